From an optimization exercise on the open Yosys and OpenROAD flow, aimed at small area, a short achievable clock period and few clock cycles per item; shortcuts taken in it are not production practice. At most, simulation tests tie the RTL to the original design; equivalence was not proved. Order is by start time. A run may have started before the one above it ended, and the first run may already hold edits. Some runs may be left out. An edit can pass the tests and still lose a function that they never use. For runs 2 to 7, 9, 11 to 14, 17 to 22, 27 to 29, 32, 33, 39 to 42 and 49, only the layout was checked, not whether the RTL still works. Power and IR drop assume default switching activity.

File: flow/config.mk
export PLATFORM = sky130hd
export DESIGN_NAME = wallace_mac
export DESIGN_NICKNAME = wallace_mac
export VERILOG_FILES = /design/flow/design.v
export SDC_FILE = /design/flow/constraint.sdc
export NUM_CORES = 4
export LEC_CHECK = 0
export CAP_MARGIN = 20
export CORE_MARGIN = 2
export CORE_UTILIZATION = 40
export SLEW_MARGIN = 20
File: flow/constraint.sdc
create_clock -name core_clock -period 6.0 [get_ports {clk}]
set_input_delay 1.2000 -clock core_clock [delete_from_list [all_inputs] [get_ports {clk}]]
set_output_delay 1.2000 -clock core_clock [all_outputs]
set_load 0.01 [all_outputs]
File: flow/design.v
`default_nettype none
package mac_pkg;
    localparam int OP_WIDTH  = 16;
    localparam int ACC_WIDTH = 32;
    localparam int RES_WIDTH = ACC_WIDTH + 1;
    localparam int PP_ROWS   = OP_WIDTH;
    typedef logic [OP_WIDTH-1:0]  operand_t;
    typedef logic [ACC_WIDTH-1:0] acc_t;
    typedef logic [RES_WIDTH-1:0] row_t;
    typedef enum logic [1:0] {
        HS_IDLE,
        HS_BUSY,
        HS_DONE
    } hs_state_e;
endpackage
`default_nettype wire
`timescale 1ns/1ps
`default_nettype none
module wallace_mac (
    input  wire        clk,
    input  wire        arst_n,
    input  wire        req,
    output logic       ack,
    input  wire [15:0] a,
    input  wire [15:0] b,
    input  wire [31:0] acc,
    input  wire        cin,
    output logic [32:0] result
);
    always_ff @(posedge clk or negedge arst_n) begin
        if (!arst_n) ack <= 1'b0;
        else         ack <= req;
    end
    wire pp_0_0;
    wire pp_0_1;
    wire pp_0_2;
    wire pp_0_3;
    wire pp_0_4;
    wire pp_0_5;
    wire pp_0_6;
    wire pp_0_7;
    wire pp_0_8;
    wire pp_0_9;
    wire pp_0_10;
    wire pp_0_11;
    wire pp_0_12;
    wire pp_0_13;
    wire pp_0_14;
    wire pp_0_15;
    wire pp_1_0;
    wire pp_1_1;
    wire pp_1_2;
    wire pp_1_3;
    wire pp_1_4;
    wire pp_1_5;
    wire pp_1_6;
    wire pp_1_7;
    wire pp_1_8;
    wire pp_1_9;
    wire pp_1_10;
    wire pp_1_11;
    wire pp_1_12;
    wire pp_1_13;
    wire pp_1_14;
    wire pp_1_15;
    wire pp_2_0;
    wire pp_2_1;
    wire pp_2_2;
    wire pp_2_3;
    wire pp_2_4;
    wire pp_2_5;
    wire pp_2_6;
    wire pp_2_7;
    wire pp_2_8;
    wire pp_2_9;
    wire pp_2_10;
    wire pp_2_11;
    wire pp_2_12;
    wire pp_2_13;
    wire pp_2_14;
    wire pp_2_15;
    wire pp_3_0;
    wire pp_3_1;
    wire pp_3_2;
    wire pp_3_3;
    wire pp_3_4;
    wire pp_3_5;
    wire pp_3_6;
    wire pp_3_7;
    wire pp_3_8;
    wire pp_3_9;
    wire pp_3_10;
    wire pp_3_11;
    wire pp_3_12;
    wire pp_3_13;
    wire pp_3_14;
    wire pp_3_15;
    wire pp_4_0;
    wire pp_4_1;
    wire pp_4_2;
    wire pp_4_3;
    wire pp_4_4;
    wire pp_4_5;
    wire pp_4_6;
    wire pp_4_7;
    wire pp_4_8;
    wire pp_4_9;
    wire pp_4_10;
    wire pp_4_11;
    wire pp_4_12;
    wire pp_4_13;
    wire pp_4_14;
    wire pp_4_15;
    wire pp_5_0;
    wire pp_5_1;
    wire pp_5_2;
    wire pp_5_3;
    wire pp_5_4;
    wire pp_5_5;
    wire pp_5_6;
    wire pp_5_7;
    wire pp_5_8;
    wire pp_5_9;
    wire pp_5_10;
    wire pp_5_11;
    wire pp_5_12;
    wire pp_5_13;
    wire pp_5_14;
    wire pp_5_15;
    wire pp_6_0;
    wire pp_6_1;
    wire pp_6_2;
    wire pp_6_3;
    wire pp_6_4;
    wire pp_6_5;
    wire pp_6_6;
    wire pp_6_7;
    wire pp_6_8;
    wire pp_6_9;
    wire pp_6_10;
    wire pp_6_11;
    wire pp_6_12;
    wire pp_6_13;
    wire pp_6_14;
    wire pp_6_15;
    wire pp_7_0;
    wire pp_7_1;
    wire pp_7_2;
    wire pp_7_3;
    wire pp_7_4;
    wire pp_7_5;
    wire pp_7_6;
    wire pp_7_7;
    wire pp_7_8;
    wire pp_7_9;
    wire pp_7_10;
    wire pp_7_11;
    wire pp_7_12;
    wire pp_7_13;
    wire pp_7_14;
    wire pp_7_15;
    wire pp_8_0;
    wire pp_8_1;
    wire pp_8_2;
    wire pp_8_3;
    wire pp_8_4;
    wire pp_8_5;
    wire pp_8_6;
    wire pp_8_7;
    wire pp_8_8;
    wire pp_8_9;
    wire pp_8_10;
    wire pp_8_11;
    wire pp_8_12;
    wire pp_8_13;
    wire pp_8_14;
    wire pp_8_15;
    wire pp_9_0;
    wire pp_9_1;
    wire pp_9_2;
    wire pp_9_3;
    wire pp_9_4;
    wire pp_9_5;
    wire pp_9_6;
    wire pp_9_7;
    wire pp_9_8;
    wire pp_9_9;
    wire pp_9_10;
    wire pp_9_11;
    wire pp_9_12;
    wire pp_9_13;
    wire pp_9_14;
    wire pp_9_15;
    wire pp_10_0;
    wire pp_10_1;
    wire pp_10_2;
    wire pp_10_3;
    wire pp_10_4;
    wire pp_10_5;
    wire pp_10_6;
    wire pp_10_7;
    wire pp_10_8;
    wire pp_10_9;
    wire pp_10_10;
    wire pp_10_11;
    wire pp_10_12;
    wire pp_10_13;
    wire pp_10_14;
    wire pp_10_15;
    wire pp_11_0;
    wire pp_11_1;
    wire pp_11_2;
    wire pp_11_3;
    wire pp_11_4;
    wire pp_11_5;
    wire pp_11_6;
    wire pp_11_7;
    wire pp_11_8;
    wire pp_11_9;
    wire pp_11_10;
    wire pp_11_11;
    wire pp_11_12;
    wire pp_11_13;
    wire pp_11_14;
    wire pp_11_15;
    wire pp_12_0;
    wire pp_12_1;
    wire pp_12_2;
    wire pp_12_3;
    wire pp_12_4;
    wire pp_12_5;
    wire pp_12_6;
    wire pp_12_7;
    wire pp_12_8;
    wire pp_12_9;
    wire pp_12_10;
    wire pp_12_11;
    wire pp_12_12;
    wire pp_12_13;
    wire pp_12_14;
    wire pp_12_15;
    wire pp_13_0;
    wire pp_13_1;
    wire pp_13_2;
    wire pp_13_3;
    wire pp_13_4;
    wire pp_13_5;
    wire pp_13_6;
    wire pp_13_7;
    wire pp_13_8;
    wire pp_13_9;
    wire pp_13_10;
    wire pp_13_11;
    wire pp_13_12;
    wire pp_13_13;
    wire pp_13_14;
    wire pp_13_15;
    wire pp_14_0;
    wire pp_14_1;
    wire pp_14_2;
    wire pp_14_3;
    wire pp_14_4;
    wire pp_14_5;
    wire pp_14_6;
    wire pp_14_7;
    wire pp_14_8;
    wire pp_14_9;
    wire pp_14_10;
    wire pp_14_11;
    wire pp_14_12;
    wire pp_14_13;
    wire pp_14_14;
    wire pp_14_15;
    wire pp_15_0;
    wire pp_15_1;
    wire pp_15_2;
    wire pp_15_3;
    wire pp_15_4;
    wire pp_15_5;
    wire pp_15_6;
    wire pp_15_7;
    wire pp_15_8;
    wire pp_15_9;
    wire pp_15_10;
    wire pp_15_11;
    wire pp_15_12;
    wire pp_15_13;
    wire pp_15_14;
    wire pp_15_15;
    wire hs_1;
    wire hc_1;
    wire fs_1;
    wire fc_1;
    wire hs_2;
    wire hc_2;
    wire fs_2;
    wire fc_2;
    wire fs_3;
    wire fc_3;
    wire hs_3;
    wire hc_3;
    wire fs_4;
    wire fc_4;
    wire fs_5;
    wire fc_5;
    wire fs_6;
    wire fc_6;
    wire hs_4;
    wire hc_4;
    wire fs_7;
    wire fc_7;
    wire fs_8;
    wire fc_8;
    wire fs_9;
    wire fc_9;
    wire hs_5;
    wire hc_5;
    wire fs_10;
    wire fc_10;
    wire fs_11;
    wire fc_11;
    wire fs_12;
    wire fc_12;
    wire fs_13;
    wire fc_13;
    wire fs_14;
    wire fc_14;
    wire fs_15;
    wire fc_15;
    wire hs_6;
    wire hc_6;
    wire fs_16;
    wire fc_16;
    wire hs_7;
    wire hc_7;
    wire fs_17;
    wire fc_17;
    wire fs_18;
    wire fc_18;
    wire hs_8;
    wire hc_8;
    wire fs_19;
    wire fc_19;
    wire fs_20;
    wire fc_20;
    wire fs_21;
    wire fc_21;
    wire hs_9;
    wire hc_9;
    wire fs_22;
    wire fc_22;
    wire fs_23;
    wire fc_23;
    wire fs_24;
    wire fc_24;
    wire fs_25;
    wire fc_25;
    wire fs_26;
    wire fc_26;
    wire fs_27;
    wire fc_27;
    wire fs_28;
    wire fc_28;
    wire fs_29;
    wire fc_29;
    wire fs_30;
    wire fc_30;
    wire fs_31;
    wire fc_31;
    wire fs_32;
    wire fc_32;
    wire fs_33;
    wire fc_33;
    wire fs_34;
    wire fc_34;
    wire fs_35;
    wire fc_35;
    wire fs_36;
    wire fc_36;
    wire fs_37;
    wire fc_37;
    wire fs_38;
    wire fc_38;
    wire fs_39;
    wire fc_39;
    wire fs_40;
    wire fc_40;
    wire fs_41;
    wire fc_41;
    wire fs_42;
    wire fc_42;
    wire fs_43;
    wire fc_43;
    wire fs_44;
    wire fc_44;
    wire fs_45;
    wire fc_45;
    wire fs_46;
    wire fc_46;
    wire fs_47;
    wire fc_47;
    wire fs_48;
    wire fc_48;
    wire fs_49;
    wire fc_49;
    wire fs_50;
    wire fc_50;
    wire fs_51;
    wire fc_51;
    wire fs_52;
    wire fc_52;
    wire fs_53;
    wire fc_53;
    wire fs_54;
    wire fc_54;
    wire fs_55;
    wire fc_55;
    wire fs_56;
    wire fc_56;
    wire fs_57;
    wire fc_57;
    wire fs_58;
    wire fc_58;
    wire fs_59;
    wire fc_59;
    wire fs_60;
    wire fc_60;
    wire fs_61;
    wire fc_61;
    wire fs_62;
    wire fc_62;
    wire fs_63;
    wire fc_63;
    wire hs_10;
    wire hc_10;
    wire fs_64;
    wire fc_64;
    wire hs_11;
    wire hc_11;
    wire fs_65;
    wire fc_65;
    wire fs_66;
    wire fc_66;
    wire hs_12;
    wire hc_12;
    wire fs_67;
    wire fc_67;
    wire fs_68;
    wire fc_68;
    wire fs_69;
    wire fc_69;
    wire fs_70;
    wire fc_70;
    wire fs_71;
    wire fc_71;
    wire fs_72;
    wire fc_72;
    wire fs_73;
    wire fc_73;
    wire fs_74;
    wire fc_74;
    wire fs_75;
    wire fc_75;
    wire fs_76;
    wire fc_76;
    wire fs_77;
    wire fc_77;
    wire fs_78;
    wire fc_78;
    wire fs_79;
    wire fc_79;
    wire fs_80;
    wire fc_80;
    wire fs_81;
    wire fc_81;
    wire fs_82;
    wire fc_82;
    wire fs_83;
    wire fc_83;
    wire fs_84;
    wire fc_84;
    wire fs_85;
    wire fc_85;
    wire fs_86;
    wire fc_86;
    wire fs_87;
    wire fc_87;
    wire fs_88;
    wire fc_88;
    wire fs_89;
    wire fc_89;
    wire fs_90;
    wire fc_90;
    wire fs_91;
    wire fc_91;
    wire fs_92;
    wire fc_92;
    wire fs_93;
    wire fc_93;
    wire fs_94;
    wire fc_94;
    wire fs_95;
    wire fc_95;
    wire fs_96;
    wire fc_96;
    wire fs_97;
    wire fc_97;
    wire fs_98;
    wire fc_98;
    wire fs_99;
    wire fc_99;
    wire fs_100;
    wire fc_100;
    wire fs_101;
    wire fc_101;
    wire fs_102;
    wire fc_102;
    wire fs_103;
    wire fc_103;
    wire fs_104;
    wire fc_104;
    wire fs_105;
    wire fc_105;
    wire fs_106;
    wire fc_106;
    wire fs_107;
    wire fc_107;
    wire fs_108;
    wire fc_108;
    wire fs_109;
    wire fc_109;
    wire fs_110;
    wire fc_110;
    wire fs_111;
    wire fc_111;
    wire fs_112;
    wire fc_112;
    wire fs_113;
    wire fc_113;
    wire fs_114;
    wire fc_114;
    wire fs_115;
    wire fc_115;
    wire fs_116;
    wire fc_116;
    wire fs_117;
    wire fc_117;
    wire fs_118;
    wire fc_118;
    wire fs_119;
    wire fc_119;
    wire fs_120;
    wire fc_120;
    wire hs_13;
    wire hc_13;
    wire fs_121;
    wire fc_121;
    wire hs_14;
    wire hc_14;
    wire fs_122;
    wire fc_122;
    wire fs_123;
    wire fc_123;
    wire fs_124;
    wire fc_124;
    wire fs_125;
    wire fc_125;
    wire fs_126;
    wire fc_126;
    wire fs_127;
    wire fc_127;
    wire fs_128;
    wire fc_128;
    wire fs_129;
    wire fc_129;
    wire fs_130;
    wire fc_130;
    wire fs_131;
    wire fc_131;
    wire fs_132;
    wire fc_132;
    wire fs_133;
    wire fc_133;
    wire fs_134;
    wire fc_134;
    wire fs_135;
    wire fc_135;
    wire fs_136;
    wire fc_136;
    wire fs_137;
    wire fc_137;
    wire fs_138;
    wire fc_138;
    wire fs_139;
    wire fc_139;
    wire fs_140;
    wire fc_140;
    wire fs_141;
    wire fc_141;
    wire fs_142;
    wire fc_142;
    wire fs_143;
    wire fc_143;
    wire fs_144;
    wire fc_144;
    wire fs_145;
    wire fc_145;
    wire fs_146;
    wire fc_146;
    wire fs_147;
    wire fc_147;
    wire fs_148;
    wire fc_148;
    wire fs_149;
    wire fc_149;
    wire fs_150;
    wire fc_150;
    wire fs_151;
    wire fc_151;
    wire fs_152;
    wire fc_152;
    wire fs_153;
    wire fc_153;
    wire fs_154;
    wire fc_154;
    wire fs_155;
    wire fc_155;
    wire fs_156;
    wire fc_156;
    wire fs_157;
    wire fc_157;
    wire fs_158;
    wire fc_158;
    wire fs_159;
    wire fc_159;
    wire fs_160;
    wire fc_160;
    wire fs_161;
    wire fc_161;
    wire fs_162;
    wire fc_162;
    wire fs_163;
    wire fc_163;
    wire fs_164;
    wire fc_164;
    wire fs_165;
    wire fc_165;
    wire fs_166;
    wire fc_166;
    wire fs_167;
    wire fc_167;
    wire fs_168;
    wire fc_168;
    wire hs_15;
    wire hc_15;
    wire fs_169;
    wire fc_169;
    wire fs_170;
    wire fc_170;
    wire fs_171;
    wire fc_171;
    wire fs_172;
    wire fc_172;
    wire fs_173;
    wire fc_173;
    wire fs_174;
    wire fc_174;
    wire fs_175;
    wire fc_175;
    wire fs_176;
    wire fc_176;
    wire fs_177;
    wire fc_177;
    wire fs_178;
    wire fc_178;
    wire fs_179;
    wire fc_179;
    wire fs_180;
    wire fc_180;
    wire fs_181;
    wire fc_181;
    wire fs_182;
    wire fc_182;
    wire fs_183;
    wire fc_183;
    wire fs_184;
    wire fc_184;
    wire fs_185;
    wire fc_185;
    wire fs_186;
    wire fc_186;
    wire fs_187;
    wire fc_187;
    wire fs_188;
    wire fc_188;
    wire fs_189;
    wire fc_189;
    wire fs_190;
    wire fc_190;
    wire fs_191;
    wire fc_191;
    wire fs_192;
    wire fc_192;
    wire fs_193;
    wire fc_193;
    wire fs_194;
    wire fc_194;
    wire fs_195;
    wire fc_195;
    wire hs_16;
    wire hc_16;
    wire fs_196;
    wire fc_196;
    wire fs_197;
    wire fc_197;
    wire fs_198;
    wire fc_198;
    wire fs_199;
    wire fc_199;
    wire fs_200;
    wire fc_200;
    wire fs_201;
    wire fc_201;
    wire fs_202;
    wire fc_202;
    wire fs_203;
    wire fc_203;
    wire fs_204;
    wire fc_204;
    wire fs_205;
    wire fc_205;
    wire fs_206;
    wire fc_206;
    wire fs_207;
    wire fc_207;
    wire fs_208;
    wire fc_208;
    wire fs_209;
    wire fc_209;
    wire fs_210;
    wire fc_210;
    wire fs_211;
    wire fc_211;
    wire fs_212;
    wire fc_212;
    wire fs_213;
    wire fc_213;
    wire fs_214;
    wire fc_214;
    wire fs_215;
    wire fc_215;
    wire fs_216;
    wire fc_216;
    wire fs_217;
    wire fc_217;
    wire fs_218;
    wire fc_218;
    wire fs_219;
    wire fc_219;
    wire fs_220;
    wire fc_220;
    wire fs_221;
    wire fc_221;
    wire fs_222;
    wire fc_222;
    wire fs_223;
    wire fc_223;
    wire fs_224;
    wire fc_224;
    wire fs_225;
    wire fc_225;
    wire g0_0;
    wire p0_0;
    wire g0_1;
    wire p0_1;
    wire g0_2;
    wire p0_2;
    wire g0_3;
    wire p0_3;
    wire g0_4;
    wire p0_4;
    wire g0_5;
    wire p0_5;
    wire g0_6;
    wire p0_6;
    wire g0_7;
    wire p0_7;
    wire g0_8;
    wire p0_8;
    wire g0_9;
    wire p0_9;
    wire g0_10;
    wire p0_10;
    wire g0_11;
    wire p0_11;
    wire g0_12;
    wire p0_12;
    wire g0_13;
    wire p0_13;
    wire g0_14;
    wire p0_14;
    wire g0_15;
    wire p0_15;
    wire g0_16;
    wire p0_16;
    wire g0_17;
    wire p0_17;
    wire g0_18;
    wire p0_18;
    wire g0_19;
    wire p0_19;
    wire g0_20;
    wire p0_20;
    wire g0_21;
    wire p0_21;
    wire g0_22;
    wire p0_22;
    wire g0_23;
    wire p0_23;
    wire g0_24;
    wire p0_24;
    wire g0_25;
    wire p0_25;
    wire g0_26;
    wire p0_26;
    wire g0_27;
    wire p0_27;
    wire g0_28;
    wire p0_28;
    wire g0_29;
    wire p0_29;
    wire g0_30;
    wire p0_30;
    wire g0_31;
    wire p0_31;
    wire G1_1;
    wire P1_1;
    wire G1_3;
    wire P1_3;
    wire G1_5;
    wire P1_5;
    wire G1_7;
    wire P1_7;
    wire G1_9;
    wire P1_9;
    wire G1_11;
    wire P1_11;
    wire G1_13;
    wire P1_13;
    wire G1_15;
    wire P1_15;
    wire G1_17;
    wire P1_17;
    wire G1_19;
    wire P1_19;
    wire G1_21;
    wire P1_21;
    wire G1_23;
    wire P1_23;
    wire G1_25;
    wire P1_25;
    wire G1_27;
    wire P1_27;
    wire G1_29;
    wire P1_29;
    wire G1_31;
    wire P1_31;
    wire G2_2;
    wire P2_2;
    wire G2_3;
    wire P2_3;
    wire G2_6;
    wire P2_6;
    wire G2_7;
    wire P2_7;
    wire G2_10;
    wire P2_10;
    wire G2_11;
    wire P2_11;
    wire G2_14;
    wire P2_14;
    wire G2_15;
    wire P2_15;
    wire G2_18;
    wire P2_18;
    wire G2_19;
    wire P2_19;
    wire G2_22;
    wire P2_22;
    wire G2_23;
    wire P2_23;
    wire G2_26;
    wire P2_26;
    wire G2_27;
    wire P2_27;
    wire G2_30;
    wire P2_30;
    wire G2_31;
    wire P2_31;
    wire G3_4;
    wire P3_4;
    wire G3_5;
    wire P3_5;
    wire G3_6;
    wire P3_6;
    wire G3_7;
    wire P3_7;
    wire G3_12;
    wire P3_12;
    wire G3_13;
    wire P3_13;
    wire G3_14;
    wire P3_14;
    wire G3_15;
    wire P3_15;
    wire G3_20;
    wire P3_20;
    wire G3_21;
    wire P3_21;
    wire G3_22;
    wire P3_22;
    wire G3_23;
    wire P3_23;
    wire G3_28;
    wire P3_28;
    wire G3_29;
    wire P3_29;
    wire G3_30;
    wire P3_30;
    wire G3_31;
    wire P3_31;
    wire G4_8;
    wire P4_8;
    wire G4_9;
    wire P4_9;
    wire G4_10;
    wire P4_10;
    wire G4_11;
    wire P4_11;
    wire G4_12;
    wire P4_12;
    wire G4_13;
    wire P4_13;
    wire G4_14;
    wire P4_14;
    wire G4_15;
    wire P4_15;
    wire G4_24;
    wire P4_24;
    wire G4_25;
    wire P4_25;
    wire G4_26;
    wire P4_26;
    wire G4_27;
    wire P4_27;
    wire G4_28;
    wire P4_28;
    wire G4_29;
    wire P4_29;
    wire G4_30;
    wire P4_30;
    wire G4_31;
    wire P4_31;
    wire G5_16;
    wire P5_16;
    wire G5_17;
    wire P5_17;
    wire G5_18;
    wire P5_18;
    wire G5_19;
    wire P5_19;
    wire G5_20;
    wire P5_20;
    wire G5_21;
    wire P5_21;
    wire G5_22;
    wire P5_22;
    wire G5_23;
    wire P5_23;
    wire G5_24;
    wire P5_24;
    wire G5_25;
    wire P5_25;
    wire G5_26;
    wire P5_26;
    wire G5_27;
    wire P5_27;
    wire G5_28;
    wire P5_28;
    wire G5_29;
    wire P5_29;
    wire G5_30;
    wire P5_30;
    wire G5_31;
    wire P5_31;
    wire G6_32;
    wire P6_32;
    wire s_1;
    wire s_2;
    wire s_3;
    wire s_4;
    wire s_5;
    wire s_6;
    wire s_7;
    wire s_8;
    wire s_9;
    wire s_10;
    wire s_11;
    wire s_12;
    wire s_13;
    wire s_14;
    wire s_15;
    wire s_16;
    wire s_17;
    wire s_18;
    wire s_19;
    wire s_20;
    wire s_21;
    wire s_22;
    wire s_23;
    wire s_24;
    wire s_25;
    wire s_26;
    wire s_27;
    wire s_28;
    wire s_29;
    wire s_30;
    wire s_31;
    wire s_32;
    logic r_fc_140;
    logic r_fs_142;
    logic r_fc_141;
    logic r_fc_142;
    logic r_fs_144;
    logic r_fc_143;
    logic r_fc_144;
    logic r_fs_146;
    logic r_fc_145;
    logic r_fc_146;
    logic r_fs_148;
    logic r_fc_147;
    logic r_fs_150;
    logic r_fc_148;
    logic r_fc_149;
    logic r_fc_150;
    logic r_fs_152;
    logic r_fs_153;
    logic r_fs_135;
    logic r_fc_176;
    logic r_fs_177;
    logic r_fs_137;
    logic r_fc_177;
    logic r_fs_178;
    logic r_fs_139;
    logic r_fc_178;
    logic r_fs_179;
    logic r_fs_141;
    logic r_fc_179;
    logic r_fs_180;
    logic r_fs_143;
    logic r_fc_180;
    logic r_fs_145;
    logic r_fc_181;
    logic r_fs_147;
    logic r_fs_149;
    logic r_fs_151;
    logic r_fc_151;
    logic r_fc_153;
    logic r_fs_187;
    logic r_fc_155;
    logic r_fs_188;
    logic r_fc_187;
    logic r_fs_159;
    logic r_fc_188;
    logic r_fs_189;
    logic r_fc_159;
    logic r_fc_189;
    logic r_fs_190;
    logic r_fc_161;
    logic r_fs_191;
    logic r_fc_190;
    logic r_fc_202;
    logic r_fs_203;
    logic r_fc_203;
    logic r_fs_204;
    logic r_fc_204;
    logic r_fs_205;
    logic r_fc_205;
    logic r_fs_221;
    logic r_fs_222;
    logic r_fc_221;
    logic r_g0_7;
    logic r_p0_7;
    logic r_g0_6;
    logic r_p0_6;
    logic r_g0_29;
    logic r_p0_29;
    logic r_g0_28;
    logic r_p0_28;
    logic r_G1_5;
    logic r_P1_5;
    logic r_g0_30;
    logic r_p0_30;
    logic r_G1_31;
    logic r_P1_31;
    logic r_G2_3;
    logic r_P2_3;
    logic r_p0_5;
    logic r_G3_4;
    logic r_p0_31;
    logic r_p0_0;
    logic r_s_1;
    logic r_s_2;
    logic r_s_3;
    logic r_s_4;
    assign pp_0_0 = a[0] & b[0];
    assign pp_0_1 = a[0] & b[1];
    assign pp_0_2 = a[0] & b[2];
    assign pp_0_3 = a[0] & b[3];
    assign pp_0_4 = a[0] & b[4];
    assign pp_0_5 = a[0] & b[5];
    assign pp_0_6 = a[0] & b[6];
    assign pp_0_7 = a[0] & b[7];
    assign pp_0_8 = a[0] & b[8];
    assign pp_0_9 = a[0] & b[9];
    assign pp_0_10 = a[0] & b[10];
    assign pp_0_11 = a[0] & b[11];
    assign pp_0_12 = a[0] & b[12];
    assign pp_0_13 = a[0] & b[13];
    assign pp_0_14 = a[0] & b[14];
    assign pp_0_15 = a[0] & b[15];
    assign pp_1_0 = a[1] & b[0];
    assign pp_1_1 = a[1] & b[1];
    assign pp_1_2 = a[1] & b[2];
    assign pp_1_3 = a[1] & b[3];
    assign pp_1_4 = a[1] & b[4];
    assign pp_1_5 = a[1] & b[5];
    assign pp_1_6 = a[1] & b[6];
    assign pp_1_7 = a[1] & b[7];
    assign pp_1_8 = a[1] & b[8];
    assign pp_1_9 = a[1] & b[9];
    assign pp_1_10 = a[1] & b[10];
    assign pp_1_11 = a[1] & b[11];
    assign pp_1_12 = a[1] & b[12];
    assign pp_1_13 = a[1] & b[13];
    assign pp_1_14 = a[1] & b[14];
    assign pp_1_15 = a[1] & b[15];
    assign pp_2_0 = a[2] & b[0];
    assign pp_2_1 = a[2] & b[1];
    assign pp_2_2 = a[2] & b[2];
    assign pp_2_3 = a[2] & b[3];
    assign pp_2_4 = a[2] & b[4];
    assign pp_2_5 = a[2] & b[5];
    assign pp_2_6 = a[2] & b[6];
    assign pp_2_7 = a[2] & b[7];
    assign pp_2_8 = a[2] & b[8];
    assign pp_2_9 = a[2] & b[9];
    assign pp_2_10 = a[2] & b[10];
    assign pp_2_11 = a[2] & b[11];
    assign pp_2_12 = a[2] & b[12];
    assign pp_2_13 = a[2] & b[13];
    assign pp_2_14 = a[2] & b[14];
    assign pp_2_15 = a[2] & b[15];
    assign pp_3_0 = a[3] & b[0];
    assign pp_3_1 = a[3] & b[1];
    assign pp_3_2 = a[3] & b[2];
    assign pp_3_3 = a[3] & b[3];
    assign pp_3_4 = a[3] & b[4];
    assign pp_3_5 = a[3] & b[5];
    assign pp_3_6 = a[3] & b[6];
    assign pp_3_7 = a[3] & b[7];
    assign pp_3_8 = a[3] & b[8];
    assign pp_3_9 = a[3] & b[9];
    assign pp_3_10 = a[3] & b[10];
    assign pp_3_11 = a[3] & b[11];
    assign pp_3_12 = a[3] & b[12];
    assign pp_3_13 = a[3] & b[13];
    assign pp_3_14 = a[3] & b[14];
    assign pp_3_15 = a[3] & b[15];
    assign pp_4_0 = a[4] & b[0];
    assign pp_4_1 = a[4] & b[1];
    assign pp_4_2 = a[4] & b[2];
    assign pp_4_3 = a[4] & b[3];
    assign pp_4_4 = a[4] & b[4];
    assign pp_4_5 = a[4] & b[5];
    assign pp_4_6 = a[4] & b[6];
    assign pp_4_7 = a[4] & b[7];
    assign pp_4_8 = a[4] & b[8];
    assign pp_4_9 = a[4] & b[9];
    assign pp_4_10 = a[4] & b[10];
    assign pp_4_11 = a[4] & b[11];
    assign pp_4_12 = a[4] & b[12];
    assign pp_4_13 = a[4] & b[13];
    assign pp_4_14 = a[4] & b[14];
    assign pp_4_15 = a[4] & b[15];
    assign pp_5_0 = a[5] & b[0];
    assign pp_5_1 = a[5] & b[1];
    assign pp_5_2 = a[5] & b[2];
    assign pp_5_3 = a[5] & b[3];
    assign pp_5_4 = a[5] & b[4];
    assign pp_5_5 = a[5] & b[5];
    assign pp_5_6 = a[5] & b[6];
    assign pp_5_7 = a[5] & b[7];
    assign pp_5_8 = a[5] & b[8];
    assign pp_5_9 = a[5] & b[9];
    assign pp_5_10 = a[5] & b[10];
    assign pp_5_11 = a[5] & b[11];
    assign pp_5_12 = a[5] & b[12];
    assign pp_5_13 = a[5] & b[13];
    assign pp_5_14 = a[5] & b[14];
    assign pp_5_15 = a[5] & b[15];
    assign pp_6_0 = a[6] & b[0];
    assign pp_6_1 = a[6] & b[1];
    assign pp_6_2 = a[6] & b[2];
    assign pp_6_3 = a[6] & b[3];
    assign pp_6_4 = a[6] & b[4];
    assign pp_6_5 = a[6] & b[5];
    assign pp_6_6 = a[6] & b[6];
    assign pp_6_7 = a[6] & b[7];
    assign pp_6_8 = a[6] & b[8];
    assign pp_6_9 = a[6] & b[9];
    assign pp_6_10 = a[6] & b[10];
    assign pp_6_11 = a[6] & b[11];
    assign pp_6_12 = a[6] & b[12];
    assign pp_6_13 = a[6] & b[13];
    assign pp_6_14 = a[6] & b[14];
    assign pp_6_15 = a[6] & b[15];
    assign pp_7_0 = a[7] & b[0];
    assign pp_7_1 = a[7] & b[1];
    assign pp_7_2 = a[7] & b[2];
    assign pp_7_3 = a[7] & b[3];
    assign pp_7_4 = a[7] & b[4];
    assign pp_7_5 = a[7] & b[5];
    assign pp_7_6 = a[7] & b[6];
    assign pp_7_7 = a[7] & b[7];
    assign pp_7_8 = a[7] & b[8];
    assign pp_7_9 = a[7] & b[9];
    assign pp_7_10 = a[7] & b[10];
    assign pp_7_11 = a[7] & b[11];
    assign pp_7_12 = a[7] & b[12];
    assign pp_7_13 = a[7] & b[13];
    assign pp_7_14 = a[7] & b[14];
    assign pp_7_15 = a[7] & b[15];
    assign pp_8_0 = a[8] & b[0];
    assign pp_8_1 = a[8] & b[1];
    assign pp_8_2 = a[8] & b[2];
    assign pp_8_3 = a[8] & b[3];
    assign pp_8_4 = a[8] & b[4];
    assign pp_8_5 = a[8] & b[5];
    assign pp_8_6 = a[8] & b[6];
    assign pp_8_7 = a[8] & b[7];
    assign pp_8_8 = a[8] & b[8];
    assign pp_8_9 = a[8] & b[9];
    assign pp_8_10 = a[8] & b[10];
    assign pp_8_11 = a[8] & b[11];
    assign pp_8_12 = a[8] & b[12];
    assign pp_8_13 = a[8] & b[13];
    assign pp_8_14 = a[8] & b[14];
    assign pp_8_15 = a[8] & b[15];
    assign pp_9_0 = a[9] & b[0];
    assign pp_9_1 = a[9] & b[1];
    assign pp_9_2 = a[9] & b[2];
    assign pp_9_3 = a[9] & b[3];
    assign pp_9_4 = a[9] & b[4];
    assign pp_9_5 = a[9] & b[5];
    assign pp_9_6 = a[9] & b[6];
    assign pp_9_7 = a[9] & b[7];
    assign pp_9_8 = a[9] & b[8];
    assign pp_9_9 = a[9] & b[9];
    assign pp_9_10 = a[9] & b[10];
    assign pp_9_11 = a[9] & b[11];
    assign pp_9_12 = a[9] & b[12];
    assign pp_9_13 = a[9] & b[13];
    assign pp_9_14 = a[9] & b[14];
    assign pp_9_15 = a[9] & b[15];
    assign pp_10_0 = a[10] & b[0];
    assign pp_10_1 = a[10] & b[1];
    assign pp_10_2 = a[10] & b[2];
    assign pp_10_3 = a[10] & b[3];
    assign pp_10_4 = a[10] & b[4];
    assign pp_10_5 = a[10] & b[5];
    assign pp_10_6 = a[10] & b[6];
    assign pp_10_7 = a[10] & b[7];
    assign pp_10_8 = a[10] & b[8];
    assign pp_10_9 = a[10] & b[9];
    assign pp_10_10 = a[10] & b[10];
    assign pp_10_11 = a[10] & b[11];
    assign pp_10_12 = a[10] & b[12];
    assign pp_10_13 = a[10] & b[13];
    assign pp_10_14 = a[10] & b[14];
    assign pp_10_15 = a[10] & b[15];
    assign pp_11_0 = a[11] & b[0];
    assign pp_11_1 = a[11] & b[1];
    assign pp_11_2 = a[11] & b[2];
    assign pp_11_3 = a[11] & b[3];
    assign pp_11_4 = a[11] & b[4];
    assign pp_11_5 = a[11] & b[5];
    assign pp_11_6 = a[11] & b[6];
    assign pp_11_7 = a[11] & b[7];
    assign pp_11_8 = a[11] & b[8];
    assign pp_11_9 = a[11] & b[9];
    assign pp_11_10 = a[11] & b[10];
    assign pp_11_11 = a[11] & b[11];
    assign pp_11_12 = a[11] & b[12];
    assign pp_11_13 = a[11] & b[13];
    assign pp_11_14 = a[11] & b[14];
    assign pp_11_15 = a[11] & b[15];
    assign pp_12_0 = a[12] & b[0];
    assign pp_12_1 = a[12] & b[1];
    assign pp_12_2 = a[12] & b[2];
    assign pp_12_3 = a[12] & b[3];
    assign pp_12_4 = a[12] & b[4];
    assign pp_12_5 = a[12] & b[5];
    assign pp_12_6 = a[12] & b[6];
    assign pp_12_7 = a[12] & b[7];
    assign pp_12_8 = a[12] & b[8];
    assign pp_12_9 = a[12] & b[9];
    assign pp_12_10 = a[12] & b[10];
    assign pp_12_11 = a[12] & b[11];
    assign pp_12_12 = a[12] & b[12];
    assign pp_12_13 = a[12] & b[13];
    assign pp_12_14 = a[12] & b[14];
    assign pp_12_15 = a[12] & b[15];
    assign pp_13_0 = a[13] & b[0];
    assign pp_13_1 = a[13] & b[1];
    assign pp_13_2 = a[13] & b[2];
    assign pp_13_3 = a[13] & b[3];
    assign pp_13_4 = a[13] & b[4];
    assign pp_13_5 = a[13] & b[5];
    assign pp_13_6 = a[13] & b[6];
    assign pp_13_7 = a[13] & b[7];
    assign pp_13_8 = a[13] & b[8];
    assign pp_13_9 = a[13] & b[9];
    assign pp_13_10 = a[13] & b[10];
    assign pp_13_11 = a[13] & b[11];
    assign pp_13_12 = a[13] & b[12];
    assign pp_13_13 = a[13] & b[13];
    assign pp_13_14 = a[13] & b[14];
    assign pp_13_15 = a[13] & b[15];
    assign pp_14_0 = a[14] & b[0];
    assign pp_14_1 = a[14] & b[1];
    assign pp_14_2 = a[14] & b[2];
    assign pp_14_3 = a[14] & b[3];
    assign pp_14_4 = a[14] & b[4];
    assign pp_14_5 = a[14] & b[5];
    assign pp_14_6 = a[14] & b[6];
    assign pp_14_7 = a[14] & b[7];
    assign pp_14_8 = a[14] & b[8];
    assign pp_14_9 = a[14] & b[9];
    assign pp_14_10 = a[14] & b[10];
    assign pp_14_11 = a[14] & b[11];
    assign pp_14_12 = a[14] & b[12];
    assign pp_14_13 = a[14] & b[13];
    assign pp_14_14 = a[14] & b[14];
    assign pp_14_15 = a[14] & b[15];
    assign pp_15_0 = a[15] & b[0];
    assign pp_15_1 = a[15] & b[1];
    assign pp_15_2 = a[15] & b[2];
    assign pp_15_3 = a[15] & b[3];
    assign pp_15_4 = a[15] & b[4];
    assign pp_15_5 = a[15] & b[5];
    assign pp_15_6 = a[15] & b[6];
    assign pp_15_7 = a[15] & b[7];
    assign pp_15_8 = a[15] & b[8];
    assign pp_15_9 = a[15] & b[9];
    assign pp_15_10 = a[15] & b[10];
    assign pp_15_11 = a[15] & b[11];
    assign pp_15_12 = a[15] & b[12];
    assign pp_15_13 = a[15] & b[13];
    assign pp_15_14 = a[15] & b[14];
    assign pp_15_15 = a[15] & b[15];
    assign hs_1 = acc[12] ^ pp_0_12;
    assign hc_1 = acc[12] & pp_0_12;
    assign fs_1 = acc[13] ^ pp_0_13 ^ pp_1_12;
    assign fc_1 = (acc[13] & pp_0_13) | (acc[13] & pp_1_12) | (pp_0_13 & pp_1_12);
    assign hs_2 = pp_2_11 ^ pp_3_10;
    assign hc_2 = pp_2_11 & pp_3_10;
    assign fs_2 = acc[14] ^ pp_0_14 ^ pp_1_13;
    assign fc_2 = (acc[14] & pp_0_14) | (acc[14] & pp_1_13) | (pp_0_14 & pp_1_13);
    assign fs_3 = pp_2_12 ^ pp_3_11 ^ pp_4_10;
    assign fc_3 = (pp_2_12 & pp_3_11) | (pp_2_12 & pp_4_10) | (pp_3_11 & pp_4_10);
    assign hs_3 = pp_5_9 ^ pp_6_8;
    assign hc_3 = pp_5_9 & pp_6_8;
    assign fs_4 = acc[15] ^ pp_0_15 ^ pp_1_14;
    assign fc_4 = (acc[15] & pp_0_15) | (acc[15] & pp_1_14) | (pp_0_15 & pp_1_14);
    assign fs_5 = pp_2_13 ^ pp_3_12 ^ pp_4_11;
    assign fc_5 = (pp_2_13 & pp_3_12) | (pp_2_13 & pp_4_11) | (pp_3_12 & pp_4_11);
    assign fs_6 = pp_5_10 ^ pp_6_9 ^ pp_7_8;
    assign fc_6 = (pp_5_10 & pp_6_9) | (pp_5_10 & pp_7_8) | (pp_6_9 & pp_7_8);
    assign hs_4 = pp_8_7 ^ pp_9_6;
    assign hc_4 = pp_8_7 & pp_9_6;
    assign fs_7 = acc[16] ^ pp_1_15 ^ pp_2_14;
    assign fc_7 = (acc[16] & pp_1_15) | (acc[16] & pp_2_14) | (pp_1_15 & pp_2_14);
    assign fs_8 = pp_3_13 ^ pp_4_12 ^ pp_5_11;
    assign fc_8 = (pp_3_13 & pp_4_12) | (pp_3_13 & pp_5_11) | (pp_4_12 & pp_5_11);
    assign fs_9 = pp_6_10 ^ pp_7_9 ^ pp_8_8;
    assign fc_9 = (pp_6_10 & pp_7_9) | (pp_6_10 & pp_8_8) | (pp_7_9 & pp_8_8);
    assign hs_5 = pp_9_7 ^ pp_10_6;
    assign hc_5 = pp_9_7 & pp_10_6;
    assign fs_10 = acc[17] ^ pp_2_15 ^ pp_3_14;
    assign fc_10 = (acc[17] & pp_2_15) | (acc[17] & pp_3_14) | (pp_2_15 & pp_3_14);
    assign fs_11 = pp_4_13 ^ pp_5_12 ^ pp_6_11;
    assign fc_11 = (pp_4_13 & pp_5_12) | (pp_4_13 & pp_6_11) | (pp_5_12 & pp_6_11);
    assign fs_12 = pp_7_10 ^ pp_8_9 ^ pp_9_8;
    assign fc_12 = (pp_7_10 & pp_8_9) | (pp_7_10 & pp_9_8) | (pp_8_9 & pp_9_8);
    assign fs_13 = acc[18] ^ pp_3_15 ^ pp_4_14;
    assign fc_13 = (acc[18] & pp_3_15) | (acc[18] & pp_4_14) | (pp_3_15 & pp_4_14);
    assign fs_14 = pp_5_13 ^ pp_6_12 ^ pp_7_11;
    assign fc_14 = (pp_5_13 & pp_6_12) | (pp_5_13 & pp_7_11) | (pp_6_12 & pp_7_11);
    assign fs_15 = acc[19] ^ pp_4_15 ^ pp_5_14;
    assign fc_15 = (acc[19] & pp_4_15) | (acc[19] & pp_5_14) | (pp_4_15 & pp_5_14);
    assign hs_6 = acc[8] ^ pp_0_8;
    assign hc_6 = acc[8] & pp_0_8;
    assign fs_16 = acc[9] ^ pp_0_9 ^ pp_1_8;
    assign fc_16 = (acc[9] & pp_0_9) | (acc[9] & pp_1_8) | (pp_0_9 & pp_1_8);
    assign hs_7 = pp_2_7 ^ pp_3_6;
    assign hc_7 = pp_2_7 & pp_3_6;
    assign fs_17 = acc[10] ^ pp_0_10 ^ pp_1_9;
    assign fc_17 = (acc[10] & pp_0_10) | (acc[10] & pp_1_9) | (pp_0_10 & pp_1_9);
    assign fs_18 = pp_2_8 ^ pp_3_7 ^ pp_4_6;
    assign fc_18 = (pp_2_8 & pp_3_7) | (pp_2_8 & pp_4_6) | (pp_3_7 & pp_4_6);
    assign hs_8 = pp_5_5 ^ pp_6_4;
    assign hc_8 = pp_5_5 & pp_6_4;
    assign fs_19 = acc[11] ^ pp_0_11 ^ pp_1_10;
    assign fc_19 = (acc[11] & pp_0_11) | (acc[11] & pp_1_10) | (pp_0_11 & pp_1_10);
    assign fs_20 = pp_2_9 ^ pp_3_8 ^ pp_4_7;
    assign fc_20 = (pp_2_9 & pp_3_8) | (pp_2_9 & pp_4_7) | (pp_3_8 & pp_4_7);
    assign fs_21 = pp_5_6 ^ pp_6_5 ^ pp_7_4;
    assign fc_21 = (pp_5_6 & pp_6_5) | (pp_5_6 & pp_7_4) | (pp_6_5 & pp_7_4);
    assign hs_9 = pp_8_3 ^ pp_9_2;
    assign hc_9 = pp_8_3 & pp_9_2;
    assign fs_22 = pp_1_11 ^ pp_2_10 ^ pp_3_9;
    assign fc_22 = (pp_1_11 & pp_2_10) | (pp_1_11 & pp_3_9) | (pp_2_10 & pp_3_9);
    assign fs_23 = pp_4_8 ^ pp_5_7 ^ pp_6_6;
    assign fc_23 = (pp_4_8 & pp_5_7) | (pp_4_8 & pp_6_6) | (pp_5_7 & pp_6_6);
    assign fs_24 = pp_7_5 ^ pp_8_4 ^ pp_9_3;
    assign fc_24 = (pp_7_5 & pp_8_4) | (pp_7_5 & pp_9_3) | (pp_8_4 & pp_9_3);
    assign fs_25 = pp_10_2 ^ pp_11_1 ^ pp_12_0;
    assign fc_25 = (pp_10_2 & pp_11_1) | (pp_10_2 & pp_12_0) | (pp_11_1 & pp_12_0);
    assign fs_26 = pp_4_9 ^ pp_5_8 ^ pp_6_7;
    assign fc_26 = (pp_4_9 & pp_5_8) | (pp_4_9 & pp_6_7) | (pp_5_8 & pp_6_7);
    assign fs_27 = pp_7_6 ^ pp_8_5 ^ pp_9_4;
    assign fc_27 = (pp_7_6 & pp_8_5) | (pp_7_6 & pp_9_4) | (pp_8_5 & pp_9_4);
    assign fs_28 = pp_10_3 ^ pp_11_2 ^ pp_12_1;
    assign fc_28 = (pp_10_3 & pp_11_2) | (pp_10_3 & pp_12_1) | (pp_11_2 & pp_12_1);
    assign fs_29 = pp_13_0 ^ hc_1 ^ hs_2;
    assign fc_29 = (pp_13_0 & hc_1) | (pp_13_0 & hs_2) | (hc_1 & hs_2);
    assign fs_30 = pp_7_7 ^ pp_8_6 ^ pp_9_5;
    assign fc_30 = (pp_7_7 & pp_8_6) | (pp_7_7 & pp_9_5) | (pp_8_6 & pp_9_5);
    assign fs_31 = pp_10_4 ^ pp_11_3 ^ pp_12_2;
    assign fc_31 = (pp_10_4 & pp_11_3) | (pp_10_4 & pp_12_2) | (pp_11_3 & pp_12_2);
    assign fs_32 = pp_13_1 ^ pp_14_0 ^ hc_2;
    assign fc_32 = (pp_13_1 & pp_14_0) | (pp_13_1 & hc_2) | (pp_14_0 & hc_2);
    assign fs_33 = hs_3 ^ fc_1 ^ fs_2;
    assign fc_33 = (hs_3 & fc_1) | (hs_3 & fs_2) | (fc_1 & fs_2);
    assign fs_34 = pp_10_5 ^ pp_11_4 ^ pp_12_3;
    assign fc_34 = (pp_10_5 & pp_11_4) | (pp_10_5 & pp_12_3) | (pp_11_4 & pp_12_3);
    assign fs_35 = pp_13_2 ^ pp_14_1 ^ pp_15_0;
    assign fc_35 = (pp_13_2 & pp_14_1) | (pp_13_2 & pp_15_0) | (pp_14_1 & pp_15_0);
    assign fs_36 = hc_3 ^ hs_4 ^ fc_2;
    assign fc_36 = (hc_3 & hs_4) | (hc_3 & fc_2) | (hs_4 & fc_2);
    assign fs_37 = fc_3 ^ fs_4 ^ fs_5;
    assign fc_37 = (fc_3 & fs_4) | (fc_3 & fs_5) | (fs_4 & fs_5);
    assign fs_38 = pp_11_5 ^ pp_12_4 ^ pp_13_3;
    assign fc_38 = (pp_11_5 & pp_12_4) | (pp_11_5 & pp_13_3) | (pp_12_4 & pp_13_3);
    assign fs_39 = pp_14_2 ^ pp_15_1 ^ hc_4;
    assign fc_39 = (pp_14_2 & pp_15_1) | (pp_14_2 & hc_4) | (pp_15_1 & hc_4);
    assign fs_40 = hs_5 ^ fc_4 ^ fc_5;
    assign fc_40 = (hs_5 & fc_4) | (hs_5 & fc_5) | (fc_4 & fc_5);
    assign fs_41 = fc_6 ^ fs_7 ^ fs_8;
    assign fc_41 = (fc_6 & fs_7) | (fc_6 & fs_8) | (fs_7 & fs_8);
    assign fs_42 = pp_10_7 ^ pp_11_6 ^ pp_12_5;
    assign fc_42 = (pp_10_7 & pp_11_6) | (pp_10_7 & pp_12_5) | (pp_11_6 & pp_12_5);
    assign fs_43 = pp_13_4 ^ pp_14_3 ^ pp_15_2;
    assign fc_43 = (pp_13_4 & pp_14_3) | (pp_13_4 & pp_15_2) | (pp_14_3 & pp_15_2);
    assign fs_44 = hc_5 ^ fc_7 ^ fc_8;
    assign fc_44 = (hc_5 & fc_7) | (hc_5 & fc_8) | (fc_7 & fc_8);
    assign fs_45 = fc_9 ^ fs_10 ^ fs_11;
    assign fc_45 = (fc_9 & fs_10) | (fc_9 & fs_11) | (fs_10 & fs_11);
    assign fs_46 = pp_8_10 ^ pp_9_9 ^ pp_10_8;
    assign fc_46 = (pp_8_10 & pp_9_9) | (pp_8_10 & pp_10_8) | (pp_9_9 & pp_10_8);
    assign fs_47 = pp_11_7 ^ pp_12_6 ^ pp_13_5;
    assign fc_47 = (pp_11_7 & pp_12_6) | (pp_11_7 & pp_13_5) | (pp_12_6 & pp_13_5);
    assign fs_48 = pp_14_4 ^ pp_15_3 ^ fc_10;
    assign fc_48 = (pp_14_4 & pp_15_3) | (pp_14_4 & fc_10) | (pp_15_3 & fc_10);
    assign fs_49 = fc_11 ^ fc_12 ^ fs_13;
    assign fc_49 = (fc_11 & fc_12) | (fc_11 & fs_13) | (fc_12 & fs_13);
    assign fs_50 = pp_6_13 ^ pp_7_12 ^ pp_8_11;
    assign fc_50 = (pp_6_13 & pp_7_12) | (pp_6_13 & pp_8_11) | (pp_7_12 & pp_8_11);
    assign fs_51 = pp_9_10 ^ pp_10_9 ^ pp_11_8;
    assign fc_51 = (pp_9_10 & pp_10_9) | (pp_9_10 & pp_11_8) | (pp_10_9 & pp_11_8);
    assign fs_52 = pp_12_7 ^ pp_13_6 ^ pp_14_5;
    assign fc_52 = (pp_12_7 & pp_13_6) | (pp_12_7 & pp_14_5) | (pp_13_6 & pp_14_5);
    assign fs_53 = pp_15_4 ^ fc_13 ^ fc_14;
    assign fc_53 = (pp_15_4 & fc_13) | (pp_15_4 & fc_14) | (fc_13 & fc_14);
    assign fs_54 = acc[20] ^ pp_5_15 ^ pp_6_14;
    assign fc_54 = (acc[20] & pp_5_15) | (acc[20] & pp_6_14) | (pp_5_15 & pp_6_14);
    assign fs_55 = pp_7_13 ^ pp_8_12 ^ pp_9_11;
    assign fc_55 = (pp_7_13 & pp_8_12) | (pp_7_13 & pp_9_11) | (pp_8_12 & pp_9_11);
    assign fs_56 = pp_10_10 ^ pp_11_9 ^ pp_12_8;
    assign fc_56 = (pp_10_10 & pp_11_9) | (pp_10_10 & pp_12_8) | (pp_11_9 & pp_12_8);
    assign fs_57 = pp_13_7 ^ pp_14_6 ^ pp_15_5;
    assign fc_57 = (pp_13_7 & pp_14_6) | (pp_13_7 & pp_15_5) | (pp_14_6 & pp_15_5);
    assign fs_58 = acc[21] ^ pp_6_15 ^ pp_7_14;
    assign fc_58 = (acc[21] & pp_6_15) | (acc[21] & pp_7_14) | (pp_6_15 & pp_7_14);
    assign fs_59 = pp_8_13 ^ pp_9_12 ^ pp_10_11;
    assign fc_59 = (pp_8_13 & pp_9_12) | (pp_8_13 & pp_10_11) | (pp_9_12 & pp_10_11);
    assign fs_60 = pp_11_10 ^ pp_12_9 ^ pp_13_8;
    assign fc_60 = (pp_11_10 & pp_12_9) | (pp_11_10 & pp_13_8) | (pp_12_9 & pp_13_8);
    assign fs_61 = acc[22] ^ pp_7_15 ^ pp_8_14;
    assign fc_61 = (acc[22] & pp_7_15) | (acc[22] & pp_8_14) | (pp_7_15 & pp_8_14);
    assign fs_62 = pp_9_13 ^ pp_10_12 ^ pp_11_11;
    assign fc_62 = (pp_9_13 & pp_10_12) | (pp_9_13 & pp_11_11) | (pp_10_12 & pp_11_11);
    assign fs_63 = acc[23] ^ pp_8_15 ^ pp_9_14;
    assign fc_63 = (acc[23] & pp_8_15) | (acc[23] & pp_9_14) | (pp_8_15 & pp_9_14);
    assign hs_10 = acc[5] ^ pp_0_5;
    assign hc_10 = acc[5] & pp_0_5;
    assign fs_64 = acc[6] ^ pp_0_6 ^ pp_1_5;
    assign fc_64 = (acc[6] & pp_0_6) | (acc[6] & pp_1_5) | (pp_0_6 & pp_1_5);
    assign hs_11 = pp_2_4 ^ pp_3_3;
    assign hc_11 = pp_2_4 & pp_3_3;
    assign fs_65 = acc[7] ^ pp_0_7 ^ pp_1_6;
    assign fc_65 = (acc[7] & pp_0_7) | (acc[7] & pp_1_6) | (pp_0_7 & pp_1_6);
    assign fs_66 = pp_2_5 ^ pp_3_4 ^ pp_4_3;
    assign fc_66 = (pp_2_5 & pp_3_4) | (pp_2_5 & pp_4_3) | (pp_3_4 & pp_4_3);
    assign hs_12 = pp_5_2 ^ pp_6_1;
    assign hc_12 = pp_5_2 & pp_6_1;
    assign fs_67 = pp_1_7 ^ pp_2_6 ^ pp_3_5;
    assign fc_67 = (pp_1_7 & pp_2_6) | (pp_1_7 & pp_3_5) | (pp_2_6 & pp_3_5);
    assign fs_68 = pp_4_4 ^ pp_5_3 ^ pp_6_2;
    assign fc_68 = (pp_4_4 & pp_5_3) | (pp_4_4 & pp_6_2) | (pp_5_3 & pp_6_2);
    assign fs_69 = pp_7_1 ^ pp_8_0 ^ hs_6;
    assign fc_69 = (pp_7_1 & pp_8_0) | (pp_7_1 & hs_6) | (pp_8_0 & hs_6);
    assign fs_70 = pp_4_5 ^ pp_5_4 ^ pp_6_3;
    assign fc_70 = (pp_4_5 & pp_5_4) | (pp_4_5 & pp_6_3) | (pp_5_4 & pp_6_3);
    assign fs_71 = pp_7_2 ^ pp_8_1 ^ pp_9_0;
    assign fc_71 = (pp_7_2 & pp_8_1) | (pp_7_2 & pp_9_0) | (pp_8_1 & pp_9_0);
    assign fs_72 = hc_6 ^ hs_7 ^ fs_16;
    assign fc_72 = (hc_6 & hs_7) | (hc_6 & fs_16) | (hs_7 & fs_16);
    assign fs_73 = pp_7_3 ^ pp_8_2 ^ pp_9_1;
    assign fc_73 = (pp_7_3 & pp_8_2) | (pp_7_3 & pp_9_1) | (pp_8_2 & pp_9_1);
    assign fs_74 = pp_10_0 ^ hc_7 ^ hs_8;
    assign fc_74 = (pp_10_0 & hc_7) | (pp_10_0 & hs_8) | (hc_7 & hs_8);
    assign fs_75 = fc_16 ^ fs_17 ^ fs_18;
    assign fc_75 = (fc_16 & fs_17) | (fc_16 & fs_18) | (fs_17 & fs_18);
    assign fs_76 = pp_10_1 ^ pp_11_0 ^ hc_8;
    assign fc_76 = (pp_10_1 & pp_11_0) | (pp_10_1 & hc_8) | (pp_11_0 & hc_8);
    assign fs_77 = hs_9 ^ fc_17 ^ fc_18;
    assign fc_77 = (hs_9 & fc_17) | (hs_9 & fc_18) | (fc_17 & fc_18);
    assign fs_78 = fs_19 ^ fs_20 ^ fs_21;
    assign fc_78 = (fs_19 & fs_20) | (fs_19 & fs_21) | (fs_20 & fs_21);
    assign fs_79 = hc_9 ^ hs_1 ^ fc_19;
    assign fc_79 = (hc_9 & hs_1) | (hc_9 & fc_19) | (hs_1 & fc_19);
    assign fs_80 = fc_20 ^ fc_21 ^ fs_22;
    assign fc_80 = (fc_20 & fc_21) | (fc_20 & fs_22) | (fc_21 & fs_22);
    assign fs_81 = fs_23 ^ fs_24 ^ fs_25;
    assign fc_81 = (fs_23 & fs_24) | (fs_23 & fs_25) | (fs_24 & fs_25);
    assign fs_82 = fc_22 ^ fc_23 ^ fc_24;
    assign fc_82 = (fc_22 & fc_23) | (fc_22 & fc_24) | (fc_23 & fc_24);
    assign fs_83 = fc_25 ^ fs_26 ^ fs_27;
    assign fc_83 = (fc_25 & fs_26) | (fc_25 & fs_27) | (fs_26 & fs_27);
    assign fs_84 = fs_28 ^ fs_1 ^ fs_29;
    assign fc_84 = (fs_28 & fs_1) | (fs_28 & fs_29) | (fs_1 & fs_29);
    assign fs_85 = fc_26 ^ fc_27 ^ fc_28;
    assign fc_85 = (fc_26 & fc_27) | (fc_26 & fc_28) | (fc_27 & fc_28);
    assign fs_86 = fs_30 ^ fs_31 ^ fs_3;
    assign fc_86 = (fs_30 & fs_31) | (fs_30 & fs_3) | (fs_31 & fs_3);
    assign fs_87 = fs_32 ^ fc_29 ^ fs_33;
    assign fc_87 = (fs_32 & fc_29) | (fs_32 & fs_33) | (fc_29 & fs_33);
    assign fs_88 = fc_30 ^ fc_31 ^ fs_34;
    assign fc_88 = (fc_30 & fc_31) | (fc_30 & fs_34) | (fc_31 & fs_34);
    assign fs_89 = fs_35 ^ fs_6 ^ fc_32;
    assign fc_89 = (fs_35 & fs_6) | (fs_35 & fc_32) | (fs_6 & fc_32);
    assign fs_90 = fs_36 ^ fc_33 ^ fs_37;
    assign fc_90 = (fs_36 & fc_33) | (fs_36 & fs_37) | (fc_33 & fs_37);
    assign fs_91 = fc_34 ^ fc_35 ^ fs_38;
    assign fc_91 = (fc_34 & fc_35) | (fc_34 & fs_38) | (fc_35 & fs_38);
    assign fs_92 = fs_9 ^ fs_39 ^ fc_36;
    assign fc_92 = (fs_9 & fs_39) | (fs_9 & fc_36) | (fs_39 & fc_36);
    assign fs_93 = fc_37 ^ fs_40 ^ fs_41;
    assign fc_93 = (fc_37 & fs_40) | (fc_37 & fs_41) | (fs_40 & fs_41);
    assign fs_94 = fc_38 ^ fs_42 ^ fs_43;
    assign fc_94 = (fc_38 & fs_42) | (fc_38 & fs_43) | (fs_42 & fs_43);
    assign fs_95 = fs_12 ^ fc_39 ^ fc_40;
    assign fc_95 = (fs_12 & fc_39) | (fs_12 & fc_40) | (fc_39 & fc_40);
    assign fs_96 = fc_41 ^ fs_44 ^ fs_45;
    assign fc_96 = (fc_41 & fs_44) | (fc_41 & fs_45) | (fs_44 & fs_45);
    assign fs_97 = fc_42 ^ fc_43 ^ fs_46;
    assign fc_97 = (fc_42 & fc_43) | (fc_42 & fs_46) | (fc_43 & fs_46);
    assign fs_98 = fs_47 ^ fs_14 ^ fs_48;
    assign fc_98 = (fs_47 & fs_14) | (fs_47 & fs_48) | (fs_14 & fs_48);
    assign fs_99 = fc_44 ^ fc_45 ^ fs_49;
    assign fc_99 = (fc_44 & fc_45) | (fc_44 & fs_49) | (fc_45 & fs_49);
    assign fs_100 = fc_46 ^ fc_47 ^ fs_50;
    assign fc_100 = (fc_46 & fc_47) | (fc_46 & fs_50) | (fc_47 & fs_50);
    assign fs_101 = fs_51 ^ fs_52 ^ fs_15;
    assign fc_101 = (fs_51 & fs_52) | (fs_51 & fs_15) | (fs_52 & fs_15);
    assign fs_102 = fc_48 ^ fc_49 ^ fs_53;
    assign fc_102 = (fc_48 & fc_49) | (fc_48 & fs_53) | (fc_49 & fs_53);
    assign fs_103 = fc_50 ^ fc_51 ^ fc_52;
    assign fc_103 = (fc_50 & fc_51) | (fc_50 & fc_52) | (fc_51 & fc_52);
    assign fs_104 = fc_15 ^ fs_54 ^ fs_55;
    assign fc_104 = (fc_15 & fs_54) | (fc_15 & fs_55) | (fs_54 & fs_55);
    assign fs_105 = fs_56 ^ fs_57 ^ fc_53;
    assign fc_105 = (fs_56 & fs_57) | (fs_56 & fc_53) | (fs_57 & fc_53);
    assign fs_106 = pp_14_7 ^ pp_15_6 ^ fc_54;
    assign fc_106 = (pp_14_7 & pp_15_6) | (pp_14_7 & fc_54) | (pp_15_6 & fc_54);
    assign fs_107 = fc_55 ^ fc_56 ^ fc_57;
    assign fc_107 = (fc_55 & fc_56) | (fc_55 & fc_57) | (fc_56 & fc_57);
    assign fs_108 = fs_58 ^ fs_59 ^ fs_60;
    assign fc_108 = (fs_58 & fs_59) | (fs_58 & fs_60) | (fs_59 & fs_60);
    assign fs_109 = pp_12_10 ^ pp_13_9 ^ pp_14_8;
    assign fc_109 = (pp_12_10 & pp_13_9) | (pp_12_10 & pp_14_8) | (pp_13_9 & pp_14_8);
    assign fs_110 = pp_15_7 ^ fc_58 ^ fc_59;
    assign fc_110 = (pp_15_7 & fc_58) | (pp_15_7 & fc_59) | (fc_58 & fc_59);
    assign fs_111 = fc_60 ^ fs_61 ^ fs_62;
    assign fc_111 = (fc_60 & fs_61) | (fc_60 & fs_62) | (fs_61 & fs_62);
    assign fs_112 = pp_10_13 ^ pp_11_12 ^ pp_12_11;
    assign fc_112 = (pp_10_13 & pp_11_12) | (pp_10_13 & pp_12_11) | (pp_11_12 & pp_12_11);
    assign fs_113 = pp_13_10 ^ pp_14_9 ^ pp_15_8;
    assign fc_113 = (pp_13_10 & pp_14_9) | (pp_13_10 & pp_15_8) | (pp_14_9 & pp_15_8);
    assign fs_114 = fc_61 ^ fc_62 ^ fs_63;
    assign fc_114 = (fc_61 & fc_62) | (fc_61 & fs_63) | (fc_62 & fs_63);
    assign fs_115 = acc[24] ^ pp_9_15 ^ pp_10_14;
    assign fc_115 = (acc[24] & pp_9_15) | (acc[24] & pp_10_14) | (pp_9_15 & pp_10_14);
    assign fs_116 = pp_11_13 ^ pp_12_12 ^ pp_13_11;
    assign fc_116 = (pp_11_13 & pp_12_12) | (pp_11_13 & pp_13_11) | (pp_12_12 & pp_13_11);
    assign fs_117 = pp_14_10 ^ pp_15_9 ^ fc_63;
    assign fc_117 = (pp_14_10 & pp_15_9) | (pp_14_10 & fc_63) | (pp_15_9 & fc_63);
    assign fs_118 = acc[25] ^ pp_10_15 ^ pp_11_14;
    assign fc_118 = (acc[25] & pp_10_15) | (acc[25] & pp_11_14) | (pp_10_15 & pp_11_14);
    assign fs_119 = pp_12_13 ^ pp_13_12 ^ pp_14_11;
    assign fc_119 = (pp_12_13 & pp_13_12) | (pp_12_13 & pp_14_11) | (pp_13_12 & pp_14_11);
    assign fs_120 = acc[26] ^ pp_11_15 ^ pp_12_14;
    assign fc_120 = (acc[26] & pp_11_15) | (acc[26] & pp_12_14) | (pp_11_15 & pp_12_14);
    assign hs_13 = acc[3] ^ pp_0_3;
    assign hc_13 = acc[3] & pp_0_3;
    assign fs_121 = acc[4] ^ pp_0_4 ^ pp_1_3;
    assign fc_121 = (acc[4] & pp_0_4) | (acc[4] & pp_1_3) | (pp_0_4 & pp_1_3);
    assign hs_14 = pp_2_2 ^ pp_3_1;
    assign hc_14 = pp_2_2 & pp_3_1;
    assign fs_122 = pp_1_4 ^ pp_2_3 ^ pp_3_2;
    assign fc_122 = (pp_1_4 & pp_2_3) | (pp_1_4 & pp_3_2) | (pp_2_3 & pp_3_2);
    assign fs_123 = pp_4_1 ^ pp_5_0 ^ hs_10;
    assign fc_123 = (pp_4_1 & pp_5_0) | (pp_4_1 & hs_10) | (pp_5_0 & hs_10);
    assign fs_124 = pp_4_2 ^ pp_5_1 ^ pp_6_0;
    assign fc_124 = (pp_4_2 & pp_5_1) | (pp_4_2 & pp_6_0) | (pp_5_1 & pp_6_0);
    assign fs_125 = hc_10 ^ hs_11 ^ fs_64;
    assign fc_125 = (hc_10 & hs_11) | (hc_10 & fs_64) | (hs_11 & fs_64);
    assign fs_126 = pp_7_0 ^ hc_11 ^ hs_12;
    assign fc_126 = (pp_7_0 & hc_11) | (pp_7_0 & hs_12) | (hc_11 & hs_12);
    assign fs_127 = fc_64 ^ fs_65 ^ fs_66;
    assign fc_127 = (fc_64 & fs_65) | (fc_64 & fs_66) | (fs_65 & fs_66);
    assign fs_128 = hc_12 ^ fc_65 ^ fc_66;
    assign fc_128 = (hc_12 & fc_65) | (hc_12 & fc_66) | (fc_65 & fc_66);
    assign fs_129 = fs_67 ^ fs_68 ^ fs_69;
    assign fc_129 = (fs_67 & fs_68) | (fs_67 & fs_69) | (fs_68 & fs_69);
    assign fs_130 = fc_67 ^ fc_68 ^ fs_70;
    assign fc_130 = (fc_67 & fc_68) | (fc_67 & fs_70) | (fc_68 & fs_70);
    assign fs_131 = fs_71 ^ fc_69 ^ fs_72;
    assign fc_131 = (fs_71 & fc_69) | (fs_71 & fs_72) | (fc_69 & fs_72);
    assign fs_132 = fc_70 ^ fc_71 ^ fs_73;
    assign fc_132 = (fc_70 & fc_71) | (fc_70 & fs_73) | (fc_71 & fs_73);
    assign fs_133 = fs_74 ^ fc_72 ^ fs_75;
    assign fc_133 = (fs_74 & fc_72) | (fs_74 & fs_75) | (fc_72 & fs_75);
    assign fs_134 = fc_73 ^ fs_76 ^ fc_74;
    assign fc_134 = (fc_73 & fs_76) | (fc_73 & fc_74) | (fs_76 & fc_74);
    assign fs_135 = fc_75 ^ fs_77 ^ fs_78;
    assign fc_135 = (fc_75 & fs_77) | (fc_75 & fs_78) | (fs_77 & fs_78);
    assign fs_136 = fc_76 ^ fs_79 ^ fc_77;
    assign fc_136 = (fc_76 & fs_79) | (fc_76 & fc_77) | (fs_79 & fc_77);
    assign fs_137 = fc_78 ^ fs_80 ^ fs_81;
    assign fc_137 = (fc_78 & fs_80) | (fc_78 & fs_81) | (fs_80 & fs_81);
    assign fs_138 = fc_79 ^ fc_80 ^ fc_81;
    assign fc_138 = (fc_79 & fc_80) | (fc_79 & fc_81) | (fc_80 & fc_81);
    assign fs_139 = fs_82 ^ fs_83 ^ fs_84;
    assign fc_139 = (fs_82 & fs_83) | (fs_82 & fs_84) | (fs_83 & fs_84);
    assign fs_140 = fc_82 ^ fc_83 ^ fs_85;
    assign fc_140 = (fc_82 & fc_83) | (fc_82 & fs_85) | (fc_83 & fs_85);
    assign fs_141 = fs_86 ^ fc_84 ^ fs_87;
    assign fc_141 = (fs_86 & fc_84) | (fs_86 & fs_87) | (fc_84 & fs_87);
    assign fs_142 = fc_85 ^ fc_86 ^ fs_88;
    assign fc_142 = (fc_85 & fc_86) | (fc_85 & fs_88) | (fc_86 & fs_88);
    assign fs_143 = fs_89 ^ fc_87 ^ fs_90;
    assign fc_143 = (fs_89 & fc_87) | (fs_89 & fs_90) | (fc_87 & fs_90);
    assign fs_144 = fc_88 ^ fc_89 ^ fs_91;
    assign fc_144 = (fc_88 & fc_89) | (fc_88 & fs_91) | (fc_89 & fs_91);
    assign fs_145 = fs_92 ^ fc_90 ^ fs_93;
    assign fc_145 = (fs_92 & fc_90) | (fs_92 & fs_93) | (fc_90 & fs_93);
    assign fs_146 = fc_91 ^ fs_94 ^ fc_92;
    assign fc_146 = (fc_91 & fs_94) | (fc_91 & fc_92) | (fs_94 & fc_92);
    assign fs_147 = fs_95 ^ fc_93 ^ fs_96;
    assign fc_147 = (fs_95 & fc_93) | (fs_95 & fs_96) | (fc_93 & fs_96);
    assign fs_148 = fc_94 ^ fs_97 ^ fc_95;
    assign fc_148 = (fc_94 & fs_97) | (fc_94 & fc_95) | (fs_97 & fc_95);
    assign fs_149 = fs_98 ^ fc_96 ^ fs_99;
    assign fc_149 = (fs_98 & fc_96) | (fs_98 & fs_99) | (fc_96 & fs_99);
    assign fs_150 = fc_97 ^ fs_100 ^ fs_101;
    assign fc_150 = (fc_97 & fs_100) | (fc_97 & fs_101) | (fs_100 & fs_101);
    assign fs_151 = fc_98 ^ fc_99 ^ fs_102;
    assign fc_151 = (fc_98 & fc_99) | (fc_98 & fs_102) | (fc_99 & fs_102);
    assign fs_152 = fc_100 ^ fc_101 ^ fs_103;
    assign fc_152 = (fc_100 & fc_101) | (fc_100 & fs_103) | (fc_101 & fs_103);
    assign fs_153 = fs_104 ^ fs_105 ^ fc_102;
    assign fc_153 = (fs_104 & fs_105) | (fs_104 & fc_102) | (fs_105 & fc_102);
    assign fs_154 = fs_106 ^ fc_103 ^ fc_104;
    assign fc_154 = (fs_106 & fc_103) | (fs_106 & fc_104) | (fc_103 & fc_104);
    assign fs_155 = fs_107 ^ fs_108 ^ fc_105;
    assign fc_155 = (fs_107 & fs_108) | (fs_107 & fc_105) | (fs_108 & fc_105);
    assign fs_156 = fs_109 ^ fc_106 ^ fc_107;
    assign fc_156 = (fs_109 & fc_106) | (fs_109 & fc_107) | (fc_106 & fc_107);
    assign fs_157 = fc_108 ^ fs_110 ^ fs_111;
    assign fc_157 = (fc_108 & fs_110) | (fc_108 & fs_111) | (fs_110 & fs_111);
    assign fs_158 = fc_109 ^ fs_112 ^ fs_113;
    assign fc_158 = (fc_109 & fs_112) | (fc_109 & fs_113) | (fs_112 & fs_113);
    assign fs_159 = fc_110 ^ fc_111 ^ fs_114;
    assign fc_159 = (fc_110 & fc_111) | (fc_110 & fs_114) | (fc_111 & fs_114);
    assign fs_160 = fc_112 ^ fc_113 ^ fs_115;
    assign fc_160 = (fc_112 & fc_113) | (fc_112 & fs_115) | (fc_113 & fs_115);
    assign fs_161 = fs_116 ^ fs_117 ^ fc_114;
    assign fc_161 = (fs_116 & fs_117) | (fs_116 & fc_114) | (fs_117 & fc_114);
    assign fs_162 = pp_15_10 ^ fc_115 ^ fc_116;
    assign fc_162 = (pp_15_10 & fc_115) | (pp_15_10 & fc_116) | (fc_115 & fc_116);
    assign fs_163 = fs_118 ^ fs_119 ^ fc_117;
    assign fc_163 = (fs_118 & fs_119) | (fs_118 & fc_117) | (fs_119 & fc_117);
    assign fs_164 = pp_13_13 ^ pp_14_12 ^ pp_15_11;
    assign fc_164 = (pp_13_13 & pp_14_12) | (pp_13_13 & pp_15_11) | (pp_14_12 & pp_15_11);
    assign fs_165 = fc_118 ^ fc_119 ^ fs_120;
    assign fc_165 = (fc_118 & fc_119) | (fc_118 & fs_120) | (fc_119 & fs_120);
    assign fs_166 = acc[27] ^ pp_12_15 ^ pp_13_14;
    assign fc_166 = (acc[27] & pp_12_15) | (acc[27] & pp_13_14) | (pp_12_15 & pp_13_14);
    assign fs_167 = pp_14_13 ^ pp_15_12 ^ fc_120;
    assign fc_167 = (pp_14_13 & pp_15_12) | (pp_14_13 & fc_120) | (pp_15_12 & fc_120);
    assign fs_168 = acc[28] ^ pp_13_15 ^ pp_14_14;
    assign fc_168 = (acc[28] & pp_13_15) | (acc[28] & pp_14_14) | (pp_13_15 & pp_14_14);
    assign hs_15 = acc[2] ^ pp_0_2;
    assign hc_15 = acc[2] & pp_0_2;
    assign fs_169 = pp_1_2 ^ pp_2_1 ^ pp_3_0;
    assign fc_169 = (pp_1_2 & pp_2_1) | (pp_1_2 & pp_3_0) | (pp_2_1 & pp_3_0);
    assign fs_170 = pp_4_0 ^ hc_13 ^ hs_14;
    assign fc_170 = (pp_4_0 & hc_13) | (pp_4_0 & hs_14) | (hc_13 & hs_14);
    assign fs_171 = hc_14 ^ fc_121 ^ fs_122;
    assign fc_171 = (hc_14 & fc_121) | (hc_14 & fs_122) | (fc_121 & fs_122);
    assign fs_172 = fc_122 ^ fs_124 ^ fc_123;
    assign fc_172 = (fc_122 & fs_124) | (fc_122 & fc_123) | (fs_124 & fc_123);
    assign fs_173 = fc_124 ^ fs_126 ^ fc_125;
    assign fc_173 = (fc_124 & fs_126) | (fc_124 & fc_125) | (fs_126 & fc_125);
    assign fs_174 = fc_126 ^ fc_127 ^ fs_128;
    assign fc_174 = (fc_126 & fc_127) | (fc_126 & fs_128) | (fc_127 & fs_128);
    assign fs_175 = fc_128 ^ fs_130 ^ fc_129;
    assign fc_175 = (fc_128 & fs_130) | (fc_128 & fc_129) | (fs_130 & fc_129);
    assign fs_176 = fc_130 ^ fs_132 ^ fc_131;
    assign fc_176 = (fc_130 & fs_132) | (fc_130 & fc_131) | (fs_132 & fc_131);
    assign fs_177 = fc_132 ^ fs_134 ^ fc_133;
    assign fc_177 = (fc_132 & fs_134) | (fc_132 & fc_133) | (fs_134 & fc_133);
    assign fs_178 = fc_134 ^ fs_136 ^ fc_135;
    assign fc_178 = (fc_134 & fs_136) | (fc_134 & fc_135) | (fs_136 & fc_135);
    assign fs_179 = fc_136 ^ fc_137 ^ fs_138;
    assign fc_179 = (fc_136 & fc_137) | (fc_136 & fs_138) | (fc_137 & fs_138);
    assign fs_180 = fc_138 ^ fs_140 ^ fc_139;
    assign fc_180 = (fc_138 & fs_140) | (fc_138 & fc_139) | (fs_140 & fc_139);
    assign fc_181 = (fc_140 & fs_142) | (fc_140 & fc_141) | (fs_142 & fc_141);
    assign fs_187 = fc_152 ^ fs_154 ^ fs_155;
    assign fc_187 = (fc_152 & fs_154) | (fc_152 & fs_155) | (fs_154 & fs_155);
    assign fs_188 = fs_156 ^ fc_154 ^ fs_157;
    assign fc_188 = (fs_156 & fc_154) | (fs_156 & fs_157) | (fc_154 & fs_157);
    assign fs_189 = fs_158 ^ fc_156 ^ fc_157;
    assign fc_189 = (fs_158 & fc_156) | (fs_158 & fc_157) | (fc_156 & fc_157);
    assign fs_190 = fc_158 ^ fs_160 ^ fs_161;
    assign fc_190 = (fc_158 & fs_160) | (fc_158 & fs_161) | (fs_160 & fs_161);
    assign fs_191 = fc_160 ^ fs_162 ^ fs_163;
    assign fc_191 = (fc_160 & fs_162) | (fc_160 & fs_163) | (fs_162 & fs_163);
    assign fs_192 = fs_164 ^ fc_162 ^ fs_165;
    assign fc_192 = (fs_164 & fc_162) | (fs_164 & fs_165) | (fc_162 & fs_165);
    assign fs_193 = fc_164 ^ fs_166 ^ fs_167;
    assign fc_193 = (fc_164 & fs_166) | (fc_164 & fs_167) | (fs_166 & fs_167);
    assign fs_194 = pp_15_13 ^ fc_166 ^ fs_168;
    assign fc_194 = (pp_15_13 & fc_166) | (pp_15_13 & fs_168) | (fc_166 & fs_168);
    assign fs_195 = acc[29] ^ pp_14_15 ^ pp_15_14;
    assign fc_195 = (acc[29] & pp_14_15) | (acc[29] & pp_15_14) | (pp_14_15 & pp_15_14);
    assign hs_16 = acc[0] ^ cin;
    assign hc_16 = acc[0] & cin;
    assign fs_196 = acc[1] ^ pp_0_1 ^ pp_1_0;
    assign fc_196 = (acc[1] & pp_0_1) | (acc[1] & pp_1_0) | (pp_0_1 & pp_1_0);
    assign fs_197 = pp_1_1 ^ pp_2_0 ^ hs_15;
    assign fc_197 = (pp_1_1 & pp_2_0) | (pp_1_1 & hs_15) | (pp_2_0 & hs_15);
    assign fs_198 = hc_15 ^ hs_13 ^ fs_169;
    assign fc_198 = (hc_15 & hs_13) | (hc_15 & fs_169) | (hs_13 & fs_169);
    assign fs_199 = fc_169 ^ fs_121 ^ fs_170;
    assign fc_199 = (fc_169 & fs_121) | (fc_169 & fs_170) | (fs_121 & fs_170);
    assign fs_200 = fc_170 ^ fs_123 ^ fs_171;
    assign fc_200 = (fc_170 & fs_123) | (fc_170 & fs_171) | (fs_123 & fs_171);
    assign fs_201 = fc_171 ^ fs_125 ^ fs_172;
    assign fc_201 = (fc_171 & fs_125) | (fc_171 & fs_172) | (fs_125 & fs_172);
    assign fs_202 = fc_172 ^ fs_127 ^ fs_173;
    assign fc_202 = (fc_172 & fs_127) | (fc_172 & fs_173) | (fs_127 & fs_173);
    assign fs_203 = fs_129 ^ fc_173 ^ fs_174;
    assign fc_203 = (fs_129 & fc_173) | (fs_129 & fs_174) | (fc_173 & fs_174);
    assign fs_204 = fs_131 ^ fc_174 ^ fs_175;
    assign fc_204 = (fs_131 & fc_174) | (fs_131 & fs_175) | (fc_174 & fs_175);
    assign fs_205 = fc_175 ^ fs_133 ^ fs_176;
    assign fc_205 = (fc_175 & fs_133) | (fc_175 & fs_176) | (fs_133 & fs_176);
    assign fs_221 = fc_163 ^ fs_192 ^ fc_191;
    assign fc_221 = (fc_163 & fs_192) | (fc_163 & fc_191) | (fs_192 & fc_191);
    assign fs_222 = fc_165 ^ fs_193 ^ fc_192;
    assign fc_222 = (fc_165 & fs_193) | (fc_165 & fc_192) | (fs_193 & fc_192);
    assign fs_223 = fc_167 ^ fs_194 ^ fc_193;
    assign fc_223 = (fc_167 & fs_194) | (fc_167 & fc_193) | (fs_194 & fc_193);
    assign fs_224 = fc_168 ^ fs_195 ^ fc_194;
    assign fc_224 = (fc_168 & fs_195) | (fc_168 & fc_194) | (fs_195 & fc_194);
    assign fs_225 = acc[30] ^ pp_15_15 ^ fc_195;
    assign fc_225 = (acc[30] & pp_15_15) | (acc[30] & fc_195) | (pp_15_15 & fc_195);
    assign g0_0 = hs_16 & pp_0_0;
    assign p0_0 = hs_16 ^ pp_0_0;
    assign g0_1 = hc_16 & fs_196;
    assign p0_1 = hc_16 ^ fs_196;
    assign g0_2 = fc_196 & fs_197;
    assign p0_2 = fc_196 ^ fs_197;
    assign g0_3 = fc_197 & fs_198;
    assign p0_3 = fc_197 ^ fs_198;
    assign g0_4 = fc_198 & fs_199;
    assign p0_4 = fc_198 ^ fs_199;
    assign g0_5 = fc_199 & fs_200;
    assign p0_5 = fc_199 ^ fs_200;
    assign g0_6 = fc_200 & fs_201;
    assign p0_6 = fc_200 ^ fs_201;
    assign g0_7 = fc_201 & fs_202;
    assign p0_7 = fc_201 ^ fs_202;
    assign g0_28 = fs_223 & fc_222;
    assign p0_28 = fs_223 ^ fc_222;
    assign g0_29 = fs_224 & fc_223;
    assign p0_29 = fs_224 ^ fc_223;
    assign g0_30 = fs_225 & fc_224;
    assign p0_30 = fs_225 ^ fc_224;
    assign g0_31 = acc[31] & fc_225;
    assign p0_31 = acc[31] ^ fc_225;
    assign G1_1 = g0_1 | (p0_1 & g0_0);
    assign P1_1 = p0_1 & p0_0;
    assign G1_3 = g0_3 | (p0_3 & g0_2);
    assign P1_3 = p0_3 & p0_2;
    assign G1_5 = g0_5 | (p0_5 & g0_4);
    assign P1_5 = p0_5 & p0_4;
    assign G1_31 = g0_31 | (p0_31 & g0_30);
    assign P1_31 = p0_31 & p0_30;
    assign G2_2 = g0_2 | (p0_2 & G1_1);
    assign P2_2 = p0_2 & P1_1;
    assign G2_3 = G1_3 | (P1_3 & G1_1);
    assign P2_3 = P1_3 & P1_1;
    assign G3_4 = g0_4 | (p0_4 & G2_3);
    assign P3_4 = p0_4 & P2_3;
    assign s_1 = p0_1 ^ g0_0;
    assign s_2 = p0_2 ^ G1_1;
    assign s_3 = p0_3 ^ G2_2;
    assign s_4 = p0_4 ^ G2_3;
    always_ff @(posedge clk) begin
        r_fc_140 <= fc_140;
        r_fs_142 <= fs_142;
        r_fc_141 <= fc_141;
        r_fc_142 <= fc_142;
        r_fs_144 <= fs_144;
        r_fc_143 <= fc_143;
        r_fc_144 <= fc_144;
        r_fs_146 <= fs_146;
        r_fc_145 <= fc_145;
        r_fc_146 <= fc_146;
        r_fs_148 <= fs_148;
        r_fc_147 <= fc_147;
        r_fs_150 <= fs_150;
        r_fc_148 <= fc_148;
        r_fc_149 <= fc_149;
        r_fc_150 <= fc_150;
        r_fs_152 <= fs_152;
        r_fs_153 <= fs_153;
        r_fs_135 <= fs_135;
        r_fc_176 <= fc_176;
        r_fs_177 <= fs_177;
        r_fs_137 <= fs_137;
        r_fc_177 <= fc_177;
        r_fs_178 <= fs_178;
        r_fs_139 <= fs_139;
        r_fc_178 <= fc_178;
        r_fs_179 <= fs_179;
        r_fs_141 <= fs_141;
        r_fc_179 <= fc_179;
        r_fs_180 <= fs_180;
        r_fs_143 <= fs_143;
        r_fc_180 <= fc_180;
        r_fs_145 <= fs_145;
        r_fc_181 <= fc_181;
        r_fs_147 <= fs_147;
        r_fs_149 <= fs_149;
        r_fs_151 <= fs_151;
        r_fc_151 <= fc_151;
        r_fc_153 <= fc_153;
        r_fs_187 <= fs_187;
        r_fc_155 <= fc_155;
        r_fs_188 <= fs_188;
        r_fc_187 <= fc_187;
        r_fs_159 <= fs_159;
        r_fc_188 <= fc_188;
        r_fs_189 <= fs_189;
        r_fc_159 <= fc_159;
        r_fc_189 <= fc_189;
        r_fs_190 <= fs_190;
        r_fc_161 <= fc_161;
        r_fs_191 <= fs_191;
        r_fc_190 <= fc_190;
        r_fc_202 <= fc_202;
        r_fs_203 <= fs_203;
        r_fc_203 <= fc_203;
        r_fs_204 <= fs_204;
        r_fc_204 <= fc_204;
        r_fs_205 <= fs_205;
        r_fc_205 <= fc_205;
        r_fs_221 <= fs_221;
        r_fs_222 <= fs_222;
        r_fc_221 <= fc_221;
        r_g0_7 <= g0_7;
        r_p0_7 <= p0_7;
        r_g0_6 <= g0_6;
        r_p0_6 <= p0_6;
        r_g0_29 <= g0_29;
        r_p0_29 <= p0_29;
        r_g0_28 <= g0_28;
        r_p0_28 <= p0_28;
        r_G1_5 <= G1_5;
        r_P1_5 <= P1_5;
        r_g0_30 <= g0_30;
        r_p0_30 <= p0_30;
        r_G1_31 <= G1_31;
        r_P1_31 <= P1_31;
        r_G2_3 <= G2_3;
        r_P2_3 <= P2_3;
        r_p0_5 <= p0_5;
        r_G3_4 <= G3_4;
        r_p0_31 <= p0_31;
        r_p0_0 <= p0_0;
        r_s_1 <= s_1;
        r_s_2 <= s_2;
        r_s_3 <= s_3;
        r_s_4 <= s_4;
    end
    assign fs_181 = r_fc_140 ^ r_fs_142 ^ r_fc_141;
    assign fs_182 = r_fc_142 ^ r_fs_144 ^ r_fc_143;
    assign fc_182 = (r_fc_142 & r_fs_144) | (r_fc_142 & r_fc_143) | (r_fs_144 & r_fc_143);
    assign fs_183 = r_fc_144 ^ r_fs_146 ^ r_fc_145;
    assign fc_183 = (r_fc_144 & r_fs_146) | (r_fc_144 & r_fc_145) | (r_fs_146 & r_fc_145);
    assign fs_184 = r_fc_146 ^ r_fs_148 ^ r_fc_147;
    assign fc_184 = (r_fc_146 & r_fs_148) | (r_fc_146 & r_fc_147) | (r_fs_148 & r_fc_147);
    assign fs_185 = r_fs_150 ^ r_fc_148 ^ r_fc_149;
    assign fc_185 = (r_fs_150 & r_fc_148) | (r_fs_150 & r_fc_149) | (r_fc_148 & r_fc_149);
    assign fs_186 = r_fc_150 ^ r_fs_152 ^ r_fs_153;
    assign fc_186 = (r_fc_150 & r_fs_152) | (r_fc_150 & r_fs_153) | (r_fs_152 & r_fs_153);
    assign fs_206 = r_fs_135 ^ r_fc_176 ^ r_fs_177;
    assign fc_206 = (r_fs_135 & r_fc_176) | (r_fs_135 & r_fs_177) | (r_fc_176 & r_fs_177);
    assign fs_207 = r_fs_137 ^ r_fc_177 ^ r_fs_178;
    assign fc_207 = (r_fs_137 & r_fc_177) | (r_fs_137 & r_fs_178) | (r_fc_177 & r_fs_178);
    assign fs_208 = r_fs_139 ^ r_fc_178 ^ r_fs_179;
    assign fc_208 = (r_fs_139 & r_fc_178) | (r_fs_139 & r_fs_179) | (r_fc_178 & r_fs_179);
    assign fs_209 = r_fs_141 ^ r_fc_179 ^ r_fs_180;
    assign fc_209 = (r_fs_141 & r_fc_179) | (r_fs_141 & r_fs_180) | (r_fc_179 & r_fs_180);
    assign fs_210 = r_fs_143 ^ r_fc_180 ^ fs_181;
    assign fc_210 = (r_fs_143 & r_fc_180) | (r_fs_143 & fs_181) | (r_fc_180 & fs_181);
    assign fs_211 = r_fs_145 ^ r_fc_181 ^ fs_182;
    assign fc_211 = (r_fs_145 & r_fc_181) | (r_fs_145 & fs_182) | (r_fc_181 & fs_182);
    assign fs_212 = r_fs_147 ^ fc_182 ^ fs_183;
    assign fc_212 = (r_fs_147 & fc_182) | (r_fs_147 & fs_183) | (fc_182 & fs_183);
    assign fs_213 = r_fs_149 ^ fc_183 ^ fs_184;
    assign fc_213 = (r_fs_149 & fc_183) | (r_fs_149 & fs_184) | (fc_183 & fs_184);
    assign fs_214 = r_fs_151 ^ fc_184 ^ fs_185;
    assign fc_214 = (r_fs_151 & fc_184) | (r_fs_151 & fs_185) | (fc_184 & fs_185);
    assign fs_215 = r_fc_151 ^ fc_185 ^ fs_186;
    assign fc_215 = (r_fc_151 & fc_185) | (r_fc_151 & fs_186) | (fc_185 & fs_186);
    assign fs_216 = r_fc_153 ^ r_fs_187 ^ fc_186;
    assign fc_216 = (r_fc_153 & r_fs_187) | (r_fc_153 & fc_186) | (r_fs_187 & fc_186);
    assign fs_217 = r_fc_155 ^ r_fs_188 ^ r_fc_187;
    assign fc_217 = (r_fc_155 & r_fs_188) | (r_fc_155 & r_fc_187) | (r_fs_188 & r_fc_187);
    assign fs_218 = r_fs_159 ^ r_fc_188 ^ r_fs_189;
    assign fc_218 = (r_fs_159 & r_fc_188) | (r_fs_159 & r_fs_189) | (r_fc_188 & r_fs_189);
    assign fs_219 = r_fc_159 ^ r_fc_189 ^ r_fs_190;
    assign fc_219 = (r_fc_159 & r_fc_189) | (r_fc_159 & r_fs_190) | (r_fc_189 & r_fs_190);
    assign fs_220 = r_fc_161 ^ r_fs_191 ^ r_fc_190;
    assign fc_220 = (r_fc_161 & r_fs_191) | (r_fc_161 & r_fc_190) | (r_fs_191 & r_fc_190);
    assign g0_8 = r_fc_202 & r_fs_203;
    assign p0_8 = r_fc_202 ^ r_fs_203;
    assign g0_9 = r_fc_203 & r_fs_204;
    assign p0_9 = r_fc_203 ^ r_fs_204;
    assign g0_10 = r_fc_204 & r_fs_205;
    assign p0_10 = r_fc_204 ^ r_fs_205;
    assign g0_11 = r_fc_205 & fs_206;
    assign p0_11 = r_fc_205 ^ fs_206;
    assign g0_12 = fc_206 & fs_207;
    assign p0_12 = fc_206 ^ fs_207;
    assign g0_13 = fc_207 & fs_208;
    assign p0_13 = fc_207 ^ fs_208;
    assign g0_14 = fc_208 & fs_209;
    assign p0_14 = fc_208 ^ fs_209;
    assign g0_15 = fc_209 & fs_210;
    assign p0_15 = fc_209 ^ fs_210;
    assign g0_16 = fc_210 & fs_211;
    assign p0_16 = fc_210 ^ fs_211;
    assign g0_17 = fc_211 & fs_212;
    assign p0_17 = fc_211 ^ fs_212;
    assign g0_18 = fc_212 & fs_213;
    assign p0_18 = fc_212 ^ fs_213;
    assign g0_19 = fc_213 & fs_214;
    assign p0_19 = fc_213 ^ fs_214;
    assign g0_20 = fc_214 & fs_215;
    assign p0_20 = fc_214 ^ fs_215;
    assign g0_21 = fs_216 & fc_215;
    assign p0_21 = fs_216 ^ fc_215;
    assign g0_22 = fs_217 & fc_216;
    assign p0_22 = fs_217 ^ fc_216;
    assign g0_23 = fc_217 & fs_218;
    assign p0_23 = fc_217 ^ fs_218;
    assign g0_24 = fs_219 & fc_218;
    assign p0_24 = fs_219 ^ fc_218;
    assign g0_25 = fs_220 & fc_219;
    assign p0_25 = fs_220 ^ fc_219;
    assign g0_26 = r_fs_221 & fc_220;
    assign p0_26 = r_fs_221 ^ fc_220;
    assign g0_27 = r_fs_222 & r_fc_221;
    assign p0_27 = r_fs_222 ^ r_fc_221;
    assign G1_7 = r_g0_7 | (r_p0_7 & r_g0_6);
    assign P1_7 = r_p0_7 & r_p0_6;
    assign G1_9 = g0_9 | (p0_9 & g0_8);
    assign P1_9 = p0_9 & p0_8;
    assign G1_11 = g0_11 | (p0_11 & g0_10);
    assign P1_11 = p0_11 & p0_10;
    assign G1_13 = g0_13 | (p0_13 & g0_12);
    assign P1_13 = p0_13 & p0_12;
    assign G1_15 = g0_15 | (p0_15 & g0_14);
    assign P1_15 = p0_15 & p0_14;
    assign G1_17 = g0_17 | (p0_17 & g0_16);
    assign P1_17 = p0_17 & p0_16;
    assign G1_19 = g0_19 | (p0_19 & g0_18);
    assign P1_19 = p0_19 & p0_18;
    assign G1_21 = g0_21 | (p0_21 & g0_20);
    assign P1_21 = p0_21 & p0_20;
    assign G1_23 = g0_23 | (p0_23 & g0_22);
    assign P1_23 = p0_23 & p0_22;
    assign G1_25 = g0_25 | (p0_25 & g0_24);
    assign P1_25 = p0_25 & p0_24;
    assign G1_27 = g0_27 | (p0_27 & g0_26);
    assign P1_27 = p0_27 & p0_26;
    assign G1_29 = r_g0_29 | (r_p0_29 & r_g0_28);
    assign P1_29 = r_p0_29 & r_p0_28;
    assign G2_6 = r_g0_6 | (r_p0_6 & r_G1_5);
    assign P2_6 = r_p0_6 & r_P1_5;
    assign G2_7 = G1_7 | (P1_7 & r_G1_5);
    assign P2_7 = P1_7 & r_P1_5;
    assign G2_10 = g0_10 | (p0_10 & G1_9);
    assign P2_10 = p0_10 & P1_9;
    assign G2_11 = G1_11 | (P1_11 & G1_9);
    assign P2_11 = P1_11 & P1_9;
    assign G2_14 = g0_14 | (p0_14 & G1_13);
    assign P2_14 = p0_14 & P1_13;
    assign G2_15 = G1_15 | (P1_15 & G1_13);
    assign P2_15 = P1_15 & P1_13;
    assign G2_18 = g0_18 | (p0_18 & G1_17);
    assign P2_18 = p0_18 & P1_17;
    assign G2_19 = G1_19 | (P1_19 & G1_17);
    assign P2_19 = P1_19 & P1_17;
    assign G2_22 = g0_22 | (p0_22 & G1_21);
    assign P2_22 = p0_22 & P1_21;
    assign G2_23 = G1_23 | (P1_23 & G1_21);
    assign P2_23 = P1_23 & P1_21;
    assign G2_26 = g0_26 | (p0_26 & G1_25);
    assign P2_26 = p0_26 & P1_25;
    assign G2_27 = G1_27 | (P1_27 & G1_25);
    assign P2_27 = P1_27 & P1_25;
    assign G2_30 = r_g0_30 | (r_p0_30 & G1_29);
    assign P2_30 = r_p0_30 & P1_29;
    assign G2_31 = r_G1_31 | (r_P1_31 & G1_29);
    assign P2_31 = r_P1_31 & P1_29;
    assign G3_5 = r_G1_5 | (r_P1_5 & r_G2_3);
    assign P3_5 = r_P1_5 & r_P2_3;
    assign G3_6 = G2_6 | (P2_6 & r_G2_3);
    assign P3_6 = P2_6 & r_P2_3;
    assign G3_7 = G2_7 | (P2_7 & r_G2_3);
    assign P3_7 = P2_7 & r_P2_3;
    assign G3_12 = g0_12 | (p0_12 & G2_11);
    assign P3_12 = p0_12 & P2_11;
    assign G3_13 = G1_13 | (P1_13 & G2_11);
    assign P3_13 = P1_13 & P2_11;
    assign G3_14 = G2_14 | (P2_14 & G2_11);
    assign P3_14 = P2_14 & P2_11;
    assign G3_15 = G2_15 | (P2_15 & G2_11);
    assign P3_15 = P2_15 & P2_11;
    assign G3_20 = g0_20 | (p0_20 & G2_19);
    assign P3_20 = p0_20 & P2_19;
    assign G3_21 = G1_21 | (P1_21 & G2_19);
    assign P3_21 = P1_21 & P2_19;
    assign G3_22 = G2_22 | (P2_22 & G2_19);
    assign P3_22 = P2_22 & P2_19;
    assign G3_23 = G2_23 | (P2_23 & G2_19);
    assign P3_23 = P2_23 & P2_19;
    assign G3_28 = r_g0_28 | (r_p0_28 & G2_27);
    assign P3_28 = r_p0_28 & P2_27;
    assign G3_29 = G1_29 | (P1_29 & G2_27);
    assign P3_29 = P1_29 & P2_27;
    assign G3_30 = G2_30 | (P2_30 & G2_27);
    assign P3_30 = P2_30 & P2_27;
    assign G3_31 = G2_31 | (P2_31 & G2_27);
    assign P3_31 = P2_31 & P2_27;
    assign G4_8 = g0_8 | (p0_8 & G3_7);
    assign P4_8 = p0_8 & P3_7;
    assign G4_9 = G1_9 | (P1_9 & G3_7);
    assign P4_9 = P1_9 & P3_7;
    assign G4_10 = G2_10 | (P2_10 & G3_7);
    assign P4_10 = P2_10 & P3_7;
    assign G4_11 = G2_11 | (P2_11 & G3_7);
    assign P4_11 = P2_11 & P3_7;
    assign G4_12 = G3_12 | (P3_12 & G3_7);
    assign P4_12 = P3_12 & P3_7;
    assign G4_13 = G3_13 | (P3_13 & G3_7);
    assign P4_13 = P3_13 & P3_7;
    assign G4_14 = G3_14 | (P3_14 & G3_7);
    assign P4_14 = P3_14 & P3_7;
    assign G4_15 = G3_15 | (P3_15 & G3_7);
    assign P4_15 = P3_15 & P3_7;
    assign G4_24 = g0_24 | (p0_24 & G3_23);
    assign P4_24 = p0_24 & P3_23;
    assign G4_25 = G1_25 | (P1_25 & G3_23);
    assign P4_25 = P1_25 & P3_23;
    assign G4_26 = G2_26 | (P2_26 & G3_23);
    assign P4_26 = P2_26 & P3_23;
    assign G4_27 = G2_27 | (P2_27 & G3_23);
    assign P4_27 = P2_27 & P3_23;
    assign G4_28 = G3_28 | (P3_28 & G3_23);
    assign P4_28 = P3_28 & P3_23;
    assign G4_29 = G3_29 | (P3_29 & G3_23);
    assign P4_29 = P3_29 & P3_23;
    assign G4_30 = G3_30 | (P3_30 & G3_23);
    assign P4_30 = P3_30 & P3_23;
    assign G4_31 = G3_31 | (P3_31 & G3_23);
    assign P4_31 = P3_31 & P3_23;
    assign G5_16 = g0_16 | (p0_16 & G4_15);
    assign P5_16 = p0_16 & P4_15;
    assign G5_17 = G1_17 | (P1_17 & G4_15);
    assign P5_17 = P1_17 & P4_15;
    assign G5_18 = G2_18 | (P2_18 & G4_15);
    assign P5_18 = P2_18 & P4_15;
    assign G5_19 = G2_19 | (P2_19 & G4_15);
    assign P5_19 = P2_19 & P4_15;
    assign G5_20 = G3_20 | (P3_20 & G4_15);
    assign P5_20 = P3_20 & P4_15;
    assign G5_21 = G3_21 | (P3_21 & G4_15);
    assign P5_21 = P3_21 & P4_15;
    assign G5_22 = G3_22 | (P3_22 & G4_15);
    assign P5_22 = P3_22 & P4_15;
    assign G5_23 = G3_23 | (P3_23 & G4_15);
    assign P5_23 = P3_23 & P4_15;
    assign G5_24 = G4_24 | (P4_24 & G4_15);
    assign P5_24 = P4_24 & P4_15;
    assign G5_25 = G4_25 | (P4_25 & G4_15);
    assign P5_25 = P4_25 & P4_15;
    assign G5_26 = G4_26 | (P4_26 & G4_15);
    assign P5_26 = P4_26 & P4_15;
    assign G5_27 = G4_27 | (P4_27 & G4_15);
    assign P5_27 = P4_27 & P4_15;
    assign G5_28 = G4_28 | (P4_28 & G4_15);
    assign P5_28 = P4_28 & P4_15;
    assign G5_29 = G4_29 | (P4_29 & G4_15);
    assign P5_29 = P4_29 & P4_15;
    assign G5_30 = G4_30 | (P4_30 & G4_15);
    assign P5_30 = P4_30 & P4_15;
    assign G5_31 = G4_31 | (P4_31 & G4_15);
    assign P5_31 = P4_31 & P4_15;
    assign G6_32 = 1'b0 | (1'b0 & G5_31);
    assign P6_32 = 1'b0 & P5_31;
    assign s_5 = r_p0_5 ^ r_G3_4;
    assign s_6 = r_p0_6 ^ G3_5;
    assign s_7 = r_p0_7 ^ G3_6;
    assign s_8 = p0_8 ^ G3_7;
    assign s_9 = p0_9 ^ G4_8;
    assign s_10 = p0_10 ^ G4_9;
    assign s_11 = p0_11 ^ G4_10;
    assign s_12 = p0_12 ^ G4_11;
    assign s_13 = p0_13 ^ G4_12;
    assign s_14 = p0_14 ^ G4_13;
    assign s_15 = p0_15 ^ G4_14;
    assign s_16 = p0_16 ^ G4_15;
    assign s_17 = p0_17 ^ G5_16;
    assign s_18 = p0_18 ^ G5_17;
    assign s_19 = p0_19 ^ G5_18;
    assign s_20 = p0_20 ^ G5_19;
    assign s_21 = p0_21 ^ G5_20;
    assign s_22 = p0_22 ^ G5_21;
    assign s_23 = p0_23 ^ G5_22;
    assign s_24 = p0_24 ^ G5_23;
    assign s_25 = p0_25 ^ G5_24;
    assign s_26 = p0_26 ^ G5_25;
    assign s_27 = p0_27 ^ G5_26;
    assign s_28 = r_p0_28 ^ G5_27;
    assign s_29 = r_p0_29 ^ G5_28;
    assign s_30 = r_p0_30 ^ G5_29;
    assign s_31 = r_p0_31 ^ G5_30;
    assign s_32 = 1'b0 ^ G5_31;
    assign result = {s_32, s_31, s_30, s_29, s_28, s_27, s_26, s_25, s_24, s_23, s_22, s_21, s_20, s_19, s_18, s_17, s_16, s_15, s_14, s_13, s_12, s_11, s_10, s_9, s_8, s_7, s_6, s_5, r_s_4, r_s_3, r_s_2, r_s_1, r_p0_0};
endmodule
`default_nettype wire
File: flow/run.sh
#!/bin/bash
# synth_recipe.tcl (not shown) runs the flow's synth.tcl, then flattens the netlist and writes it again
# the make line also repeats each setting of config.mk as NAME=value (left out here)
make -C /OpenROAD-flow-scripts/flow DESIGN_CONFIG=/design/flow/config.mk WORK_HOME=/design/flow/orfs CLKGATE_MAP_FILE= SYNTH_SCRIPT=/design/flow/synth_recipe.tcl finish
==> reports/metrics.yaml, run 1 <==
floorplan:
  core_area_um2: 26000
  ios: 102
  die_h_um: 166
  initial_core_util_pct: 40.5
  die_area_um2: 27600
  fp.dieW_um: 166
  fp-row-count: 59
yosys:
  synth_xor_area_share_pct: 2.00
  synth_top_flop_cell: "dfxtp_1"
  yosys-top-cells-count: "276 x inv_1, 229 x fa_1, 135 x nand2_1"
  syn_area_um2: 10500
  synth_compound_area_share_pct: 4.55
  synth.avg_cell_area_um2: 9.69
  synth_comb_area_leader: "adder cells"
  yosys.area.top_type: "fa_1"
  yosysMostFrequentCell: "inv_1"
  synth_cell_types: 52
  synth_area_leaders: "fa_1 44%, dfxtp_1 16%, inv_1 9.8%"
  syn_inst: 1086
  synthMuxAreaShare_pct: 0.0951
  seq_area_frac_synth_pct: 16.4
  async_reset_ff_share_pct: 1.16
  synth-seq-cells: 86
  synth_top_area_share_pct: 43.5
  synth-simple-area-share_pct: 14.4
  synth_edf_count: 0
  synth_fa_ha_area_share_pct: 49.2
  ys_warn_count: 1
setup_path:
  slowest_stage: "o21ai_0"
  startpoint_type: "flip-flop"
  max_stage_delay_ns: 0.64
  worst-path-stages: 11
  crit_type: "flip-flop to output pin"
  required_ns: 4.80
  path_cells: "inv_1 -> fa_1 -> inv_1 -> ha_1 -> nand2_2 -> o21ai_0 -> a21oi_1 -> o21a_1 -> fa_1 -> xnor2_1 -> clkdlybuf4s50_1"
  path_max_fanout: 3
  crit_buf_inv: 3
  crit_family: "adder cells"
  critPathArrivalTime_ns: 4.01
  end_kind: "output pin"
global_routing:
  grt.overflow.total: 0
  use_met3_pct: 4.36
  grt_pass1_vias: 7747
  grt_usage_pct: 19.2
  grt_pass1_wl_mm: 41.1
  antenna_found_initial: 0
  grt_max_degree: 17
  gr-usage-met2_pct: 32.9
  busiest_layer: "met2"
  grtUsageMet1_pct: 25.1
place:
  dp_slack_ns: 1.09
  place_congestion: 0.857
  hpwl_mm: 19.4
  portBuffers: 101
flow_run:
  max_cap_violations: 0
timing:
  worst_slew_pin_slew_ns: 0.878
  max_freq_mhz: 192
  slew_violations: 0
  setup_violations: 0
  finalHoldViolations: 0
  period_minus_slack_ns: 5.21
  setup_slack_ns: 0.789
  relSlewSlack_pct: 41.3
  rsz0062_at_grt: "false"
  fin_setup_tns_ns: 0
  finalCritPeriodShare_pct: 86.8
drt:
  vias: 6945
  detail-route-antenna-nets: 0
  drtIter0Drc: 303
  drc: 0
  wl_per_cell_um: 16.6
  drt-vias-per-instance: 4.69
  finalWirelength_mm: 24.5
  first_pass_iters: 4
clocking:
  numCtsBuffers: 9
  max-clock-path-buffers: 2
  clkTransAtPathRegs_ns: 0.06
  htree_num_levels: 3
  cts_hold_buf: 0
  cts_root_buffer: "clkbuf_16"
  cts_resized: 0
  cts_tree: "done"
  cts_sinks: 86
  postCtsSetupBuffers: 0
worst_hold_path:
  worstHoldPathType: "input pin to asynchronous set/reset pin"
layout:
  final_layout_size_suffix_gt1_share_pct: 3.58
  final.fill_count: 2528
  fin_util_pct: 45.9
  area_delta_synth_final_pct: 13.3
  seq_area_um2: 1730
  multi_input_area_um2: 7400
  diodes: 0
  nets: 1484
outcome:
  status: "complete, no violations"
==> final timing paths <==
check,to,startpoint
max,result[17],r_fs_135
min,ack,arst_n
max in group asynchronous,ack,arst_n
min in group core_clock,ack,req
==> per-layer routing <==
| metal | part of all wire, % | up-vias |
|---|---|---|
| li1 | - | 3193 |
| met1 | 43 | 3554 |
| met2 | 50 | 177 |
| met3 | 5.5 | 21 |
| met4 | 1.3 | 0 |
| met5 | 0 | - |
==> metrics by stage <==
step,hold WS [ns],std cells,area [um2]
global placement,1.35,1464,11600
global route,0.977,1480,11900
finish,0.986,1480,11900
floorplan,0.904,1086,10500
CTS,0.966,1480,11900
detailed placement,1.35,1464,11600
==> cell type report <==
type / count / share of cell area (%)
repair buffers: 108 / 8.92
inverters: 276 / 8.69
clock inverters: 6 / 0.378
multi-input cells: 659 / 62.0
flip-flops and latches: 86 / 14.5
clock buffers: 10 / 2.00
well taps: 335 / 3.51
==> logic make-up (layout without fill, tap and decap cells) <==
| family | count (synthesis) | count (layout) |
|---|---|---|
| xor gates and xnor gates | 24 | 24 |
| buffers and inverters | 341 | 400 |
| adders and majority gates | 277 | 277 |
| AOI/OAI and AO/OA | 61 | 61 |
| muxes | 1 | 1 |
| and+or+nand+nor | 296 | 296 |
| DFF | 86 | 86 |
==> placed cells by master, fill, tap and decap left out, drive strengths merged, types with 2 or more instances in the layout <==
cell | Yosys | final
o21bai | 6 | 6
nand4 | 2 | 2
and3 | 2 | 2
clkdlybuf4s50 | 0 | 101
ha | 47 | 47
a31oi | 5 | 5
xor2 | 8 | 8
nor2b | 2 | 2
inv | 276 | 277
a21oi | 17 | 17
a311o | 2 | 2
nand2 | 136 | 136
nor4 | 2 | 2
nor3 | 3 | 3
fa | 229 | 229
and2 | 132 | 132
clkinvlp | 0 | 3
o311ai | 2 | 2
a211oi | 3 | 3
xnor2 | 16 | 16
buf | 33 | 7
o21ai | 9 | 9
o21a | 3 | 3
clkinv | 0 | 2
nand3 | 2 | 2
a21o | 8 | 8
dfxtp | 85 | 85
nor2 | 12 | 12
clkbuf | 32 | 10
Testbench counts, summed over its fixed seeds: cycles 16,000, items 8,000.
Power of run 1 is not shown: the default activity estimate is doubtful for this run.
## Run 2: large edit since run 1, in outline
flow/design.v: 2202 -> 2202 lines; modules unchanged: 0
  wallace_mac: edited, 2183 -> 2183 lines, shown in part
==> module wallace_mac, changes in run 2, first 35 of 458 lines <==
@@ -1010,13 +1010,4 @@
     wire s_31;
     wire s_32;
-    logic r_fc_140;
-    logic r_fs_142;
-    logic r_fc_141;
-    logic r_fc_142;
-    logic r_fs_144;
-    logic r_fc_143;
-    logic r_fc_144;
-    logic r_fs_146;
-    logic r_fc_145;
     logic r_fc_146;
     logic r_fs_148;
@@ -1025,10 +1016,4 @@
     logic r_fc_148;
     logic r_fc_149;
-    logic r_fc_150;
-    logic r_fs_152;
-    logic r_fs_153;
-    logic r_fs_135;
-    logic r_fc_176;
-    logic r_fs_177;
     logic r_fs_137;
     logic r_fc_177;
@@ -1042,12 +1027,21 @@
     logic r_fs_143;
     logic r_fc_180;
+    logic r_fs_181;
     logic r_fs_145;
     logic r_fc_181;
+    logic r_fs_182;
     logic r_fs_147;
+    logic r_fc_182;
+    logic r_fs_183;
--- a/flow/config.mk
+++ b/flow/config.mk
@@ -9,3 +9,4 @@
 export CORE_MARGIN = 2
 export CORE_UTILIZATION = 40
+export SETUP_SLACK_MARGIN = 2.5
 export SLEW_MARGIN = 20
==> run 2 against run 1 <==
  * Still clean
  * Global-route usage rose by 0.98 points
  * Synthesized cell count decreased by 1.7%
  * Via count is 0.49% higher
  * Synthesized area decreased by 2.0%
  * Sequential share of layout area shrank 1.2 points
  * Non-clock buffer count grew 45
  * Die area fell by 2.0%
  * Wire length up 1.9%
  * Count of clock-buffer cells in the layout decreased by 1
  * Highest routed layer unchanged
  * First-iteration DRC count down 17%
==> reports/metrics.yaml, run 2 <==
setup_path:
  crit_type: "flip-flop to output pin"
  critPathArrivalTime_ns: 3.34  # -0.67 ns
  path_max_fanout: 4  # +1
  startpoint_type: "flip-flop"
  max_stage_delay_ns: 0.50  # -0.14 ns
  required_ns: 4.80  # about the same
  slowest_stage: "fa_1"
  path_cells: "xor2_2 -> xnor2_1 -> fa_1 -> inv_2 -> ha_4 -> a2111oi_4 -> o21a_1 -> o31ai_4 -> a31oi_2 -> o21ai_4 -> buf_4 -> o22ai_4 -> xnor2_2 -> buf_2"
  crit_buf_inv: 3  # unchanged
  crit_family: "compound AO/OA/AOI/OAI gates"
  end_kind: "output pin"
  crit_path_start: "r_fs_150"
layout:
  final_layout_size_suffix_gt1_share_pct: 28.4  # +25 points
  final_cell_mix: "212 x inv_1, 171 x fa_1, 111 x nand2_1"
  area_delta_synth_final_pct: 26.3
  final_area_um2: 13000  # +9.3%
  seq_area_um2: 1730  # +0.36%
  multi_input_area_um2: 8030  # +8.6%
  diodes: 0  # unchanged
  final_common_cell: "inv_1"
  nets: 1507  # +1.5%
  final.fill_count: 2339  # -7.5%
clocking:
  clkTransAtPathRegs_ns: 0.07  # about the same
  numCtsBuffers: 9  # unchanged
  cts_tree: "done"
  cts_sinks: 86  # unchanged
  max-clock-path-buffers: 2  # unchanged
  cts_hold_buf: 0  # unchanged
  htree_num_levels: 3  # unchanged
  cts_root_buffer: "clkbuf_16"
drt:
  drt-vias-per-instance: 4.65  # -0.92%
  first_pass_iters: 4  # unchanged
  drc: 0  # unchanged
  detail-route-antenna-nets: 0  # unchanged
  vias: 6979  # +0.49%
  finalWirelength_mm: 25.0  # +1.9%
  wl_per_cell_um: 16.7  # +0.46%
  drtIter0Drc: 252  # -17%
floorplan:
  ios: 102  # unchanged
  die_h_um: 165  # -0.98%
  die_area_um2: 27100  # -2.0%
  fp-row-count: 58  # -1.7%
  initial_core_util_pct: 40.8  # +0.33 points
  core_area_um2: 25300  # -2.8%
  fp.dieW_um: 165  # -0.98%
power:
  ir_drop_mv: 0.500
  powerDensity_nw_per_um2: 494
  power.leakage_nw: 6.16
timing:
  relSlewSlack_pct: 73.1  # +32 points
  finalCritPeriodShare_pct: 75.6  # -11 points
  whs_ns: 0.984  # -0.00162 ns
  finalHoldViolations: 0  # unchanged
  slew_violations: 0  # unchanged
  worst_slew_pin_slew_ns: 0.402  # -0.476 ns
  setup_violations: 0  # unchanged
  setup_slack_ns: 1.46  # +0.674 ns
  period_minus_slack_ns: 4.54  # -0.674 ns
  fin_setup_tns_ns: 0  # unchanged
  rsz0062_at_grt: "true"
  max_freq_mhz: 220  # +15%
outcome:
  status: "complete, no violations"
place:
  place_area_um2: 11900  # +1.9%
  dp_slack_ns: 1.08  # -0.00387 ns
  hpwl_mm: 19.3  # -0.51%
  place_congestion: 0.830  # -3.1%
  portBuffers: 101  # unchanged
yosys:
  synth_cell_types: 40  # -23%
  synth_top_area_share_pct: 43.7  # +0.12 points
  async_reset_ff_share_pct: 1.16  # unchanged
  synth-seq-cells: 86  # unchanged
  synth_edf_count: 0  # unchanged
  synth_top_flop_cell: "dfxtp_1"
  yosysMostFrequentCell: "inv_1"
  syn_area_um2: 10300  # -2.0%
  synth.avg_cell_area_um2: 9.67  # -0.26%
  yosys-top-cells-count: "260 x inv_1, 225 x fa_1, 138 x nand2_1"
  yosys.area.top_type: "fa_1"
  synth_area_leaders: "fa_1 44%, dfxtp_1 16%, inv_1 9.5%"
  seq_area_frac_synth_pct: 16.7  # +0.34 points
  ys_warn_count: 1  # unchanged
  syn_inst: 1067  # -1.7%
worst_hold_path:
  worstHoldPathType: "input pin to asynchronous set/reset pin"
global_routing:
  grt_pass1_vias: 7761  # +0.18%
  grt.overflow.total: 0  # unchanged
  grt_pass1_wl_mm: 41.0  # about the same
  antenna_found_initial: 0  # unchanged
  grt_usage_pct: 20.2  # +0.98 points
  grt_max_degree: 17  # unchanged
flow_run:
  max_cap_violations: 0  # unchanged
run 2: worst paths after layout:
path	cells past startpoint	slack (ns)	end
worst max-delay path	14	1.46	result[29]
min in group core_clock	1	1.28	ack
worst min-delay path	1	0.98	ack
max in group asynchronous	1	4.92	ack
run 2: where the power goes:
group / internal [mW] / switching (mW)
Sequential: 0.854 / 0.130
Clock: 0.324 / 0.252
Combinational: 2.37 / 2.51
run 2: routing by layer:
metal | up-vias | share of wire, % | GRT usage [%]
li1 | 3224 | - | -
met4 | 0 | 2.1 | 5.18
met3 | 31 | 5.1 | 3.57
met5 | - | 0 | 0
met2 | 158 | 49 | 34.7
met1 | 3566 | 43 | 26.4
run 2: cell families (layout without fill, tap and decap cells):
family          count (synthesis)  count (layout)  share of synthesized area, %
simple gates                  301             301                          14.6
flops                          86              86                          16.7
buf+inv                       325             429                          13.0
xor+xnor                       29              29                          2.46
compound gates                 49              49                          3.35
fa+ha+maj                     277             277                          49.9
run 2: final cells by class:
cell class,count,share of cell area (%)
clock inverter,7,0.567
multi-input combinational,656,61.6
sequential,86,13.3
inverter,260,7.49
tap,330,3.17
clock buffer,9,1.73
timing repair buffer,153,12.1
run 2: stage by stage:
stage | power [mW] | utilization (%) | std cells
global placement | 5.56 | 47.0 | 1445
floorplan | 4.53 | - | 1067
finish | 6.44 | 51.6 | 1501
detailed placement | 5.60 | 47.0 | 1445
CTS | 6.26 | 50.6 | 1493
global route | 7.11 | 51.6 | 1501
run 2: what timing repair did:
item | 4_1_cts | 5_1_grt
hold endpoints to repair | 0 | 0
pin swaps | 98 | 70
cloned | 1 | 0
resized for setup | 424 | 72
setup buffers | 31 | 8
endpoints found under the setup margin | 103 | 52
==> run 3: changes to the inputs <==
--- a/flow/config.mk
+++ b/flow/config.mk
@@ -9,4 +9,4 @@
 export CORE_MARGIN = 2
 export CORE_UTILIZATION = 40
-export SETUP_SLACK_MARGIN = 2.5
+export SETUP_SLACK_MARGIN = 1.5
 export SLEW_MARGIN = 20
==> run 3 against run 2 <==
  * Highest routed layer unchanged
  * Worst hold slack improved by 0.0015 ns
  * Core utilization decreased by 4.2 points
  * Critical endpoint is now result[30]
  * Largest cell class unchanged
  * Power decreased by 3.7%
==> reports/metrics.yaml, run 3 <==
setup_path:
  max_stage_delay_ns: 0.58  # +0.08 ns
  end_kind: "output pin"
  path_max_fanout: 4  # unchanged
  path_cells: "fa_1 -> ha_4 -> and2_4 -> o31a_1 -> or3_4 -> o21ai_4 -> buf_6 -> o21ai_4 -> o31ai_4 -> xnor2_1 -> clkbuf_2"
  crit_type: "flip-flop to output pin"
  startpoint_type: "flip-flop"
  critPathArrivalTime_ns: 3.37  # +0.03 ns
  crit_buf_inv: 2  # -1
  required_ns: 4.80  # about the same
power:
  sequentialPowerShare_pct: 15.8  # +0.5 points
  comb_power_share_pct: 74.2  # -1.6 points
  power.switching_mw: 2.75  # -4.9%
  power.leakage_nw: 5.88  # -4.5%
  power.group.top: "combinational logic"
  ir_drop_mv: 0.399  # -20%
  comb_power_mw: 4.61  # -5.5%
  power.share.clock_pct: 10.0  # +1.1 points
  internal_power_mw: 3.46  # -2.6%
  powerSeq_uw: 980  # about the same
  sw_frac_of_total_pct: 44.3  # -0.60 points
  clock_net_power_uw: 622  # +8.0%
place:
  place_congestion: 0.830  # about the same
  portBuffers: 101  # unchanged
  dp_slack_ns: 0.932  # -0.151 ns
timing:
  finalCritPeriodShare_pct: 76.2  # +0.63 points
  worst_slew_pin_slew_ns: 0.834  # +0.432 ns
  slew_violations: 0  # unchanged
  period_minus_slack_ns: 4.57  # +0.0380 ns
  finalHoldViolations: 0  # unchanged
clocking:
  cts_root_buffer: "clkbuf_16"
  max-clock-path-buffers: 2  # unchanged
  htree_num_levels: 3  # unchanged
  cts_sinks: 86  # unchanged
floorplan:
  core_area_um2: 25300  # unchanged
  die_area_um2: 27100  # unchanged
  initial_core_util_pct: 40.8  # unchanged
  fp.dieW_um: 165  # unchanged
worst_hold_path:
  worstHoldPathType: "input pin to asynchronous set/reset pin"
yosys:
  synth.avg_cell_area_um2: 9.67  # unchanged
  synth_area_leaders: "fa_1 44%, dfxtp_1 16%, inv_1 9.5%"
  yosysMostFrequentCell: "inv_1"
  syn_inst: 1067  # unchanged
  synth-simple-area-share_pct: 14.6  # unchanged
  synth_edf_count: 0  # unchanged
  synthMuxAreaShare_pct: 0  # unchanged
  yosys-top-cells-count: "260 x inv_1, 225 x fa_1, 138 x nand2_1"
  yosys.area.top_type: "fa_1"
  synth_top_flop_cell: "dfxtp_1"
  ys_warn_count: 1  # unchanged
  seq_area_frac_synth_pct: 16.7  # unchanged
  synth_compound_area_share_pct: 3.35  # unchanged
  synth_xor_area_share_pct: 2.46  # unchanged
layout:
  final_layout_size_suffix_gt1_share_pct: 6.72  # -22 points
  layoutNonFillerInstCount: 1461  # -2.7%
  area_delta_synth_final_pct: 16.1
  nets: 1467  # -2.7%
  final_common_cell: "inv_1"
  final_cell_mix: "258 x inv_1, 224 x fa_1, 137 x nand2_1"
  final_area_um2: 12000  # -8.1%
  final.fill_count: 2459  # +5.1%
  diodes: 0  # unchanged
global_routing:
  grt_pass1_vias: 7590  # -2.2%
  antenna_found_initial: 0  # unchanged
  grt_max_degree: 17  # unchanged
  grt.overflow.total: 0  # unchanged
  grt_pass1_wl_mm: 40.1  # -2.3%
drt:
  drc: 0  # unchanged
  drt-vias-per-instance: 4.61  # -0.93%
  wl_per_cell_um: 16.3  # -2.1%
  finalWirelength_mm: 23.8  # -4.8%
outcome:
  status: "complete, no violations"
run 3: changes by cell type in the layout (fill, tap and decap cells not counted), sizes merged:
cell / delta
clkbuf: +1
clkinv: -2
clkdlybuf4s15: -3
clkinvlp: -1
bufinv: +1
clkdlybuf4s50: +28
dlygate4sd2: +6
inv: +2
dlymetal6s2s: +9
buf: -81
run 3: metal layers:
metal	GRT usage (%)	vias to the layer above	wire, um
li1	-	3135	-
met1	26.3	3440	10500
met2	33.0	138	11700
met3	2.91	17	1260
met4	4.19	0	323
met5	0	-	0
run 3: final cells by class:
class                      instances  area [um2]  area share (%)
tap                              330         413            3.45
sequential                        86        1730            14.5
multi-input combinational        656        7460            62.3
clock buffer                       9         225            1.88
inverter                         260         976            8.15
timing repair buffer             113        1060            8.87
clock inverter                     7         104           0.867
run 3: kinds of logic (layout without fill, tap and decap cells):
kind of cell               after synthesis  in the layout
buffers and inverters                  325            389
AOI/OAI and AO/OA                       49             49
and+or+nand+nor                        301            301
xor gates and xnor gates                29             29
adders and majority gates              277            277
DFF                                     86             86
run 3: metrics by stage:
step	hold WS, ns	power (mW)
after floorplan	0.904	4.24
after global placement	1.35	5.27
after detailed placement	1.35	5.31
after CTS	0.976	6.06
after global routing	0.982	6.88
final	0.985	6.21
run 3: timing repair:
item,CTS,global route
hold buffers,0,0
setup buffers,4,3
resized for setup,73,50
pin swaps,14,17
endpoints found under the hold margin,0,0
setup endpoints to repair,32,33
run 3: worst max path at each step:
stage / from / endpoint / slack, ns / cells past startpoint
floorplan: r_fs_150 / result[30] / 1.89 / 13
global placement: a[1] / r_G1_7 / 1.01 / 8
detailed placement: a[4] / r_fs_206 / 0.93 / 10
CTS: r_fs_180 / result[30] / 1.33 / 11
global route: r_fc_149 / result[30] / 1.28 / 13
finish: r_fs_141 / result[30] / 1.43 / 11
## Run 4: large edit since run 3, in outline
flow/design.v: 2202 -> 2055 lines; modules unchanged: 0
  mac_fa: new, 10 lines, not shown
  mac_hai: new, 8 lines, not shown
  mac_ha: new, 9 lines
  wallace_mac: edited, 2183 -> 2006 lines, not shown
  code outside the modules changed too, not shown
==> module mac_ha as of run 4 <==
module mac_ha (
    input  wire  x,
    input  wire  y,
    output logic s,
    output logic c
);
    assign s = x ^ y;
    assign c = x & y;
endmodule
--- a/flow/config.mk
+++ b/flow/config.mk
@@ -9,4 +9,6 @@
 export CORE_MARGIN = 2
 export CORE_UTILIZATION = 40
-export SETUP_SLACK_MARGIN = 1.5
+export SETUP_SLACK_MARGIN = 2.0
 export SLEW_MARGIN = 20
+export SYNTH_HIERARCHICAL = 1
+export SYNTH_MINIMUM_KEEP_SIZE = 0
==> run 4 against run 3 <==
  * Still clean on timing, DRC and antenna
  * Via count shrank 5.9%
  * Fmax shrank 7.6%
  * Worst hold slack gained 0.0038 ns
  * Final cell count shrank 13%
  * Non-clock buffer count grew 44
  * Core utilization grew 0.73 points
  * Critical path depth grew 2
  * Global-route usage grew 1.1 points
  * Synthesized area shrank 8.9%
  * Wire length shrank 1.8%
  * Critical endpoint unchanged
  * Largest cell class unchanged
==> reports/metrics.yaml, run 4 <==
outcome:
  status: "complete, no violations"
yosys:
  syn_inst: 882  # -17%
  syn_area_um2: 9400
  synth_area_leaders: "fa_1 52%, dfxtp_1 18%, nand2_1 11%"
  synth_compound_area_share_pct: 3.49  # +0.14 points
  synth-simple-area-share_pct: 12.7  # -1.8 points
  synth_top_flop_cell: "dfxtp_1"
  async_reset_ff_share_pct: 1.18
  yosys.area.top_type: "fa_1"
  synthMuxAreaShare_pct: 0  # unchanged
  yosysMostFrequentCell: "nand2_1"
  ys_warn_count: 7  # +6
  synth_xor_area_share_pct: 1.86  # -0.60 points
  yosys-top-cells-count: "264 x nand2_1, 244 x fa_1, 84 x dfxtp_1"
  synth_comb_area_leader: "adder cells"
  seq_area_frac_synth_pct: 18.2  # +1.4 points
  synth-seq-cells: 85
  synth.avg_cell_area_um2: 10.7  # +10%
  synth_edf_count: 0  # unchanged
clocking:
  htree_num_levels: 3  # unchanged
  cts_hold_buf: 0  # unchanged
  cts_sinks: 85  # -1.2%
  cts_root_buffer: "clkbuf_16"
  max-clock-path-buffers: 2  # unchanged
  numCtsBuffers: 9
  clkTransAtPathRegs_ns: 0.07
setup_path:
  crit_type: "flip-flop to output pin"
  max_stage_delay_ns: 0.56  # -0.02 ns
  startpoint_type: "flip-flop"
  required_ns: 4.80  # about the same
  end_kind: "output pin"
  cp-endpoint: "result[30]"
  path_cells: "fa_1 -> fa_2 -> ha_4 -> nand4_4 -> nor3_2 -> nor3_2 -> a31o_4 -> a31oi_4 -> a41o_4 -> a211oi_4 -> o21bai_2 -> xnor2_1 -> buf_2"
  critPathArrivalTime_ns: 3.75  # +0.38 ns
  worst-path-stages: 13  # +2
  crit_buf_inv: 1  # -1
  path_max_fanout: 5  # +1
layout:
  final_layout_size_suffix_gt1_share_pct: 15.9  # +9.2 points
  diodes: 0  # unchanged
  area_delta_synth_final_pct: 19.1
  nets: 1297  # -12%
  final_cell_mix: "261 x nand2_1, 227 x fa_1, 83 x dfxtp_1"
  final_common_cell: "nand2_1"
  final.fill_count: 2150  # -13%
global_routing:
  grt_pass1_vias: 7203  # -5.1%
  antenna_found_initial: 1  # +1
  grt_pass1_wl_mm: 38.0  # -5.1%
  grt.overflow.total: 0  # unchanged
  use_met3_pct: 6.22  # +3.3 points
  grt_max_degree: 17  # unchanged
  gr-usage-met2_pct: 33.4  # +0.44 points
  grtUsageMet1_pct: 26.8  # +0.51 points
  busiest_layer: "met2"
place:
  portBuffers: 101  # unchanged
  place_congestion: 0.826  # -0.41%
  dp_slack_ns: 0.956  # +0.0240 ns
drt:
  first_pass_iters: 6
  drc: 0  # unchanged
  finalWirelength_mm: 23.4  # -1.8%
  wl_per_cell_um: 18.3  # +12%
timing:
  finalHoldViolations: 0  # unchanged
  finalCritPeriodShare_pct: 82.5  # +6.2 points
  worst_slew_pin_slew_ns: 0.838  # +0.00386 ns
  period_minus_slack_ns: 4.95  # +0.374 ns
  setup_slack_ns: 1.05
  slew_violations: 0  # unchanged
floorplan:
  core_area_um2: 23300  # -7.9%
  initial_core_util_pct: 40.4  # -0.43 points
  die_area_um2: 24700  # -8.7%
  fp.dieW_um: 157  # -4.4%
worst_hold_path:
  worstHoldPathType: "input pin to asynchronous set/reset pin"
## run 4: through the flow
stage                     hold WS [ns]  cell area (um2)  cells
final                            0.989            11200   1276
after global routing             0.990            11200   1276
after CTS                        0.977            11100   1272
after detailed placement          1.35            10600   1234
after global placement            1.35            10600   1234
after floorplan                  0.904             9730    882
## run 4: worst min path at each step
stage / startpoint / endpoint / slack, ns / cells after the start
after global placement: arst_n / ack / 1.35 / 1
final: arst_n / ack / 0.99 / 1
after global routing: arst_n / ack / 0.99 / 1
after CTS: arst_n / ack / 0.98 / 1
after detailed placement: arst_n / ack / 1.35 / 1
after floorplan: arst_n / ack / 0.90 / 0
## run 4: layout make-up
class	count	area [um2]	area share (%)
Sequential cell	85	1710	15.2
Clock inverter	5	42.5	0.380
Tap cell	319	399	3.56
Multi-Input combinational cell	656	7220	64.5
Timing Repair Buffer	157	1420	12.7
Inverter	44	165	1.47
Clock buffer	10	239	2.13
## run 4: what timing repair did
action	4_1_cts	5_1_grt
endpoints found under the setup margin	74	37
pin swaps	37	30
resized for setup	136	54
setup buffers	23	4
## run 4: routing by layer
| metal | wire length [um] | part of all wire (%) |
|---|---|---|
| met1 | 9640 | 41 |
| met2 | 11100 | 47 |
| met3 | 2270 | 9.7 |
| met4 | 410 | 1.8 |
| met5 | 13 | 0.056 |
## run 4: cell families (layout without fill, tap and decap cells)
family | count (synthesis) | count (layout)
adders and majority gates | 276 | 276
and+or+nand+nor | 300 | 300
buffers and inverters | 141 | 216
DFF | 85 | 85
AOI/OAI and AO/OA | 45 | 45
other | 15 | 15
xor gates and xnor gates | 20 | 20
## run 4: modules after synthesis (local to each module, per instance)
module	flip-flops and latches	copies in the design
wallace_mac	85	1
mac_fa	0	241
mac_hai	0	15
Power of run 4 is not shown: the default activity estimate is doubtful for this run.
==> run 5: changes to the inputs <==
--- a/flow/config.mk
+++ b/flow/config.mk
@@ -9,5 +9,5 @@
 export CORE_MARGIN = 2
 export CORE_UTILIZATION = 40
-export SETUP_SLACK_MARGIN = 2.0
+export SETUP_SLACK_MARGIN = 1.5
 export SLEW_MARGIN = 20
 export SYNTH_HIERARCHICAL = 1
==> run 5 against run 4 <==
  * Worst setup slack better by 0.030 ns
  * Sequential cell count stayed put
  * Sequential share of layout area is 0.35 points higher
  * Fmax is 0.61% higher
  * Synthesized cell count stayed put
  * Non-clock buffer count is 16 lower
  * Final area is 2.2% lower
  * Synthesized area stayed put
  * Global-route usage is 0.31 points lower
  * Via count is 4.2% lower
  * Critical path type unchanged
  * Critical endpoint unchanged
  * Largest cell class unchanged
==> reports/metrics.yaml, run 5 <==
timing:
  finalHoldViolations: 0  # unchanged
  slew_violations: 0  # unchanged
  relSlewSlack_pct: 42.1
  worst_slew_pin_slew_ns: 0.865  # +0.0274 ns
  period_minus_slack_ns: 4.92  # -0.0299 ns
  finalCritPeriodShare_pct: 82.0  # -0.50 points
floorplan:
  initial_core_util_pct: 40.4  # unchanged
  die_area_um2: 24700  # unchanged
  fp.dieW_um: 157  # unchanged
  core_area_um2: 23300  # unchanged
global_routing:
  grt_pass1_wl_mm: 37.2  # -2.3%
  grt_usage_pct: 20.2
  use_met3_pct: 5.01  # -1.2 points
  grtUsageMet1_pct: 27.0  # +0.15 points
  busiest_layer: "met2"
  grt_pass1_vias: 6844  # -5.0%
  grt_max_degree: 17  # unchanged
  gr-usage-met2_pct: 32.9  # -0.50 points
  grt.overflow.total: 0  # unchanged
  antenna_found_initial: 0  # -1
yosys:
  seq_area_frac_synth_pct: 18.2  # unchanged
  synth-simple-area-share_pct: 12.7  # unchanged
  ys_warn_count: 7  # unchanged
  synth_compound_area_share_pct: 3.49  # unchanged
  synth-seq-cells: 85  # unchanged
  yosysMostFrequentCell: "nand2_1"
  synth_comb_area_leader: "adder cells"
  syn_area_um2: 9400  # unchanged
  yosys.area.top_type: "fa_1"
  synth_area_leaders: "fa_1 52%, dfxtp_1 18%, nand2_1 11%"
  async_reset_ff_share_pct: 1.18  # unchanged
  synthMuxAreaShare_pct: 0  # unchanged
  synth_edf_count: 0  # unchanged
  synth_top_flop_cell: "dfxtp_1"
  synth_top_area_share_pct: 52.0
  synth.avg_cell_area_um2: 10.7  # unchanged
  synth_xor_area_share_pct: 1.86  # unchanged
setup_path:
  startpoint_type: "flip-flop"
  max_stage_delay_ns: 0.54  # -0.02 ns
  path_max_fanout: 6  # +1
  crit_buf_inv: 1  # unchanged
  required_ns: 4.80  # about the same
  path_cells: "fa_1 -> fa_1 -> ha_4 -> nand4_4 -> nor3_2 -> nor3_2 -> a31o_4 -> a31oi_4 -> a41o_4 -> a211oi_4 -> o21bai_2 -> xnor2_1 -> buf_2"
  end_kind: "output pin"
  crit_type: "flip-flop to output pin"
drt:
  met2_length_mm: 11.0  # -0.92%
  routed.top_layer: "met4"
  wl_per_cell_um: 18.2  # -0.69%
  first_pass_iters: 5  # -1
  route.layer.met1.wl_mm: 9.65  # +0.10%
  route.met3.wl_mm: 1.98  # -12%
  finalWirelength_mm: 22.9  # -1.9%
  drt-vias-per-instance: 4.82
  drc: 0  # unchanged
place:
  place_congestion: 0.838  # +1.5%
  hpwl_mm: 18.2
  portBuffers: 101  # unchanged
layout:
  final_cell_mix: "263 x nand2_1, 244 x fa_1, 83 x dfxtp_1"
  diodes: 0  # unchanged
  final_common_cell: "nand2_1"
  final_layout_size_suffix_gt1_share_pct: 10.2  # -5.7 points
  nets: 1281  # -1.2%
  area_delta_synth_final_pct: 16.4
clocking:
  cts_root_buffer: "clkbuf_16"
  max-clock-path-buffers: 2  # unchanged
  htree_num_levels: 3  # unchanged
  clkTransAtPathRegs_ns: 0.06  # about the same
  numCtsBuffers: 9  # unchanged
  cts_sinks: 85  # unchanged
outcome:
  status: "complete, no violations"
worst_hold_path:
  worstHoldPathType: "input pin to asynchronous set/reset pin"
-- run 5: cell types whose count changed in the layout (fill, tap and decap cells not counted), moves of 4 or more --
| cell | before | now |
|---|---|---|
| clkdlybuf4s15_2 | 5 | 0 |
| clkdlybuf4s50_1 | 51 | 80 |
| fa_1 | 227 | 244 |
| buf_8 | 7 | 0 |
| buf_6 | 8 | 1 |
| dlygate4sd2_1 | 10 | 0 |
| buf_2 | 17 | 13 |
| dlymetal6s2s_1 | 8 | 4 |
| fa_2 | 17 | 0 |
| ha_1 | 27 | 31 |
-- run 5: how the worst max path moves through the flow --
stage                     startpoint    endpoint  slack, ns  depth (start not counted)
after CTS                   r_fs_144  result[30]       1.05                         13
after global placement      r_fs_144  result[28]       0.96                         13
after floorplan             r_fs_148  result[28]       1.58                         12
after global routing        r_fs_144  result[30]       0.94                         13
after detailed placement    r_fs_144  result[28]       0.91                         13
final                       r_fs_144  result[30]       1.08                         13
-- run 5: area by class of cell --
| class | count | area (um2) |
|---|---|---|
| inverters | 44 | 165 |
| well taps | 319 | 399 |
| repair buffers | 141 | 1240 |
| clock buffers | 11 | 243 |
| fillers | 2193 | 12300 |
| clock inverters | 4 | 72.6 |
| multi-input cells | 656 | 7120 |
| flip-flops and latches | 85 | 1710 |
-- run 5: what timing repair did --
item | CTS | global route
resized for setup | 57 | 27
hold buffers | 0 | 0
hold endpoints to repair | 0 | 0
setup buffers | 3 | 4
pin swaps | 13 | 8
endpoints found under the setup margin | 23 | 20
-- run 5: per-stage QoR --
step / cell area, um2 / util (%) / hold slack, ns / setup slack, ns / cells
2_1_floorplan: 9400 / - / 0.904 / 1.58 / 882
3_3_place_gp: 10600 / 45.4 / 1.35 / 0.956 / 1238
3_5_place_dp: 10600 / 45.4 / 1.35 / 0.905 / 1238
4_1_cts: 10900 / 46.8 / 0.970 / 1.05 / 1256
5_1_grt: 10900 / 47.1 / 0.973 / 0.942 / 1260
6_report: 10900 / 47.1 / 0.984 / 1.08 / 1260
Power of run 5 is not shown: the default activity estimate is doubtful for this run.
--- run 6: outline of the changes from run 5 ---
flow/design.v: 2055 -> 2033 lines; modules unchanged: 3
  wallace_mac: edited, 2006 -> 1984 lines, shown in part
==> module wallace_mac, changes in run 6, first 32 of 522 lines <==
@@ -1043,83 +1043,70 @@
     wire s_31;
     wire s_32;
-    logic r_fc_142;
-    logic r_fs_144;
-    logic r_fc_143;
-    logic r_fc_144;
-    logic r_fs_146;
-    logic r_fc_145;
-    logic r_fc_146;
-    logic r_fs_148;
-    logic r_fc_147;
-    logic r_fs_150;
-    logic r_fc_148;
-    logic r_fc_149;
-    logic r_fs_152;
-    logic r_fc_150;
-    logic r_fc_151;
-    logic r_fc_152;
-    logic r_fs_154;
-    logic r_fs_155;
-    logic r_fs_137;
-    logic r_fc_179;
-    logic r_fs_180;
-    logic r_fs_139;
-    logic r_fc_180;
-    logic r_fs_181;
-    logic r_fs_141;
-    logic r_fc_181;
-    logic r_fs_182;
-    logic r_fs_143;
-    logic r_fc_182;
--- a/flow/config.mk
+++ b/flow/config.mk
@@ -9,5 +9,5 @@
 export CORE_MARGIN = 2
 export CORE_UTILIZATION = 40
-export SETUP_SLACK_MARGIN = 1.5
+export SETUP_SLACK_MARGIN = 2.0
 export SLEW_MARGIN = 20
 export SYNTH_HIERARCHICAL = 1
==> run 6 against run 5 <==
  * Still clean on timing, DRC and antenna
  * Critical path depth down 2
  * Synthesized cell count down 1.5%
  * Synthesized area down 2.4%
  * Wire length up 4.5%
  * Sequential cell count down 11
  * Core utilization up 4.0 points
  * Die area down 2.3%
  * First-iteration DRC count up 6.3%
  * Non-clock buffer count up 36
  * Fmax up 14%
  * Worst setup slack better by 0.62 ns
  * Critical endpoint unchanged
==> reports/metrics.yaml, run 6 <==
drt:
  drt-vias-per-instance: 5.01  # +4.1%
  first_pass_iters: 5  # unchanged
  wl_per_cell_um: 19.2  # +5.4%
  drc: 0  # unchanged
  finalWirelength_mm: 24.0  # +4.5%
yosys:
  async_reset_ff_share_pct: 1.35  # +0.17 points
  synth_cell_types: 37
  synth_area_leaders: "fa_1 53%, dfxtp_1 16%, nand2_1 11%"
  synth_top_area_share_pct: 53.2  # +1.3 points
  synth.avg_cell_area_um2: 10.6  # -0.89%
  yosys.area.top_type: "fa_1"
  synth-seq-cells: 74  # -13%
  syn_area_um2: 9180  # -2.4%
  synth_edf_count: 0  # unchanged
  seq_area_frac_synth_pct: 16.2  # -2.0 points
  ys_warn_count: 7  # unchanged
  syn_inst: 869
  yosysMostFrequentCell: "nand2_1"
  synth_top_flop_cell: "dfxtp_1"
place:
  place_area_um2: 10400  # -1.5%
  place_congestion: 0.897  # +7.1%
  portBuffers: 101  # unchanged
  dp.cells: 1189  # -4.0%
  dp_slack_ns: 0.892  # -0.0130 ns
  hpwl_mm: 19.1  # +4.9%
global_routing:
  grt_pass1_vias: 7242  # +5.8%
  use_met3_pct: 4.37  # -0.64 points
  grt_pass1_wl_mm: 39.0  # +4.8%
  grt_usage_pct: 21.5  # +1.3 points
  antenna_found_initial: 0  # unchanged
  grt_max_degree: 17  # unchanged
  grtUsageMet1_pct: 26.9  # -0.11 points
  grt.overflow.total: 0  # unchanged
  busiest_layer: "met2"
  gr-usage-met2_pct: 36.9  # +3.9 points
worst_hold_path:
  worstHoldPathType: "input pin to asynchronous set/reset pin"
timing:
  slew_violations: 0  # unchanged
  whs_ns: 0.986  # +0.00227 ns
  finalHoldViolations: 0  # unchanged
  setup_slack_ns: 1.70  # +0.616 ns
  finalCritPeriodShare_pct: 71.7  # -10 points
floorplan:
  core_area_um2: 22600  # -3.0%
  fp.dieW_um: 155  # -1.2%
  initial_core_util_pct: 40.7  # +0.26 points
  die_area_um2: 24200  # -2.3%
layout:
  area_delta_synth_final_pct: 25.7
  diodes: 0  # unchanged
  final_common_cell: "nand2_1"
  nets: 1304  # +1.8%
  final_area_um2: 11500  # +5.4%
  fin_util_pct: 51.1  # +4.0 points
  final_layout_size_suffix_gt1_share_pct: 26.8  # +17 points
  layoutNonFillerInstCount: 1249  # -0.87%
  final_cell_mix: "240 x nand2_1, 195 x fa_1, 71 x dfxtp_1"
setup_path:
  startpoint_type: "flip-flop"
  path_max_fanout: 4  # -2
  path_cells: "fa_1 -> ha_4 -> and4_4 -> nand2b_4 -> o21ai_4 -> a31oi_4 -> o211ai_1 -> buf_4 -> a21o_1 -> xnor2_1 -> buf_2"
  required_ns: 4.80  # about the same
  crit_type: "flip-flop to output pin"
  crit_buf_inv: 2  # +1
  max_stage_delay_ns: 0.52  # -0.02 ns
  end_kind: "output pin"
clocking:
  cts_root_buffer: "clkbuf_16"
  clkTransAtPathRegs_ns: 0.06  # about the same
  numCtsBuffers: 9  # unchanged
  cts_sinks: 74  # -13%
  max-clock-path-buffers: 2  # unchanged
  htree_num_levels: 3  # unchanged
flow_run:
  max_cap_violations: 0
power:
  power.leakage_nw: 4.57
outcome:
  status: "complete, no violations"
## run 6: cell count changes after synthesis, sizes merged, moves of 3 or more
cell | before | now
or2 | 4 | 1
nand3 | 3 | 0
clkbuf | 55 | 64
and2 | 3 | 6
dfxtp | 84 | 73
a21oi | 15 | 11
o21a | 5 | 1
buf | 42 | 33
## run 6: power by group through the flow
stage,logic (mW),registers (mW),clock network [mW]
6_report,4.60,0.903,0.545
5_1_grt,5.17,0.931,0.580
2_1_floorplan,3.11,0.877,0
3_5_place_dp,4.06,0.904,0
4_1_cts,4.34,0.901,0.561
3_3_place_gp,4.01,0.902,0
## run 6: cells by family after synthesis
group,share of synthesized area (%)
buffers and inverters,7.11
AO/OA/AOI/OAI,3.57
XOR/XNOR,2.19
flip-flops,16.2
other,0.613
AND/OR/NAND/NOR,12.7
adder cells (fa/ha/maj),57.6
## run 6: worst max-delay path by stage
stage	cells past startpoint	endpoint	slack (ns)	from
4_1_cts	12	result[30]	1.66	r_fs_145
3_3_place_gp	8	r_fs_210	0.90	a[3]
3_5_place_dp	9	r_G1_9	0.89	a[1]
6_report	11	result[30]	1.70	r_fc_185
5_1_grt	11	result[30]	1.55	r_fc_187
2_1_floorplan	9	r_p0_11	1.79	a[5]
## run 6: timing repair
item / in CTS / in global routing
setup buffers: 36 / 9
hold buffers: 0 / 0
resized for setup: 329 / 72
pin swaps: 64 / 64
setup endpoints to repair: 81 / 32
## run 6: final cells by class
| class | instances | area [um2] |
|---|---|---|
| Clock buffer | 10 | 239 |
| Tap cell | 285 | 357 |
| Fill cell | 2032 | 11000 |
| Sequential cell | 74 | 1490 |
| Timing Repair Buffer | 177 | 1740 |
| Clock inverter | 5 | 55.1 |
| Multi-Input combinational cell | 654 | 7500 |
| Inverter | 44 | 165 |
## run 6: per-layer routing
metal | share of wire [%] | up-vias
met5 | 0 | -
met4 | 2.7 | 0
met3 | 6.4 | 37
met2 | 51 | 230
met1 | 40 | 3260
li1 | - | 2731
--- run 7: outline of the changes from run 6 ---
flow/design.v: 2033 -> 2027 lines; modules unchanged: 3
  wallace_mac: edited, 1984 -> 1978 lines, shown in part
==> module wallace_mac, changes in run 7, first 43 of 417 lines <==
@@ -1043,10 +1043,4 @@
     wire s_31;
     wire s_32;
-    logic r_fs_145;
-    logic r_fc_183;
-    logic r_fs_184;
-    logic r_fs_147;
-    logic r_fc_184;
-    logic r_fs_185;
     logic r_fs_149;
     logic r_fc_185;
@@ -1061,52 +1055,54 @@
     logic r_fs_189;
     logic r_fc_188;
-    logic r_fc_155;
-    logic r_fs_190;
-    logic r_fc_189;
-    logic r_fc_157;
-    logic r_fs_191;
-    logic r_fc_190;
-    logic r_fc_207;
-    logic r_fs_208;
-    logic r_fc_208;
-    logic r_fs_209;
-    logic r_fc_209;
-    logic r_fs_210;
     logic r_fc_210;
+    logic r_fs_211;
+    logic r_fc_211;
+    logic r_fs_212;
+    logic r_fc_212;
+    logic r_fs_217;
+    logic r_fs_218;
+    logic r_fc_217;
     logic r_fs_219;
-    logic r_fs_220;
-    logic r_fc_219;
-    logic r_g0_11;
-    logic r_p0_11;
-    logic r_g0_10;
-    logic r_p0_10;
+    logic r_fc_218;
+    logic r_g0_13;
==> run 7 against run 6 <==
  * Count of clock-buffer cells in the layout rose by 1
  * Synthesized cell count rose by 0.92%
  * Non-clock buffer count rose by 9
  * Final cell count rose by 1.4%
  * Die area barely moved
  * Sequential power fell by 2.3%
  * First-iteration DRC count rose by 13%
  * Via count rose by 1.4%
  * Combinational power fell by 3%
  * Global-route usage rose by 0.32 points
  * Power fell by 3.6%
  * Wire length rose by 2.6%
==> reports/metrics.yaml, run 7 <==
outcome:
  status: "complete, no violations"
place:
  hpwl_mm: 19.5  # +1.9%
  place_congestion: 0.867  # -3.4%
  portBuffers: 101  # unchanged
  place_area_um2: 10700  # +2.3%
  dp.cells: 1202  # +1.1%
  dp_slack_ns: 0.688  # -0.204 ns
timing:
  slew_violations: 0  # unchanged
  setup_slack_ns: 1.76  # +0.0593 ns
  max_freq_mhz: 236
  fin_setup_tns_ns: 0
  finalCritPeriodShare_pct: 70.7  # -0.99 points
  whs_ns: 0.993  # +0.00672 ns
  rsz0062_at_grt: "true"
  setup_violations: 0
  period_minus_slack_ns: 4.24
  finalHoldViolations: 0  # unchanged
drt:
  wl_per_cell_um: 19.4  # +1.3%
  first_pass_iters: 7  # +2
  drtIter0Drc: 438
  finalWirelength_mm: 24.6  # +2.6%
  drc: 0  # unchanged
  detail-route-antenna-nets: 0
  drt-vias-per-instance: 5.01  # about the same
  vias: 6345
layout:
  multi_input_area_um2: 7800  # +4.1%
  final_common_cell: "nand2_1"
  area_delta_synth_final_pct: 29.3
  final_cell_mix: "228 x nand2_1, 160 x fa_1, 84 x fa_2"
  seq_area_um2: 1430  # -4.0%
  layoutNonFillerInstCount: 1266  # +1.4%
  final.fill_count: 2001  # -1.5%
  nets: 1321  # +1.3%
  final_layout_size_suffix_gt1_share_pct: 32.8  # +6.1 points
  final_area_um2: 11900  # +2.9%
  diodes: 0  # unchanged
global_routing:
  grt_usage_pct: 21.8  # +0.32 points
  grt_pass1_wl_mm: 39.4  # +1.2%
  grt_pass1_vias: 7267  # +0.35%
  antenna_found_initial: 0  # unchanged
  grt_max_degree: 14  # -3
  grt.overflow.total: 0  # unchanged
worst_hold_path:
  worstHoldPathType: "input pin to asynchronous set/reset pin"
yosys:
  synth_area_leaders: "fa_1 53%, dfxtp_1 15%, nand2_1 11%"
  yosys-top-cells-count: "266 x nand2_1, 244 x fa_1, 70 x dfxtp_1"
  seq_area_frac_synth_pct: 15.5  # -0.65 points
  synth-seq-cells: 71  # -4.1%
  syn_area_um2: 9180  # about the same
  synth_top_flop_cell: "dfxtp_1"
  async_reset_ff_share_pct: 1.41  # +0.057 points
  synth_edf_count: 0  # unchanged
  synth.avg_cell_area_um2: 10.5  # -0.93%
  yosysMostFrequentCell: "nand2_1"
  synth_top_area_share_pct: 53.2  # about the same
  synth_cell_types: 39  # +5.4%
  yosys.area.top_type: "fa_1"
  ys_warn_count: 7  # unchanged
  syn_inst: 877  # +0.92%
setup_path:
  crit_type: "input pin to flip-flop"
  critPathArrivalTime_ns: 4.48
  required_ns: 6.24  # +1.44 ns
  end_kind: "flip-flop"
  startpoint_type: "input pin"
  path_max_fanout: 2  # -2
flow_run:
  max_cap_violations: 0  # unchanged
power:
  ir_drop_mv: 0.289
  power.leakage_nw: 4.70  # +2.9%
  powerDensity_nw_per_um2: 491
clocking:
  cts_hold_buf: 0  # unchanged
  cts_tree: "done"
  clkTransAtPathRegs_ns: 0.06  # about the same
  numCtsBuffers: 9  # unchanged
  htree_num_levels: 3  # unchanged
  cts_root_buffer: "clkbuf_16"
  postCtsSetupBuffers: 40  # +11%
  max-clock-path-buffers: 2  # unchanged
  cts_sinks: 71  # -4.1%
  cts_resized: 348  # +5.8%
floorplan:
  core_area_um2: 22600  # unchanged
  die_h_um: 155
  die_area_um2: 24200  # about the same
  initial_core_util_pct: 40.7  # about the same
  ios: 102
  fp-row-count: 55
  fp.dieW_um: 155  # about the same
[run 7: final cells by class]
class / count / share of cell area, %
multi-input cells: 661 / 65.8
inverters: 48 / 1.54
repair buffers: 186 / 15.4
well taps: 285 / 3.01
clock buffers: 11 / 2.05
flip-flops and latches: 71 / 12.0
clock inverters: 4 / 0.190
[run 7: path summary, 6_finish.rpt]
kind                        start      end  slack (ns)  depth (start not counted)
max                         b[12]  r_p0_14        1.76                         10
min                        arst_n      ack        0.99                          1
max in group asynchronous  arst_n      ack        4.91                          1
min in group core_clock       req      ack        1.29                          1
[run 7: kinds of logic (layout without fill, tap and decap cells)]
| logic type | Yosys count | in the layout | share of synthesized area [%] |
|---|---|---|---|
| xor+xnor | 23 | 23 | 2.19 |
| simple gates | 299 | 299 | 12.9 |
| compound gates | 47 | 47 | 3.78 |
| buf+inv | 145 | 249 | 7.28 |
| flops | 71 | 71 | 15.5 |
| fa+ha+maj | 276 | 276 | 57.6 |
| mux | 1 | 1 | 0.109 |
| other cells | 15 | 15 | 0.613 |
[run 7: layer usage]
layer,share of wire [%],global-route usage (%)
met2,49,36.0
met4,1.5,5.24
met1,41,28.2
met5,0,0
met3,8.9,6.82
[run 7: metrics by stage]
step / power [mW] / utilization [%]
global placement: 4.74 / 47.2
CTS: 5.77 / 51.6
detailed placement: 4.79 / 47.2
floorplan: 3.85 / -
finish: 5.83 / 52.6
global route: 6.46 / 52.6
[run 7: critical path: stages]
cell,delay (ns)
buf_6,0.10
buf_6,0.11
nand2_4,0.05
fa_2,0.44
fa_2,0.60
fa_1,0.45
fa_2,0.35
fa_1,0.45
fa_1,0.54
ha_4,0.20
[run 7: Yosys stat by module (local to each module, per instance)]
module,flops+latches,cells inside,area (um2),times used
mac_fa,0,1,20.0,241
wallace_mac,71,621,4300,1
mac_hai,0,1,3.75,15
[run 7: power by group]
part | internal [mW] | switching, mW | total, mW | leakage, nW
sequential | 0.760 | 0.122 | 0.882 | 0.600
clock | 0.286 | 0.206 | 0.492 | 0.131
combinational | 2.32 | 2.13 | 4.46 | 3.97
--- run 8: outline of the changes from run 7 ---
flow/design.v: 2027 -> 2039 lines; modules unchanged: 3
  wallace_mac: edited, 1978 -> 1990 lines, shown in part
==> module wallace_mac, changes in run 8, first 43 of 484 lines <==
@@ -1043,4 +1043,16 @@
     wire s_31;
     wire s_32;
+    logic r_fs_141;
+    logic r_fc_181;
+    logic r_fs_182;
+    logic r_fs_143;
+    logic r_fc_182;
+    logic r_fs_183;
+    logic r_fs_145;
+    logic r_fc_183;
+    logic r_fs_184;
+    logic r_fs_147;
+    logic r_fc_184;
+    logic r_fs_185;
     logic r_fs_149;
     logic r_fc_185;
@@ -1055,54 +1067,50 @@
     logic r_fs_189;
     logic r_fc_188;
-    logic r_fc_210;
-    logic r_fs_211;
-    logic r_fc_211;
-    logic r_fs_212;
-    logic r_fc_212;
-    logic r_fs_217;
-    logic r_fs_218;
-    logic r_fc_217;
+    logic r_fc_155;
+    logic r_fs_190;
+    logic r_fc_189;
+    logic r_fc_157;
+    logic r_fs_191;
+    logic r_fc_190;
+    logic r_fc_206;
+    logic r_fs_207;
+    logic r_fc_207;
+    logic r_fs_208;
+    logic r_fc_208;
     logic r_fs_219;
-    logic r_fc_218;
-    logic r_g0_13;
-    logic r_p0_13;
==> run 8 against run 7 <==
  * Die area is 1.2% higher
  * Still clean
  * Global-route usage is 1.4 points lower
  * Worst hold slack worse by 0.0043 ns
  * Non-clock buffer count is 34 lower
  * Final cell count is 2.4% lower
  * Worst setup slack worse by 0.037 ns
  * Power is 6.8% higher
  * Wire length is 4.0% lower
  * Core utilization is 3.8 points lower
  * Final area is 6.7% lower
  * Critical path depth is 1 higher
  * Via count is 1.2% lower
==> reports/metrics.yaml, run 8 <==
outcome:
  status: "complete, no violations"
timing:
  whs_ns: 0.989  # -0.00428 ns
  rsz0062_at_grt: "true"
  fin_setup_tns_ns: 0  # unchanged
  slew_violations: 0  # unchanged
  max_freq_mhz: 234  # -0.87%
  finalHoldViolations: 0  # unchanged
  finalCritPeriodShare_pct: 71.3  # +0.62 points
yosys:
  synth_edf_count: 0  # unchanged
  synth.avg_cell_area_um2: 10.6  # +0.84%
  synth_area_leaders: "fa_1 53%, dfxtp_1 16%, nand2_1 11%"
  syn_area_um2: 9290  # +1.2%
  synth_compound_area_share_pct: 4.01  # +0.24 points
  synth_comb_area_leader: "adder cells"
  synth_top_flop_cell: "dfxtp_1"
  yosys-top-cells-count: "264 x nand2_1, 244 x fa_1, 76 x dfxtp_1"
  ys_warn_count: 7  # unchanged
  synth-seq-cells: 77  # +8.5%
  synthMuxAreaShare_pct: 0  # -0.11 points
  synth_top_area_share_pct: 52.6  # -0.62 points
  syn_inst: 880  # +0.34%
  seq_area_frac_synth_pct: 16.7  # +1.1 points
  yosysMostFrequentCell: "nand2_1"
  yosys.area.top_type: "fa_1"
  synth_cell_types: 41  # +5.1%
place:
  place_congestion: 0.889  # +2.6%
  portBuffers: 101  # unchanged
  dp.cells: 1189  # -1.1%
  place_area_um2: 10400  # -2.5%
layout:
  diodes: 0  # unchanged
  final_common_cell: "nand2_1"
  nets: 1290  # -2.3%
  final_layout_size_suffix_gt1_share_pct: 19.8  # -13 points
  fin_util_pct: 48.7  # -3.8 points
  area_delta_synth_final_pct: 19.2
  final_area_um2: 11100  # -6.7%
global_routing:
  grt.overflow.total: 0  # unchanged
  grtUsageMet1_pct: 27.3  # -0.89 points
  busiest_layer: "met2"
  grt_usage_pct: 20.3  # -1.4 points
  grt_pass1_vias: 6830  # -6.0%
  grt_max_degree: 17  # +3
  use_met3_pct: 4.15  # -2.7 points
power:
  report.power.total_mw: 6.23  # +6.8%
  powerDensity_nw_per_um2: 563  # +15%
flow_run:
  max_cap_violations: 0  # unchanged
drt:
  wl_per_cell_um: 19.1  # -1.6%
  drtIter0Drc: 403  # -8.0%
  drt-vias-per-instance: 5.07  # +1.2%
  drc: 0  # unchanged
  vias: 6266  # -1.2%
clocking:
  cts_root_buffer: "clkbuf_16"
  htree_num_levels: 3  # unchanged
  cts_tree: "done"
  max-clock-path-buffers: 2  # unchanged
  numCtsBuffers: 9  # unchanged
  cts_sinks: 77  # +8.5%
  cts_hold_buf: 0  # unchanged
  clkTransAtPathRegs_ns: 0.06  # about the same
floorplan:
  fp-row-count: 55  # unchanged
  die_h_um: 156  # +0.58%
  initial_core_util_pct: 40.9  # +0.23 points
  core_area_um2: 22700  # +0.61%
  die_area_um2: 24500  # +1.2%
  ios: 102  # unchanged
setup_path:
  required_ns: 4.80  # -1.44 ns
  path_cells: "fa_1 -> ha_4 -> and4_4 -> nand4_1 -> o32ai_2 -> buf_4 -> o211ai_1 -> a21oi_2 -> a21oi_2 -> xor2_1 -> buf_2"
  crit_family: "adder cells"
  crit_buf_inv: 2  # unchanged
  end_kind: "output pin"
  path_max_fanout: 5  # +3
[run 8: cell types whose count changed after synthesis, moves of 3 or more]
cell and change:
nor2b_1 -3, o21ai_0 -3, clkbuf_1 +5, xnor2_1 +4, xor2_1 -4, o21ai_1 +3
dfxtp_1 +6, buf_1 -5, a21oi_1 +5
[run 8: cells by family (layout without fill, tap and decap cells)]
group                    count (synthesis)  count (layout)
AO/OA/AOI/OAI                           54              54
XOR/XNOR                                23              23
adder cells (fa/ha/maj)                276             276
buffers and inverters                  143             214
flip-flops                              77              77
other                                   15              15
AND/OR/NAND/NOR                        292             292
[run 8: per-module statistics from Yosys (local to each module, per instance)]
module / copies in the design / flip-flops and latches / area (um2)
mac_fa: 241 / 0 / 20.0
wallace_mac: 1 / 77 / 4410
mac_hai: 15 / 0 / 3.75
[run 8: layer usage]
metal	share of wire [%]	vias up
met4	1.8	0
met3	7.3	30
met1	41	3250
met5	0	-
li1	-	2733
met2	49	253
[run 8: where the power goes]
part / leakage [nW] / total (mW) / internal (mW) / switching, mW
Combinational: 3.55 / 4.72 / 2.38 / 2.35
Sequential: 0.651 / 0.916 / 0.795 / 0.122
Clock: 0.154 / 0.590 / 0.377 / 0.213
Total: 4.35 / 6.23 / 3.55 / 2.68
[run 8: area by class of cell]
cell class | instances | area (um2)
clock buffer | 13 | 250
clock inverter | 3 | 68.8
fill | 2096 | 11600
inverter | 46 | 173
multi-input combinational | 660 | 7420
sequential | 77 | 1550
tap | 285 | 357
timing repair buffer | 152 | 1250
[run 8: worst paths after layout]
check / depth (start not counted) / from / slack, ns / endpoint
min: 1 / arst_n / 0.99 / ack
max in group asynchronous: 1 / arst_n / 4.91 / ack
max: 11 / r_fs_191 / 1.72 / result[31]
min in group core_clock: 1 / req / 1.30 / ack
[run 8: repair_timing]
action	in CTS	in global routing
setup buffers	27	3
cloned	1	0
pin swaps	50	25
gates resized for setup	239	58
setup endpoints to repair	83	49
Testbench counts for the RTL of run 8, summed over its fixed seeds: cycles 16,000, items 8,000.
==> run 9: changes to the inputs <==
==> flow/design.v: back to that of run 6 <==
--- a/flow/config.mk
+++ b/flow/config.mk
@@ -9,5 +9,5 @@
 export CORE_MARGIN = 2
 export CORE_UTILIZATION = 40
-export SETUP_SLACK_MARGIN = 2.0
+export SETUP_SLACK_MARGIN = 2.4
 export SLEW_MARGIN = 20
 export SYNTH_HIERARCHICAL = 1
==> run 9 against run 8 <==
  * Fmax grew 0.39%
  * Clock power down 11%
  * Final area increased by 9.7%
  * Global-route usage grew 1.5 points
  * Count of clock-buffer cells in the layout fell by 4
  * Critical path depth rose by 2
  * Non-clock buffer count increased by 44
  * Sequential share of layout area is 1.7 points lower
  * Highest routed layer unchanged
==> reports/metrics.yaml, run 9 <==
outcome:
  status: "complete, no violations"
timing:
  slew_violations: 0  # unchanged
  fin_setup_tns_ns: 0  # unchanged
  finalCritPeriodShare_pct: 71.1  # -0.28 points
  rsz0062_at_grt: "true"
  finalHoldViolations: 0  # unchanged
  max_freq_mhz: 235  # +0.39%
  whs_ns: 0.988  # -0.00121 ns
clocking:
  cts_sinks: 74  # -3.9%
  htree_num_levels: 3  # unchanged
  clkTransAtPathRegs_ns: 0.06  # about the same
  cts_tree: "done"
  max-clock-path-buffers: 2  # unchanged
  cts_root_buffer: "clkbuf_16"
setup_path:
  cp-endpoint: "result[30]"
  crit_buf_inv: 3  # +1
  path_max_fanout: 3  # -2
  worst-path-stages: 13  # +2
  critPathArrivalTime_ns: 3.06
  end_kind: "output pin"
  crit_path_start: "r_fs_145"
  path_cells: "fa_1 -> ha_4 -> a211oi_2 -> o21ai_2 -> a21oi_2 -> o21ai_4 -> a31oi_4 -> buf_6 -> o211ai_1 -> buf_4 -> a21o_1 -> xnor2_1 -> buf_2"
  crit_family: "compound AO/OA/AOI/OAI gates"
  required_ns: 4.80  # about the same
floorplan:
  ios: 102  # unchanged
  die_h_um: 155  # -0.57%
  core_area_um2: 22600  # -0.61%
  die_area_um2: 24200  # -1.1%
  initial_core_util_pct: 40.7  # -0.23 points
  fp-row-count: 55  # unchanged
drt:
  wl_per_cell_um: 19.3  # +0.97%
  first_pass_iters: 5
  drc: 0  # unchanged
  drtIter0Drc: 367  # -8.9%
  drt-vias-per-instance: 5.03  # -0.80%
yosys:
  yosysMostFrequentCell: "nand2_1"
  yosys-top-cells-count: "263 x nand2_1, 244 x fa_1, 73 x dfxtp_1"
  synth_cell_types: 37  # -9.8%
  syn_inst: 869  # -1.3%
  synth_edf_count: 0  # unchanged
  synth_top_flop_cell: "dfxtp_1"
  synth_top_area_share_pct: 53.2  # +0.62 points
  synth_area_leaders: "fa_1 53%, dfxtp_1 16%, nand2_1 11%"
  synth.avg_cell_area_um2: 10.6  # about the same
  ys_warn_count: 7  # unchanged
  synth-seq-cells: 74  # -3.9%
  yosys.area.top_type: "fa_1"
flow_run:
  max_cap_violations: 0  # unchanged
global_routing:
  grt.overflow.total: 0  # unchanged
  grt_pass1_vias: 7210  # +5.6%
  grt_max_degree: 17  # unchanged
  grt_usage_pct: 21.8  # +1.5 points
layout:
  final_area_um2: 12100  # +9.7%
  diodes: 0  # unchanged
  nets: 1323  # +2.6%
  final.fill_count: 1953  # -6.8%
  final_common_cell: "nand2_1"
  area_delta_synth_final_pct: 32.3
power:
  sequentialPowerShare_pct: 14.7  # about the same
  power.share.clock_pct: 8.5  # -1.0 points
  internal_power_mw: 3.52  # -0.72%
  comb_power_share_pct: 76.7  # +0.9 points
  power.switching_mw: 2.63  # -1.9%
  report.power.total_mw: 6.15  # -1.2%
  sw_frac_of_total_pct: 42.8  # -0.28 points
  powerDensity_nw_per_um2: 507  # -10%
place:
  dp.cells: 1193  # +0.34%
  portBuffers: 101  # unchanged
  place_area_um2: 10700  # +3.4%
  place_congestion: 0.928  # +4.4%
  hpwl_mm: 19.3
==> run 9: cell count changes in the layout (fill, tap and decap cells not counted), sizes merged, moves of 3 or more <==
cell and delta:
a21oi -9, buf +53, clkbuf -9, clkdlybuf4s15 +3
clkdlybuf4s50 -16, clkinvlp +3, dfxtp -3, dlygate4sd2 +9
nor2 +3, nor2b +3
==> run 9: power groups by stage <==
stage	clock network [mW]	logic, mW	registers [mW]
3_5_place_dp	0	4.18	0.911
6_report	0.526	4.72	0.907
5_1_grt	0.565	5.29	0.936
4_1_cts	0.545	4.52	0.906
3_3_place_gp	0	4.14	0.906
2_1_floorplan	0	3.22	0.879
==> run 9: per-layer routing <==
layer / wire length [um] / GRT usage, %
met5: 0 / 0
met4: 769 / 8.04
met3: 1850 / 5.01
met2: 11800 / 35.1
met1: 10100 / 29.1
==> run 9: final cells by class <==
cell class                      instances  area, um2  share of cell area, %
Sequential cell                        74       1490                   12.3
Clock buffer                            9        225                   1.85
Inverter                               44        165                   1.36
Clock inverter                          7       53.8                  0.443
Tap cell                              285        357                   2.94
Timing Repair Buffer                  196       1960                   16.1
Multi-Input combinational cell        654       7890                   65.0
==> run 9: cells by family (layout without fill, tap and decap cells) <==
kind of cell / after synthesis / in the layout / synth area share, %
other cells: 15 / 15 / 0.613
simple gates: 296 / 296 / 12.7
buf+inv: 141 / 256 / 7.11
compound gates: 44 / 44 / 3.57
xor+xnor: 23 / 23 / 2.19
flops: 74 / 74 / 16.2
fa+ha+maj: 276 / 276 / 57.6
==> run 9: Yosys stat by module (local to each module, per instance) <==
module,cells,cell area [um2]
mac_fa,1,20.0
mac_hai,1,3.75
wallace_mac,613,4300
==> run 9: what timing repair did <==
action / 4_1_cts / 5_1_grt
pin swaps: 127 / 94
cloned: 0 / 0
resized for setup: 423 / 67
endpoints found under the hold margin: 0 / 0
setup endpoints to repair: 89 / 66
setup buffers: 49 / 11
==> run 10: changes to the inputs <==
==> flow/design.v: back to that of run 8 <==
==> flow/flow/run.sh (new file) <==
#!/bin/bash
# The standard layout (standard.sh: ORFS synthesis and place and route,
# unchanged), except that the port buffers that global placement inserts on
# every input and output use a plain buffer cell rather than the delay cell
# the resizer would pick by default.
set -euo pipefail
export BUFFER_PORTS_ARGS="-buffer_cell ${PORT_BUFFER:-sky130_fd_sc_hd__buf_2}"
bash standard.sh > standard_flow.log 2>&1
==> flow/standard.sh (new file) <==
#!/bin/bash
# synth_recipe.tcl (not shown) runs the flow's synth.tcl, then flattens the netlist and writes it again
# the make line also repeats each setting of config.mk as NAME=value (left out here)
make -C /OpenROAD-flow-scripts/flow DESIGN_CONFIG=/design/flow/config.mk WORK_HOME=/design/flow/orfs CLKGATE_MAP_FILE= SYNTH_SCRIPT=/design/flow/synth_recipe.tcl "${@:-finish}"
--- a/flow/config.mk
+++ b/flow/config.mk
@@ -9,5 +9,5 @@
 export CORE_MARGIN = 2
 export CORE_UTILIZATION = 40
-export SETUP_SLACK_MARGIN = 2.4
+export SETUP_SLACK_MARGIN = 2.0
 export SLEW_MARGIN = 20
 export SYNTH_HIERARCHICAL = 1
removed: flow/run.sh
==> run 10 against run 9 <==
  * Sequential power grew 2%
  * Clock power is 17% higher
  * Die area up 1.1%
  * Final cell count is 5.8% lower
  * Wire length down 6.0%
==> reports/metrics.yaml, run 10 <==
global_routing:
  antenna_found_initial: 1
  grt.overflow.total: 0  # unchanged
  grt_usage_pct: 19.9  # -2.0 points
  grt_pass1_vias: 6690  # -7.2%
  grt_max_degree: 17  # unchanged
  grt_pass1_wl_mm: 36.2
layout:
  final_common_cell: "nand2_1"
  final_cell_mix: "262 x nand2_1, 225 x fa_1, 83 x buf_2"
  area_delta_synth_final_pct: 13.0
  diodes: 0  # unchanged
  final.fill_count: 2131  # +9.1%
  nets: 1250  # -5.5%
  layoutNonFillerInstCount: 1196
  final_layout_size_suffix_gt1_share_pct: 21.5
  final_area_um2: 10500  # -14%
  fin_util_pct: 46.2
floorplan:
  fp.dieW_um: 156
  die_h_um: 156  # +0.57%
  ios: 102  # unchanged
  core_area_um2: 22700  # +0.61%
  initial_core_util_pct: 40.9  # +0.23 points
  die_area_um2: 24500  # +1.1%
  fp-row-count: 55  # unchanged
yosys:
  synth.avg_cell_area_um2: 10.6  # about the same
  syn_inst: 880  # +1.3%
  synth_fa_ha_area_share_pct: 56.9  # -0.67 points
  yosys.area.top_type: "fa_1"
  syn_area_um2: 9290
  synth_xor_area_share_pct: 2.17  # -0.025 points
  synth_compound_area_share_pct: 4.01  # +0.44 points
  synthMuxAreaShare_pct: 0  # unchanged
  yosys-top-cells-count: "264 x nand2_1, 244 x fa_1, 76 x dfxtp_1"
  synth_comb_area_leader: "adder cells"
  yosysMostFrequentCell: "nand2_1"
  synth-seq-cells: 77  # +4.1%
  seq_area_frac_synth_pct: 16.7
  synth_top_flop_cell: "dfxtp_1"
  async_reset_ff_share_pct: 1.30
  synth_top_area_share_pct: 52.6  # -0.62 points
  synth-simple-area-share_pct: 12.5  # -0.20 points
  synth_edf_count: 0  # unchanged
  synth_cell_types: 41  # +11%
  ys_warn_count: 7  # unchanged
  synth_area_leaders: "fa_1 53%, dfxtp_1 16%, nand2_1 11%"
timing:
  finalCritPeriodShare_pct: 71.7  # +0.66 points
  setup_violations: 0
  slew_violations: 0  # unchanged
  finalHoldViolations: 0  # unchanged
  max_freq_mhz: 232  # -0.93%
  period_minus_slack_ns: 4.30
  fin_setup_tns_ns: 0  # unchanged
  setup_slack_ns: 1.70
  whs_ns: 0.610  # -0.377 ns
  rsz0062_at_grt: "true"
outcome:
  status: "complete, no violations"
place:
  dp.cells: 1169  # -2.0%
  portBuffers: 101  # unchanged
  place_congestion: 0.855  # -7.9%
  dp_slack_ns: 1.54
  place_area_um2: 9730  # -9.4%
  hpwl_mm: 18.4  # -4.9%
drt:
  drt-vias-per-instance: 5.14  # +2.2%
  first_pass_iters: 6  # +1
  drtIter0Drc: 457  # +25%
  drc: 0  # unchanged
  vias: 6150
  detail-route-antenna-nets: 0
  wl_per_cell_um: 19.2  # -0.27%
  finalWirelength_mm: 23.0
setup_path:
  end_kind: "output pin"
  required_ns: 4.80  # about the same
  startpoint_type: "flip-flop"
  slowest_stage: "fa_1"
  max_stage_delay_ns: 0.61
  crit_buf_inv: 1  # -2
  cpMostUsedCell: "a21oi_2"
  crit_type: "flip-flop to output pin"
  path_max_fanout: 3  # unchanged
  crit_family: "compound AO/OA/AOI/OAI gates"
  critPathArrivalTime_ns: 3.10  # +0.04 ns
  path_cells: "fa_1 -> ha_4 -> a21oi_4 -> o21ai_2 -> a2111o_1 -> o211ai_1 -> a21oi_2 -> a21oi_2 -> xor2_1 -> buf_2"
clocking:
  clkTransAtPathRegs_ns: 0.06  # about the same
  cts_root_buffer: "clkbuf_16"
  max-clock-path-buffers: 2  # unchanged
  cts_sinks: 77  # +4.1%
  numCtsBuffers: 9
  cts_tree: "done"
  htree_num_levels: 3  # unchanged
power:
  power.leakage_nw: 4.17
  report.power.total_mw: 6.25  # +1.5%
  ir_drop_mv: 0.378
  powerDensity_nw_per_um2: 595  # +18%
worst_hold_path:
  worstHoldPathType: "input pin to asynchronous set/reset pin"
flow_run:
  max_cap_violations: 0  # unchanged
-- run 10: cell count changes after synthesis, moves of 3 or more --
cell | previous run | this run
nor2_1 | 9 | 6
a21oi_1 | 11 | 17
a21oi_2 | 0 | 3
dfxtp_1 | 73 | 76
nor2b_1 | 3 | 0
nand2b_1 | 4 | 1
o21ai_0 | 6 | 3
-- run 10: worst paths after layout --
| path | startpoint | depth (start not counted) | slack (ns) | to |
|---|---|---|---|---|
| min in group core_clock | req | 1 | 0.96 | ack |
| hold / removal | arst_n | 1 | 0.61 | ack |
| setup / recovery | r_fs_149 | 10 | 1.70 | result[31] |
| max in group asynchronous | arst_n | 1 | 5.31 | ack |
-- run 10: routing by layer --
layer / GRT usage [%] / vias to the layer above / wire length (um)
met2: 33.1 / 240 / 11500
met4: 5.81 / 2 / 408
met5: 0 / - / 13
li1: - / 2648 / -
met3: 4.49 / 29 / 1710
met1: 26.1 / 3231 / 9430
-- run 10: cell type report --
type | count | area (um2) | share of cell area [%]
clock buffers | 10 | 239 | 2.28
clock inverters | 6 | 93.8 | 0.894
inverters | 46 | 173 | 1.65
multi-input cells | 660 | 7430 | 70.8
flip-flops and latches | 77 | 1550 | 14.8
well taps | 285 | 357 | 3.40
repair buffers | 112 | 648 | 6.18
-- run 10: per-module statistics from Yosys, one instance, submodules excluded --
| module | flops+latches | cell area (um2) |
|---|---|---|
| wallace_mac | 77 | 4410 |
| mac_fa | 0 | 20.0 |
| mac_hai | 0 | 3.75 |
-- run 10: report_power, final --
| part | total, mW | switching, mW | internal [mW] |
|---|---|---|---|
| clock | 0.617 | 0.238 | 0.379 |
| combinational | 4.71 | 2.43 | 2.27 |
| sequential | 0.923 | 0.128 | 0.795 |
-- run 10: timing repair --
item,4_1_cts,5_1_grt
pin swaps,25,15
hold buffers,0,0
resized for setup,42,32
endpoints found under the setup margin,18,24
endpoints found under the hold margin,0,0
setup buffers,7,4
Testbench counts for the RTL of run 10, summed over its fixed seeds: cycles 16,000, items 8,000.
==> run 11: changes to the inputs <==
--- a/flow/design.v
+++ b/flow/design.v
@@ -27,12 +27,4 @@
     assign c = (x & y) | (x & z) | (y & z);
 endmodule
-module mac_hai (
-    input  wire  x,
-    input  wire  y,
-    output logic s,
-    output logic c
-);
-    mac_fa u_fa (.x(x), .y(y), .z(1'b1), .s(s), .c(c));
-endmodule
 module mac_ha (
     input  wire  x,
@@ -1537,29 +1529,29 @@
     mac_fa u_fa_79 (.x(pp_2_6), .y(pp_3_5), .z(pp_4_4), .s(fs_79), .c(fc_79));
     mac_fa u_fa_80 (.x(pp_5_3), .y(pp_6_2), .z(pp_7_1), .s(fs_80), .c(fc_80));
-    mac_hai u_ha_1 (.x(pp_8_0), .y(fs_21), .s(hs_1), .c(hc_1));
+    mac_fa u_ha_1 (.x(pp_8_0), .y(fs_21), .z(1'b1), .s(hs_1), .c(hc_1));
     mac_fa u_fa_81 (.x(pp_5_4), .y(pp_6_3), .z(pp_7_2), .s(fs_81), .c(fc_81));
     mac_fa u_fa_82 (.x(pp_8_1), .y(pp_9_0), .z(fc_21), .s(fs_82), .c(fc_82));
-    mac_hai u_ha_2 (.x(fs_22), .y(fs_23), .s(hs_2), .c(hc_2));
+    mac_fa u_ha_2 (.x(fs_22), .y(fs_23), .z(1'b1), .s(hs_2), .c(hc_2));
     mac_fa u_fa_83 (.x(pp_8_2), .y(pp_9_1), .z(pp_10_0), .s(fs_83), .c(fc_83));
     mac_fa u_fa_84 (.x(fc_22), .y(fc_23), .z(fs_24), .s(fs_84), .c(fc_84));
-    mac_hai u_ha_3 (.x(fs_25), .y(fs_26), .s(hs_3), .c(hc_3));
+    mac_fa u_ha_3 (.x(fs_25), .y(fs_26), .z(1'b1), .s(hs_3), .c(hc_3));
     mac_fa u_fa_85 (.x(pp_11_0), .y(fc_24), .z(fc_25), .s(fs_85), .c(fc_85));
     mac_fa u_fa_86 (.x(fc_26), .y(fs_27), .z(fs_28), .s(fs_86), .c(fc_86));
-    mac_hai u_ha_4 (.x(fs_29), .y(fs_30), .s(hs_4), .c(hc_4));
+    mac_fa u_ha_4 (.x(fs_29), .y(fs_30), .z(1'b1), .s(hs_4), .c(hc_4));
     mac_fa u_fa_87 (.x(fc_27), .y(fc_28), .z(fc_29), .s(fs_87), .c(fc_87));
     mac_fa u_fa_88 (.x(fc_30), .y(fs_31), .z(fs_32), .s(fs_88), .c(fc_88));
-    mac_hai u_ha_5 (.x(fs_33), .y(fs_34), .s(hs_5), .c(hc_5));
+    mac_fa u_ha_5 (.x(fs_33), .y(fs_34), .z(1'b1), .s(hs_5), .c(hc_5));
     mac_fa u_fa_89 (.x(fc_31), .y(fc_32), .z(fc_33), .s(fs_89), .c(fc_89));
     mac_fa u_fa_90 (.x(fs_35), .y(fs_36), .z(fs_37), .s(fs_90), .c(fc_90));
-    mac_hai u_ha_6 (.x(fc_34), .y(fs_38), .s(hs_6), .c(hc_6));
+    mac_fa u_ha_6 (.x(fc_34), .y(fs_38), .z(1'b1), .s(hs_6), .c(hc_6));
     mac_fa u_fa_91 (.x(fc_35), .y(fc_36), .z(fc_37), .s(fs_91), .c(fc_91));
     mac_fa u_fa_92 (.x(fs_39), .y(fs_40), .z(fc_38), .s(fs_92), .c(fc_92));
-    mac_hai u_ha_7 (.x(fs_41), .y(fs_42), .s(hs_7), .c(hc_7));
+    mac_fa u_ha_7 (.x(fs_41), .y(fs_42), .z(1'b1), .s(hs_7), .c(hc_7));
     mac_fa u_fa_93 (.x(fc_39), .y(fc_40), .z(fs_43), .s(fs_93), .c(fc_93));
     mac_fa u_fa_94 (.x(fs_44), .y(fc_41), .z(fc_42), .s(fs_94), .c(fc_94));
-    mac_hai u_ha_8 (.x(fs_45), .y(fs_46), .s(hs_8), .c(hc_8));
+    mac_fa u_ha_8 (.x(fs_45), .y(fs_46), .z(1'b1), .s(hs_8), .c(hc_8));
     mac_fa u_fa_95 (.x(fc_43), .y(fs_47), .z(fc_44), .s(fs_95), .c(fc_95));
     mac_fa u_fa_96 (.x(fc_45), .y(fc_46), .z(fs_48), .s(fs_96), .c(fc_96));
-    mac_hai u_ha_9 (.x(fs_49), .y(fs_50), .s(hs_9), .c(hc_9));
+    mac_fa u_ha_9 (.x(fs_49), .y(fs_50), .z(1'b1), .s(hs_9), .c(hc_9));
     mac_fa u_fa_97 (.x(fc_47), .y(fs_51), .z(fs_52), .s(fs_97), .c(fc_97));
     mac_fa u_fa_98 (.x(fs_17), .y(fc_48), .z(fc_49), .s(fs_98), .c(fc_98));
@@ -1593,9 +1585,9 @@
     mac_fa u_fa_126 (.x(pp_2_2), .y(pp_3_1), .z(pp_4_0), .s(fs_126), .c(fc_126));
     mac_fa u_fa_127 (.x(pp_2_3), .y(pp_3_2), .z(pp_4_1), .s(fs_127), .c(fc_127));
-    mac_hai u_ha_10 (.x(pp_5_0), .y(fs_73), .s(hs_10), .c(hc_10));
+    mac_fa u_ha_10 (.x(pp_5_0), .y(fs_73), .z(1'b1), .s(hs_10), .c(hc_10));
     mac_fa u_fa_128 (.x(pp_5_1), .y(pp_6_0), .z(fc_73), .s(fs_128), .c(fc_128));
-    mac_hai u_ha_11 (.x(fs_74), .y(fs_75), .s(hs_11), .c(hc_11));
+    mac_fa u_ha_11 (.x(fs_74), .y(fs_75), .z(1'b1), .s(hs_11), .c(hc_11));
     mac_fa u_fa_129 (.x(fc_74), .y(fc_75), .z(fs_76), .s(fs_129), .c(fc_129));
-    mac_hai u_ha_12 (.x(fs_77), .y(fs_78), .s(hs_12), .c(hc_12));
+    mac_fa u_ha_12 (.x(fs_77), .y(fs_78), .z(1'b1), .s(hs_12), .c(hc_12));
     mac_fa u_fa_130 (.x(fc_76), .y(fc_77), .z(fc_78), .s(fs_130), .c(fc_130));
     mac_fa u_fa_131 (.x(fs_79), .y(fs_80), .z(hs_1), .s(fs_131), .c(fc_131));
@@ -1669,7 +1661,7 @@
     mac_fa u_fa_199 (.x(nacc_0), .y(ncin), .z(pp_0_0), .s(fs_199), .c(fc_199));
     mac_fa u_fa_200 (.x(nacc_1), .y(pp_0_1), .z(pp_1_0), .s(fs_200), .c(fc_200));
-    mac_hai u_ha_13 (.x(pp_2_0), .y(fs_171), .s(hs_13), .c(hc_13));
-    mac_hai u_ha_14 (.x(fc_171), .y(fs_172), .s(hs_14), .c(hc_14));
-    mac_hai u_ha_15 (.x(fc_172), .y(fs_173), .s(hs_15), .c(hc_15));
+    mac_fa u_ha_13 (.x(pp_2_0), .y(fs_171), .z(1'b1), .s(hs_13), .c(hc_13));
+    mac_fa u_ha_14 (.x(fc_171), .y(fs_172), .z(1'b1), .s(hs_14), .c(hc_14));
+    mac_fa u_ha_15 (.x(fc_172), .y(fs_173), .z(1'b1), .s(hs_15), .c(hc_15));
     mac_fa u_fa_201 (.x(hs_10), .y(fc_173), .z(fs_174), .s(fs_201), .c(fc_201));
     mac_fa u_fa_202 (.x(fs_128), .y(fc_174), .z(fs_175), .s(fs_202), .c(fc_202));
--- a/flow/config.mk
+++ b/flow/config.mk
@@ -9,4 +9,5 @@
 export CORE_MARGIN = 2
 export CORE_UTILIZATION = 40
+export CTS_BUF_LIST = sky130_fd_sc_hd__clkbuf_8
 export SETUP_SLACK_MARGIN = 2.0
 export SLEW_MARGIN = 20
==> run 11 against run 10 <==
  * Fmax grew 0.42%
  * Core utilization shrank 0.22 points
  * Power grew 0.20%
  * Highest routed layer unchanged
  * Critical path type unchanged
  * Via count shrank 0.50%
==> reports/metrics.yaml, run 11 <==
outcome:
  status: "complete, no violations"
yosys:
  synth_xor_area_share_pct: 2.18  # +0.012 points
  synthMuxAreaShare_pct: 0  # unchanged
  yosys.area.top_type: "fa_1"
  seq_area_frac_synth_pct: 16.7  # +0.095 points
  synth_cell_types: 41  # unchanged
  yosys-top-cells-count: "264 x nand2_1, 244 x fa_1, 76 x dfxtp_1"
  synth_comb_area_leader: "adder cells"
  syn_area_um2: 9240  # -0.57%
  synth.avg_cell_area_um2: 10.7  # +1.0%
  synth_top_area_share_pct: 52.9  # +0.30 points
  synth-simple-area-share_pct: 12.6  # +0.071 points
  synth-seq-cells: 77  # unchanged
  synth_area_leaders: "fa_1 53%, dfxtp_1 16%, nand2_1 11%"
  synth_compound_area_share_pct: 4.04  # +0.023 points
  ys_warn_count: 7  # unchanged
  syn_inst: 866  # -1.6%
timing:
  period_minus_slack_ns: 4.29  # -0.0181 ns
  setup_slack_ns: 1.71  # +0.0181 ns
  slew_violations: 0  # unchanged
  max_freq_mhz: 233  # +0.42%
  fin_setup_tns_ns: 0  # unchanged
  rsz0062_at_grt: "true"
power:
  sequentialPowerShare_pct: 14.7  # about the same
  internal_power_mw: 3.44  # -0.12%
  sw_frac_of_total_pct: 45.0  # +0.17 points
  ir_drop_mv: 0.418  # +11%
  report.power.total_mw: 6.26  # +0.20%
  comb_power_share_pct: 78.1  # +2.8 points
  power.share.clock_pct: 7.2  # -2.7 points
  powerDensity_nw_per_um2: 601  # +0.98%
  power.leakage_nw: 4.12  # -1.2%
floorplan:
  ios: 102  # unchanged
  die_h_um: 156  # -0.28%
  initial_core_util_pct: 40.8  # -0.11 points
  taps: 285  # unchanged
  fp.dieW_um: 156  # -0.28%
  core_area_um2: 22600  # -0.30%
setup_path:
  critPathArrivalTime_ns: 3.09  # about the same
  startpoint_type: "flip-flop"
  required_ns: 4.80  # about the same
  path_cells: "fa_1 -> ha_4 -> a21oi_4 -> o21ai_2 -> a2111o_1 -> o211ai_1 -> a21oi_2 -> a21oi_2 -> xor2_1 -> buf_2"
  slowest_stage: "fa_1"
  crit_path_start: "r_fc_187"
  max_stage_delay_ns: 0.60  # about the same
drt:
  drt-vias-per-instance: 5.11  # -0.59%
  first_pass_iters: 5  # -1
  vias: 6119  # -0.50%
  drc: 0  # unchanged
  wl_per_cell_um: 19.3  # +0.18%
flow_run:
  max_cap_violations: 0  # unchanged
layout:
  seq_area_um2: 1550  # +0.16%
  nClkBuffers: 10  # unchanged
  buffer_area_share_pct: 6.23  # +0.048 points
  final_layout_size_suffix_gt1_share_pct: 22.1  # +0.63 points
  num-multi-input-gates: 660  # unchanged
  area_delta_synth_final_pct: 12.7
  final_common_cell: "nand2_1"
  inverters: 46  # unchanged
  clkCellAreaFrac_pct: 2.16  # -1.0 points
global_routing:
  grt_max_degree: 17  # unchanged
  grt_pass1_wl_mm: 36.4  # +0.48%
  grt_pass1_vias: 6737  # +0.70%
  grt_usage_pct: 20.0  # +0.091 points
  grt.overflow.total: 0  # unchanged
clocking:
  numCtsBuffers: 9  # unchanged
  htree_num_levels: 3  # unchanged
  cts_root_buffer: "clkbuf_8"
  cts_sinks: 77  # unchanged
place:
  hpwl_mm: 18.4  # +0.33%
  dp_slack_ns: 1.52  # -0.0182 ns
run 11: cell count changes after synthesis:
cell and delta:
conb_1 -14
run 11: repair_timing:
item                       CTS  global route
setup buffers                6             6
gates resized for setup     42            39
pin swaps                   30            18
hold buffers                 0             0
setup endpoints to repair   19            24
run 11: metrics by stage:
stage | util [%] | area (um2) | std cells
floorplan | - | 9890 | 880
global placement | 43.0 | 9730 | 1169
detailed placement | 43.0 | 9730 | 1169
CTS | 45.2 | 10200 | 1191
global route | 46.0 | 10400 | 1197
finish | 46.0 | 10400 | 1197
run 11: cell families (layout without fill, tap and decap cells):
family                   after synthesis  in the layout
other                                  1             15
buffers and inverters                143            175
XOR/XNOR                              23             23
AO/OA/AOI/OAI                         54             54
flip-flops                            77             77
adder cells (fa/ha/maj)              276            276
AND/OR/NAND/NOR                      292            292
run 11: power by group through the flow:
stage / combinational (mW) / clock (mW) / sequential [mW]
floorplan: 3.35 / 0 / 0.897
global placement: 3.89 / 0 / 0.923
detailed placement: 3.94 / 0 / 0.929
CTS: 4.56 / 0.466 / 0.922
global route: 5.45 / 0.486 / 0.953
finish: 4.89 / 0.449 / 0.922
run 11: per-layer routing:
layer	wire, um	global-route usage (%)
met1	9460	27.0
met2	11500	33.2
met3	1600	3.78
met4	462	5.46
met5	11	0
run 11: path summary, 6_finish.rpt:
| path | to | slack (ns) |
|---|---|---|
| setup / recovery | result[31] | 1.71 |
| hold / removal | ack | 0.59 |
| max in group asynchronous | ack | 5.33 |
| min in group core_clock | ack | 0.93 |
run 11: critical path, delay by kind of cell, from the launching register on:
family          cells  cell delay [ns]
compound gates      6             1.25
fa+ha+maj           2             0.83
flops               1             0.32
xor+xnor            1             0.16
buf+inv             1             0.15
run 11: Yosys stat by module, one instance, submodules excluded:
module | area, um2 | cells | flip-flops and latches
wallace_mac | 4410 | 625 | 77
mac_fa | 20.0 | 1 | 0
## Run 12: large edit since run 11, in outline
flow/design.v: 2031 -> 2041 lines; modules unchanged: 2
  wallace_mac: edited, 1990 -> 2000 lines, shown in part
==> module wallace_mac, changes in run 12, first 43 of 427 lines <==
@@ -1043,4 +1043,22 @@
     wire s_31;
     wire s_32;
+    logic r_fc_144;
+    logic r_fs_146;
+    logic r_fc_145;
+    logic r_fc_146;
+    logic r_fs_148;
+    logic r_fc_147;
+    logic r_fs_150;
+    logic r_fc_148;
+    logic r_fc_149;
+    logic r_fs_152;
+    logic r_fc_150;
+    logic r_fc_151;
+    logic r_fc_152;
+    logic r_fs_154;
+    logic r_fs_155;
+    logic r_fs_139;
+    logic r_fc_180;
+    logic r_fs_181;
     logic r_fs_141;
     logic r_fc_181;
@@ -1054,63 +1072,51 @@
     logic r_fs_147;
     logic r_fc_184;
-    logic r_fs_185;
     logic r_fs_149;
-    logic r_fc_185;
-    logic r_fs_186;
     logic r_fs_151;
-    logic r_fc_186;
-    logic r_fs_187;
     logic r_fs_153;
-    logic r_fc_187;
-    logic r_fs_188;
     logic r_fc_153;
-    logic r_fs_189;
-    logic r_fc_188;
     logic r_fc_155;
     logic r_fs_190;
-    logic r_fc_189;
     logic r_fc_157;
==> run 12 against run 11 <==
  * Worst setup slack got worse by 0.46 ns
  * Count of clock-buffer cells in the layout increased by 2
  * Worst hold slack got worse by 0.012 ns
  * Final cell count increased by 0.17%
  * Sequential share of layout area increased by 1.1 points
  * Core utilization decreased by 0.51 points
  * Fmax decreased by 9.7%
  * Critical endpoint unchanged
==> reports/metrics.yaml, run 12 <==
outcome:
  status: "complete, no violations"
clocking:
  htree_num_levels: 3  # unchanged
  cts_sinks: 82  # +6.5%
  cts_hold_buf: 0  # unchanged
  cts_tree: "done"
  max-clock-path-buffers: 2
  cts_root_buffer: "clkbuf_8"
  clkTransAtPathRegs_ns: 0.09
  numCtsBuffers: 9  # unchanged
timing:
  finalCritPeriodShare_pct: 79.1
  setup_violations: 0
  slew_violations: 0  # unchanged
  period_minus_slack_ns: 4.75  # +0.461 ns
  fin_setup_tns_ns: 0  # unchanged
  relSlewSlack_pct: 56.8
  rsz0062_at_grt: "true"
  finalHoldViolations: 0
  worst_slew_pin_slew_ns: 0.641
  max_freq_mhz: 211  # -9.7%
setup_path:
  max_stage_delay_ns: 0.55  # -0.05 ns
  startpoint_type: "flip-flop"
  crit_type: "flip-flop to output pin"
  path_max_fanout: 5
  cpMostUsedCell: "fa_1"
  path_cells: "fa_1 -> fa_1 -> ha_4 -> nand4_1 -> a31o_4 -> a31oi_4 -> a41o_4 -> buf_4 -> a21oi_4 -> a21oi_2 -> xnor2_1 -> buf_2"
  critPathArrivalTime_ns: 3.55  # +0.46 ns
  crit_buf_inv: 2  # +1
  required_ns: 4.80  # about the same
  crit_family: "adder cells"
  end_kind: "output pin"
  slowest_stage: "fa_1"
layout:
  nets: 1251
  area_delta_synth_final_pct: 11.1
  final_layout_size_suffix_gt1_share_pct: 20.2  # -2.0 points
  fin_util_pct: 45.5  # -0.51 points
  layoutNonFillerInstCount: 1199  # +0.17%
  final_common_cell: "nand2_1"
  final_cell_mix: "263 x nand2_1, 234 x fa_1, 90 x buf_2"
place:
  portBuffers: 101
  hpwl_mm: 17.2  # -6.8%
  dp.cells: 1168  # -0.086%
  place_congestion: 0.873
drt:
  vias: 5947  # -2.8%
  finalWirelength_mm: 22.3
  drtIter0Drc: 288
  routed.top_layer: "met4"
  first_pass_iters: 5  # unchanged
  met2_length_mm: 11.1  # -4.0%
  detail-route-antenna-nets: 0
  drc: 0  # unchanged
  route.layer.met1.wl_mm: 9.18  # -3.0%
  wl_per_cell_um: 18.6  # -3.4%
  route.met3.wl_mm: 1.73  # +8.1%
  drt-vias-per-instance: 4.96  # -3.0%
yosys:
  yosysMostFrequentCell: "nand2_1"
  synth.avg_cell_area_um2: 10.7  # +0.75%
  async_reset_ff_share_pct: 1.22
  yosys-top-cells-count: "264 x nand2_1, 244 x fa_1, 81 x dfxtp_1"
  synth-seq-cells: 82  # +6.5%
  yosys.area.top_type: "fa_1"
  synth_area_leaders: "fa_1 53%, dfxtp_1 17%, nand2_1 11%"
  synth_edf_count: 0
  synth_top_area_share_pct: 52.6  # -0.33 points
  seq_area_frac_synth_pct: 17.7  # +0.97 points
  synth_top_flop_cell: "dfxtp_1"
  ys_warn_count: 7  # unchanged
  syn_area_um2: 9290  # +0.64%
  synth_cell_types: 37  # -9.8%
  syn_inst: 865  # -0.12%
floorplan:
  die_h_um: 156  # +0.31%
  fp-row-count: 55
  ios: 102  # unchanged
  fp.dieW_um: 156  # +0.31%
  die_area_um2: 24500
  core_area_um2: 22700  # +0.30%
  initial_core_util_pct: 40.9  # +0.14 points
worst_hold_path:
  worstHoldPathType: "input pin to asynchronous set/reset pin"
global_routing:
  use_met3_pct: 4.15  # +0.38 points
  busiest_layer: "met2"
  grt.overflow.total: 0  # unchanged
  grt_max_degree: 17  # unchanged
  grtUsageMet1_pct: 25.6  # -1.4 points
  antenna_found_initial: 2
  grt_usage_pct: 19.8  # -0.18 points
  gr-usage-met2_pct: 33.4  # +0.27 points
  grt_pass1_wl_mm: 36.2  # -0.68%
  grt_pass1_vias: 6866  # +1.9%
flow_run:
  max_cap_violations: 0  # unchanged
run 12: cell count changes after synthesis, moves of 3 or more:
| cell | before | now |
|---|---|---|
| buf_1 | 0 | 9 |
| clkbuf_1 | 64 | 55 |
| dfxtp_1 | 76 | 81 |
| a21o_1 | 12 | 8 |
| a21oi_1 | 17 | 13 |
| nor2_1 | 6 | 10 |
| nor2b_1 | 0 | 4 |
| o21ai_0 | 3 | 7 |
| nand2b_1 | 1 | 4 |
| xor2_1 | 11 | 8 |
run 12: cells by family after synthesis:
group / after synthesis / synth area share (%)
buffers and inverters: 141 / 7.03
adder cells (fa/ha/maj): 276 / 56.9
XOR/XNOR: 20 / 1.88
AO/OA/AOI/OAI: 45 / 3.58
other: 1 / 0.0403
flip-flops: 82 / 17.7
AND/OR/NAND/NOR: 300 / 12.9
run 12: layout make-up:
class                      count  area, um2
fill                        2146      12400
multi-input combinational    656       7310
sequential                    82       1650
timing repair buffer         114        646
tap                          285        357
clock buffer                  12        165
inverter                      44        165
clock inverter                 4       26.3
antenna                        2       5.00
run 12: path summary, 6_finish.rpt:
check / start / end / slack (ns) / depth (start not counted)
min in group core_clock: req / ack / 0.92 / 1
max in group asynchronous: arst_n / ack / 5.35 / 1
worst min-delay path: arst_n / ack / 0.57 / 1
worst max-delay path: r_fc_150 / result[31] / 1.25 / 12
run 12: Yosys stat by module (local to each module, per instance):
module / copies in the design / area, um2 / cells / flip-flops and latches
wallace_mac: 1 / 4470 / 624 / 82
mac_fa: 241 / 20.0 / 1 / 0
run 12: repair_timing:
action | in CTS | in global routing
gates resized for setup | 33 | 21
setup buffers | 11 | 2
pin swaps | 18 | 10
setup endpoints to repair | 17 | 22
run 12: per-stage QoR:
stage	worst slack [ns]	hold WS [ns]	cell area, um2
2_1_floorplan	1.80	0.904	9750
3_3_place_gp	1.67	0.975	9770
3_5_place_dp	1.60	0.975	9770
4_1_cts	1.22	0.561	10200
5_1_grt	1.15	0.555	10300
6_report	1.25	0.573	10300
Power of run 12 is not shown: the default activity estimate is doubtful for this run.
--- run 13: outline of the changes from run 12 ---
flow/design.v: 2041 -> 2021 lines; modules unchanged: 2
  wallace_mac: edited, 2000 -> 1980 lines, shown in part
==> module wallace_mac, changes in run 13, first 43 of 467 lines <==
@@ -1043,22 +1043,6 @@
     wire s_31;
     wire s_32;
-    logic r_fc_144;
-    logic r_fs_146;
-    logic r_fc_145;
-    logic r_fc_146;
-    logic r_fs_148;
-    logic r_fc_147;
-    logic r_fs_150;
-    logic r_fc_148;
-    logic r_fc_149;
-    logic r_fs_152;
-    logic r_fc_150;
-    logic r_fc_151;
-    logic r_fc_152;
-    logic r_fs_154;
-    logic r_fs_155;
-    logic r_fs_139;
-    logic r_fc_180;
-    logic r_fs_181;
+    logic r_fc_172;
+    logic r_fs_173;
     logic r_fs_141;
     logic r_fc_181;
@@ -1072,19 +1056,31 @@
     logic r_fs_147;
     logic r_fc_184;
+    logic r_fs_185;
     logic r_fs_149;
+    logic r_fc_185;
+    logic r_fs_186;
     logic r_fs_151;
+    logic r_fc_186;
+    logic r_fs_187;
     logic r_fs_153;
+    logic r_fc_187;
+    logic r_fs_188;
     logic r_fc_153;
+    logic r_fs_189;
+    logic r_fc_188;
     logic r_fc_155;
     logic r_fs_190;
==> run 13 against run 12 <==
  * Global-route usage decreased by 0.30 points
  * Sequential cell count decreased by 10
  * Worst setup slack improved by 0.17 ns
  * Wire length decreased by 2.0%
  * Final cell count decreased by 1.2%
  * Via count increased by 0.71%
  * Count of clock-buffer cells in the layout decreased by 3
  * Critical path depth decreased by 1
  * Critical endpoint is now result[23]
  * Synthesized area decreased by 2.2%
  * Fmax increased by 3.7%
==> reports/metrics.yaml, run 13 <==
outcome:
  status: "complete, no violations"
place:
  dp.cells: 1150  # -1.5%
  dp_slack_ns: 1.42  # -0.181 ns
  place_area_um2: 9570  # -2.1%
timing:
  setup_slack_ns: 1.42  # +0.168 ns
  slew_violations: 0  # unchanged
  setup_violations: 0  # unchanged
  rsz0062_at_grt: "true"
  max_freq_mhz: 218  # +3.7%
  whs_ns: 0.582  # +0.00894 ns
  fin_setup_tns_ns: 0  # unchanged
  finalHoldViolations: 0  # unchanged
clocking:
  clkTransAtPathRegs_ns: 0.09  # about the same
  numCtsBuffers: 9  # unchanged
  max-clock-path-buffers: 2  # unchanged
  cts_sinks: 72  # -12%
  htree_num_levels: 3  # unchanged
  cts_hold_buf: 0  # unchanged
  cts_tree: "done"
  cts_root_buffer: "clkbuf_8"
drt:
  drt-vias-per-instance: 5.05  # +1.9%
  finalWirelength_mm: 21.9  # -2.0%
  first_pass_iters: 5  # unchanged
  drc: 0  # unchanged
  vias: 5989  # +0.71%
  wl_per_cell_um: 18.5  # -0.81%
setup_path:
  crit_path_start: "r_fs_141"
  cp-endpoint: "result[23]"
  crit_type: "flip-flop to output pin"
  required_ns: 4.80  # about the same
  end_kind: "output pin"
  startpoint_type: "flip-flop"
layout:
  final_cell_mix: "259 x nand2_1, 231 x fa_1, 95 x buf_2"
  final_layout_size_suffix_gt1_share_pct: 20.2  # +0.047 points
  layoutNonFillerInstCount: 1185  # -1.2%
  final_common_cell: "nand2_1"
  final_area_um2: 10100  # -2.5%
  nets: 1239  # -0.96%
  area_delta_synth_final_pct: 10.7
  diodes: 0  # -2
yosys:
  synth_fa_ha_area_share_pct: 58.2  # +1.4 points
  synth_comb_area_leader: "adder cells"
  yosys-top-cells-count: "260 x nand2_1, 245 x fa_1, 71 x dfxtp_1"
  synth_top_area_share_pct: 53.9  # +1.4 points
  async_reset_ff_share_pct: 1.39  # +0.17 points
  syn_inst: 847  # -2.1%
  synth_cell_types: 41  # +11%
  syn_area_um2: 9090  # -2.2%
  synth.avg_cell_area_um2: 10.7  # -0.10%
  synth_compound_area_share_pct: 4.17  # +0.59 points
  synth-seq-cells: 72  # -12%
  synth_top_flop_cell: "dfxtp_1"
  synth_xor_area_share_pct: 2.31  # +0.43 points
  ys_warn_count: 7  # unchanged
  synth_edf_count: 0  # unchanged
  seq_area_frac_synth_pct: 15.9  # -1.8 points
  synth_area_leaders: "fa_1 54%, dfxtp_1 16%, nand2_1 11%"
global_routing:
  grt_pass1_vias: 6763  # -1.5%
  grt_usage_pct: 19.5  # -0.30 points
  grt_max_degree: 17  # unchanged
  busiest_layer: "met2"
  use_met3_pct: 4.65  # +0.50 points
  grtUsageMet1_pct: 26.5  # +0.90 points
  antenna_found_initial: 0  # -2
  gr-usage-met2_pct: 32.0  # -1.5 points
floorplan:
  fp.dieW_um: 155  # -1.1%
  die_h_um: 155  # -1.1%
  initial_core_util_pct: 40.4  # -0.53 points
  die_area_um2: 24000  # -2.1%
flow_run:
  max_cap_violations: 0  # unchanged
worst_hold_path:
  worstHoldPathType: "input pin to asynchronous set/reset pin"
[run 13: cell types whose count changed after synthesis, sizes merged, moves of 4 or more]
cell / change
dfxtp: -10
o21a: -5
xnor2: +4
nor3: -5
buf: -9
clkbuf: +9
nand2: -4
[run 13: per-module statistics from Yosys, one instance, submodules excluded]
module       area (um2)  flip-flops and latches
mac_fa             20.0                       0
wallace_mac        4270                      72
[run 13: critical path: stages (launching register included)]
cell and delay, ns:
dfxtp_2 0.33, fa_1 0.57, ha_4 0.21, a21o_1 0.17, a21o_1 0.19, a221oi_4 0.27, o31ai_4 0.17, a311o_1 0.37
a21oi_2 0.20, nor4_2 0.07, a2111oi_2 0.26, buf_2 0.18
[run 13: layout make-up]
| cell class | instances | area, um2 | share of cell area (%) |
|---|---|---|---|
| Clock inverter | 7 | 47.5 | 0.472 |
| Inverter | 48 | 181 | 1.80 |
| Sequential cell | 72 | 1450 | 14.4 |
| Clock buffer | 9 | 124 | 1.23 |
| Tap cell | 285 | 357 | 3.54 |
| Timing Repair Buffer | 120 | 697 | 6.92 |
| Multi-Input combinational cell | 644 | 7210 | 71.6 |
[run 13: logic make-up (layout without fill, tap and decap cells)]
family	count (synthesis)	in the layout
buffers and inverters	145	184
DFF	72	72
other	1	15
AOI/OAI and AO/OA	48	48
xor gates and xnor gates	24	24
adders and majority gates	276	276
and+or+nand+nor	281	281
[run 13: report_power, final]
part	internal (mW)	switching (mW)	total [mW]	leakage [nW]
Clock	0.150	0.210	0.360	0.0908
Sequential	0.724	0.100	0.824	0.609
Combinational	2.32	2.45	4.77	3.31
Total	3.20	2.76	5.95	4.01
[run 13: per-layer routing]
layer	vias up	wire length [um]
met5	-	0
met4	0	250
met3	20	1690
met2	232	10600
met1	3136	9390
li1	2601	-
[run 13: timing repair]
item | 4_1_cts | 5_1_grt
resized for setup | 25 | 15
setup buffers | 12 | 7
pin swaps | 22 | 7
endpoints found under the setup margin | 24 | 31
==> run 14: changes to the inputs <==
--- a/flow/design.v
+++ b/flow/design.v
@@ -1085,10 +1085,4 @@
     logic r_fc_172;
     logic r_fs_173;
-    logic r_fs_141;
-    logic r_fc_181;
-    logic r_fs_182;
-    logic r_fs_143;
-    logic r_fc_182;
-    logic r_fs_183;
     logic r_fs_145;
     logic r_fc_183;
@@ -1132,4 +1126,8 @@
     logic r_fs_208;
     logic r_fc_208;
+    logic r_fs_209;
+    logic r_fc_209;
+    logic r_fs_210;
+    logic r_fc_210;
     logic r_fs_219;
     logic r_fs_220;
@@ -1666,4 +1664,6 @@
     mac_fa u_fa_207 (.x(fs_137), .y(fc_179), .z(fs_180), .s(fs_207), .c(fc_207));
     mac_fa u_fa_208 (.x(fs_139), .y(fc_180), .z(fs_181), .s(fs_208), .c(fc_208));
+    mac_fa u_fa_209 (.x(fs_141), .y(fc_181), .z(fs_182), .s(fs_209), .c(fc_209));
+    mac_fa u_fa_210 (.x(fs_143), .y(fc_182), .z(fs_183), .s(fs_210), .c(fc_210));
     mac_fa u_fa_219 (.x(fs_161), .y(fs_192), .z(fc_191), .s(fs_219), .c(fc_219));
     mac_fa u_fa_220 (.x(fc_161), .y(fs_193), .z(fc_192), .s(fs_220), .c(fc_220));
@@ -1694,10 +1694,4 @@
         r_fc_172 <= fc_172;
         r_fs_173 <= fs_173;
-        r_fs_141 <= fs_141;
-        r_fc_181 <= fc_181;
-        r_fs_182 <= fs_182;
-        r_fs_143 <= fs_143;
-        r_fc_182 <= fc_182;
-        r_fs_183 <= fs_183;
         r_fs_145 <= fs_145;
         r_fc_183 <= fc_183;
@@ -1741,4 +1735,8 @@
         r_fs_208 <= fs_208;
         r_fc_208 <= fc_208;
+        r_fs_209 <= fs_209;
+        r_fc_209 <= fc_209;
+        r_fs_210 <= fs_210;
+        r_fc_210 <= fc_210;
         r_fs_219 <= fs_219;
         r_fs_220 <= fs_220;
@@ -1766,6 +1764,4 @@
     end
     mac_fa u_ha_15 (.x(r_fc_172), .y(r_fs_173), .z(1'b1), .s(hs_15), .c(hc_15));
-    mac_fa u_fa_209 (.x(r_fs_141), .y(r_fc_181), .z(r_fs_182), .s(fs_209), .c(fc_209));
-    mac_fa u_fa_210 (.x(r_fs_143), .y(r_fc_182), .z(r_fs_183), .s(fs_210), .c(fc_210));
     mac_fa u_fa_211 (.x(r_fs_145), .y(r_fc_183), .z(r_fs_184), .s(fs_211), .c(fc_211));
     mac_fa u_fa_212 (.x(r_fs_147), .y(r_fc_184), .z(r_fs_185), .s(fs_212), .c(fc_212));
@@ -1794,10 +1790,10 @@
     assign g0_12 = r_fc_207 & r_fs_208;
     assign p0_12 = r_fc_207 ^ r_fs_208;
-    assign g0_13 = r_fc_208 & fs_209;
-    assign p0_13 = r_fc_208 ^ fs_209;
-    assign g0_14 = fc_209 & fs_210;
-    assign p0_14 = fc_209 ^ fs_210;
-    assign g0_15 = fc_210 & fs_211;
-    assign p0_15 = fc_210 ^ fs_211;
+    assign g0_13 = r_fc_208 & r_fs_209;
+    assign p0_13 = r_fc_208 ^ r_fs_209;
+    assign g0_14 = r_fc_209 & r_fs_210;
+    assign p0_14 = r_fc_209 ^ r_fs_210;
+    assign g0_15 = r_fc_210 & fs_211;
+    assign p0_15 = r_fc_210 ^ fs_211;
     assign g0_16 = fc_211 & fs_212;
     assign p0_16 = fc_211 ^ fs_212;
==> run 14 against run 13 <==
  * Final area grew 3.3%
  * Fmax decreased by 4.6%
  * Count of clock-buffer cells in the layout is the same
  * Non-clock buffer count increased by 5
  * Core utilization rose by 1.6 points
  * Largest power group unchanged
==> reports/metrics.yaml, run 14 <==
drt:
  drc: 0  # unchanged
  drt-vias-per-instance: 5.01  # -0.90%
  vias: 5950  # -0.65%
  wl_per_cell_um: 18.4  # -0.27%
  finalWirelength_mm: 21.9  # about the same
  first_pass_iters: 5  # unchanged
clocking:
  htree_num_levels: 3  # unchanged
  cts_hold_buf: 0  # unchanged
  cts_tree: "done"
  max-clock-path-buffers: 2  # unchanged
  cts_root_buffer: "clkbuf_8"
  cts_sinks: 70  # -2.8%
  clkTransAtPathRegs_ns: 0.09  # about the same
  numCtsBuffers: 9  # unchanged
timing:
  slew_violations: 0  # unchanged
  whs_ns: 0.564  # -0.0182 ns
  fin_setup_tns_ns: 0  # unchanged
  rsz0062_at_grt: "true"
  setup_violations: 0  # unchanged
  finalHoldViolations: 0  # unchanged
  max_freq_mhz: 208  # -4.6%
yosys:
  synth_top_flop_cell: "dfxtp_1"
  synth_edf_count: 0  # unchanged
  synth_area_leaders: "fa_1 54%, dfxtp_1 15%, nand2_1 11%"
  yosys-top-cells-count: "262 x nand2_1, 245 x fa_1, 69 x dfxtp_1"
  syn_inst: 845  # -0.24%
  synth_cell_types: 40  # -2.4%
  synth-seq-cells: 70  # -2.8%
  synth_xor_area_share_pct: 2.32  # +0.011 points
  synth_top_area_share_pct: 54.2  # +0.25 points
  seq_area_frac_synth_pct: 15.5  # -0.37 points
  synth.avg_cell_area_um2: 10.7  # -0.22%
  ys_warn_count: 7  # unchanged
  synth_compound_area_share_pct: 4.20  # +0.033 points
  syn_area_um2: 9050  # -0.45%
  synth_comb_area_leader: "adder cells"
  synth_fa_ha_area_share_pct: 58.5  # +0.27 points
floorplan:
  core_area_um2: 22400
  fp.dieW_um: 154  # -0.22%
  die_h_um: 154  # -0.22%
  die_area_um2: 23800  # -0.45%
  initial_core_util_pct: 40.3  # -0.060 points
outcome:
  status: "complete, no violations"
setup_path:
  max_stage_delay_ns: 0.57  # about the same
  crit_path_start: "r_fc_185"
  end_kind: "output pin"
  crit_family: "compound AO/OA/AOI/OAI gates"
  startpoint_type: "flip-flop"
  slowest_stage: "fa_1"
  crit_buf_inv: 1  # unchanged
  path_cells: "fa_1 -> ha_4 -> a211oi_2 -> nor2_1 -> or4_1 -> a221o_1 -> a22oi_4 -> o31ai_4 -> o41a_1 -> xnor2_1 -> buf_2"
  crit_type: "flip-flop to output pin"
  cp-endpoint: "result[31]"
  worst-path-stages: 11  # unchanged
  required_ns: 4.80  # about the same
flow_run:
  max_cap_violations: 0  # unchanged
global_routing:
  grt_usage_pct: 19.7  # +0.18 points
  grt_max_degree: 17  # unchanged
power:
  internal_power_mw: 3.39  # +6.1%
  power.switching_mw: 2.68  # -2.9%
  sequentialPowerShare_pct: 13.2  # -0.6 points
  comb_power_share_pct: 77.3  # -2.8 points
place:
  place_area_um2: 9590  # +0.30%
layout:
  diodes: 0  # unchanged
  final_cell_mix: "260 x nand2_1, 216 x fa_1, 88 x buf_2"
  final_common_cell: "nand2_1"
  final_layout_size_suffix_gt1_share_pct: 24.3  # +4.0 points
  nets: 1242  # +0.24%
  final_area_um2: 10400  # +3.3%
  area_delta_synth_final_pct: 14.9
worst_hold_path:
  worstHoldPathType: "input pin to asynchronous set/reset pin"
## run 14: stage by stage
step / setup slack [ns] / std cells
2_1_floorplan: 1.82 / 859
3_3_place_gp: 1.40 / 1149
3_5_place_dp: 1.33 / 1149
4_1_cts: 1.16 / 1180
5_1_grt: 1.07 / 1188
6_report: 1.20 / 1188
## run 14: worst min-delay path by stage
stage,depth (start not counted),from,endpoint
after global placement,1,arst_n,ack
after detailed placement,1,arst_n,ack
after global routing,1,arst_n,ack
final,1,arst_n,ack
after CTS,1,arst_n,ack
after floorplan,0,arst_n,ack
## run 14: cells by family (layout without fill, tap and decap cells)
logic type,after synthesis,after routing
DFF,70,70
AOI/OAI and AO/OA,48,48
buffers and inverters,146,190
other,1,15
adders and majority gates,276,276
and+or+nand+nor,280,280
xor gates and xnor gates,24,24
## run 14: power groups by stage
stage	registers [mW]	clock network [mW]	logic [mW]
2_1_floorplan	0.788	0	3.50
3_3_place_gp	0.810	0	3.92
3_5_place_dp	0.814	0	3.98
4_1_cts	0.807	0.587	4.54
5_1_grt	0.827	0.605	5.25
6_report	0.803	0.572	4.70
## run 14: final cells by class
| class | count | area [um2] |
|---|---|---|
| Fill cell | 2141 | 12000 |
| Inverter | 49 | 186 |
| Timing Repair Buffer | 125 | 825 |
| Clock buffer | 9 | 124 |
| Sequential cell | 70 | 1410 |
| Tap cell | 285 | 357 |
| Clock inverter | 7 | 168 |
| Multi-Input combinational cell | 643 | 7330 |
## run 14: timing repair
action,4_1_cts,5_1_grt
pin swaps,41,35
setup buffers,15,8
resized for setup,59,26
endpoints found under the setup margin,28,27
## run 14: per-layer routing
metal | track usage (%) | part of all wire (%) | up-vias
met5 | 0 | 0 | -
met4 | 5.29 | 1.8 | 0
met3 | 4.15 | 7.3 | 30
met2 | 32.1 | 48 | 236
met1 | 26.9 | 43 | 3083
li1 | - | - | 2601
## run 14: per-module statistics from Yosys, one instance, submodules excluded
module | times used | cells inside | cell area (um2)
wallace_mac | 1 | 604 | 4230
mac_fa | 241 | 1 | 20.0
==> run 15: too many edits to list; what changed since run 14 <==
flow/design.v: 2017 -> 2025 lines; modules unchanged: 2
  mac_aoi21: new, 3 lines, not shown
  mac_oai21: new, 3 lines, not shown
  mac_nand2: new, 3 lines
  mac_nor2: new, 3 lines
  wallace_mac: edited, 1976 -> 1972 lines, not shown
==> module mac_nand2 as of run 15 <==
module mac_nand2 (input wire a, input wire b, output logic y);
    assign y = ~(a & b);
endmodule
==> module mac_nor2 as of run 15 <==
module mac_nor2 (input wire a, input wire b, output logic y);
    assign y = ~(a | b);
endmodule
--- a/flow/config.mk
+++ b/flow/config.mk
@@ -10,5 +10,5 @@
 export CORE_UTILIZATION = 40
 export CTS_BUF_LIST = sky130_fd_sc_hd__clkbuf_8
-export SETUP_SLACK_MARGIN = 2.0
+export SETUP_SLACK_MARGIN = 2.4
 export SLEW_MARGIN = 20
 export SYNTH_HIERARCHICAL = 1
==> run 15 against run 14 <==
  * Still clean
  * Count of clock-buffer cells in the layout is the same
  * Non-clock buffer count is 40 higher
  * First-iteration DRC count decreased by 32%
  * Sequential cell count is 6 higher
  * Worst setup slack gained 0.80 ns
  * Synthesized cell count grew 9.2%
  * Synthesized area up 10%
==> reports/metrics.yaml, run 15 <==
floorplan:
  core_area_um2: 24400  # +8.7%
  fp-row-count: 57
  fp.dieW_um: 162  # +5.0%
  ios: 102
  initial_core_util_pct: 41.0  # +0.63 points
  die_h_um: 162  # +5.0%
  die_area_um2: 26300  # +10%
yosys:
  synth-simple-area-share_pct: 11.9
  synth-seq-cells: 76  # +8.6%
  async_reset_ff_share_pct: 1.32
  syn_inst: 923  # +9.2%
  ys_warn_count: 7  # unchanged
  synthMuxAreaShare_pct: 0
  yosys.area.top_type: "fa_1"
  synth.avg_cell_area_um2: 10.8  # +1.1%
  synth_compound_area_share_pct: 5.72  # +1.5 points
  synth_top_flop_cell: "dfxtp_1"
  yosysMostFrequentCell: "nand2_1"
  synth_xor_area_share_pct: 2.63  # +0.31 points
  synth_edf_count: 0  # unchanged
  yosys-top-cells-count: "272 x nand2_1, 241 x fa_1, 75 x dfxtp_1"
  syn_area_um2: 9990  # +10%
  synth_fa_ha_area_share_pct: 52.3  # -6.2 points
  seq_area_frac_synth_pct: 15.3  # -0.27 points
  synth_top_area_share_pct: 48.3  # -5.9 points
  synth_comb_area_leader: "adder cells"
  synth_cell_types: 16  # -60%
  synth_area_leaders: "fa_1 48%, dfxtp_1 15%, nand2_1 10%"
drt:
  wl_per_cell_um: 17.9  # -2.6%
  first_pass_iters: 5  # unchanged
  drtIter0Drc: 341
  vias: 6609  # +11%
  drc: 0  # unchanged
  drt-vias-per-instance: 4.91  # -1.9%
  finalWirelength_mm: 24.1  # +10%
  detail-route-antenna-nets: 0
layout:
  nets: 1357  # +9.3%
  final_common_cell: "nand2_1"
  diodes: 0  # unchanged
  final_cell_mix: "220 x nand2_1, 142 x fa_1, 99 x fa_2"
  fin_util_pct: 49.7
  final_layout_size_suffix_gt1_share_pct: 42.8  # +19 points
  final_area_um2: 12100  # +17%
  area_delta_synth_final_pct: 21.3
outcome:
  status: "complete, no violations"
worst_hold_path:
  worstHoldPathType: "input pin to asynchronous set/reset pin"
global_routing:
  grt_pass1_wl_mm: 38.3
  grt_max_degree: 17  # unchanged
  antenna_found_initial: 0
  grt.overflow.total: 0
  grt_usage_pct: 19.1  # -0.53 points
  grt_pass1_vias: 7336
place:
  portBuffers: 101
  place_area_um2: 10400  # +8.3%
  place_congestion: 0.850
  hpwl_mm: 17.9
timing:
  setup_violations: 0  # unchanged
  finalCritPeriodShare_pct: 66.6
  rsz0062_at_grt: "true"
  slew_violations: 0  # unchanged
  finalHoldViolations: 0  # unchanged
  period_minus_slack_ns: 4.00
  max_freq_mhz: 250  # +20%
  fin_setup_tns_ns: 0  # unchanged
setup_path:
  required_ns: 4.80  # about the same
  critPathArrivalTime_ns: 2.80
  path_max_fanout: 8
  crit_type: "flip-flop to output pin"
  startpoint_type: "flip-flop"
  end_kind: "output pin"
clocking:
  cts_tree: "done"
  numCtsBuffers: 9  # unchanged
  cts_root_buffer: "clkbuf_8"
  cts_sinks: 76  # +8.6%
  clkTransAtPathRegs_ns: 0.09  # about the same
  cts_hold_buf: 0  # unchanged
  max-clock-path-buffers: 2  # unchanged
  htree_num_levels: 3  # unchanged
flow_run:
  max_cap_violations: 0  # unchanged
[run 15: metal layers]
| layer | wire length [um] | track usage, % | vias to the layer above |
|---|---|---|---|
| met4 | 603 | 5.95 | 0 |
| met5 | 0 | 0 | - |
| met1 | 9760 | 24.4 | 3395 |
| met2 | 11900 | 32.5 | 263 |
| li1 | - | - | 2909 |
| met3 | 1900 | 4.32 | 42 |
[run 15: through the flow]
step	instances	worst slack [ns]	hold WS (ns)
after floorplan	937	1.91	0.904
after global placement	1265	1.45	0.975
after detailed placement	1265	1.43	0.977
after CTS	1329	1.94	0.564
after global routing	1345	1.88	0.567
final	1345	2.00	0.576
[run 15: cell type report]
class,instances,area [um2]
multi-input combinational,702,8130
inverter,62,245
fill,2228,12300
sequential,76,1530
tap,324,405
clock inverter,7,75.1
timing repair buffer,165,1610
clock buffer,9,124
[run 15: modules after synthesis, one instance, submodules excluded]
module	cell area (um2)	cells inside	copies in the design
wallace_mac	4410	554	1
mac_fa	20.0	1	241
mac_aoi21	8.76	1	47
mac_oai21	5.00	1	32
mac_nand2	3.75	1	32
mac_nor2	3.75	1	17
[run 15: timing repair]
| action | 4_1_cts | 5_1_grt |
|---|---|---|
| gates resized for setup | 183 | 55 |
| pin swaps | 78 | 74 |
| cloned | 1 | 1 |
| setup buffers | 47 | 15 |
| endpoints found under the setup margin | 60 | 46 |
[run 15: critical path: stages (launching register included)]
cell,delay [ns]
dfxtp_2,0.33
fa_2,0.56
ha_4,0.33
nand2_2,0.08
nor2_4,0.13
nand2_2,0.07
o21ai_4,0.18
buf_12,0.15
buf_12,0.11
inv_12,0.04
o21ai_1,0.16
xnor2_1,0.14
buf_2,0.15
[run 15: worst paths after layout]
kind / from / end / slack, ns
max: r_fc_183 / result[18] / 2.00
min in group core_clock: req / ack / 0.92
max in group asynchronous: arst_n / ack / 5.34
min: arst_n / ack / 0.58
Testbench counts for the RTL of run 15, summed over its fixed seeds: cycles 16,000, items 8,000.
Power of run 15 is not shown: the default activity estimate is doubtful for this run.
==> run 16: changes to the inputs <==
--- a/flow/config.mk
+++ b/flow/config.mk
@@ -10,5 +10,5 @@
 export CORE_UTILIZATION = 40
 export CTS_BUF_LIST = sky130_fd_sc_hd__clkbuf_8
-export SETUP_SLACK_MARGIN = 2.4
+export SETUP_SLACK_MARGIN = 2.0
 export SLEW_MARGIN = 20
 export SYNTH_HIERARCHICAL = 1
==> run 16 against run 15 <==
  * First-iteration DRC count increased by 13%
  * Fmax increased by 1.2%
  * Count of clock-buffer cells in the layout unchanged
  * Final cell count decreased by 3.6%
  * Worst setup slack improved by 0.048 ns
  * Wire length decreased by 4.1%
==> reports/metrics.yaml, run 16 <==
layout:
  final_cell_mix: "268 x nand2_1, 238 x fa_1, 80 x buf_2"
  final.fill_count: 2398  # +7.6%
  seq_area_um2: 1530  # about the same
  final_layout_size_suffix_gt1_share_pct: 23.5  # -19 points
  layoutNonFillerInstCount: 1296  # -3.6%
  area_delta_synth_final_pct: 6.42
  nets: 1308  # -3.6%
  final_common_cell: "nand2_1"
  diodes: 0  # unchanged
drt:
  vias: 6413  # -3.0%
  drc: 0  # unchanged
  drtIter0Drc: 385  # +13%
  first_pass_iters: 5  # unchanged
  detail-route-antenna-nets: 0  # unchanged
place:
  hpwl_mm: 18.1  # +1.4%
  dp.cells: 1265  # unchanged
  dp_slack_ns: 1.42  # -0.0151 ns
  portBuffers: 101  # unchanged
floorplan:
  die_area_um2: 26300  # unchanged
  fp-row-count: 57  # unchanged
  core_area_um2: 24400  # unchanged
  die_h_um: 162  # unchanged
  ios: 102  # unchanged
  initial_core_util_pct: 41.0  # unchanged
yosys:
  synth_xor_area_share_pct: 2.63  # unchanged
  synth_fa_ha_area_share_pct: 52.3  # unchanged
  syn_inst: 923  # unchanged
  synth_area_leaders: "fa_1 48%, dfxtp_1 15%, nand2_1 10%"
  yosysMostFrequentCell: "nand2_1"
  synthMuxAreaShare_pct: 0  # unchanged
  synth_compound_area_share_pct: 5.72  # unchanged
  async_reset_ff_share_pct: 1.32  # unchanged
  synth-seq-cells: 76  # unchanged
  synth-simple-area-share_pct: 11.9  # unchanged
  synth_top_area_share_pct: 48.3  # unchanged
  yosys-top-cells-count: "272 x nand2_1, 241 x fa_1, 75 x dfxtp_1"
  ys_warn_count: 7  # unchanged
  synth_top_flop_cell: "dfxtp_1"
  yosys.area.top_type: "fa_1"
  syn_area_um2: 9990  # unchanged
  seq_area_frac_synth_pct: 15.3  # unchanged
timing:
  period_minus_slack_ns: 3.95  # -0.0476 ns
  fin_setup_tns_ns: 0  # unchanged
  slew_violations: 0  # unchanged
  whs_ns: 0.581  # +0.00482 ns
  setup_slack_ns: 2.05  # +0.0476 ns
  finalCritPeriodShare_pct: 65.8  # -0.79 points
  finalHoldViolations: 0  # unchanged
  rsz0062_at_grt: "true"
  max_freq_mhz: 253  # +1.2%
setup_path:
  crit_type: "flip-flop to output pin"
  slowest_stage: "fa_1"
  crit_family: "adder cells"
  startpoint_type: "flip-flop"
  end_kind: "output pin"
  cpMostUsedCell: "a21oi_4"
  crit_buf_inv: 2  # -2
  critPathArrivalTime_ns: 2.75  # -0.05 ns
global_routing:
  grt.overflow.total: 0  # unchanged
  grt_usage_pct: 18.7  # -0.47 points
  grt_pass1_vias: 7207  # -1.8%
  antenna_found_initial: 0  # unchanged
clocking:
  numCtsBuffers: 9  # unchanged
  htree_num_levels: 3  # unchanged
  cts_sinks: 76  # unchanged
  cts_root_buffer: "clkbuf_8"
  max-clock-path-buffers: 2  # unchanged
  cts_hold_buf: 0  # unchanged
outcome:
  status: "complete, no violations"
flow_run:
  max_cap_violations: 0  # unchanged
worst_hold_path:
  worstHoldPathType: "input pin to asynchronous set/reset pin"
run 16: changes by cell type in the layout (fill, tap and decap cells not counted), sizes merged:
cell and delta:
buf -59, clkbuf +10, inv +1, clkinvlp -1
run 16: worst max path at each step:
stage	start	end	slack, ns	cells after the start
after floorplan	a[1]	r_p0_10	1.90	9
after global placement	b[8]	r_G1_9	1.45	9
after detailed placement	b[8]	r_G1_9	1.42	9
after CTS	r_fs_184	result[18]	1.97	11
after global routing	r_fc_183	result[26]	1.91	11
final	r_fc_187	result[26]	2.05	10
run 16: area by class of cell:
type | instances | share of cell area, %
Multi-Input combinational cell | 702 | 70.8
Sequential cell | 76 | 14.4
Timing Repair Buffer | 116 | 6.85
Tap cell | 324 | 3.81
Inverter | 62 | 2.21
Clock buffer | 9 | 1.16
Clock inverter | 7 | 0.835
run 16: routing by layer:
| layer | routed length (um) | vias up | global-route usage, % |
|---|---|---|---|
| met5 | 0 | - | 0 |
| met4 | 420 | 0 | 4.71 |
| met3 | 1890 | 31 | 4.49 |
| met2 | 11500 | 274 | 31.1 |
| met1 | 9370 | 3302 | 24.7 |
| li1 | - | 2806 | - |
run 16: logic make-up (layout without fill, tap and decap cells):
| family | after synthesis | count (layout) |
|---|---|---|
| AND/OR/NAND/NOR | 305 | 305 |
| AO/OA/AOI/OAI | 79 | 79 |
| buffers and inverters | 159 | 194 |
| flip-flops | 76 | 76 |
| other | 1 | 15 |
| XOR/XNOR | 30 | 30 |
| adder cells (fa/ha/maj) | 273 | 273 |
run 16: per-module statistics from Yosys (local to each module, per instance):
module	area (um2)	times used	flops+latches
mac_aoi21	8.76	47	0
mac_fa	20.0	241	0
mac_nand2	3.75	32	0
mac_nor2	3.75	17	0
mac_oai21	5.00	32	0
wallace_mac	4410	1	76
run 16: what timing repair did:
| item | CTS | global route |
|---|---|---|
| pin swaps | 11 | 17 |
| setup endpoints to repair | 23 | 30 |
| resized for setup | 40 | 32 |
| setup buffers | 11 | 4 |
Power of run 16 is not shown: the default activity estimate is doubtful for this run.
--- run 17: outline of the changes from run 16 ---
flow/design.v: 2025 -> 2017 lines; modules unchanged: 6
  wallace_mac: edited, 1972 -> 1964 lines, shown in part
==> module wallace_mac, changes in run 17, first 43 of 380 lines <==
@@ -1036,13 +1036,4 @@
     wire s_31;
     wire s_32;
-    logic r_fs_141;
-    logic r_fc_181;
-    logic r_fs_182;
-    logic r_fs_143;
-    logic r_fc_182;
-    logic r_fs_183;
-    logic r_fs_145;
-    logic r_fc_183;
-    logic r_fs_184;
     logic r_fs_147;
     logic r_fc_184;
@@ -1063,44 +1054,48 @@
     logic r_fs_190;
     logic r_fc_189;
-    logic r_fc_157;
-    logic r_fs_191;
-    logic r_fc_190;
-    logic r_fc_206;
-    logic r_fs_207;
     logic r_fc_207;
     logic r_fs_208;
     logic r_fc_208;
+    logic r_fs_209;
+    logic r_fc_209;
+    logic r_fs_210;
+    logic r_fc_210;
+    logic r_fs_211;
+    logic r_fc_211;
+    logic r_fs_218;
     logic r_fs_219;
+    logic r_fc_218;
     logic r_fs_220;
     logic r_fc_219;
-    logic r_fs_221;
-    logic r_fc_220;
-    logic r_fs_222;
-    logic r_fc_221;
+    logic r_p0_11;
     logic r_g0_10;
+    logic r_g0_11;
==> run 17 against run 16 <==
  * Still clean on timing, DRC and antenna
  * First-iteration DRC count decreased by 23%
  * Sequential share of layout area fell by 1.2 points
  * Worst hold slack gained 0.0013 ns
  * Wire length is 2.4% higher
  * Die area down 0.78%
  * Non-clock buffer count up 10
  * Core utilization increased by 1.5 points
  * Count of clock-buffer cells in the layout is the same
  * Via count is 0.36% higher
  * Final area is 3.0% higher
  * Sequential cell count shrank 4
  * Critical endpoint is now r_fs_211
  * Highest routed layer unchanged
==> reports/metrics.yaml, run 17 <==
outcome:
  status: "complete, no violations"
place:
  dp_slack_ns: 1.19  # -0.225 ns
  portBuffers: 101  # unchanged
  hpwl_mm: 18.3  # +1.1%
  place_congestion: 0.844
  dp.cells: 1262  # -0.24%
floorplan:
  initial_core_util_pct: 40.8  # -0.21 points
  die_area_um2: 26100  # -0.78%
  ios: 102  # unchanged
  core_area_um2: 24300  # -0.29%
  fp-row-count: 57  # unchanged
timing:
  whs_ns: 0.582  # +0.00127 ns
  period_minus_slack_ns: 4.05  # +0.100 ns
  rsz0062_at_grt: "true"
  max_freq_mhz: 247  # -2.5%
  fin_setup_tns_ns: 0  # unchanged
  finalHoldViolations: 0  # unchanged
  finalCritPeriodShare_pct: 67.5  # +1.7 points
  setup_slack_ns: 1.95  # -0.100 ns
  slew_violations: 0  # unchanged
yosys:
  synth_area_leaders: "fa_1 49%, dfxtp_1 14%, nand2_1 10%"
  synth_compound_area_share_pct: 5.77  # +0.046 points
  yosysMostFrequentCell: "nand2_1"
  synth_cell_types: 16
  synth-simple-area-share_pct: 12.0  # +0.096 points
  synth_fa_ha_area_share_pct: 52.7  # +0.42 points
  yosys.area.top_type: "fa_1"
  syn_inst: 919  # -0.43%
  ys_warn_count: 7  # unchanged
  syn_area_um2: 9910  # -0.80%
  yosys-top-cells-count: "272 x nand2_1, 241 x fa_1, 71 x dfxtp_1"
  seq_area_frac_synth_pct: 14.6  # -0.68 points
  synth_xor_area_share_pct: 2.65  # +0.021 points
  synth_top_area_share_pct: 48.7  # +0.39 points
  synth-seq-cells: 72  # -5.3%
  async_reset_ff_share_pct: 1.39  # +0.073 points
  synth_top_flop_cell: "dfxtp_1"
  synthMuxAreaShare_pct: 0  # unchanged
flow_run:
  max_cap_violations: 0  # unchanged
drt:
  drc: 0  # unchanged
  first_pass_iters: 5  # unchanged
  drtIter0Drc: 298  # -23%
  vias: 6436  # +0.36%
  detail-route-antenna-nets: 0  # unchanged
  wl_per_cell_um: 18.2
worst_hold_path:
  worstHoldPathType: "input pin to asynchronous set/reset pin"
layout:
  area_delta_synth_final_pct: 10.5
  seq_area_um2: 1450  # -5.4%
  final_area_um2: 11000
  final.fill_count: 2284  # -4.8%
  final_common_cell: "nand2_1"
  layoutNonFillerInstCount: 1302  # +0.46%
  final_layout_size_suffix_gt1_share_pct: 27.7  # +4.3 points
  final_cell_mix: "258 x nand2_1, 209 x fa_1, 72 x buf_2"
setup_path:
  crit_type: "input pin to flip-flop"
  critPathArrivalTime_ns: 4.30  # +1.55 ns
  startpoint_type: "input pin"
  max_stage_delay_ns: 0.56
  end_kind: "flip-flop"
  slowest_stage: "fa_1"
  cpMostUsedCell: "fa_1"
  worst-path-stages: 9  # -1
  crit_family: "adder cells"
global_routing:
  antenna_found_initial: 0  # unchanged
  grt_pass1_wl_mm: 38.0
  grt_usage_pct: 19.2  # +0.51 points
  grt_pass1_vias: 7012  # -2.7%
  grt.overflow.total: 0  # unchanged
clocking:
  numCtsBuffers: 9  # unchanged
  cts_sinks: 72  # -5.3%
  max-clock-path-buffers: 2  # unchanged
[run 17: cell types whose count changed after synthesis]
cell | previous run | this run
dfxtp_1 | 75 | 71
[run 17: how the worst max path moves through the flow]
stage	slack, ns	endpoint	start
5_1_grt	1.85	r_G2_10	a[0]
4_1_cts	1.96	r_G2_10	b[8]
6_report	1.95	r_fs_211	b[8]
3_3_place_gp	1.25	r_G2_10	a[0]
2_1_floorplan	1.79	r_fs_211	b[11]
3_5_place_dp	1.19	r_G2_10	a[0]
[run 17: area by class of cell]
cell class	instances	area share [%]
Clock buffer	9	1.13
Clock inverter	7	0.731
Inverter	62	2.16
Tap cell	324	3.70
Timing Repair Buffer	126	9.44
Multi-Input combinational cell	702	69.6
Sequential cell	72	13.2
[run 17: timing repair]
action	in CTS	in global routing
endpoints found under the hold margin	0	0
hold buffers	0	0
endpoints found under the setup margin	26	24
gates resized for setup	82	44
pin swaps	20	21
setup buffers	14	10
[run 17: kinds of logic (layout without fill, tap and decap cells)]
kind of cell,count (synthesis),in the layout
fa+ha+maj,273,273
simple gates,305,305
buf+inv,159,204
xor+xnor,30,30
compound gates,79,79
flops,72,72
other cells,1,15
[run 17: metal layers]
layer / wire length, um / vias to the layer above / global-route usage [%]
li1: - / 2815 / -
met1: 9540 / 3317 / 25.4
met2: 11800 / 276 / 31.4
met3: 2000 / 28 / 4.80
met4: 392 / 0 / 5.56
met5: 0 / - / 0
[run 17: power breakdown]
group / internal (mW) / switching, mW
Combinational: 2.09 / 2.43
Clock: 0.197 / 0.213
Sequential: 0.759 / 0.118
[run 17: modules after synthesis (local to each module, per instance)]
module | copies in the design | flip-flops and latches | cells
mac_fa | 241 | 0 | 1
wallace_mac | 1 | 72 | 550
mac_nand2 | 32 | 0 | 1
mac_aoi21 | 47 | 0 | 1
mac_nor2 | 17 | 0 | 1
mac_oai21 | 32 | 0 | 1
--- run 18: outline of the changes from run 17 ---
flow/design.v: 2017 -> 2015 lines; modules unchanged: 6
  wallace_mac: edited, 1964 -> 1962 lines, shown in part
==> module wallace_mac, changes in run 18, first 43 of 484 lines <==
@@ -1036,4 +1036,13 @@
     wire s_31;
     wire s_32;
+    logic r_fs_141;
+    logic r_fc_181;
+    logic r_fs_182;
+    logic r_fs_143;
+    logic r_fc_182;
+    logic r_fs_183;
+    logic r_fs_145;
+    logic r_fc_183;
+    logic r_fs_184;
     logic r_fs_147;
     logic r_fc_184;
@@ -1054,57 +1063,47 @@
     logic r_fs_190;
     logic r_fc_189;
+    logic r_fc_157;
+    logic r_fs_191;
+    logic r_fc_190;
+    logic r_fs_199;
+    logic r_fc_203;
+    logic r_fs_204;
+    logic r_fc_204;
+    logic r_fs_205;
+    logic r_fc_205;
+    logic r_fs_206;
+    logic r_fc_206;
+    logic r_fs_207;
     logic r_fc_207;
     logic r_fs_208;
     logic r_fc_208;
-    logic r_fs_209;
-    logic r_fc_209;
-    logic r_fs_210;
-    logic r_fc_210;
-    logic r_fs_211;
-    logic r_fc_211;
-    logic r_fs_218;
     logic r_fs_219;
-    logic r_fc_218;
     logic r_fs_220;
     logic r_fc_219;
==> run 18 against run 17 <==
  * Final area down 3.6%
  * First-iteration DRC count is 6.4% higher
  * Critical path type is now flip-flop to output pin
  * Via count fell by 1.3%
  * Die area down 0.20%
  * Final cell count down 0.77%
  * Core utilization fell by 1.6 points
  * Still clean
  * Synthesized cell count is 0.11% lower
==> reports/metrics.yaml, run 18 <==
yosys:
  seq_area_frac_synth_pct: 14.4  # -0.17 points
  yosys-top-cells-count: "272 x nand2_1, 241 x fa_1, 70 x dfxtp_1"
  syn_inst: 918  # -0.11%
  synth_cell_types: 16  # unchanged
  synth_top_flop_cell: "dfxtp_1"
  yosysMostFrequentCell: "nand2_1"
  synth_edf_count: 0
  synth.avg_cell_area_um2: 10.8
  synth-seq-cells: 71  # -1.4%
  synth_area_leaders: "fa_1 49%, dfxtp_1 14%, nand2_1 10%"
  yosys.area.top_type: "fa_1"
  ys_warn_count: 7  # unchanged
  synth_top_area_share_pct: 48.8  # +0.098 points
  syn_area_um2: 9890  # -0.20%
  async_reset_ff_share_pct: 1.41  # +0.020 points
floorplan:
  die_area_um2: 26000  # -0.20%
  ios: 102  # unchanged
  fp-row-count: 57  # unchanged
  die_h_um: 161
  fp.dieW_um: 161
  initial_core_util_pct: 40.7  # -0.082 points
  core_area_um2: 24300  # unchanged
drt:
  drc: 0  # unchanged
  wl_per_cell_um: 17.7  # -2.5%
  drt-vias-per-instance: 4.92
  detail-route-antenna-nets: 0  # unchanged
  vias: 6353  # -1.3%
  first_pass_iters: 5  # unchanged
  finalWirelength_mm: 22.9
  drtIter0Drc: 317  # +6.4%
setup_path:
  path_max_fanout: 8
  crit_buf_inv: 3
  crit_type: "flip-flop to output pin"
  max_stage_delay_ns: 0.52  # -0.04 ns
  path_cells: "fa_1 -> ha_4 -> nand2_4 -> nor2_4 -> nand2_2 -> o21ai_4 -> clkinvlp_4 -> buf_12 -> o21ai_4 -> xnor2_1 -> buf_2"
  startpoint_type: "flip-flop"
  slowest_stage: "fa_1"
  worst-path-stages: 11  # +2
  critPathArrivalTime_ns: 2.81  # -1.49 ns
  crit_family: "adder cells"
  required_ns: 4.80
  cpMostUsedCell: "o21ai_4"
  end_kind: "output pin"
layout:
  area_delta_synth_final_pct: 6.82
  final_cell_mix: "267 x nand2_1, 240 x fa_1, 87 x buf_2"
  final_layout_size_suffix_gt1_share_pct: 24.1  # -3.6 points
  final.fill_count: 2312  # +1.2%
  final_common_cell: "nand2_1"
  nets: 1303
  multi_input_area_um2: 7610
  seq_area_um2: 1430  # -1.1%
clocking:
  cts_hold_buf: 0  # unchanged
  max-clock-path-buffers: 2  # unchanged
  clkTransAtPathRegs_ns: 0.08
  cts_root_buffer: "clkbuf_8"
  cts_sinks: 71  # -1.4%
  numCtsBuffers: 9  # unchanged
  htree_num_levels: 3
  cts_tree: "done"
timing:
  worst_slew_pin_slew_ns: 0.609
  rsz0062_at_grt: "true"
  max_freq_mhz: 249  # +0.85%
  relSlewSlack_pct: 59.4
  finalHoldViolations: 0  # unchanged
  period_minus_slack_ns: 4.01  # -0.0340 ns
  finalCritPeriodShare_pct: 66.9  # -0.57 points
  slew_violations: 0  # unchanged
  fin_setup_tns_ns: 0  # unchanged
  setup_violations: 0
  whs_ns: 0.590  # +0.00790 ns
place:
  hpwl_mm: 18.0  # -1.5%
  place_congestion: 0.820  # -2.8%
  portBuffers: 101  # unchanged
global_routing:
  grt_usage_pct: 18.4  # -0.77 points
  grt.overflow.total: 0  # unchanged
  grt_pass1_wl_mm: 37.0  # -2.6%
  grt_max_degree: 17
  grt_pass1_vias: 7060  # +0.68%
  antenna_found_initial: 1  # +1
worst_hold_path:
  worstHoldPathType: "input pin to asynchronous set/reset pin"
outcome:
  status: "complete, no violations"
flow_run:
  max_cap_violations: 0  # unchanged
==> run 18: cell count changes in the layout (fill, tap and decap cells not counted), sizes merged <==
cell,previous run,this run
bufinv,1,0
clkinv,3,2
dfxtp,71,70
diode,0,1
clkinvlp,2,4
inv,63,62
clkbuf,12,25
buf,123,101
==> run 18: kinds of logic (layout without fill, tap and decap cells) <==
kind of cell / Yosys count / in the layout / synth area share, %
xor gates and xnor gates: 30 / 30 / 2.66
and+or+nand+nor: 305 / 305 / 12.0
buffers and inverters: 159 / 194 / 12.3
AOI/OAI and AO/OA: 79 / 79 / 5.78
DFF: 71 / 71 / 14.4
adders and majority gates: 273 / 273 / 52.8
other: 1 / 16 / 0.0379
==> run 18: worst paths after layout <==
kind	start	endpoint
max in group asynchronous	arst_n	ack
hold / removal	arst_n	ack
min in group core_clock	req	ack
setup / recovery	r_fc_181	result[21]
==> run 18: area by class of cell <==
type | count | share of cell area, %
Inverter | 62 | 2.24
Sequential cell | 71 | 13.5
Tap cell | 324 | 3.84
Clock buffer | 10 | 1.30
Multi-Input combinational cell | 702 | 72.0
Antenna cell | 1 | 0.0237
Timing Repair Buffer | 116 | 6.61
Clock inverter | 6 | 0.426
==> run 18: metal layers <==
metal  up-vias  routed length (um)  global-route usage (%)
met3        27                1410                    3.57
li1       2793                   -                       -
met4         0                 331                    4.50
met1      3316                9900                    25.3
met2       217               11300                    30.3
met5         -                   0                       0
==> run 18: stage by stage <==
stage	std cells	cell area, um2	util [%]	setup slack [ns]
6_report	1292	10600	43.5	1.99
5_1_grt	1291	10600	43.4	1.83
2_1_floorplan	932	9980	-	2.01
3_5_place_dp	1260	9900	40.7	1.62
3_3_place_gp	1260	9900	40.7	1.64
4_1_cts	1284	10300	42.3	1.94
==> run 18: repair_timing <==
action / in CTS / in global routing
endpoints found under the setup margin: 17 / 27
gates resized for setup: 27 / 41
pin swaps: 21 / 20
setup buffers: 8 / 6
cloned: 0 / 1
Power of run 18 is not shown: the default activity estimate is doubtful for this run.
--- run 19: outline of the changes from run 18 ---
flow/design.v: 2015 -> 1991 lines; modules unchanged: 6
  wallace_mac: edited, 1962 -> 1938 lines, shown in part
==> module wallace_mac, changes in run 19, first 52 of 608 lines <==
@@ -879,128 +879,113 @@
     wire G1_31;
     wire P1_31;
-    wire G2_2;
     wire i_G1_1;
     wire G2_3;
-    wire i_G1_5;
-    wire G2_6;
-    wire i_P1_5;
-    wire P2_6;
+    wire G2_5;
+    wire P2_5;
     wire G2_7;
     wire P2_7;
-    wire i_G1_9;
-    wire G2_10;
-    wire i_P1_9;
-    wire P2_10;
+    wire G2_9;
+    wire P2_9;
     wire G2_11;
     wire P2_11;
-    wire i_G1_13;
-    wire G2_14;
-    wire i_P1_13;
-    wire P2_14;
+    wire G2_13;
+    wire P2_13;
     wire G2_15;
     wire P2_15;
-    wire i_G1_17;
-    wire G2_18;
-    wire i_P1_17;
-    wire P2_18;
+    wire G2_17;
+    wire P2_17;
     wire G2_19;
     wire P2_19;
-    wire i_G1_21;
-    wire G2_22;
-    wire i_P1_21;
-    wire P2_22;
+    wire G2_21;
+    wire P2_21;
     wire G2_23;
     wire P2_23;
-    wire i_G1_25;
-    wire G2_26;
-    wire i_P1_25;
-    wire P2_26;
+    wire G2_25;
+    wire P2_25;
==> run 19 against run 18 <==
  * Largest cell class unchanged
  * Final area up 1.4%
  * Sequential share of layout area up 0.39 points
  * Wire length up 6.7%
  * Still clean
==> reports/metrics.yaml, run 19 <==
place:
  place_congestion: 0.851  # +3.8%
  hpwl_mm: 18.7  # +4.0%
  dp_slack_ns: 1.60  # -0.0184 ns
  place_area_um2: 9900  # about the same
timing:
  setup_violations: 0  # unchanged
  finalHoldViolations: 0  # unchanged
  max_freq_mhz: 246  # -1.4%
  fin_setup_tns_ns: 0  # unchanged
  setup_slack_ns: 1.93  # -0.0585 ns
  rsz0062_at_grt: "true"
  period_minus_slack_ns: 4.07  # +0.0585 ns
  slew_violations: 0  # unchanged
  finalCritPeriodShare_pct: 67.9  # +0.97 points
floorplan:
  core_area_um2: 24300  # unchanged
  die_area_um2: 26100  # +0.22%
  fp.dieW_um: 161  # +0.11%
  die_h_um: 161  # +0.11%
  fp-row-count: 57  # unchanged
  initial_core_util_pct: 40.8  # +0.093 points
outcome:
  status: "complete, no violations"
drt:
  wl_per_cell_um: 19.1  # +7.5%
  vias: 6346  # -0.11%
  met2_length_mm: 11.8  # +5.0%
  drt-vias-per-instance: 4.95  # +0.67%
  drc: 0  # unchanged
  first_pass_iters: 5  # unchanged
  drtIter0Drc: 385  # +21%
  route.layer.met1.wl_mm: 10.6  # +6.9%
setup_path:
  end_kind: "output pin"
  path_cells: "fa_1 -> ha_4 -> a21oi_4 -> o21ai_4 -> a21oi_2 -> o21ai_1 -> a21oi_2 -> inv_1 -> a21oi_2 -> xor2_1 -> buf_2"
  startpoint_type: "flip-flop"
  crit_family: "compound AO/OA/AOI/OAI gates"
  cpMostUsedCell: "a21oi_2"
  crit_type: "flip-flop to output pin"
layout:
  final.fill_count: 2335  # +0.99%
  nets: 1294  # -0.69%
  area_delta_synth_final_pct: 8.04
  final_cell_mix: "259 x nand2_1, 239 x fa_1, 85 x buf_2"
  final_common_cell: "nand2_1"
yosys:
  syn_area_um2: 9920  # +0.23%
  yosys-top-cells-count: "267 x nand2_1, 241 x fa_1, 73 x dfxtp_1"
  yosys.area.top_type: "fa_1"
  synth_cell_types: 16  # unchanged
  seq_area_frac_synth_pct: 15.0  # +0.57 points
  synth-seq-cells: 74  # +4.2%
  synth_comb_area_leader: "adder cells"
  synth-simple-area-share_pct: 11.9  # -0.027 points
  synth_top_area_share_pct: 48.7  # -0.11 points
  ys_warn_count: 7  # unchanged
  synth_xor_area_share_pct: 2.65  # -0.0060 points
  yosysMostFrequentCell: "nand2_1"
  synth_top_flop_cell: "dfxtp_1"
  syn_inst: 906  # -1.3%
  synthMuxAreaShare_pct: 0  # unchanged
  async_reset_ff_share_pct: 1.35  # -0.057 points
  synth_compound_area_share_pct: 5.96  # +0.18 points
  synth_area_leaders: "fa_1 49%, dfxtp_1 15%, nand2_1 10%"
global_routing:
  grt_max_degree: 17  # unchanged
  grt_pass1_wl_mm: 38.9  # +5.1%
  grtUsageMet1_pct: 26.9  # +1.6 points
  grt_pass1_vias: 7030  # -0.42%
  busiest_layer: "met2"
  grt_usage_pct: 19.8  # +1.4 points
  gr-usage-met2_pct: 33.0  # +2.7 points
clocking:
  cts_tree: "done"
  max-clock-path-buffers: 2  # unchanged
  numCtsBuffers: 9  # unchanged
  cts_hold_buf: 0  # unchanged
  htree_num_levels: 3  # unchanged
  clkTransAtPathRegs_ns: 0.09  # about the same
worst_hold_path:
  worstHoldPathType: "input pin to asynchronous set/reset pin"
## run 19: cell count changes after synthesis, moves of 5 or more
cell	previous run	this run
o21ai_1	32	27
xnor2_1	15	5
nor2_1	17	22
nand2_1	272	267
xor2_1	15	25
a21oi_2	47	52
inv_1	62	47
## run 19: worst max-delay path by stage
stage | slack [ns] | depth (start not counted) | startpoint | end
3_3_place_gp | 1.62 | 7 | b[4] | r_fs_207
3_5_place_dp | 1.60 | 7 | b[4] | r_fs_207
5_1_grt | 1.81 | 12 | r_fs_172 | result[27]
6_report | 1.93 | 11 | r_fs_141 | result[21]
2_1_floorplan | 2.01 | 8 | a[6] | r_fs_207
4_1_cts | 1.95 | 11 | r_fs_145 | result[21]
## run 19: cell type report
type | instances | area, um2 | share of cell area, %
multi-input cells | 702 | 7730 | 72.2
well taps | 324 | 405 | 3.78
clock inverters | 3 | 45.0 | 0.420
repair buffers | 119 | 681 | 6.35
clock buffers | 13 | 179 | 1.67
flip-flops and latches | 74 | 1490 | 13.9
inverters | 47 | 176 | 1.65
## run 19: kinds of logic (layout without fill, tap and decap cells)
| kind of cell | count (synthesis) | in the layout |
|---|---|---|
| adders and majority gates | 273 | 273 |
| xor gates and xnor gates | 30 | 30 |
| DFF | 74 | 74 |
| buffers and inverters | 144 | 182 |
| and+or+nand+nor | 305 | 305 |
| other | 1 | 15 |
| AOI/OAI and AO/OA | 79 | 79 |
## run 19: repair_timing
action,in CTS,in global routing
endpoints found under the setup margin,19,32
setup buffers,14,4
gates resized for setup,49,44
pin swaps,29,7
## run 19: metrics by stage
step | cells | utilization (%) | hold slack, ns
2_1_floorplan | 920 | - | 0.904
3_3_place_gp | 1248 | 40.7 | 0.974
3_5_place_dp | 1248 | 40.7 | 0.976
4_1_cts | 1278 | 43.3 | 0.556
5_1_grt | 1282 | 44.1 | 0.550
6_report | 1282 | 44.1 | 0.580
Power of run 19 is not shown: the default activity estimate is doubtful for this run.
==> run 20: too many edits to list; what changed since run 19 <==
flow/design.v: 1991 -> 2009 lines; modules unchanged: 6
  wallace_mac: edited, 1938 -> 1956 lines, shown in part
==> module wallace_mac, changes in run 20, first 43 of 431 lines <==
@@ -1021,10 +1021,4 @@
     wire s_31;
     wire s_32;
-    logic r_pp_2_0;
-    logic r_fs_171;
-    logic r_fc_171;
-    logic r_fs_172;
-    logic r_fc_172;
-    logic r_fs_173;
     logic r_fs_141;
     logic r_fc_181;
@@ -1057,19 +1051,4 @@
     logic r_fs_191;
     logic r_fc_190;
-    logic r_fs_199;
-    logic r_fc_199;
-    logic r_fs_200;
-    logic r_fc_200;
-    logic r_fs_201;
-    logic r_fc_201;
-    logic r_fs_202;
-    logic r_fc_202;
-    logic r_fs_203;
-    logic r_fc_203;
-    logic r_fs_204;
-    logic r_fc_204;
-    logic r_fs_205;
-    logic r_fc_205;
-    logic r_fs_206;
     logic r_fc_206;
     logic r_fs_207;
@@ -1084,14 +1063,44 @@
     logic r_fs_222;
     logic r_fc_221;
-    logic r_fs_223;
-    logic r_fc_222;
-    logic r_fs_224;
-    logic r_fc_223;
-    logic r_fs_225;
-    logic r_fc_224;
-    logic r_fs_226;
-    logic r_fc_225;
-    logic r_nacc_31;
==> run 20 against run 19 <==
  * Non-clock buffer count shrank 10
  * Core utilization shrank 1.0 points
  * Sequential share of layout area increased by 1.6 points
  * Via count up 0.77%
  * Highest routed layer unchanged
  * Still clean on timing, DRC and antenna
==> reports/metrics.yaml, run 20 <==
layout:
  final.fill_count: 2404  # +3.0%
  nets: 1293  # -0.077%
  final_common_cell: "nand2_1"
  seq_area_um2: 1670  # +12%
  area_delta_synth_final_pct: 6.46
  final_layout_size_suffix_gt1_share_pct: 24.6
  diodes: 0
  multi_input_area_um2: 7610  # -1.6%
  final_cell_mix: "262 x nand2_1, 237 x fa_1, 82 x dfxtp_1"
  fin_util_pct: 43.1  # -1.0 points
clocking:
  cts_resized: 34  # -31%
  cts_tree: "done"
  numCtsBuffers: 9  # unchanged
  cts_sinks: 83
  cts_hold_buf: 0  # unchanged
  htree_num_levels: 3  # unchanged
  clkTransAtPathRegs_ns: 0.10  # about the same
  cts_root_buffer: "clkbuf_8"
  postCtsSetupBuffers: 2  # -12
  max-clock-path-buffers: 2  # unchanged
yosys:
  syn_area_um2: 10100  # +1.8%
  synth_area_leaders: "fa_1 48%, dfxtp_1 16%, nand2_1 9.9%"
  synth_cell_types: 16  # unchanged
  yosys-top-cells-count: "267 x nand2_1, 241 x fa_1, 82 x dfxtp_1"
  yosys.area.top_type: "fa_1"
  async_reset_ff_share_pct: 1.20  # -0.15 points
  seq_area_frac_synth_pct: 16.5  # +1.5 points
  synth_edf_count: 0
  synth.avg_cell_area_um2: 11.0
  synth-seq-cells: 83  # +12%
  ys_warn_count: 7  # unchanged
  syn_inst: 915  # +0.99%
  synth_top_area_share_pct: 47.8  # -0.87 points
  yosysMostFrequentCell: "nand2_1"
  synth_top_flop_cell: "dfxtp_1"
timing:
  setup_violations: 0  # unchanged
  rsz0062_at_grt: "true"
  worst_slew_pin_slew_ns: 0.524
  slew_violations: 0  # unchanged
  relSlewSlack_pct: 64.8
  whs_ns: 0.577  # -0.00279 ns
  fin_setup_tns_ns: 0  # unchanged
  max_freq_mhz: 245  # -0.34%
  period_minus_slack_ns: 4.09  # +0.0139 ns
  finalHoldViolations: 0  # unchanged
  finalCritPeriodShare_pct: 68.1  # +0.23 points
setup_path:
  critPathArrivalTime_ns: 2.89
  crit_path_start: "r_fc_181"
  startpoint_type: "flip-flop"
  path_max_fanout: 3
  crit_type: "flip-flop to output pin"
  required_ns: 4.80
  end_kind: "output pin"
drt:
  drtIter0Drc: 397  # +3.1%
  drc: 0  # unchanged
  drt-vias-per-instance: 4.97  # +0.38%
  wl_per_cell_um: 18.8  # -1.3%
  detail-route-antenna-nets: 0
  first_pass_iters: 5  # unchanged
  vias: 6395  # +0.77%
  finalWirelength_mm: 24.2
global_routing:
  grt_pass1_wl_mm: 38.7  # -0.32%
  grt_usage_pct: 19.6  # -0.21 points
  grt_max_degree: 17  # unchanged
  grt.overflow.total: 0
  grt_pass1_vias: 7143  # +1.6%
  antenna_found_initial: 0
place:
  portBuffers: 101
  hpwl_mm: 19.0  # +1.6%
  place_congestion: 0.821  # -3.5%
outcome:
  status: "complete, no violations"
floorplan:
  fp.dieW_um: 163  # +0.88%
  fp-row-count: 58  # +1.8%
  initial_core_util_pct: 40.4  # -0.33 points
  die_area_um2: 26500  # +1.8%
  core_area_um2: 25000  # +2.6%
  die_h_um: 163  # +0.88%
  ios: 102
flow_run:
  max_cap_violations: 0
worst_hold_path:
  worstHoldPathType: "input pin to asynchronous set/reset pin"
## run 20: cell count changes after synthesis
cell     delta
dfxtp_1     +9
## run 20: modules after synthesis, one instance, submodules excluded
module / cell area (um2) / times used / cells inside
wallace_mac: 4500 / 1 / 546
mac_fa: 20.0 / 241 / 1
mac_aoi21: 8.76 / 52 / 1
mac_oai21: 5.00 / 27 / 1
mac_nand2: 3.75 / 27 / 1
mac_nor2: 3.75 / 22 / 1
## run 20: layout make-up
cell class	instances	share of cell area, %
well taps	330	3.84
clock buffers	9	1.15
flip-flops and latches	83	15.5
multi-input cells	702	70.8
clock inverters	7	0.722
repair buffers	109	6.36
inverters	47	1.64
## run 20: logic make-up (layout without fill, tap and decap cells)
kind of cell,count (synthesis),in the layout,share of synthesized area (%)
xor+xnor,30,30,2.60
buf+inv,144,172,11.5
simple gates,305,305,11.7
fa+ha+maj,273,273,51.8
compound gates,79,79,5.85
flops,83,83,16.5
other cells,1,15,0.0371
## run 20: critical path: stages, from the launching register on
cell and delay (ns):
dfxtp_1 0.32, fa_1 0.60, ha_4 0.24, a21oi_4 0.16, o21ai_2 0.09, a21oi_2 0.17, o21ai_1 0.10, a21oi_2 0.22
inv_1 0.08, a21oi_2 0.14, xor2_1 0.23, buf_2 0.18
## run 20: layer usage
| metal | vias to the layer above | wire length [um] | global-route usage [%] | part of all wire, % |
|---|---|---|---|---|
| li1 | 2784 | - | - | - |
| met1 | 3337 | 10200 | 25.6 | 42 |
| met2 | 240 | 12100 | 34.3 | 50 |
| met3 | 34 | 1530 | 3.03 | 6.3 |
| met4 | 0 | 367 | 4.51 | 1.5 |
| met5 | - | 0 | 0 | 0 |
## run 20: stage by stage
step                      cells  worst slack (ns)  area, um2
after floorplan             929              1.89      10200
after global placement     1263              1.40      10100
after detailed placement   1263              1.38      10100
after CTS                  1281              1.93      10500
after global routing       1287              1.81      10700
final                      1287              1.91      10700
## run 20: final timing paths
path | to | cells after the start
min in group core_clock | ack | 1
max in group asynchronous | ack | 1
max | result[21] | 11
min | ack | 1
Power of run 20 is not shown: the default activity estimate is doubtful for this run.
--- run 21: outline of the changes from run 20 ---
flow/design.v: 2009 -> 2045 lines; modules unchanged: 6
  wallace_mac: edited, 1956 -> 1992 lines, shown in part
==> module wallace_mac, changes in run 21, first 52 of 578 lines <==
@@ -879,113 +879,138 @@
     wire G1_31;
     wire P1_31;
+    wire G2_2;
     wire i_G1_1;
     wire G2_3;
-    wire G2_5;
-    wire P2_5;
+    wire i_G1_5;
+    wire G2_6;
+    wire i_P1_5;
+    wire P2_6;
     wire G2_7;
     wire P2_7;
-    wire G2_9;
-    wire P2_9;
+    wire i_G1_9;
+    wire G2_10;
+    wire i_P1_9;
+    wire P2_10;
     wire G2_11;
     wire P2_11;
-    wire G2_13;
-    wire P2_13;
+    wire i_G1_13;
+    wire G2_14;
+    wire i_P1_13;
+    wire P2_14;
     wire G2_15;
     wire P2_15;
-    wire G2_17;
-    wire P2_17;
+    wire i_G1_17;
+    wire G2_18;
+    wire i_P1_17;
+    wire P2_18;
     wire G2_19;
     wire P2_19;
-    wire G2_21;
-    wire P2_21;
+    wire i_G1_21;
+    wire G2_22;
+    wire i_P1_21;
+    wire P2_22;
     wire G2_23;
     wire P2_23;
-    wire G2_25;
-    wire P2_25;
+    wire i_G1_25;
+    wire G2_26;
+    wire i_P1_25;
+    wire P2_26;
==> run 21 against run 20 <==
  * Synthesized cell count rose by 2.0%
  * Core utilization rose by 0.79 points
  * Final area fell by 0.22%
  * Wire length fell by 5.6%
  * First-iteration DRC count fell by 7.6%
  * Via count rose by 0.69%
  * Still clean
  * Count of clock-buffer cells in the layout did not move
  * Synthesized area fell by 0.51%
  * Critical endpoint is now r_fs_186
  * Largest cell class unchanged
  * Global-route usage fell by 1.3 points
  * Critical path depth fell by 4
  * Non-clock buffer count rose by 2
  * Highest routed layer unchanged
  * Worst hold slack improved by 0.0052 ns
==> reports/metrics.yaml, run 21 <==
place:
  hpwl_mm: 18.4  # -3.6%
  portBuffers: 101  # unchanged
  place_congestion: 0.849  # +3.5%
clocking:
  cts_sinks: 76  # -8.4%
  cts_tree: "done"
  numCtsBuffers: 9  # unchanged
  htree_num_levels: 3  # unchanged
timing:
  slew_violations: 0  # unchanged
  max_freq_mhz: 254  # +3.8%
  finalCritPeriodShare_pct: 65.6  # -2.5 points
  relSlewSlack_pct: 31.1  # -34 points
  worst_slew_pin_slew_ns: 1.03  # +0.509 ns
  finalHoldViolations: 0  # unchanged
  setup_violations: 0  # unchanged
setup_path:
  end_kind: "flip-flop"
  crit_buf_inv: 1  # -1
  max_stage_delay_ns: 0.59  # about the same
  path_max_fanout: 16  # +13
  startpoint_type: "input pin"
  required_ns: 6.25  # +1.45 ns
  cpMostUsedCell: "fa_1"
  path_cells: "buf_2 -> nand2_2 -> fa_1 -> fa_1 -> fa_1 -> fa_1 -> fa_1"
  critPathArrivalTime_ns: 4.19  # +1.30 ns
  worst-path-stages: 7  # -4
  crit_type: "input pin to flip-flop"
drt:
  vias: 6439  # +0.69%
  met2_length_mm: 11.6  # -4.4%
  routed.top_layer: "met4"
  drt-vias-per-instance: 4.95  # -0.40%
  route.met3.wl_mm: 1.44  # -5.9%
  drc: 0  # unchanged
  finalWirelength_mm: 22.9  # -5.6%
  detail-route-antenna-nets: 0  # unchanged
  drtIter0Drc: 367  # -7.6%
  wl_per_cell_um: 17.6  # -6.6%
  first_pass_iters: 4  # -1
layout:
  diodes: 0  # unchanged
  multi_input_area_um2: 7660  # +0.69%
  multi_input_area_share_pct: 71.4  # +0.65 points
  sh_seq_area_pct: 14.2  # -1.3 points
  seq_area_um2: 1530  # -8.3%
  area_delta_synth_final_pct: 6.76
  nClkBuffers: 9  # unchanged
global_routing:
  grt_usage_pct: 18.2  # -1.3 points
  gr-usage-met2_pct: 30.6  # -3.7 points
  use_met3_pct: 3.44  # +0.41 points
  grt.overflow.total: 0  # unchanged
  antenna_found_initial: 0  # unchanged
  grt_pass1_vias: 6810  # -4.7%
  grt_max_degree: 17  # unchanged
  grtUsageMet1_pct: 24.5  # -1.1 points
  grt_pass1_wl_mm: 36.4  # -5.9%
outcome:
  status: "complete, no violations"
yosys:
  seq_area_frac_synth_pct: 15.2  # -1.3 points
  synth_cell_types: 16  # unchanged
  synth.avg_cell_area_um2: 10.8  # -2.4%
  async_reset_ff_share_pct: 1.32  # +0.11 points
  syn_inst: 933  # +2.0%
  synth_top_area_share_pct: 48.0  # +0.24 points
  yosys.area.top_type: "fa_1"
  syn_area_um2: 10000  # -0.51%
  yosys-top-cells-count: "272 x nand2_1, 241 x fa_1, 75 x dfxtp_1"
  yosysMostFrequentCell: "nand2_1"
  synth-seq-cells: 76  # -8.4%
  synth_edf_count: 0  # unchanged
floorplan:
  taps: 324  # -1.8%
  die_h_um: 162  # -0.25%
  fp-row-count: 57  # -1.7%
  ios: 102  # unchanged
  die_area_um2: 26400  # -0.50%
flow_run:
  max_cap_violations: 0  # unchanged
==> run 21: cell count changes in the layout (fill, tap and decap cells not counted), moves of 3 or more <==
cell,delta
dfxtp_1,-8
nor2_2,-6
a21oi_2,-3
inv_8,+3
buf_2,+7
o21ai_1,+7
buf_6,-4
o21ai_4,+4
inv_2,+3
o21ai_2,-3
inv_1,+17
xor2_1,-9
xnor2_1,+9
==> run 21: through the flow <==
stage / util, % / cell area, um2 / worst slack (ns) / instances / hold WS (ns)
global placement: 41.1 / 10100 / 1.45 / 1275 / 0.975
detailed placement: 41.1 / 10100 / 1.43 / 1275 / 0.976
floorplan: - / 10100 / 1.90 / 947 / 0.904
finish: 43.8 / 10700 / 2.06 / 1301 / 0.582
global route: 43.8 / 10700 / 1.92 / 1301 / 0.554
CTS: 42.8 / 10500 / 1.98 / 1294 / 0.558
==> run 21: timing repair <==
item / in CTS / in global routing
cloned: 0 / 0
hold buffers: 0 / 0
resized for setup: 32 / 52
setup buffers: 3 / 7
pin swaps: 8 / 20
endpoints found under the setup margin: 21 / 27
hold endpoints to repair: 0 / 0
==> run 21: cell families (layout without fill, tap and decap cells) <==
kind of cell	Yosys count	in the layout	synth area share (%)
AOI/OAI and AO/OA	84	84	6.02
other	1	15	0.0373
buffers and inverters	164	194	12.3
adders and majority gates	273	273	52.0
DFF	76	76	15.2
and+or+nand+nor	305	305	11.8
xor gates and xnor gates	30	30	2.62
==> run 21: per-module statistics from Yosys (local to each module, per instance) <==
| module | cells inside | times used | cell area (um2) |
|---|---|---|---|
| mac_oai21 | 1 | 35 | 5.00 |
| mac_nor2 | 1 | 17 | 3.75 |
| mac_aoi21 | 1 | 49 | 8.76 |
| wallace_mac | 559 | 1 | 4430 |
| mac_fa | 1 | 241 | 20.0 |
| mac_nand2 | 1 | 32 | 3.75 |
Power of run 21 is not shown: the default activity estimate is doubtful for this run.
==> run 22: changes to the inputs <==
--- a/flow/design.v
+++ b/flow/design.v
@@ -1016,7 +1016,5 @@
     wire G4_10;
     wire G4_11;
-    wire G3_7d1;
     wire G4_12;
-    wire i_G3_7d1;
     wire G4_13;
     wire G4_14;
@@ -1032,8 +1030,6 @@
     wire G4_27;
     wire P4_27;
-    wire G3_23d1;
     wire G4_28;
     wire P4_28;
-    wire i_G3_23d1;
     wire G4_29;
     wire P4_29;
@@ -1047,19 +1043,15 @@
     wire G5_18;
     wire G5_19;
-    wire G4_15d1;
-    wire i_G4_15d1;
     wire G5_20;
     wire G5_21;
     wire G5_22;
     wire G5_23;
-    wire G4_15d2;
-    wire i_G4_15d2;
+    wire G4_15d1;
+    wire i_G4_15d1;
     wire G5_24;
     wire G5_25;
     wire G5_26;
     wire G5_27;
-    wire G4_15d3;
     wire G5_28;
-    wire i_G4_15d3;
     wire G5_29;
     wire G5_30;
@@ -1966,10 +1958,8 @@
     mac_oai21 u_G4_10 (.a(P2_10), .b(G3_7), .c(G2_10), .y(G4_10));
     mac_aoi21 u_G4_11 (.a(P2_11), .b(i_G3_7), .c(G2_11), .y(G4_11));
-    mac_aoi21 u_G3_7d1 (.a(r_P2_7), .b(r_G2_3), .c(r_G2_7), .y(G3_7d1));
-    mac_oai21 u_G4_12 (.a(P3_12), .b(G3_7d1), .c(G3_12), .y(G4_12));
-    assign i_G3_7d1 = ~G3_7d1;
-    mac_aoi21 u_G4_13 (.a(P3_13), .b(i_G3_7d1), .c(G3_13), .y(G4_13));
-    mac_aoi21 u_G4_14 (.a(P3_14), .b(i_G3_7d1), .c(G3_14), .y(G4_14));
-    mac_oai21 u_G4_15 (.a(P3_15), .b(G3_7d1), .c(G3_15), .y(G4_15));
+    mac_oai21 u_G4_12 (.a(P3_12), .b(G3_7), .c(G3_12), .y(G4_12));
+    mac_aoi21 u_G4_13 (.a(P3_13), .b(i_G3_7), .c(G3_13), .y(G4_13));
+    mac_aoi21 u_G4_14 (.a(P3_14), .b(i_G3_7), .c(G3_14), .y(G4_14));
+    mac_oai21 u_G4_15 (.a(P3_15), .b(G3_7), .c(G3_15), .y(G4_15));
     assign i_G3_23 = ~G3_23;
     mac_aoi21 u_G4_24 (.a(p0_24), .b(i_G3_23), .c(g0_24), .y(G4_24));
@@ -1982,13 +1972,11 @@
     mac_aoi21 u_G4_27 (.a(P2_27), .b(i_G3_23), .c(G2_27), .y(G4_27));
     mac_nand2 u_P4_27 (.a(P2_27), .b(i_P3_23), .y(P4_27));
-    mac_aoi21 u_G3_23d1 (.a(P2_23), .b(G2_19), .c(G2_23), .y(G3_23d1));
-    mac_oai21 u_G4_28 (.a(P3_28), .b(G3_23d1), .c(G3_28), .y(G4_28));
+    mac_oai21 u_G4_28 (.a(P3_28), .b(G3_23), .c(G3_28), .y(G4_28));
     mac_nor2 u_P4_28 (.a(P3_28), .b(P3_23), .y(P4_28));
-    assign i_G3_23d1 = ~G3_23d1;
-    mac_aoi21 u_G4_29 (.a(P3_29), .b(i_G3_23d1), .c(G3_29), .y(G4_29));
+    mac_aoi21 u_G4_29 (.a(P3_29), .b(i_G3_23), .c(G3_29), .y(G4_29));
     mac_nand2 u_P4_29 (.a(P3_29), .b(i_P3_23), .y(P4_29));
-    mac_aoi21 u_G4_30 (.a(P3_30), .b(i_G3_23d1), .c(G3_30), .y(G4_30));
+    mac_aoi21 u_G4_30 (.a(P3_30), .b(i_G3_23), .c(G3_30), .y(G4_30));
     mac_nand2 u_P4_30 (.a(P3_30), .b(i_P3_23), .y(P4_30));
-    mac_oai21 u_G4_31 (.a(P3_31), .b(G3_23d1), .c(G3_31), .y(G4_31));
+    mac_oai21 u_G4_31 (.a(P3_31), .b(G3_23), .c(G3_31), .y(G4_31));
     mac_nor2 u_P4_31 (.a(P3_31), .b(P3_23), .y(P4_31));
     mac_aoi21 u_G5_16 (.a(p0_16), .b(G4_15), .c(g0_16), .y(G5_16));
@@ -1997,22 +1985,18 @@
     mac_oai21 u_G5_18 (.a(P2_18), .b(i_G4_15), .c(G2_18), .y(G5_18));
     mac_aoi21 u_G5_19 (.a(P2_19), .b(G4_15), .c(G2_19), .y(G5_19));
-    mac_oai21 u_G4_15d1 (.a(P3_15), .b(G3_7d1), .c(G3_15), .y(G4_15d1));
+    mac_oai21 u_G5_20 (.a(P3_20), .b(i_G4_15), .c(G3_20), .y(G5_20));
+    mac_aoi21 u_G5_21 (.a(P3_21), .b(G4_15), .c(G3_21), .y(G5_21));
+    mac_aoi21 u_G5_22 (.a(P3_22), .b(G4_15), .c(G3_22), .y(G5_22));
+    mac_oai21 u_G5_23 (.a(P3_23), .b(i_G4_15), .c(G3_23), .y(G5_23));
+    mac_oai21 u_G4_15d1 (.a(P3_15), .b(G3_7), .c(G3_15), .y(G4_15d1));
     assign i_G4_15d1 = ~G4_15d1;
-    mac_oai21 u_G5_20 (.a(P3_20), .b(i_G4_15d1), .c(G3_20), .y(G5_20));
-    mac_aoi21 u_G5_21 (.a(P3_21), .b(G4_15d1), .c(G3_21), .y(G5_21));
-    mac_aoi21 u_G5_22 (.a(P3_22), .b(G4_15d1), .c(G3_22), .y(G5_22));
-    mac_oai21 u_G5_23 (.a(P3_23), .b(i_G4_15d1), .c(G3_23), .y(G5_23));
-    mac_oai21 u_G4_15d2 (.a(P3_15), .b(G3_7d1), .c(G3_15), .y(G4_15d2));
-    assign i_G4_15d2 = ~G4_15d2;
-    mac_oai21 u_G5_24 (.a(P4_24), .b(i_G4_15d2), .c(G4_24), .y(G5_24));
-    mac_aoi21 u_G5_25 (.a(P4_25), .b(G4_15d2), .c(G4_25), .y(G5_25));
-    mac_aoi21 u_G5_26 (.a(P4_26), .b(G4_15d2), .c(G4_26), .y(G5_26));
-    mac_oai21 u_G5_27 (.a(P4_27), .b(i_G4_15d2), .c(G4_27), .y(G5_27));
-    mac_oai21 u_G4_15d3 (.a(P3_15), .b(G3_7d1), .c(G3_15), .y(G4_15d3));
-    mac_aoi21 u_G5_28 (.a(P4_28), .b(G4_15d3), .c(G4_28), .y(G5_28));
-    assign i_G4_15d3 = ~G4_15d3;
-    mac_oai21 u_G5_29 (.a(P4_29), .b(i_G4_15d3), .c(G4_29), .y(G5_29));
-    mac_oai21 u_G5_30 (.a(P4_30), .b(i_G4_15d3), .c(G4_30), .y(G5_30));
-    mac_aoi21 u_G5_31 (.a(P4_31), .b(G4_15d3), .c(G4_31), .y(G5_31));
+    mac_oai21 u_G5_24 (.a(P4_24), .b(i_G4_15d1), .c(G4_24), .y(G5_24));
+    mac_aoi21 u_G5_25 (.a(P4_25), .b(G4_15d1), .c(G4_25), .y(G5_25));
+    mac_aoi21 u_G5_26 (.a(P4_26), .b(G4_15d1), .c(G4_26), .y(G5_26));
+    mac_oai21 u_G5_27 (.a(P4_27), .b(i_G4_15d1), .c(G4_27), .y(G5_27));
+    mac_aoi21 u_G5_28 (.a(P4_28), .b(G4_15d1), .c(G4_28), .y(G5_28));
+    mac_oai21 u_G5_29 (.a(P4_29), .b(i_G4_15d1), .c(G4_29), .y(G5_29));
+    mac_oai21 u_G5_30 (.a(P4_30), .b(i_G4_15d1), .c(G4_30), .y(G5_30));
+    mac_aoi21 u_G5_31 (.a(P4_31), .b(G4_15d1), .c(G4_31), .y(G5_31));
     assign s_7 = ~(r_p0_7 ^ r_G3_6);
     assign s_8 = r_p0_8 ^ G3_7;
==> run 22 against run 21 <==
  * Critical endpoint is now result[27]
  * Largest cell class unchanged
  * Synthesized area down 0.42%
  * Highest routed layer is now met5
  * First-iteration DRC count down 7.6%
  * Sequential share of layout area about the same
==> reports/metrics.yaml, run 22 <==
yosys:
  syn_area_um2: 10000  # -0.42%
  seq_area_frac_synth_pct: 15.3  # +0.065 points
  synth_fa_ha_area_share_pct: 52.2  # +0.22 points
  synth.avg_cell_area_um2: 10.8  # +0.44%
  synth_comb_area_leader: "adder cells"
  synth-simple-area-share_pct: 11.8  # +0.050 points
  synth_xor_area_share_pct: 2.63  # +0.011 points
  synth_edf_count: 0  # unchanged
  syn_inst: 925  # -0.86%
  synth_top_flop_cell: "dfxtp_1"
  yosys-top-cells-count: "272 x nand2_1, 241 x fa_1, 75 x dfxtp_1"
  async_reset_ff_share_pct: 1.32  # unchanged
  synth_top_area_share_pct: 48.2  # +0.20 points
  ys_warn_count: 7
  yosysMostFrequentCell: "nand2_1"
  synth_area_leaders: "fa_1 48%, dfxtp_1 15%, nand2_1 10%"
  synth_compound_area_share_pct: 5.77  # -0.25 points
  synth_cell_types: 16  # unchanged
  yosys.area.top_type: "fa_1"
  synthMuxAreaShare_pct: 0  # unchanged
  synth-seq-cells: 76  # unchanged
drt:
  first_pass_iters: 5  # +1
  wl_per_cell_um: 17.7  # +0.70%
  drtIter0Drc: 339  # -7.6%
  vias: 6350  # -1.4%
  drc: 0  # unchanged
  detail-route-antenna-nets: 0  # unchanged
  finalWirelength_mm: 23.0  # +0.55%
  drt-vias-per-instance: 4.89  # -1.2%
setup_path:
  startpoint_type: "flip-flop"
  end_kind: "output pin"
  required_ns: 4.80  # -1.45 ns
  slowest_stage: "fa_1"
  path_max_fanout: 4  # -12
  critPathArrivalTime_ns: 2.82  # -1.37 ns
  max_stage_delay_ns: 0.58  # about the same
  cpMostUsedCell: "a21oi_2"
  crit_type: "flip-flop to output pin"
  path_cells: "fa_1 -> ha_4 -> a21oi_4 -> o21ai_2 -> a21oi_2 -> o21ai_4 -> buf_12 -> buf_8 -> a21oi_2 -> xor2_1 -> buf_2"
  crit_path_start: "r_fs_141"
timing:
  fin_setup_tns_ns: 0
  worst_slew_pin_slew_ns: 0.618  # -0.415 ns
  max_freq_mhz: 249  # -1.9%
  finalCritPeriodShare_pct: 66.9  # +1.3 points
  finalHoldViolations: 0  # unchanged
  slew_violations: 0  # unchanged
  rsz0062_at_grt: "true"
  period_minus_slack_ns: 4.02
  setup_violations: 0  # unchanged
  relSlewSlack_pct: 58.8  # +28 points
flow_run:
  max_cap_violations: 0  # unchanged
global_routing:
  gr-usage-met2_pct: 30.3  # -0.25 points
  grt_pass1_wl_mm: 37.3  # +2.5%
  use_met3_pct: 4.75  # +1.3 points
  grt_usage_pct: 18.7  # +0.47 points
  grt_pass1_vias: 7044  # +3.4%
  grt_max_degree: 17  # unchanged
  grt.overflow.total: 0  # unchanged
  antenna_found_initial: 2  # +2
  grtUsageMet1_pct: 25.4  # +0.92 points
  busiest_layer: "met2"
layout:
  final_common_cell: "nand2_1"
  final_layout_size_suffix_gt1_share_pct: 24.4
  seq_area_um2: 1530  # about the same
  area_delta_synth_final_pct: 7.16
  final_cell_mix: "265 x nand2_1, 237 x fa_1, 78 x buf_2"
  nets: 1310
  multi_input_area_um2: 7620  # -0.54%
  final.fill_count: 2347
floorplan:
  core_area_um2: 24500
  fp-row-count: 57  # unchanged
  fp.dieW_um: 162
  die_area_um2: 26300  # -0.41%
  ios: 102  # unchanged
  initial_core_util_pct: 40.9
  die_h_um: 162  # -0.21%
clocking:
  clkTransAtPathRegs_ns: 0.09
  numCtsBuffers: 9  # unchanged
  max-clock-path-buffers: 2
  htree_num_levels: 3  # unchanged
  cts_tree: "done"
  cts_root_buffer: "clkbuf_8"
  cts_sinks: 76  # unchanged
place:
  place_congestion: 0.832  # -2.0%
  portBuffers: 101  # unchanged
  hpwl_mm: 18.3  # -0.32%
outcome:
  status: "complete, no violations"
worst_hold_path:
  worstHoldPathType: "input pin to asynchronous set/reset pin"
-- run 22: cell count changes after synthesis --
cell,before,now
inv_1,67,63
a21oi_2,49,47
o21ai_1,35,33
-- run 22: what timing repair did --
action	in CTS	in global routing
gates resized for setup	43	46
endpoints found under the setup margin	18	32
hold buffers	0	0
pin swaps	17	17
gates cloned	0	0
setup buffers	7	7
-- run 22: metrics by stage --
stage	utilization (%)	setup slack (ns)	hold WS (ns)	instances	area, um2
floorplan	-	1.90	0.904	939	10100
global placement	41.0	1.45	0.975	1268	10000
detailed placement	41.0	1.39	0.977	1268	10000
CTS	42.8	1.96	0.543	1291	10500
global route	43.8	1.87	0.547	1298	10700
finish	43.8	1.98	0.570	1299	10700
-- run 22: layout make-up --
cell class	count	share of cell area [%]
flip-flops and latches	76	14.3
repair buffers	116	6.81
inverters	63	2.28
well taps	324	3.78
clock buffers	9	1.16
diodes	1	0.0233
clock inverters	7	0.607
multi-input cells	703	71.1
-- run 22: routing by layer --
metal	routed length, um	vias to the layer above
met4	260	2
li1	-	2817
met3	1800	18
met1	9620	3295
met2	11300	218
met5	11	-
-- run 22: worst max-delay path: cells and delay by family, from the launching register on --
| kind | cells | cell delay [ns] |
|---|---|---|
| fa+ha+maj | 2 | 0.81 |
| flops | 1 | 0.33 |
| xor+xnor | 1 | 0.22 |
| buf+inv | 3 | 0.45 |
| compound gates | 5 | 0.62 |
-- run 22: worst paths after layout --
kind	to	slack, ns	depth (start not counted)
max	result[27]	1.98	11
min	ack	0.57	1
max in group asynchronous	ack	5.35	1
min in group core_clock	ack	0.92	1
-- run 22: kinds of logic (layout without fill, tap and decap cells) --
kind of cell,count (synthesis),in the layout
compound gates,80,80
simple gates,305,305
flops,76,76
other cells,1,16
xor+xnor,30,30
fa+ha+maj,273,273
buf+inv,160,195
Power of run 22 is not shown: the default activity estimate is doubtful for this run.
==> run 23: changes to the inputs <==
--- a/flow/design.v
+++ b/flow/design.v
@@ -1047,6 +1047,4 @@
     wire G5_22;
     wire G5_23;
-    wire G4_15d1;
-    wire i_G4_15d1;
     wire G5_24;
     wire G5_25;
@@ -1989,14 +1987,12 @@
     mac_aoi21 u_G5_22 (.a(P3_22), .b(G4_15), .c(G3_22), .y(G5_22));
     mac_oai21 u_G5_23 (.a(P3_23), .b(i_G4_15), .c(G3_23), .y(G5_23));
-    mac_oai21 u_G4_15d1 (.a(P3_15), .b(G3_7), .c(G3_15), .y(G4_15d1));
-    assign i_G4_15d1 = ~G4_15d1;
-    mac_oai21 u_G5_24 (.a(P4_24), .b(i_G4_15d1), .c(G4_24), .y(G5_24));
-    mac_aoi21 u_G5_25 (.a(P4_25), .b(G4_15d1), .c(G4_25), .y(G5_25));
-    mac_aoi21 u_G5_26 (.a(P4_26), .b(G4_15d1), .c(G4_26), .y(G5_26));
-    mac_oai21 u_G5_27 (.a(P4_27), .b(i_G4_15d1), .c(G4_27), .y(G5_27));
-    mac_aoi21 u_G5_28 (.a(P4_28), .b(G4_15d1), .c(G4_28), .y(G5_28));
-    mac_oai21 u_G5_29 (.a(P4_29), .b(i_G4_15d1), .c(G4_29), .y(G5_29));
-    mac_oai21 u_G5_30 (.a(P4_30), .b(i_G4_15d1), .c(G4_30), .y(G5_30));
-    mac_aoi21 u_G5_31 (.a(P4_31), .b(G4_15d1), .c(G4_31), .y(G5_31));
+    mac_oai21 u_G5_24 (.a(P4_24), .b(i_G4_15), .c(G4_24), .y(G5_24));
+    mac_aoi21 u_G5_25 (.a(P4_25), .b(G4_15), .c(G4_25), .y(G5_25));
+    mac_aoi21 u_G5_26 (.a(P4_26), .b(G4_15), .c(G4_26), .y(G5_26));
+    mac_oai21 u_G5_27 (.a(P4_27), .b(i_G4_15), .c(G4_27), .y(G5_27));
+    mac_aoi21 u_G5_28 (.a(P4_28), .b(G4_15), .c(G4_28), .y(G5_28));
+    mac_oai21 u_G5_29 (.a(P4_29), .b(i_G4_15), .c(G4_29), .y(G5_29));
+    mac_oai21 u_G5_30 (.a(P4_30), .b(i_G4_15), .c(G4_30), .y(G5_30));
+    mac_aoi21 u_G5_31 (.a(P4_31), .b(G4_15), .c(G4_31), .y(G5_31));
     assign s_7 = ~(r_p0_7 ^ r_G3_6);
     assign s_8 = r_p0_8 ^ G3_7;
--- a/flow/config.mk
+++ b/flow/config.mk
@@ -10,5 +10,5 @@
 export CORE_UTILIZATION = 40
 export CTS_BUF_LIST = sky130_fd_sc_hd__clkbuf_8
-export SETUP_SLACK_MARGIN = 2.0
+export SETUP_SLACK_MARGIN = 2.15
 export SLEW_MARGIN = 20
 export SYNTH_HIERARCHICAL = 1
==> run 23 against run 22 <==
  * Worst setup slack gained 0.0079 ns
  * Final cell count grew 0.15%
  * Synthesized cell count shrank 0.22%
  * Non-clock buffer count grew 5
  * Sequential share of layout area shrank 0.25 points
  * Worst hold slack gained 0.0064 ns
  * Fmax grew 0.20%
  * Via count grew 0.16%
==> reports/metrics.yaml, run 23 <==
place:
  portBuffers: 101  # unchanged
  dp_slack_ns: 1.44  # +0.0432 ns
  place_congestion: 0.824  # -1.0%
  dp.cells: 1266  # -0.16%
clocking:
  cts_root_buffer: "clkbuf_8"
  numCtsBuffers: 9  # unchanged
  cts_tree: "done"
  clkTransAtPathRegs_ns: 0.09  # about the same
  cts_sinks: 76  # unchanged
  cts_hold_buf: 0  # unchanged
yosys:
  synth-simple-area-share_pct: 11.9  # about the same
  synth_edf_count: 0  # unchanged
  yosysMostFrequentCell: "nand2_1"
  yosys.area.top_type: "fa_1"
  synthMuxAreaShare_pct: 0  # unchanged
  synth_top_flop_cell: "dfxtp_1"
  syn_inst: 923  # -0.22%
  synth_fa_ha_area_share_pct: 52.3  # about the same
  synth_cell_types: 16  # unchanged
  seq_area_frac_synth_pct: 15.3  # about the same
  syn_area_um2: 9990  # about the same
  ys_warn_count: 7  # unchanged
  async_reset_ff_share_pct: 1.32  # unchanged
  synth_comb_area_leader: "adder cells"
  yosys-top-cells-count: "272 x nand2_1, 241 x fa_1, 75 x dfxtp_1"
  synth_compound_area_share_pct: 5.72  # -0.045 points
floorplan:
  core_area_um2: 24400  # -0.29%
  fp-row-count: 57  # unchanged
  initial_core_util_pct: 41.0  # +0.084 points
  fp.dieW_um: 162  # about the same
  ios: 102  # unchanged
  die_h_um: 162  # about the same
setup_path:
  critPathArrivalTime_ns: 2.81  # about the same
  required_ns: 4.80  # about the same
  crit_type: "flip-flop to output pin"
  path_cells: "fa_1 -> ha_4 -> nand2_4 -> nor2_4 -> nand2_2 -> o21ai_2 -> buf_8 -> clkinvlp_4 -> o21ai_2 -> xnor2_1 -> buf_2"
  slowest_stage: "fa_1"
  end_kind: "output pin"
  cpMostUsedCell: "o21ai_2"
  max_stage_delay_ns: 0.51  # -0.07 ns
timing:
  setup_violations: 0  # unchanged
  slew_violations: 0  # unchanged
  finalCritPeriodShare_pct: 66.8  # -0.13 points
  rsz0062_at_grt: "true"
  setup_slack_ns: 1.99  # +0.00791 ns
  finalHoldViolations: 0  # unchanged
  fin_setup_tns_ns: 0  # unchanged
  whs_ns: 0.576  # +0.00640 ns
  period_minus_slack_ns: 4.01  # -0.00791 ns
  max_freq_mhz: 249  # +0.20%
global_routing:
  grt_max_degree: 17  # unchanged
  antenna_found_initial: 0  # -2
  grt_pass1_wl_mm: 36.6  # -1.9%
  grt.overflow.total: 0  # unchanged
  grt_pass1_vias: 6881  # -2.3%
drt:
  detail-route-antenna-nets: 0  # unchanged
  drt-vias-per-instance: 4.89  # about the same
  drtIter0Drc: 368  # +8.6%
  first_pass_iters: 6  # +1
  wl_per_cell_um: 17.6  # -0.66%
  vias: 6360  # +0.16%
worst_hold_path:
  worstHoldPathType: "input pin to asynchronous set/reset pin"
flow_run:
  max_cap_violations: 0  # unchanged
layout:
  final_cell_mix: "255 x nand2_1, 199 x fa_1, 72 x buf_2"
  area_delta_synth_final_pct: 9.53
  diodes: 0  # -1
  final_common_cell: "nand2_1"
  final_layout_size_suffix_gt1_share_pct: 29.1  # +4.6 points
  nets: 1313  # +0.23%
  layoutNonFillerInstCount: 1301  # +0.15%
outcome:
  status: "complete, no violations"
-- run 23: changes by cell type after synthesis --
cell     delta
inv_1       -1
o21ai_1     -1
-- run 23: final cells by class --
type / count / area [um2]
fill: 2377 / 13400
multi-input combinational: 702 / 7630
sequential: 76 / 1530
timing repair buffer: 121 / 893
tap: 324 / 405
inverter: 62 / 236
clock buffer: 9 / 124
clock inverter: 7 / 118
-- run 23: modules after synthesis (local to each module, per instance) --
module       flip-flops and latches  times used  cells
mac_aoi21                         0          47      1
wallace_mac                      76           1    554
mac_nand2                         0          32      1
mac_fa                            0         241      1
mac_oai21                         0          32      1
mac_nor2                          0          17      1
-- run 23: through the flow --
step | cell area [um2] | utilization (%)
after floorplan | 10200 | -
after global placement | 10200 | 41.7
after global routing | 10900 | 44.9
final | 10900 | 44.9
after CTS | 10700 | 43.8
after detailed placement | 10200 | 41.7
-- run 23: what timing repair did --
item                       4_1_cts  5_1_grt
setup endpoints to repair       36       33
resized for setup               65       36
pin swaps                       25       24
setup buffers                    5       14
-- run 23: cell families after synthesis --
family / after synthesis
AND/OR/NAND/NOR: 305
flip-flops: 76
adder cells (fa/ha/maj): 273
other: 1
XOR/XNOR: 30
AO/OA/AOI/OAI: 79
buffers and inverters: 159
-- run 23: worst max-delay path by stage --
stage / start / endpoint / slack [ns]
final: r_fs_141 / result[28] / 1.99
after global routing: r_fs_143 / result[28] / 1.84
after CTS: r_fc_184 / result[28] / 1.92
after detailed placement: a[0] / r_G1_9 / 1.44
after global placement: a[0] / r_G1_9 / 1.47
after floorplan: a[1] / r_p0_10 / 1.91
-- run 23: routing by layer --
layer	vias to the layer above	wire length, um	track usage, %
li1	2815	-	-
met1	3273	9850	25.3
met2	247	11100	29.6
met3	25	1510	3.37
met4	0	397	4.95
met5	-	0	0
-- run 23: critical path, delay by kind of cell (launching register included) --
family / cells / cell delay [ns]
xor+xnor: 1 / 0.14
compound gates: 2 / 0.37
buf+inv: 3 / 0.52
flops: 1 / 0.33
simple gates: 3 / 0.25
fa+ha+maj: 2 / 0.83
Testbench counts for the RTL of run 23, summed over its fixed seeds: cycles 16,000, items 8,000.
Power of run 23 is not shown: the default activity estimate is doubtful for this run.
==> run 24: changes to the inputs <==
--- a/flow/config.mk
+++ b/flow/config.mk
@@ -8,7 +8,7 @@
 export CAP_MARGIN = 20
 export CORE_MARGIN = 2
-export CORE_UTILIZATION = 40
+export CORE_UTILIZATION = 55
 export CTS_BUF_LIST = sky130_fd_sc_hd__clkbuf_8
-export SETUP_SLACK_MARGIN = 2.15
+export SETUP_SLACK_MARGIN = 2.0
 export SLEW_MARGIN = 20
 export SYNTH_HIERARCHICAL = 1
==> run 24 against run 23 <==
  * Still clean
  * Non-clock buffer count is 7 lower
  * Worst setup slack improved by 0.052 ns
  * Final cell count is 7.8% lower
  * Synthesized cell count stayed put
==> reports/metrics.yaml, run 24 <==
outcome:
  status: "complete, no violations"
setup_path:
  cpMostUsedCell: "fa_1"
  max_stage_delay_ns: 0.55  # +0.04 ns
  path_max_fanout: 16
  startpoint_type: "input pin"
  crit_family: "adder cells"
  end_kind: "flip-flop"
  path_cells: "buf_2 -> nand2_1 -> fa_1 -> fa_1 -> fa_1 -> fa_1 -> fa_1"
  crit_buf_inv: 1  # -2
  crit_type: "input pin to flip-flop"
  required_ns: 6.25  # +1.45 ns
  worst-path-stages: 7  # -4
  slowest_stage: "fa_1"
  crit_path_start: "b[13]"
  critPathArrivalTime_ns: 4.20  # +1.39 ns
global_routing:
  grt.overflow.total: 0  # unchanged
  busiest_layer: "met2"
  grt_usage_pct: 24.3
  grtUsageMet1_pct: 32.2  # +6.9 points
  antenna_found_initial: 0  # unchanged
  grt_max_degree: 17  # unchanged
  use_met3_pct: 3.73  # +0.36 points
  grt_pass1_wl_mm: 35.8  # -2.1%
  grt_pass1_vias: 6913  # +0.47%
  gr-usage-met2_pct: 42.4  # +13 points
flow_run:
  max_cap_violations: 0  # unchanged
yosys:
  synth-seq-cells: 76
  async_reset_ff_share_pct: 1.32  # unchanged
  synth_top_area_share_pct: 48.3
  yosys.area.top_type: "fa_1"
  synth.avg_cell_area_um2: 10.8
  syn_area_um2: 9990  # unchanged
  ys_warn_count: 7  # unchanged
  yosysMostFrequentCell: "nand2_1"
  seq_area_frac_synth_pct: 15.3  # unchanged
  yosys-top-cells-count: "272 x nand2_1, 241 x fa_1, 75 x dfxtp_1"
  synth_cell_types: 16  # unchanged
  synth_area_leaders: "fa_1 48%, dfxtp_1 15%, nand2_1 10%"
  synth_top_flop_cell: "dfxtp_1"
  synth_edf_count: 0  # unchanged
  syn_inst: 923  # unchanged
floorplan:
  die_h_um: 139  # -14%
  fp.dieW_um: 139  # -14%
  initial_core_util_pct: 55.8  # +15 points
  fp-row-count: 49  # -14%
  ios: 102  # unchanged
  core_area_um2: 17900  # -27%
  die_area_um2: 19300
drt:
  drt-vias-per-instance: 5.28  # +8.0%
  finalWirelength_mm: 22.6
  routed.top_layer: "met4"
  met2_length_mm: 11.9  # +7.1%
  route.layer.met1.wl_mm: 9.12  # -7.5%
  first_pass_iters: 5  # -1
  drtIter0Drc: 441  # +20%
  vias: 6331  # -0.46%
  wl_per_cell_um: 18.9  # +7.3%
  route.met3.wl_mm: 1.16  # -23%
  drc: 0
  detail-route-antenna-nets: 0  # unchanged
layout:
  final.fill_count: 1566  # -34%
  diodes: 0  # unchanged
  final_cell_mix: "265 x nand2_1, 238 x fa_1, 83 x buf_2"
  multi_input_area_um2: 7620  # -0.23%
  area_delta_synth_final_pct: 5.81
  seq_area_um2: 1530  # -0.33%
  nets: 1306  # -0.53%
  final_layout_size_suffix_gt1_share_pct: 24.1  # -4.9 points
  final_common_cell: "nand2_1"
timing:
  rsz0062_at_grt: "true"
  setup_violations: 0  # unchanged
  fin_setup_tns_ns: 0  # unchanged
  max_freq_mhz: 253  # +1.3%
  slew_violations: 0  # unchanged
  period_minus_slack_ns: 3.96  # -0.0522 ns
  finalCritPeriodShare_pct: 65.9  # -0.87 points
  finalHoldViolations: 0  # unchanged
clocking:
  max-clock-path-buffers: 2
  clkTransAtPathRegs_ns: 0.08  # about the same
  cts_root_buffer: "clkbuf_8"
  htree_num_levels: 3
  cts_tree: "done"
  cts_sinks: 76  # unchanged
  cts_hold_buf: 0  # unchanged
  numCtsBuffers: 9  # unchanged
worst_hold_path:
  worstHoldPathType: "input pin to asynchronous set/reset pin"
place:
  place_congestion: 0.873  # +5.9%
  portBuffers: 101  # unchanged
  hpwl_mm: 17.4
[run 24: stage by stage]
step / cells / utilization (%) / area [um2] / setup WS [ns] / hold WS, ns
after floorplan: 937 / - / 10100 / 1.90 / 0.904
after global placement: 1170 / 55.3 / 9890 / 1.48 / 0.974
after detailed placement: 1170 / 55.3 / 9890 / 1.43 / 0.978
after CTS: 1188 / 56.9 / 10200 / 1.99 / 0.565
after global routing: 1199 / 59.1 / 10600 / 1.93 / 0.555
final: 1199 / 59.1 / 10600 / 2.04 / 0.586
[run 24: repair_timing]
action	4_1_cts	5_1_grt
cloned	0	1
setup buffers	2	10
setup endpoints to repair	21	25
pin swaps	2	29
gates resized for setup	16	58
[run 24: cells by family (layout without fill, tap and decap cells)]
logic type	Yosys count	count (layout)	synth area share [%]
and+or+nand+nor	305	305	11.9
adders and majority gates	273	273	52.3
buffers and inverters	159	192	12.2
AOI/OAI and AO/OA	79	79	5.72
DFF	76	76	15.3
xor gates and xnor gates	30	30	2.63
other	1	15	0.0375
[run 24: final cells by class]
class | instances | area share, %
Multi-Input combinational cell | 702 | 72.0
Sequential cell | 76 | 14.5
Timing Repair Buffer | 114 | 6.58
Tap cell | 229 | 2.71
Inverter | 62 | 2.25
Clock buffer | 9 | 1.17
Clock inverter | 7 | 0.793
[run 24: Yosys stat by module (local to each module, per instance)]
module / cells inside / flip-flops and latches / area (um2) / times used
wallace_mac: 554 / 76 / 4410 / 1
mac_fa: 1 / 0 / 20.0 / 241
mac_aoi21: 1 / 0 / 8.76 / 47
mac_nand2: 1 / 0 / 3.75 / 32
mac_oai21: 1 / 0 / 5.00 / 32
mac_nor2: 1 / 0 / 3.75 / 17
[run 24: final timing paths]
check / end / slack, ns
setup / recovery: r_fs_183 / 2.04
hold / removal: ack / 0.59
max in group asynchronous: ack / 5.33
min in group core_clock: ack / 0.93
Power of run 24 is not shown: the default activity estimate is doubtful for this run.
==> run 25: changes to the inputs <==
--- a/flow/config.mk
+++ b/flow/config.mk
@@ -8,7 +8,7 @@
 export CAP_MARGIN = 20
 export CORE_MARGIN = 2
-export CORE_UTILIZATION = 55
+export CORE_UTILIZATION = 40
 export CTS_BUF_LIST = sky130_fd_sc_hd__clkbuf_8
-export SETUP_SLACK_MARGIN = 2.0
+export SETUP_SLACK_MARGIN = 1.9
 export SLEW_MARGIN = 20
 export SYNTH_HIERARCHICAL = 1
==> run 25 against run 24 <==
  * First-iteration DRC count is 6.6% lower
  * Wire length is 0.66% lower
  * Global-route usage is 6.0 points lower
  * Worst hold slack worse by 0.0022 ns
  * Synthesized cell count stayed put
  * Worst setup slack worse by 0.042 ns
==> reports/metrics.yaml, run 25 <==
yosys:
  synth-seq-cells: 76  # unchanged
  syn_area_um2: 9990  # unchanged
  yosys-top-cells-count: "272 x nand2_1, 241 x fa_1, 75 x dfxtp_1"
  yosys.area.top_type: "fa_1"
  syn_inst: 923  # unchanged
  synth.avg_cell_area_um2: 10.8  # unchanged
  synth_top_area_share_pct: 48.3  # unchanged
  async_reset_ff_share_pct: 1.32  # unchanged
  seq_area_frac_synth_pct: 15.3  # unchanged
  synth_area_leaders: "fa_1 48%, dfxtp_1 15%, nand2_1 10%"
  yosysMostFrequentCell: "nand2_1"
  synth_edf_count: 0  # unchanged
  ys_warn_count: 7  # unchanged
  synth_cell_types: 16  # unchanged
  synth_top_flop_cell: "dfxtp_1"
drt:
  detail-route-antenna-nets: 0  # unchanged
  drt-vias-per-instance: 4.92  # -6.7%
  drc: 0  # unchanged
  drtIter0Drc: 412  # -6.6%
  finalWirelength_mm: 22.5  # -0.66%
  first_pass_iters: 5  # unchanged
  wl_per_cell_um: 17.4  # -7.9%
  vias: 6368  # +0.58%
clocking:
  max-clock-path-buffers: 2  # unchanged
  cts_hold_buf: 0  # unchanged
  numCtsBuffers: 9  # unchanged
  cts_tree: "done"
  cts_sinks: 76  # unchanged
  htree_num_levels: 3  # unchanged
  cts_root_buffer: "clkbuf_8"
  clkTransAtPathRegs_ns: 0.09  # about the same
layout:
  final_area_um2: 10500  # -0.31%
  final_cell_mix: "268 x nand2_1, 238 x fa_1, 87 x buf_2"
  area_delta_synth_final_pct: 5.48
  final_layout_size_suffix_gt1_share_pct: 23.1  # -1.0 points
  final_common_cell: "nand2_1"
  diodes: 0  # unchanged
  nets: 1305  # -0.077%
setup_path:
  required_ns: 6.32  # +0.07 ns
  crit_family: "adder cells"
  startpoint_type: "input pin"
  path_max_fanout: 16  # unchanged
  end_kind: "flip-flop"
  critPathArrivalTime_ns: 4.32  # +0.12 ns
  crit_buf_inv: 1  # unchanged
  max_stage_delay_ns: 0.58  # +0.03 ns
  cpMostUsedCell: "fa_1"
  slowest_stage: "fa_1"
  path_cells: "buf_6 -> nand2_1 -> fa_1 -> fa_1 -> fa_2 -> fa_1 -> fa_1 -> ha_1 -> a21oi_2"
  crit_type: "input pin to flip-flop"
place:
  place_area_um2: 9990  # +0.92%
  place_congestion: 0.802  # -8.1%
  hpwl_mm: 17.7  # +1.5%
  portBuffers: 101  # unchanged
global_routing:
  grt.overflow.total: 0  # unchanged
  grt_usage_pct: 18.3  # -6.0 points
  grt_max_degree: 17  # unchanged
  antenna_found_initial: 0  # unchanged
  grt_pass1_vias: 6951  # +0.55%
  grt_pass1_wl_mm: 36.8  # +2.8%
timing:
  rsz0062_at_grt: "true"
  finalHoldViolations: 0  # unchanged
  slew_violations: 0  # unchanged
  max_freq_mhz: 250  # -1.0%
  finalCritPeriodShare_pct: 66.6  # +0.70 points
  setup_violations: 0  # unchanged
  period_minus_slack_ns: 4.00  # +0.0418 ns
  fin_setup_tns_ns: 0  # unchanged
floorplan:
  die_h_um: 162  # +17%
  die_area_um2: 26300  # +36%
  initial_core_util_pct: 41.0  # -15 points
  fp-row-count: 57  # +16%
  fp.dieW_um: 162  # +17%
  ios: 102  # unchanged
  core_area_um2: 24400  # +36%
outcome:
  status: "complete, no violations"
worst_hold_path:
  worstHoldPathType: "input pin to asynchronous set/reset pin"
flow_run:
  max_cap_violations: 0  # unchanged
[run 25: cell count changes in the layout (fill, tap and decap cells not counted), sizes merged]
cell / delta
inv: +4
clkinv: -4
buf: +3
clkbuf: -4
[run 25: path summary, 6_finish.rpt]
kind	startpoint	to	slack [ns]	cells after the start
min in group core_clock	req	ack	0.94	1
max in group asynchronous	arst_n	ack	5.33	1
max	a[0]	r_G1_9	2.00	9
min	arst_n	ack	0.58	1
[run 25: metrics by stage]
stage               worst slack, ns  hold WS [ns]  cells  util (%)
floorplan                      1.90         0.904    937         -
global placement               1.47         0.974   1266      40.9
detailed placement             1.41         0.978   1266      40.9
CTS                            1.89         0.562   1286      42.4
global route                   1.85         0.566   1293      43.2
finish                         2.00         0.584   1293      43.2
[run 25: final cells by class]
class / instances / area [um2]
Clock inverter: 7 / 87.6
Inverter: 62 / 236
Sequential cell: 76 / 1530
Fill cell: 2381 / 13800
Tap cell: 324 / 405
Timing Repair Buffer: 113 / 666
Multi-Input combinational cell: 702 / 7490
Clock buffer: 9 / 124
[run 25: layer usage]
metal,vias up,global-route usage [%],wire [um],share of wire [%]
met5,-,0,0,0
met3,22,3.91,1700,7.6
li1,2803,-,-,-
met1,3292,25.5,9570,43
met2,251,29.4,10800,48
met4,0,4.71,393,1.7
[run 25: modules after synthesis, one instance, submodules excluded]
module	area (um2)	flip-flops and latches	copies in the design	cells
mac_aoi21	8.76	0	47	1
mac_fa	20.0	0	241	1
mac_nand2	3.75	0	32	1
mac_nor2	3.75	0	17	1
mac_oai21	5.00	0	32	1
wallace_mac	4410	76	1	554
[run 25: cells by family (layout without fill, tap and decap cells)]
group	after synthesis	in the layout	synth area share, %
xor+xnor	30	30	2.63
other cells	1	15	0.0375
compound gates	79	79	5.72
fa+ha+maj	273	273	52.3
buf+inv	159	191	12.2
flops	76	76	15.3
simple gates	305	305	11.9
[run 25: what timing repair did]
action | 4_1_cts | 5_1_grt
gates resized for setup | 26 | 33
pin swaps | 10 | 15
setup buffers | 4 | 7
endpoints found under the setup margin | 13 | 25
Power of run 25 is not shown: the default activity estimate is doubtful for this run.
==> run 26: changes to the inputs <==
--- a/flow/flow/run.sh
+++ b/flow/flow/run.sh
@@ -5,4 +5,4 @@
 # the resizer would pick by default.
 set -euo pipefail
-export BUFFER_PORTS_ARGS="-buffer_cell ${PORT_BUFFER:-sky130_fd_sc_hd__buf_2}"
+export BUFFER_PORTS_ARGS="-buffer_cell ${PORT_BUFFER:-sky130_fd_sc_hd__buf_1}"
 bash standard.sh > standard_flow.log 2>&1
--- a/flow/config.mk
+++ b/flow/config.mk
@@ -10,5 +10,5 @@
 export CORE_UTILIZATION = 40
 export CTS_BUF_LIST = sky130_fd_sc_hd__clkbuf_8
-export SETUP_SLACK_MARGIN = 1.9
+export SETUP_SLACK_MARGIN = 2.0
 export SLEW_MARGIN = 20
 export SYNTH_HIERARCHICAL = 1
==> run 26 against run 25 <==
  * Global-route usage is 0.53 points higher
  * Synthesized area stayed put
  * Wire length is 4.3% higher
  * Die area stayed put
  * Sequential cell count stayed put
  * Non-clock buffer count is 33 higher
  * Final cell count is 2.6% higher
  * Critical endpoint is now result[27]
  * Highest routed layer is now met5
==> reports/metrics.yaml, run 26 <==
outcome:
  status: "complete, no violations"
global_routing:
  gr-usage-met2_pct: 29.8  # +0.35 points
  grt_max_degree: 17  # unchanged
  grtUsageMet1_pct: 26.2  # +0.67 points
  use_met3_pct: 4.83  # +0.92 points
  grt_usage_pct: 18.9  # +0.53 points
  antenna_found_initial: 2  # +2
  busiest_layer: "met2"
  grt_pass1_vias: 6954  # +0.043%
  grt.overflow.total: 0  # unchanged
  grt_pass1_wl_mm: 37.5  # +1.8%
timing:
  max_freq_mhz: 248  # -0.71%
  worst_slew_pin_slew_ns: 0.538
  relSlewSlack_pct: 64.1
  finalCritPeriodShare_pct: 67.1  # +0.47 points
  finalHoldViolations: 0  # unchanged
  setup_violations: 0  # unchanged
  fin_setup_tns_ns: 0  # unchanged
  period_minus_slack_ns: 4.03  # +0.0284 ns
  slew_violations: 0  # unchanged
  rsz0062_at_grt: "true"
  whs_ns: 0.566  # -0.0179 ns
floorplan:
  core_area_um2: 24400  # unchanged
  fp.dieW_um: 162  # unchanged
  die_h_um: 162  # unchanged
  fp-row-count: 57  # unchanged
  ios: 102  # unchanged
  initial_core_util_pct: 41.0  # unchanged
  die_area_um2: 26300  # unchanged
yosys:
  synth-seq-cells: 76  # unchanged
  synth_top_flop_cell: "dfxtp_1"
  synth_cell_types: 16  # unchanged
  async_reset_ff_share_pct: 1.32  # unchanged
  synth_area_leaders: "fa_1 48%, dfxtp_1 15%, nand2_1 10%"
  yosys.area.top_type: "fa_1"
  seq_area_frac_synth_pct: 15.3  # unchanged
  synth.avg_cell_area_um2: 10.8  # unchanged
  ys_warn_count: 7  # unchanged
  syn_inst: 923  # unchanged
  yosysMostFrequentCell: "nand2_1"
  synth_top_area_share_pct: 48.3  # unchanged
  yosys-top-cells-count: "272 x nand2_1, 241 x fa_1, 75 x dfxtp_1"
  synth_edf_count: 0  # unchanged
  syn_area_um2: 9990  # unchanged
setup_path:
  crit_buf_inv: 3  # +2
  startpoint_type: "flip-flop"
  critPathArrivalTime_ns: 2.83  # -1.49 ns
  end_kind: "output pin"
  path_cells: "fa_1 -> ha_4 -> a21oi_4 -> o21ai_2 -> a21oi_2 -> o21ai_4 -> buf_12 -> buf_12 -> a21oi_4 -> xor2_2 -> buf_2"
  required_ns: 4.80  # -1.52 ns
  crit_type: "flip-flop to output pin"
  slowest_stage: "fa_1"
  crit_family: "adder cells"
  path_max_fanout: 5  # -11
  max_stage_delay_ns: 0.60  # +0.02 ns
place:
  place_congestion: 0.867  # +8.1%
  portBuffers: 101  # unchanged
  hpwl_mm: 18.6  # +5.1%
  place_area_um2: 10100  # +0.74%
layout:
  nets: 1338  # +2.5%
  final_area_um2: 10800  # +2.8%
  fin_util_pct: 44.4  # +1.2 points
  final_layout_size_suffix_gt1_share_pct: 20.0  # -3.2 points
  final_common_cell: "nand2_1"
  area_delta_synth_final_pct: 8.39
  final_cell_mix: "268 x nand2_1, 236 x fa_1, 72 x dfxtp_1"
drt:
  vias: 6408  # +0.63%
  drt-vias-per-instance: 4.83  # -2.0%
  finalWirelength_mm: 23.4  # +4.3%
  first_pass_iters: 7  # +2
  drc: 0  # unchanged
  drtIter0Drc: 354  # -14%
  detail-route-antenna-nets: 0  # unchanged
  wl_per_cell_um: 17.7  # +1.6%
clocking:
  cts_tree: "done"
  max-clock-path-buffers: 2  # unchanged
  cts_root_buffer: "clkbuf_8"
  htree_num_levels: 3  # unchanged
  clkTransAtPathRegs_ns: 0.08  # about the same
  cts_sinks: 76  # unchanged
  numCtsBuffers: 9  # unchanged
flow_run:
  max_cap_violations: 0  # unchanged
worst_hold_path:
  worstHoldPathType: "input pin to asynchronous set/reset pin"
==> run 26: per-module statistics from Yosys (local to each module, per instance) <==
module	cells	copies in the design	cell area, um2	flip-flops and latches
wallace_mac	554	1	4410	76
mac_fa	1	241	20.0	0
mac_aoi21	1	47	8.76	0
mac_oai21	1	32	5.00	0
mac_nand2	1	32	3.75	0
mac_nor2	1	17	3.75	0
==> run 26: final timing paths <==
path / from / to / slack, ns / cells after the start
max: r_fc_181 / result[27] / 1.97 / 11
min: arst_n / ack / 0.57 / 1
max in group asynchronous: arst_n / ack / 5.34 / 1
min in group core_clock: req / ack / 0.91 / 1
==> run 26: cell families after synthesis <==
logic type	after synthesis	synth area share [%]
xor gates and xnor gates	30	2.63
AOI/OAI and AO/OA	79	5.72
adders and majority gates	273	52.3
buffers and inverters	159	12.2
and+or+nand+nor	305	11.9
other	1	0.0375
DFF	76	15.3
==> run 26: per-layer routing <==
layer	vias to the layer above	part of all wire (%)
met1	3268	43
met3	33	6.9
met5	-	0.055
met4	2	2.1
li1	2873	-
met2	232	48
==> run 26: final cells by class <==
class | instances | area [um2]
fillers | 2406 | 13600
multi-input cells | 702 | 7540
flip-flops and latches | 76 | 1530
inverters | 62 | 238
clock inverters | 7 | 80.1
clock buffers | 9 | 124
diodes | 1 | 2.50
repair buffers | 146 | 916
well taps | 324 | 405
==> run 26: repair_timing <==
| action | CTS | global route |
|---|---|---|
| hold buffers | 0 | 0 |
| setup buffers | 7 | 14 |
| resized for setup | 71 | 68 |
| pin swaps | 14 | 22 |
| endpoints found under the setup margin | 67 | 45 |
| cloned | 1 | 0 |
==> run 26: per-stage QoR <==
| stage | setup WS, ns | std cells |
|---|---|---|
| 2_1_floorplan | 1.90 | 937 |
| 3_3_place_gp | 1.22 | 1288 |
| 3_5_place_dp | 1.17 | 1288 |
| 4_1_cts | 1.95 | 1312 |
| 5_1_grt | 1.88 | 1326 |
| 6_report | 1.97 | 1327 |
Power of run 26 is not shown: the default activity estimate is doubtful for this run.
--- run 27: outline of the changes from run 26 ---
flow/design.v: 2025 -> 2057 lines; modules unchanged: 6
  wallace_mac: edited, 1972 -> 2004 lines, shown in part
==> module wallace_mac, changes in run 27, first 33 of 308 lines <==
@@ -925,14 +925,15 @@
     wire P2_31;
     wire G3_4;
-    wire i_G2_3;
     wire G3_5;
+    wire i_G2_6;
+    wire i_P2_6;
     wire G3_6;
     wire G3_7;
     wire G3_12;
     wire P3_12;
-    wire i_G2_11;
     wire G3_13;
-    wire i_P2_11;
     wire P3_13;
+    wire i_G2_14;
+    wire i_P2_14;
     wire G3_14;
     wire P3_14;
@@ -941,8 +942,8 @@
     wire G3_20;
     wire P3_20;
-    wire i_G2_19;
     wire G3_21;
-    wire i_P2_19;
     wire P3_21;
+    wire i_G2_22;
+    wire i_P2_22;
     wire G3_22;
     wire P3_22;
@@ -951,16 +952,19 @@
     wire G3_28;
     wire P3_28;
--- a/flow/flow/run.sh
+++ b/flow/flow/run.sh
@@ -5,4 +5,4 @@
 # the resizer would pick by default.
 set -euo pipefail
-export BUFFER_PORTS_ARGS="-buffer_cell ${PORT_BUFFER:-sky130_fd_sc_hd__buf_1}"
+export BUFFER_PORTS_ARGS="-buffer_cell ${PORT_BUFFER:-sky130_fd_sc_hd__buf_2}"
 bash standard.sh > standard_flow.log 2>&1
==> run 27 against run 26 <==
  * Non-clock buffer count fell by 43
  * Worst setup slack improved by 0.090 ns
  * Via count rose by 0.12%
  * Critical path depth fell by 1
  * Worst hold slack improved by 0.0079 ns
  * First-iteration DRC count rose by 13%
==> reports/metrics.yaml, run 27 <==
outcome:
  status: "complete, no violations"
global_routing:
  grt_pass1_wl_mm: 37.2  # -0.72%
  grt_pass1_vias: 7142  # +2.7%
  antenna_found_initial: 1  # -1
  grt.overflow.total: 0  # unchanged
timing:
  slew_violations: 0  # unchanged
  max_freq_mhz: 254  # +2.3%
  setup_violations: 0  # unchanged
  relSlewSlack_pct: 62.6  # -1.5 points
  rsz0062_at_grt: "true"
  finalHoldViolations: 0  # unchanged
floorplan:
  initial_core_util_pct: 40.4  # -0.53 points
  core_area_um2: 25000  # +2.6%
  die_h_um: 163  # +0.64%
  fp-row-count: 58  # +1.8%
  die_area_um2: 26600  # +1.3%
drt:
  detail-route-antenna-nets: 0  # unchanged
  drc: 0  # unchanged
  wl_per_cell_um: 17.3  # -2.1%
  finalWirelength_mm: 22.6  # -3.5%
  first_pass_iters: 5  # -2
  drt-vias-per-instance: 4.91  # +1.6%
layout:
  final_common_cell: "nand2_1"
  nFlopsAndLatches: 77  # +1.3%
  sh_seq_area_pct: 14.6  # +0.46 points
  final.fill_count: 2425  # +0.79%
  nets: 1316  # -1.6%
  num-nonclk-buffers: 103  # -29%
  final_cell_mix: "272 x nand2_1, 236 x fa_1, 82 x buf_2"
  multi_input_area_share_pct: 70.9  # +1.3 points
  diodes: 1  # unchanged
  top_area_cell_class: "multi-input combinational cells"
  nClkBuffers: 9  # unchanged
  clkCellAreaFrac_pct: 2.23  # +0.35 points
  multi_input_area_um2: 7520  # -0.25%
  seq_area_um2: 1550  # +1.1%
  final_layout_size_suffix_gt1_share_pct: 21.6  # +1.6 points
yosys:
  synth_area_leaders: "fa_1 48%, dfxtp_1 15%, nand2_1 10%"
  synth_cell_types: 16  # unchanged
  syn_inst: 941  # +2.0%
  synth_top_flop_cell: "dfxtp_1"
  synth_top_area_share_pct: 47.7  # -0.63 points
  synth_compound_area_share_pct: 5.94  # +0.22 points
  yosys.area.top_type: "fa_1"
  synth-seq-cells: 77  # +1.3%
  synth_comb_area_leader: "adder cells"
  seq_area_frac_synth_pct: 15.3  # about the same
  synth-simple-area-share_pct: 11.7  # -0.15 points
  syn_area_um2: 10100  # +1.3%
  synth_xor_area_share_pct: 2.60  # -0.034 points
  async_reset_ff_share_pct: 1.30  # -0.017 points
setup_path:
  end_kind: "output pin"
  path_cells: "fa_2 -> ha_4 -> nand2_1 -> nor2_1 -> nand2_1 -> o21ai_2 -> buf_12 -> a21oi_2 -> xor2_1 -> buf_2"
  critPathArrivalTime_ns: 2.74  # -0.09 ns
  startpoint_type: "flip-flop"
  path_max_fanout: 17  # +12
  required_ns: 4.80  # about the same
  slowest_stage: "fa_2"
  max_stage_delay_ns: 0.54  # -0.06 ns
clocking:
  max-clock-path-buffers: 2  # unchanged
  postCtsSetupBuffers: 1  # -6
  htree_num_levels: 3  # unchanged
  cts_hold_buf: 0  # unchanged
  cts_tree: "done"
  cts_root_buffer: "clkbuf_8"
place:
  dp.cells: 1290  # +0.16%
  hpwl_mm: 17.7  # -4.7%
  place_congestion: 0.853  # -1.6%
  portBuffers: 101  # unchanged
worst_hold_path:
  worstHoldPathType: "input pin to asynchronous set/reset pin"
flow_run:
  max_cap_violations: 0  # unchanged
-- run 27: cell types whose count changed after synthesis, sizes merged --
cell / before / now
nor2: 17 / 15
dfxtp: 75 / 76
a21oi: 47 / 55
nand2: 288 / 290
xnor2: 15 / 9
inv: 62 / 77
xor2: 15 / 21
o21ai: 32 / 24
ha: 32 / 34
-- run 27: routing by layer --
metal	up-vias	part of all wire [%]	GRT usage (%)
li1	2820	-	-
met1	3304	42	24.7
met2	264	48	30.0
met3	28	8.4	4.88
met4	0	1.7	5.11
met5	-	0	0
-- run 27: metrics by stage --
stage / worst slack [ns] / cell area (um2) / hold WS, ns / utilization, %
after CTS: 2.00 / 10500 / 0.553 / 42.0
final: 2.06 / 10600 / 0.574 / 42.4
after floorplan: 1.89 / 10200 / 0.904 / -
after global routing: 1.94 / 10600 / 0.556 / 42.4
after detailed placement: 1.42 / 10200 / 0.977 / 40.6
after global placement: 1.46 / 10200 / 0.975 / 40.6
-- run 27: worst max-delay path: cells and delay by family, from the launching register on --
| kind | cells | cell delay (ns) |
|---|---|---|
| and+or+nand+nor | 3 | 0.31 |
| adders and majority gates | 2 | 0.86 |
| DFF | 1 | 0.37 |
| AOI/OAI and AO/OA | 2 | 0.25 |
| xor gates and xnor gates | 1 | 0.20 |
| buffers and inverters | 2 | 0.36 |
-- run 27: worst max-delay path by stage --
stage	startpoint	to	depth (start not counted)
after global placement	b[8]	r_G1_9	9
after CTS	a[3]	r_p0_10	8
after global routing	r_fc_183	result[30]	10
after floorplan	a[1]	r_p0_10	9
after detailed placement	a[0]	r_G1_9	9
final	r_fc_183	result[29]	10
-- run 27: Yosys stat by module, one instance, submodules excluded --
module / cell area [um2] / copies in the design
wallace_mac: 4510 / 1
mac_nor2: 3.75 / 15
mac_oai21: 5.00 / 24
mac_fa: 20.0 / 241
mac_aoi21: 8.76 / 55
mac_nand2: 3.75 / 34
Power of run 27 is not shown: the default activity estimate is doubtful for this run.
--- run 28: outline of the changes from run 27 ---
flow/design.v: 2057 -> 2111 lines; modules unchanged: 6
  wallace_mac: edited, 2004 -> 2058 lines, shown in part
==> module wallace_mac, changes in run 28, first 50 of 577 lines <==
@@ -880,48 +880,51 @@
     wire P1_31;
     wire G2_2;
-    wire i_G1_1;
+    wire i_G1_3;
+    wire i_P1_3;
     wire G2_3;
-    wire i_G1_5;
+    wire i_g0_6;
+    wire i_p0_6;
     wire G2_6;
-    wire i_P1_5;
     wire P2_6;
     wire G2_7;
     wire P2_7;
-    wire i_G1_9;
+    wire i_g0_10;
+    wire i_p0_10;
     wire G2_10;
-    wire i_P1_9;
     wire P2_10;
     wire G2_11;
     wire P2_11;
-    wire i_G1_13;
+    wire i_g0_14;
+    wire i_p0_14;
     wire G2_14;
-    wire i_P1_13;
     wire P2_14;
     wire G2_15;
     wire P2_15;
-    wire i_G1_17;
+    wire i_g0_18;
+    wire i_p0_18;
     wire G2_18;
-    wire i_P1_17;
     wire P2_18;
     wire G2_19;
     wire P2_19;
-    wire i_G1_21;
+    wire i_g0_22;
+    wire i_p0_22;
     wire G2_22;
-    wire i_P1_21;
     wire P2_22;
     wire G2_23;
     wire P2_23;
-    wire i_G1_25;
+    wire i_g0_26;
+    wire i_p0_26;
==> run 28 against run 27 <==
  * Final area increased by 4.3%
  * Still clean
  * Global-route usage increased by 0.092 points
  * Largest cell class unchanged
  * First-iteration DRC count increased by 12%
==> reports/metrics.yaml, run 28 <==
setup_path:
  slowest_stage: "fa_2"
  startpoint_type: "flip-flop"
  path_max_fanout: 17  # unchanged
  critPathArrivalTime_ns: 2.77  # +0.03 ns
  max_stage_delay_ns: 0.64  # +0.10 ns
  required_ns: 4.80  # about the same
  path_cells: "fa_2 -> ha_4 -> a21oi_2 -> o21ai_1 -> a21oi_2 -> inv_1 -> a21oi_4 -> buf_12 -> o21ai_1 -> xnor2_1 -> buf_2"
  crit_type: "flip-flop to output pin"
  end_kind: "output pin"
drt:
  finalWirelength_mm: 23.5  # +3.7%
  detail-route-antenna-nets: 0  # unchanged
  drc: 0  # unchanged
  wl_per_cell_um: 17.2  # -0.38%
  drtIter0Drc: 448
  first_pass_iters: 5  # unchanged
  vias: 6627
  drt-vias-per-instance: 4.87  # -0.81%
layout:
  final.fill_count: 2397  # -1.2%
  final_area_um2: 11100  # +4.3%
  diodes: 0  # -1
  final_cell_mix: "260 x nand2_1, 234 x fa_1, 105 x inv_1"
  final_layout_size_suffix_gt1_share_pct: 21.4  # -0.18 points
  layoutNonFillerInstCount: 1362
  area_delta_synth_final_pct: 7.46
  final_common_cell: "nand2_1"
  fin_util_pct: 43.8  # +1.4 points
  nets: 1377  # +4.6%
yosys:
  seq_area_frac_synth_pct: 15.4  # +0.14 points
  async_reset_ff_share_pct: 1.27  # -0.033 points
  synth_fa_ha_area_share_pct: 51.9
  synth_top_flop_cell: "dfxtp_1"
  synth_comb_area_leader: "adder cells"
  yosys.area.top_type: "fa_1"
  synth_edf_count: 0
  synth_xor_area_share_pct: 2.55  # -0.042 points
  synth_cell_types: 17  # +1
  synth_top_area_share_pct: 46.9  # -0.78 points
  synth.avg_cell_area_um2: 10.5
  yosys-top-cells-count: "266 x nand2_1, 241 x fa_1, 104 x inv_1"
  yosysMostFrequentCell: "nand2_1"
  synth_area_leaders: "fa_1 47%, dfxtp_1 15%, nand2_1 9.7%"
  syn_inst: 977  # +3.8%
  ys_warn_count: 7
  synth-simple-area-share_pct: 11.5  # -0.17 points
  synth-seq-cells: 79  # +2.6%
  synth_compound_area_share_pct: 5.19  # -0.75 points
  synthMuxAreaShare_pct: 0
  syn_area_um2: 10300  # +1.7%
floorplan:
  fp-row-count: 58  # unchanged
  core_area_um2: 25300  # +0.87%
  die_h_um: 164  # +0.81%
  initial_core_util_pct: 40.8  # +0.32 points
  fp.dieW_um: 164
  ios: 102
  die_area_um2: 27000  # +1.6%
outcome:
  status: "complete, no violations"
global_routing:
  grt_max_degree: 18
  grt_pass1_wl_mm: 38.3  # +2.8%
  grt_usage_pct: 18.6
  grt_pass1_vias: 7372  # +3.2%
  grt.overflow.total: 0  # unchanged
  antenna_found_initial: 0  # -1
place:
  portBuffers: 101  # unchanged
  dp_slack_ns: 1.41  # -0.0112 ns
  place_congestion: 0.884  # +3.7%
  dp.cells: 1326  # +2.8%
  hpwl_mm: 18.3  # +3.3%
  place_area_um2: 10300  # +1.5%
timing:
  fin_setup_tns_ns: 0
  slew_violations: 0  # unchanged
  setup_violations: 0  # unchanged
  worst_slew_pin_slew_ns: 0.584
  whs_ns: 0.578  # +0.00479 ns
  max_freq_mhz: 252  # -0.82%
  setup_slack_ns: 2.03  # -0.0325 ns
  finalCritPeriodShare_pct: 66.1
  rsz0062_at_grt: "true"
  period_minus_slack_ns: 3.97
  finalHoldViolations: 0  # unchanged
  relSlewSlack_pct: 60.8  # -1.8 points
clocking:
  clkTransAtPathRegs_ns: 0.09
  max-clock-path-buffers: 2  # unchanged
  htree_num_levels: 3  # unchanged
  numCtsBuffers: 9
  cts_sinks: 79
  cts_tree: "done"
  cts_hold_buf: 0  # unchanged
  cts_root_buffer: "clkbuf_8"
worst_hold_path:
  worstHoldPathType: "input pin to asynchronous set/reset pin"
flow_run:
  max_cap_violations: 0  # unchanged
-- run 28: cell count changes in the layout (fill, tap and decap cells not counted), moves of 7 or more --
cell     change
o21ai_1     +20
inv_1       +28
nand2_1     -12
buf_4       +17
xnor2_1     +10
xor2_1      -10
a21oi_2     -19
buf_12       +7
-- run 28: final timing paths --
check,slack [ns],cells past startpoint,end,start
max,2.03,11,result[28],r_fc_183
min,0.58,1,ack,arst_n
max in group asynchronous,5.34,1,ack,arst_n
min in group core_clock,0.93,1,ack,req
-- run 28: area by class of cell --
class | count | area [um2] | share of cell area [%]
sequential | 79 | 1590 | 14.4
inverter | 104 | 390 | 3.53
clock buffer | 9 | 124 | 1.12
multi-input combinational | 712 | 7600 | 68.8
tap | 330 | 413 | 3.73
clock inverter | 7 | 71.3 | 0.645
timing repair buffer | 121 | 866 | 7.83
-- run 28: timing repair --
action                                  4_1_cts  5_1_grt
endpoints found under the setup margin       24       36
resized for setup                            25       62
setup buffers                                 1       18
gates cloned                                  1        0
pin swaps                                     3       13
-- run 28: routing by layer --
| layer | vias up | global-route usage [%] | part of all wire (%) |
|---|---|---|---|
| li1 | 2938 | - | - |
| met1 | 3378 | 24.7 | 41 |
| met2 | 275 | 30.3 | 47 |
| met3 | 36 | 4.70 | 8.8 |
| met4 | 0 | 5.57 | 2.9 |
| met5 | - | 0 | 0 |
-- run 28: per-module statistics from Yosys (local to each module, per instance) --
| module | cell area, um2 | cells | times used | flops+latches |
|---|---|---|---|---|
| mac_aoi21 | 8.76 | 1 | 37 | 0 |
| mac_fa | 20.0 | 1 | 241 | 0 |
| mac_nand2 | 3.75 | 1 | 27 | 0 |
| mac_nor2 | 3.75 | 1 | 22 | 0 |
| mac_oai21 | 5.00 | 1 | 42 | 0 |
| wallace_mac | 4750 | 608 | 1 | 79 |
-- run 28: critical path: cells and delay by family, from the launching register on --
family,cells,cell delay (ns)
xor gates and xnor gates,1,0.16
DFF,1,0.37
buffers and inverters,3,0.41
adders and majority gates,2,0.88
AOI/OAI and AO/OA,5,0.57
Power of run 28 is not shown: the default activity estimate is doubtful for this run.
--- run 29: outline of the changes from run 28 ---
flow/design.v: 2111 -> 2063 lines; modules unchanged: 6
  mac_xnor2: new, 3 lines
  mac_or2: new, 3 lines
  wallace_mac: edited, 2058 -> 2004 lines, not shown
==> module mac_xnor2 as of run 29 <==
module mac_xnor2 (input wire a, input wire b, output logic y);
    assign y = ~(a ^ b);
endmodule
==> module mac_or2 as of run 29 <==
module mac_or2 (input wire a, input wire b, output logic y);
    assign y = a | b;
endmodule
==> flow/flow/run.sh (replaced) <==
#!/bin/bash
# The standard layout (standard.sh: ORFS synthesis and place and route,
# unchanged), except that:
#  - the port buffers that global placement inserts on every input and output
#    use a plain buffer cell rather than the delay cell the resizer would pick;
#  - after global routing, ORFS's power recovery downsizes gates off the
#    critical paths.
set -euo pipefail
export BUFFER_PORTS_ARGS="-buffer_cell sky130_fd_sc_hd__buf_2"
export RECOVER_POWER=100
bash standard.sh > standard_flow.log 2>&1
==> run 29 against run 28 <==
  * Worst setup slack worse by 0.80 ns
  * Critical endpoint is now r_s_6
  * Largest cell class unchanged
  * First-iteration DRC count shrank 18%
  * Global-route usage fell by 0.092 points
  * Sequential share of layout area increased by 0.33 points
  * Synthesized cell count decreased by 3.7%
  * Final area down 5.0%
  * Worst hold slack got worse by 0.0016 ns
==> reports/metrics.yaml, run 29 <==
drt:
  vias: 6404  # -3.4%
  met2_length_mm: 10.9  # -1.8%
  route.layer.met1.wl_mm: 9.38  # -2.2%
  routed.top_layer: "met4"
  drt-vias-per-instance: 4.90  # +0.62%
  drtIter0Drc: 369  # -18%
  finalWirelength_mm: 22.6  # -3.6%
  drc: 0  # unchanged
  wl_per_cell_um: 17.3  # +0.43%
  detail-route-antenna-nets: 0  # unchanged
  first_pass_iters: 4  # -1
yosys:
  synth_top_flop_cell: "dfxtp_1"
  yosys.area.top_type: "fa_1"
  async_reset_ff_share_pct: 1.30  # +0.033 points
  seq_area_frac_synth_pct: 15.3  # -0.14 points
  yosys-top-cells-count: "274 x nand2_1, 241 x fa_1, 77 x inv_1"
  synth_top_area_share_pct: 47.7  # +0.78 points
  synth_edf_count: 0  # unchanged
  synth-seq-cells: 77  # -2.5%
  syn_inst: 941  # -3.7%
timing:
  period_minus_slack_ns: 4.77  # +0.803 ns
  relSlewSlack_pct: 24.1  # -37 points
  fin_setup_tns_ns: 0  # unchanged
  finalHoldViolations: 0  # unchanged
  setup_violations: 0  # unchanged
  rsz0062_at_grt: "true"
  slew_violations: 0  # unchanged
  max_freq_mhz: 210  # -17%
layout:
  final.fill_count: 2439  # +1.8%
  final_common_cell: "nand2_1"
  area_delta_synth_final_pct: 3.79
  nets: 1316  # -4.4%
  layoutNonFillerInstCount: 1308  # -4.0%
  final_layout_size_suffix_gt1_share_pct: 17.8  # -3.6 points
  final_cell_mix: "272 x nand2_1, 237 x fa_1, 77 x inv_1"
  seq_area_um2: 1550  # -2.8%
setup_path:
  path_cells: "clkbuf_1 -> nand2_1 -> fa_1 -> fa_1 -> fa_1 -> ha_1 -> nand2_1 -> o21ai_0 -> a21oi_2 -> xor2_1"
  critPathArrivalTime_ns: 5.04  # +2.27 ns
  crit_family: "adder cells"
  required_ns: 6.27  # +1.47 ns
  path_max_fanout: 16  # -1
  end_kind: "flip-flop"
  crit_type: "input pin to flip-flop"
  crit_path_start: "b[2]"
  max_stage_delay_ns: 0.82  # +0.18 ns
  crit_buf_inv: 1  # -2
  slowest_stage: "clkbuf_1"
global_routing:
  grt_pass1_wl_mm: 37.2  # -2.7%
  grt.overflow.total: 0  # unchanged
  grt_max_degree: 18  # unchanged
  grt_usage_pct: 18.5  # -0.092 points
  antenna_found_initial: 1  # +1
floorplan:
  die_h_um: 163  # -0.80%
  die_area_um2: 26600  # -1.6%
  ios: 102  # unchanged
  core_area_um2: 25000  # -0.86%
  initial_core_util_pct: 40.4  # -0.32 points
  fp-row-count: 58  # unchanged
clocking:
  cts_sinks: 77  # -2.5%
  max-clock-path-buffers: 2  # unchanged
  numCtsBuffers: 9  # unchanged
  htree_num_levels: 3  # unchanged
  clkTransAtPathRegs_ns: 0.09  # about the same
  cts_hold_buf: 0  # unchanged
  cts_root_buffer: "clkbuf_8"
place:
  portBuffers: 101  # unchanged
  place_congestion: 0.853  # -3.6%
  dp.cells: 1290  # -2.7%
worst_hold_path:
  worstHoldPathType: "input pin to asynchronous set/reset pin"
flow_run:
  max_cap_violations: 0  # unchanged
outcome:
  status: "complete, no violations"
-- run 29: through the flow --
step / instance area (um2) / hold WS, ns / setup slack (ns) / util [%]
after global placement: 10200 / 0.975 / 1.46 / 40.6
after detailed placement: 10200 / 0.977 / 1.42 / 40.6
after floorplan: 10200 / 0.904 / 1.89 / -
after CTS: 10500 / 0.553 / 2.00 / 42.0
after global routing: 10500 / 0.556 / 1.05 / 42.0
final: 10500 / 0.577 / 1.23 / 42.0
-- run 29: repair_timing --
action,4_1_cts,5_1_grt
gates resized for setup,24,21
pin swaps,2,5
endpoints found under the hold margin,0,0
setup buffers,1,0
setup endpoints to repair,21,30
gates cloned,1,0
-- run 29: kinds of logic after synthesis --
logic type	synth area share [%]
AOI/OAI and AO/OA	5.94
xor gates and xnor gates	2.60
buffers and inverters	12.6
and+or+nand+nor	11.7
other	0.0370
adders and majority gates	51.9
DFF	15.3
-- run 29: path summary, 6_finish.rpt --
| path | end | slack (ns) |
|---|---|---|
| worst max-delay path | r_s_6 | 1.23 |
| worst min-delay path | ack | 0.58 |
| max in group asynchronous | ack | 5.34 |
| min in group core_clock | ack | 0.92 |
-- run 29: area by class of cell --
| type | count | area share [%] |
|---|---|---|
| tap | 330 | 3.93 |
| inverter | 77 | 2.75 |
| clock inverter | 6 | 1.07 |
| timing repair buffer | 103 | 5.38 |
| multi-input combinational | 705 | 70.9 |
| clock buffer | 9 | 1.18 |
| antenna | 1 | 0.0238 |
| sequential | 77 | 14.7 |
-- run 29: per-module statistics from Yosys (local to each module, per instance) --
module	flip-flops and latches	cell area, um2	cells	copies in the design
mac_nor2	0	3.75	1	15
mac_fa	0	20.0	1	241
mac_nand2	0	3.75	1	34
mac_aoi21	0	8.76	1	55
wallace_mac	77	4510	572	1
mac_oai21	0	5.00	1	24
-- run 29: layer usage --
layer	vias to the layer above	GRT usage (%)
met1	3280	24.7
met4	0	5.11
met5	-	0
li1	2820	-
met3	27	4.88
met2	277	30.0
Power of run 29 is not shown: the default activity estimate is doubtful for this run.
==> run 30: changes to the inputs <==
--- a/flow/design.v
+++ b/flow/design.v
@@ -1554,29 +1554,38 @@
     mac_fa u_fa_79 (.x(pp_2_6), .y(pp_3_5), .z(pp_4_4), .s(fs_79), .c(fc_79));
     mac_fa u_fa_80 (.x(pp_5_3), .y(pp_6_2), .z(pp_7_1), .s(fs_80), .c(fc_80));
-    mac_fa u_ha_1 (.x(pp_8_0), .y(fs_21), .z(1'b1), .s(hs_1), .c(hc_1));
+    mac_xnor2 u_ha_1s (.a(pp_8_0), .b(fs_21), .y(hs_1));
+    mac_or2 u_ha_1c (.a(pp_8_0), .b(fs_21), .y(hc_1));
     mac_fa u_fa_81 (.x(pp_5_4), .y(pp_6_3), .z(pp_7_2), .s(fs_81), .c(fc_81));
     mac_fa u_fa_82 (.x(pp_8_1), .y(pp_9_0), .z(fc_21), .s(fs_82), .c(fc_82));
-    mac_fa u_ha_2 (.x(fs_22), .y(fs_23), .z(1'b1), .s(hs_2), .c(hc_2));
+    mac_xnor2 u_ha_2s (.a(fs_22), .b(fs_23), .y(hs_2));
+    mac_or2 u_ha_2c (.a(fs_22), .b(fs_23), .y(hc_2));
     mac_fa u_fa_83 (.x(pp_8_2), .y(pp_9_1), .z(pp_10_0), .s(fs_83), .c(fc_83));
     mac_fa u_fa_84 (.x(fc_22), .y(fc_23), .z(fs_24), .s(fs_84), .c(fc_84));
-    mac_fa u_ha_3 (.x(fs_25), .y(fs_26), .z(1'b1), .s(hs_3), .c(hc_3));
+    mac_xnor2 u_ha_3s (.a(fs_25), .b(fs_26), .y(hs_3));
+    mac_or2 u_ha_3c (.a(fs_25), .b(fs_26), .y(hc_3));
     mac_fa u_fa_85 (.x(pp_11_0), .y(fc_24), .z(fc_25), .s(fs_85), .c(fc_85));
     mac_fa u_fa_86 (.x(fc_26), .y(fs_27), .z(fs_28), .s(fs_86), .c(fc_86));
-    mac_fa u_ha_4 (.x(fs_29), .y(fs_30), .z(1'b1), .s(hs_4), .c(hc_4));
+    mac_xnor2 u_ha_4s (.a(fs_29), .b(fs_30), .y(hs_4));
+    mac_or2 u_ha_4c (.a(fs_29), .b(fs_30), .y(hc_4));
     mac_fa u_fa_87 (.x(fc_27), .y(fc_28), .z(fc_29), .s(fs_87), .c(fc_87));
     mac_fa u_fa_88 (.x(fc_30), .y(fs_31), .z(fs_32), .s(fs_88), .c(fc_88));
-    mac_fa u_ha_5 (.x(fs_33), .y(fs_34), .z(1'b1), .s(hs_5), .c(hc_5));
+    mac_xnor2 u_ha_5s (.a(fs_33), .b(fs_34), .y(hs_5));
+    mac_or2 u_ha_5c (.a(fs_33), .b(fs_34), .y(hc_5));
     mac_fa u_fa_89 (.x(fc_31), .y(fc_32), .z(fc_33), .s(fs_89), .c(fc_89));
     mac_fa u_fa_90 (.x(fs_35), .y(fs_36), .z(fs_37), .s(fs_90), .c(fc_90));
-    mac_fa u_ha_6 (.x(fc_34), .y(fs_38), .z(1'b1), .s(hs_6), .c(hc_6));
+    mac_xnor2 u_ha_6s (.a(fc_34), .b(fs_38), .y(hs_6));
+    mac_or2 u_ha_6c (.a(fc_34), .b(fs_38), .y(hc_6));
     mac_fa u_fa_91 (.x(fc_35), .y(fc_36), .z(fc_37), .s(fs_91), .c(fc_91));
     mac_fa u_fa_92 (.x(fs_39), .y(fs_40), .z(fc_38), .s(fs_92), .c(fc_92));
-    mac_fa u_ha_7 (.x(fs_41), .y(fs_42), .z(1'b1), .s(hs_7), .c(hc_7));
+    mac_xnor2 u_ha_7s (.a(fs_41), .b(fs_42), .y(hs_7));
+    mac_or2 u_ha_7c (.a(fs_41), .b(fs_42), .y(hc_7));
     mac_fa u_fa_93 (.x(fc_39), .y(fc_40), .z(fs_43), .s(fs_93), .c(fc_93));
     mac_fa u_fa_94 (.x(fs_44), .y(fc_41), .z(fc_42), .s(fs_94), .c(fc_94));
-    mac_fa u_ha_8 (.x(fs_45), .y(fs_46), .z(1'b1), .s(hs_8), .c(hc_8));
+    mac_xnor2 u_ha_8s (.a(fs_45), .b(fs_46), .y(hs_8));
+    mac_or2 u_ha_8c (.a(fs_45), .b(fs_46), .y(hc_8));
     mac_fa u_fa_95 (.x(fc_43), .y(fs_47), .z(fc_44), .s(fs_95), .c(fc_95));
     mac_fa u_fa_96 (.x(fc_45), .y(fc_46), .z(fs_48), .s(fs_96), .c(fc_96));
-    mac_fa u_ha_9 (.x(fs_49), .y(fs_50), .z(1'b1), .s(hs_9), .c(hc_9));
+    mac_xnor2 u_ha_9s (.a(fs_49), .b(fs_50), .y(hs_9));
+    mac_or2 u_ha_9c (.a(fs_49), .b(fs_50), .y(hc_9));
     mac_fa u_fa_97 (.x(fc_47), .y(fs_51), .z(fs_52), .s(fs_97), .c(fc_97));
     mac_fa u_fa_98 (.x(fs_17), .y(fc_48), .z(fc_49), .s(fs_98), .c(fc_98));
@@ -1610,9 +1619,12 @@
     mac_fa u_fa_126 (.x(pp_2_2), .y(pp_3_1), .z(pp_4_0), .s(fs_126), .c(fc_126));
     mac_fa u_fa_127 (.x(pp_2_3), .y(pp_3_2), .z(pp_4_1), .s(fs_127), .c(fc_127));
-    mac_fa u_ha_10 (.x(pp_5_0), .y(fs_73), .z(1'b1), .s(hs_10), .c(hc_10));
+    mac_xnor2 u_ha_10s (.a(pp_5_0), .b(fs_73), .y(hs_10));
+    mac_or2 u_ha_10c (.a(pp_5_0), .b(fs_73), .y(hc_10));
     mac_fa u_fa_128 (.x(pp_5_1), .y(pp_6_0), .z(fc_73), .s(fs_128), .c(fc_128));
-    mac_fa u_ha_11 (.x(fs_74), .y(fs_75), .z(1'b1), .s(hs_11), .c(hc_11));
+    mac_xnor2 u_ha_11s (.a(fs_74), .b(fs_75), .y(hs_11));
+    mac_or2 u_ha_11c (.a(fs_74), .b(fs_75), .y(hc_11));
     mac_fa u_fa_129 (.x(fc_74), .y(fc_75), .z(fs_76), .s(fs_129), .c(fc_129));
-    mac_fa u_ha_12 (.x(fs_77), .y(fs_78), .z(1'b1), .s(hs_12), .c(hc_12));
+    mac_xnor2 u_ha_12s (.a(fs_77), .b(fs_78), .y(hs_12));
+    mac_or2 u_ha_12c (.a(fs_77), .b(fs_78), .y(hc_12));
     mac_fa u_fa_130 (.x(fc_76), .y(fc_77), .z(fc_78), .s(fs_130), .c(fc_130));
     mac_fa u_fa_131 (.x(fs_79), .y(fs_80), .z(hs_1), .s(fs_131), .c(fc_131));
@@ -1686,7 +1698,10 @@
     mac_fa u_fa_199 (.x(nacc_0), .y(ncin), .z(pp_0_0), .s(fs_199), .c(fc_199));
     mac_fa u_fa_200 (.x(nacc_1), .y(pp_0_1), .z(pp_1_0), .s(fs_200), .c(fc_200));
-    mac_fa u_ha_13 (.x(pp_2_0), .y(fs_171), .z(1'b1), .s(hs_13), .c(hc_13));
-    mac_fa u_ha_14 (.x(fc_171), .y(fs_172), .z(1'b1), .s(hs_14), .c(hc_14));
-    mac_fa u_ha_15 (.x(fc_172), .y(fs_173), .z(1'b1), .s(hs_15), .c(hc_15));
+    mac_xnor2 u_ha_13s (.a(pp_2_0), .b(fs_171), .y(hs_13));
+    mac_or2 u_ha_13c (.a(pp_2_0), .b(fs_171), .y(hc_13));
+    mac_xnor2 u_ha_14s (.a(fc_171), .b(fs_172), .y(hs_14));
+    mac_or2 u_ha_14c (.a(fc_171), .b(fs_172), .y(hc_14));
+    mac_xnor2 u_ha_15s (.a(fc_172), .b(fs_173), .y(hs_15));
+    mac_or2 u_ha_15c (.a(fc_172), .b(fs_173), .y(hc_15));
     mac_fa u_fa_201 (.x(hs_10), .y(fc_173), .z(fs_174), .s(fs_201), .c(fc_201));
     mac_fa u_fa_202 (.x(fs_128), .y(fc_174), .z(fs_175), .s(fs_202), .c(fc_202));
==> flow/flow/run.sh (replaced) <==
#!/bin/bash
# The standard layout (standard.sh: ORFS synthesis and place and route,
# unchanged), except that the port buffers that global placement inserts on
# every input and output use a plain buffer cell rather than the delay cell
# the resizer would pick by default.
set -euo pipefail
export BUFFER_PORTS_ARGS="-buffer_cell ${PORT_BUFFER:-sky130_fd_sc_hd__buf_2}"
bash standard.sh > standard_flow.log 2>&1
==> run 30 against run 29 <==
  * Non-clock buffer count rose by 5
  * Synthesized cell count rose by 1.5%
  * Final area fell by 0.73%
  * Worst hold slack improved by 0.017 ns
  * Largest cell class unchanged
  * Synthesized area fell by 0.78%
  * Global-route usage fell by 0.37 points
  * Worst setup slack improved by 0.85 ns
  * First-iteration DRC count rose by 5.7%
==> reports/metrics.yaml, run 30 <==
setup_path:
  crit_type: "input pin to flip-flop"
  required_ns: 6.27  # about the same
  end_kind: "flip-flop"
  path_max_fanout: 16  # unchanged
  critPathArrivalTime_ns: 4.18  # -0.86 ns
  startpoint_type: "input pin"
layout:
  final.fill_count: 2341  # -4.0%
  seq_area_um2: 1550  # unchanged
  area_delta_synth_final_pct: 3.85  # about the same
  final_layout_size_suffix_gt1_share_pct: 21.5  # +3.7 points
  final_cell_mix: "273 x nand2_1, 223 x fa_1, 91 x buf_2"
  layoutNonFillerInstCount: 1306  # -0.15%
  nets: 1306  # -0.76%
  diodes: 0  # -1
  multi_input_area_um2: 7360
  final_common_cell: "nand2_1"
clocking:
  max-clock-path-buffers: 2  # unchanged
  htree_num_levels: 3  # unchanged
  cts_sinks: 77  # unchanged
  cts_hold_buf: 0  # unchanged
  cts_tree: "done"
  numCtsBuffers: 9  # unchanged
  cts_root_buffer: "clkbuf_8"
  clkTransAtPathRegs_ns: 0.08  # about the same
yosys:
  synth_top_area_share_pct: 45.0  # -2.6 points
  syn_inst: 955  # +1.5%
  seq_area_frac_synth_pct: 15.4  # +0.12 points
  yosys-top-cells-count: "274 x nand2_1, 226 x fa_1, 77 x inv_1"
  synth_cell_types: 16
  synth_area_leaders: "fa_1 45%, dfxtp_1 15%, nand2_1 10%"
  syn_area_um2: 10000
  synth_edf_count: 0  # unchanged
  synth_top_flop_cell: "dfxtp_1"
  synth-seq-cells: 77  # unchanged
  ys_warn_count: 7
  async_reset_ff_share_pct: 1.30  # unchanged
  yosysMostFrequentCell: "nand2_1"
  yosys.area.top_type: "fa_1"
  synth.avg_cell_area_um2: 10.5
drt:
  route.layer.met1.wl_mm: 9.20  # -1.9%
  detail-route-antenna-nets: 0  # unchanged
  first_pass_iters: 4  # unchanged
  finalWirelength_mm: 22.3  # -1.4%
  route.met3.wl_mm: 1.67
  drtIter0Drc: 390  # +5.7%
  routed.top_layer: "met5"
  drc: 0  # unchanged
  drt-vias-per-instance: 4.92  # +0.40%
  met2_length_mm: 11.1  # +1.6%
  vias: 6420  # +0.25%
  wl_per_cell_um: 17.1  # -1.2%
timing:
  finalHoldViolations: 0  # unchanged
  relSlewSlack_pct: 60.2  # +36 points
  period_minus_slack_ns: 3.92  # -0.854 ns
  max_freq_mhz: 255  # +22%
  slew_violations: 0  # unchanged
  setup_violations: 0  # unchanged
  finalCritPeriodShare_pct: 65.3
  whs_ns: 0.594  # +0.0168 ns
  worst_slew_pin_slew_ns: 0.593
  rsz0062_at_grt: "true"
  fin_setup_tns_ns: 0  # unchanged
global_routing:
  grt.overflow.total: 0  # unchanged
  grtUsageMet1_pct: 23.7  # -0.99 points
  grt_max_degree: 18  # unchanged
  use_met3_pct: 4.58  # -0.29 points
  grt_usage_pct: 18.1  # -0.37 points
  antenna_found_initial: 1  # unchanged
  grt_pass1_vias: 7019
  busiest_layer: "met2"
  gr-usage-met2_pct: 30.4  # +0.40 points
  grt_pass1_wl_mm: 36.7  # -1.3%
place:
  portBuffers: 101  # unchanged
  dp.cells: 1284  # -0.47%
  place_congestion: 0.862  # +1.1%
  hpwl_mm: 17.6
floorplan:
  core_area_um2: 24500  # -2.3%
  ios: 102  # unchanged
  fp.dieW_um: 162
  fp-row-count: 57  # -1.7%
  initial_core_util_pct: 41.1  # +0.63 points
  die_area_um2: 26400  # -0.76%
  die_h_um: 162  # -0.38%
flow_run:
  max_cap_violations: 0  # unchanged
worst_hold_path:
  worstHoldPathType: "input pin to asynchronous set/reset pin"
outcome:
  status: "complete, no violations"
==> run 30: cell types whose count changed after synthesis, sizes merged <==
cell,previous run,this run
fa,241,226
or2,0,15
xnor2,9,24
conb,1,0
==> run 30: logic make-up (layout without fill, tap and decap cells) <==
logic type	Yosys count	count (layout)	synth area share, %
AO/OA/AOI/OAI	79	80	5.99
AND/OR/NAND/NOR	320	320	12.7
buffers and inverters	174	200	12.7
flip-flops	77	77	15.4
XOR/XNOR	45	45	3.92
adder cells (fa/ha/maj)	260	260	49.3
==> run 30: how the worst max path moves through the flow <==
stage	startpoint	endpoint	cells after the start
after floorplan	b[6]	r_p0_10	9
after global placement	b[6]	r_p0_10	8
after detailed placement	b[6]	r_p0_10	8
after CTS	r_fc_186	result[28]	9
after global routing	r_fc_186	result[28]	9
final	a[4]	r_p0_10	8
==> run 30: stage by stage <==
step | util (%) | setup WS [ns] | instance area (um2)
floorplan | - | 1.93 | 10100
global placement | 40.8 | 1.65 | 9990
detailed placement | 40.8 | 1.62 | 9990
CTS | 42.0 | 2.00 | 10300
global route | 42.6 | 1.95 | 10400
finish | 42.6 | 2.08 | 10400
==> run 30: timing repair <==
item                       CTS  global route
setup buffers                0             6
gates resized for setup     11            20
gates cloned                 1             0
setup endpoints to repair   17            20
pin swaps                    1             3
==> run 30: area by class of cell <==
| type | count | share of cell area [%] |
|---|---|---|
| clock inverters | 6 | 1.08 |
| repair buffers | 108 | 5.71 |
| flip-flops and latches | 77 | 14.8 |
| clock buffers | 9 | 1.19 |
| well taps | 324 | 3.89 |
| multi-input cells | 705 | 70.5 |
| inverters | 77 | 2.77 |
==> run 30: critical path, stage by stage <==
cell     delay (ns)
buf_2          0.31
nand2_1        0.13
fa_1           0.50
or2_1          0.27
fa_1           0.50
fa_1           0.57
fa_1           0.42
ha_1           0.27
Testbench counts for the RTL of run 30, summed over its fixed seeds: cycles 16,000, items 8,000.
Power of run 30 is not shown: the default activity estimate is doubtful for this run.
==> run 31: changes to the inputs <==
==> flow/flow/run.sh (replaced) <==
#!/bin/bash
# The standard layout (standard.sh: ORFS synthesis, then place and
# route), with two changes to how the layout is made:
#  - the port buffers that global placement inserts on every input and output
#    use a plain buffer cell (buf_2) rather than the delay cell the resizer
#    would pick by default;
#  - after the standard synthesis, the a21oi and nand2 gates that ABC mapped at
#    drive strength 2 start at drive strength 1 (same function and pins); the
#    resizer sizes up again whatever timing needs.
# Each step's full output goes to its own log file in this folder (ORFS's own
# per-step logs stay under orfs/logs/).
set -euo pipefail
export BUFFER_PORTS_ARGS="-buffer_cell sky130_fd_sc_hd__buf_2"
R="$PWD/orfs/results/sky130hd/wallace_mac/base"
bash standard.sh "$R/1_2_yosys.v" > synth_flow.log 2>&1
sed -i -E 's/sky130_fd_sc_hd__(a21oi|nand2)_2 /sky130_fd_sc_hd__\1_1 /' "$R/1_2_yosys.v"
grep -c "sky130_fd_sc_hd__a21oi_1 \|sky130_fd_sc_hd__nand2_1 " "$R/1_2_yosys.v" > downsize.log 2>&1 || true
bash standard.sh > standard_flow.log 2>&1
==> run 31 against run 30 <==
  * Global-route usage grew 0.28 points
  * Final area fell by 0.64%
  * Synthesized cell count stayed put
  * Critical endpoint is now result[20]
  * Sequential cell count did not move
  * Final cell count is 0.38% higher
  * Worst setup slack worse by 0.021 ns
  * Die area decreased by 2.4%
  * Via count is 0.22% lower
  * Core utilization is 0.23 points higher
  * Non-clock buffer count is 4 higher
==> reports/metrics.yaml, run 31 <==
timing:
  slew_violations: 0  # unchanged
  setup_violations: 0  # unchanged
  whs_ns: 0.579  # -0.0146 ns
  period_minus_slack_ns: 3.94  # +0.0213 ns
  rsz0062_at_grt: "true"
  worst_slew_pin_slew_ns: 1.15  # +0.558 ns
  fin_setup_tns_ns: 0  # unchanged
  max_freq_mhz: 254  # -0.54%
  finalHoldViolations: 0  # unchanged
  relSlewSlack_pct: 23.3  # -37 points
  finalCritPeriodShare_pct: 65.6  # +0.36 points
global_routing:
  antenna_found_initial: 1  # unchanged
  grt_max_degree: 18  # unchanged
  grt_pass1_wl_mm: 36.4  # -0.94%
  grt_pass1_vias: 6880  # -2.0%
  grt_usage_pct: 18.4  # +0.28 points
  grt.overflow.total: 0  # unchanged
clocking:
  numCtsBuffers: 9  # unchanged
  cts_root_buffer: "clkbuf_8"
  cts_tree: "done"
  htree_num_levels: 3  # unchanged
  cts_hold_buf: 0  # unchanged
  cts_sinks: 77  # unchanged
  max-clock-path-buffers: 2  # unchanged
  clkTransAtPathRegs_ns: 0.09  # about the same
drt:
  first_pass_iters: 5  # +1
  finalWirelength_mm: 22.9  # +2.7%
  wl_per_cell_um: 17.5  # +2.3%
  vias: 6406  # -0.22%
  detail-route-antenna-nets: 0  # unchanged
  drtIter0Drc: 323  # -17%
  drc: 0  # unchanged
  drt-vias-per-instance: 4.89  # -0.60%
place:
  place_congestion: 0.868  # +0.74%
  portBuffers: 101  # unchanged
  hpwl_mm: 17.5  # -0.16%
floorplan:
  ios: 102  # unchanged
  fp.dieW_um: 161  # -1.2%
  fp-row-count: 57  # unchanged
  initial_core_util_pct: 40.5  # -0.53 points
  die_area_um2: 25800  # -2.4%
  die_h_um: 161  # -1.2%
  core_area_um2: 24200  # -1.2%
outcome:
  status: "complete, no violations"
layout:
  fin_util_pct: 42.9  # +0.23 points
  nets: 1310  # +0.31%
  final.fill_count: 2363  # +0.94%
  final_layout_size_suffix_gt1_share_pct: 17.5  # -4.0 points
  area_delta_synth_final_pct: 5.78
  final_common_cell: "nand2_1"
  final_cell_mix: "285 x nand2_1, 223 x fa_1, 94 x buf_2"
  diodes: 0  # unchanged
  multi_input_area_um2: 7280  # -1.1%
  seq_area_um2: 1550  # +0.24%
setup_path:
  crit_type: "flip-flop to output pin"
  startpoint_type: "flip-flop"
  path_max_fanout: 8  # -8
  critPathArrivalTime_ns: 2.74  # -1.44 ns
  required_ns: 4.80  # -1.47 ns
  end_kind: "output pin"
yosys:
  syn_inst: 955  # unchanged
  syn_area_um2: 9800  # -2.5%
  ys_warn_count: 7  # unchanged
  synth.avg_cell_area_um2: 10.3  # -2.5%
worst_hold_path:
  worstHoldPathType: "input pin to asynchronous set/reset pin"
flow_run:
  max_cap_violations: 0  # unchanged
## run 31: stage by stage
stage          cells  area [um2]  worst slack [ns]
2_1_floorplan    955        9800              1.97
3_3_place_gp    1284        9740              1.72
3_5_place_dp    1284        9740              1.67
4_1_cts         1301       10000              1.98
5_1_grt         1311       10400              1.93
6_report        1311       10400              2.06
## run 31: worst max-delay path, stage by stage (launching register included)
cell	delay, ns
dfxtp_2	0.33
fa_1	0.58
ha_4	0.24
a21oi_4	0.14
o21ai_2	0.08
a21oi_2	0.15
o21ai_4	0.13
buf_6	0.22
a21oi_1	0.15
xor2_1	0.19
buf_2	0.16
## run 31: how the worst max path moves through the flow
stage | from | to | slack [ns] | cells after the start
global placement | a[8] | r_p0_27 | 1.72 | 8
CTS | r_fc_181 | result[20] | 1.98 | 10
floorplan | a[0] | r_p0_10 | 1.97 | 9
detailed placement | b[11] | r_fs_208 | 1.67 | 7
finish | r_fs_141 | result[20] | 2.06 | 10
global route | r_fs_141 | result[19] | 1.93 | 10
## run 31: routing by layer
layer / track usage, % / wire, um / vias to the layer above
met4: 5.53 / 411 / 0
met1: 24.8 / 9910 / 3279
li1: - / - / 2868
met5: 0 / 0 / -
met3: 3.64 / 1510 / 34
met2: 30.3 / 11100 / 225
## run 31: cell type report
| class | instances | area share [%] |
|---|---|---|
| inverter | 77 | 2.79 |
| clock buffer | 9 | 1.19 |
| timing repair buffer | 112 | 6.12 |
| multi-input combinational | 705 | 70.2 |
| clock inverter | 7 | 0.833 |
| sequential | 77 | 15.0 |
| tap | 324 | 3.91 |
## run 31: what timing repair did
action	4_1_cts	5_1_grt
gates cloned	1	2
endpoints found under the hold margin	0	0
pin swaps	1	21
setup buffers	0	8
setup endpoints to repair	14	17
resized for setup	11	57
Power of run 31 is not shown: the default activity estimate is doubtful for this run.
## Run 32: large edit since run 31, in outline
flow/design.v: 2078 -> 2056 lines; modules unchanged: 8
  wallace_mac: edited, 2019 -> 1997 lines, shown in part
==> module wallace_mac, changes in run 32, first 29 of 394 lines <==
@@ -1051,10 +1051,4 @@
     wire s_31;
     wire s_32;
-    logic r_fs_141;
-    logic r_fc_181;
-    logic r_fs_182;
-    logic r_fs_143;
-    logic r_fc_182;
-    logic r_fs_183;
     logic r_fs_145;
     logic r_fc_183;
@@ -1081,4 +1075,11 @@
     logic r_fs_191;
     logic r_fc_190;
+    logic r_fs_199;
+    logic r_fc_203;
+    logic r_fs_204;
+    logic r_fc_204;
+    logic r_fs_205;
+    logic r_fc_205;
+    logic r_fs_206;
     logic r_fc_206;
     logic r_fs_207;
@@ -1086,4 +1087,8 @@
     logic r_fs_208;
     logic r_fc_208;
+    logic r_fs_209;
+    logic r_fc_209;
+    logic r_fs_210;
==> flow/flow/run.sh (replaced) <==
#!/bin/bash
# The standard layout (standard.sh: ORFS synthesis and place and route,
# unchanged), except that the port buffers that global placement inserts on
# every input and output use a plain buffer cell rather than the delay cell
# the resizer would pick by default.
set -euo pipefail
export BUFFER_PORTS_ARGS="-buffer_cell ${PORT_BUFFER:-sky130_fd_sc_hd__buf_2}"
bash standard.sh > standard_flow.log 2>&1
==> run 32 against run 31 <==
  * Final area down 0.64%
  * Synthesized area rose by 0.27%
  * Largest cell class unchanged
  * Still clean on timing, DRC and antenna
  * Highest routed layer unchanged
  * Synthesized cell count fell by 1.2%
  * Fmax grew 0.32%
==> reports/metrics.yaml, run 32 <==
yosys:
  synth.avg_cell_area_um2: 10.4  # +1.4%
  synth_top_area_share_pct: 46.0
  syn_area_um2: 9830  # +0.27%
  synth_area_leaders: "fa_1 46%, dfxtp_1 13%, nand2_1 10%"
  yosys-top-cells-count: "274 x nand2_1, 226 x fa_1, 77 x inv_1"
  seq_area_frac_synth_pct: 13.5
  synth-seq-cells: 66
  synth_cell_types: 16
  syn_inst: 944  # -1.2%
  ys_warn_count: 7  # unchanged
  yosysMostFrequentCell: "nand2_1"
  synth_edf_count: 0
  yosys.area.top_type: "fa_1"
  synth_top_flop_cell: "dfxtp_1"
  async_reset_ff_share_pct: 1.52
floorplan:
  initial_core_util_pct: 40.5  # about the same
  core_area_um2: 24200  # +0.30%
  fp-row-count: 57  # unchanged
  die_area_um2: 25800  # +0.26%
  ios: 102  # unchanged
  fp.dieW_um: 161  # +0.13%
  die_h_um: 161  # +0.13%
clocking:
  max-clock-path-buffers: 2  # unchanged
  cts_tree: "done"
  cts_sinks: 66  # -14%
  htree_num_levels: 3  # unchanged
  cts_hold_buf: 0  # unchanged
  clkTransAtPathRegs_ns: 0.07  # -0.02 ns
  cts_root_buffer: "clkbuf_8"
  numCtsBuffers: 9  # unchanged
layout:
  final.fill_count: 2361  # -0.085%
  area_delta_synth_final_pct: 4.83
  nets: 1295  # -1.1%
  final_layout_size_suffix_gt1_share_pct: 22.2  # +4.7 points
  final_common_cell: "nand2_1"
  final_area_um2: 10300  # -0.64%
  final_cell_mix: "272 x nand2_1, 222 x fa_1, 85 x buf_2"
timing:
  rsz0062_at_grt: "true"
  finalHoldViolations: 0  # unchanged
  finalCritPeriodShare_pct: 65.4  # -0.21 points
  max_freq_mhz: 255  # +0.32%
  relSlewSlack_pct: 63.3  # +40 points
  setup_violations: 0  # unchanged
  period_minus_slack_ns: 3.93  # -0.0124 ns
  slew_violations: 0  # unchanged
  worst_slew_pin_slew_ns: 0.547  # -0.605 ns
  whs_ns: 0.593  # +0.0145 ns
  fin_setup_tns_ns: 0  # unchanged
drt:
  routed.top_layer: "met4"
  route.layer.met1.wl_mm: 9.93  # +0.21%
  first_pass_iters: 5  # unchanged
  detail-route-antenna-nets: 0  # unchanged
  vias: 6406  # unchanged
  met2_length_mm: 11.3  # +2.1%
  finalWirelength_mm: 23.2  # +1.1%
  wl_per_cell_um: 17.9  # +2.1%
  drt-vias-per-instance: 4.94  # +1.0%
  drc: 0  # unchanged
  route.met3.wl_mm: 1.57  # +4.1%
  drtIter0Drc: 333  # +3.1%
setup_path:
  end_kind: "flip-flop"
  critPathArrivalTime_ns: 4.17  # +1.43 ns
  path_max_fanout: 16  # +8
  slowest_stage: "fa_1"
  worst-path-stages: 7  # -3
  startpoint_type: "input pin"
  cpMostUsedCell: "fa_1"
  max_stage_delay_ns: 0.59  # about the same
  crit_family: "adder cells"
  required_ns: 6.25  # +1.45 ns
  crit_type: "input pin to flip-flop"
  crit_buf_inv: 1  # -1
  path_cells: "buf_2 -> nand2_2 -> fa_1 -> fa_1 -> fa_1 -> fa_1 -> fa_1"
  crit_path_start: "a[9]"
  cp-endpoint: "r_fs_210"
place:
  place_area_um2: 9800  # +0.69%
  portBuffers: 101  # unchanged
  hpwl_mm: 18.1  # +3.1%
  place_congestion: 0.847  # -2.5%
outcome:
  status: "complete, no violations"
global_routing:
  grt_max_degree: 18  # unchanged
  grt_pass1_wl_mm: 37.1  # +2.0%
  grt.overflow.total: 0  # unchanged
  grt_usage_pct: 18.7  # +0.27 points
  antenna_found_initial: 1  # unchanged
  grt_pass1_vias: 7082  # +2.9%
flow_run:
  max_cap_violations: 0  # unchanged
worst_hold_path:
  worstHoldPathType: "input pin to asynchronous set/reset pin"
[run 32: final cells by class]
class                      count  area, um2  area share, %
multi-input combinational    705       7410           71.9
sequential                    66       1330           12.9
timing repair buffer         108        623           6.05
tap                          324        405           3.94
inverter                      77        289           2.81
clock buffer                   9        124           1.20
clock inverter                 7        119           1.15
antenna                        2       5.00         0.0486
[run 32: metrics by stage]
stage,instances,utilization (%),setup WS (ns)
after floorplan,944,-,1.97
after global placement,1273,40.4,1.67
after CTS,1290,41.6,2.00
final,1298,42.5,2.07
after detailed placement,1273,40.4,1.62
after global routing,1296,42.5,1.99
[run 32: timing repair]
| action | CTS | global route |
|---|---|---|
| endpoints found under the setup margin | 11 | 22 |
| gates cloned | 1 | 0 |
| setup buffers | 0 | 6 |
| pin swaps | 1 | 6 |
| gates resized for setup | 7 | 33 |
[run 32: metal layers]
layer / vias to the layer above / track usage [%]
met1: 3332 / 24.5
met5: - / 0
met3: 24 / 4.75
met2: 219 / 31.0
met4: 0 / 5.24
li1: 2831 / -
[run 32: cell families after synthesis]
group,Yosys count,synth area share [%]
fa+ha+maj,260,50.4
compound gates,79,6.13
flops,66,13.5
buf+inv,174,13.0
xor+xnor,45,4.01
simple gates,320,13.0
[run 32: Yosys stat by module (local to each module, per instance)]
| module | area [um2] | flops+latches | times used | cells inside |
|---|---|---|---|---|
| wallace_mac | 4290 | 66 | 1 | 560 |
| mac_fa | 20.0 | 0 | 226 | 1 |
| mac_aoi21 | 8.76 | 0 | 55 | 1 |
| mac_xnor2 | 8.76 | 0 | 15 | 1 |
| mac_or2 | 6.26 | 0 | 15 | 1 |
| mac_oai21 | 5.00 | 0 | 24 | 1 |
| mac_nand2 | 3.75 | 0 | 34 | 1 |
| mac_nor2 | 3.75 | 0 | 15 | 1 |
Power of run 32 is not shown: the default activity estimate is doubtful for this run.
--- run 33: outline of the changes from run 32 ---
flow/design.v: 2056 -> 2078 lines; modules unchanged: 8
  wallace_mac: edited, 1997 -> 2019 lines, shown in part
==> module wallace_mac, changes in run 33, first 43 of 363 lines <==
@@ -1051,4 +1051,24 @@
     wire s_31;
     wire s_32;
+    logic r_fc_146;
+    logic r_fs_148;
+    logic r_fc_147;
+    logic r_fs_150;
+    logic r_fc_148;
+    logic r_fc_149;
+    logic r_fs_152;
+    logic r_fc_150;
+    logic r_fc_151;
+    logic r_fc_172;
+    logic r_fs_173;
+    logic r_fs_139;
+    logic r_fc_180;
+    logic r_fs_181;
+    logic r_fs_141;
+    logic r_fc_181;
+    logic r_fs_182;
+    logic r_fs_143;
+    logic r_fc_182;
+    logic r_fs_183;
     logic r_fs_145;
     logic r_fc_183;
@@ -1059,14 +1079,8 @@
     logic r_fs_149;
     logic r_fc_185;
-    logic r_fs_186;
     logic r_fs_151;
-    logic r_fc_186;
-    logic r_fs_187;
     logic r_fs_153;
-    logic r_fc_187;
-    logic r_fs_188;
     logic r_fc_153;
     logic r_fs_189;
-    logic r_fc_188;
     logic r_fc_155;
     logic r_fs_190;
@@ -1075,5 +1089,14 @@
     logic r_fs_191;
     logic r_fc_190;
==> run 33 against run 32 <==
  * Still clean on timing, DRC and antenna
  * Global-route usage fell by 0.11 points
  * Fmax fell by 7.7%
  * Final cell count rose by 1.3%
  * Core utilization rose by 0.53 points
  * Critical path depth rose by 3
  * Sequential share of layout area rose by 1.9 points
  * Wire length fell by 0.98%
  * Die area rose by 2.2%
  * Synthesized area rose by 2.2%
  * Non-clock buffer count rose by 7
  * Via count rose by 1.6%
  * Critical path type is now flip-flop to output pin
  * Largest cell class unchanged
==> reports/metrics.yaml, run 33 <==
timing:
  whs_ns: 0.566  # -0.0272 ns
  period_minus_slack_ns: 4.26  # +0.329 ns
  relSlewSlack_pct: 64.8  # +1.5 points
  setup_violations: 0  # unchanged
  finalHoldViolations: 0  # unchanged
  finalCritPeriodShare_pct: 70.9  # +5.5 points
  max_freq_mhz: 235  # -7.7%
  slew_violations: 0  # unchanged
  rsz0062_at_grt: "true"
  worst_slew_pin_slew_ns: 0.524  # -0.0223 ns
setup_path:
  startpoint_type: "flip-flop"
  required_ns: 4.80  # -1.45 ns
  path_max_fanout: 4  # -12
  crit_type: "flip-flop to output pin"
  cp-endpoint: "result[28]"
  critPathArrivalTime_ns: 3.06  # -1.11 ns
layout:
  final_area_um2: 10500  # +2.1%
  final.fill_count: 2342  # -0.80%
  multi_input_area_um2: 7460  # +0.69%
  nets: 1313  # +1.4%
  final_cell_mix: "270 x nand2_1, 224 x fa_1, 100 x buf_2"
  seq_area_um2: 1550  # +17%
  area_delta_synth_final_pct: 4.72
  final_common_cell: "nand2_1"
clocking:
  cts_hold_buf: 0  # unchanged
  numCtsBuffers: 9  # unchanged
  cts_tree: "done"
  cts_sinks: 77  # +17%
  cts_root_buffer: "clkbuf_8"
  clkTransAtPathRegs_ns: 0.10  # +0.03 ns
  htree_num_levels: 3  # unchanged
drt:
  detail-route-antenna-nets: 0  # unchanged
  drtIter0Drc: 443  # +33%
  drc: 0  # unchanged
  vias: 6511  # +1.6%
  wl_per_cell_um: 17.5  # -2.3%
  finalWirelength_mm: 23.0  # -0.98%
global_routing:
  grt.overflow.total: 0  # unchanged
  grt_usage_pct: 18.6  # -0.11 points
  grt_pass1_vias: 7271  # +2.7%
  grt_pass1_wl_mm: 37.5  # +0.95%
  grt_max_degree: 17  # -1
  antenna_found_initial: 1  # unchanged
yosys:
  synth-simple-area-share_pct: 12.7  # -0.29 points
  yosys.area.top_type: "fa_1"
  synth_fa_ha_area_share_pct: 49.3  # -1.1 points
  async_reset_ff_share_pct: 1.30  # -0.22 points
  synth_area_leaders: "fa_1 45%, dfxtp_1 15%, nand2_1 10%"
  synth.avg_cell_area_um2: 10.5  # +1.1%
  synth_top_area_share_pct: 45.0  # -1.0 points
  yosys-top-cells-count: "274 x nand2_1, 226 x fa_1, 77 x inv_1"
  yosysMostFrequentCell: "nand2_1"
  synth_comb_area_leader: "adder cells"
  synth_top_flop_cell: "dfxtp_1"
  synth_edf_count: 0  # unchanged
  synth_xor_area_share_pct: 3.92  # -0.088 points
  synth_compound_area_share_pct: 5.99  # -0.13 points
  syn_area_um2: 10000  # +2.2%
  synth-seq-cells: 77  # +17%
floorplan:
  fp.dieW_um: 162  # +1.1%
  initial_core_util_pct: 41.1  # +0.55 points
  die_h_um: 162  # +1.1%
  die_area_um2: 26400  # +2.2%
  ios: 102  # unchanged
flow_run:
  max_cap_violations: 0  # unchanged
place:
  hpwl_mm: 17.4  # -4.0%
  place_congestion: 0.824  # -2.7%
  place_area_um2: 9980  # +1.8%
  portBuffers: 101  # unchanged
worst_hold_path:
  worstHoldPathType: "input pin to asynchronous set/reset pin"
outcome:
  status: "complete, no violations"
## run 33: cell count changes in the layout (fill, tap and decap cells not counted), sizes merged
cell / change
diode: -1
clkbuf: -15
clkinv: -1
dfxtp: +11
buf: +22
inv: +3
clkinvlp: +1
bufinv: -3
## run 33: through the flow
stage / setup WS, ns / instances / utilization, %
CTS: 1.71 / 1307 / 42.7
global placement: 1.68 / 1284 / 40.8
floorplan: 2.00 / 955 / -
global route: 1.61 / 1314 / 43.0
finish: 1.74 / 1315 / 43.0
detailed placement: 1.67 / 1284 / 40.8
## run 33: worst max-delay path, cell delays in order, from the launching register on
cell     delay (ns)
dfxtp_2        0.33
fa_1           0.54
fa_1           0.46
ha_4           0.32
nand2_2        0.09
o21ai_4        0.29
a21oi_2        0.14
o21ai_1        0.18
a21oi_2        0.05
xor2_1         0.13
buf_2          0.14
## run 33: area by class of cell
class	count	share of cell area, %
flip-flops and latches	77	14.7
diodes	1	0.0238
repair buffers	115	6.02
inverters	77	2.75
multi-input cells	705	70.9
well taps	324	3.85
clock buffers	9	1.18
clock inverters	7	0.523
## run 33: metal layers
layer / track usage (%) / vias up / wire length, um
met3: 4.58 / 51 / 1750
li1: - / 2882 / -
met1: 24.1 / 3314 / 9540
met4: 6.28 / 2 / 655
met5: 0 / - / 10
met2: 30.6 / 262 / 11000
## run 33: repair_timing
action	in CTS	in global routing
setup buffers	6	7
pin swaps	16	9
endpoints found under the setup margin	17	17
cloned	1	0
gates resized for setup	34	10
## run 33: modules after synthesis (local to each module, per instance)
module / cells inside / area, um2 / times used / flops+latches
mac_aoi21: 1 / 8.76 / 55 / 0
mac_fa: 1 / 20.0 / 226 / 0
mac_nand2: 1 / 3.75 / 34 / 0
mac_nor2: 1 / 3.75 / 15 / 0
mac_oai21: 1 / 5.00 / 24 / 0
mac_or2: 1 / 6.26 / 15 / 0
mac_xnor2: 1 / 8.76 / 15 / 0
wallace_mac: 571 / 4510 / 1 / 77
Power of run 33 is not shown: the default activity estimate is doubtful for this run.
## Run 34: large edit since run 33, in outline
flow/design.v: 2078 -> 2066 lines; modules unchanged: 8
  wallace_mac: edited, 2019 -> 2007 lines, shown in part
==> module wallace_mac, changes in run 34, first 30 of 312 lines <==
@@ -1051,18 +1051,4 @@
     wire s_31;
     wire s_32;
-    logic r_fc_146;
-    logic r_fs_148;
-    logic r_fc_147;
-    logic r_fs_150;
-    logic r_fc_148;
-    logic r_fc_149;
-    logic r_fs_152;
-    logic r_fc_150;
-    logic r_fc_151;
-    logic r_fc_172;
-    logic r_fs_173;
-    logic r_fs_139;
-    logic r_fc_180;
-    logic r_fs_181;
     logic r_fs_141;
     logic r_fc_181;
@@ -1079,8 +1065,14 @@
     logic r_fs_149;
     logic r_fc_185;
+    logic r_fs_186;
     logic r_fs_151;
+    logic r_fc_186;
+    logic r_fs_187;
     logic r_fs_153;
+    logic r_fc_187;
+    logic r_fs_188;
     logic r_fc_153;
--- a/flow/config.mk
+++ b/flow/config.mk
@@ -10,5 +10,5 @@
 export CORE_UTILIZATION = 40
 export CTS_BUF_LIST = sky130_fd_sc_hd__clkbuf_8
-export SETUP_SLACK_MARGIN = 2.0
+export SETUP_SLACK_MARGIN = 2.15
 export SLEW_MARGIN = 20
 export SYNTH_HIERARCHICAL = 1
==> run 34 against run 33 <==
  * First-iteration DRC count fell by 9.3%
  * Sequential share of layout area fell by 1.4 points
  * Wire length up 3.3%
  * Synthesized area is 1.2% lower
  * Sequential cell count down 6
  * Via count is 0.41% lower
  * Critical path type unchanged
  * Still clean
  * Critical path depth stayed put
  * Final cell count down 0.46%
  * Non-clock buffer count up 1
  * Core utilization grew 1.0 points
==> reports/metrics.yaml, run 34 <==
layout:
  seq_area_um2: 1430  # -7.6%
  fin_util_pct: 44.0  # +1.0 points
  final_cell_mix: "266 x nand2_1, 199 x fa_1, 81 x buf_2"
  final_layout_size_suffix_gt1_share_pct: 26.7
  multi_input_area_um2: 7640  # +2.4%
  area_delta_synth_final_pct: 7.83
  final_common_cell: "nand2_1"
  final.fill_count: 2313  # -1.2%
  nets: 1307  # -0.46%
setup_path:
  slowest_stage: "fa_1"
  path_cells: "fa_1 -> ha_4 -> nand2_4 -> nor2_4 -> nand2_2 -> o21ai_4 -> clkbuf_16 -> a21oi_4 -> xor2_1 -> buf_2"
  path_max_fanout: 8  # +4
  crit_family: "adder cells"
  max_stage_delay_ns: 0.52  # -0.02 ns
  critPathArrivalTime_ns: 2.78  # -0.28 ns
  required_ns: 4.80  # about the same
  crit_type: "flip-flop to output pin"
  startpoint_type: "flip-flop"
  crit_buf_inv: 2  # +1
  end_kind: "output pin"
clocking:
  clkTransAtPathRegs_ns: 0.09  # about the same
  cts_hold_buf: 0  # unchanged
  postCtsSetupBuffers: 4  # -2
  cts_resized: 18  # -47%
  numCtsBuffers: 9  # unchanged
  max-clock-path-buffers: 2
  cts_sinks: 71  # -7.8%
  cts_root_buffer: "clkbuf_8"
  cts_tree: "done"
  htree_num_levels: 3  # unchanged
yosys:
  synth_top_flop_cell: "dfxtp_1"
  synth_area_leaders: "fa_1 46%, dfxtp_1 14%, nand2_1 10%"
  seq_area_frac_synth_pct: 14.4
  async_reset_ff_share_pct: 1.41  # +0.11 points
  yosys.area.top_type: "fa_1"
  yosysMostFrequentCell: "nand2_1"
  synth_edf_count: 0  # unchanged
  yosys-top-cells-count: "274 x nand2_1, 226 x fa_1, 77 x inv_1"
  ys_warn_count: 7
  synth_cell_types: 16
  synth_top_area_share_pct: 45.6  # +0.55 points
  syn_area_um2: 9930  # -1.2%
  syn_inst: 949
  synth-seq-cells: 71  # -7.8%
  synth.avg_cell_area_um2: 10.5  # -0.57%
timing:
  finalHoldViolations: 0  # unchanged
  max_freq_mhz: 251  # +6.9%
  worst_slew_pin_slew_ns: 0.589  # +0.0645 ns
  whs_ns: 0.579  # +0.0128 ns
  finalCritPeriodShare_pct: 66.3  # -4.6 points
  setup_violations: 0  # unchanged
  fin_setup_tns_ns: 0
  slew_violations: 0  # unchanged
  setup_slack_ns: 2.02  # +0.275 ns
  relSlewSlack_pct: 60.5  # -4.3 points
  rsz0062_at_grt: "true"
  period_minus_slack_ns: 3.98  # -0.275 ns
floorplan:
  die_h_um: 162  # -0.58%
  ios: 102  # unchanged
  fp.dieW_um: 162  # -0.58%
  fp-row-count: 57
  core_area_um2: 24300
  initial_core_util_pct: 40.8  # -0.25 points
  die_area_um2: 26100  # -1.2%
drt:
  finalWirelength_mm: 23.7  # +3.3%
  detail-route-antenna-nets: 0  # unchanged
  vias: 6484  # -0.41%
  drc: 0  # unchanged
  wl_per_cell_um: 18.1  # +3.8%
  drtIter0Drc: 402  # -9.3%
  drt-vias-per-instance: 4.95
  first_pass_iters: 5
worst_hold_path:
  worstHoldPathType: "input pin to asynchronous set/reset pin"
place:
  portBuffers: 101  # unchanged
  dp_slack_ns: 1.77  # +0.0950 ns
  hpwl_mm: 17.5  # +1.1%
  place_congestion: 0.863  # +4.8%
flow_run:
  max_cap_violations: 0  # unchanged
global_routing:
  grt.overflow.total: 0  # unchanged
  grt_pass1_vias: 7101  # -2.3%
  grt_pass1_wl_mm: 37.5  # +0.13%
  antenna_found_initial: 1  # unchanged
  grt_max_degree: 18  # +1
  grt_usage_pct: 18.8  # +0.19 points
outcome:
  status: "complete, no violations"
==> run 34: changes by cell type after synthesis, sizes merged <==
cell | before | now
dfxtp | 76 | 70
==> run 34: cell type report <==
type	instances	area share (%)
multi-input cells	704	71.4
flip-flops and latches	71	13.4
repair buffers	116	6.84
well taps	324	3.79
inverters	77	2.70
clock buffers	9	1.16
clock inverters	7	0.690
diodes	1	0.0234
==> run 34: path summary, 6_finish.rpt <==
| check | from | end | cells past startpoint |
|---|---|---|---|
| worst max-delay path | r_fs_141 | result[26] | 10 |
| max in group asynchronous | arst_n | ack | 1 |
| worst min-delay path | arst_n | ack | 1 |
| min in group core_clock | req | ack | 1 |
==> run 34: per-module statistics from Yosys (local to each module, per instance) <==
| module | flops+latches | cell area (um2) |
|---|---|---|
| mac_aoi21 | 0 | 8.76 |
| mac_fa | 0 | 20.0 |
| mac_nand2 | 0 | 3.75 |
| mac_nor2 | 0 | 3.75 |
| mac_oai21 | 0 | 5.00 |
| mac_or2 | 0 | 6.26 |
| mac_xnor2 | 0 | 8.76 |
| wallace_mac | 71 | 4390 |
==> run 34: per-layer routing <==
layer | up-vias | wire (um) | GRT usage, %
met3 | 27 | 1760 | 4.47
met2 | 246 | 11800 | 31.4
met4 | 0 | 294 | 4.42
met5 | - | 0 | 0
met1 | 3353 | 9860 | 24.7
li1 | 2858 | - | -
==> run 34: cell families (layout without fill, tap and decap cells) <==
group / after synthesis / in the layout / share of synthesized area (%)
xor gates and xnor gates: 45 / 45 / 3.97
DFF: 71 / 71 / 14.4
adders and majority gates: 260 / 260 / 49.9
other: 0 / 1 / 0
and+or+nand+nor: 320 / 320 / 12.9
AOI/OAI and AO/OA: 79 / 79 / 6.06
buffers and inverters: 174 / 209 / 12.8
==> run 34: metrics by stage <==
| step | cells | cell area, um2 |
|---|---|---|
| after floorplan | 949 | 10000 |
| after global placement | 1278 | 9960 |
| after detailed placement | 1278 | 9960 |
| after CTS | 1298 | 10300 |
| after global routing | 1308 | 10700 |
| final | 1309 | 10700 |
Testbench counts for the RTL of run 34, summed over its fixed seeds: cycles 16,000, items 8,000.
Power of run 34 is not shown: the default activity estimate is doubtful for this run.
==> run 35: changes to the inputs <==
==> flow/flow/run.sh (replaced) <==
#!/bin/bash
# The standard layout (standard.sh: ORFS synthesis, then place and
# route), with two changes to how the layout is made:
#  - the port buffers that global placement inserts on every input and output
#    use a plain buffer cell (buf_2) rather than the delay cell the resizer
#    would pick by default;
#  - after the standard synthesis, the a21oi and nand2 gates that ABC mapped at
#    drive strength 2 start at drive strength 1 (same function and pins); the
#    resizer sizes up again whatever timing needs.
# Each step's full output goes to its own log file in this folder (ORFS's own
# per-step logs stay under orfs/logs/).
set -euo pipefail
export BUFFER_PORTS_ARGS="-buffer_cell sky130_fd_sc_hd__buf_2"
R="$PWD/orfs/results/sky130hd/wallace_mac/base"
bash standard.sh "$R/1_2_yosys.v" > synth_flow.log 2>&1
sed -i -E 's/sky130_fd_sc_hd__(a21oi|nand2)_2 /sky130_fd_sc_hd__\1_1 /' "$R/1_2_yosys.v"
grep -c "sky130_fd_sc_hd__a21oi_1 \|sky130_fd_sc_hd__nand2_1 " "$R/1_2_yosys.v" > downsize.log 2>&1 || true
bash standard.sh > standard_flow.log 2>&1
--- a/flow/config.mk
+++ b/flow/config.mk
@@ -10,5 +10,5 @@
 export CORE_UTILIZATION = 40
 export CTS_BUF_LIST = sky130_fd_sc_hd__clkbuf_8
-export SETUP_SLACK_MARGIN = 2.15
+export SETUP_SLACK_MARGIN = 2.0
 export SLEW_MARGIN = 20
 export SYNTH_HIERARCHICAL = 1
==> run 35 against run 34 <==
  * Synthesized cell count is the same
  * Largest cell class unchanged
  * Final area shrank 5.0%
  * Count of clock-buffer cells in the layout grew 1
  * Wire length shrank 1.4%
  * Worst setup slack gained 0.018 ns
==> reports/metrics.yaml, run 35 <==
clocking:
  clkTransAtPathRegs_ns: 0.08  # about the same
  cts_root_buffer: "clkbuf_8"
  cts_hold_buf: 0  # unchanged
  cts_tree: "done"
  htree_num_levels: 3  # unchanged
  max-clock-path-buffers: 2  # unchanged
  numCtsBuffers: 9  # unchanged
  cts_sinks: 71  # unchanged
floorplan:
  core_area_um2: 23600  # -2.9%
  die_area_um2: 25500  # -2.4%
  fp-row-count: 56  # -1.8%
  die_h_um: 160  # -1.2%
  fp.dieW_um: 160  # -1.2%
  ios: 102  # unchanged
  initial_core_util_pct: 41.0  # +0.18 points
timing:
  max_freq_mhz: 252  # +0.46%
  whs_ns: 0.580  # +0.00115 ns
  worst_slew_pin_slew_ns: 0.476  # -0.113 ns
  period_minus_slack_ns: 3.96  # -0.0181 ns
  finalHoldViolations: 0  # unchanged
  slew_violations: 0  # unchanged
  relSlewSlack_pct: 68.0  # +7.6 points
  finalCritPeriodShare_pct: 66.0  # -0.30 points
  setup_slack_ns: 2.04  # +0.0181 ns
  setup_violations: 0  # unchanged
  fin_setup_tns_ns: 0  # unchanged
  rsz0062_at_grt: "true"
yosys:
  syn_area_um2: 9680  # -2.5%
  synth.avg_cell_area_um2: 10.2  # -2.5%
  syn_inst: 949  # unchanged
  ys_warn_count: 7  # unchanged
global_routing:
  antenna_found_initial: 3  # +2
  grt_max_degree: 18  # unchanged
  grt.overflow.total: 0  # unchanged
  grt_pass1_vias: 7119  # +0.25%
  grt_pass1_wl_mm: 37.4  # -0.48%
  grt_usage_pct: 18.9  # +0.16 points
place:
  place_area_um2: 9610  # -3.5%
  portBuffers: 101  # unchanged
  hpwl_mm: 17.9  # +1.8%
  place_congestion: 0.870  # +0.80%
  dp_slack_ns: 1.70  # -0.0669 ns
layout:
  final.fill_count: 2309  # -0.17%
  final_common_cell: "nand2_1"
  final_area_um2: 10200  # -5.0%
  area_delta_synth_final_pct: 5.04
  nets: 1301  # -0.46%
  final_cell_mix: "284 x nand2_1, 226 x fa_1, 101 x buf_2"
  final_layout_size_suffix_gt1_share_pct: 16.4  # -10 points
drt:
  drt-vias-per-instance: 4.99  # +0.69%
  wl_per_cell_um: 18.0  # -0.61%
  routed.top_layer: "met5"
  vias: 6474  # -0.15%
  route.layer.met1.wl_mm: 10.0  # +1.8%
  drc: 0  # unchanged
  met2_length_mm: 11.1  # -5.7%
  finalWirelength_mm: 23.4  # -1.4%
  drtIter0Drc: 361  # -10%
  first_pass_iters: 5  # unchanged
  detail-route-antenna-nets: 0  # unchanged
  route.met3.wl_mm: 1.72  # -2.0%
setup_path:
  cp-endpoint: "result[27]"
  required_ns: 4.80  # about the same
  path_max_fanout: 5  # -3
  critPathArrivalTime_ns: 2.76  # -0.02 ns
  end_kind: "output pin"
  startpoint_type: "flip-flop"
  crit_type: "flip-flop to output pin"
  crit_path_start: "r_fs_145"
outcome:
  status: "complete, no violations"
worst_hold_path:
  worstHoldPathType: "input pin to asynchronous set/reset pin"
flow_run:
  max_cap_violations: 0  # unchanged
## run 35: cell types whose count changed in the layout (fill, tap and decap cells not counted), sizes merged
cell      before  now
a21oi         55   56
buf           94  108
bufinv         1    2
clkbuf        31   11
clkinv         4    1
clkinvlp       0    2
inv           79   78
## run 35: critical path, cell delays in order (launching register included)
cell and delay (ns):
dfxtp_2 0.33, fa_1 0.52, ha_4 0.32, nand2_4 0.06, nor2_4 0.12, nand2_2 0.08, o21ai_4 0.29, buf_8 0.19
a21oi_2 0.07, xor2_1 0.22, buf_2 0.17
## run 35: layer usage
metal | vias up | track usage, %
met3 | 31 | 3.57
met2 | 271 | 31.4
met5 | - | 0
li1 | 2847 | -
met1 | 3321 | 25.6
met4 | 4 | 4.92
## run 35: through the flow
step           instances  util [%]
5_1_grt             1298      43.1
6_report            1298      43.1
2_1_floorplan        949         -
3_5_place_dp        1274      40.7
3_3_place_gp        1274      40.7
4_1_cts             1291      41.9
## run 35: area by class of cell
class / instances / area, um2 / area share [%]
clock inverter: 6 / 92.6 / 0.911
sequential: 71 / 1430 / 14.0
clock buffer: 10 / 138 / 1.35
inverter: 77 / 289 / 2.84
tap: 319 / 399 / 3.93
timing repair buffer: 109 / 594 / 5.85
antenna: 1 / 2.50 / 0.0246
multi-input combinational: 705 / 7220 / 71.1
## run 35: worst min-delay path by stage
stage,depth (start not counted),to,from,slack (ns)
floorplan,0,ack,arst_n,0.90
global placement,1,ack,arst_n,0.97
detailed placement,1,ack,arst_n,0.98
CTS,1,ack,arst_n,0.56
global route,1,ack,arst_n,0.56
finish,1,ack,arst_n,0.58
## run 35: what timing repair did
item                                    CTS  global route
endpoints found under the setup margin    9            16
gates resized for setup                  11            39
cloned                                    1             2
pin swaps                                 1            16
hold endpoints to repair                  0             0
setup buffers                             0             4
Power of run 35 is not shown: the default activity estimate is doubtful for this run.
==> run 36: changes to the inputs <==
==> flow/flow/run.sh (replaced) <==
#!/bin/bash
# The standard layout (standard.sh: ORFS synthesis and place and route,
# unchanged), except that the port buffers that global placement inserts on
# every input and output use a plain buffer cell rather than the delay cell
# the resizer would pick by default.
set -euo pipefail
export BUFFER_PORTS_ARGS="-buffer_cell ${PORT_BUFFER:-sky130_fd_sc_hd__buf_2}"
bash standard.sh > standard_flow.log 2>&1
==> run 36 against run 35 <==
  * Worst hold slack worse by 0.012 ns
  * Worst setup slack better by 0.067 ns
  * Synthesized area up 2.5%
  * Core utilization down 0.76 points
  * Wire length down 3.6%
  * Sequential share of layout area down 0.18 points
  * First-iteration DRC count up 14%
  * Fmax up 1.7%
  * Final cell count about the same
  * Final area up 1.2%
  * Sequential cell count unchanged
  * Die area up 2.5%
  * Critical path type is now input pin to flip-flop
  * Critical endpoint is now r_fs_207
  * Largest cell class unchanged
  * Highest routed layer is now met4
==> reports/metrics.yaml, run 36 <==
place:
  dp_slack_ns: 1.70  # +0.00206 ns
  hpwl_mm: 17.4  # -2.5%
  dp.cells: 1278  # +0.31%
  place_area_um2: 9860  # +2.6%
  portBuffers: 101  # unchanged
  place_congestion: 0.841  # -3.3%
floorplan:
  ios: 102  # unchanged
  initial_core_util_pct: 40.8  # -0.18 points
  die_h_um: 162  # +1.2%
  fp.dieW_um: 162  # +1.2%
  die_area_um2: 26100  # +2.5%
  core_area_um2: 24300  # +3.0%
  fp-row-count: 57  # +1.8%
timing:
  slew_violations: 0  # unchanged
  period_minus_slack_ns: 3.89  # -0.0670 ns
  finalHoldViolations: 0  # unchanged
  setup_slack_ns: 2.11  # +0.0670 ns
  max_freq_mhz: 257  # +1.7%
  worst_slew_pin_slew_ns: 0.535  # +0.0588 ns
  finalCritPeriodShare_pct: 64.9  # -1.1 points
  setup_violations: 0  # unchanged
  rsz0062_at_grt: "true"
  fin_setup_tns_ns: 0  # unchanged
  relSlewSlack_pct: 64.1  # -3.9 points
  whs_ns: 0.569  # -0.0116 ns
worst_hold_path:
  worstHoldPathType: "input pin to asynchronous set/reset pin"
setup_path:
  crit_type: "input pin to flip-flop"
  critPathArrivalTime_ns: 4.14  # +1.38 ns
  end_kind: "flip-flop"
  startpoint_type: "input pin"
  path_max_fanout: 16  # +11
  required_ns: 6.25  # +1.45 ns
layout:
  area_delta_synth_final_pct: 3.64
  nets: 1298  # -0.23%
  fin_util_pct: 42.3  # -0.76 points
  final_area_um2: 10300  # +1.2%
  layoutNonFillerInstCount: 1299  # +0.077%
  final_layout_size_suffix_gt1_share_pct: 21.7  # +5.3 points
  final_cell_mix: "272 x nand2_1, 224 x fa_1, 100 x buf_2"
  final_common_cell: "nand2_1"
  final.fill_count: 2365  # +2.4%
drt:
  met2_length_mm: 11.3  # +1.9%
  route.met3.wl_mm: 1.29  # -25%
  drtIter0Drc: 413  # +14%
  route.layer.met1.wl_mm: 9.69  # -3.4%
  drt-vias-per-instance: 4.93  # -1.1%
  drc: 0  # unchanged
  wl_per_cell_um: 17.3  # -3.7%
  detail-route-antenna-nets: 0  # unchanged
  routed.top_layer: "met4"
  vias: 6409  # -1.0%
  first_pass_iters: 5  # unchanged
  finalWirelength_mm: 22.5  # -3.6%
yosys:
  synth_cell_types: 16
  yosys.area.top_type: "fa_1"
  seq_area_frac_synth_pct: 14.4
  syn_inst: 949  # unchanged
  synth_top_flop_cell: "dfxtp_1"
  yosys-top-cells-count: "274 x nand2_1, 226 x fa_1, 77 x inv_1"
  async_reset_ff_share_pct: 1.41
  synth_edf_count: 0
  syn_area_um2: 9930  # +2.5%
  synth-seq-cells: 71
  ys_warn_count: 7  # unchanged
  synth.avg_cell_area_um2: 10.5  # +2.5%
  synth_area_leaders: "fa_1 46%, dfxtp_1 14%, nand2_1 10%"
  synth_top_area_share_pct: 45.6
  yosysMostFrequentCell: "nand2_1"
clocking:
  max-clock-path-buffers: 2  # unchanged
  clkTransAtPathRegs_ns: 0.09  # about the same
  cts_root_buffer: "clkbuf_8"
  cts_tree: "done"
  numCtsBuffers: 9  # unchanged
  cts_sinks: 71  # unchanged
  htree_num_levels: 3  # unchanged
  cts_hold_buf: 0  # unchanged
outcome:
  status: "complete, no violations"
global_routing:
  grt_max_degree: 18  # unchanged
  grt_pass1_wl_mm: 36.7  # -1.9%
  antenna_found_initial: 1  # -2
  grt_usage_pct: 18.3  # -0.66 points
  grt.overflow.total: 0  # unchanged
  grt_pass1_vias: 6999  # -1.7%
flow_run:
  max_cap_violations: 0  # unchanged
run 36: logic make-up after synthesis:
group	synth area share, %
simple gates	12.9
xor+xnor	3.97
compound gates	6.06
buf+inv	12.8
fa+ha+maj	49.9
flops	14.4
run 36: path summary, 6_finish.rpt:
kind / start / end / slack (ns) / cells after the start
worst max-delay path: b[10] / r_fs_207 / 2.11 / 7
worst min-delay path: arst_n / ack / 0.57 / 1
max in group asynchronous: arst_n / ack / 5.35 / 1
min in group core_clock: req / ack / 0.91 / 1
run 36: per-module statistics from Yosys, one instance, submodules excluded, excerpt:
| module | cell area [um2] | flops+latches | copies in the design |
|---|---|---|---|
| mac_aoi21 | 8.76 | 0 | 55 |
| mac_fa | 20.0 | 0 | 226 |
| mac_nand2 | 3.75 | 0 | 34 |
| mac_oai21 | 5.00 | 0 | 24 |
| mac_or2 | 6.26 | 0 | 15 |
| mac_xnor2 | 8.76 | 0 | 15 |
| wallace_mac | 4390 | 71 | 1 |
run 36: timing repair:
item	in CTS	in global routing
setup buffers	0	4
pin swaps	1	7
endpoints found under the setup margin	17	16
gates resized for setup	11	18
cloned	1	0
run 36: layout make-up:
type / instances / area, um2 / share of cell area (%)
Sequential cell: 71 / 1430 / 13.9
Timing Repair Buffer: 106 / 571 / 5.55
Clock inverter: 5 / 58.8 / 0.572
Tap cell: 324 / 405 / 3.94
Multi-Input combinational cell: 705 / 7400 / 71.9
Clock buffer: 10 / 138 / 1.34
Inverter: 77 / 289 / 2.81
Antenna cell: 1 / 2.50 / 0.0243
run 36: metal layers:
layer / GRT usage, % / vias to the layer above
li1: - / 2842
met4: 3.94 / 0
met2: 31.3 / 212
met5: 0 / -
met3: 2.98 / 15
met1: 24.5 / 3340
run 36: worst max-delay path: stages:
cell	delay [ns]
buf_2	0.35
nand2_1	0.15
fa_1	0.60
fa_1	0.45
fa_1	0.42
fa_1	0.54
fa_1	0.42
Power of run 36 is not shown: the default activity estimate is doubtful for this run.
==> run 37: changes to the inputs <==
--- a/flow/config.mk
+++ b/flow/config.mk
@@ -6,10 +6,10 @@
 export NUM_CORES = 4
 export LEC_CHECK = 0
-export CAP_MARGIN = 20
+export CAP_MARGIN = 5
 export CORE_MARGIN = 2
 export CORE_UTILIZATION = 40
 export CTS_BUF_LIST = sky130_fd_sc_hd__clkbuf_8
 export SETUP_SLACK_MARGIN = 2.0
-export SLEW_MARGIN = 20
+export SLEW_MARGIN = 5
 export SYNTH_HIERARCHICAL = 1
 export SYNTH_MINIMUM_KEEP_SIZE = 0
==> run 37 against run 36 <==
  * Core utilization unchanged
  * Final area unchanged
  * Via count unchanged
  * Final cell count unchanged
  * Critical path type unchanged
==> reports/metrics.yaml, run 37 <==
timing:
  finalCritPeriodShare_pct: 64.9  # unchanged
  rsz0062_at_grt: "true"
  max_freq_mhz: 257  # unchanged
  fin_setup_tns_ns: 0  # unchanged
  period_minus_slack_ns: 3.89  # unchanged
  slew_violations: 0  # unchanged
  worst_slew_pin_slew_ns: 0.535  # unchanged
  finalHoldViolations: 0  # unchanged
  setup_violations: 0  # unchanged
  relSlewSlack_pct: 64.1  # unchanged
floorplan:
  die_h_um: 162  # unchanged
  fp-row-count: 57  # unchanged
  fp.dieW_um: 162  # unchanged
  die_area_um2: 26100  # unchanged
  core_area_um2: 24300  # unchanged
  initial_core_util_pct: 40.8  # unchanged
  ios: 102  # unchanged
yosys:
  synth_comb_area_leader: "adder cells"
  synth_cell_types: 16  # unchanged
  synth-seq-cells: 71  # unchanged
  async_reset_ff_share_pct: 1.41  # unchanged
  yosys.area.top_type: "fa_1"
  synth_fa_ha_area_share_pct: 49.9  # unchanged
  synth_compound_area_share_pct: 6.06  # unchanged
  synth_area_leaders: "fa_1 46%, dfxtp_1 14%, nand2_1 10%"
  syn_area_um2: 9930  # unchanged
  synth.avg_cell_area_um2: 10.5  # unchanged
  yosysMostFrequentCell: "nand2_1"
  synth_xor_area_share_pct: 3.97  # unchanged
  seq_area_frac_synth_pct: 14.4  # unchanged
  ys_warn_count: 7  # unchanged
  synth_top_flop_cell: "dfxtp_1"
  synth-simple-area-share_pct: 12.9  # unchanged
  synth_top_area_share_pct: 45.6  # unchanged
  yosys-top-cells-count: "274 x nand2_1, 226 x fa_1, 77 x inv_1"
  synthMuxAreaShare_pct: 0  # unchanged
  synth_edf_count: 0  # unchanged
  syn_inst: 949  # unchanged
global_routing:
  grt_max_degree: 18  # unchanged
  antenna_found_initial: 1  # unchanged
  grt_pass1_vias: 6999  # unchanged
  grt_usage_pct: 18.3  # unchanged
  grt.overflow.total: 0  # unchanged
  grt_pass1_wl_mm: 36.7  # unchanged
flow_run:
  max_cap_violations: 0  # unchanged
setup_path:
  critPathArrivalTime_ns: 4.14  # about the same
  cpMostUsedCell: "fa_1"
  slowest_stage: "fa_1"
  required_ns: 6.25  # about the same
  startpoint_type: "input pin"
  path_max_fanout: 16  # unchanged
  max_stage_delay_ns: 0.60  # about the same
  crit_buf_inv: 1  # unchanged
  end_kind: "flip-flop"
  crit_type: "input pin to flip-flop"
  crit_family: "adder cells"
  path_cells: "buf_2 -> nand2_1 -> fa_1 -> fa_1 -> fa_1 -> fa_1 -> fa_1"
drt:
  drt-vias-per-instance: 4.93  # unchanged
  detail-route-antenna-nets: 0  # unchanged
  drtIter0Drc: 413  # unchanged
  first_pass_iters: 5  # unchanged
  vias: 6409  # unchanged
  finalWirelength_mm: 22.5  # unchanged
  wl_per_cell_um: 17.3  # unchanged
  drc: 0  # unchanged
clocking:
  numCtsBuffers: 9  # unchanged
  cts_root_buffer: "clkbuf_8"
  cts_sinks: 71  # unchanged
  htree_num_levels: 3  # unchanged
  cts_tree: "done"
  clkTransAtPathRegs_ns: 0.09  # about the same
  max-clock-path-buffers: 2  # unchanged
  cts_hold_buf: 0  # unchanged
layout:
  fin_util_pct: 42.3  # unchanged
  final.fill_count: 2365  # unchanged
  area_delta_synth_final_pct: 3.64  # unchanged
  final_layout_size_suffix_gt1_share_pct: 21.7  # unchanged
  final_cell_mix: "272 x nand2_1, 224 x fa_1, 100 x buf_2"
  nets: 1298  # unchanged
  final_common_cell: "nand2_1"
outcome:
  status: "complete, no violations"
worst_hold_path:
  worstHoldPathType: "input pin to asynchronous set/reset pin"
place:
  hpwl_mm: 17.4  # unchanged
  portBuffers: 101  # unchanged
  place_congestion: 0.841  # unchanged
-- run 37: cell counts after synthesis --
Identical to the previous run, type by type.
-- run 37: modules after synthesis (local to each module, per instance) --
| module | cells inside | cell area [um2] | copies in the design |
|---|---|---|---|
| wallace_mac | 565 | 4390 | 1 |
| mac_fa | 1 | 20.0 | 226 |
| mac_aoi21 | 1 | 8.76 | 55 |
| mac_nor2 | 1 | 3.75 | 15 |
| mac_or2 | 1 | 6.26 | 15 |
| mac_xnor2 | 1 | 8.76 | 15 |
| mac_oai21 | 1 | 5.00 | 24 |
| mac_nand2 | 1 | 3.75 | 34 |
-- run 37: metrics by stage --
step	worst slack [ns]	cells	cell area, um2	hold slack (ns)
5_1_grt	1.95	1298	10300	0.563
3_5_place_dp	1.70	1278	9860	0.977
4_1_cts	2.01	1294	10100	0.555
2_1_floorplan	2.02	949	9930	0.904
6_report	2.11	1299	10300	0.569
3_3_place_gp	1.71	1278	9860	0.975
-- run 37: path summary, 6_finish.rpt --
| check | end | from | depth (start not counted) |
|---|---|---|---|
| max in group asynchronous | ack | arst_n | 1 |
| min | ack | arst_n | 1 |
| min in group core_clock | ack | req | 1 |
| max | r_fs_207 | b[10] | 7 |
-- run 37: metal layers --
layer	global-route usage (%)	part of all wire (%)	vias to the layer above
met2	31.3	50	212
li1	-	-	2842
met3	2.98	5.7	15
met5	0	0	-
met4	3.94	0.96	0
met1	24.5	43	3340
-- run 37: layout make-up --
type	count	area (um2)	share of cell area, %
antenna	1	2.50	0.0243
clock buffer	10	138	1.34
clock inverter	5	58.8	0.572
inverter	77	289	2.81
multi-input combinational	705	7400	71.9
sequential	71	1430	13.9
tap	324	405	3.94
timing repair buffer	106	571	5.55
-- run 37: what timing repair did --
| action | CTS | global route |
|---|---|---|
| pin swaps | 1 | 7 |
| setup buffers | 0 | 4 |
| endpoints found under the setup margin | 17 | 16 |
| gates cloned | 1 | 0 |
| resized for setup | 11 | 18 |
Power of run 37 is not shown: the default activity estimate is doubtful for this run.
==> run 38: changes to the inputs <==
--- a/flow/config.mk
+++ b/flow/config.mk
@@ -6,10 +6,11 @@
 export NUM_CORES = 4
 export LEC_CHECK = 0
-export CAP_MARGIN = 5
+export CAP_MARGIN = 20
 export CORE_MARGIN = 2
 export CORE_UTILIZATION = 40
 export CTS_BUF_LIST = sky130_fd_sc_hd__clkbuf_8
+export PLACE_DENSITY = 0.8
 export SETUP_SLACK_MARGIN = 2.0
-export SLEW_MARGIN = 5
+export SLEW_MARGIN = 20
 export SYNTH_HIERARCHICAL = 1
 export SYNTH_MINIMUM_KEEP_SIZE = 0
==> run 38 against run 37 <==
  * Global-route usage down 0.24 points
  * Worst setup slack worse by 0.026 ns
  * Via count up 2.9%
  * Critical path depth up 3
  * Die area unchanged
  * Synthesized area unchanged
  * Critical path type is now flip-flop to output pin
==> reports/metrics.yaml, run 38 <==
setup_path:
  end_kind: "output pin"
  crit_type: "flip-flop to output pin"
  startpoint_type: "flip-flop"
  required_ns: 4.80  # -1.45 ns
  critPathArrivalTime_ns: 2.72  # -1.42 ns
  path_max_fanout: 17  # +1
clocking:
  cts_hold_buf: 0  # unchanged
  cts_tree: "done"
  clkTransAtPathRegs_ns: 0.08  # about the same
  max-clock-path-buffers: 2  # unchanged
  cts_sinks: 71  # unchanged
  numCtsBuffers: 9  # unchanged
  htree_num_levels: 3  # unchanged
  cts_root_buffer: "clkbuf_8"
floorplan:
  fp.dieW_um: 162  # unchanged
  die_area_um2: 26100  # unchanged
  fp-row-count: 57  # unchanged
  core_area_um2: 24300  # unchanged
  ios: 102  # unchanged
  die_h_um: 162  # unchanged
  initial_core_util_pct: 40.8  # unchanged
layout:
  fin_util_pct: 42.4  # +0.098 points
  final_area_um2: 10300  # +0.23%
  area_delta_synth_final_pct: 3.88
  final_cell_mix: "272 x nand2_1, 225 x fa_1, 93 x buf_2"
  final_layout_size_suffix_gt1_share_pct: 21.5  # -0.15 points
  nets: 1299  # +0.077%
  final_common_cell: "nand2_1"
timing:
  period_minus_slack_ns: 3.92  # +0.0258 ns
  whs_ns: 0.581  # +0.0128 ns
  slew_violations: 0  # unchanged
  finalCritPeriodShare_pct: 65.3  # +0.43 points
  rsz0062_at_grt: "true"
  max_freq_mhz: 255  # -0.66%
  relSlewSlack_pct: 60.1  # -4.0 points
  finalHoldViolations: 0  # unchanged
  fin_setup_tns_ns: 0  # unchanged
  worst_slew_pin_slew_ns: 0.594  # +0.0591 ns
  setup_violations: 0  # unchanged
global_routing:
  grt_pass1_vias: 7097  # +1.4%
  grt_max_degree: 18  # unchanged
  grt.overflow.total: 0  # unchanged
  grt_pass1_wl_mm: 36.3  # -1.0%
  antenna_found_initial: 3  # +2
  grt_usage_pct: 18.0  # -0.24 points
worst_hold_path:
  worstHoldPathType: "input pin to asynchronous set/reset pin"
drt:
  detail-route-antenna-nets: 0  # unchanged
  drc: 0  # unchanged
  vias: 6592  # +2.9%
  drtIter0Drc: 533  # +29%
  first_pass_iters: 6  # +1
  drt-vias-per-instance: 5.06  # +2.6%
  wl_per_cell_um: 17.5  # +0.98%
  finalWirelength_mm: 22.8  # +1.2%
yosys:
  ys_warn_count: 7  # unchanged
  synth.avg_cell_area_um2: 10.5  # unchanged
  synth_top_area_share_pct: 45.6  # unchanged
  seq_area_frac_synth_pct: 14.4  # unchanged
  syn_area_um2: 9930  # unchanged
  synth-seq-cells: 71  # unchanged
  synth_top_flop_cell: "dfxtp_1"
  yosys-top-cells-count: "274 x nand2_1, 226 x fa_1, 77 x inv_1"
  synth_edf_count: 0  # unchanged
  yosys.area.top_type: "fa_1"
  yosysMostFrequentCell: "nand2_1"
  synth_area_leaders: "fa_1 46%, dfxtp_1 14%, nand2_1 10%"
  syn_inst: 949  # unchanged
  async_reset_ff_share_pct: 1.41  # unchanged
  synth_cell_types: 16  # unchanged
place:
  hpwl_mm: 17.8  # +2.1%
  portBuffers: 101  # unchanged
  place_area_um2: 9860  # unchanged
  place_congestion: 0.888  # +5.5%
outcome:
  status: "complete, no violations"
flow_run:
  max_cap_violations: 0  # unchanged
[run 38: final cells by class]
class	count	area, um2
fillers	2257	14000
multi-input cells	704	7370
flip-flops and latches	71	1430
repair buffers	108	598
well taps	324	405
inverters	77	289
clock buffers	9	124
clock inverters	7	95.1
diodes	2	5.00
[run 38: final timing paths]
path	start	to	slack (ns)	depth (start not counted)
min in group core_clock	req	ack	0.93	1
hold / removal	arst_n	ack	0.58	1
setup / recovery	r_fc_183	result[27]	2.08	10
max in group asynchronous	arst_n	ack	5.34	1
[run 38: layer usage]
layer	vias up	wire (um)	track usage, %
met5	-	0	0
met4	0	382	4.30
met3	40	2440	5.11
met2	388	11300	30.3
met1	3322	8640	23.1
li1	2842	-	-
[run 38: cell families (layout without fill, tap and decap cells)]
kind of cell	after synthesis	after routing	share of synthesized area, %
XOR/XNOR	45	45	3.97
AO/OA/AOI/OAI	79	79	6.06
AND/OR/NAND/NOR	320	320	12.9
adder cells (fa/ha/maj)	260	260	49.9
other	0	2	0
flip-flops	71	71	14.4
buffers and inverters	174	201	12.8
[run 38: per-stage QoR]
stage | setup slack (ns) | cells
after detailed placement | 1.68 | 1278
final | 2.08 | 1302
after global routing | 1.94 | 1300
after global placement | 1.77 | 1278
after CTS | 2.00 | 1297
after floorplan | 2.02 | 949
[run 38: critical path, cell delays in order (launching register included)]
cell and delay, ns:
dfxtp_1 0.32, fa_1 0.57, ha_4 0.33, nand2_1 0.07
nor2_1 0.15, nand2_1 0.09, o21ai_2 0.18, buf_12 0.20
a21oi_2 0.08, xor2_1 0.18, buf_2 0.17
[run 38: modules after synthesis, one instance, submodules excluded, a selection]
module	flip-flops and latches	area (um2)	cells inside
mac_aoi21	0	8.76	1
mac_fa	0	20.0	1
mac_nand2	0	3.75	1
mac_nor2	0	3.75	1
mac_oai21	0	5.00	1
wallace_mac	71	4390	565
[run 38: timing repair]
action / in CTS / in global routing
hold endpoints to repair: 0 / 0
pin swaps: 3 / 3
setup buffers: 3 / 3
gates cloned: 0 / 0
resized for setup: 11 / 22
setup endpoints to repair: 17 / 18
Power of run 38 is not shown: the default activity estimate is doubtful for this run.
--- run 39: outline of the changes from run 38 ---
flow/design.v: 2066 -> 2060 lines; modules unchanged: 8
  wallace_mac: edited, 2007 -> 2001 lines, shown in part
==> module wallace_mac, changes in run 39, first 32 of 277 lines <==
@@ -1072,10 +1072,10 @@
     logic r_fc_187;
     logic r_fs_188;
-    logic r_fc_153;
-    logic r_fs_189;
+    logic r_fs_155;
     logic r_fc_188;
+    logic r_fs_189;
     logic r_fc_155;
-    logic r_fs_190;
     logic r_fc_189;
+    logic r_fs_190;
     logic r_fc_157;
     logic r_fs_191;
@@ -1094,8 +1094,8 @@
     logic r_fc_208;
     logic r_fs_219;
-    logic r_fs_220;
     logic r_fc_219;
-    logic r_fs_221;
+    logic r_fs_220;
     logic r_fc_220;
+    logic r_fs_221;
     logic r_fs_222;
     logic r_fc_221;
@@ -1110,15 +1110,12 @@
     logic r_nacc_31;
     logic r_fc_226;
-    logic r_P2_7;
-    logic r_G2_3;
-    logic r_G2_7;
+    logic r_G3_7;
--- a/flow/config.mk
+++ b/flow/config.mk
@@ -10,5 +10,4 @@
 export CORE_UTILIZATION = 40
 export CTS_BUF_LIST = sky130_fd_sc_hd__clkbuf_8
-export PLACE_DENSITY = 0.8
 export SETUP_SLACK_MARGIN = 2.0
 export SLEW_MARGIN = 20
==> run 39 against run 38 <==
  * Wire length is 1.7% lower
  * Worst setup slack worse by 0.012 ns
  * Core utilization grew 0.72 points
  * Synthesized area fell by 0.61%
  * Critical path depth grew 1
  * Via count decreased by 4.2%
  * Largest cell class unchanged
  * Highest routed layer unchanged
==> reports/metrics.yaml, run 39 <==
outcome:
  status: "complete, no violations"
setup_path:
  crit_buf_inv: 3  # +1
  crit_family: "adder cells"
  slowest_stage: "fa_1"
  crit_type: "flip-flop to output pin"
  path_max_fanout: 8  # -9
  max_stage_delay_ns: 0.59  # +0.02 ns
  critPathArrivalTime_ns: 2.73  # about the same
  startpoint_type: "flip-flop"
  cpMostUsedCell: "a21oi_2"
  required_ns: 4.80  # about the same
drt:
  first_pass_iters: 5  # -1
  drc: 0  # unchanged
  met2_length_mm: 11.0  # -3.1%
  drtIter0Drc: 334  # -37%
  route.layer.met1.wl_mm: 9.68  # +12%
  route.met3.wl_mm: 1.44  # -41%
  routed.top_layer: "met4"
  detail-route-antenna-nets: 0  # unchanged
  vias: 6316  # -4.2%
  finalWirelength_mm: 22.4  # -1.7%
yosys:
  yosys.area.top_type: "fa_1"
  seq_area_frac_synth_pct: 13.8  # -0.52 points
  synth-seq-cells: 68  # -4.2%
  yosysMostFrequentCell: "nand2_1"
  synth_area_leaders: "fa_1 46%, dfxtp_1 14%, nand2_1 10%"
  synth_top_area_share_pct: 45.9  # +0.28 points
  syn_inst: 946  # -0.32%
  yosys-top-cells-count: "274 x nand2_1, 226 x fa_1, 77 x inv_1"
  syn_area_um2: 9870  # -0.61%
  synth.avg_cell_area_um2: 10.4  # -0.29%
  ys_warn_count: 7  # unchanged
  synth_edf_count: 0  # unchanged
floorplan:
  die_h_um: 161  # -0.29%
  core_area_um2: 24200  # -0.29%
  initial_core_util_pct: 40.7  # -0.13 points
  fp.dieW_um: 161  # -0.29%
layout:
  buffer_area_share_pct: 6.49  # +0.69 points
  area_delta_synth_final_pct: 5.99
  inverters: 77  # unchanged
  multi_input_area_share_pct: 71.8  # +0.30 points
  final_cell_mix: "270 x nand2_1, 225 x fa_1, 89 x buf_2"
  nClkBuffers: 10  # +1
  top_area_cell_class: "multi-input combinational cells"
  seq_area_um2: 1370  # -4.0%
  multi_input_area_um2: 7500  # +1.8%
  final.fill_count: 2407  # +6.6%
  diodes: 1  # -1
  sh_seq_area_pct: 13.1  # -0.74 points
  nFlopsAndLatches: 68  # -4.2%
place:
  portBuffers: 101  # unchanged
  hpwl_mm: 17.5  # -1.4%
  place_congestion: 0.877  # -1.2%
global_routing:
  gr-usage-met2_pct: 29.1  # -1.2 points
  use_met3_pct: 3.13  # -2.0 points
  grt_max_degree: 18  # unchanged
  grt_pass1_vias: 6625  # -6.7%
  grtUsageMet1_pct: 24.8  # +1.7 points
  grt_pass1_wl_mm: 35.5  # -2.2%
clocking:
  cts_root_buffer: "clkbuf_8"
  cts_hold_buf: 0  # unchanged
  cts_sinks: 68  # -4.2%
  clkTransAtPathRegs_ns: 0.08  # about the same
  numCtsBuffers: 9  # unchanged
timing:
  rsz0062_at_grt: "true"
  fin_setup_tns_ns: 0  # unchanged
  relSlewSlack_pct: 63.1  # +3.0 points
  setup_violations: 0  # unchanged
  period_minus_slack_ns: 3.93  # +0.0117 ns
  slew_violations: 0  # unchanged
flow_run:
  max_cap_violations: 0  # unchanged
==> run 39: changes by cell type after synthesis, sizes merged <==
cell	change
dfxtp	-3
==> run 39: timing repair <==
item / in CTS / in global routing
pin swaps: 1 / 12
endpoints found under the setup margin: 12 / 17
setup buffers: 0 / 8
gates cloned: 1 / 2
resized for setup: 7 / 49
==> run 39: modules after synthesis, one instance, submodules excluded <==
module       cells  area (um2)  flops+latches
mac_xnor2        1        8.76              0
mac_nand2        1        3.75              0
wallace_mac    562        4330             68
mac_aoi21        1        8.76              0
mac_fa           1        20.0              0
mac_or2          1        6.26              0
mac_nor2         1        3.75              0
mac_oai21        1        5.00              0
==> run 39: worst max-delay path by stage <==
stage                  start         end  slack (ns)  depth (start not counted)
floorplan              b[15]    r_fs_219        2.00                          8
global placement        a[0]      r_G3_7        1.69                         10
detailed placement      b[6]       r_s_7        1.71                         11
CTS                 r_fc_183  result[19]        2.01                         10
global route        r_fs_145  result[20]        1.89                         11
finish              r_fs_145  result[30]        2.07                         11
==> run 39: per-stage QoR <==
stage | hold slack, ns | setup slack, ns | cells | cell area, um2 | utilization (%)
2_1_floorplan | 0.904 | 2.00 | 946 | 9900 | -
3_3_place_gp | 0.975 | 1.69 | 1275 | 9830 | 40.5
3_5_place_dp | 0.977 | 1.71 | 1275 | 9830 | 40.5
4_1_cts | 0.566 | 2.01 | 1292 | 10100 | 41.6
5_1_grt | 0.564 | 1.89 | 1302 | 10500 | 43.1
6_report | 0.583 | 2.07 | 1303 | 10500 | 43.1
==> run 39: cells by family (layout without fill, tap and decap cells) <==
kind of cell / count (synthesis) / in the layout / share of synthesized area, %
xor+xnor: 45 / 45 / 3.99
other cells: 0 / 1 / 0
fa+ha+maj: 260 / 260 / 50.2
buf+inv: 174 / 205 / 12.9
simple gates: 320 / 320 / 13.0
compound gates: 79 / 80 / 6.10
flops: 68 / 68 / 13.8
Power of run 39 is not shown: the default activity estimate is doubtful for this run.
==> run 40: changes to the inputs <==
--- a/flow/design.v
+++ b/flow/design.v
@@ -1109,4 +1109,16 @@
     wire s_31;
     wire s_32;
+    logic r_fc_148;
+    logic r_fs_150;
+    logic r_fc_149;
+    logic r_fs_152;
+    logic r_fc_150;
+    logic r_fc_151;
+    logic r_fs_137;
+    logic r_fc_179;
+    logic r_fs_180;
+    logic r_fs_139;
+    logic r_fc_180;
+    logic r_fs_181;
     logic r_fs_141;
     logic r_fc_181;
@@ -1126,10 +1138,6 @@
     logic r_fs_151;
     logic r_fc_186;
-    logic r_fs_187;
     logic r_fs_153;
-    logic r_fc_187;
-    logic r_fs_188;
     logic r_fs_155;
-    logic r_fc_188;
     logic r_fs_189;
     logic r_fc_155;
@@ -1139,4 +1147,10 @@
     logic r_fs_191;
     logic r_fc_190;
+    logic r_fs_161;
+    logic r_fc_191;
+    logic r_fs_192;
+    logic r_fs_163;
+    logic r_fc_192;
+    logic r_fs_193;
     logic r_fs_199;
     logic r_fc_203;
@@ -1147,12 +1161,4 @@
     logic r_fs_206;
     logic r_fc_206;
-    logic r_fs_207;
-    logic r_fc_207;
-    logic r_fs_208;
-    logic r_fc_208;
-    logic r_fs_219;
-    logic r_fc_219;
-    logic r_fs_220;
-    logic r_fc_220;
     logic r_fs_221;
     logic r_fs_222;
@@ -1170,4 +1176,6 @@
     logic r_G3_7;
     logic r_p0_1;
+    logic r_p0_7;
+    logic r_G3_6;
     logic r_s_2;
     logic r_s_3;
@@ -1175,5 +1183,4 @@
     logic r_s_5;
     logic r_s_6;
-    logic r_s_7;
     assign pp_0_0 = ~(a[0] & b[0]);
     assign pp_0_1 = ~(a[0] & b[1]);
@@ -1675,6 +1682,4 @@
     mac_fa u_fa_185 (.x(fc_144), .y(fc_145), .z(fs_146), .s(fs_185), .c(fc_185));
     mac_fa u_fa_186 (.x(fc_146), .y(fs_148), .z(fc_147), .s(fs_186), .c(fc_186));
-    mac_fa u_fa_187 (.x(fc_148), .y(fs_150), .z(fc_149), .s(fs_187), .c(fc_187));
-    mac_fa u_fa_188 (.x(fs_152), .y(fc_150), .z(fc_151), .s(fs_188), .c(fc_188));
     mac_fa u_fa_189 (.x(fc_152), .y(fs_154), .z(fc_153), .s(fs_189), .c(fc_189));
     mac_fa u_fa_190 (.x(fc_154), .y(fs_156), .z(fs_157), .s(fs_190), .c(fc_190));
@@ -1701,8 +1706,4 @@
     mac_fa u_fa_205 (.x(fc_177), .y(fs_133), .z(fs_178), .s(fs_205), .c(fc_205));
     mac_fa u_fa_206 (.x(fs_135), .y(fc_178), .z(fs_179), .s(fs_206), .c(fc_206));
-    mac_fa u_fa_207 (.x(fs_137), .y(fc_179), .z(fs_180), .s(fs_207), .c(fc_207));
-    mac_fa u_fa_208 (.x(fs_139), .y(fc_180), .z(fs_181), .s(fs_208), .c(fc_208));
-    mac_fa u_fa_219 (.x(fs_161), .y(fc_191), .z(fs_192), .s(fs_219), .c(fc_219));
-    mac_fa u_fa_220 (.x(fs_163), .y(fc_192), .z(fs_193), .s(fs_220), .c(fc_220));
     mac_fa u_fa_221 (.x(fc_163), .y(fc_193), .z(fs_194), .s(fs_221), .c(fc_221));
     mac_fa u_fa_222 (.x(fc_165), .y(fs_195), .z(fc_194), .s(fs_222), .c(fc_222));
@@ -1752,6 +1753,17 @@
     assign s_5 = p0_5 ^ G3_4;
     assign s_6 = p0_6 ^ G3_5;
-    assign s_7 = p0_7 ^ G3_6;
     always_ff @(posedge clk) begin
+        r_fc_148 <= fc_148;
+        r_fs_150 <= fs_150;
+        r_fc_149 <= fc_149;
+        r_fs_152 <= fs_152;
+        r_fc_150 <= fc_150;
+        r_fc_151 <= fc_151;
+        r_fs_137 <= fs_137;
+        r_fc_179 <= fc_179;
+        r_fs_180 <= fs_180;
+        r_fs_139 <= fs_139;
+        r_fc_180 <= fc_180;
+        r_fs_181 <= fs_181;
         r_fs_141 <= fs_141;
         r_fc_181 <= fc_181;
@@ -1771,10 +1783,6 @@
         r_fs_151 <= fs_151;
         r_fc_186 <= fc_186;
-        r_fs_187 <= fs_187;
         r_fs_153 <= fs_153;
-        r_fc_187 <= fc_187;
-        r_fs_188 <= fs_188;
         r_fs_155 <= fs_155;
-        r_fc_188 <= fc_188;
         r_fs_189 <= fs_189;
         r_fc_155 <= fc_155;
@@ -1784,4 +1792,10 @@
         r_fs_191 <= fs_191;
         r_fc_190 <= fc_190;
+        r_fs_161 <= fs_161;
+        r_fc_191 <= fc_191;
+        r_fs_192 <= fs_192;
+        r_fs_163 <= fs_163;
+        r_fc_192 <= fc_192;
+        r_fs_193 <= fs_193;
         r_fs_199 <= fs_199;
         r_fc_203 <= fc_203;
@@ -1792,12 +1806,4 @@
         r_fs_206 <= fs_206;
         r_fc_206 <= fc_206;
-        r_fs_207 <= fs_207;
-        r_fc_207 <= fc_207;
-        r_fs_208 <= fs_208;
-        r_fc_208 <= fc_208;
-        r_fs_219 <= fs_219;
-        r_fc_219 <= fc_219;
-        r_fs_220 <= fs_220;
-        r_fc_220 <= fc_220;
         r_fs_221 <= fs_221;
         r_fs_222 <= fs_222;
@@ -1815,4 +1821,6 @@
         r_G3_7 <= G3_7;
         r_p0_1 <= p0_1;
+        r_p0_7 <= p0_7;
+        r_G3_6 <= G3_6;
         r_s_2 <= s_2;
         r_s_3 <= s_3;
@@ -1820,6 +1828,9 @@
         r_s_5 <= s_5;
         r_s_6 <= s_6;
-        r_s_7 <= s_7;
     end
+    mac_fa u_fa_187 (.x(r_fc_148), .y(r_fs_150), .z(r_fc_149), .s(fs_187), .c(fc_187));
+    mac_fa u_fa_188 (.x(r_fs_152), .y(r_fc_150), .z(r_fc_151), .s(fs_188), .c(fc_188));
+    mac_fa u_fa_207 (.x(r_fs_137), .y(r_fc_179), .z(r_fs_180), .s(fs_207), .c(fc_207));
+    mac_fa u_fa_208 (.x(r_fs_139), .y(r_fc_180), .z(r_fs_181), .s(fs_208), .c(fc_208));
     mac_fa u_fa_209 (.x(r_fs_141), .y(r_fc_181), .z(r_fs_182), .s(fs_209), .c(fc_209));
     mac_fa u_fa_210 (.x(r_fs_143), .y(r_fc_182), .z(r_fs_183), .s(fs_210), .c(fc_210));
@@ -1827,9 +1838,11 @@
     mac_fa u_fa_212 (.x(r_fs_147), .y(r_fc_184), .z(r_fs_185), .s(fs_212), .c(fc_212));
     mac_fa u_fa_213 (.x(r_fs_149), .y(r_fc_185), .z(r_fs_186), .s(fs_213), .c(fc_213));
-    mac_fa u_fa_214 (.x(r_fs_151), .y(r_fc_186), .z(r_fs_187), .s(fs_214), .c(fc_214));
-    mac_fa u_fa_215 (.x(r_fs_153), .y(r_fc_187), .z(r_fs_188), .s(fs_215), .c(fc_215));
-    mac_fa u_fa_216 (.x(r_fs_155), .y(r_fc_188), .z(r_fs_189), .s(fs_216), .c(fc_216));
+    mac_fa u_fa_214 (.x(r_fs_151), .y(r_fc_186), .z(fs_187), .s(fs_214), .c(fc_214));
+    mac_fa u_fa_215 (.x(r_fs_153), .y(fc_187), .z(fs_188), .s(fs_215), .c(fc_215));
+    mac_fa u_fa_216 (.x(r_fs_155), .y(fc_188), .z(r_fs_189), .s(fs_216), .c(fc_216));
     mac_fa u_fa_217 (.x(r_fc_155), .y(r_fc_189), .z(r_fs_190), .s(fs_217), .c(fc_217));
     mac_fa u_fa_218 (.x(r_fc_157), .y(r_fs_191), .z(r_fc_190), .s(fs_218), .c(fc_218));
+    mac_fa u_fa_219 (.x(r_fs_161), .y(r_fc_191), .z(r_fs_192), .s(fs_219), .c(fc_219));
+    mac_fa u_fa_220 (.x(r_fs_163), .y(r_fc_192), .z(r_fs_193), .s(fs_220), .c(fc_220));
     assign p0_0 = ~r_fs_199;
     assign g0_8 = r_fc_203 & r_fs_204;
@@ -1839,10 +1852,10 @@
     assign g0_10 = r_fc_205 & r_fs_206;
     assign p0_10 = r_fc_205 ^ r_fs_206;
-    assign g0_11 = r_fc_206 & r_fs_207;
-    assign p0_11 = r_fc_206 ^ r_fs_207;
-    assign g0_12 = r_fc_207 & r_fs_208;
-    assign p0_12 = r_fc_207 ^ r_fs_208;
-    assign g0_13 = r_fc_208 & fs_209;
-    assign p0_13 = r_fc_208 ^ fs_209;
+    assign g0_11 = r_fc_206 & fs_207;
+    assign p0_11 = r_fc_206 ^ fs_207;
+    assign g0_12 = fc_207 & fs_208;
+    assign p0_12 = fc_207 ^ fs_208;
+    assign g0_13 = fc_208 & fs_209;
+    assign p0_13 = fc_208 ^ fs_209;
     assign g0_14 = fc_209 & fs_210;
     assign p0_14 = fc_209 ^ fs_210;
@@ -1863,10 +1876,10 @@
     assign g0_22 = fs_218 & fc_217;
     assign p0_22 = fs_218 ^ fc_217;
-    assign g0_23 = fc_218 & r_fs_219;
-    assign p0_23 = fc_218 ^ r_fs_219;
-    assign g0_24 = r_fc_219 & r_fs_220;
-    assign p0_24 = r_fc_219 ^ r_fs_220;
-    assign g0_25 = r_fc_220 & r_fs_221;
-    assign p0_25 = r_fc_220 ^ r_fs_221;
+    assign g0_23 = fc_218 & fs_219;
+    assign p0_23 = fc_218 ^ fs_219;
+    assign g0_24 = fc_219 & fs_220;
+    assign p0_24 = fc_219 ^ fs_220;
+    assign g0_25 = fc_220 & r_fs_221;
+    assign p0_25 = fc_220 ^ r_fs_221;
     assign g0_26 = r_fs_222 & r_fc_221;
     assign p0_26 = r_fs_222 ^ r_fc_221;
@@ -2031,4 +2044,5 @@
     assign s_0 = ~(p0_0 ^ 1'b1);
     assign s_1 = ~(r_p0_1 ^ 1'b1);
+    assign s_7 = r_p0_7 ^ r_G3_6;
     assign s_8 = p0_8 ^ r_G3_7;
     assign s_9 = ~(p0_9 ^ G4_8);
@@ -2056,5 +2070,5 @@
     assign s_31 = p0_31 ^ G5_30;
     assign s_32 = 1'b0 ^ G5_31;
-    assign result = {s_32, s_31, s_30, s_29, s_28, s_27, s_26, s_25, s_24, s_23, s_22, s_21, s_20, s_19, s_18, s_17, s_16, s_15, s_14, s_13, s_12, s_11, s_10, s_9, s_8, r_s_7, r_s_6, r_s_5, r_s_4, r_s_3, r_s_2, s_1, s_0};
+    assign result = {s_32, s_31, s_30, s_29, s_28, s_27, s_26, s_25, s_24, s_23, s_22, s_21, s_20, s_19, s_18, s_17, s_16, s_15, s_14, s_13, s_12, s_11, s_10, s_9, s_8, s_7, r_s_6, r_s_5, r_s_4, r_s_3, r_s_2, s_1, s_0};
 endmodule
 `default_nettype wire
==> run 40 against run 39 <==
  * Final area grew 0.83%
  * Sequential share of layout area increased by 1.2 points
  * Sequential cell count up 7
  * Worst setup slack worse by 0.33 ns
  * Synthesized area is 1.4% higher
  * Fmax fell by 7.8%
  * Wire length is 4.5% higher
  * Core utilization barely moved
  * Critical path depth did not move
  * Worst hold slack got worse by 0.020 ns
==> reports/metrics.yaml, run 40 <==
layout:
  top_area_cell_class: "multi-input combinational cells"
  area_delta_synth_final_pct: 5.36
  inverters: 77  # unchanged
  sh_seq_area_pct: 14.3  # +1.2 points
  final.fill_count: 2364  # -1.8%
  multi_input_area_um2: 7470  # -0.42%
  diodes: 2  # +1
  final_cell_mix: "271 x nand2_1, 223 x fa_1, 100 x buf_2"
  multi_input_area_share_pct: 70.9  # -0.88 points
  nClkBuffers: 10  # unchanged
  nFlopsAndLatches: 75  # +10%
  num-nonclk-buffers: 112
  seq_area_um2: 1510  # +10%
  buffer_area_share_pct: 6.29  # -0.20 points
  num-multi-input-gates: 705
clocking:
  numCtsBuffers: 9  # unchanged
  max-clock-path-buffers: 2
  clkTransAtPathRegs_ns: 0.10  # +0.02 ns
  cts_hold_buf: 0  # unchanged
  cts_sinks: 75  # +10%
  cts_root_buffer: "clkbuf_8"
flow_run:
  max_cap_violations: 0  # unchanged
setup_path:
  required_ns: 4.80  # about the same
  crit_family: "adder cells"
  slowest_stage: "fa_1"
  max_stage_delay_ns: 0.55  # -0.04 ns
  path_max_fanout: 5  # -3
  critPathArrivalTime_ns: 3.06  # +0.33 ns
  startpoint_type: "flip-flop"
  crit_type: "flip-flop to output pin"
  crit_buf_inv: 2  # -1
yosys:
  synth_edf_count: 0  # unchanged
  seq_area_frac_synth_pct: 15.1  # +1.2 points
  synth-seq-cells: 75  # +10%
  async_reset_ff_share_pct: 1.33
  yosys-top-cells-count: "274 x nand2_1, 226 x fa_1, 77 x inv_1"
  ys_warn_count: 7  # unchanged
  yosysMostFrequentCell: "nand2_1"
  synth_area_leaders: "fa_1 45%, dfxtp_1 15%, nand2_1 10%"
  syn_area_um2: 10000  # +1.4%
  synth_top_area_share_pct: 45.2  # -0.64 points
  synth.avg_cell_area_um2: 10.5  # +0.68%
  yosys.area.top_type: "fa_1"
  syn_inst: 953  # +0.74%
global_routing:
  grt_max_degree: 18  # unchanged
  use_met3_pct: 3.73  # +0.60 points
  grtUsageMet1_pct: 24.5  # -0.31 points
  grt_pass1_wl_mm: 36.9  # +4.0%
  grt_pass1_vias: 6959  # +5.0%
  gr-usage-met2_pct: 30.5  # +1.4 points
timing:
  relSlewSlack_pct: 61.3  # -1.8 points
  fin_setup_tns_ns: 0  # unchanged
  worst_slew_pin_slew_ns: 0.576
  setup_violations: 0  # unchanged
  whs_ns: 0.562  # -0.0203 ns
  slew_violations: 0  # unchanged
  rsz0062_at_grt: "true"
  period_minus_slack_ns: 4.26  # +0.331 ns
floorplan:
  die_h_um: 162  # +0.69%
  core_area_um2: 24500  # +0.88%
  initial_core_util_pct: 40.9  # +0.22 points
  fp.dieW_um: 162  # +0.69%
place:
  portBuffers: 101  # unchanged
  place_congestion: 0.867  # -1.2%
  hpwl_mm: 17.5  # +0.14%
drt:
  vias: 6453  # +2.2%
  drc: 0  # unchanged
  drtIter0Drc: 363  # +8.7%
  first_pass_iters: 5  # unchanged
  finalWirelength_mm: 23.4  # +4.5%
outcome:
  status: "complete, no violations"
## run 40: cell types whose count changed after synthesis
cell,delta
dfxtp_1,+7
## run 40: per-layer routing
metal | up-vias | part of all wire, %
met2 | 238 | 48
met4 | 4 | 2.0
met5 | - | 0.094
met1 | 3318 | 43
met3 | 31 | 6.6
li1 | 2862 | -
## run 40: path summary, 6_finish.rpt
| kind | from | end | slack [ns] | depth (start not counted) |
|---|---|---|---|---|
| worst max-delay path | r_fc_150 | result[31] | 1.74 | 11 |
| worst min-delay path | arst_n | ack | 0.56 | 1 |
| max in group asynchronous | arst_n | ack | 5.36 | 1 |
| min in group core_clock | req | ack | 0.91 | 1 |
## run 40: metrics by stage
stage	setup WS [ns]	instances	utilization [%]	area, um2
2_1_floorplan	2.00	953	-	10000
3_3_place_gp	1.72	1282	40.6	9940
3_5_place_dp	1.68	1282	40.6	9940
4_1_cts	1.69	1302	42.2	10300
5_1_grt	1.57	1308	43.1	10500
6_report	1.74	1310	43.1	10500
## run 40: per-module statistics from Yosys, one instance, submodules excluded
| module | copies in the design | cells inside | cell area [um2] | flip-flops and latches |
|---|---|---|---|---|
| wallace_mac | 1 | 569 | 4470 | 75 |
| mac_nand2 | 34 | 1 | 3.75 | 0 |
| mac_or2 | 15 | 1 | 6.26 | 0 |
| mac_fa | 226 | 1 | 20.0 | 0 |
| mac_aoi21 | 55 | 1 | 8.76 | 0 |
| mac_oai21 | 24 | 1 | 5.00 | 0 |
| mac_xnor2 | 15 | 1 | 8.76 | 0 |
| mac_nor2 | 15 | 1 | 3.75 | 0 |
## run 40: cell families after synthesis
family	after synthesis	share of synthesized area, %
buffers and inverters	174	12.7
adder cells (fa/ha/maj)	260	49.5
AO/OA/AOI/OAI	79	6.01
flip-flops	75	15.1
AND/OR/NAND/NOR	320	12.8
XOR/XNOR	45	3.94
## run 40: timing repair
action	in CTS	in global routing
gates resized for setup	24	18
setup endpoints to repair	17	18
setup buffers	4	4
cloned	1	2
pin swaps	9	11
Power of run 40 is not shown: the default activity estimate is doubtful for this run.
==> run 41: too many edits to list; what changed since run 40 <==
flow/design.v: 2074 -> 2064 lines; modules unchanged: 8
  wallace_mac: edited, 2015 -> 2005 lines, shown in part
==> module wallace_mac, changes in run 41, first 50 of 534 lines <==
@@ -925,15 +925,14 @@
     wire P2_31;
     wire G3_4;
+    wire i_G2_3;
     wire G3_5;
-    wire i_G2_6;
-    wire i_P2_6;
     wire G3_6;
     wire G3_7;
     wire G3_12;
     wire P3_12;
+    wire i_G2_11;
     wire G3_13;
+    wire i_P2_11;
     wire P3_13;
-    wire i_G2_14;
-    wire i_P2_14;
     wire G3_14;
     wire P3_14;
@@ -942,8 +941,8 @@
     wire G3_20;
     wire P3_20;
+    wire i_G2_19;
     wire G3_21;
+    wire i_P2_19;
     wire P3_21;
-    wire i_G2_22;
-    wire i_P2_22;
     wire G3_22;
     wire P3_22;
@@ -952,8 +951,8 @@
     wire G3_28;
     wire P3_28;
+    wire i_G2_27;
     wire G3_29;
+    wire i_P2_27;
     wire P3_29;
-    wire i_G2_30;
-    wire i_P2_30;
     wire G3_30;
     wire P3_30;
@@ -965,9 +964,11 @@
     wire G4_9;
     wire G4_10;
-    wire i_G2_11;
-    wire i_P2_11;
     wire G4_11;
     wire G4_12;
+    wire i_G3_13;
+    wire i_P3_13;
==> run 41 against run 40 <==
  * Worst setup slack improved by 0.32 ns
  * Final cell count decreased by 0.84%
  * Critical path depth stayed put
  * Synthesized cell count fell by 0.52%
  * Via count shrank 0.39%
  * Non-clock buffer count decreased by 4
  * Fmax grew 8.1%
==> reports/metrics.yaml, run 41 <==
outcome:
  status: "complete, no violations"
setup_path:
  startpoint_type: "flip-flop"
  path_max_fanout: 8  # +3
  required_ns: 4.80  # about the same
  critPathArrivalTime_ns: 2.74  # -0.32 ns
  end_kind: "output pin"
  crit_type: "flip-flop to output pin"
timing:
  rsz0062_at_grt: "true"
  whs_ns: 0.559  # -0.00303 ns
  relSlewSlack_pct: 56.5  # -4.8 points
  period_minus_slack_ns: 3.94  # -0.319 ns
  worst_slew_pin_slew_ns: 0.652  # +0.0759 ns
  slew_violations: 0  # unchanged
  fin_setup_tns_ns: 0  # unchanged
  max_freq_mhz: 253
  setup_violations: 0  # unchanged
  finalHoldViolations: 0
  finalCritPeriodShare_pct: 65.7
  setup_slack_ns: 2.06  # +0.319 ns
clocking:
  cts_sinks: 71  # -5.3%
  clkTransAtPathRegs_ns: 0.11  # about the same
  numCtsBuffers: 9  # unchanged
  cts_hold_buf: 0  # unchanged
  cts_tree: "done"
  htree_num_levels: 3
  max-clock-path-buffers: 2  # unchanged
  cts_resized: 17  # -29%
  cts_root_buffer: "clkbuf_8"
  postCtsSetupBuffers: 2  # -2
drt:
  met2_length_mm: 11.2  # -1.4%
  route.layer.met1.wl_mm: 10.1  # +1.0%
  drc: 0  # unchanged
  wl_per_cell_um: 18.1
  route.met3.wl_mm: 1.86  # +20%
  vias: 6428  # -0.39%
  routed.top_layer: "met5"
  detail-route-antenna-nets: 0
  drtIter0Drc: 420  # +16%
  first_pass_iters: 5  # unchanged
  finalWirelength_mm: 23.6  # +0.61%
  drt-vias-per-instance: 4.95
yosys:
  synth-seq-cells: 71  # -5.3%
  async_reset_ff_share_pct: 1.41  # +0.075 points
  yosys-top-cells-count: "268 x nand2_1, 226 x fa_1, 76 x inv_1"
  syn_inst: 948  # -0.52%
  synth_cell_types: 16
  synth_edf_count: 0  # unchanged
  ys_warn_count: 7  # unchanged
  yosys.area.top_type: "fa_1"
  synth_top_area_share_pct: 45.7  # +0.52 points
  synth_area_leaders: "fa_1 46%, dfxtp_1 14%, nand2_1 10%"
  syn_area_um2: 9890  # -1.1%
  seq_area_frac_synth_pct: 14.4  # -0.64 points
  synth.avg_cell_area_um2: 10.4  # -0.62%
  yosysMostFrequentCell: "nand2_1"
  synth_top_flop_cell: "dfxtp_1"
global_routing:
  grt_pass1_wl_mm: 37.5  # +1.7%
  grtUsageMet1_pct: 26.7  # +2.1 points
  use_met3_pct: 4.39  # +0.66 points
  grt_usage_pct: 19.1
  busiest_layer: "met2"
  grt.overflow.total: 0
  gr-usage-met2_pct: 30.5  # about the same
  grt_max_degree: 17  # -1
  antenna_found_initial: 1
  grt_pass1_vias: 6832  # -1.8%
floorplan:
  fp-row-count: 57
  die_area_um2: 26000
  fp.dieW_um: 161  # -0.56%
  core_area_um2: 24300  # -0.58%
  die_h_um: 161  # -0.56%
  ios: 102
  initial_core_util_pct: 40.7  # -0.23 points
layout:
  fin_util_pct: 42.3  # -0.77 points
  layoutNonFillerInstCount: 1299  # -0.84%
  final_layout_size_suffix_gt1_share_pct: 21.3
  final_area_um2: 10300  # -2.3%
  diodes: 0  # -2
  final.fill_count: 2374  # +0.42%
  final_common_cell: "nand2_1"
  final_cell_mix: "264 x nand2_1, 225 x fa_1, 98 x buf_2"
  area_delta_synth_final_pct: 4.07
  nets: 1299
place:
  hpwl_mm: 17.9  # +1.8%
  dp_slack_ns: 1.66  # -0.0256 ns
  place_area_um2: 9830  # -1.1%
  portBuffers: 101  # unchanged
  dp.cells: 1277  # -0.39%
  place_congestion: 0.820  # -5.3%
flow_run:
  max_cap_violations: 0  # unchanged
worst_hold_path:
  worstHoldPathType: "input pin to asynchronous set/reset pin"
==> run 41: changes by cell type after synthesis, sizes merged <==
cell / change
a21oi: -8
dfxtp: -4
inv: -1
nand2: -6
nor2: +6
o21ai: +8
xnor2: +2
xor2: -2
==> run 41: how the worst max path moves through the flow <==
stage | startpoint | to | slack, ns | cells after the start
finish | r_fc_181 | result[23] | 2.06 | 11
global route | r_fc_181 | result[28] | 1.89 | 11
global placement | a[1] | r_fc_207 | 1.70 | 7
detailed placement | a[0] | r_fs_208 | 1.66 | 7
CTS | r_fc_182 | result[23] | 2.01 | 11
floorplan | b[15] | r_fs_219 | 2.02 | 8
==> run 41: cells by family (layout without fill, tap and decap cells) <==
kind of cell / after synthesis / after routing / synth area share [%]
buf+inv: 173 / 199 / 12.9
compound gates: 79 / 80 / 5.78
simple gates: 320 / 320 / 12.9
fa+ha+maj: 260 / 260 / 50.0
flops: 71 / 71 / 14.4
xor+xnor: 45 / 45 / 3.98
==> run 41: area by class of cell <==
class                   count  area (um2)  share of cell area, %
well taps                 324         405                   3.94
multi-input cells         705        7380                   71.7
clock inverters             6        62.6                  0.608
clock buffers               9         124                   1.20
inverters                  76         285                   2.77
repair buffers            108         611                   5.93
flip-flops and latches     71        1430                   13.9
==> run 41: critical path, stage by stage (launching register included) <==
cell	delay, ns
dfxtp_2	0.33
fa_1	0.51
ha_4	0.32
nand2_2	0.10
nor2_4	0.12
nand2_1	0.09
o21ai_4	0.24
buf_12	0.15
buf_16	0.15
a21oi_4	0.06
xor2_1	0.14
buf_2	0.14
==> run 41: Yosys stat by module (local to each module, per instance) <==
module | cells inside | times used | flops+latches | area [um2]
mac_aoi21 | 1 | 47 | 0 | 8.76
mac_xnor2 | 1 | 15 | 0 | 8.76
mac_oai21 | 1 | 32 | 0 | 5.00
mac_nor2 | 1 | 21 | 0 | 3.75
mac_fa | 1 | 226 | 0 | 20.0
mac_nand2 | 1 | 28 | 0 | 3.75
wallace_mac | 564 | 1 | 71 | 4390
mac_or2 | 1 | 15 | 0 | 6.26
Power of run 41 is not shown: the default activity estimate is doubtful for this run.
==> run 42: too many edits to list; what changed since run 41 <==
flow/design.v: 2064 -> 2116 lines; modules unchanged: 8
  wallace_mac: edited, 2005 -> 2057 lines, shown in part
==> module wallace_mac, changes in run 42, first 50 of 533 lines <==
@@ -880,58 +880,64 @@
     wire P1_31;
     wire G2_2;
-    wire i_G1_1;
+    wire i_G1_3;
+    wire i_P1_3;
     wire G2_3;
-    wire i_G1_5;
+    wire i_g0_6;
+    wire i_p0_6;
     wire G2_6;
-    wire i_P1_5;
     wire P2_6;
     wire G2_7;
     wire P2_7;
-    wire i_G1_9;
+    wire i_g0_10;
+    wire i_p0_10;
     wire G2_10;
-    wire i_P1_9;
     wire P2_10;
     wire G2_11;
     wire P2_11;
-    wire i_G1_13;
+    wire i_g0_14;
+    wire i_p0_14;
     wire G2_14;
-    wire i_P1_13;
     wire P2_14;
     wire G2_15;
     wire P2_15;
-    wire i_G1_17;
+    wire i_g0_18;
+    wire i_p0_18;
     wire G2_18;
-    wire i_P1_17;
     wire P2_18;
     wire G2_19;
     wire P2_19;
-    wire i_G1_21;
+    wire i_g0_22;
+    wire i_p0_22;
     wire G2_22;
-    wire i_P1_21;
     wire P2_22;
     wire G2_23;
     wire P2_23;
-    wire i_G1_25;
+    wire i_g0_26;
+    wire i_p0_26;
==> run 42 against run 41 <==
  * Wire length is 2.1% lower
  * First-iteration DRC count is 21% lower
  * Global-route usage is 0.76 points lower
  * Via count hardly changed
  * Fmax is 0.79% higher
  * Core utilization is 0.25 points lower
  * Worst hold slack better by 0.011 ns
  * Final cell count is 3.2% higher
  * Critical path type is now input pin to flip-flop
  * Critical endpoint is now r_fs_187
  * Largest cell class unchanged
==> reports/metrics.yaml, run 42 <==
clocking:
  clkTransAtPathRegs_ns: 0.09  # -0.02 ns
  numCtsBuffers: 9  # unchanged
  cts_sinks: 71  # unchanged
  htree_num_levels: 3  # unchanged
  cts_tree: "done"
  cts_root_buffer: "clkbuf_8"
  cts_hold_buf: 0  # unchanged
drt:
  routed.top_layer: "met4"
  drt-vias-per-instance: 4.80  # -3.0%
  drc: 0  # unchanged
  wl_per_cell_um: 17.2  # -5.2%
  met2_length_mm: 11.3  # +1.2%
  vias: 6434  # +0.093%
  drtIter0Drc: 331  # -21%
  route.met3.wl_mm: 1.24  # -33%
  route.layer.met1.wl_mm: 10.2  # +1.1%
  finalWirelength_mm: 23.1  # -2.1%
layout:
  diodes: 0  # unchanged
  final_cell_mix: "264 x nand2_1, 223 x fa_1, 104 x inv_1"
  nets: 1341  # +3.2%
  final_common_cell: "nand2_1"
  area_delta_synth_final_pct: 4.18
  layoutNonFillerInstCount: 1341  # +3.2%
  final_layout_size_suffix_gt1_share_pct: 19.9  # -1.5 points
place:
  hpwl_mm: 18.0  # +0.64%
  dp.cells: 1317  # +3.1%
  portBuffers: 101  # unchanged
  dp_slack_ns: 1.70  # +0.0421 ns
  place_congestion: 0.813  # -0.88%
yosys:
  synth_top_flop_cell: "dfxtp_1"
  syn_area_um2: 10100  # +1.6%
  synth.avg_cell_area_um2: 10.2  # -2.0%
  synth_top_area_share_pct: 45.0  # -0.73 points
  synth_cell_types: 17  # +1
  syn_inst: 983  # +3.7%
  seq_area_frac_synth_pct: 14.2  # -0.23 points
  synth-seq-cells: 71  # unchanged
  synth_edf_count: 0  # unchanged
  yosysMostFrequentCell: "nand2_1"
  ys_warn_count: 7  # unchanged
  yosys-top-cells-count: "266 x nand2_1, 226 x fa_1, 104 x inv_1"
global_routing:
  grt_max_degree: 18  # +1
  grt_pass1_wl_mm: 37.0  # -1.4%
  grtUsageMet1_pct: 25.1  # -1.6 points
  busiest_layer: "met2"
  grt.overflow.total: 0  # unchanged
  antenna_found_initial: 0  # -1
  use_met3_pct: 2.70  # -1.7 points
  gr-usage-met2_pct: 30.8  # +0.30 points
timing:
  worst_slew_pin_slew_ns: 0.681  # +0.0290 ns
  fin_setup_tns_ns: 0  # unchanged
  max_freq_mhz: 255  # +0.79%
  rsz0062_at_grt: "true"
  finalHoldViolations: 0  # unchanged
  whs_ns: 0.570  # +0.0106 ns
  setup_slack_ns: 2.09  # +0.0310 ns
  period_minus_slack_ns: 3.91  # -0.0310 ns
  slew_violations: 0  # unchanged
setup_path:
  critPathArrivalTime_ns: 4.16  # +1.42 ns
  path_max_fanout: 16  # +8
  crit_type: "input pin to flip-flop"
  end_kind: "flip-flop"
  required_ns: 6.25  # +1.45 ns
  startpoint_type: "input pin"
floorplan:
  fp.dieW_um: 163  # +0.79%
  fp-row-count: 58  # +1.8%
  die_h_um: 163  # +0.79%
  ios: 102  # unchanged
  initial_core_util_pct: 40.4  # -0.29 points
  core_area_um2: 24900  # +2.4%
outcome:
  status: "complete, no violations"
run 42: cell types whose count changed in the layout (fill, tap and decap cells not counted), sizes merged, moves of 7 or more:
cell   before  now
xor2       19   11
a21oi      48   38
xnor2      26   34
o21ai      32   42
ha         34   41
inv        76  106
run 42: kinds of logic after synthesis:
kind of cell	synth area share (%)
fa+ha+maj	50.1
compound gates	5.31
flops	14.2
simple gates	12.7
buf+inv	13.7
xor+xnor	3.92
run 42: area by class of cell:
| cell class | count | area [um2] | area share (%) |
|---|---|---|---|
| multi-input combinational | 712 | 7440 | 71.1 |
| sequential | 71 | 1430 | 13.6 |
| timing repair buffer | 108 | 581 | 5.54 |
| tap | 330 | 413 | 3.94 |
| inverter | 104 | 390 | 3.73 |
| clock buffer | 9 | 124 | 1.18 |
| clock inverter | 7 | 97.6 | 0.932 |
run 42: critical path, cell delays in order:
cell and delay (ns):
buf_2 0.35, nand2_1 0.17, fa_1 0.54, fa_1 0.57
fa_1 0.44, fa_1 0.43, fa_1 0.45
run 42: worst paths after layout:
| check | from | to | depth (start not counted) |
|---|---|---|---|
| max | a[2] | r_fs_187 | 7 |
| min | arst_n | ack | 1 |
| max in group asynchronous | arst_n | ack | 1 |
| min in group core_clock | req | ack | 1 |
run 42: per-stage QoR:
| step | utilization, % | instance area, um2 |
|---|---|---|
| final | 42.1 | 10500 |
| after floorplan | - | 10100 |
| after global placement | 40.1 | 9980 |
| after detailed placement | 40.1 | 9980 |
| after CTS | 41.3 | 10300 |
| after global routing | 42.1 | 10500 |
run 42: modules after synthesis, one instance, submodules excluded:
module	cells inside	copies in the design	cell area (um2)
mac_fa	1	226	20.0
mac_nand2	1	27	3.75
mac_nor2	1	22	3.75
mac_oai21	1	42	5.00
mac_aoi21	1	37	8.76
wallace_mac	599	1	4590
mac_xnor2	1	15	8.76
mac_or2	1	15	6.26
run 42: timing repair:
item / 4_1_cts / 5_1_grt
cloned: 1 / 0
endpoints found under the setup margin: 17 / 17
pin swaps: 1 / 9
resized for setup: 8 / 24
setup buffers: 1 / 6
Power of run 42 is not shown: the default activity estimate is doubtful for this run.
==> run 43: changes to the inputs <==
==> flow/design.v: back to that of run 34 <==
--- a/flow/config.mk
+++ b/flow/config.mk
@@ -10,5 +10,5 @@
 export CORE_UTILIZATION = 40
 export CTS_BUF_LIST = sky130_fd_sc_hd__clkbuf_8
-export SETUP_SLACK_MARGIN = 2.0
+export SETUP_SLACK_MARGIN = 1.95
 export SLEW_MARGIN = 20
 export SYNTH_HIERARCHICAL = 1
==> run 43 against run 42 <==
  * Die area is 1.2% lower
  * Core utilization rose by 0.58 points
  * Sequential share of layout area up 0.18 points
  * Sequential cell count stayed put
  * Synthesized cell count down 3.5%
==> reports/metrics.yaml, run 43 <==
outcome:
  status: "complete, no violations"
timing:
  rsz0062_at_grt: "true"
  finalHoldViolations: 0  # unchanged
  worst_slew_pin_slew_ns: 0.577  # -0.104 ns
  setup_violations: 0
  max_freq_mhz: 254  # -0.64%
  relSlewSlack_pct: 61.3
  fin_setup_tns_ns: 0  # unchanged
  setup_slack_ns: 2.06  # -0.0253 ns
  finalCritPeriodShare_pct: 65.7
  period_minus_slack_ns: 3.94  # +0.0253 ns
  slew_violations: 0  # unchanged
  whs_ns: 0.586  # +0.0156 ns
clocking:
  postCtsSetupBuffers: 0  # -1
  cts_hold_buf: 0  # unchanged
  htree_num_levels: 3  # unchanged
  numCtsBuffers: 9  # unchanged
  cts_tree: "done"
  cts_root_buffer: "clkbuf_8"
  clkTransAtPathRegs_ns: 0.08  # about the same
  cts_resized: 6  # -2
  cts_sinks: 71  # unchanged
  max-clock-path-buffers: 2
floorplan:
  die_area_um2: 26100
  fp.dieW_um: 162  # -0.62%
  ios: 102  # unchanged
  initial_core_util_pct: 40.8  # +0.42 points
  die_h_um: 162  # -0.62%
  fp-row-count: 57  # -1.7%
  core_area_um2: 24300  # -2.3%
drt:
  finalWirelength_mm: 23.0  # -0.41%
  drtIter0Drc: 390  # +18%
  drt-vias-per-instance: 4.98  # +3.9%
  first_pass_iters: 5
  vias: 6510  # +1.2%
  drc: 0  # unchanged
  detail-route-antenna-nets: 0
  wl_per_cell_um: 17.6  # +2.3%
yosys:
  synth-seq-cells: 71  # unchanged
  seq_area_frac_synth_pct: 14.4  # +0.18 points
  synth_area_leaders: "fa_1 46%, dfxtp_1 14%, nand2_1 10%"
  synth_cell_types: 16  # -1
  synth.avg_cell_area_um2: 10.5  # +2.3%
  yosys-top-cells-count: "274 x nand2_1, 226 x fa_1, 77 x inv_1"
  async_reset_ff_share_pct: 1.41
  ys_warn_count: 7  # unchanged
  yosysMostFrequentCell: "nand2_1"
  syn_area_um2: 9930  # -1.3%
  synth_top_flop_cell: "dfxtp_1"
  yosys.area.top_type: "fa_1"
  syn_inst: 949  # -3.5%
  synth_edf_count: 0  # unchanged
  synth_top_area_share_pct: 45.6  # +0.58 points
global_routing:
  antenna_found_initial: 0  # unchanged
  grt_usage_pct: 18.1
  grt_pass1_wl_mm: 36.2  # -2.1%
  grt_pass1_vias: 6929
  grt_max_degree: 18  # unchanged
  grt.overflow.total: 0  # unchanged
layout:
  final_common_cell: "nand2_1"
  nets: 1305  # -2.7%
  layoutNonFillerInstCount: 1306  # -2.6%
  final_area_um2: 10400  # -0.94%
  final.fill_count: 2386
  fin_util_pct: 42.7  # +0.58 points
  final_cell_mix: "270 x nand2_1, 225 x fa_1, 101 x buf_2"
  final_layout_size_suffix_gt1_share_pct: 22.8  # +2.9 points
  diodes: 0  # unchanged
  area_delta_synth_final_pct: 4.53
place:
  hpwl_mm: 17.3  # -3.7%
  place_congestion: 0.879  # +8.2%
  portBuffers: 101  # unchanged
  place_area_um2: 9860  # -1.2%
  dp.cells: 1278  # -3.0%
  dp_slack_ns: 1.69  # -0.00669 ns
setup_path:
  startpoint_type: "flip-flop"
  crit_path_start: "r_fs_141"
  crit_type: "flip-flop to output pin"
  path_max_fanout: 5  # -11
  required_ns: 4.80  # -1.45 ns
  critPathArrivalTime_ns: 2.74  # -1.42 ns
  end_kind: "output pin"
worst_hold_path:
  worstHoldPathType: "input pin to asynchronous set/reset pin"
flow_run:
  max_cap_violations: 0
-- run 43: routing by layer --
| metal | global-route usage (%) | part of all wire, % | vias to the layer above |
|---|---|---|---|
| li1 | - | - | 2850 |
| met1 | 25.1 | 43 | 3367 |
| met2 | 29.8 | 48 | 266 |
| met3 | 3.60 | 8.0 | 27 |
| met4 | 3.45 | 1.4 | 0 |
| met5 | 0 | 0 | - |
-- run 43: Yosys stat by module (local to each module, per instance) --
module	copies in the design	flops+latches	cells inside	area, um2
mac_aoi21	55	0	1	8.76
mac_fa	226	0	1	20.0
mac_nand2	34	0	1	3.75
mac_nor2	15	0	1	3.75
mac_oai21	24	0	1	5.00
mac_or2	15	0	1	6.26
mac_xnor2	15	0	1	8.76
wallace_mac	1	71	565	4390
-- run 43: how the worst max path moves through the flow --
stage / to / slack, ns
after floorplan: r_fs_220 / 1.99
after global placement: r_fs_219 / 1.70
after detailed placement: r_G2_7 / 1.69
after CTS: result[29] / 1.95
after global routing: result[19] / 1.92
final: result[29] / 2.06
-- run 43: worst max-delay path, stage by stage, from the launching register on --
cell and delay, ns:
dfxtp_2 0.33, fa_1 0.58, ha_4 0.23, a21oi_4 0.14, o21ai_2 0.08, a21oi_2 0.15, o21ai_4 0.08, buf_12 0.16
buf_12 0.15, a21oi_4 0.12, xor2_1 0.18, buf_2 0.16
-- run 43: layout make-up --
cell class / count / area, um2 / area share, %
Clock buffer: 9 / 124 / 1.19
Clock inverter: 7 / 50.0 / 0.482
Inverter: 77 / 289 / 2.79
Multi-Input combinational cell: 705 / 7410 / 71.4
Sequential cell: 71 / 1430 / 13.8
Tap cell: 324 / 405 / 3.91
Timing Repair Buffer: 113 / 668 / 6.44
-- run 43: cell families after synthesis --
kind of cell / count (synthesis) / synth area share (%)
AOI/OAI and AO/OA: 79 / 6.06
and+or+nand+nor: 320 / 12.9
buffers and inverters: 174 / 12.8
xor gates and xnor gates: 45 / 3.97
adders and majority gates: 260 / 49.9
DFF: 71 / 14.4
Testbench counts for the RTL of run 43, summed over its fixed seeds: cycles 16,000, items 8,000.
Power of run 43 is not shown: the default activity estimate is doubtful for this run.
==> run 44: changes to the inputs <==
--- a/flow/config.mk
+++ b/flow/config.mk
@@ -10,5 +10,5 @@
 export CORE_UTILIZATION = 40
 export CTS_BUF_LIST = sky130_fd_sc_hd__clkbuf_8
-export SETUP_SLACK_MARGIN = 1.95
+export SETUP_SLACK_MARGIN = 2.05
 export SLEW_MARGIN = 20
 export SYNTH_HIERARCHICAL = 1
==> run 44 against run 43 <==
  * Highest routed layer unchanged
  * Core utilization is 0.27 points lower
  * Count of clock-buffer cells in the layout stayed put
  * Fmax is 1.6% higher
  * Critical endpoint unchanged
  * Worst setup slack better by 0.061 ns
  * Critical path type unchanged
  * Die area stayed put
  * Final cell count is 0.38% lower
  * Final area is 0.64% lower
==> reports/metrics.yaml, run 44 <==
outcome:
  status: "complete, no violations"
yosys:
  yosys.area.top_type: "fa_1"
  yosysMostFrequentCell: "nand2_1"
  async_reset_ff_share_pct: 1.41  # unchanged
  ys_warn_count: 7  # unchanged
  synth_top_area_share_pct: 45.6  # unchanged
  syn_area_um2: 9930  # unchanged
  synth_top_flop_cell: "dfxtp_1"
  yosys-top-cells-count: "274 x nand2_1, 226 x fa_1, 77 x inv_1"
  synth_edf_count: 0  # unchanged
  synth_cell_types: 16  # unchanged
  syn_inst: 949  # unchanged
  synth_area_leaders: "fa_1 46%, dfxtp_1 14%, nand2_1 10%"
  seq_area_frac_synth_pct: 14.4  # unchanged
  synth-seq-cells: 71  # unchanged
  synth.avg_cell_area_um2: 10.5  # unchanged
timing:
  finalHoldViolations: 0  # unchanged
  setup_violations: 0  # unchanged
  max_freq_mhz: 258  # +1.6%
  slew_violations: 0  # unchanged
  relSlewSlack_pct: 62.5  # +1.2 points
  finalCritPeriodShare_pct: 64.6  # -1.0 points
  rsz0062_at_grt: "true"
  fin_setup_tns_ns: 0  # unchanged
  period_minus_slack_ns: 3.88  # -0.0607 ns
  worst_slew_pin_slew_ns: 0.559  # -0.0173 ns
drt:
  routed.top_layer: "met4"
  vias: 6384  # -1.9%
  first_pass_iters: 5  # unchanged
  drc: 0  # unchanged
  route.layer.met1.wl_mm: 9.55  # -2.6%
  met2_length_mm: 10.7  # -2.4%
  detail-route-antenna-nets: 0  # unchanged
  wl_per_cell_um: 17.0  # -3.6%
  route.met3.wl_mm: 1.49  # -19%
  drt-vias-per-instance: 4.91  # -1.6%
  finalWirelength_mm: 22.1  # -4.0%
  drtIter0Drc: 409  # +4.9%
layout:
  area_delta_synth_final_pct: 3.86
  final_cell_mix: "272 x nand2_1, 221 x fa_1, 99 x buf_2"
  nets: 1298  # -0.54%
  final_common_cell: "nand2_1"
  final.fill_count: 2382  # -0.17%
  final_layout_size_suffix_gt1_share_pct: 22.1  # -0.76 points
global_routing:
  grt_pass1_wl_mm: 35.4  # -2.3%
  gr-usage-met2_pct: 29.7  # -0.14 points
  grt_max_degree: 18  # unchanged
  grt.overflow.total: 0  # unchanged
  grtUsageMet1_pct: 23.9  # -1.2 points
  use_met3_pct: 3.52  # -0.077 points
  grt_usage_pct: 17.8  # -0.36 points
  busiest_layer: "met2"
  antenna_found_initial: 1  # +1
  grt_pass1_vias: 6694  # -3.4%
flow_run:
  max_cap_violations: 0  # unchanged
floorplan:
  fp-row-count: 57  # unchanged
  die_h_um: 162  # unchanged
  ios: 102  # unchanged
  core_area_um2: 24300  # unchanged
  initial_core_util_pct: 40.8  # unchanged
  fp.dieW_um: 162  # unchanged
  die_area_um2: 26100  # unchanged
setup_path:
  startpoint_type: "flip-flop"
  crit_path_start: "r_fs_149"
  required_ns: 4.80  # about the same
  critPathArrivalTime_ns: 2.68  # -0.06 ns
  end_kind: "output pin"
  path_max_fanout: 6  # +1
  crit_type: "flip-flop to output pin"
clocking:
  numCtsBuffers: 9  # unchanged
  max-clock-path-buffers: 2  # unchanged
  cts_hold_buf: 0  # unchanged
  cts_root_buffer: "clkbuf_8"
  cts_sinks: 71  # unchanged
  postCtsSetupBuffers: 0  # unchanged
  cts_tree: "done"
  htree_num_levels: 3  # unchanged
  cts_resized: 14  # +8
  clkTransAtPathRegs_ns: 0.09  # about the same
place:
  place_congestion: 0.828  # -5.9%
  hpwl_mm: 17.2  # -0.63%
  portBuffers: 101  # unchanged
worst_hold_path:
  worstHoldPathType: "input pin to asynchronous set/reset pin"
## run 44: cell counts after synthesis
Identical to the previous run, type by type.
## run 44: cell type report
type | instances | area [um2] | area share [%]
repair buffers | 106 | 586 | 5.68
well taps | 324 | 405 | 3.93
inverters | 77 | 289 | 2.80
diodes | 2 | 5.00 | 0.0485
multi-input cells | 705 | 7400 | 71.8
clock inverters | 7 | 73.8 | 0.716
flip-flops and latches | 71 | 1430 | 13.8
clock buffers | 9 | 124 | 1.20
## run 44: per-stage QoR
stage	worst slack, ns	util, %	area (um2)	cells	hold slack, ns
after floorplan	2.05	-	9940	949	0.904
after global placement	1.75	40.6	9870	1278	0.975
after detailed placement	1.70	40.6	9870	1278	0.975
after CTS	2.04	41.8	10200	1295	0.558
after global routing	1.97	42.4	10300	1299	0.569
final	2.12	42.4	10300	1301	0.573
## run 44: logic make-up (layout without fill, tap and decap cells)
logic type	count (synthesis)	count (layout)	synth area share, %
compound gates	79	80	6.06
simple gates	320	320	12.9
fa+ha+maj	260	260	49.9
other cells	0	2	0
xor+xnor	45	45	3.97
flops	71	71	14.4
buf+inv	174	199	12.8
## run 44: worst max-delay path by stage
stage	to	cells past startpoint
finish	result[29]	10
global route	result[18]	10
CTS	result[29]	9
detailed placement	r_fs_189	7
global placement	r_G2_7	9
floorplan	r_fs_219	8
## run 44: worst max-delay path: stages, from the launching register on
cell     delay, ns
dfxtp_1       0.32
fa_1          0.58
ha_4          0.23
a21oi_4       0.17
o21ai_4       0.07
buf_12        0.14
a21oi_4       0.22
o21ai_1       0.12
a21oi_2       0.13
xor2_1        0.15
buf_2         0.15
## run 44: Yosys stat by module, one instance, submodules excluded
module       copies in the design  area (um2)
wallace_mac                     1        4390
mac_fa                        226        20.0
mac_aoi21                      55        8.76
mac_xnor2                      15        8.76
mac_or2                        15        6.26
mac_oai21                      24        5.00
mac_nand2                      34        3.75
mac_nor2                       15        3.75
Power of run 44 is not shown: the default activity estimate is doubtful for this run.
==> run 45: changes to the inputs <==
==> flow/flow/run.sh (replaced) <==
#!/bin/bash
# The standard layout (standard.sh: ORFS synthesis, then place and
# route), with two changes to how the layout is made:
#  - the port buffers that global placement inserts on every input and output
#    use a plain buffer cell (buf_2) rather than the delay cell the resizer
#    would pick by default;
#  - after the standard synthesis, the a21oi and nand2 gates that ABC mapped at
#    drive strength 2 start at drive strength 1 (same function and pins); the
#    resizer sizes up again whatever timing needs.
# Each step's full output goes to its own log file in this folder (ORFS's own
# per-step logs stay under orfs/logs/).
set -euo pipefail
export BUFFER_PORTS_ARGS="-buffer_cell sky130_fd_sc_hd__buf_2"
R="$PWD/orfs/results/sky130hd/wallace_mac/base"
bash standard.sh "$R/1_2_yosys.v" > synth_flow.log 2>&1
sed -i -E 's/sky130_fd_sc_hd__(a21oi|nand2)_2 /sky130_fd_sc_hd__\1_1 /' "$R/1_2_yosys.v"
grep -c "sky130_fd_sc_hd__a21oi_1 \|sky130_fd_sc_hd__nand2_1 " "$R/1_2_yosys.v" > downsize.log 2>&1 || true
bash standard.sh > standard_flow.log 2>&1
==> run 45 against run 44 <==
  * Still clean
  * Worst setup slack got worse by 0.087 ns
  * First-iteration DRC count fell by 32%
  * Final area hardly changed
  * Synthesized cell count did not move
==> reports/metrics.yaml, run 45 <==
outcome:
  status: "complete, no violations"
setup_path:
  crit_family: "adder cells"
  crit_type: "flip-flop to output pin"
  required_ns: 4.80  # about the same
  critPathArrivalTime_ns: 2.77  # +0.09 ns
  max_stage_delay_ns: 0.52  # -0.06 ns
  startpoint_type: "flip-flop"
  slowest_stage: "fa_1"
  end_kind: "output pin"
  path_cells: "fa_1 -> ha_4 -> nand2_4 -> nor2_4 -> nand2_2 -> o21ai_4 -> buf_8 -> a21oi_2 -> xor2_1 -> buf_2"
  crit_buf_inv: 2  # unchanged
  crit_path_start: "r_fc_181"
  path_max_fanout: 5  # -1
timing:
  worst_slew_pin_slew_ns: 0.670  # +0.110 ns
  max_freq_mhz: 252  # -2.2%
  relSlewSlack_pct: 55.4  # -7.1 points
  period_minus_slack_ns: 3.97  # +0.0871 ns
  rsz0062_at_grt: "true"
  finalHoldViolations: 0  # unchanged
  fin_setup_tns_ns: 0  # unchanged
  whs_ns: 0.586  # +0.0132 ns
  finalCritPeriodShare_pct: 66.1  # +1.5 points
  slew_violations: 0  # unchanged
  setup_violations: 0  # unchanged
floorplan:
  die_area_um2: 25500  # -2.4%
  core_area_um2: 23600  # -2.9%
  fp-row-count: 56  # -1.8%
  die_h_um: 160  # -1.2%
  fp.dieW_um: 160  # -1.2%
  initial_core_util_pct: 41.0  # +0.18 points
  ios: 102  # unchanged
yosys:
  syn_inst: 949  # unchanged
  syn_area_um2: 9680  # -2.5%
  ys_warn_count: 7  # unchanged
  synth.avg_cell_area_um2: 10.2  # -2.5%
global_routing:
  grt.overflow.total: 0  # unchanged
  grt_usage_pct: 19.0  # +1.3 points
  grt_max_degree: 17  # -1
  grt_pass1_wl_mm: 37.5  # +6.1%
  antenna_found_initial: 2  # +1
  grt_pass1_vias: 7096  # +6.0%
layout:
  layoutNonFillerInstCount: 1296  # -0.38%
  final_layout_size_suffix_gt1_share_pct: 18.6  # -3.4 points
  seq_area_um2: 1430  # +0.18%
  fin_util_pct: 43.7  # +1.3 points
  final_common_cell: "nand2_1"
  area_delta_synth_final_pct: 6.58
  multi_input_area_um2: 7350  # -0.69%
  final.fill_count: 2286  # -4.0%
  final_cell_mix: "284 x nand2_1, 222 x fa_1, 92 x buf_2"
  diodes: 0  # -2
  nets: 1300  # +0.15%
clocking:
  cts_sinks: 71  # unchanged
  cts_hold_buf: 0  # unchanged
  cts_root_buffer: "clkbuf_8"
  htree_num_levels: 3  # unchanged
  numCtsBuffers: 9  # unchanged
  cts_tree: "done"
  clkTransAtPathRegs_ns: 0.08  # about the same
  max-clock-path-buffers: 2  # unchanged
drt:
  vias: 6452  # +1.1%
  first_pass_iters: 5  # unchanged
  drt-vias-per-instance: 4.98  # +1.5%
  finalWirelength_mm: 23.2  # +5.2%
  wl_per_cell_um: 17.9  # +5.6%
  drc: 0  # unchanged
  drtIter0Drc: 278  # -32%
  detail-route-antenna-nets: 0  # unchanged
flow_run:
  max_cap_violations: 0  # unchanged
place:
  place_congestion: 0.866  # +4.6%
  hpwl_mm: 17.5  # +1.9%
  dp.cells: 1273  # -0.39%
  portBuffers: 101  # unchanged
worst_hold_path:
  worstHoldPathType: "input pin to asynchronous set/reset pin"
[run 45: cell types whose count changed in the layout (fill, tap and decap cells not counted), moves of 7 or more]
cell	change
a21oi_1	+34
a21oi_2	-38
buf_2	-7
clkbuf_4	+7
nand2_1	+12
nand2_2	-15
[run 45: path summary, 6_finish.rpt]
check                              to  slack [ns]  cells after the start
min in group core_clock           ack        0.93                      1
worst min-delay path              ack        0.59                      1
max in group asynchronous         ack        5.33                      1
worst max-delay path       result[28]        2.03                     10
[run 45: metrics by stage]
step           setup WS, ns  instance area [um2]
5_1_grt                1.93                10300
6_report               2.03                10300
4_1_cts                2.02                10100
3_3_place_gp           1.73                 9620
2_1_floorplan          2.03                 9690
3_5_place_dp           1.72                 9620
[run 45: cell type report]
cell class / count / area share (%)
Clock buffer: 10 / 1.33
Sequential cell: 71 / 13.9
Tap cell: 319 / 3.87
Multi-Input combinational cell: 705 / 71.2
Clock inverter: 6 / 0.898
Timing Repair Buffer: 108 / 6.02
Inverter: 77 / 2.80
[run 45: repair_timing]
item / in CTS / in global routing
setup endpoints to repair: 16 / 22
pin swaps: 15 / 14
gates resized for setup: 41 / 44
gates cloned: 3 / 0
setup buffers: 2 / 2
[run 45: routing by layer]
layer	vias to the layer above	global-route usage, %	share of wire (%)	wire, um
li1	2839	-	-	-
met1	3301	25.5	42	9870
met2	268	30.3	47	11000
met3	40	5.00	7.8	1820
met4	4	5.95	2.2	507
met5	-	0	0.12	27
Power of run 45 is not shown: the default activity estimate is doubtful for this run.
==> run 46: changes to the inputs <==
==> flow/flow/run.sh (replaced) <==
#!/bin/bash
# The standard layout (standard.sh: ORFS synthesis and place and route,
# unchanged), except that the port buffers that global placement inserts on
# every input and output use a plain buffer cell rather than the delay cell
# the resizer would pick by default.
set -euo pipefail
export BUFFER_PORTS_ARGS="-buffer_cell ${PORT_BUFFER:-sky130_fd_sc_hd__buf_2}"
bash standard.sh > standard_flow.log 2>&1
--- a/flow/config.mk
+++ b/flow/config.mk
@@ -10,5 +10,5 @@
 export CORE_UTILIZATION = 40
 export CTS_BUF_LIST = sky130_fd_sc_hd__clkbuf_8
-export SETUP_SLACK_MARGIN = 2.05
+export SETUP_SLACK_MARGIN = 2.2
 export SLEW_MARGIN = 20
 export SYNTH_HIERARCHICAL = 1
==> run 46 against run 45 <==
  * Sequential cell count unchanged
  * Critical path type unchanged
  * Highest routed layer unchanged
  * Non-clock buffer count increased by 9
  * Critical path depth increased by 1
  * Via count decreased by 0.74%
  * Worst setup slack improved by 0.080 ns
==> reports/metrics.yaml, run 46 <==
setup_path:
  path_cells: "fa_1 -> ha_4 -> nand2_2 -> nor2_4 -> nand2_1 -> o21ai_2 -> buf_12 -> buf_12 -> a21oi_2 -> xor2_1 -> buf_2"
  required_ns: 4.80  # about the same
  end_kind: "output pin"
  startpoint_type: "flip-flop"
  crit_buf_inv: 3  # +1
  path_max_fanout: 8  # +3
  max_stage_delay_ns: 0.51  # about the same
  cpMostUsedCell: "buf_12"
  critPathArrivalTime_ns: 2.69  # -0.08 ns
  crit_family: "adder cells"
  slowest_stage: "fa_1"
  crit_type: "flip-flop to output pin"
yosys:
  yosys-top-cells-count: "274 x nand2_1, 226 x fa_1, 77 x inv_1"
  ys_warn_count: 7  # unchanged
  syn_area_um2: 9930  # +2.5%
  synth_area_leaders: "fa_1 46%, dfxtp_1 14%, nand2_1 10%"
  synth_comb_area_leader: "adder cells"
  synth_compound_area_share_pct: 6.06
  yosys.area.top_type: "fa_1"
  synth.avg_cell_area_um2: 10.5  # +2.5%
  synth-simple-area-share_pct: 12.9
  synth_top_flop_cell: "dfxtp_1"
  seq_area_frac_synth_pct: 14.4
  synth_xor_area_share_pct: 3.97
  synth_top_area_share_pct: 45.6
  async_reset_ff_share_pct: 1.41
  synth-seq-cells: 71
  synth_edf_count: 0
  synth_cell_types: 16
  synthMuxAreaShare_pct: 0
  syn_inst: 949  # unchanged
  synth_fa_ha_area_share_pct: 49.9
  yosysMostFrequentCell: "nand2_1"
place:
  place_congestion: 0.872  # +0.77%
  portBuffers: 101  # unchanged
  place_area_um2: 10000  # +4.2%
  hpwl_mm: 17.8  # +1.5%
  dp.cells: 1278  # +0.39%
outcome:
  status: "complete, no violations"
floorplan:
  die_h_um: 162  # +1.2%
  core_area_um2: 24300  # +3.0%
  fp.dieW_um: 162  # +1.2%
  initial_core_util_pct: 40.8  # -0.18 points
  ios: 102  # unchanged
  fp-row-count: 57  # +1.8%
  die_area_um2: 26100  # +2.5%
clocking:
  clkTransAtPathRegs_ns: 0.08  # about the same
  cts_tree: "done"
  cts_root_buffer: "clkbuf_8"
  max-clock-path-buffers: 2  # unchanged
  htree_num_levels: 3  # unchanged
  numCtsBuffers: 9  # unchanged
  cts_sinks: 71  # unchanged
global_routing:
  grt_pass1_vias: 7111  # +0.21%
  grt_max_degree: 17  # unchanged
  antenna_found_initial: 2  # unchanged
  grt_usage_pct: 18.6  # -0.38 points
  grt.overflow.total: 0  # unchanged
  grt_pass1_wl_mm: 37.2  # -0.95%
drt:
  finalWirelength_mm: 23.0  # -1.2%
  drc: 0  # unchanged
  wl_per_cell_um: 17.5  # -2.2%
  drt-vias-per-instance: 4.89  # -1.8%
  vias: 6404  # -0.74%
  first_pass_iters: 5  # unchanged
  detail-route-antenna-nets: 0  # unchanged
  drtIter0Drc: 356  # +28%
layout:
  final_common_cell: "nand2_1"
  final_area_um2: 10700  # +3.7%
  area_delta_synth_final_pct: 7.83
  nets: 1308  # +0.62%
  final_layout_size_suffix_gt1_share_pct: 28.1  # +9.5 points
  layoutNonFillerInstCount: 1310  # +1.1%
  seq_area_um2: 1430  # about the same
  final.fill_count: 2306  # +0.87%
  final_cell_mix: "263 x nand2_1, 190 x fa_1, 81 x buf_2"
  multi_input_area_um2: 7660  # +4.3%
timing:
  setup_violations: 0  # unchanged
  max_freq_mhz: 257  # +2.1%
  slew_violations: 0  # unchanged
  relSlewSlack_pct: 60.4  # +5.1 points
  whs_ns: 0.577  # -0.00949 ns
  fin_setup_tns_ns: 0  # unchanged
  finalCritPeriodShare_pct: 64.8  # -1.3 points
  rsz0062_at_grt: "true"
  worst_slew_pin_slew_ns: 0.594  # -0.0761 ns
  finalHoldViolations: 0  # unchanged
  period_minus_slack_ns: 3.89  # -0.0798 ns
worst_hold_path:
  worstHoldPathType: "input pin to asynchronous set/reset pin"
flow_run:
  max_cap_violations: 0  # unchanged
## run 46: cell type report
type	count	area share [%]
Antenna cell	1	0.0234
Timing Repair Buffer	117	6.76
Tap cell	324	3.79
Sequential cell	71	13.4
Clock inverter	7	0.608
Inverter	77	2.70
Clock buffer	9	1.16
Multi-Input combinational cell	704	71.6
## run 46: cell families after synthesis
| kind of cell | count (synthesis) |
|---|---|
| buffers and inverters | 174 |
| flip-flops | 71 |
| XOR/XNOR | 45 |
| AND/OR/NAND/NOR | 320 |
| adder cells (fa/ha/maj) | 260 |
| AO/OA/AOI/OAI | 79 |
## run 46: Yosys stat by module, one instance, submodules excluded
module,cell area (um2),times used,cells
mac_aoi21,8.76,55,1
mac_nand2,3.75,34,1
mac_xnor2,8.76,15,1
mac_oai21,5.00,24,1
mac_or2,6.26,15,1
mac_nor2,3.75,15,1
wallace_mac,4390,1,565
mac_fa,20.0,226,1
## run 46: worst paths after layout
kind                       startpoint          to  slack [ns]  depth (start not counted)
min in group core_clock           req         ack        0.92                          1
max in group asynchronous      arst_n         ack        5.34                          1
min                            arst_n         ack        0.58                          1
max                          r_fc_181  result[22]        2.11                         11
## run 46: layer usage
layer  GRT usage (%)  wire [um]
met4            6.17        455
met5               0         27
met3            4.26       1540
met1            24.4       9820
met2            30.7      11100
## run 46: metrics by stage
stage / worst slack, ns / util [%]
floorplan: 2.12 / -
global placement: 1.86 / 41.2
detailed placement: 1.82 / 41.2
CTS: 2.07 / 43.2
global route: 1.98 / 44.0
finish: 2.11 / 44.0
## run 46: repair_timing
action                     in CTS  in global routing
pin swaps                      19                 19
setup buffers                  14                  1
resized for setup              33                 46
setup endpoints to repair      17                 32
hold buffers                    0                  0
Power of run 46 is not shown: the default activity estimate is doubtful for this run.
==> run 47: changes to the inputs <==
--- a/flow/config.mk
+++ b/flow/config.mk
@@ -10,5 +10,5 @@
 export CORE_UTILIZATION = 40
 export CTS_BUF_LIST = sky130_fd_sc_hd__clkbuf_8
-export SETUP_SLACK_MARGIN = 2.2
+export SETUP_SLACK_MARGIN = 2.3
 export SLEW_MARGIN = 20
 export SYNTH_HIERARCHICAL = 1
==> run 47 against run 46 <==
  * Still clean on timing, DRC and antenna
  * First-iteration DRC count is 4.2% lower
  * Synthesized cell count stayed put
  * Core utilization is 0.13 points lower
  * Worst setup slack worse by 0.019 ns
  * Critical endpoint is now result[27]
  * Largest cell class unchanged
  * Highest routed layer is now met4
==> reports/metrics.yaml, run 47 <==
timing:
  finalHoldViolations: 0  # unchanged
  worst_slew_pin_slew_ns: 0.691  # +0.0976 ns
  max_freq_mhz: 256  # -0.49%
  fin_setup_tns_ns: 0  # unchanged
  setup_violations: 0  # unchanged
  relSlewSlack_pct: 53.9  # -6.5 points
  finalCritPeriodShare_pct: 65.1  # +0.32 points
  period_minus_slack_ns: 3.90  # +0.0191 ns
  whs_ns: 0.564  # -0.0126 ns
  slew_violations: 0  # unchanged
  rsz0062_at_grt: "true"
layout:
  final_common_cell: "nand2_1"
  final_cell_mix: "249 x nand2_1, 165 x fa_1, 76 x inv_1"
  nets: 1299  # -0.69%
  area_delta_synth_final_pct: 7.50
  final_area_um2: 10700  # -0.30%
  fin_util_pct: 43.9  # -0.13 points
  diodes: 0  # -1
  final.fill_count: 2322  # +0.69%
  final_layout_size_suffix_gt1_share_pct: 30.3  # +2.2 points
clocking:
  cts_sinks: 71  # unchanged
  clkTransAtPathRegs_ns: 0.09  # about the same
  cts_tree: "done"
  cts_hold_buf: 0  # unchanged
  htree_num_levels: 3  # unchanged
  cts_root_buffer: "clkbuf_8"
  numCtsBuffers: 9  # unchanged
  max-clock-path-buffers: 2  # unchanged
yosys:
  syn_inst: 949  # unchanged
  yosysMostFrequentCell: "nand2_1"
  yosys.area.top_type: "fa_1"
  async_reset_ff_share_pct: 1.41  # unchanged
  syn_area_um2: 9930  # unchanged
  synth.avg_cell_area_um2: 10.5  # unchanged
  synth-seq-cells: 71  # unchanged
  synth_top_flop_cell: "dfxtp_1"
  ys_warn_count: 7  # unchanged
  yosys-top-cells-count: "274 x nand2_1, 226 x fa_1, 77 x inv_1"
  synth_edf_count: 0  # unchanged
  synth_cell_types: 16  # unchanged
  synth_area_leaders: "fa_1 46%, dfxtp_1 14%, nand2_1 10%"
  seq_area_frac_synth_pct: 14.4  # unchanged
  synth_top_area_share_pct: 45.6  # unchanged
drt:
  wl_per_cell_um: 17.6  # +0.48%
  detail-route-antenna-nets: 0  # unchanged
  drc: 0  # unchanged
  drtIter0Drc: 341  # -4.2%
  finalWirelength_mm: 22.9  # -0.29%
  vias: 6378  # -0.41%
  drt-vias-per-instance: 4.91  # +0.36%
  first_pass_iters: 5  # unchanged
global_routing:
  antenna_found_initial: 0  # -2
  grt_usage_pct: 18.4  # -0.26 points
  grt.overflow.total: 0  # unchanged
  grt_max_degree: 18  # +1
  grt_pass1_wl_mm: 36.5  # -1.7%
  grt_pass1_vias: 6851  # -3.7%
place:
  hpwl_mm: 17.7  # -0.74%
  place_area_um2: 10100  # +1.3%
  place_congestion: 0.858  # -1.6%
  portBuffers: 101  # unchanged
setup_path:
  crit_type: "flip-flop to output pin"
  required_ns: 4.80  # about the same
  slowest_stage: "fa_1"
  crit_family: "adder cells"
  max_stage_delay_ns: 0.58  # +0.07 ns
  path_cells: "fa_1 -> ha_4 -> a21oi_4 -> o21ai_1 -> a21oi_2 -> o21ai_4 -> buf_12 -> a21oi_2 -> xor2_1 -> buf_2"
  cpMostUsedCell: "a21oi_2"
  startpoint_type: "flip-flop"
  critPathArrivalTime_ns: 2.70  # about the same
  end_kind: "output pin"
  path_max_fanout: 17  # +9
  crit_buf_inv: 2  # -1
outcome:
  status: "complete, no violations"
floorplan:
  die_h_um: 162  # unchanged
  fp.dieW_um: 162  # unchanged
  core_area_um2: 24300  # unchanged
  initial_core_util_pct: 40.8  # unchanged
  fp-row-count: 57  # unchanged
  ios: 102  # unchanged
  die_area_um2: 26100  # unchanged
flow_run:
  max_cap_violations: 0  # unchanged
worst_hold_path:
  worstHoldPathType: "input pin to asynchronous set/reset pin"
-- run 47: cell counts after synthesis --
Identical to the previous run, type by type.
-- run 47: path summary, 6_finish.rpt --
| path | startpoint | to | slack [ns] | cells past startpoint |
|---|---|---|---|---|
| hold / removal | arst_n | ack | 0.56 | 1 |
| max in group asynchronous | arst_n | ack | 5.36 | 1 |
| setup / recovery | r_fc_181 | result[27] | 2.10 | 10 |
| min in group core_clock | req | ack | 0.91 | 1 |
-- run 47: cells by family (layout without fill, tap and decap cells) --
family | count (synthesis) | in the layout | synth area share, %
compound gates | 79 | 80 | 6.06
simple gates | 320 | 320 | 12.9
flops | 71 | 71 | 14.4
fa+ha+maj | 260 | 260 | 49.9
buf+inv | 174 | 200 | 12.8
xor+xnor | 45 | 45 | 3.97
-- run 47: repair_timing --
item | in CTS | in global routing
gates cloned | 1 | 0
pin swaps | 1 | 5
endpoints found under the setup margin | 31 | 26
setup buffers | 2 | 3
gates resized for setup | 42 | 24
-- run 47: through the flow --
stage	std cells	setup slack (ns)
floorplan	949	2.12
global placement	1278	1.70
detailed placement	1278	1.69
CTS	1297	2.03
global route	1300	1.94
finish	1300	2.10
-- run 47: layer usage --
metal | track usage, % | wire length, um
met1 | 25.3 | 9720
met4 | 5.03 | 306
met2 | 29.8 | 11200
met5 | 0 | 0
met3 | 3.70 | 1690
-- run 47: modules after synthesis, one instance, submodules excluded, a selection --
module	flip-flops and latches	copies in the design	cell area [um2]	cells inside
wallace_mac	71	1	4390	565
mac_fa	0	226	20.0	1
mac_xnor2	0	15	8.76	1
mac_or2	0	15	6.26	1
mac_oai21	0	24	5.00	1
mac_nor2	0	15	3.75	1
-- run 47: layout make-up --
| class | count | area, um2 | area share, % |
|---|---|---|---|
| clock buffer | 10 | 138 | 1.29 |
| timing repair buffer | 107 | 673 | 6.31 |
| inverter | 77 | 289 | 2.71 |
| sequential | 71 | 1430 | 13.4 |
| tap | 324 | 405 | 3.80 |
| clock inverter | 6 | 92.6 | 0.868 |
| multi-input combinational | 705 | 7640 | 71.6 |
Power of run 47 is not shown: the default activity estimate is doubtful for this run.
==> run 48: changes to the inputs <==
--- a/flow/config.mk
+++ b/flow/config.mk
@@ -10,5 +10,5 @@
 export CORE_UTILIZATION = 40
 export CTS_BUF_LIST = sky130_fd_sc_hd__clkbuf_8
-export SETUP_SLACK_MARGIN = 2.3
+export SETUP_SLACK_MARGIN = 2.1
 export SLEW_MARGIN = 20
 export SYNTH_HIERARCHICAL = 1
==> run 48 against run 47 <==
  * Still clean
  * Critical endpoint is now result[31]
  * Count of clock-buffer cells in the layout is 1 lower
  * First-iteration DRC count is 9.1% higher
  * Worst hold slack better by 0.0032 ns
  * Synthesized cell count stayed put
  * Critical path depth stayed put
  * Synthesized area stayed put
  * Non-clock buffer count is 1 lower
  * Via count is 0.20% higher
  * Highest routed layer is now met5
  * Die area stayed put
  * Sequential share of layout area is 0.47 points higher
  * Sequential cell count stayed put
  * Final cell count stayed put
==> reports/metrics.yaml, run 48 <==
outcome:
  status: "complete, no violations"
timing:
  worst_slew_pin_slew_ns: 0.541  # -0.150 ns
  finalHoldViolations: 0  # unchanged
  period_minus_slack_ns: 3.86  # -0.0474 ns
  setup_violations: 0  # unchanged
  slew_violations: 0  # unchanged
  fin_setup_tns_ns: 0  # unchanged
  finalCritPeriodShare_pct: 64.3  # -0.79 points
  max_freq_mhz: 259  # +1.2%
  rsz0062_at_grt: "true"
floorplan:
  die_h_um: 162  # unchanged
  die_area_um2: 26100  # unchanged
  ios: 102  # unchanged
  initial_core_util_pct: 40.8  # unchanged
  core_area_um2: 24300  # unchanged
  fp-row-count: 57  # unchanged
yosys:
  synthMuxAreaShare_pct: 0  # unchanged
  syn_inst: 949  # unchanged
  syn_area_um2: 9930  # unchanged
  async_reset_ff_share_pct: 1.41  # unchanged
  synth-simple-area-share_pct: 12.9  # unchanged
  synth.avg_cell_area_um2: 10.5  # unchanged
  yosysMostFrequentCell: "nand2_1"
  synth_fa_ha_area_share_pct: 49.9  # unchanged
  synth_top_area_share_pct: 45.6  # unchanged
  ys_warn_count: 7  # unchanged
  synth_comb_area_leader: "adder cells"
  yosys-top-cells-count: "274 x nand2_1, 226 x fa_1, 77 x inv_1"
  synth-seq-cells: 71  # unchanged
  synth_cell_types: 16  # unchanged
  synth_edf_count: 0  # unchanged
  synth_xor_area_share_pct: 3.97  # unchanged
  seq_area_frac_synth_pct: 14.4  # unchanged
place:
  portBuffers: 101  # unchanged
  hpwl_mm: 17.6  # -0.47%
  place_congestion: 0.856  # -0.21%
drt:
  route.met3.wl_mm: 1.59  # -5.7%
  first_pass_iters: 5  # unchanged
  vias: 6391  # +0.20%
  wl_per_cell_um: 17.5  # -0.39%
  met2_length_mm: 11.1  # -0.69%
  detail-route-antenna-nets: 0  # unchanged
  drtIter0Drc: 372  # +9.1%
  routed.top_layer: "met5"
  drc: 0  # unchanged
setup_path:
  critPathArrivalTime_ns: 2.66  # -0.04 ns
  crit_path_start: "r_fc_183"
  path_max_fanout: 17  # unchanged
  path_cells: "fa_2 -> ha_4 -> a21oi_2 -> o21ai_1 -> a21oi_2 -> o21ai_2 -> buf_12 -> a21oi_2 -> xor2_1 -> buf_2"
  cpMostUsedCell: "a21oi_2"
  slowest_stage: "fa_2"
  startpoint_type: "flip-flop"
clocking:
  cts_hold_buf: 0  # unchanged
  htree_num_levels: 3  # unchanged
  max-clock-path-buffers: 2  # unchanged
  cts_root_buffer: "clkbuf_8"
  cts_sinks: 71  # unchanged
  clkTransAtPathRegs_ns: 0.10  # about the same
  cts_tree: "done"
  numCtsBuffers: 9  # unchanged
global_routing:
  grt_pass1_wl_mm: 37.2  # +1.9%
  grt_usage_pct: 18.7  # +0.32 points
  antenna_found_initial: 4  # +4
  grt.overflow.total: 0  # unchanged
  grt_pass1_vias: 7151  # +4.4%
layout:
  area_delta_synth_final_pct: 3.74
  final_cell_mix: "272 x nand2_1, 215 x fa_1, 90 x buf_2"
  final_common_cell: "nand2_1"
  nets: 1297  # -0.15%
flow_run:
  max_cap_violations: 0  # unchanged
worst_hold_path:
  worstHoldPathType: "input pin to asynchronous set/reset pin"
[run 48: cell counts after synthesis]
Identical to the previous run, type by type.
[run 48: timing repair]
| item | in CTS | in global routing |
|---|---|---|
| setup buffers | 4 | 0 |
| gates resized for setup | 20 | 17 |
| pin swaps | 2 | 1 |
| gates cloned | 0 | 0 |
| endpoints found under the setup margin | 17 | 28 |
[run 48: modules after synthesis, one instance, submodules excluded]
module,cells,cell area (um2),times used,flops+latches
mac_aoi21,1,8.76,55,0
mac_xnor2,1,8.76,15,0
mac_fa,1,20.0,226,0
mac_or2,1,6.26,15,0
mac_oai21,1,5.00,24,0
mac_nor2,1,3.75,15,0
mac_nand2,1,3.75,34,0
wallace_mac,565,4390,1,71
[run 48: metal layers]
metal	up-vias	track usage, %
li1	2837	-
met1	3276	24.3
met2	244	31.4
met3	30	4.57
met4	4	5.07
met5	-	0
[run 48: metrics by stage]
| stage | std cells | utilization [%] | area, um2 | setup WS [ns] |
|---|---|---|---|---|
| final | 1300 | 42.3 | 10300 | 2.14 |
| after global routing | 1298 | 42.3 | 10300 | 1.97 |
| after CTS | 1298 | 42.1 | 10200 | 2.09 |
| after detailed placement | 1278 | 40.7 | 9890 | 1.75 |
| after global placement | 1278 | 40.7 | 9890 | 1.77 |
| after floorplan | 949 | - | 9950 | 2.08 |
[run 48: worst max-delay path: cells and delay by family (launching register included)]
kind / cells / cell delay [ns]
xor gates and xnor gates: 1 / 0.16
buffers and inverters: 2 / 0.33
AOI/OAI and AO/OA: 5 / 0.55
adders and majority gates: 2 / 0.87
DFF: 1 / 0.33
[run 48: final cells by class]
cell class	count	area, um2
sequential	71	1430
clock inverter	7	63.8
timing repair buffer	106	583
fill	2365	14000
inverter	77	289
clock buffer	9	124
antenna	2	5.00
multi-input combinational	704	7400
tap	324	405
Power of run 48 is not shown: the default activity estimate is doubtful for this run.
==> run 49: changes to the inputs <==
==> flow/design.v: back to that of run 32 <==
==> run 49 against run 48 <==
  * Synthesized area is 1.0% lower
  * Synthesized cell count is 0.53% lower
  * Sequential cell count is 5 lower
  * Critical path depth is 1 higher
  * Via count hardly changed
  * Critical path type unchanged
==> reports/metrics.yaml, run 49 <==
outcome:
  status: "complete, no violations"
layout:
  final_cell_mix: "265 x nand2_1, 208 x fa_1, 77 x inv_1"
  final_common_cell: "nand2_1"
  area_delta_synth_final_pct: 6.35
  final_layout_size_suffix_gt1_share_pct: 25.3
  nets: 1294  # -0.23%
setup_path:
  startpoint_type: "flip-flop"
  crit_type: "flip-flop to output pin"
  end_kind: "output pin"
  cp-endpoint: "result[31]"
  path_max_fanout: 8  # -9
  required_ns: 4.80
  critPathArrivalTime_ns: 2.70  # +0.04 ns
  crit_path_start: "r_fc_183"
yosys:
  yosysMostFrequentCell: "nand2_1"
  synth-seq-cells: 66  # -7.0%
  synth.avg_cell_area_um2: 10.4  # -0.48%
  yosys-top-cells-count: "274 x nand2_1, 226 x fa_1, 77 x inv_1"
  synth_top_area_share_pct: 46.0  # +0.46 points
  syn_inst: 944  # -0.53%
  synth_area_leaders: "fa_1 46%, dfxtp_1 13%, nand2_1 10%"
  seq_area_frac_synth_pct: 13.5  # -0.87 points
  ys_warn_count: 7  # unchanged
  async_reset_ff_share_pct: 1.52  # +0.11 points
  synth_edf_count: 0  # unchanged
  syn_area_um2: 9830  # -1.0%
  synth_top_flop_cell: "dfxtp_1"
  synth_cell_types: 16  # unchanged
  yosys.area.top_type: "fa_1"
timing:
  rsz0062_at_grt: "true"
  setup_violations: 0  # unchanged
  finalHoldViolations: 0  # unchanged
  worst_slew_pin_slew_ns: 0.572  # +0.0306 ns
  max_freq_mhz: 256  # -1.1%
  relSlewSlack_pct: 61.6
  slew_violations: 0  # unchanged
  fin_setup_tns_ns: 0  # unchanged
  period_minus_slack_ns: 3.90  # +0.0437 ns
  finalCritPeriodShare_pct: 65.0  # +0.73 points
drt:
  finalWirelength_mm: 23.1
  first_pass_iters: 5  # unchanged
  vias: 6394  # +0.047%
  wl_per_cell_um: 17.8  # +1.5%
  drc: 0  # unchanged
  drtIter0Drc: 350  # -5.9%
  drt-vias-per-instance: 4.93
  detail-route-antenna-nets: 0  # unchanged
clocking:
  max-clock-path-buffers: 2  # unchanged
  htree_num_levels: 3  # unchanged
  cts_root_buffer: "clkbuf_8"
  cts_tree: "done"
  clkTransAtPathRegs_ns: 0.08  # -0.02 ns
  postCtsSetupBuffers: 4  # unchanged
  numCtsBuffers: 9  # unchanged
  cts_hold_buf: 0  # unchanged
  cts_resized: 28  # +40%
  cts_sinks: 66  # -7.0%
global_routing:
  grt_max_degree: 17
  grt_pass1_vias: 6997  # -2.2%
  antenna_found_initial: 1  # -3
  grt_pass1_wl_mm: 37.4  # +0.31%
  grt.overflow.total: 0  # unchanged
  grt_usage_pct: 18.8  # +0.12 points
place:
  place_congestion: 0.865  # +1.0%
  hpwl_mm: 18.0  # +2.5%
  portBuffers: 101  # unchanged
floorplan:
  die_h_um: 161  # -0.49%
  core_area_um2: 24200  # -0.29%
  initial_core_util_pct: 40.5  # -0.29 points
  fp-row-count: 57  # unchanged
  fp.dieW_um: 161
  ios: 102  # unchanged
  die_area_um2: 25800  # -0.98%
worst_hold_path:
  worstHoldPathType: "input pin to asynchronous set/reset pin"
flow_run:
  max_cap_violations: 0  # unchanged
==> run 49: worst min path at each step <==
stage            from  end  slack (ns)
4_1_cts        arst_n  ack        0.56
6_report       arst_n  ack        0.59
5_1_grt        arst_n  ack        0.56
2_1_floorplan  arst_n  ack        0.90
3_5_place_dp   arst_n  ack        0.98
3_3_place_gp   arst_n  ack        0.97
==> run 49: layer usage <==
layer	GRT usage [%]	routed length [um]	part of all wire (%)	vias up
met1	24.7	9510	41	3303
met2	30.6	11400	49	231
met4	5.93	470	2.0	0
li1	-	-	-	2830
met3	5.04	1670	7.2	30
met5	0	0	0	-
==> run 49: cells by family (layout without fill, tap and decap cells) <==
kind of cell	after synthesis	count (layout)	synth area share, %
DFF	66	66	13.5
xor gates and xnor gates	45	45	4.01
and+or+nand+nor	320	320	13.0
AOI/OAI and AO/OA	79	80	6.13
other	0	1	0
adders and majority gates	260	260	50.4
buffers and inverters	174	200	13.0
==> run 49: critical path: stages (launching register included) <==
cell and delay (ns):
dfxtp_2 0.32, fa_1 0.58, ha_4 0.22, a21oi_2 0.14, o21ai_2 0.07, a21oi_2 0.15
o21ai_4 0.11, buf_12 0.16, buf_16 0.15, a21oi_4 0.14, xor2_1 0.15, buf_2 0.15
==> run 49: cell type report <==
class | count | area, um2
clock inverter | 6 | 73.8
tap | 324 | 405
clock buffer | 10 | 138
inverter | 77 | 289
sequential | 66 | 1330
multi-input combinational | 705 | 7540
antenna | 1 | 2.50
timing repair buffer | 107 | 676
fill | 2392 | 13800
==> run 49: stage by stage <==
stage / instances / instance area [um2] / setup WS [ns] / utilization [%] / hold slack [ns]
6_report: 1296 / 10500 / 2.10 / 43.1 / 0.588
5_1_grt: 1296 / 10500 / 1.95 / 43.1 / 0.562
4_1_cts: 1295 / 10300 / 2.05 / 42.4 / 0.563
3_5_place_dp: 1273 / 9860 / 1.65 / 40.7 / 0.976
3_3_place_gp: 1273 / 9860 / 1.70 / 40.7 / 0.974
2_1_floorplan: 944 / 9940 / 1.98 / - / 0.904
Power of run 49 is not shown: the default activity estimate is doubtful for this run.
==> run 50: changes to the inputs <==
==> flow/design.v: back to that of run 30 <==
==> run 50 against run 49 <==
  * First-iteration DRC count up 0.29%
  * Via count is 0.69% higher
  * Synthesized area up 2.2%
  * Final cell count up 0.69%
  * Fmax increased by 0.87%
  * Non-clock buffer count decreased by 2
  * Sequential cell count is 11 higher
  * Count of clock-buffer cells in the layout shrank 1
  * Critical path depth fell by 1
  * Critical endpoint is now result[29]
  * Largest cell class unchanged
  * Highest routed layer unchanged
==> reports/metrics.yaml, run 50 <==
layout:
  final_layout_size_suffix_gt1_share_pct: 23.4  # -1.9 points
  nets: 1303  # +0.70%
  area_delta_synth_final_pct: 4.16
  final.fill_count: 2383  # -0.38%
  seq_area_um2: 1550  # +16%
  layoutNonFillerInstCount: 1305  # +0.69%
  multi_input_area_um2: 7450  # -1.2%
  final_cell_mix: "271 x nand2_1, 208 x fa_1, 79 x buf_2"
  final_common_cell: "nand2_1"
timing:
  slew_violations: 0  # unchanged
  rsz0062_at_grt: "true"
  period_minus_slack_ns: 3.87  # -0.0337 ns
  finalCritPeriodShare_pct: 64.5  # -0.56 points
  max_freq_mhz: 259  # +0.87%
  relSlewSlack_pct: 63.5  # +1.9 points
  finalHoldViolations: 0  # unchanged
  setup_violations: 0  # unchanged
  fin_setup_tns_ns: 0  # unchanged
  whs_ns: 0.587  # -0.00147 ns
  worst_slew_pin_slew_ns: 0.543  # -0.0286 ns
floorplan:
  fp.dieW_um: 162  # +1.1%
  fp-row-count: 57  # unchanged
  die_h_um: 162  # +1.1%
  core_area_um2: 24500  # +0.88%
  die_area_um2: 26400  # +2.2%
  initial_core_util_pct: 41.1  # +0.55 points
  ios: 102  # unchanged
drt:
  detail-route-antenna-nets: 0  # unchanged
  route.met3.wl_mm: 1.88  # +13%
  vias: 6438  # +0.69%
  routed.top_layer: "met4"
  drc: 0  # unchanged
  drtIter0Drc: 351  # +0.29%
  route.layer.met1.wl_mm: 9.49  # -0.22%
  drt-vias-per-instance: 4.93  # about the same
  met2_length_mm: 10.9  # -4.7%
  finalWirelength_mm: 22.6  # -2.2%
  wl_per_cell_um: 17.3  # -2.9%
  first_pass_iters: 5  # unchanged
clocking:
  max-clock-path-buffers: 2  # unchanged
  clkTransAtPathRegs_ns: 0.08  # about the same
  cts_tree: "done"
  numCtsBuffers: 9  # unchanged
  cts_hold_buf: 0  # unchanged
  cts_sinks: 77  # +17%
  htree_num_levels: 3  # unchanged
  cts_root_buffer: "clkbuf_8"
yosys:
  syn_area_um2: 10000  # +2.2%
  seq_area_frac_synth_pct: 15.4  # +1.9 points
  ys_warn_count: 7  # unchanged
  yosys-top-cells-count: "274 x nand2_1, 226 x fa_1, 77 x inv_1"
  synth_top_area_share_pct: 45.0  # -1.0 points
  yosysMostFrequentCell: "nand2_1"
  syn_inst: 955  # +1.2%
  synth.avg_cell_area_um2: 10.5  # +1.1%
  synth_cell_types: 16  # unchanged
  async_reset_ff_share_pct: 1.30  # -0.22 points
  yosys.area.top_type: "fa_1"
  synth-seq-cells: 77  # +17%
  synth_edf_count: 0  # unchanged
  synth_top_flop_cell: "dfxtp_1"
  synth_area_leaders: "fa_1 45%, dfxtp_1 15%, nand2_1 10%"
place:
  place_congestion: 0.842  # -2.7%
  portBuffers: 101  # unchanged
  dp.cells: 1284  # +0.86%
  hpwl_mm: 17.2  # -4.7%
flow_run:
  max_cap_violations: 0  # unchanged
outcome:
  status: "complete, no violations"
setup_path:
  startpoint_type: "flip-flop"
  crit_type: "flip-flop to output pin"
  slowest_stage: "fa_1"
  end_kind: "output pin"
  crit_path_start: "r_fs_141"
  critPathArrivalTime_ns: 2.67  # -0.03 ns
  path_cells: "fa_1 -> ha_4 -> nand2_1 -> nor2_1 -> nand2_1 -> o21ai_2 -> buf_12 -> a21oi_2 -> xor2_1 -> buf_2"
  cpMostUsedCell: "nand2_1"
  path_max_fanout: 17  # +9
  max_stage_delay_ns: 0.52  # -0.06 ns
  required_ns: 4.80  # about the same
global_routing:
  grt_usage_pct: 18.3  # -0.51 points
  grt_pass1_wl_mm: 36.9  # -1.3%
  grt_pass1_vias: 7029  # +0.46%
  grt.overflow.total: 0  # unchanged
  grt_max_degree: 18  # +1
  antenna_found_initial: 2  # +1
worst_hold_path:
  worstHoldPathType: "input pin to asynchronous set/reset pin"
## run 50: cell families after synthesis
group / share of synthesized area (%)
DFF: 15.4
adders and majority gates: 49.3
xor gates and xnor gates: 3.92
buffers and inverters: 12.7
and+or+nand+nor: 12.7
AOI/OAI and AO/OA: 5.99
## run 50: final timing paths
kind / endpoint / slack (ns) / cells past startpoint
min in group core_clock: ack / 0.93 / 1
worst min-delay path: ack / 0.59 / 1
max in group asynchronous: ack / 5.33 / 1
worst max-delay path: result[29] / 2.13 / 10
## run 50: final cells by class
class,count,share of cell area (%)
Timing Repair Buffer,105,5.76
Clock inverter,6,0.395
Tap cell,324,3.87
Sequential cell,77,14.8
Multi-Input combinational cell,705,71.2
Clock buffer,9,1.18
Antenna cell,2,0.0478
Inverter,77,2.76
## run 50: routing by layer
metal	vias to the layer above	GRT usage, %
li1	2858	-
met1	3329	24.5
met2	230	29.9
met3	21	4.53
met4	0	4.79
met5	-	0
## run 50: repair_timing
action / CTS / global route
setup endpoints to repair: 18 / 31
pin swaps: 3 / 4
setup buffers: 1 / 2
resized for setup: 18 / 29
cloned: 1 / 0
## run 50: critical path, delay by kind of cell (launching register included)
kind,cells,cell delay (ns)
AND/OR/NAND/NOR,3,0.33
AO/OA/AOI/OAI,2,0.25
buffers and inverters,2,0.35
adder cells (fa/ha/maj),2,0.83
flip-flops,1,0.33
XOR/XNOR,1,0.17
## run 50: per-stage QoR
| stage | area [um2] | utilization (%) | setup slack (ns) |
|---|---|---|---|
| after detailed placement | 10000 | 41.1 | 1.69 |
| after floorplan | 10100 | - | 2.01 |
| final | 10500 | 42.8 | 2.13 |
| after global placement | 10000 | 41.1 | 1.72 |
| after CTS | 10300 | 42.3 | 2.08 |
| after global routing | 10500 | 42.8 | 1.97 |
Testbench counts for the RTL of run 50, summed over its fixed seeds: cycles 16,000, items 8,000.
Power of run 50 is not shown: the default activity estimate is doubtful for this run.
==> run 51: changes to the inputs <==
==> flow/design.v: back to that of run 34 <==
--- a/flow/config.mk
+++ b/flow/config.mk
@@ -10,4 +10,5 @@
 export CORE_UTILIZATION = 40
 export CTS_BUF_LIST = sky130_fd_sc_hd__clkbuf_8
+export GPL_ROUTABILITY_DRIVEN = 0
 export SETUP_SLACK_MARGIN = 2.1
 export SLEW_MARGIN = 20
==> run 51 against run 50 <==
  * Worst hold slack worse by 0.019 ns
  * Critical endpoint is now result[31]
  * Sequential cell count is 6 lower
  * Still clean
  * Synthesized area is 1.2% lower
  * Worst setup slack better by 0.010 ns
  * Final cell count is 0.38% lower
  * First-iteration DRC count is 6.0% higher
  * Count of clock-buffer cells in the layout stayed put
  * Die area is 1.2% lower
  * Critical path type unchanged
  * Via count is 0.73% lower
  * Sequential share of layout area is 0.94 points lower
==> reports/metrics.yaml, run 51 <==
outcome:
  status: "complete, no violations"
timing:
  relSlewSlack_pct: 63.7  # +0.14 points
  setup_slack_ns: 2.14  # +0.00996 ns
  worst_slew_pin_slew_ns: 0.541  # -0.00203 ns
  rsz0062_at_grt: "true"
  period_minus_slack_ns: 3.86  # -0.00996 ns
  max_freq_mhz: 259  # +0.26%
  slew_violations: 0  # unchanged
  setup_violations: 0  # unchanged
  fin_setup_tns_ns: 0  # unchanged
  finalHoldViolations: 0  # unchanged
  finalCritPeriodShare_pct: 64.3  # -0.17 points
flow_run:
  max_cap_violations: 0  # unchanged
drt:
  wl_per_cell_um: 17.5  # +1.4%
  drtIter0Drc: 372  # +6.0%
  first_pass_iters: 5  # unchanged
  drt-vias-per-instance: 4.92  # -0.35%
  finalWirelength_mm: 22.8  # +1.0%
  detail-route-antenna-nets: 0  # unchanged
  vias: 6391  # -0.73%
  drc: 0  # unchanged
clocking:
  cts_root_buffer: "clkbuf_8"
  cts_hold_buf: 0  # unchanged
  clkTransAtPathRegs_ns: 0.10  # +0.02 ns
  htree_num_levels: 3  # unchanged
  postCtsSetupBuffers: 4  # +3
  max-clock-path-buffers: 2  # unchanged
  cts_resized: 20  # +2
  cts_tree: "done"
  cts_sinks: 71  # -7.8%
  numCtsBuffers: 9  # unchanged
layout:
  area_delta_synth_final_pct: 3.74
  final_common_cell: "nand2_1"
  final_layout_size_suffix_gt1_share_pct: 22.5  # -0.91 points
  final_cell_mix: "272 x nand2_1, 215 x fa_1, 90 x buf_2"
  nets: 1297  # -0.46%
  final.fill_count: 2365  # -0.76%
  multi_input_area_um2: 7400  # -0.64%
  seq_area_um2: 1430  # -7.8%
floorplan:
  core_area_um2: 24300  # -0.58%
  die_area_um2: 26100  # -1.2%
  fp.dieW_um: 162  # -0.58%
  ios: 102  # unchanged
  initial_core_util_pct: 40.8  # -0.25 points
  die_h_um: 162  # -0.58%
  fp-row-count: 57  # unchanged
yosys:
  async_reset_ff_share_pct: 1.41  # +0.11 points
  synth_cell_types: 16  # unchanged
  synth.avg_cell_area_um2: 10.5  # -0.57%
  synth_edf_count: 0  # unchanged
  yosysMostFrequentCell: "nand2_1"
  syn_inst: 949  # -0.63%
  yosys.area.top_type: "fa_1"
  yosys-top-cells-count: "274 x nand2_1, 226 x fa_1, 77 x inv_1"
  synth_area_leaders: "fa_1 46%, dfxtp_1 14%, nand2_1 10%"
  seq_area_frac_synth_pct: 14.4  # -1.0 points
  ys_warn_count: 7  # unchanged
  synth_top_flop_cell: "dfxtp_1"
  syn_area_um2: 9930  # -1.2%
  synth-seq-cells: 71  # -7.8%
  synth_top_area_share_pct: 45.6  # +0.55 points
setup_path:
  path_max_fanout: 17  # unchanged
  critPathArrivalTime_ns: 2.66  # about the same
  crit_type: "flip-flop to output pin"
  crit_path_start: "r_fc_183"
  end_kind: "output pin"
  cp-endpoint: "result[31]"
  startpoint_type: "flip-flop"
  required_ns: 4.80  # about the same
place:
  dp_slack_ns: 1.75  # +0.0624 ns
  hpwl_mm: 17.6  # +2.3%
  portBuffers: 101  # unchanged
worst_hold_path:
  worstHoldPathType: "input pin to asynchronous set/reset pin"
global_routing:
  antenna_found_initial: 4  # +2
  grt_usage_pct: 18.7  # +0.39 points
  grt.overflow.total: 0  # unchanged
  grt_pass1_wl_mm: 37.2  # +1.0%
  grt_pass1_vias: 7151  # +1.7%
  grt_max_degree: 18  # unchanged
## run 51: metrics by stage
step,std cells,cell area [um2],util (%),hold WS [ns]
global placement,1278,9890,40.7,0.975
detailed placement,1278,9890,40.7,0.976
finish,1300,10300,42.3,0.567
floorplan,949,9950,-,0.904
CTS,1298,10200,42.1,0.549
global route,1298,10300,42.3,0.554
## run 51: cell type report
type                            instances  area share [%]
Clock buffer                            9            1.20
Antenna cell                            2          0.0486
Timing Repair Buffer                  106            5.66
Tap cell                              324            3.94
Sequential cell                        71            13.9
Clock inverter                          7           0.620
Inverter                               77            2.81
Multi-Input combinational cell        704            71.9
## run 51: cell families (layout without fill, tap and decap cells)
group / count (synthesis) / after routing / share of synthesized area [%]
AO/OA/AOI/OAI: 79 / 79 / 6.06
XOR/XNOR: 45 / 45 / 3.97
adder cells (fa/ha/maj): 260 / 260 / 49.9
buffers and inverters: 174 / 199 / 12.8
flip-flops: 71 / 71 / 14.4
other: 0 / 2 / 0
AND/OR/NAND/NOR: 320 / 320 / 12.9
## run 51: critical path, stage by stage (launching register included)
cell     delay (ns)
dfxtp_1        0.33
fa_2           0.64
ha_4           0.23
a21oi_2        0.12
o21ai_1        0.08
a21oi_2        0.12
o21ai_2        0.08
buf_12         0.18
a21oi_2        0.15
xor2_1         0.16
buf_2          0.15
## run 51: routing by layer
metal	vias up	global-route usage, %	wire length (um)
met4	4	5.07	435
met2	244	31.4	11100
met3	30	4.57	1590
met1	3276	24.3	9650
li1	2837	-	-
met5	-	0	27
## run 51: Yosys stat by module, one instance, submodules excluded
module	area (um2)	cells	flip-flops and latches
mac_nand2	3.75	1	0
mac_xnor2	8.76	1	0
wallace_mac	4390	565	71
mac_nor2	3.75	1	0
mac_fa	20.0	1	0
mac_aoi21	8.76	1	0
mac_or2	6.26	1	0
mac_oai21	5.00	1	0
Testbench counts for the RTL of run 51, summed over its fixed seeds: cycles 16,000, items 8,000.
Power of run 51 is not shown: the default activity estimate is doubtful for this run.

separate check: timing with driven ports:
Ports are ideal in the flow. The routed layouts listed here were re-timed in OpenROAD.
Step 1, drivers: a clkbuf_16 drives clk and a buf_2 each remaining input, both assumed.
Step 2 times the ports against the registers' clock, not the clock port: input delays grow and output delays shrink by t, the midpoint of the rising clock arrivals with the driver on.
Slacks: ideal / step 1 / step 2; pairs: ideal / step 1.
run	t, ns	slack for setup (ns)	hold slack, ns	worst setup path at the end	worst register clock-pin slew, ns
run 1	0.394	0.789 / 0.742 / 1.136	0.986 / 0.965 / 1.359	register to output	0.07 / 0.07
run 2	0.395	1.464 / 1.419 / 1.813	0.984 / 0.963 / 1.358	register to output	0.07 / 0.07
run 3	0.394	1.426 / 1.378 / 1.261	0.985 / 0.964 / 1.358	input to register	0.07 / 0.07
run 4	0.393	1.052 / 1.008 / 1.400	0.989 / 0.971 / 1.363	register to output	0.08 / 0.08
run 5	0.391	1.082 / 1.040 / 1.196	0.984 / 0.968 / 1.359	input to register	0.07 / 0.07
run 6	0.393	1.697 / 1.649 / 1.606	0.986 / 0.967 / 1.360	input to register	0.06 / 0.06
run 7	0.391	1.756 / 1.731 / 1.340	0.993 / 0.971 / 1.362	input to register	0.06 / 0.06
run 8	0.389	1.719 / 1.674 / 1.690	0.989 / 0.968 / 1.357	input to register	0.06 / 0.06
run 9	0.396	1.736 / 1.689 / 1.550	0.988 / 0.968 / 1.364	input to register	0.08 / 0.08
run 10	0.398	1.696 / 1.650 / 1.682	0.610 / 0.592 / 0.990	input to register	0.07 / 0.07
run 11	0.405	1.714 / 1.676 / 1.665	0.585 / 0.572 / 0.978	input to register	0.09 / 0.09
run 12	0.407	1.253 / 1.216 / 1.624	0.573 / 0.558 / 0.966	register to output	0.09 / 0.09
run 13	0.410	1.421 / 1.383 / 1.656	0.582 / 0.567 / 0.977	input to register	0.09 / 0.09
run 14	0.422	1.201 / 1.162 / 1.535	0.564 / 0.548 / 0.970	input to register	0.09 / 0.09
run 15	0.411	2.004 / 1.963 / 1.809	0.576 / 0.557 / 0.968	input to register	0.10 / 0.10
run 16	0.420	2.051 / 2.008 / 1.643	0.581 / 0.562 / 0.982	input to register	0.10 / 0.10
run 17	0.416	1.951 / 1.918 / 1.501	0.582 / 0.561 / 0.977	input to register	0.09 / 0.09
run 18	0.404	1.985 / 1.949 / 1.656	0.590 / 0.578 / 0.982	input to register	0.10 / 0.10
run 19	0.403	1.927 / 1.889 / 1.682	0.580 / 0.565 / 0.968	input to register	0.09 / 0.09
run 20	0.404	1.913 / 1.872 / 1.662	0.577 / 0.558 / 0.962	input to register	0.10 / 0.10
run 21	0.415	2.062 / 2.049 / 1.654	0.582 / 0.563 / 0.978	input to register	0.09 / 0.09
run 22	0.427	1.984 / 1.939 / 1.639	0.570 / 0.546 / 0.973	input to register	0.10 / 0.10
run 23	0.406	1.992 / 1.950 / 1.738	0.576 / 0.556 / 0.962	input to register	0.09 / 0.09
run 24	0.409	2.044 / 2.021 / 1.634	0.586 / 0.568 / 0.977	input to register	0.09 / 0.09
run 25	0.419	2.002 / 1.964 / 1.586	0.584 / 0.565 / 0.984	input to register	0.11 / 0.11
run 26	0.428	1.974 / 1.930 / 1.646	0.566 / 0.547 / 0.975	input to register	0.10 / 0.10
run 27	0.413	2.064 / 2.022 / 1.661	0.574 / 0.553 / 0.967	input to register	0.09 / 0.09
run 28	0.412	2.031 / 1.988 / 1.611	0.578 / 0.559 / 0.971	input to register	0.09 / 0.09
run 29	0.413	1.229 / 1.225 / 0.812	0.577 / 0.557 / 0.970	input to register	0.09 / 0.09
run 30	0.408	2.083 / 2.068 / 1.672	0.594 / 0.576 / 0.985	input to register	0.09 / 0.09
run 31	0.418	2.061 / 2.018 / 1.682	0.579 / 0.557 / 0.976	input to register	0.10 / 0.10
run 32	0.412	2.074 / 2.061 / 1.649	0.593 / 0.574 / 0.986	input to register	0.08 / 0.08
run 33	0.417	1.745 / 1.701 / 1.737	0.566 / 0.546 / 0.963	input to register	0.10 / 0.10
run 34	0.408	2.020 / 1.982 / 1.767	0.579 / 0.563 / 0.971	input to register	0.09 / 0.09
run 35	0.415	2.038 / 1.995 / 1.690	0.580 / 0.561 / 0.976	input to register	0.09 / 0.09
run 36	0.417	2.105 / 2.064 / 1.704	0.569 / 0.546 / 0.963	input to register	0.09 / 0.09
run 37	0.417	2.105 / 2.064 / 1.704	0.569 / 0.546 / 0.963	input to register	0.09 / 0.09
run 38	0.407	2.079 / 2.040 / 1.666	0.581 / 0.565 / 0.973	input to register	0.08 / 0.08
run 39	0.415	2.068 / 2.023 / 1.733	0.583 / 0.560 / 0.975	input to register	0.09 / 0.09
run 40	0.415	1.737 / 1.696 / 1.676	0.562 / 0.545 / 0.960	input to register	0.10 / 0.10
run 41	0.412	2.055 / 2.014 / 1.694	0.559 / 0.541 / 0.953	input to register	0.11 / 0.11
run 42	0.411	2.086 / 2.078 / 1.667	0.570 / 0.551 / 0.962	input to register	0.09 / 0.09
run 43	0.406	2.061 / 2.020 / 1.677	0.586 / 0.565 / 0.971	input to register	0.09 / 0.09
run 44	0.417	2.122 / 2.079 / 1.721	0.573 / 0.554 / 0.971	input to register	0.09 / 0.09
run 45	0.407	2.034 / 1.994 / 1.702	0.586 / 0.569 / 0.977	input to register	0.09 / 0.09
run 46	0.419	2.114 / 2.074 / 1.846	0.577 / 0.559 / 0.978	input to register	0.09 / 0.09
run 47	0.414	2.095 / 2.055 / 1.906	0.564 / 0.547 / 0.961	input to register	0.09 / 0.09
run 48	0.419	2.143 / 2.101 / 1.768	0.567 / 0.548 / 0.968	input to register	0.10 / 0.10
run 49	0.413	2.099 / 2.054 / 1.747	0.588 / 0.567 / 0.980	input to register	0.09 / 0.09
run 50	0.412	2.133 / 2.090 / 1.762	0.587 / 0.570 / 0.982	input to register	0.09 / 0.09
run 51	0.419	2.143 / 2.101 / 1.768	0.567 / 0.548 / 0.968	input to register	0.10 / 0.10
After both steps setup and hold are still met in every run listed. For run 17, which loses most, drivers alone change the setup slack by -0.033 ns; drivers and shift together by -0.450 ns.
